Background: an optimization exercise with open tools, aiming at small area, a short achievable clock period and few clock cycles per item. Do not read the settings as production practice.
The RTL was checked by simulation tests, not by an equivalence proof against the original design.
Order is by start time. A run may have started before the one above it ended, and the first run may already hold edits.
Some runs may be left out. An edit can pass the tests and still lose a function that they never use.

**flow/design.v**
```verilog
package pha_pkg;
  localparam int unsigned ErrW    = 14;
  localparam int unsigned GainW   = 16;
  localparam int unsigned ILimW   = 20;
  localparam int unsigned SpdW    = 15;
  localparam int unsigned SeekW   = 2;
  localparam int unsigned IntegW  = 22;
  localparam int unsigned DriveW  = 16;
  localparam int unsigned AddrW   = 3;
  localparam int unsigned CfgDataW = 20;
  localparam int unsigned ProdShift = 5;
  localparam logic [AddrW-1:0] RegPropGain  = 3'd0;
  localparam logic [AddrW-1:0] RegIntegGain = 3'd1;
  localparam logic [AddrW-1:0] RegIntegLim  = 3'd2;
  localparam logic [AddrW-1:0] RegSpeedLim  = 3'd3;
  localparam logic [AddrW-1:0] RegSeekDir   = 3'd4;
  localparam logic [SeekW-1:0] SeekLeft  = 2'd0;
  localparam logic [SeekW-1:0] SeekRight = 2'd1;
  localparam logic [SeekW-1:0] SeekNone  = 2'd2;
  localparam logic signed [DriveW-1:0] SeekValue = 16'sd6554;
  localparam logic [SpdW-1:0] SpeedLimReset = 15'd16384;
  typedef struct packed {
    logic signed [GainW-1:0] prop_gain;
    logic signed [GainW-1:0] integ_gain;
    logic [ILimW-1:0]        integ_limit;
    logic [SpdW-1:0]         speed_limit;
    logic [SeekW-1:0]        seek_direction;
  } cfg_t;
endpackage
import pha_pkg::*;
module pha_steer_calc (
  input  pha_pkg::cfg_t                               cfg_i,
  input  logic signed [pha_pkg::ErrW-1:0]             err_i,
  input  logic signed [pha_pkg::IntegW-1:0]           integ_i,
  input  logic                                        target_i,
  output logic signed [pha_pkg::DriveW-1:0]           left_o,
  output logic signed [pha_pkg::DriveW-1:0]           right_o,
  output logic signed [pha_pkg::DriveW-1:0]           steer_o,
  output logic                                        aligned_o
);
  localparam int unsigned PPropW = GainW + ErrW;
  localparam int unsigned PIntW  = GainW + IntegW;
  localparam int unsigned AccW   = PIntW + 1;
  localparam int unsigned ShW    = AccW - ProdShift;
  logic signed [PPropW-1:0] prop_prod;
  logic signed [PIntW-1:0]  integ_prod;
  logic signed [AccW-1:0]   acc;
  logic signed [AccW-1:0]   acc_sh;
  logic signed [ShW-1:0]    shifted;
  logic signed [DriveW-1:0] pi_steer;
  logic signed [DriveW-1:0] steer;
  logic signed [DriveW:0]   steer_x;
  logic signed [DriveW:0]   neg_x;
  logic signed [DriveW:0]   spd_hi;
  logic signed [DriveW:0]   spd_lo;
  logic signed [DriveW:0]   left_x;
  logic signed [DriveW:0]   right_x;
  localparam logic signed [ShW-1:0] SatHi = 34'sd32767;
  localparam logic signed [ShW-1:0] SatLo = -34'sd32768;
  always_comb begin
    prop_prod  = $signed(cfg_i.prop_gain) * err_i;
    integ_prod = $signed(cfg_i.integ_gain) * integ_i;
    acc = {{(AccW-PPropW){prop_prod[PPropW-1]}}, prop_prod}
        + {integ_prod[PIntW-1], integ_prod};
    acc_sh  = acc >>> ProdShift;
    shifted = acc_sh[ShW-1:0];
    if (shifted > SatHi) begin
      pi_steer = 16'sh7fff;
    end else if (shifted < SatLo) begin
      pi_steer = 16'sh8000;
    end else begin
      pi_steer = shifted[DriveW-1:0];
    end
    if (target_i) begin
      steer = pi_steer;
    end else if (cfg_i.seek_direction == SeekLeft) begin
      steer = SeekValue;
    end else if (cfg_i.seek_direction == SeekRight) begin
      steer = -SeekValue;
    end else begin
      steer = '0;
    end
    steer_x   = {steer[DriveW-1], steer};
    neg_x     = -steer_x;
    spd_hi    = $signed({2'b00, cfg_i.speed_limit});
    spd_lo    = -spd_hi;
    if (neg_x > spd_hi) begin
      left_x = spd_hi;
    end else if (neg_x < spd_lo) begin
      left_x = spd_lo;
    end else begin
      left_x = neg_x;
    end
    if (steer_x > spd_hi) begin
      right_x = spd_hi;
    end else if (steer_x < spd_lo) begin
      right_x = spd_lo;
    end else begin
      right_x = steer_x;
    end
    left_o    = left_x[DriveW-1:0];
    right_o   = right_x[DriveW-1:0];
    steer_o   = steer;
    aligned_o = target_i && (left_o == '0) && (right_o == '0);
  end
endmodule
import pha_pkg::*;
module pi_heading_aligner_top (
  input  logic                                clk_i,
  input  logic                                rst_ni,
  input  logic                                cfg_we_i,
  input  logic [pha_pkg::AddrW-1:0]           cfg_addr_i,
  input  logic [pha_pkg::CfgDataW-1:0]        cfg_wdata_i,
  input  logic                                in_valid_i,
  output logic                                in_ready_o,
  input  logic signed [pha_pkg::ErrW-1:0]     heading_error_i,
  input  logic                                target_valid_i,
  output logic                                out_valid_o,
  input  logic                                out_ready_i,
  output logic signed [pha_pkg::DriveW-1:0]   left_drive_o,
  output logic signed [pha_pkg::DriveW-1:0]   right_drive_o,
  output logic signed [pha_pkg::DriveW-1:0]   steer_value_o,
  output logic                                aligned_o
);
  pha_pkg::cfg_t cfg_q;
  logic signed [IntegW-1:0] integ_q, integ_d;
  logic signed [IntegW:0]   sum_x, lim_x;
  logic                     s1_valid_q;
  logic signed [ErrW-1:0]   s1_err_q;
  logic signed [IntegW-1:0] s1_integ_q;
  logic                     s1_target_q;
  logic                     out_valid_q;
  logic signed [DriveW-1:0] left_q, right_q, steer_q;
  logic                     aligned_q;
  logic signed [DriveW-1:0] left_d, right_d, steer_d;
  logic                     aligned_d;
  logic in_acc, s1_adv;
  always_ff @(posedge clk_i or negedge rst_ni) begin
    if (!rst_ni) begin
      cfg_q.prop_gain      <= '0;
      cfg_q.integ_gain     <= '0;
      cfg_q.integ_limit    <= '0;
      cfg_q.speed_limit    <= SpeedLimReset;
      cfg_q.seek_direction <= SeekNone;
    end else if (cfg_we_i) begin
      unique case (cfg_addr_i)
        RegPropGain:  cfg_q.prop_gain      <= $signed(cfg_wdata_i[GainW-1:0]);
        RegIntegGain: cfg_q.integ_gain     <= $signed(cfg_wdata_i[GainW-1:0]);
        RegIntegLim:  cfg_q.integ_limit    <= cfg_wdata_i[ILimW-1:0];
        RegSpeedLim:  cfg_q.speed_limit    <= cfg_wdata_i[SpdW-1:0];
        RegSeekDir:   cfg_q.seek_direction <= cfg_wdata_i[SeekW-1:0];
        default: ;
      endcase
    end
  end
  assign s1_adv     = s1_valid_q && (!out_valid_q || out_ready_i);
  assign in_ready_o = !s1_valid_q || s1_adv;
  assign in_acc     = in_valid_i && in_ready_o;
  always_comb begin
    sum_x = {integ_q[IntegW-1], integ_q}
          + {{(IntegW+1-ErrW){heading_error_i[ErrW-1]}}, heading_error_i};
    lim_x = $signed({{(IntegW+1-ILimW){1'b0}}, cfg_q.integ_limit});
    if (!target_valid_i) begin
      integ_d = '0;
    end else if (sum_x > lim_x) begin
      integ_d = lim_x[IntegW-1:0];
    end else if (sum_x < -lim_x) begin
      integ_d = -lim_x[IntegW-1:0];
    end else begin
      integ_d = sum_x[IntegW-1:0];
    end
  end
  always_ff @(posedge clk_i or negedge rst_ni) begin
    if (!rst_ni) begin
      integ_q    <= '0;
      s1_valid_q <= 1'b0;
    end else begin
      if (in_acc) begin
        integ_q <= integ_d;
      end
      if (in_acc) begin
        s1_valid_q <= 1'b1;
      end else if (s1_adv) begin
        s1_valid_q <= 1'b0;
      end
    end
  end
  always_ff @(posedge clk_i) begin
    if (in_acc) begin
      s1_err_q    <= heading_error_i;
      s1_integ_q  <= integ_d;
      s1_target_q <= target_valid_i;
    end
  end
  pha_steer_calc u_calc (
    .cfg_i     (cfg_q),
    .err_i     (s1_err_q),
    .integ_i   (s1_integ_q),
    .target_i  (s1_target_q),
    .left_o    (left_d),
    .right_o   (right_d),
    .steer_o   (steer_d),
    .aligned_o (aligned_d)
  );
  always_ff @(posedge clk_i or negedge rst_ni) begin
    if (!rst_ni) begin
      out_valid_q <= 1'b0;
    end else if (s1_adv) begin
      out_valid_q <= 1'b1;
    end else if (out_ready_i) begin
      out_valid_q <= 1'b0;
    end
  end
  always_ff @(posedge clk_i) begin
    if (s1_adv) begin
      left_q    <= left_d;
      right_q   <= right_d;
      steer_q   <= steer_d;
      aligned_q <= aligned_d;
    end
  end
  assign out_valid_o   = out_valid_q;
  assign left_drive_o  = left_q;
  assign right_drive_o = right_q;
  assign steer_value_o = steer_q;
  assign aligned_o     = aligned_q;
endmodule
```
**flow/run.sh**
```bash
#!/bin/bash
# synth_recipe.tcl (not shown) runs the flow's synth.tcl, then flattens the netlist and writes it again
# the make line also repeats each setting of config.mk as NAME=value (left out here)
make -C /OpenROAD-flow-scripts/flow DESIGN_CONFIG=/design/flow/config.mk WORK_HOME=/design/flow/orfs CLKGATE_MAP_FILE= SYNTH_SCRIPT=/design/flow/synth_recipe.tcl finish
```
**flow/config.mk**
```make
export PLATFORM = sky130hd
export DESIGN_NAME = pi_heading_aligner_top
export DESIGN_NICKNAME = pi_heading_aligner_top
export VERILOG_FILES = /design/flow/design.v
export SDC_FILE = /design/flow/constraint.sdc
export NUM_CORES = 4
export LEC_CHECK = 0
export CAP_MARGIN = 20
export CORE_MARGIN = 2
export CORE_UTILIZATION = 40
export SLEW_MARGIN = 20
```
**flow/constraint.sdc**
```tcl
create_clock -name core_clock -period 15.0 [get_ports {clk_i}]
set_input_delay 3.0000 -clock core_clock [delete_from_list [all_inputs] [get_ports {clk_i}]]
set_output_delay 3.0000 -clock core_clock [all_outputs]
set_load 0.01 [all_outputs]
```
==> flow_summary.toml, run 1 <==
[status]
status = "finished clean"

[synthesis]
ys.flop_type = "dfrtp_1"
synth_edf_count = 86
ys_top_cells_by_area = "fa_1 38%, ha_1 9.0%, inv_1 8.2%"
yosysTopAreaCell = "fa_1"
syn_nets = 4577
synth_compound_area_share_pct = 8.629
synthMuxAreaShare_pct = 2.884
netlist_area_um2 = 34230
synth_area_per_cell_um2 = 9.420
synth-simple-area-share_pct = 14.78
synth.most_common_cell = "inv_1"
synth_common_cells = "750 x inv_1, 653 x fa_1, 434 x nand2_1, 247 x ha_1, 221 x and2_1"
ys_ff_latch = 179
postSynthCellCount = 3634
synthXorXnorAreaFrac_pct = 2.251
synth_seq_area_share_pct = 14.35
ys_async_sr_fraction_pct = 51.96
synth_comb_area_leader = "adder cells"
yosysUniqueCellTypes = 91
synth_top_area_share_pct = 38.19
yosys_warnings = 2
synth_adder_area_share_pct = 47.21

[global_route]
gr-total-overflow = 0
grt_max_degree = 59
grt_pass1_vias = 26757
grt_pass1_wl_mm = 156.1
antenna_found_initial = 6
grt_usage_pct = 23.50

[clock_tree]
cts.sinks = 179
htreeDepth = 4
cts_root_buf = "clkbuf_16"
clockBufferDepth = 2
insertion_delay_ns = 0.50
hold_buffers = 0
path_clk_slew_ns = 0.07
cts_buffers = 17
cts_resized = 0
cts_tree = "done"
postCtsSetupRepairBufs = 0

[setup_path]
slowest_delay_ns = 0.78
cp_common_cell = "fa_1"
crit_slowest_cell = "nor4_1"
crit_family = "adder cells"
critPathLaunchType = "flop"
path_class = "reg -> reg"
worstPathRequired_ns = 15.36
critPathMaxFanout = 29
endpoint_kind = "flop"
cp.arrival_ns = 14.15
cp_num_buf_inv = 6

[routing]
viasPerCell = 5.291
dr.pass1.iters = 6
vias = 25366
drt_iter0_drc = 1707
drtAntennaViolNets = 0
wl_per_cell_um = 20.33
routed_wirelength_mm = 97.46
route.detailed.drc = 0

[timing]
max_slew_margin_pct = 25.25
fin_crit_sh_pct = 91.95
final_max_slew_viol_count = 0
hold_violations = 0
hold-worst-slack_ns = 0.4821
finalSetupViolations = 0
max_freq_ghz = 0.07250
fin_skew_ns = 0.01324
timing.setup.tns_ns = 0
worst_pin_slew_ns = 1.121
timing.final.ws_setup_ns = 1.207
rsz0062_at_grt = "false"
final.min_clock_period_ns = 13.79

[floorplan]
die_x_um = 296.6
die_h_um = 296.6
die-area_um2 = 87940
start_util_pct = 40.27
rows = 107
pin_count = 94
core_area_um2 = 85010

[placement]
place_ws_ns = 1.433
gp_congestion = 0.9293
post-dp-hpwl_mm = 80.95
io_buffers = 93

[worst_hold_path]
hold_path.class = "reg -> reg"

[flow_run]
drv_cap = 0

[layout]
area_growth_pct = 7.803
final_core_util_pct = 43.41
fin_nets = 4578
drive_gt1_share_pct = 4.660
-- placed cells by master, fill, tap and decap left out, types with 32 or more instances in the layout --
cell and count:
o21ai_0 114, nand2_1 434, ha_1 247, clkdlybuf4s50_1 92, buf_4 32, dfrtp_1 91, nor3_1 32, nor2_1 126
edfxtp_1 86, and2_1 220, fa_1 653, inv_1 749, nand2b_1 39, mux2_2 69, xnor2_1 74, a21oi_1 117
-- per-layer routing --
metal	track usage (%)	wire [um]
met2	41.25	49640
met1	30.71	40570
met3	2.279	4221
met4	7.157	2993
met5	0	29
-- per-stage QoR --
stage / cells / area (um^2)
floorplan: 3634 / 34230
global placement: 4760 / 36330
detailed placement: 4760 / 36330
CTS: 4792 / 36900
global route: 4794 / 36910
finish: 4794 / 36910
-- registers in the layout (all words and copies together) (netlist names) --
signal       count
out_valid_q      1
integ_q         22
aligned_q        1
cfg_q           69
right_q         16
left_q          16
s1_integ_q      22
s1_err_q        14
s1_target_q      1
steer_q         16
s1_valid_q       1
-- final timing paths --
path	from	endpoint	slack (ns)	cells past startpoint
min	s1_valid_q	out_valid_q	0.48	1
max reg2reg	cfg_q[52]	aligned_q	1.21	40
min in group asynchronous	rst_ni	cfg_q[52]	2.54	1
max	cfg_q[52]	aligned_q	1.21	40
max in group asynchronous	rst_ni	cfg_q[6]	11.22	2
min reg2reg	s1_valid_q	out_valid_q	0.48	1
-- layout make-up --
cell class	count	area (um^2)
diodes	2	5.005
multi-input cells	2560	26000
flip-flops and latches	179	4912
repair buffers	124	1161
inverters	753	2826
clock buffers	17	425.4
clock inverters	15	145.1
well taps	1144	1431
fillers	8397	48110
-- kinds of logic (layout without fill, tap and decap cells) --
family,after synthesis,in the layout
AOI/OAI and AO/OA,456,456
xor gates and xnor gates,88,88
adders and majority gates,900,900
buffers and inverters,895,909
DFF,179,179
muxes,90,90
other,0,2
and+or+nand+nor,1026,1026
Testbench counts, summed over its fixed seeds: cycles 5,856, items 5,760.
Power of run 1 is not shown: default switching activity piles up to over one toggle a cycle in this logic, so the estimate is an artifact.
==> inputs of run 2 (changes only) <==
==> flow/design.v (replaced) <==
package pha_pkg;
  localparam int unsigned ErrW    = 14;
  localparam int unsigned GainW   = 16;
  localparam int unsigned ILimW   = 20;
  localparam int unsigned SpdW    = 15;
  localparam int unsigned SeekW   = 2;
  localparam int unsigned IntegW  = 22;
  localparam int unsigned DriveW  = 16;
  localparam int unsigned AddrW   = 3;
  localparam int unsigned CfgDataW = 20;
  localparam int unsigned ProdShift = 5;
  localparam logic [AddrW-1:0] RegPropGain  = 3'd0;
  localparam logic [AddrW-1:0] RegIntegGain = 3'd1;
  localparam logic [AddrW-1:0] RegIntegLim  = 3'd2;
  localparam logic [AddrW-1:0] RegSpeedLim  = 3'd3;
  localparam logic [AddrW-1:0] RegSeekDir   = 3'd4;
  localparam logic [SeekW-1:0] SeekLeft  = 2'd0;
  localparam logic [SeekW-1:0] SeekRight = 2'd1;
  localparam logic [SeekW-1:0] SeekNone  = 2'd2;
  localparam logic signed [DriveW-1:0] SeekValue = 16'sd6554;
  localparam logic [SpdW-1:0] SpeedLimReset = 15'd16384;
  typedef struct packed {
    logic signed [GainW-1:0] prop_gain;
    logic signed [GainW-1:0] integ_gain;
    logic [ILimW-1:0]        integ_limit;
    logic [SpdW-1:0]         speed_limit;
    logic [SeekW-1:0]        seek_direction;
  } cfg_t;
endpackage
module pha_prop_mul (
  input  logic [15:0] kp_i,
  input  logic [13:0] e_i,
  output logic [29:0] p_o
);
  wire pm_one0 = kp_i[0] ^ 1'b0;
  wire pm_two0 = (kp_i[1] & ~kp_i[0] & ~1'b0) | (~kp_i[1] & kp_i[0] & 1'b0);
  wire pm_neg0 = kp_i[1];
  wire pm_one1 = kp_i[2] ^ kp_i[1];
  wire pm_two1 = (kp_i[3] & ~kp_i[2] & ~kp_i[1]) | (~kp_i[3] & kp_i[2] & kp_i[1]);
  wire pm_neg1 = kp_i[3];
  wire pm_one2 = kp_i[4] ^ kp_i[3];
  wire pm_two2 = (kp_i[5] & ~kp_i[4] & ~kp_i[3]) | (~kp_i[5] & kp_i[4] & kp_i[3]);
  wire pm_neg2 = kp_i[5];
  wire pm_one3 = kp_i[6] ^ kp_i[5];
  wire pm_two3 = (kp_i[7] & ~kp_i[6] & ~kp_i[5]) | (~kp_i[7] & kp_i[6] & kp_i[5]);
  wire pm_neg3 = kp_i[7];
  wire pm_one4 = kp_i[8] ^ kp_i[7];
  wire pm_two4 = (kp_i[9] & ~kp_i[8] & ~kp_i[7]) | (~kp_i[9] & kp_i[8] & kp_i[7]);
  wire pm_neg4 = kp_i[9];
  wire pm_one5 = kp_i[10] ^ kp_i[9];
  wire pm_two5 = (kp_i[11] & ~kp_i[10] & ~kp_i[9]) | (~kp_i[11] & kp_i[10] & kp_i[9]);
  wire pm_neg5 = kp_i[11];
  wire pm_one6 = kp_i[12] ^ kp_i[11];
  wire pm_two6 = (kp_i[13] & ~kp_i[12] & ~kp_i[11]) | (~kp_i[13] & kp_i[12] & kp_i[11]);
  wire pm_neg6 = kp_i[13];
  wire pm_one7 = kp_i[14] ^ kp_i[13];
  wire pm_two7 = (kp_i[15] & ~kp_i[14] & ~kp_i[13]) | (~kp_i[15] & kp_i[14] & kp_i[13]);
  wire pm_neg7 = kp_i[15];
  wire pm_w0 = (pm_one0 & e_i[0]) ^ pm_neg0;
  wire pm_w1 = ((pm_one0 & e_i[1]) | (pm_two0 & e_i[0])) ^ pm_neg0;
  wire pm_w2 = ((pm_one0 & e_i[2]) | (pm_two0 & e_i[1])) ^ pm_neg0;
  wire pm_w3 = ((pm_one0 & e_i[3]) | (pm_two0 & e_i[2])) ^ pm_neg0;
  wire pm_w4 = ((pm_one0 & e_i[4]) | (pm_two0 & e_i[3])) ^ pm_neg0;
  wire pm_w5 = ((pm_one0 & e_i[5]) | (pm_two0 & e_i[4])) ^ pm_neg0;
  wire pm_w6 = ((pm_one0 & e_i[6]) | (pm_two0 & e_i[5])) ^ pm_neg0;
  wire pm_w7 = ((pm_one0 & e_i[7]) | (pm_two0 & e_i[6])) ^ pm_neg0;
  wire pm_w8 = ((pm_one0 & e_i[8]) | (pm_two0 & e_i[7])) ^ pm_neg0;
  wire pm_w9 = ((pm_one0 & e_i[9]) | (pm_two0 & e_i[8])) ^ pm_neg0;
  wire pm_w10 = ((pm_one0 & e_i[10]) | (pm_two0 & e_i[9])) ^ pm_neg0;
  wire pm_w11 = ((pm_one0 & e_i[11]) | (pm_two0 & e_i[10])) ^ pm_neg0;
  wire pm_w12 = ((pm_one0 & e_i[12]) | (pm_two0 & e_i[11])) ^ pm_neg0;
  wire pm_w13 = ((pm_one0 & e_i[13]) | (pm_two0 & e_i[12])) ^ pm_neg0;
  wire pm_w14 = ~(((pm_one0 & e_i[13]) | (pm_two0 & e_i[13])) ^ pm_neg0);
  wire pm_w15 = (pm_one1 & e_i[0]) ^ pm_neg1;
  wire pm_w16 = ((pm_one1 & e_i[1]) | (pm_two1 & e_i[0])) ^ pm_neg1;
  wire pm_w17 = ((pm_one1 & e_i[2]) | (pm_two1 & e_i[1])) ^ pm_neg1;
  wire pm_w18 = ((pm_one1 & e_i[3]) | (pm_two1 & e_i[2])) ^ pm_neg1;
  wire pm_w19 = ((pm_one1 & e_i[4]) | (pm_two1 & e_i[3])) ^ pm_neg1;
  wire pm_w20 = ((pm_one1 & e_i[5]) | (pm_two1 & e_i[4])) ^ pm_neg1;
  wire pm_w21 = ((pm_one1 & e_i[6]) | (pm_two1 & e_i[5])) ^ pm_neg1;
  wire pm_w22 = ((pm_one1 & e_i[7]) | (pm_two1 & e_i[6])) ^ pm_neg1;
  wire pm_w23 = ((pm_one1 & e_i[8]) | (pm_two1 & e_i[7])) ^ pm_neg1;
  wire pm_w24 = ((pm_one1 & e_i[9]) | (pm_two1 & e_i[8])) ^ pm_neg1;
  wire pm_w25 = ((pm_one1 & e_i[10]) | (pm_two1 & e_i[9])) ^ pm_neg1;
  wire pm_w26 = ((pm_one1 & e_i[11]) | (pm_two1 & e_i[10])) ^ pm_neg1;
  wire pm_w27 = ((pm_one1 & e_i[12]) | (pm_two1 & e_i[11])) ^ pm_neg1;
  wire pm_w28 = ((pm_one1 & e_i[13]) | (pm_two1 & e_i[12])) ^ pm_neg1;
  wire pm_w29 = ~(((pm_one1 & e_i[13]) | (pm_two1 & e_i[13])) ^ pm_neg1);
  wire pm_w30 = (pm_one2 & e_i[0]) ^ pm_neg2;
  wire pm_w31 = ((pm_one2 & e_i[1]) | (pm_two2 & e_i[0])) ^ pm_neg2;
  wire pm_w32 = ((pm_one2 & e_i[2]) | (pm_two2 & e_i[1])) ^ pm_neg2;
  wire pm_w33 = ((pm_one2 & e_i[3]) | (pm_two2 & e_i[2])) ^ pm_neg2;
  wire pm_w34 = ((pm_one2 & e_i[4]) | (pm_two2 & e_i[3])) ^ pm_neg2;
  wire pm_w35 = ((pm_one2 & e_i[5]) | (pm_two2 & e_i[4])) ^ pm_neg2;
  wire pm_w36 = ((pm_one2 & e_i[6]) | (pm_two2 & e_i[5])) ^ pm_neg2;
  wire pm_w37 = ((pm_one2 & e_i[7]) | (pm_two2 & e_i[6])) ^ pm_neg2;
  wire pm_w38 = ((pm_one2 & e_i[8]) | (pm_two2 & e_i[7])) ^ pm_neg2;
  wire pm_w39 = ((pm_one2 & e_i[9]) | (pm_two2 & e_i[8])) ^ pm_neg2;
  wire pm_w40 = ((pm_one2 & e_i[10]) | (pm_two2 & e_i[9])) ^ pm_neg2;
  wire pm_w41 = ((pm_one2 & e_i[11]) | (pm_two2 & e_i[10])) ^ pm_neg2;
  wire pm_w42 = ((pm_one2 & e_i[12]) | (pm_two2 & e_i[11])) ^ pm_neg2;
  wire pm_w43 = ((pm_one2 & e_i[13]) | (pm_two2 & e_i[12])) ^ pm_neg2;
  wire pm_w44 = ~(((pm_one2 & e_i[13]) | (pm_two2 & e_i[13])) ^ pm_neg2);
  wire pm_w45 = (pm_one3 & e_i[0]) ^ pm_neg3;
  wire pm_w46 = ((pm_one3 & e_i[1]) | (pm_two3 & e_i[0])) ^ pm_neg3;
  wire pm_w47 = ((pm_one3 & e_i[2]) | (pm_two3 & e_i[1])) ^ pm_neg3;
  wire pm_w48 = ((pm_one3 & e_i[3]) | (pm_two3 & e_i[2])) ^ pm_neg3;
  wire pm_w49 = ((pm_one3 & e_i[4]) | (pm_two3 & e_i[3])) ^ pm_neg3;
  wire pm_w50 = ((pm_one3 & e_i[5]) | (pm_two3 & e_i[4])) ^ pm_neg3;
  wire pm_w51 = ((pm_one3 & e_i[6]) | (pm_two3 & e_i[5])) ^ pm_neg3;
  wire pm_w52 = ((pm_one3 & e_i[7]) | (pm_two3 & e_i[6])) ^ pm_neg3;
  wire pm_w53 = ((pm_one3 & e_i[8]) | (pm_two3 & e_i[7])) ^ pm_neg3;
  wire pm_w54 = ((pm_one3 & e_i[9]) | (pm_two3 & e_i[8])) ^ pm_neg3;
  wire pm_w55 = ((pm_one3 & e_i[10]) | (pm_two3 & e_i[9])) ^ pm_neg3;
  wire pm_w56 = ((pm_one3 & e_i[11]) | (pm_two3 & e_i[10])) ^ pm_neg3;
  wire pm_w57 = ((pm_one3 & e_i[12]) | (pm_two3 & e_i[11])) ^ pm_neg3;
  wire pm_w58 = ((pm_one3 & e_i[13]) | (pm_two3 & e_i[12])) ^ pm_neg3;
  wire pm_w59 = ~(((pm_one3 & e_i[13]) | (pm_two3 & e_i[13])) ^ pm_neg3);
  wire pm_w60 = (pm_one4 & e_i[0]) ^ pm_neg4;
  wire pm_w61 = ((pm_one4 & e_i[1]) | (pm_two4 & e_i[0])) ^ pm_neg4;
  wire pm_w62 = ((pm_one4 & e_i[2]) | (pm_two4 & e_i[1])) ^ pm_neg4;
  wire pm_w63 = ((pm_one4 & e_i[3]) | (pm_two4 & e_i[2])) ^ pm_neg4;
  wire pm_w64 = ((pm_one4 & e_i[4]) | (pm_two4 & e_i[3])) ^ pm_neg4;
  wire pm_w65 = ((pm_one4 & e_i[5]) | (pm_two4 & e_i[4])) ^ pm_neg4;
  wire pm_w66 = ((pm_one4 & e_i[6]) | (pm_two4 & e_i[5])) ^ pm_neg4;
  wire pm_w67 = ((pm_one4 & e_i[7]) | (pm_two4 & e_i[6])) ^ pm_neg4;
  wire pm_w68 = ((pm_one4 & e_i[8]) | (pm_two4 & e_i[7])) ^ pm_neg4;
  wire pm_w69 = ((pm_one4 & e_i[9]) | (pm_two4 & e_i[8])) ^ pm_neg4;
  wire pm_w70 = ((pm_one4 & e_i[10]) | (pm_two4 & e_i[9])) ^ pm_neg4;
  wire pm_w71 = ((pm_one4 & e_i[11]) | (pm_two4 & e_i[10])) ^ pm_neg4;
  wire pm_w72 = ((pm_one4 & e_i[12]) | (pm_two4 & e_i[11])) ^ pm_neg4;
  wire pm_w73 = ((pm_one4 & e_i[13]) | (pm_two4 & e_i[12])) ^ pm_neg4;
  wire pm_w74 = ~(((pm_one4 & e_i[13]) | (pm_two4 & e_i[13])) ^ pm_neg4);
  wire pm_w75 = (pm_one5 & e_i[0]) ^ pm_neg5;
  wire pm_w76 = ((pm_one5 & e_i[1]) | (pm_two5 & e_i[0])) ^ pm_neg5;
  wire pm_w77 = ((pm_one5 & e_i[2]) | (pm_two5 & e_i[1])) ^ pm_neg5;
  wire pm_w78 = ((pm_one5 & e_i[3]) | (pm_two5 & e_i[2])) ^ pm_neg5;
  wire pm_w79 = ((pm_one5 & e_i[4]) | (pm_two5 & e_i[3])) ^ pm_neg5;
  wire pm_w80 = ((pm_one5 & e_i[5]) | (pm_two5 & e_i[4])) ^ pm_neg5;
  wire pm_w81 = ((pm_one5 & e_i[6]) | (pm_two5 & e_i[5])) ^ pm_neg5;
  wire pm_w82 = ((pm_one5 & e_i[7]) | (pm_two5 & e_i[6])) ^ pm_neg5;
  wire pm_w83 = ((pm_one5 & e_i[8]) | (pm_two5 & e_i[7])) ^ pm_neg5;
  wire pm_w84 = ((pm_one5 & e_i[9]) | (pm_two5 & e_i[8])) ^ pm_neg5;
  wire pm_w85 = ((pm_one5 & e_i[10]) | (pm_two5 & e_i[9])) ^ pm_neg5;
  wire pm_w86 = ((pm_one5 & e_i[11]) | (pm_two5 & e_i[10])) ^ pm_neg5;
  wire pm_w87 = ((pm_one5 & e_i[12]) | (pm_two5 & e_i[11])) ^ pm_neg5;
  wire pm_w88 = ((pm_one5 & e_i[13]) | (pm_two5 & e_i[12])) ^ pm_neg5;
  wire pm_w89 = ~(((pm_one5 & e_i[13]) | (pm_two5 & e_i[13])) ^ pm_neg5);
  wire pm_w90 = (pm_one6 & e_i[0]) ^ pm_neg6;
  wire pm_w91 = ((pm_one6 & e_i[1]) | (pm_two6 & e_i[0])) ^ pm_neg6;
  wire pm_w92 = ((pm_one6 & e_i[2]) | (pm_two6 & e_i[1])) ^ pm_neg6;
  wire pm_w93 = ((pm_one6 & e_i[3]) | (pm_two6 & e_i[2])) ^ pm_neg6;
  wire pm_w94 = ((pm_one6 & e_i[4]) | (pm_two6 & e_i[3])) ^ pm_neg6;
  wire pm_w95 = ((pm_one6 & e_i[5]) | (pm_two6 & e_i[4])) ^ pm_neg6;
  wire pm_w96 = ((pm_one6 & e_i[6]) | (pm_two6 & e_i[5])) ^ pm_neg6;
  wire pm_w97 = ((pm_one6 & e_i[7]) | (pm_two6 & e_i[6])) ^ pm_neg6;
  wire pm_w98 = ((pm_one6 & e_i[8]) | (pm_two6 & e_i[7])) ^ pm_neg6;
  wire pm_w99 = ((pm_one6 & e_i[9]) | (pm_two6 & e_i[8])) ^ pm_neg6;
  wire pm_w100 = ((pm_one6 & e_i[10]) | (pm_two6 & e_i[9])) ^ pm_neg6;
  wire pm_w101 = ((pm_one6 & e_i[11]) | (pm_two6 & e_i[10])) ^ pm_neg6;
  wire pm_w102 = ((pm_one6 & e_i[12]) | (pm_two6 & e_i[11])) ^ pm_neg6;
  wire pm_w103 = ((pm_one6 & e_i[13]) | (pm_two6 & e_i[12])) ^ pm_neg6;
  wire pm_w104 = ~(((pm_one6 & e_i[13]) | (pm_two6 & e_i[13])) ^ pm_neg6);
  wire pm_w105 = (pm_one7 & e_i[0]) ^ pm_neg7;
  wire pm_w106 = ((pm_one7 & e_i[1]) | (pm_two7 & e_i[0])) ^ pm_neg7;
  wire pm_w107 = ((pm_one7 & e_i[2]) | (pm_two7 & e_i[1])) ^ pm_neg7;
  wire pm_w108 = ((pm_one7 & e_i[3]) | (pm_two7 & e_i[2])) ^ pm_neg7;
  wire pm_w109 = ((pm_one7 & e_i[4]) | (pm_two7 & e_i[3])) ^ pm_neg7;
  wire pm_w110 = ((pm_one7 & e_i[5]) | (pm_two7 & e_i[4])) ^ pm_neg7;
  wire pm_w111 = ((pm_one7 & e_i[6]) | (pm_two7 & e_i[5])) ^ pm_neg7;
  wire pm_w112 = ((pm_one7 & e_i[7]) | (pm_two7 & e_i[6])) ^ pm_neg7;
  wire pm_w113 = ((pm_one7 & e_i[8]) | (pm_two7 & e_i[7])) ^ pm_neg7;
  wire pm_w114 = ((pm_one7 & e_i[9]) | (pm_two7 & e_i[8])) ^ pm_neg7;
  wire pm_w115 = ((pm_one7 & e_i[10]) | (pm_two7 & e_i[9])) ^ pm_neg7;
  wire pm_w116 = ((pm_one7 & e_i[11]) | (pm_two7 & e_i[10])) ^ pm_neg7;
  wire pm_w117 = ((pm_one7 & e_i[12]) | (pm_two7 & e_i[11])) ^ pm_neg7;
  wire pm_w118 = ((pm_one7 & e_i[13]) | (pm_two7 & e_i[12])) ^ pm_neg7;
  wire pm_w119 = ~(((pm_one7 & e_i[13]) | (pm_two7 & e_i[13])) ^ pm_neg7);
  wire pm_s120 = pm_w14 ^ pm_w27;
  wire pm_c120 = pm_w14 & pm_w27;
  wire pm_s121 = pm_w10 ^ pm_w23;
  wire pm_c121 = pm_w10 & pm_w23;
  wire pm_s122 = pm_w11 ^ pm_w24;
  wire pm_c122 = pm_w11 & pm_w24;
  wire pm_s123 = pm_w12 ^ pm_w25 ^ pm_w38;
  wire pm_c123 = (pm_w12 & pm_w25) | (pm_w12 & pm_w38) | (pm_w25 & pm_w38);
  wire pm_s124 = pm_w51 ^ pm_w64;
  wire pm_c124 = pm_w51 & pm_w64;
  wire pm_s125 = pm_w13 ^ pm_w26 ^ pm_w39;
  wire pm_c125 = (pm_w13 & pm_w26) | (pm_w13 & pm_w39) | (pm_w26 & pm_w39);
  wire pm_s126 = pm_w52 ^ pm_w65;
  wire pm_c126 = pm_w52 & pm_w65;
  wire pm_s127 = pm_s120 ^ pm_w40 ^ pm_w53;
  wire pm_c127 = (pm_s120 & pm_w40) | (pm_s120 & pm_w53) | (pm_w40 & pm_w53);
  wire pm_s128 = pm_w66 ^ pm_w79 ^ pm_w92;
  wire pm_c128 = (pm_w66 & pm_w79) | (pm_w66 & pm_w92) | (pm_w79 & pm_w92);
  wire pm_s129 = pm_w105 ^ pm_neg7;
  wire pm_c129 = pm_w105 & pm_neg7;
  wire pm_s130 = pm_c120 ^ pm_w28 ^ pm_w41;
  wire pm_c130 = (pm_c120 & pm_w28) | (pm_c120 & pm_w41) | (pm_w28 & pm_w41);
  wire pm_s131 = pm_w54 ^ pm_w67 ^ pm_w80;
  wire pm_c131 = (pm_w54 & pm_w67) | (pm_w54 & pm_w80) | (pm_w67 & pm_w80);
  wire pm_s132 = pm_w93 ^ pm_w106 ^ 1'b1;
  wire pm_c132 = (pm_w93 & pm_w106) | (pm_w93 & 1'b1) | (pm_w106 & 1'b1);
  wire pm_s133 = pm_w29 ^ pm_w42 ^ pm_w55;
  wire pm_c133 = (pm_w29 & pm_w42) | (pm_w29 & pm_w55) | (pm_w42 & pm_w55);
  wire pm_s134 = pm_w68 ^ pm_w81 ^ pm_w94;
  wire pm_c134 = (pm_w68 & pm_w81) | (pm_w68 & pm_w94) | (pm_w81 & pm_w94);
  wire pm_s135 = pm_w43 ^ pm_w56 ^ pm_w69;
  wire pm_c135 = (pm_w43 & pm_w56) | (pm_w43 & pm_w69) | (pm_w56 & pm_w69);
  wire pm_s136 = pm_w82 ^ pm_w95;
  wire pm_c136 = pm_w82 & pm_w95;
  wire pm_s137 = pm_w44 ^ pm_w57 ^ pm_w70;
  wire pm_c137 = (pm_w44 & pm_w57) | (pm_w44 & pm_w70) | (pm_w57 & pm_w70);
  wire pm_s138 = pm_w58 ^ pm_w71;
  wire pm_c138 = pm_w58 & pm_w71;
  wire pm_s139 = pm_w6 ^ pm_w19;
  wire pm_c139 = pm_w6 & pm_w19;
  wire pm_s140 = pm_w7 ^ pm_w20;
  wire pm_c140 = pm_w7 & pm_w20;
  wire pm_s141 = pm_w8 ^ pm_w21 ^ pm_w34;
  wire pm_c141 = (pm_w8 & pm_w21) | (pm_w8 & pm_w34) | (pm_w21 & pm_w34);
  wire pm_s142 = pm_w47 ^ pm_w60;
  wire pm_c142 = pm_w47 & pm_w60;
  wire pm_s143 = pm_w9 ^ pm_w22 ^ pm_w35;
  wire pm_c143 = (pm_w9 & pm_w22) | (pm_w9 & pm_w35) | (pm_w22 & pm_w35);
  wire pm_s144 = pm_w48 ^ pm_w61;
  wire pm_c144 = pm_w48 & pm_w61;
  wire pm_s145 = pm_s121 ^ pm_w36 ^ pm_w49;
  wire pm_c145 = (pm_s121 & pm_w36) | (pm_s121 & pm_w49) | (pm_w36 & pm_w49);
  wire pm_s146 = pm_w62 ^ pm_w75 ^ pm_neg5;
  wire pm_c146 = (pm_w62 & pm_w75) | (pm_w62 & pm_neg5) | (pm_w75 & pm_neg5);
  wire pm_s147 = pm_c121 ^ pm_s122 ^ pm_w37;
  wire pm_c147 = (pm_c121 & pm_s122) | (pm_c121 & pm_w37) | (pm_s122 & pm_w37);
  wire pm_s148 = pm_w50 ^ pm_w63 ^ pm_w76;
  wire pm_c148 = (pm_w50 & pm_w63) | (pm_w50 & pm_w76) | (pm_w63 & pm_w76);
  wire pm_s149 = pm_c122 ^ pm_s123 ^ pm_s124;
  wire pm_c149 = (pm_c122 & pm_s123) | (pm_c122 & pm_s124) | (pm_s123 & pm_s124);
  wire pm_s150 = pm_w77 ^ pm_w90 ^ pm_neg6;
  wire pm_c150 = (pm_w77 & pm_w90) | (pm_w77 & pm_neg6) | (pm_w90 & pm_neg6);
  wire pm_s151 = pm_c123 ^ pm_c124 ^ pm_s125;
  wire pm_c151 = (pm_c123 & pm_c124) | (pm_c123 & pm_s125) | (pm_c124 & pm_s125);
  wire pm_s152 = pm_s126 ^ pm_w78 ^ pm_w91;
  wire pm_c152 = (pm_s126 & pm_w78) | (pm_s126 & pm_w91) | (pm_w78 & pm_w91);
  wire pm_s153 = pm_c125 ^ pm_c126 ^ pm_s127;
  wire pm_c153 = (pm_c125 & pm_c126) | (pm_c125 & pm_s127) | (pm_c126 & pm_s127);
  wire pm_s154 = pm_s128 ^ pm_s129 ^ 1'b1;
  wire pm_c154 = (pm_s128 & pm_s129) | (pm_s128 & 1'b1) | (pm_s129 & 1'b1);
  wire pm_s155 = pm_c127 ^ pm_c128 ^ pm_c129;
  wire pm_c155 = (pm_c127 & pm_c128) | (pm_c127 & pm_c129) | (pm_c128 & pm_c129);
  wire pm_s156 = pm_s130 ^ pm_s131 ^ pm_s132;
  wire pm_c156 = (pm_s130 & pm_s131) | (pm_s130 & pm_s132) | (pm_s131 & pm_s132);
  wire pm_s157 = pm_c130 ^ pm_c131 ^ pm_c132;
  wire pm_c157 = (pm_c130 & pm_c131) | (pm_c130 & pm_c132) | (pm_c131 & pm_c132);
  wire pm_s158 = pm_s133 ^ pm_s134 ^ pm_w107;
  wire pm_c158 = (pm_s133 & pm_s134) | (pm_s133 & pm_w107) | (pm_s134 & pm_w107);
  wire pm_s159 = pm_c133 ^ pm_c134 ^ pm_s135;
  wire pm_c159 = (pm_c133 & pm_c134) | (pm_c133 & pm_s135) | (pm_c134 & pm_s135);
  wire pm_s160 = pm_s136 ^ pm_w108 ^ 1'b1;
  wire pm_c160 = (pm_s136 & pm_w108) | (pm_s136 & 1'b1) | (pm_w108 & 1'b1);
  wire pm_s161 = pm_c135 ^ pm_c136 ^ pm_s137;
  wire pm_c161 = (pm_c135 & pm_c136) | (pm_c135 & pm_s137) | (pm_c136 & pm_s137);
  wire pm_s162 = pm_w83 ^ pm_w96 ^ pm_w109;
  wire pm_c162 = (pm_w83 & pm_w96) | (pm_w83 & pm_w109) | (pm_w96 & pm_w109);
  wire pm_s163 = pm_c137 ^ pm_s138 ^ pm_w84;
  wire pm_c163 = (pm_c137 & pm_s138) | (pm_c137 & pm_w84) | (pm_s138 & pm_w84);
  wire pm_s164 = pm_w97 ^ pm_w110 ^ 1'b1;
  wire pm_c164 = (pm_w97 & pm_w110) | (pm_w97 & 1'b1) | (pm_w110 & 1'b1);
  wire pm_s165 = pm_c138 ^ pm_w59 ^ pm_w72;
  wire pm_c165 = (pm_c138 & pm_w59) | (pm_c138 & pm_w72) | (pm_w59 & pm_w72);
  wire pm_s166 = pm_w85 ^ pm_w98 ^ pm_w111;
  wire pm_c166 = (pm_w85 & pm_w98) | (pm_w85 & pm_w111) | (pm_w98 & pm_w111);
  wire pm_s167 = pm_w73 ^ pm_w86 ^ pm_w99;
  wire pm_c167 = (pm_w73 & pm_w86) | (pm_w73 & pm_w99) | (pm_w86 & pm_w99);
  wire pm_s168 = pm_w112 ^ 1'b1;
  wire pm_c168 = pm_w112 & 1'b1;
  wire pm_s169 = pm_w74 ^ pm_w87 ^ pm_w100;
  wire pm_c169 = (pm_w74 & pm_w87) | (pm_w74 & pm_w100) | (pm_w87 & pm_w100);
  wire pm_s170 = pm_w88 ^ pm_w101;
  wire pm_c170 = pm_w88 & pm_w101;
  wire pm_s171 = pm_w4 ^ pm_w17;
  wire pm_c171 = pm_w4 & pm_w17;
  wire pm_s172 = pm_w5 ^ pm_w18;
  wire pm_c172 = pm_w5 & pm_w18;
  wire pm_s173 = pm_s139 ^ pm_w32 ^ pm_w45;
  wire pm_c173 = (pm_s139 & pm_w32) | (pm_s139 & pm_w45) | (pm_w32 & pm_w45);
  wire pm_s174 = pm_c139 ^ pm_s140 ^ pm_w33;
  wire pm_c174 = (pm_c139 & pm_s140) | (pm_c139 & pm_w33) | (pm_s140 & pm_w33);
  wire pm_s175 = pm_c140 ^ pm_s141 ^ pm_s142;
  wire pm_c175 = (pm_c140 & pm_s141) | (pm_c140 & pm_s142) | (pm_s141 & pm_s142);
  wire pm_s176 = pm_c141 ^ pm_c142 ^ pm_s143;
  wire pm_c176 = (pm_c141 & pm_c142) | (pm_c141 & pm_s143) | (pm_c142 & pm_s143);
  wire pm_s177 = pm_c143 ^ pm_c144 ^ pm_s145;
  wire pm_c177 = (pm_c143 & pm_c144) | (pm_c143 & pm_s145) | (pm_c144 & pm_s145);
  wire pm_s178 = pm_c145 ^ pm_c146 ^ pm_s147;
  wire pm_c178 = (pm_c145 & pm_c146) | (pm_c145 & pm_s147) | (pm_c146 & pm_s147);
  wire pm_s179 = pm_c147 ^ pm_c148 ^ pm_s149;
  wire pm_c179 = (pm_c147 & pm_c148) | (pm_c147 & pm_s149) | (pm_c148 & pm_s149);
  wire pm_s180 = pm_c149 ^ pm_c150 ^ pm_s151;
  wire pm_c180 = (pm_c149 & pm_c150) | (pm_c149 & pm_s151) | (pm_c150 & pm_s151);
  wire pm_s181 = pm_c151 ^ pm_c152 ^ pm_s153;
  wire pm_c181 = (pm_c151 & pm_c152) | (pm_c151 & pm_s153) | (pm_c152 & pm_s153);
  wire pm_s182 = pm_c153 ^ pm_c154 ^ pm_s155;
  wire pm_c182 = (pm_c153 & pm_c154) | (pm_c153 & pm_s155) | (pm_c154 & pm_s155);
  wire pm_s183 = pm_c155 ^ pm_c156 ^ pm_s157;
  wire pm_c183 = (pm_c155 & pm_c156) | (pm_c155 & pm_s157) | (pm_c156 & pm_s157);
  wire pm_s184 = pm_c157 ^ pm_c158 ^ pm_s159;
  wire pm_c184 = (pm_c157 & pm_c158) | (pm_c157 & pm_s159) | (pm_c158 & pm_s159);
  wire pm_s185 = pm_c159 ^ pm_c160 ^ pm_s161;
  wire pm_c185 = (pm_c159 & pm_c160) | (pm_c159 & pm_s161) | (pm_c160 & pm_s161);
  wire pm_s186 = pm_c161 ^ pm_c162 ^ pm_s163;
  wire pm_c186 = (pm_c161 & pm_c162) | (pm_c161 & pm_s163) | (pm_c162 & pm_s163);
  wire pm_s187 = pm_c163 ^ pm_c164 ^ pm_s165;
  wire pm_c187 = (pm_c163 & pm_c164) | (pm_c163 & pm_s165) | (pm_c164 & pm_s165);
  wire pm_s188 = pm_c165 ^ pm_c166 ^ pm_s167;
  wire pm_c188 = (pm_c165 & pm_c166) | (pm_c165 & pm_s167) | (pm_c166 & pm_s167);
  wire pm_s189 = pm_c167 ^ pm_c168 ^ pm_s169;
  wire pm_c189 = (pm_c167 & pm_c168) | (pm_c167 & pm_s169) | (pm_c168 & pm_s169);
  wire pm_s190 = pm_c169 ^ pm_s170 ^ pm_w114;
  wire pm_c190 = (pm_c169 & pm_s170) | (pm_c169 & pm_w114) | (pm_s170 & pm_w114);
  wire pm_s191 = pm_c170 ^ pm_w89 ^ pm_w102;
  wire pm_c191 = (pm_c170 & pm_w89) | (pm_c170 & pm_w102) | (pm_w89 & pm_w102);
  wire pm_s192 = pm_w103 ^ pm_w116;
  wire pm_c192 = pm_w103 & pm_w116;
  wire pm_s193 = pm_w2 ^ pm_w15;
  wire pm_c193 = pm_w2 & pm_w15;
  wire pm_s194 = pm_w3 ^ pm_w16;
  wire pm_c194 = pm_w3 & pm_w16;
  wire pm_s195 = pm_s171 ^ pm_w30 ^ pm_neg2;
  wire pm_c195 = (pm_s171 & pm_w30) | (pm_s171 & pm_neg2) | (pm_w30 & pm_neg2);
  wire pm_s196 = pm_c171 ^ pm_s172 ^ pm_w31;
  wire pm_c196 = (pm_c171 & pm_s172) | (pm_c171 & pm_w31) | (pm_s172 & pm_w31);
  wire pm_s197 = pm_c172 ^ pm_s173 ^ pm_neg3;
  wire pm_c197 = (pm_c172 & pm_s173) | (pm_c172 & pm_neg3) | (pm_s173 & pm_neg3);
  wire pm_s198 = pm_c173 ^ pm_s174 ^ pm_w46;
  wire pm_c198 = (pm_c173 & pm_s174) | (pm_c173 & pm_w46) | (pm_s174 & pm_w46);
  wire pm_s199 = pm_c174 ^ pm_s175 ^ pm_neg4;
  wire pm_c199 = (pm_c174 & pm_s175) | (pm_c174 & pm_neg4) | (pm_s175 & pm_neg4);
  wire pm_s200 = pm_c175 ^ pm_s176 ^ pm_s144;
  wire pm_c200 = (pm_c175 & pm_s176) | (pm_c175 & pm_s144) | (pm_s176 & pm_s144);
  wire pm_s201 = pm_c176 ^ pm_s177 ^ pm_s146;
  wire pm_c201 = (pm_c176 & pm_s177) | (pm_c176 & pm_s146) | (pm_s177 & pm_s146);
  wire pm_s202 = pm_c177 ^ pm_s178 ^ pm_s148;
  wire pm_c202 = (pm_c177 & pm_s178) | (pm_c177 & pm_s148) | (pm_s178 & pm_s148);
  wire pm_s203 = pm_c178 ^ pm_s179 ^ pm_s150;
  wire pm_c203 = (pm_c178 & pm_s179) | (pm_c178 & pm_s150) | (pm_s179 & pm_s150);
  wire pm_s204 = pm_c179 ^ pm_s180 ^ pm_s152;
  wire pm_c204 = (pm_c179 & pm_s180) | (pm_c179 & pm_s152) | (pm_s180 & pm_s152);
  wire pm_s205 = pm_c180 ^ pm_s181 ^ pm_s154;
  wire pm_c205 = (pm_c180 & pm_s181) | (pm_c180 & pm_s154) | (pm_s181 & pm_s154);
  wire pm_s206 = pm_c181 ^ pm_s182 ^ pm_s156;
  wire pm_c206 = (pm_c181 & pm_s182) | (pm_c181 & pm_s156) | (pm_s182 & pm_s156);
  wire pm_s207 = pm_c182 ^ pm_s183 ^ pm_s158;
  wire pm_c207 = (pm_c182 & pm_s183) | (pm_c182 & pm_s158) | (pm_s183 & pm_s158);
  wire pm_s208 = pm_c183 ^ pm_s184 ^ pm_s160;
  wire pm_c208 = (pm_c183 & pm_s184) | (pm_c183 & pm_s160) | (pm_s184 & pm_s160);
  wire pm_s209 = pm_c184 ^ pm_s185 ^ pm_s162;
  wire pm_c209 = (pm_c184 & pm_s185) | (pm_c184 & pm_s162) | (pm_s185 & pm_s162);
  wire pm_s210 = pm_c185 ^ pm_s186 ^ pm_s164;
  wire pm_c210 = (pm_c185 & pm_s186) | (pm_c185 & pm_s164) | (pm_s186 & pm_s164);
  wire pm_s211 = pm_c186 ^ pm_s187 ^ pm_s166;
  wire pm_c211 = (pm_c186 & pm_s187) | (pm_c186 & pm_s166) | (pm_s187 & pm_s166);
  wire pm_s212 = pm_c187 ^ pm_s188 ^ pm_s168;
  wire pm_c212 = (pm_c187 & pm_s188) | (pm_c187 & pm_s168) | (pm_s188 & pm_s168);
  wire pm_s213 = pm_c188 ^ pm_s189 ^ pm_w113;
  wire pm_c213 = (pm_c188 & pm_s189) | (pm_c188 & pm_w113) | (pm_s189 & pm_w113);
  wire pm_s214 = pm_c189 ^ pm_s190 ^ 1'b1;
  wire pm_c214 = (pm_c189 & pm_s190) | (pm_c189 & 1'b1) | (pm_s190 & 1'b1);
  wire pm_s215 = pm_c190 ^ pm_s191 ^ pm_w115;
  wire pm_c215 = (pm_c190 & pm_s191) | (pm_c190 & pm_w115) | (pm_s191 & pm_w115);
  wire pm_s216 = pm_c191 ^ pm_s192 ^ 1'b1;
  wire pm_c216 = (pm_c191 & pm_s192) | (pm_c191 & 1'b1) | (pm_s192 & 1'b1);
  wire pm_s217 = pm_c192 ^ pm_w104 ^ pm_w117;
  wire pm_c217 = (pm_c192 & pm_w104) | (pm_c192 & pm_w117) | (pm_w104 & pm_w117);
  wire pm_s218 = pm_w118 ^ 1'b1;
  wire pm_c218 = pm_w118 & 1'b1;
  wire [29:0] pm_r0 = {1'b1, pm_c218, pm_c217, pm_c216, pm_c215, pm_c214, pm_c213, pm_c212, pm_c211, pm_c210, pm_c209, pm_c208, pm_c207, pm_c206, pm_c205, pm_c204, pm_c203, pm_c202, pm_c201, pm_c200, pm_c199, pm_c198, pm_c197, pm_c196, pm_c195, pm_c194, pm_c193, pm_s193, pm_w1, pm_w0};
  wire [29:0] pm_r1 = {1'b0, pm_w119, pm_s218, pm_s217, pm_s216, pm_s215, pm_s214, pm_s213, pm_s212, pm_s211, pm_s210, pm_s209, pm_s208, pm_s207, pm_s206, pm_s205, pm_s204, pm_s203, pm_s202, pm_s201, pm_s200, pm_s199, pm_s198, pm_s197, pm_s196, pm_s195, pm_s194, pm_neg1, 1'b0, pm_neg0};
  assign p_o = pm_r0 + pm_r1;
endmodule
module pha_acc_sum (
  input  logic [15:0] ki_i,
  input  logic [20:0] integ_i,
  input  logic [29:0] p_i,
  output logic [36:0] acc_o
);
  wire am_one0 = ki_i[0] ^ 1'b0;
  wire am_two0 = (ki_i[1] & ~ki_i[0] & ~1'b0) | (~ki_i[1] & ki_i[0] & 1'b0);
  wire am_neg0 = ki_i[1];
  wire am_one1 = ki_i[2] ^ ki_i[1];
  wire am_two1 = (ki_i[3] & ~ki_i[2] & ~ki_i[1]) | (~ki_i[3] & ki_i[2] & ki_i[1]);
  wire am_neg1 = ki_i[3];
  wire am_one2 = ki_i[4] ^ ki_i[3];
  wire am_two2 = (ki_i[5] & ~ki_i[4] & ~ki_i[3]) | (~ki_i[5] & ki_i[4] & ki_i[3]);
  wire am_neg2 = ki_i[5];
  wire am_one3 = ki_i[6] ^ ki_i[5];
  wire am_two3 = (ki_i[7] & ~ki_i[6] & ~ki_i[5]) | (~ki_i[7] & ki_i[6] & ki_i[5]);
  wire am_neg3 = ki_i[7];
  wire am_one4 = ki_i[8] ^ ki_i[7];
  wire am_two4 = (ki_i[9] & ~ki_i[8] & ~ki_i[7]) | (~ki_i[9] & ki_i[8] & ki_i[7]);
  wire am_neg4 = ki_i[9];
  wire am_one5 = ki_i[10] ^ ki_i[9];
  wire am_two5 = (ki_i[11] & ~ki_i[10] & ~ki_i[9]) | (~ki_i[11] & ki_i[10] & ki_i[9]);
  wire am_neg5 = ki_i[11];
  wire am_one6 = ki_i[12] ^ ki_i[11];
  wire am_two6 = (ki_i[13] & ~ki_i[12] & ~ki_i[11]) | (~ki_i[13] & ki_i[12] & ki_i[11]);
  wire am_neg6 = ki_i[13];
  wire am_one7 = ki_i[14] ^ ki_i[13];
  wire am_two7 = (ki_i[15] & ~ki_i[14] & ~ki_i[13]) | (~ki_i[15] & ki_i[14] & ki_i[13]);
  wire am_neg7 = ki_i[15];
  wire am_w0 = (am_one0 & integ_i[0]) ^ am_neg0;
  wire am_w1 = ((am_one0 & integ_i[1]) | (am_two0 & integ_i[0])) ^ am_neg0;
  wire am_w2 = ((am_one0 & integ_i[2]) | (am_two0 & integ_i[1])) ^ am_neg0;
  wire am_w3 = ((am_one0 & integ_i[3]) | (am_two0 & integ_i[2])) ^ am_neg0;
  wire am_w4 = ((am_one0 & integ_i[4]) | (am_two0 & integ_i[3])) ^ am_neg0;
  wire am_w5 = ((am_one0 & integ_i[5]) | (am_two0 & integ_i[4])) ^ am_neg0;
  wire am_w6 = ((am_one0 & integ_i[6]) | (am_two0 & integ_i[5])) ^ am_neg0;
  wire am_w7 = ((am_one0 & integ_i[7]) | (am_two0 & integ_i[6])) ^ am_neg0;
  wire am_w8 = ((am_one0 & integ_i[8]) | (am_two0 & integ_i[7])) ^ am_neg0;
  wire am_w9 = ((am_one0 & integ_i[9]) | (am_two0 & integ_i[8])) ^ am_neg0;
  wire am_w10 = ((am_one0 & integ_i[10]) | (am_two0 & integ_i[9])) ^ am_neg0;
  wire am_w11 = ((am_one0 & integ_i[11]) | (am_two0 & integ_i[10])) ^ am_neg0;
  wire am_w12 = ((am_one0 & integ_i[12]) | (am_two0 & integ_i[11])) ^ am_neg0;
  wire am_w13 = ((am_one0 & integ_i[13]) | (am_two0 & integ_i[12])) ^ am_neg0;
  wire am_w14 = ((am_one0 & integ_i[14]) | (am_two0 & integ_i[13])) ^ am_neg0;
  wire am_w15 = ((am_one0 & integ_i[15]) | (am_two0 & integ_i[14])) ^ am_neg0;
  wire am_w16 = ((am_one0 & integ_i[16]) | (am_two0 & integ_i[15])) ^ am_neg0;
  wire am_w17 = ((am_one0 & integ_i[17]) | (am_two0 & integ_i[16])) ^ am_neg0;
  wire am_w18 = ((am_one0 & integ_i[18]) | (am_two0 & integ_i[17])) ^ am_neg0;
  wire am_w19 = ((am_one0 & integ_i[19]) | (am_two0 & integ_i[18])) ^ am_neg0;
  wire am_w20 = ((am_one0 & integ_i[20]) | (am_two0 & integ_i[19])) ^ am_neg0;
  wire am_w21 = ~(((am_one0 & integ_i[20]) | (am_two0 & integ_i[20])) ^ am_neg0);
  wire am_w22 = (am_one1 & integ_i[0]) ^ am_neg1;
  wire am_w23 = ((am_one1 & integ_i[1]) | (am_two1 & integ_i[0])) ^ am_neg1;
  wire am_w24 = ((am_one1 & integ_i[2]) | (am_two1 & integ_i[1])) ^ am_neg1;
  wire am_w25 = ((am_one1 & integ_i[3]) | (am_two1 & integ_i[2])) ^ am_neg1;
  wire am_w26 = ((am_one1 & integ_i[4]) | (am_two1 & integ_i[3])) ^ am_neg1;
  wire am_w27 = ((am_one1 & integ_i[5]) | (am_two1 & integ_i[4])) ^ am_neg1;
  wire am_w28 = ((am_one1 & integ_i[6]) | (am_two1 & integ_i[5])) ^ am_neg1;
  wire am_w29 = ((am_one1 & integ_i[7]) | (am_two1 & integ_i[6])) ^ am_neg1;
  wire am_w30 = ((am_one1 & integ_i[8]) | (am_two1 & integ_i[7])) ^ am_neg1;
  wire am_w31 = ((am_one1 & integ_i[9]) | (am_two1 & integ_i[8])) ^ am_neg1;
  wire am_w32 = ((am_one1 & integ_i[10]) | (am_two1 & integ_i[9])) ^ am_neg1;
  wire am_w33 = ((am_one1 & integ_i[11]) | (am_two1 & integ_i[10])) ^ am_neg1;
  wire am_w34 = ((am_one1 & integ_i[12]) | (am_two1 & integ_i[11])) ^ am_neg1;
  wire am_w35 = ((am_one1 & integ_i[13]) | (am_two1 & integ_i[12])) ^ am_neg1;
  wire am_w36 = ((am_one1 & integ_i[14]) | (am_two1 & integ_i[13])) ^ am_neg1;
  wire am_w37 = ((am_one1 & integ_i[15]) | (am_two1 & integ_i[14])) ^ am_neg1;
  wire am_w38 = ((am_one1 & integ_i[16]) | (am_two1 & integ_i[15])) ^ am_neg1;
  wire am_w39 = ((am_one1 & integ_i[17]) | (am_two1 & integ_i[16])) ^ am_neg1;
  wire am_w40 = ((am_one1 & integ_i[18]) | (am_two1 & integ_i[17])) ^ am_neg1;
  wire am_w41 = ((am_one1 & integ_i[19]) | (am_two1 & integ_i[18])) ^ am_neg1;
  wire am_w42 = ((am_one1 & integ_i[20]) | (am_two1 & integ_i[19])) ^ am_neg1;
  wire am_w43 = ~(((am_one1 & integ_i[20]) | (am_two1 & integ_i[20])) ^ am_neg1);
  wire am_w44 = (am_one2 & integ_i[0]) ^ am_neg2;
  wire am_w45 = ((am_one2 & integ_i[1]) | (am_two2 & integ_i[0])) ^ am_neg2;
  wire am_w46 = ((am_one2 & integ_i[2]) | (am_two2 & integ_i[1])) ^ am_neg2;
  wire am_w47 = ((am_one2 & integ_i[3]) | (am_two2 & integ_i[2])) ^ am_neg2;
  wire am_w48 = ((am_one2 & integ_i[4]) | (am_two2 & integ_i[3])) ^ am_neg2;
  wire am_w49 = ((am_one2 & integ_i[5]) | (am_two2 & integ_i[4])) ^ am_neg2;
  wire am_w50 = ((am_one2 & integ_i[6]) | (am_two2 & integ_i[5])) ^ am_neg2;
  wire am_w51 = ((am_one2 & integ_i[7]) | (am_two2 & integ_i[6])) ^ am_neg2;
  wire am_w52 = ((am_one2 & integ_i[8]) | (am_two2 & integ_i[7])) ^ am_neg2;
  wire am_w53 = ((am_one2 & integ_i[9]) | (am_two2 & integ_i[8])) ^ am_neg2;
  wire am_w54 = ((am_one2 & integ_i[10]) | (am_two2 & integ_i[9])) ^ am_neg2;
  wire am_w55 = ((am_one2 & integ_i[11]) | (am_two2 & integ_i[10])) ^ am_neg2;
  wire am_w56 = ((am_one2 & integ_i[12]) | (am_two2 & integ_i[11])) ^ am_neg2;
  wire am_w57 = ((am_one2 & integ_i[13]) | (am_two2 & integ_i[12])) ^ am_neg2;
  wire am_w58 = ((am_one2 & integ_i[14]) | (am_two2 & integ_i[13])) ^ am_neg2;
  wire am_w59 = ((am_one2 & integ_i[15]) | (am_two2 & integ_i[14])) ^ am_neg2;
  wire am_w60 = ((am_one2 & integ_i[16]) | (am_two2 & integ_i[15])) ^ am_neg2;
  wire am_w61 = ((am_one2 & integ_i[17]) | (am_two2 & integ_i[16])) ^ am_neg2;
  wire am_w62 = ((am_one2 & integ_i[18]) | (am_two2 & integ_i[17])) ^ am_neg2;
  wire am_w63 = ((am_one2 & integ_i[19]) | (am_two2 & integ_i[18])) ^ am_neg2;
  wire am_w64 = ((am_one2 & integ_i[20]) | (am_two2 & integ_i[19])) ^ am_neg2;
  wire am_w65 = ~(((am_one2 & integ_i[20]) | (am_two2 & integ_i[20])) ^ am_neg2);
  wire am_w66 = (am_one3 & integ_i[0]) ^ am_neg3;
  wire am_w67 = ((am_one3 & integ_i[1]) | (am_two3 & integ_i[0])) ^ am_neg3;
  wire am_w68 = ((am_one3 & integ_i[2]) | (am_two3 & integ_i[1])) ^ am_neg3;
  wire am_w69 = ((am_one3 & integ_i[3]) | (am_two3 & integ_i[2])) ^ am_neg3;
  wire am_w70 = ((am_one3 & integ_i[4]) | (am_two3 & integ_i[3])) ^ am_neg3;
  wire am_w71 = ((am_one3 & integ_i[5]) | (am_two3 & integ_i[4])) ^ am_neg3;
  wire am_w72 = ((am_one3 & integ_i[6]) | (am_two3 & integ_i[5])) ^ am_neg3;
  wire am_w73 = ((am_one3 & integ_i[7]) | (am_two3 & integ_i[6])) ^ am_neg3;
  wire am_w74 = ((am_one3 & integ_i[8]) | (am_two3 & integ_i[7])) ^ am_neg3;
  wire am_w75 = ((am_one3 & integ_i[9]) | (am_two3 & integ_i[8])) ^ am_neg3;
  wire am_w76 = ((am_one3 & integ_i[10]) | (am_two3 & integ_i[9])) ^ am_neg3;
  wire am_w77 = ((am_one3 & integ_i[11]) | (am_two3 & integ_i[10])) ^ am_neg3;
  wire am_w78 = ((am_one3 & integ_i[12]) | (am_two3 & integ_i[11])) ^ am_neg3;
  wire am_w79 = ((am_one3 & integ_i[13]) | (am_two3 & integ_i[12])) ^ am_neg3;
  wire am_w80 = ((am_one3 & integ_i[14]) | (am_two3 & integ_i[13])) ^ am_neg3;
  wire am_w81 = ((am_one3 & integ_i[15]) | (am_two3 & integ_i[14])) ^ am_neg3;
  wire am_w82 = ((am_one3 & integ_i[16]) | (am_two3 & integ_i[15])) ^ am_neg3;
  wire am_w83 = ((am_one3 & integ_i[17]) | (am_two3 & integ_i[16])) ^ am_neg3;
  wire am_w84 = ((am_one3 & integ_i[18]) | (am_two3 & integ_i[17])) ^ am_neg3;
  wire am_w85 = ((am_one3 & integ_i[19]) | (am_two3 & integ_i[18])) ^ am_neg3;
  wire am_w86 = ((am_one3 & integ_i[20]) | (am_two3 & integ_i[19])) ^ am_neg3;
  wire am_w87 = ~(((am_one3 & integ_i[20]) | (am_two3 & integ_i[20])) ^ am_neg3);
  wire am_w88 = (am_one4 & integ_i[0]) ^ am_neg4;
  wire am_w89 = ((am_one4 & integ_i[1]) | (am_two4 & integ_i[0])) ^ am_neg4;
  wire am_w90 = ((am_one4 & integ_i[2]) | (am_two4 & integ_i[1])) ^ am_neg4;
  wire am_w91 = ((am_one4 & integ_i[3]) | (am_two4 & integ_i[2])) ^ am_neg4;
  wire am_w92 = ((am_one4 & integ_i[4]) | (am_two4 & integ_i[3])) ^ am_neg4;
  wire am_w93 = ((am_one4 & integ_i[5]) | (am_two4 & integ_i[4])) ^ am_neg4;
  wire am_w94 = ((am_one4 & integ_i[6]) | (am_two4 & integ_i[5])) ^ am_neg4;
  wire am_w95 = ((am_one4 & integ_i[7]) | (am_two4 & integ_i[6])) ^ am_neg4;
  wire am_w96 = ((am_one4 & integ_i[8]) | (am_two4 & integ_i[7])) ^ am_neg4;
  wire am_w97 = ((am_one4 & integ_i[9]) | (am_two4 & integ_i[8])) ^ am_neg4;
  wire am_w98 = ((am_one4 & integ_i[10]) | (am_two4 & integ_i[9])) ^ am_neg4;
  wire am_w99 = ((am_one4 & integ_i[11]) | (am_two4 & integ_i[10])) ^ am_neg4;
  wire am_w100 = ((am_one4 & integ_i[12]) | (am_two4 & integ_i[11])) ^ am_neg4;
  wire am_w101 = ((am_one4 & integ_i[13]) | (am_two4 & integ_i[12])) ^ am_neg4;
  wire am_w102 = ((am_one4 & integ_i[14]) | (am_two4 & integ_i[13])) ^ am_neg4;
  wire am_w103 = ((am_one4 & integ_i[15]) | (am_two4 & integ_i[14])) ^ am_neg4;
  wire am_w104 = ((am_one4 & integ_i[16]) | (am_two4 & integ_i[15])) ^ am_neg4;
  wire am_w105 = ((am_one4 & integ_i[17]) | (am_two4 & integ_i[16])) ^ am_neg4;
  wire am_w106 = ((am_one4 & integ_i[18]) | (am_two4 & integ_i[17])) ^ am_neg4;
  wire am_w107 = ((am_one4 & integ_i[19]) | (am_two4 & integ_i[18])) ^ am_neg4;
  wire am_w108 = ((am_one4 & integ_i[20]) | (am_two4 & integ_i[19])) ^ am_neg4;
  wire am_w109 = ~(((am_one4 & integ_i[20]) | (am_two4 & integ_i[20])) ^ am_neg4);
  wire am_w110 = (am_one5 & integ_i[0]) ^ am_neg5;
  wire am_w111 = ((am_one5 & integ_i[1]) | (am_two5 & integ_i[0])) ^ am_neg5;
  wire am_w112 = ((am_one5 & integ_i[2]) | (am_two5 & integ_i[1])) ^ am_neg5;
  wire am_w113 = ((am_one5 & integ_i[3]) | (am_two5 & integ_i[2])) ^ am_neg5;
  wire am_w114 = ((am_one5 & integ_i[4]) | (am_two5 & integ_i[3])) ^ am_neg5;
  wire am_w115 = ((am_one5 & integ_i[5]) | (am_two5 & integ_i[4])) ^ am_neg5;
  wire am_w116 = ((am_one5 & integ_i[6]) | (am_two5 & integ_i[5])) ^ am_neg5;
  wire am_w117 = ((am_one5 & integ_i[7]) | (am_two5 & integ_i[6])) ^ am_neg5;
  wire am_w118 = ((am_one5 & integ_i[8]) | (am_two5 & integ_i[7])) ^ am_neg5;
  wire am_w119 = ((am_one5 & integ_i[9]) | (am_two5 & integ_i[8])) ^ am_neg5;
  wire am_w120 = ((am_one5 & integ_i[10]) | (am_two5 & integ_i[9])) ^ am_neg5;
  wire am_w121 = ((am_one5 & integ_i[11]) | (am_two5 & integ_i[10])) ^ am_neg5;
  wire am_w122 = ((am_one5 & integ_i[12]) | (am_two5 & integ_i[11])) ^ am_neg5;
  wire am_w123 = ((am_one5 & integ_i[13]) | (am_two5 & integ_i[12])) ^ am_neg5;
  wire am_w124 = ((am_one5 & integ_i[14]) | (am_two5 & integ_i[13])) ^ am_neg5;
  wire am_w125 = ((am_one5 & integ_i[15]) | (am_two5 & integ_i[14])) ^ am_neg5;
  wire am_w126 = ((am_one5 & integ_i[16]) | (am_two5 & integ_i[15])) ^ am_neg5;
  wire am_w127 = ((am_one5 & integ_i[17]) | (am_two5 & integ_i[16])) ^ am_neg5;
  wire am_w128 = ((am_one5 & integ_i[18]) | (am_two5 & integ_i[17])) ^ am_neg5;
  wire am_w129 = ((am_one5 & integ_i[19]) | (am_two5 & integ_i[18])) ^ am_neg5;
  wire am_w130 = ((am_one5 & integ_i[20]) | (am_two5 & integ_i[19])) ^ am_neg5;
  wire am_w131 = ~(((am_one5 & integ_i[20]) | (am_two5 & integ_i[20])) ^ am_neg5);
  wire am_w132 = (am_one6 & integ_i[0]) ^ am_neg6;
  wire am_w133 = ((am_one6 & integ_i[1]) | (am_two6 & integ_i[0])) ^ am_neg6;
  wire am_w134 = ((am_one6 & integ_i[2]) | (am_two6 & integ_i[1])) ^ am_neg6;
  wire am_w135 = ((am_one6 & integ_i[3]) | (am_two6 & integ_i[2])) ^ am_neg6;
  wire am_w136 = ((am_one6 & integ_i[4]) | (am_two6 & integ_i[3])) ^ am_neg6;
  wire am_w137 = ((am_one6 & integ_i[5]) | (am_two6 & integ_i[4])) ^ am_neg6;
  wire am_w138 = ((am_one6 & integ_i[6]) | (am_two6 & integ_i[5])) ^ am_neg6;
  wire am_w139 = ((am_one6 & integ_i[7]) | (am_two6 & integ_i[6])) ^ am_neg6;
  wire am_w140 = ((am_one6 & integ_i[8]) | (am_two6 & integ_i[7])) ^ am_neg6;
  wire am_w141 = ((am_one6 & integ_i[9]) | (am_two6 & integ_i[8])) ^ am_neg6;
  wire am_w142 = ((am_one6 & integ_i[10]) | (am_two6 & integ_i[9])) ^ am_neg6;
  wire am_w143 = ((am_one6 & integ_i[11]) | (am_two6 & integ_i[10])) ^ am_neg6;
  wire am_w144 = ((am_one6 & integ_i[12]) | (am_two6 & integ_i[11])) ^ am_neg6;
  wire am_w145 = ((am_one6 & integ_i[13]) | (am_two6 & integ_i[12])) ^ am_neg6;
  wire am_w146 = ((am_one6 & integ_i[14]) | (am_two6 & integ_i[13])) ^ am_neg6;
  wire am_w147 = ((am_one6 & integ_i[15]) | (am_two6 & integ_i[14])) ^ am_neg6;
  wire am_w148 = ((am_one6 & integ_i[16]) | (am_two6 & integ_i[15])) ^ am_neg6;
  wire am_w149 = ((am_one6 & integ_i[17]) | (am_two6 & integ_i[16])) ^ am_neg6;
  wire am_w150 = ((am_one6 & integ_i[18]) | (am_two6 & integ_i[17])) ^ am_neg6;
  wire am_w151 = ((am_one6 & integ_i[19]) | (am_two6 & integ_i[18])) ^ am_neg6;
  wire am_w152 = ((am_one6 & integ_i[20]) | (am_two6 & integ_i[19])) ^ am_neg6;
  wire am_w153 = ~(((am_one6 & integ_i[20]) | (am_two6 & integ_i[20])) ^ am_neg6);
  wire am_w154 = (am_one7 & integ_i[0]) ^ am_neg7;
  wire am_w155 = ((am_one7 & integ_i[1]) | (am_two7 & integ_i[0])) ^ am_neg7;
  wire am_w156 = ((am_one7 & integ_i[2]) | (am_two7 & integ_i[1])) ^ am_neg7;
  wire am_w157 = ((am_one7 & integ_i[3]) | (am_two7 & integ_i[2])) ^ am_neg7;
  wire am_w158 = ((am_one7 & integ_i[4]) | (am_two7 & integ_i[3])) ^ am_neg7;
  wire am_w159 = ((am_one7 & integ_i[5]) | (am_two7 & integ_i[4])) ^ am_neg7;
  wire am_w160 = ((am_one7 & integ_i[6]) | (am_two7 & integ_i[5])) ^ am_neg7;
  wire am_w161 = ((am_one7 & integ_i[7]) | (am_two7 & integ_i[6])) ^ am_neg7;
  wire am_w162 = ((am_one7 & integ_i[8]) | (am_two7 & integ_i[7])) ^ am_neg7;
  wire am_w163 = ((am_one7 & integ_i[9]) | (am_two7 & integ_i[8])) ^ am_neg7;
  wire am_w164 = ((am_one7 & integ_i[10]) | (am_two7 & integ_i[9])) ^ am_neg7;
  wire am_w165 = ((am_one7 & integ_i[11]) | (am_two7 & integ_i[10])) ^ am_neg7;
  wire am_w166 = ((am_one7 & integ_i[12]) | (am_two7 & integ_i[11])) ^ am_neg7;
  wire am_w167 = ((am_one7 & integ_i[13]) | (am_two7 & integ_i[12])) ^ am_neg7;
  wire am_w168 = ((am_one7 & integ_i[14]) | (am_two7 & integ_i[13])) ^ am_neg7;
  wire am_w169 = ((am_one7 & integ_i[15]) | (am_two7 & integ_i[14])) ^ am_neg7;
  wire am_w170 = ((am_one7 & integ_i[16]) | (am_two7 & integ_i[15])) ^ am_neg7;
  wire am_w171 = ((am_one7 & integ_i[17]) | (am_two7 & integ_i[16])) ^ am_neg7;
  wire am_w172 = ((am_one7 & integ_i[18]) | (am_two7 & integ_i[17])) ^ am_neg7;
  wire am_w173 = ((am_one7 & integ_i[19]) | (am_two7 & integ_i[18])) ^ am_neg7;
  wire am_w174 = ((am_one7 & integ_i[20]) | (am_two7 & integ_i[19])) ^ am_neg7;
  wire am_w175 = ~(((am_one7 & integ_i[20]) | (am_two7 & integ_i[20])) ^ am_neg7);
  wire am_s176 = am_w14 ^ am_w34;
  wire am_c176 = am_w14 & am_w34;
  wire am_s177 = am_w15 ^ am_w35;
  wire am_c177 = am_w15 & am_w35;
  wire am_s178 = am_w16 ^ am_w36;
  wire am_c178 = am_w16 & am_w36;
  wire am_s179 = am_w17 ^ am_w37;
  wire am_c179 = am_w17 & am_w37;
  wire am_s180 = am_w18 ^ am_w38;
  wire am_c180 = am_w18 & am_w38;
  wire am_s181 = am_w19 ^ am_w39;
  wire am_c181 = am_w19 & am_w39;
  wire am_s182 = am_w20 ^ am_w40;
  wire am_c182 = am_w20 & am_w40;
  wire am_s183 = am_w21 ^ am_w41 ^ am_w61;
  wire am_c183 = (am_w21 & am_w41) | (am_w21 & am_w61) | (am_w41 & am_w61);
  wire am_s184 = am_w42 ^ am_w62;
  wire am_c184 = am_w42 & am_w62;
  wire am_s185 = am_w8 ^ am_w28;
  wire am_c185 = am_w8 & am_w28;
  wire am_s186 = am_w9 ^ am_w29;
  wire am_c186 = am_w9 & am_w29;
  wire am_s187 = am_w10 ^ am_w30 ^ am_w50;
  wire am_c187 = (am_w10 & am_w30) | (am_w10 & am_w50) | (am_w30 & am_w50);
  wire am_s188 = am_w70 ^ am_w90;
  wire am_c188 = am_w70 & am_w90;
  wire am_s189 = am_w11 ^ am_w31 ^ am_w51;
  wire am_c189 = (am_w11 & am_w31) | (am_w11 & am_w51) | (am_w31 & am_w51);
  wire am_s190 = am_w71 ^ am_w91;
  wire am_c190 = am_w71 & am_w91;
  wire am_s191 = am_w12 ^ am_w32 ^ am_w52;
  wire am_c191 = (am_w12 & am_w32) | (am_w12 & am_w52) | (am_w32 & am_w52);
  wire am_s192 = am_w72 ^ am_w92 ^ am_w112;
  wire am_c192 = (am_w72 & am_w92) | (am_w72 & am_w112) | (am_w92 & am_w112);
  wire am_s193 = am_w132 ^ am_neg6;
  wire am_c193 = am_w132 & am_neg6;
  wire am_s194 = am_w13 ^ am_w33 ^ am_w53;
  wire am_c194 = (am_w13 & am_w33) | (am_w13 & am_w53) | (am_w33 & am_w53);
  wire am_s195 = am_w73 ^ am_w93 ^ am_w113;
  wire am_c195 = (am_w73 & am_w93) | (am_w73 & am_w113) | (am_w93 & am_w113);
  wire am_s196 = am_w133 ^ p_i[13];
  wire am_c196 = am_w133 & p_i[13];
  wire am_s197 = am_s176 ^ am_w54 ^ am_w74;
  wire am_c197 = (am_s176 & am_w54) | (am_s176 & am_w74) | (am_w54 & am_w74);
  wire am_s198 = am_w94 ^ am_w114 ^ am_w134;
  wire am_c198 = (am_w94 & am_w114) | (am_w94 & am_w134) | (am_w114 & am_w134);
  wire am_s199 = am_w154 ^ am_neg7 ^ p_i[14];
  wire am_c199 = (am_w154 & am_neg7) | (am_w154 & p_i[14]) | (am_neg7 & p_i[14]);
  wire am_s200 = am_c176 ^ am_s177 ^ am_w55;
  wire am_c200 = (am_c176 & am_s177) | (am_c176 & am_w55) | (am_s177 & am_w55);
  wire am_s201 = am_w75 ^ am_w95 ^ am_w115;
  wire am_c201 = (am_w75 & am_w95) | (am_w75 & am_w115) | (am_w95 & am_w115);
  wire am_s202 = am_w135 ^ am_w155 ^ p_i[15];
  wire am_c202 = (am_w135 & am_w155) | (am_w135 & p_i[15]) | (am_w155 & p_i[15]);
  wire am_s203 = am_c177 ^ am_s178 ^ am_w56;
  wire am_c203 = (am_c177 & am_s178) | (am_c177 & am_w56) | (am_s178 & am_w56);
  wire am_s204 = am_w76 ^ am_w96 ^ am_w116;
  wire am_c204 = (am_w76 & am_w96) | (am_w76 & am_w116) | (am_w96 & am_w116);
  wire am_s205 = am_w136 ^ am_w156 ^ p_i[16];
  wire am_c205 = (am_w136 & am_w156) | (am_w136 & p_i[16]) | (am_w156 & p_i[16]);
  wire am_s206 = am_c178 ^ am_s179 ^ am_w57;
  wire am_c206 = (am_c178 & am_s179) | (am_c178 & am_w57) | (am_s179 & am_w57);
  wire am_s207 = am_w77 ^ am_w97 ^ am_w117;
  wire am_c207 = (am_w77 & am_w97) | (am_w77 & am_w117) | (am_w97 & am_w117);
  wire am_s208 = am_w137 ^ am_w157 ^ p_i[17];
  wire am_c208 = (am_w137 & am_w157) | (am_w137 & p_i[17]) | (am_w157 & p_i[17]);
  wire am_s209 = am_c179 ^ am_s180 ^ am_w58;
  wire am_c209 = (am_c179 & am_s180) | (am_c179 & am_w58) | (am_s180 & am_w58);
  wire am_s210 = am_w78 ^ am_w98 ^ am_w118;
  wire am_c210 = (am_w78 & am_w98) | (am_w78 & am_w118) | (am_w98 & am_w118);
  wire am_s211 = am_w138 ^ am_w158 ^ p_i[18];
  wire am_c211 = (am_w138 & am_w158) | (am_w138 & p_i[18]) | (am_w158 & p_i[18]);
  wire am_s212 = am_c180 ^ am_s181 ^ am_w59;
  wire am_c212 = (am_c180 & am_s181) | (am_c180 & am_w59) | (am_s181 & am_w59);
  wire am_s213 = am_w79 ^ am_w99 ^ am_w119;
  wire am_c213 = (am_w79 & am_w99) | (am_w79 & am_w119) | (am_w99 & am_w119);
  wire am_s214 = am_w139 ^ am_w159 ^ p_i[19];
  wire am_c214 = (am_w139 & am_w159) | (am_w139 & p_i[19]) | (am_w159 & p_i[19]);
  wire am_s215 = am_c181 ^ am_s182 ^ am_w60;
  wire am_c215 = (am_c181 & am_s182) | (am_c181 & am_w60) | (am_s182 & am_w60);
  wire am_s216 = am_w80 ^ am_w100 ^ am_w120;
  wire am_c216 = (am_w80 & am_w100) | (am_w80 & am_w120) | (am_w100 & am_w120);
  wire am_s217 = am_w140 ^ am_w160 ^ p_i[20];
  wire am_c217 = (am_w140 & am_w160) | (am_w140 & p_i[20]) | (am_w160 & p_i[20]);
  wire am_s218 = am_c182 ^ am_s183 ^ am_w81;
  wire am_c218 = (am_c182 & am_s183) | (am_c182 & am_w81) | (am_s183 & am_w81);
  wire am_s219 = am_w101 ^ am_w121 ^ am_w141;
  wire am_c219 = (am_w101 & am_w121) | (am_w101 & am_w141) | (am_w121 & am_w141);
  wire am_s220 = am_w161 ^ p_i[21] ^ 1'b1;
  wire am_c220 = (am_w161 & p_i[21]) | (am_w161 & 1'b1) | (p_i[21] & 1'b1);
  wire am_s221 = am_c183 ^ am_s184 ^ am_w82;
  wire am_c221 = (am_c183 & am_s184) | (am_c183 & am_w82) | (am_s184 & am_w82);
  wire am_s222 = am_w102 ^ am_w122 ^ am_w142;
  wire am_c222 = (am_w102 & am_w122) | (am_w102 & am_w142) | (am_w122 & am_w142);
  wire am_s223 = am_w162 ^ p_i[22] ^ 1'b1;
  wire am_c223 = (am_w162 & p_i[22]) | (am_w162 & 1'b1) | (p_i[22] & 1'b1);
  wire am_s224 = am_c184 ^ am_w43 ^ am_w63;
  wire am_c224 = (am_c184 & am_w43) | (am_c184 & am_w63) | (am_w43 & am_w63);
  wire am_s225 = am_w83 ^ am_w103 ^ am_w123;
  wire am_c225 = (am_w83 & am_w103) | (am_w83 & am_w123) | (am_w103 & am_w123);
  wire am_s226 = am_w143 ^ am_w163 ^ p_i[23];
  wire am_c226 = (am_w143 & am_w163) | (am_w143 & p_i[23]) | (am_w163 & p_i[23]);
  wire am_s227 = am_w64 ^ am_w84 ^ am_w104;
  wire am_c227 = (am_w64 & am_w84) | (am_w64 & am_w104) | (am_w84 & am_w104);
  wire am_s228 = am_w124 ^ am_w144 ^ am_w164;
  wire am_c228 = (am_w124 & am_w144) | (am_w124 & am_w164) | (am_w144 & am_w164);
  wire am_s229 = p_i[24] ^ 1'b1;
  wire am_c229 = p_i[24] & 1'b1;
  wire am_s230 = am_w65 ^ am_w85 ^ am_w105;
  wire am_c230 = (am_w65 & am_w85) | (am_w65 & am_w105) | (am_w85 & am_w105);
  wire am_s231 = am_w125 ^ am_w145 ^ am_w165;
  wire am_c231 = (am_w125 & am_w145) | (am_w125 & am_w165) | (am_w145 & am_w165);
  wire am_s232 = am_w86 ^ am_w106 ^ am_w126;
  wire am_c232 = (am_w86 & am_w106) | (am_w86 & am_w126) | (am_w106 & am_w126);
  wire am_s233 = am_w146 ^ am_w166;
  wire am_c233 = am_w146 & am_w166;
  wire am_s234 = am_w87 ^ am_w107 ^ am_w127;
  wire am_c234 = (am_w87 & am_w107) | (am_w87 & am_w127) | (am_w107 & am_w127);
  wire am_s235 = am_w108 ^ am_w128;
  wire am_c235 = am_w108 & am_w128;
  wire am_s236 = am_w109 ^ am_w129;
  wire am_c236 = am_w109 & am_w129;
  wire am_s237 = am_w4 ^ am_w24;
  wire am_c237 = am_w4 & am_w24;
  wire am_s238 = am_w5 ^ am_w25;
  wire am_c238 = am_w5 & am_w25;
  wire am_s239 = am_w6 ^ am_w26 ^ am_w46;
  wire am_c239 = (am_w6 & am_w26) | (am_w6 & am_w46) | (am_w26 & am_w46);
  wire am_s240 = am_w66 ^ am_neg3;
  wire am_c240 = am_w66 & am_neg3;
  wire am_s241 = am_w7 ^ am_w27 ^ am_w47;
  wire am_c241 = (am_w7 & am_w27) | (am_w7 & am_w47) | (am_w27 & am_w47);
  wire am_s242 = am_w67 ^ p_i[7];
  wire am_c242 = am_w67 & p_i[7];
  wire am_s243 = am_s185 ^ am_w48 ^ am_w68;
  wire am_c243 = (am_s185 & am_w48) | (am_s185 & am_w68) | (am_w48 & am_w68);
  wire am_s244 = am_w88 ^ am_neg4 ^ p_i[8];
  wire am_c244 = (am_w88 & am_neg4) | (am_w88 & p_i[8]) | (am_neg4 & p_i[8]);
  wire am_s245 = am_c185 ^ am_s186 ^ am_w49;
  wire am_c245 = (am_c185 & am_s186) | (am_c185 & am_w49) | (am_s186 & am_w49);
  wire am_s246 = am_w69 ^ am_w89 ^ p_i[9];
  wire am_c246 = (am_w69 & am_w89) | (am_w69 & p_i[9]) | (am_w89 & p_i[9]);
  wire am_s247 = am_c186 ^ am_s187 ^ am_s188;
  wire am_c247 = (am_c186 & am_s187) | (am_c186 & am_s188) | (am_s187 & am_s188);
  wire am_s248 = am_w110 ^ am_neg5 ^ p_i[10];
  wire am_c248 = (am_w110 & am_neg5) | (am_w110 & p_i[10]) | (am_neg5 & p_i[10]);
  wire am_s249 = am_c187 ^ am_c188 ^ am_s189;
  wire am_c249 = (am_c187 & am_c188) | (am_c187 & am_s189) | (am_c188 & am_s189);
  wire am_s250 = am_s190 ^ am_w111 ^ p_i[11];
  wire am_c250 = (am_s190 & am_w111) | (am_s190 & p_i[11]) | (am_w111 & p_i[11]);
  wire am_s251 = am_c189 ^ am_c190 ^ am_s191;
  wire am_c251 = (am_c189 & am_c190) | (am_c189 & am_s191) | (am_c190 & am_s191);
  wire am_s252 = am_s192 ^ am_s193 ^ p_i[12];
  wire am_c252 = (am_s192 & am_s193) | (am_s192 & p_i[12]) | (am_s193 & p_i[12]);
  wire am_s253 = am_c191 ^ am_c192 ^ am_c193;
  wire am_c253 = (am_c191 & am_c192) | (am_c191 & am_c193) | (am_c192 & am_c193);
  wire am_s254 = am_s194 ^ am_s195 ^ am_s196;
  wire am_c254 = (am_s194 & am_s195) | (am_s194 & am_s196) | (am_s195 & am_s196);
  wire am_s255 = am_c194 ^ am_c195 ^ am_c196;
  wire am_c255 = (am_c194 & am_c195) | (am_c194 & am_c196) | (am_c195 & am_c196);
  wire am_s256 = am_s197 ^ am_s198 ^ am_s199;
  wire am_c256 = (am_s197 & am_s198) | (am_s197 & am_s199) | (am_s198 & am_s199);
  wire am_s257 = am_c197 ^ am_c198 ^ am_c199;
  wire am_c257 = (am_c197 & am_c198) | (am_c197 & am_c199) | (am_c198 & am_c199);
  wire am_s258 = am_s200 ^ am_s201 ^ am_s202;
  wire am_c258 = (am_s200 & am_s201) | (am_s200 & am_s202) | (am_s201 & am_s202);
  wire am_s259 = am_c200 ^ am_c201 ^ am_c202;
  wire am_c259 = (am_c200 & am_c201) | (am_c200 & am_c202) | (am_c201 & am_c202);
  wire am_s260 = am_s203 ^ am_s204 ^ am_s205;
  wire am_c260 = (am_s203 & am_s204) | (am_s203 & am_s205) | (am_s204 & am_s205);
  wire am_s261 = am_c203 ^ am_c204 ^ am_c205;
  wire am_c261 = (am_c203 & am_c204) | (am_c203 & am_c205) | (am_c204 & am_c205);
  wire am_s262 = am_s206 ^ am_s207 ^ am_s208;
  wire am_c262 = (am_s206 & am_s207) | (am_s206 & am_s208) | (am_s207 & am_s208);
  wire am_s263 = am_c206 ^ am_c207 ^ am_c208;
  wire am_c263 = (am_c206 & am_c207) | (am_c206 & am_c208) | (am_c207 & am_c208);
  wire am_s264 = am_s209 ^ am_s210 ^ am_s211;
  wire am_c264 = (am_s209 & am_s210) | (am_s209 & am_s211) | (am_s210 & am_s211);
  wire am_s265 = am_c209 ^ am_c210 ^ am_c211;
  wire am_c265 = (am_c209 & am_c210) | (am_c209 & am_c211) | (am_c210 & am_c211);
  wire am_s266 = am_s212 ^ am_s213 ^ am_s214;
  wire am_c266 = (am_s212 & am_s213) | (am_s212 & am_s214) | (am_s213 & am_s214);
  wire am_s267 = am_c212 ^ am_c213 ^ am_c214;
  wire am_c267 = (am_c212 & am_c213) | (am_c212 & am_c214) | (am_c213 & am_c214);
  wire am_s268 = am_s215 ^ am_s216 ^ am_s217;
  wire am_c268 = (am_s215 & am_s216) | (am_s215 & am_s217) | (am_s216 & am_s217);
  wire am_s269 = am_c215 ^ am_c216 ^ am_c217;
  wire am_c269 = (am_c215 & am_c216) | (am_c215 & am_c217) | (am_c216 & am_c217);
  wire am_s270 = am_s218 ^ am_s219 ^ am_s220;
  wire am_c270 = (am_s218 & am_s219) | (am_s218 & am_s220) | (am_s219 & am_s220);
  wire am_s271 = am_c218 ^ am_c219 ^ am_c220;
  wire am_c271 = (am_c218 & am_c219) | (am_c218 & am_c220) | (am_c219 & am_c220);
  wire am_s272 = am_s221 ^ am_s222 ^ am_s223;
  wire am_c272 = (am_s221 & am_s222) | (am_s221 & am_s223) | (am_s222 & am_s223);
  wire am_s273 = am_c221 ^ am_c222 ^ am_c223;
  wire am_c273 = (am_c221 & am_c222) | (am_c221 & am_c223) | (am_c222 & am_c223);
  wire am_s274 = am_s224 ^ am_s225 ^ am_s226;
  wire am_c274 = (am_s224 & am_s225) | (am_s224 & am_s226) | (am_s225 & am_s226);
  wire am_s275 = am_c224 ^ am_c225 ^ am_c226;
  wire am_c275 = (am_c224 & am_c225) | (am_c224 & am_c226) | (am_c225 & am_c226);
  wire am_s276 = am_s227 ^ am_s228 ^ am_s229;
  wire am_c276 = (am_s227 & am_s228) | (am_s227 & am_s229) | (am_s228 & am_s229);
  wire am_s277 = am_c227 ^ am_c228 ^ am_c229;
  wire am_c277 = (am_c227 & am_c228) | (am_c227 & am_c229) | (am_c228 & am_c229);
  wire am_s278 = am_s230 ^ am_s231 ^ p_i[25];
  wire am_c278 = (am_s230 & am_s231) | (am_s230 & p_i[25]) | (am_s231 & p_i[25]);
  wire am_s279 = am_c230 ^ am_c231 ^ am_s232;
  wire am_c279 = (am_c230 & am_c231) | (am_c230 & am_s232) | (am_c231 & am_s232);
  wire am_s280 = am_s233 ^ p_i[26] ^ 1'b1;
  wire am_c280 = (am_s233 & p_i[26]) | (am_s233 & 1'b1) | (p_i[26] & 1'b1);
  wire am_s281 = am_c232 ^ am_c233 ^ am_s234;
  wire am_c281 = (am_c232 & am_c233) | (am_c232 & am_s234) | (am_c233 & am_s234);
  wire am_s282 = am_w147 ^ am_w167 ^ p_i[27];
  wire am_c282 = (am_w147 & am_w167) | (am_w147 & p_i[27]) | (am_w167 & p_i[27]);
  wire am_s283 = am_c234 ^ am_s235 ^ am_w148;
  wire am_c283 = (am_c234 & am_s235) | (am_c234 & am_w148) | (am_s235 & am_w148);
  wire am_s284 = am_w168 ^ p_i[28] ^ 1'b1;
  wire am_c284 = (am_w168 & p_i[28]) | (am_w168 & 1'b1) | (p_i[28] & 1'b1);
  wire am_s285 = am_c235 ^ am_s236 ^ am_w149;
  wire am_c285 = (am_c235 & am_s236) | (am_c235 & am_w149) | (am_s236 & am_w149);
  wire am_s286 = am_w169 ^ ~p_i[29] ^ 1'b1;
  wire am_c286 = (am_w169 & ~p_i[29]) | (am_w169 & 1'b1) | (~p_i[29] & 1'b1);
  wire am_s287 = am_c236 ^ am_w130 ^ am_w150;
  wire am_c287 = (am_c236 & am_w130) | (am_c236 & am_w150) | (am_w130 & am_w150);
  wire am_s288 = am_w2 ^ am_w22;
  wire am_c288 = am_w2 & am_w22;
  wire am_s289 = am_w3 ^ am_w23;
  wire am_c289 = am_w3 & am_w23;
  wire am_s290 = am_s237 ^ am_w44 ^ am_neg2;
  wire am_c290 = (am_s237 & am_w44) | (am_s237 & am_neg2) | (am_w44 & am_neg2);
  wire am_s291 = am_c237 ^ am_s238 ^ am_w45;
  wire am_c291 = (am_c237 & am_s238) | (am_c237 & am_w45) | (am_s238 & am_w45);
  wire am_s292 = am_c238 ^ am_s239 ^ am_s240;
  wire am_c292 = (am_c238 & am_s239) | (am_c238 & am_s240) | (am_s239 & am_s240);
  wire am_s293 = am_c239 ^ am_c240 ^ am_s241;
  wire am_c293 = (am_c239 & am_c240) | (am_c239 & am_s241) | (am_c240 & am_s241);
  wire am_s294 = am_c241 ^ am_c242 ^ am_s243;
  wire am_c294 = (am_c241 & am_c242) | (am_c241 & am_s243) | (am_c242 & am_s243);
  wire am_s295 = am_c243 ^ am_c244 ^ am_s245;
  wire am_c295 = (am_c243 & am_c244) | (am_c243 & am_s245) | (am_c244 & am_s245);
  wire am_s296 = am_c245 ^ am_c246 ^ am_s247;
  wire am_c296 = (am_c245 & am_c246) | (am_c245 & am_s247) | (am_c246 & am_s247);
  wire am_s297 = am_c247 ^ am_c248 ^ am_s249;
  wire am_c297 = (am_c247 & am_c248) | (am_c247 & am_s249) | (am_c248 & am_s249);
  wire am_s298 = am_c249 ^ am_c250 ^ am_s251;
  wire am_c298 = (am_c249 & am_c250) | (am_c249 & am_s251) | (am_c250 & am_s251);
  wire am_s299 = am_c251 ^ am_c252 ^ am_s253;
  wire am_c299 = (am_c251 & am_c252) | (am_c251 & am_s253) | (am_c252 & am_s253);
  wire am_s300 = am_c253 ^ am_c254 ^ am_s255;
  wire am_c300 = (am_c253 & am_c254) | (am_c253 & am_s255) | (am_c254 & am_s255);
  wire am_s301 = am_c255 ^ am_c256 ^ am_s257;
  wire am_c301 = (am_c255 & am_c256) | (am_c255 & am_s257) | (am_c256 & am_s257);
  wire am_s302 = am_c257 ^ am_c258 ^ am_s259;
  wire am_c302 = (am_c257 & am_c258) | (am_c257 & am_s259) | (am_c258 & am_s259);
  wire am_s303 = am_c259 ^ am_c260 ^ am_s261;
  wire am_c303 = (am_c259 & am_c260) | (am_c259 & am_s261) | (am_c260 & am_s261);
  wire am_s304 = am_c261 ^ am_c262 ^ am_s263;
  wire am_c304 = (am_c261 & am_c262) | (am_c261 & am_s263) | (am_c262 & am_s263);
  wire am_s305 = am_c263 ^ am_c264 ^ am_s265;
  wire am_c305 = (am_c263 & am_c264) | (am_c263 & am_s265) | (am_c264 & am_s265);
  wire am_s306 = am_c265 ^ am_c266 ^ am_s267;
  wire am_c306 = (am_c265 & am_c266) | (am_c265 & am_s267) | (am_c266 & am_s267);
  wire am_s307 = am_c267 ^ am_c268 ^ am_s269;
  wire am_c307 = (am_c267 & am_c268) | (am_c267 & am_s269) | (am_c268 & am_s269);
  wire am_s308 = am_c269 ^ am_c270 ^ am_s271;
  wire am_c308 = (am_c269 & am_c270) | (am_c269 & am_s271) | (am_c270 & am_s271);
  wire am_s309 = am_c271 ^ am_c272 ^ am_s273;
  wire am_c309 = (am_c271 & am_c272) | (am_c271 & am_s273) | (am_c272 & am_s273);
  wire am_s310 = am_c273 ^ am_c274 ^ am_s275;
  wire am_c310 = (am_c273 & am_c274) | (am_c273 & am_s275) | (am_c274 & am_s275);
  wire am_s311 = am_c275 ^ am_c276 ^ am_s277;
  wire am_c311 = (am_c275 & am_c276) | (am_c275 & am_s277) | (am_c276 & am_s277);
  wire am_s312 = am_c277 ^ am_c278 ^ am_s279;
  wire am_c312 = (am_c277 & am_c278) | (am_c277 & am_s279) | (am_c278 & am_s279);
  wire am_s313 = am_c279 ^ am_c280 ^ am_s281;
  wire am_c313 = (am_c279 & am_c280) | (am_c279 & am_s281) | (am_c280 & am_s281);
  wire am_s314 = am_c281 ^ am_c282 ^ am_s283;
  wire am_c314 = (am_c281 & am_c282) | (am_c281 & am_s283) | (am_c282 & am_s283);
  wire am_s315 = am_c283 ^ am_c284 ^ am_s285;
  wire am_c315 = (am_c283 & am_c284) | (am_c283 & am_s285) | (am_c284 & am_s285);
  wire am_s316 = am_c285 ^ am_c286 ^ am_s287;
  wire am_c316 = (am_c285 & am_c286) | (am_c285 & am_s287) | (am_c286 & am_s287);
  wire am_s317 = am_c287 ^ am_w131 ^ am_w151;
  wire am_c317 = (am_c287 & am_w131) | (am_c287 & am_w151) | (am_w131 & am_w151);
  wire am_s318 = am_w152 ^ am_w172;
  wire am_c318 = am_w152 & am_w172;
  wire am_s319 = am_w0 ^ am_neg0;
  wire am_c319 = am_w0 & am_neg0;
  wire am_s320 = am_w1 ^ p_i[1];
  wire am_c320 = am_w1 & p_i[1];
  wire am_s321 = am_s288 ^ am_neg1 ^ p_i[2];
  wire am_c321 = (am_s288 & am_neg1) | (am_s288 & p_i[2]) | (am_neg1 & p_i[2]);
  wire am_s322 = am_c288 ^ am_s289 ^ p_i[3];
  wire am_c322 = (am_c288 & am_s289) | (am_c288 & p_i[3]) | (am_s289 & p_i[3]);
  wire am_s323 = am_c289 ^ am_s290 ^ p_i[4];
  wire am_c323 = (am_c289 & am_s290) | (am_c289 & p_i[4]) | (am_s290 & p_i[4]);
  wire am_s324 = am_c290 ^ am_s291 ^ p_i[5];
  wire am_c324 = (am_c290 & am_s291) | (am_c290 & p_i[5]) | (am_s291 & p_i[5]);
  wire am_s325 = am_c291 ^ am_s292 ^ p_i[6];
  wire am_c325 = (am_c291 & am_s292) | (am_c291 & p_i[6]) | (am_s292 & p_i[6]);
  wire am_s326 = am_c292 ^ am_s293 ^ am_s242;
  wire am_c326 = (am_c292 & am_s293) | (am_c292 & am_s242) | (am_s293 & am_s242);
  wire am_s327 = am_c293 ^ am_s294 ^ am_s244;
  wire am_c327 = (am_c293 & am_s294) | (am_c293 & am_s244) | (am_s294 & am_s244);
  wire am_s328 = am_c294 ^ am_s295 ^ am_s246;
  wire am_c328 = (am_c294 & am_s295) | (am_c294 & am_s246) | (am_s295 & am_s246);
  wire am_s329 = am_c295 ^ am_s296 ^ am_s248;
  wire am_c329 = (am_c295 & am_s296) | (am_c295 & am_s248) | (am_s296 & am_s248);
  wire am_s330 = am_c296 ^ am_s297 ^ am_s250;
  wire am_c330 = (am_c296 & am_s297) | (am_c296 & am_s250) | (am_s297 & am_s250);
  wire am_s331 = am_c297 ^ am_s298 ^ am_s252;
  wire am_c331 = (am_c297 & am_s298) | (am_c297 & am_s252) | (am_s298 & am_s252);
  wire am_s332 = am_c298 ^ am_s299 ^ am_s254;
  wire am_c332 = (am_c298 & am_s299) | (am_c298 & am_s254) | (am_s299 & am_s254);
  wire am_s333 = am_c299 ^ am_s300 ^ am_s256;
  wire am_c333 = (am_c299 & am_s300) | (am_c299 & am_s256) | (am_s300 & am_s256);
  wire am_s334 = am_c300 ^ am_s301 ^ am_s258;
  wire am_c334 = (am_c300 & am_s301) | (am_c300 & am_s258) | (am_s301 & am_s258);
  wire am_s335 = am_c301 ^ am_s302 ^ am_s260;
  wire am_c335 = (am_c301 & am_s302) | (am_c301 & am_s260) | (am_s302 & am_s260);
  wire am_s336 = am_c302 ^ am_s303 ^ am_s262;
  wire am_c336 = (am_c302 & am_s303) | (am_c302 & am_s262) | (am_s303 & am_s262);
  wire am_s337 = am_c303 ^ am_s304 ^ am_s264;
  wire am_c337 = (am_c303 & am_s304) | (am_c303 & am_s264) | (am_s304 & am_s264);
  wire am_s338 = am_c304 ^ am_s305 ^ am_s266;
  wire am_c338 = (am_c304 & am_s305) | (am_c304 & am_s266) | (am_s305 & am_s266);
  wire am_s339 = am_c305 ^ am_s306 ^ am_s268;
  wire am_c339 = (am_c305 & am_s306) | (am_c305 & am_s268) | (am_s306 & am_s268);
  wire am_s340 = am_c306 ^ am_s307 ^ am_s270;
  wire am_c340 = (am_c306 & am_s307) | (am_c306 & am_s270) | (am_s307 & am_s270);
  wire am_s341 = am_c307 ^ am_s308 ^ am_s272;
  wire am_c341 = (am_c307 & am_s308) | (am_c307 & am_s272) | (am_s308 & am_s272);
  wire am_s342 = am_c308 ^ am_s309 ^ am_s274;
  wire am_c342 = (am_c308 & am_s309) | (am_c308 & am_s274) | (am_s309 & am_s274);
  wire am_s343 = am_c309 ^ am_s310 ^ am_s276;
  wire am_c343 = (am_c309 & am_s310) | (am_c309 & am_s276) | (am_s310 & am_s276);
  wire am_s344 = am_c310 ^ am_s311 ^ am_s278;
  wire am_c344 = (am_c310 & am_s311) | (am_c310 & am_s278) | (am_s311 & am_s278);
  wire am_s345 = am_c311 ^ am_s312 ^ am_s280;
  wire am_c345 = (am_c311 & am_s312) | (am_c311 & am_s280) | (am_s312 & am_s280);
  wire am_s346 = am_c312 ^ am_s313 ^ am_s282;
  wire am_c346 = (am_c312 & am_s313) | (am_c312 & am_s282) | (am_s313 & am_s282);
  wire am_s347 = am_c313 ^ am_s314 ^ am_s284;
  wire am_c347 = (am_c313 & am_s314) | (am_c313 & am_s284) | (am_s314 & am_s284);
  wire am_s348 = am_c314 ^ am_s315 ^ am_s286;
  wire am_c348 = (am_c314 & am_s315) | (am_c314 & am_s286) | (am_s315 & am_s286);
  wire am_s349 = am_c315 ^ am_s316 ^ am_w170;
  wire am_c349 = (am_c315 & am_s316) | (am_c315 & am_w170) | (am_s316 & am_w170);
  wire am_s350 = am_c316 ^ am_s317 ^ am_w171;
  wire am_c350 = (am_c316 & am_s317) | (am_c316 & am_w171) | (am_s317 & am_w171);
  wire am_s351 = am_c317 ^ am_s318 ^ 1'b1;
  wire am_c351 = (am_c317 & am_s318) | (am_c317 & 1'b1) | (am_s318 & 1'b1);
  wire am_s352 = am_c318 ^ am_w153 ^ am_w173;
  wire am_c352 = (am_c318 & am_w153) | (am_c318 & am_w173) | (am_w153 & am_w173);
  wire am_s353 = am_w174 ^ 1'b1;
  wire am_c353 = am_w174 & 1'b1;
  wire [36:0] am_r0 = {1'b1, am_c353, am_c352, am_c351, am_c350, am_c349, am_c348, am_c347, am_c346, am_c345, am_c344, am_c343, am_c342, am_c341, am_c340, am_c339, am_c338, am_c337, am_c336, am_c335, am_c334, am_c333, am_c332, am_c331, am_c330, am_c329, am_c328, am_c327, am_c326, am_c325, am_c324, am_c323, am_c322, am_c321, am_c320, am_c319, am_s319};
  wire [36:0] am_r1 = {1'b0, am_w175, am_s353, am_s352, am_s351, am_s350, am_s349, am_s348, am_s347, am_s346, am_s345, am_s344, am_s343, am_s342, am_s341, am_s340, am_s339, am_s338, am_s337, am_s336, am_s335, am_s334, am_s333, am_s332, am_s331, am_s330, am_s329, am_s328, am_s327, am_s326, am_s325, am_s324, am_s323, am_s322, am_s321, am_s320, p_i[0]};
  assign acc_o = am_r0 + am_r1;
endmodule
import pha_pkg::*;
module pi_heading_aligner_top (
  input  logic                                clk_i,
  input  logic                                rst_ni,
  input  logic                                cfg_we_i,
  input  logic [pha_pkg::AddrW-1:0]           cfg_addr_i,
  input  logic [pha_pkg::CfgDataW-1:0]        cfg_wdata_i,
  input  logic                                in_valid_i,
  output logic                                in_ready_o,
  input  logic signed [pha_pkg::ErrW-1:0]     heading_error_i,
  input  logic                                target_valid_i,
  output logic                                out_valid_o,
  input  logic                                out_ready_i,
  output logic signed [pha_pkg::DriveW-1:0]   left_drive_o,
  output logic signed [pha_pkg::DriveW-1:0]   right_drive_o,
  output logic signed [pha_pkg::DriveW-1:0]   steer_value_o,
  output logic                                aligned_o
);
  localparam int unsigned IW = 21;   
  pha_pkg::cfg_t cfg_q;
  logic sk_valid_q, s0_valid_q, s1_valid_q, s2_valid_q, out_valid_q;
  logic adv, s0_load, in_acc;
  logic [ErrW-1:0]        sk_err_q, s0_err_q;
  logic                   sk_tgt_q, s0_tgt_q, s1_tgt_q, s2_tgt_q;
  logic signed [IW-1:0]   integ_q;
  logic [29:0]            s1_prop_q;
  logic [DriveW-1:0]      s2_raw_q;
  logic                   s2_ovf_q, s2_neg_q;
  logic signed [DriveW-1:0] left_q, right_q, steer_q;
  logic                   aligned_q;
  always_ff @(posedge clk_i or negedge rst_ni) begin
    if (!rst_ni) begin
      cfg_q.prop_gain      <= '0;
      cfg_q.integ_gain     <= '0;
      cfg_q.integ_limit    <= '0;
      cfg_q.speed_limit    <= SpeedLimReset;
      cfg_q.seek_direction <= SeekNone;
    end else if (cfg_we_i) begin
      unique case (cfg_addr_i)
        RegPropGain:  cfg_q.prop_gain      <= $signed(cfg_wdata_i[GainW-1:0]);
        RegIntegGain: cfg_q.integ_gain     <= $signed(cfg_wdata_i[GainW-1:0]);
        RegIntegLim:  cfg_q.integ_limit    <= cfg_wdata_i[ILimW-1:0];
        RegSpeedLim:  cfg_q.speed_limit    <= cfg_wdata_i[SpdW-1:0];
        RegSeekDir:   cfg_q.seek_direction <= cfg_wdata_i[SeekW-1:0];
        default: ;
      endcase
    end
  end
  assign adv        = !out_valid_q || out_ready_i;
  assign s0_load    = adv || !s0_valid_q;
  assign in_ready_o = !sk_valid_q;
  assign in_acc     = in_valid_i && !sk_valid_q;
  always_ff @(posedge clk_i or negedge rst_ni) begin
    if (!rst_ni) begin
      sk_valid_q  <= 1'b0;
      s0_valid_q  <= 1'b0;
      s1_valid_q  <= 1'b0;
      s2_valid_q  <= 1'b0;
      out_valid_q <= 1'b0;
    end else begin
      if (s0_load) begin
        sk_valid_q <= 1'b0;
        s0_valid_q <= sk_valid_q || in_acc;
      end else if (in_acc) begin
        sk_valid_q <= 1'b1;
      end
      if (adv) begin
        s1_valid_q  <= s0_valid_q;
        s2_valid_q  <= s1_valid_q;
        out_valid_q <= s2_valid_q;
      end
    end
  end
  always_ff @(posedge clk_i) begin
    if (!sk_valid_q) begin
      sk_err_q <= heading_error_i;
      sk_tgt_q <= target_valid_i;
    end
  end
  always_ff @(posedge clk_i) begin
    if (s0_load) begin
      s0_err_q <= sk_valid_q ? sk_err_q : heading_error_i;
      s0_tgt_q <= sk_valid_q ? sk_tgt_q : target_valid_i;
    end
  end
  logic signed [IW+1:0] sum_x, lim_x;
  logic signed [IW-1:0] integ_d;
  logic [29:0]          prop_d;
  always_comb begin
    sum_x = {{2{integ_q[IW-1]}}, integ_q}
          + {{(IW+2-ErrW){s0_err_q[ErrW-1]}}, s0_err_q};
    lim_x = $signed({{(IW+2-ILimW){1'b0}}, cfg_q.integ_limit});
    if (!s0_tgt_q) begin
      integ_d = '0;
    end else if (sum_x > lim_x) begin
      integ_d = lim_x[IW-1:0];
    end else if (sum_x < -lim_x) begin
      integ_d = -lim_x[IW-1:0];
    end else begin
      integ_d = sum_x[IW-1:0];
    end
  end
  pha_prop_mul u_prop (
    .kp_i (cfg_q.prop_gain),
    .e_i  (s0_err_q),
    .p_o  (prop_d)
  );
  always_ff @(posedge clk_i or negedge rst_ni) begin
    if (!rst_ni) begin
      integ_q <= '0;
    end else if (adv && s0_valid_q) begin
      integ_q <= integ_d;
    end
  end
  always_ff @(posedge clk_i) begin
    if (adv) begin
      s1_prop_q <= prop_d;
      s1_tgt_q  <= s0_tgt_q;
    end
  end
  logic [36:0] acc;
  pha_acc_sum u_acc (
    .ki_i    (cfg_q.integ_gain),
    .integ_i (integ_q),
    .p_i     (s1_prop_q),
    .acc_o   (acc)
  );
  always_ff @(posedge clk_i) begin
    if (adv) begin
      s2_raw_q <= acc[20:5];
      s2_ovf_q <= !((&acc[36:20]) || !(|acc[36:20]));
      s2_neg_q <= acc[36];
      s2_tgt_q <= s1_tgt_q;
    end
  end
  logic signed [DriveW-1:0] steer_d, right_d, left_d;
  logic signed [DriveW:0]   spd_x, steer_x;
  always_comb begin
    if (!s2_tgt_q) begin
      if (cfg_q.seek_direction == SeekLeft) begin
        steer_d = SeekValue;
      end else if (cfg_q.seek_direction == SeekRight) begin
        steer_d = -SeekValue;
      end else begin
        steer_d = '0;
      end
    end else if (s2_ovf_q) begin
      steer_d = s2_neg_q ? 16'sh8000 : 16'sh7fff;
    end else begin
      steer_d = s2_raw_q;
    end
    spd_x   = $signed({2'b00, cfg_q.speed_limit});
    steer_x = {steer_d[DriveW-1], steer_d};
    if (steer_x > spd_x) begin
      right_d = spd_x[DriveW-1:0];
      left_d  = -spd_x[DriveW-1:0];
    end else if (steer_x < -spd_x) begin
      right_d = -spd_x[DriveW-1:0];
      left_d  = spd_x[DriveW-1:0];
    end else begin
      right_d = steer_d;
      left_d  = -steer_d;
    end
  end
  always_ff @(posedge clk_i) begin
    if (adv) begin
      steer_q   <= steer_d;
      right_q   <= right_d;
      left_q    <= left_d;
      aligned_q <= s2_tgt_q && (right_d == '0);
    end
  end
  assign out_valid_o   = out_valid_q;
  assign left_drive_o  = left_q;
  assign right_drive_o = right_q;
  assign steer_value_o = steer_q;
  assign aligned_o     = aligned_q;
endmodule
--- a/flow/config.mk
+++ b/flow/config.mk
@@ -6,4 +6,5 @@
 export NUM_CORES = 4
 export LEC_CHECK = 0
+export ABC_CLOCK_PERIOD_IN_PS = 3500
 export CAP_MARGIN = 20
 export CORE_MARGIN = 2
==> run 2 against run 1 <==
Critical path depth decreased by 15. Highest routed layer unchanged. Die area fell by 6.5%. Non-clock buffer count up 46. Critical endpoint is now s2_ovf_q. Core utilization about the same. First-iteration DRC count up 60%. Synthesized area decreased by 6.5%. Hold slack got worse by 0.056 ns. Clock-buffer cell count grew 12. Via count increased by 15%. Largest cell class unchanged. Critical path type unchanged.
==> flow_summary.toml, run 2 <==
[synthesis]
synth.most_common_cell = "nand2_1"
yosysTopAreaCell = "fa_1"
ys_ff_latch = 223
ys_top_cells_by_area = "fa_1 13%, edfxtp_1 11%, ha_1 8.5%"
syn_nets = 4534
synth_area_per_cell_um2 = 7.874
postSynthCellCount = 4063
synth_top_area_share_pct = 13.20
yosys_warnings = 1
synth_seq_area_share_pct = 18.98
netlist_area_um2 = 31990
synth_edf_count = 113
yosysUniqueCellTypes = 96
ys.flop_type = "edfxtp_1"
ys_async_sr_fraction_pct = 42.60
synth_common_cells = "429 x nand2_1, 353 x inv_1, 325 x o21ai_0, 321 x a21oi_1, 303 x nor2_1"

[routing]
vias = 29113
drtAntennaViolNets = 0
route.detailed.drc = 0
routed_wirelength_mm = 102.3
viasPerCell = 5.862
dr.pass1.iters = 7
wl_per_cell_um = 20.60
drt_iter0_drc = 2724

[floorplan]
pin_count = 94
rows = 103
die_x_um = 286.8
core_area_um2 = 79130
die-area_um2 = 82260
die_h_um = 286.8
start_util_pct = 40.43

[global_route]
grt_max_degree = 91
grt_pass1_wl_mm = 159.8
grt_usage_pct = 24.42
antenna_found_initial = 2
grt_pass1_vias = 26782
gr-total-overflow = 0

[setup_path]
slowest_delay_ns = 0.69
critPathMaxFanout = 16
cp.arrival_ns = 7.95
worstPathRequired_ns = 15.32
crit_slowest_cell = "dfrtp_1"
cp_num_buf_inv = 6
endpoint_kind = "flop"
critPathLaunchType = "flop"
cp_common_cell = "inv_1"
path_class = "reg -> reg"
crit_family = "adder cells"

[timing]
fin_crit_sh_pct = 50.86
max_freq_ghz = 0.1311
hold_violations = 0
timing.final.ws_setup_ns = 7.371
final_max_slew_viol_count = 0
rsz0062_at_grt = "false"
worst_pin_slew_ns = 1.061
final.min_clock_period_ns = 7.629
max_slew_margin_pct = 28.98
timing.setup.tns_ns = 0
finalSetupViolations = 0
fin_skew_ns = 0.02913

[flow_run]
drv_cap = 0

[placement]
place_ws_ns = 7.402
io_buffers = 93
post-dp-hpwl_mm = 75.63
gp_congestion = 0.9206

[status]
status = "finished clean"

[clock_tree]
postCtsSetupRepairBufs = 0
insertion_delay_ns = 0.58
cts_root_buf = "clkbuf_16"
hold_buffers = 0
cts.sinks = 223
path_clk_slew_ns = 0.06
cts_resized = 0
htreeDepth = 1
cts_buffers = 26
cts_tree = "done"
clockBufferDepth = 3

[layout]
top_register = "cfg_q"
n_fill_cell = 7986
final_common_cell = "nand2_1"
largestRegisters = "cfg_q x69, s1_prop_q x30, integ_q x21"
fin_nets = 4366
area_growth_pct = 7.278
drive_gt1_share_pct = 6.386
final_cell_mix = "429 x nand2_1, 353 x inv_1, 325 x o21ai_0"
largest_register_ffs = 69

[worst_hold_path]
hold_path.class = "reg -> reg"
## run 2: worst paths after layout
check | startpoint | to | slack, ns | cells past startpoint
worst min register to register | s1_tgt_q | s2_tgt_q | 0.43 | 0
max in group asynchronous | rst_ni | cfg_q[44] | 11.38 | 2
worst min-delay path | s1_tgt_q | s2_tgt_q | 0.43 | 0
worst max-delay path | cfg_q[39] | s2_ovf_q | 7.37 | 25
worst max register to register | cfg_q[39] | s2_ovf_q | 7.37 | 25
min in group asynchronous | rst_ni | cfg_q[30] | 2.53 | 1
## run 2: worst register-to-register path, delay by kind of cell, from the launching register on
| family | cells | cell delay [ns] |
|---|---|---|
| adder cells (fa/ha/maj) | 6 | 2.49 |
| AO/OA/AOI/OAI | 7 | 1.68 |
| buffers and inverters | 6 | 0.93 |
| XOR/XNOR | 1 | 0.13 |
| flip-flops | 1 | 0.69 |
| AND/OR/NAND/NOR | 5 | 1.46 |
## run 2: metrics by stage
stage	utilization (%)	hold WS [ns]	area, um^2	std cells
finish	43.37	0.4261	34320	4966
global route	43.37	0.4480	34320	4965
detailed placement	42.28	0.4109	33450	4917
floorplan	-	0.4003	31990	4063
global placement	42.27	0.4035	33450	4917
CTS	43.37	0.4294	34310	4965
## run 2: cells by family after synthesis
family,after synthesis,synth area share (%)
adders and majority gates,538,25.13
and+or+nand+nor,1089,15.42
DFF,223,18.98
AOI/OAI and AO/OA,1258,24.92
xor gates and xnor gates,149,4.102
buffers and inverters,722,8.576
muxes,84,2.863
## run 2: area by class of cell
class / count / area [um^2] / area share, %
multi-input combinational: 3118 / 23220 / 67.64
sequential: 223 / 6085 / 17.73
timing repair buffer: 170 / 1506 / 4.389
inverter: 356 / 1336 / 3.893
tap: 1050 / 1314 / 3.828
clock buffer: 29 / 661.9 / 1.928
clock inverter: 19 / 200.2 / 0.5833
antenna: 1 / 2.502 / 0.007291
## run 2: layer usage
| metal | global-route usage [%] | share of wire [%] | up-vias |
|---|---|---|---|
| met5 | 0 | 0.0078 | - |
| met4 | 6.289 | 2.6 | 2 |
| met3 | 3.563 | 7.5 | 146 |
| met2 | 38.47 | 45 | 1049 |
| met1 | 35.02 | 45 | 13963 |
| li1 | - | - | 13953 |
Testbench counts for the RTL of run 2, summed over its fixed seeds: cycles 5,952, items 5,760.
Power of run 2 is left out for the same reason.
==> inputs of run 3 (changes only) <==
--- a/flow/config.mk
+++ b/flow/config.mk
@@ -6,5 +6,4 @@
 export NUM_CORES = 4
 export LEC_CHECK = 0
-export ABC_CLOCK_PERIOD_IN_PS = 3500
 export CAP_MARGIN = 20
 export CORE_MARGIN = 2
==> run 3 against run 2 <==
Register-to-register slack is essentially flat. Sequential share of layout area unchanged. Synthesized cell count unchanged. Core utilization unchanged.
==> flow_summary.toml, run 3 <==
[status]
status = "finished clean"

[synthesis]
ys.flop_type = "edfxtp_1"
syn_nets = 4534
yosys_warnings = 1
ys_ff_latch = 223
postSynthCellCount = 4063
synth_area_per_cell_um2 = 7.874
synth_edf_count = 113
yosysTopAreaCell = "fa_1"
synth_seq_area_share_pct = 18.98
synth_top_area_share_pct = 13.20
yosysUniqueCellTypes = 96
ys_top_cells_by_area = "fa_1 13%, edfxtp_1 11%, ha_1 8.5%"
netlist_area_um2 = 31990
synth_common_cells = "429 x nand2_1, 353 x inv_1, 325 x o21ai_0, 321 x a21oi_1, 303 x nor2_1"
ys_async_sr_fraction_pct = 42.60
synth.most_common_cell = "nand2_1"

[routing]
wl_per_cell_um = 20.60
dr.pass1.iters = 7
routed_wirelength_mm = 102.3
drt_iter0_drc = 2724
drtAntennaViolNets = 0
viasPerCell = 5.862
route.detailed.drc = 0
vias = 29113

[timing]
final.min_clock_period_ns = 7.629
worst_pin_slew_ns = 1.061
rsz0062_at_grt = "false"
timing.final.ws_setup_ns = 7.371
timing.setup.tns_ns = 0
fin_skew_ns = 0.02913
fin_crit_sh_pct = 50.86
max_freq_ghz = 0.1311
max_slew_margin_pct = 28.98
final_max_slew_viol_count = 0
finalSetupViolations = 0
hold_violations = 0

[setup_path]
critPathLaunchType = "flop"
cp.arrival_ns = 7.95
endpoint_kind = "flop"
path_class = "reg -> reg"
critPathMaxFanout = 16
worstPathRequired_ns = 15.32

[worst_hold_path]
hold_path.class = "reg -> reg"

[global_route]
antenna_found_initial = 2
grt_max_degree = 91
grt_usage_pct = 24.42
gr-total-overflow = 0
grt_pass1_vias = 26782
grt_pass1_wl_mm = 159.8

[layout]
final_cell_mix = "429 x nand2_1, 353 x inv_1, 325 x o21ai_0"
top_register = "cfg_q"
largestRegisters = "cfg_q x69, s1_prop_q x30, integ_q x21"
fin_nets = 4366
drive_gt1_share_pct = 6.386
stdcell_area_um2 = 34320
final_common_cell = "nand2_1"
largest_register_ffs = 69
area_growth_pct = 7.278

[clock_tree]
cts_root_buf = "clkbuf_16"
postCtsSetupRepairBufs = 0
insertion_delay_ns = 0.58
cts.sinks = 223
hold_buffers = 0
cts_resized = 0
cts_tree = "done"
path_clk_slew_ns = 0.06
clockBufferDepth = 3
htreeDepth = 1
cts_buffers = 26

[floorplan]
start_util_pct = 40.43
pin_count = 94
rows = 103
core_area_um2 = 79130
die-area_um2 = 82260
die_h_um = 286.8
die_x_um = 286.8

[placement]
gp_congestion = 0.9206
place_ws_ns = 7.402
placed_area_um2 = 33450
post-dp-hpwl_mm = 75.63
io_buffers = 93

[flow_run]
drv_cap = 0
[run 3: cell counts after synthesis]
No cell type changed its count.
[run 3: final timing paths]
check                           startpoint   endpoint  slack, ns  depth (start not counted)
worst max-delay path             cfg_q[39]   s2_ovf_q       7.37                         25
worst min-delay path              s1_tgt_q   s2_tgt_q       0.43                          0
worst max register to register   cfg_q[39]   s2_ovf_q       7.37                         25
worst min register to register    s1_tgt_q   s2_tgt_q       0.43                          0
max in group asynchronous           rst_ni  cfg_q[44]      11.38                          2
min in group asynchronous           rst_ni  cfg_q[30]       2.53                          1
[run 3: metrics by stage]
step	util (%)	instances	hold slack [ns]
final	43.37	4966	0.4261
after global routing	43.37	4965	0.4480
after CTS	43.37	4965	0.4294
after detailed placement	42.28	4917	0.4109
after global placement	42.27	4917	0.4035
after floorplan	-	4063	0.4003
[run 3: cell families (layout without fill, tap and decap cells)]
group,Yosys count,in the layout,synth area share [%]
adder cells (fa/ha/maj),538,538,25.13
AO/OA/AOI/OAI,1258,1258,24.92
other,0,1,0
multiplexers,84,84,2.863
AND/OR/NAND/NOR,1089,1089,15.42
flip-flops,223,223,18.98
buffers and inverters,722,574,8.576
XOR/XNOR,149,149,4.102
[run 3: metal layers]
| metal | global-route usage [%] | vias to the layer above | share of wire, % |
|---|---|---|---|
| met3 | 3.563 | 146 | 7.5 |
| met4 | 6.289 | 2 | 2.6 |
| li1 | - | 13953 | - |
| met5 | 0 | - | 0.0078 |
| met2 | 38.47 | 1049 | 45 |
| met1 | 35.02 | 13963 | 45 |
[run 3: cell type report]
| type | instances | area (um^2) |
|---|---|---|
| Clock buffer | 29 | 661.9 |
| Inverter | 356 | 1336 |
| Fill cell | 7986 | 44810 |
| Antenna cell | 1 | 2.502 |
| Clock inverter | 19 | 200.2 |
| Sequential cell | 223 | 6085 |
| Tap cell | 1050 | 1314 |
| Timing Repair Buffer | 170 | 1506 |
| Multi-Input combinational cell | 3118 | 23220 |
[run 3: critical path, cell delays in order (launching register included)]
cell	delay [ns]
dfrtp_1	0.69
inv_1	0.39
nor2_1	0.43
buf_4	0.30
a221oi_1	0.11
o22a_1	0.22
ha_1	0.27
inv_1	0.05
fa_1	0.49
inv_1	0.06
fa_1	0.41
inv_1	0.09
fa_1	0.45
fa_1	0.52
inv_1	0.04
ha_1	0.35
a21oi_1	0.28
o22ai_1	0.14
o31ai_2	0.30
nand3_1	0.20
o41ai_2	0.28
xnor2_1	0.13
or4b_1	0.56
nand4b_4	0.20
a2111oi_4	0.34
nor3_1	0.07
Power of run 3 is left out for the same reason.
==> inputs of run 4 (changes only) <==
==> flow/flow/run.sh (new file) <==
#!/bin/bash
set -euo pipefail
MARGIN=$(cat "$(dirname "$0")/setup_margin.txt")
bash standard.sh finish SETUP_SLACK_MARGIN=$MARGIN > flow_make.log 2>&1
==> flow/flow/setup_margin.txt (new file) <==
9
==> flow/standard.sh (new file) <==
#!/bin/bash
# synth_recipe.tcl (not shown) runs the flow's synth.tcl, then flattens the netlist and writes it again
# the make line also repeats each setting of config.mk as NAME=value (left out here)
make -C /OpenROAD-flow-scripts/flow DESIGN_CONFIG=/design/flow/config.mk WORK_HOME=/design/flow/orfs CLKGATE_MAP_FILE= SYNTH_SCRIPT=/design/flow/synth_recipe.tcl "${@:-finish}"
removed: flow/run.sh
==> run 4 against run 3 <==
Synthesized area stayed put. Wire length increased by 5.2%. Sequential cell count did not move. Global-route usage grew 1.0 points. Clock-buffer cell count rose by 3. Non-clock buffer count grew 130. Synthesized cell count unchanged. Critical path depth down 1.
==> flow_summary.toml, run 4 <==
[setup_path]
crit_slowest_cell = "or4b_4"
r2r_cells = 24
slowest_delay_ns = 0.55
cp_common_cell = "buf_4"
r2r_slack_ns = 8.38
r2r-start = "integ_q[20]"
crit_chain = "buf_4 > clkinv_4 > o31ai_1 > fa_1 > inv_1 > fa_1 > inv_1 > fa_1 > inv_1 > fa_2 > ha_4 > nand4_1 > buf_4 > buf_4 > buf_4 > nor2_1 > o31ai_4 > buf_4 > a311oi_2 > nand3_1 > or4b_4 > nand4b_4 > a2111oi_4 > nor3_2"
worstPathRequired_ns = 15.30
cp.arrival_ns = 6.92
critPathLaunchType = "flop"
regToRegEndpoint = "s2_ovf_q"
path_class = "reg -> reg"
endpoint_kind = "flop"
critPathMaxFanout = 25

[timing]
fin_crit_sh_pct = 44.12
timing.setup.tns_ns = 0
final_max_slew_viol_count = 0
fin_skew_ns = 0.02196
max_freq_ghz = 0.1511
worst_pin_slew_ns = 0.9832
hold_violations = 0
final.min_clock_period_ns = 6.618
rsz0062_at_grt = "true"
max_slew_margin_pct = 34.45
finalSetupViolations = 0

[synthesis]
synth-simple-area-share_pct = 15.42
synth_adder_area_share_pct = 25.13
synth.most_common_cell = "nand2_1"
netlist_area_um2 = 31990
yosys_warnings = 1
synthXorXnorAreaFrac_pct = 4.102
synth_compound_area_share_pct = 24.92
ys.flop_type = "edfxtp_1"
ys_top_cells_by_area = "fa_1 13%, edfxtp_1 11%, ha_1 8.5%"
syn_nets = 4534
synthMuxAreaShare_pct = 2.863
yosysTopAreaCell = "fa_1"
synth_comb_area_leader = "adder cells"
yosysUniqueCellTypes = 96
synth_top_area_share_pct = 13.20
ys_ff_latch = 223
ys_async_sr_fraction_pct = 42.60
synth_common_cells = "429 x nand2_1, 353 x inv_1, 325 x o21ai_0, 321 x a21oi_1, 303 x nor2_1"
synth_area_per_cell_um2 = 7.874
synth_seq_area_share_pct = 18.98
postSynthCellCount = 4063
synth_edf_count = 113

[layout]
final_cell_mix = "421 x nand2_1, 338 x inv_1, 318 x o21ai_0"
final_common_cell = "nand2_1"
diodes = 0
top_register = "cfg_q"
largestRegisters = "cfg_q x69, s1_prop_q x30, integ_q x21"
largest_register_ffs = 69
fin_nets = 4498
n_fill_cell = 7796
drive_gt1_share_pct = 13.44
area_growth_pct = 15.41

[global_route]
grt_pass1_wl_mm = 166.0
grt_usage_pct = 25.43
grt_pass1_vias = 27560
antenna_found_initial = 6
gr-total-overflow = 0
grt_max_degree = 91

[clock_tree]
cts.sinks = 223
htreeDepth = 1
path_clk_slew_ns = 0.06
hold_buffers = 0
clockBufferDepth = 3
cts_buffers = 26
insertion_delay_ns = 0.57
cts_root_buf = "clkbuf_16"
cts_tree = "done"

[worst_hold_path]
hold_path.class = "reg -> reg"
hold_end = "s2_tgt_q"
worst_hold_startpoint = "s1_tgt_q"
whs_path_depth = 0

[floorplan]
die_x_um = 286.8
start_util_pct = 40.43
die-area_um2 = 82260
die_h_um = 286.8
core_area_um2 = 79130
rows = 103
pin_count = 94

[placement]
io_buffers = 93
gp_congestion = 0.9124
post-dp-hpwl_mm = 75.13

[routing]
drt_iter0_drc = 3509
vias = 30234
routed_wirelength_mm = 107.6
wl_per_cell_um = 21.11
drtAntennaViolNets = 0
dr.pass1.iters = 7
route.detailed.drc = 0
viasPerCell = 5.932

[flow_run]
drv_cap = 0

[status]
status = "finished clean"
==> run 4: stage by stage <==
stage                     util (%)  std cells  worst slack [ns]  hold WS (ns)  instance area [um^2]
after global routing         46.66       5097             8.216        0.4333                 36920
after CTS                    45.85       5056             8.587        0.4301                 36280
after detailed placement     42.29       4918             7.154        0.4175                 33460
after floorplan                  -       4063             8.479        0.4003                 32010
after global placement       42.29       4918             7.241        0.4046                 33460
final                        46.66       5097             8.382        0.4251                 36920
==> run 4: how the worst max path moves through the flow <==
| stage | from | cells after the start | slack, ns | endpoint |
|---|---|---|---|---|
| after floorplan | cfg_q[39] | 23 | 8.48 | s2_ovf_q |
| after global placement | cfg_q[40] | 24 | 7.24 | s2_ovf_q |
| after detailed placement | cfg_q[40] | 24 | 7.15 | s2_ovf_q |
| after CTS | cfg_q[40] | 24 | 8.59 | s2_ovf_q |
| after global routing | cfg_q[50] | 28 | 8.22 | s2_ovf_q |
| final | integ_q[20] | 24 | 8.38 | s2_ovf_q |
==> run 4: cell families (layout without fill, tap and decap cells) <==
family | count (synthesis) | after routing
AOI/OAI and AO/OA | 1258 | 1258
and+or+nand+nor | 1089 | 1091
buffers and inverters | 722 | 704
adders and majority gates | 538 | 538
DFF | 223 | 223
xor gates and xnor gates | 149 | 149
muxes | 84 | 84
==> run 4: worst max-delay path: cells and delay by family, from the launching register on <==
| family | cells | cell delay (ns) |
|---|---|---|
| DFF | 1 | 0.32 |
| AOI/OAI and AO/OA | 4 | 1.15 |
| buffers and inverters | 9 | 1.50 |
| adders and majority gates | 5 | 2.15 |
| and+or+nand+nor | 6 | 1.22 |
==> run 4: routing by layer <==
| layer | global-route usage [%] | part of all wire [%] | vias up |
|---|---|---|---|
| li1 | - | - | 14254 |
| met3 | 3.373 | 8.4 | 210 |
| met1 | 36.42 | 43 | 14433 |
| met4 | 7.461 | 3.5 | 2 |
| met2 | 39.94 | 45 | 1335 |
| met5 | 0 | 0.012 | - |
==> run 4: timing repair <==
item | 4_1_cts | 5_1_grt
resized for setup | 216 | 73
gates cloned | 11 | 3
pin swaps | 84 | 32
endpoints found under the setup margin | 22 | 10
setup buffers | 79 | 38
==> run 4: final cells by class <==
| cell class | instances | area [um^2] | area share, % |
|---|---|---|---|
| multi-input combinational | 3120 | 24030 | 65.09 |
| sequential | 223 | 6118 | 16.57 |
| timing repair buffer | 300 | 3094 | 8.380 |
| inverter | 356 | 1384 | 3.748 |
| tap | 1050 | 1314 | 3.558 |
| clock buffer | 32 | 694.4 | 1.881 |
| clock inverter | 16 | 285.3 | 0.7726 |
Power of run 4 is left out for the same reason.
==> inputs of run 5 (changes only) <==
==> flow/design.v (replaced) <==
package pha_pkg;
  localparam int unsigned ErrW    = 14;
  localparam int unsigned GainW   = 16;
  localparam int unsigned ILimW   = 20;
  localparam int unsigned SpdW    = 15;
  localparam int unsigned SeekW   = 2;
  localparam int unsigned IntegW  = 22;
  localparam int unsigned DriveW  = 16;
  localparam int unsigned AddrW   = 3;
  localparam int unsigned CfgDataW = 20;
  localparam int unsigned ProdShift = 5;
  localparam logic [AddrW-1:0] RegPropGain  = 3'd0;
  localparam logic [AddrW-1:0] RegIntegGain = 3'd1;
  localparam logic [AddrW-1:0] RegIntegLim  = 3'd2;
  localparam logic [AddrW-1:0] RegSpeedLim  = 3'd3;
  localparam logic [AddrW-1:0] RegSeekDir   = 3'd4;
  localparam logic [SeekW-1:0] SeekLeft  = 2'd0;
  localparam logic [SeekW-1:0] SeekRight = 2'd1;
  localparam logic [SeekW-1:0] SeekNone  = 2'd2;
  localparam logic signed [DriveW-1:0] SeekValue = 16'sd6554;
  localparam logic [SpdW-1:0] SpeedLimReset = 15'd16384;
  typedef struct packed {
    logic signed [GainW-1:0] prop_gain;
    logic signed [GainW-1:0] integ_gain;
    logic [ILimW-1:0]        integ_limit;
    logic [SpdW-1:0]         speed_limit;
    logic [SeekW-1:0]        seek_direction;
  } cfg_t;
endpackage
module pha_prop_mul (
  input  logic [15:0] kp_i,
  input  logic [15:0] ki_i,
  input  logic [13:0] e_i,
  output logic [36:0] q_o
);
  wire pm_one0 = kp_i[0] ^ 1'b0;
  wire pm_two0 = (kp_i[1] & ~kp_i[0] & ~1'b0) | (~kp_i[1] & kp_i[0] & 1'b0);
  wire pm_neg0 = kp_i[1];
  wire pm_one1 = kp_i[2] ^ kp_i[1];
  wire pm_two1 = (kp_i[3] & ~kp_i[2] & ~kp_i[1]) | (~kp_i[3] & kp_i[2] & kp_i[1]);
  wire pm_neg1 = kp_i[3];
  wire pm_one2 = kp_i[4] ^ kp_i[3];
  wire pm_two2 = (kp_i[5] & ~kp_i[4] & ~kp_i[3]) | (~kp_i[5] & kp_i[4] & kp_i[3]);
  wire pm_neg2 = kp_i[5];
  wire pm_one3 = kp_i[6] ^ kp_i[5];
  wire pm_two3 = (kp_i[7] & ~kp_i[6] & ~kp_i[5]) | (~kp_i[7] & kp_i[6] & kp_i[5]);
  wire pm_neg3 = kp_i[7];
  wire pm_one4 = kp_i[8] ^ kp_i[7];
  wire pm_two4 = (kp_i[9] & ~kp_i[8] & ~kp_i[7]) | (~kp_i[9] & kp_i[8] & kp_i[7]);
  wire pm_neg4 = kp_i[9];
  wire pm_one5 = kp_i[10] ^ kp_i[9];
  wire pm_two5 = (kp_i[11] & ~kp_i[10] & ~kp_i[9]) | (~kp_i[11] & kp_i[10] & kp_i[9]);
  wire pm_neg5 = kp_i[11];
  wire pm_one6 = kp_i[12] ^ kp_i[11];
  wire pm_two6 = (kp_i[13] & ~kp_i[12] & ~kp_i[11]) | (~kp_i[13] & kp_i[12] & kp_i[11]);
  wire pm_neg6 = kp_i[13];
  wire pm_one7 = kp_i[14] ^ kp_i[13];
  wire pm_two7 = (kp_i[15] & ~kp_i[14] & ~kp_i[13]) | (~kp_i[15] & kp_i[14] & kp_i[13]);
  wire pm_neg7 = kp_i[15];
  wire pm_w0 = (pm_one0 & e_i[0]) ^ pm_neg0;
  wire pm_w1 = ((pm_one0 & e_i[1]) | (pm_two0 & e_i[0])) ^ pm_neg0;
  wire pm_w2 = ((pm_one0 & e_i[2]) | (pm_two0 & e_i[1])) ^ pm_neg0;
  wire pm_w3 = ((pm_one0 & e_i[3]) | (pm_two0 & e_i[2])) ^ pm_neg0;
  wire pm_w4 = ((pm_one0 & e_i[4]) | (pm_two0 & e_i[3])) ^ pm_neg0;
  wire pm_w5 = ((pm_one0 & e_i[5]) | (pm_two0 & e_i[4])) ^ pm_neg0;
  wire pm_w6 = ((pm_one0 & e_i[6]) | (pm_two0 & e_i[5])) ^ pm_neg0;
  wire pm_w7 = ((pm_one0 & e_i[7]) | (pm_two0 & e_i[6])) ^ pm_neg0;
  wire pm_w8 = ((pm_one0 & e_i[8]) | (pm_two0 & e_i[7])) ^ pm_neg0;
  wire pm_w9 = ((pm_one0 & e_i[9]) | (pm_two0 & e_i[8])) ^ pm_neg0;
  wire pm_w10 = ((pm_one0 & e_i[10]) | (pm_two0 & e_i[9])) ^ pm_neg0;
  wire pm_w11 = ((pm_one0 & e_i[11]) | (pm_two0 & e_i[10])) ^ pm_neg0;
  wire pm_w12 = ((pm_one0 & e_i[12]) | (pm_two0 & e_i[11])) ^ pm_neg0;
  wire pm_w13 = ((pm_one0 & e_i[13]) | (pm_two0 & e_i[12])) ^ pm_neg0;
  wire pm_w14 = ~(((pm_one0 & e_i[13]) | (pm_two0 & e_i[13])) ^ pm_neg0);
  wire pm_w15 = (pm_one1 & e_i[0]) ^ pm_neg1;
  wire pm_w16 = ((pm_one1 & e_i[1]) | (pm_two1 & e_i[0])) ^ pm_neg1;
  wire pm_w17 = ((pm_one1 & e_i[2]) | (pm_two1 & e_i[1])) ^ pm_neg1;
  wire pm_w18 = ((pm_one1 & e_i[3]) | (pm_two1 & e_i[2])) ^ pm_neg1;
  wire pm_w19 = ((pm_one1 & e_i[4]) | (pm_two1 & e_i[3])) ^ pm_neg1;
  wire pm_w20 = ((pm_one1 & e_i[5]) | (pm_two1 & e_i[4])) ^ pm_neg1;
  wire pm_w21 = ((pm_one1 & e_i[6]) | (pm_two1 & e_i[5])) ^ pm_neg1;
  wire pm_w22 = ((pm_one1 & e_i[7]) | (pm_two1 & e_i[6])) ^ pm_neg1;
  wire pm_w23 = ((pm_one1 & e_i[8]) | (pm_two1 & e_i[7])) ^ pm_neg1;
  wire pm_w24 = ((pm_one1 & e_i[9]) | (pm_two1 & e_i[8])) ^ pm_neg1;
  wire pm_w25 = ((pm_one1 & e_i[10]) | (pm_two1 & e_i[9])) ^ pm_neg1;
  wire pm_w26 = ((pm_one1 & e_i[11]) | (pm_two1 & e_i[10])) ^ pm_neg1;
  wire pm_w27 = ((pm_one1 & e_i[12]) | (pm_two1 & e_i[11])) ^ pm_neg1;
  wire pm_w28 = ((pm_one1 & e_i[13]) | (pm_two1 & e_i[12])) ^ pm_neg1;
  wire pm_w29 = ~(((pm_one1 & e_i[13]) | (pm_two1 & e_i[13])) ^ pm_neg1);
  wire pm_w30 = (pm_one2 & e_i[0]) ^ pm_neg2;
  wire pm_w31 = ((pm_one2 & e_i[1]) | (pm_two2 & e_i[0])) ^ pm_neg2;
  wire pm_w32 = ((pm_one2 & e_i[2]) | (pm_two2 & e_i[1])) ^ pm_neg2;
  wire pm_w33 = ((pm_one2 & e_i[3]) | (pm_two2 & e_i[2])) ^ pm_neg2;
  wire pm_w34 = ((pm_one2 & e_i[4]) | (pm_two2 & e_i[3])) ^ pm_neg2;
  wire pm_w35 = ((pm_one2 & e_i[5]) | (pm_two2 & e_i[4])) ^ pm_neg2;
  wire pm_w36 = ((pm_one2 & e_i[6]) | (pm_two2 & e_i[5])) ^ pm_neg2;
  wire pm_w37 = ((pm_one2 & e_i[7]) | (pm_two2 & e_i[6])) ^ pm_neg2;
  wire pm_w38 = ((pm_one2 & e_i[8]) | (pm_two2 & e_i[7])) ^ pm_neg2;
  wire pm_w39 = ((pm_one2 & e_i[9]) | (pm_two2 & e_i[8])) ^ pm_neg2;
  wire pm_w40 = ((pm_one2 & e_i[10]) | (pm_two2 & e_i[9])) ^ pm_neg2;
  wire pm_w41 = ((pm_one2 & e_i[11]) | (pm_two2 & e_i[10])) ^ pm_neg2;
  wire pm_w42 = ((pm_one2 & e_i[12]) | (pm_two2 & e_i[11])) ^ pm_neg2;
  wire pm_w43 = ((pm_one2 & e_i[13]) | (pm_two2 & e_i[12])) ^ pm_neg2;
  wire pm_w44 = ~(((pm_one2 & e_i[13]) | (pm_two2 & e_i[13])) ^ pm_neg2);
  wire pm_w45 = (pm_one3 & e_i[0]) ^ pm_neg3;
  wire pm_w46 = ((pm_one3 & e_i[1]) | (pm_two3 & e_i[0])) ^ pm_neg3;
  wire pm_w47 = ((pm_one3 & e_i[2]) | (pm_two3 & e_i[1])) ^ pm_neg3;
  wire pm_w48 = ((pm_one3 & e_i[3]) | (pm_two3 & e_i[2])) ^ pm_neg3;
  wire pm_w49 = ((pm_one3 & e_i[4]) | (pm_two3 & e_i[3])) ^ pm_neg3;
  wire pm_w50 = ((pm_one3 & e_i[5]) | (pm_two3 & e_i[4])) ^ pm_neg3;
  wire pm_w51 = ((pm_one3 & e_i[6]) | (pm_two3 & e_i[5])) ^ pm_neg3;
  wire pm_w52 = ((pm_one3 & e_i[7]) | (pm_two3 & e_i[6])) ^ pm_neg3;
  wire pm_w53 = ((pm_one3 & e_i[8]) | (pm_two3 & e_i[7])) ^ pm_neg3;
  wire pm_w54 = ((pm_one3 & e_i[9]) | (pm_two3 & e_i[8])) ^ pm_neg3;
  wire pm_w55 = ((pm_one3 & e_i[10]) | (pm_two3 & e_i[9])) ^ pm_neg3;
  wire pm_w56 = ((pm_one3 & e_i[11]) | (pm_two3 & e_i[10])) ^ pm_neg3;
  wire pm_w57 = ((pm_one3 & e_i[12]) | (pm_two3 & e_i[11])) ^ pm_neg3;
  wire pm_w58 = ((pm_one3 & e_i[13]) | (pm_two3 & e_i[12])) ^ pm_neg3;
  wire pm_w59 = ~(((pm_one3 & e_i[13]) | (pm_two3 & e_i[13])) ^ pm_neg3);
  wire pm_w60 = (pm_one4 & e_i[0]) ^ pm_neg4;
  wire pm_w61 = ((pm_one4 & e_i[1]) | (pm_two4 & e_i[0])) ^ pm_neg4;
  wire pm_w62 = ((pm_one4 & e_i[2]) | (pm_two4 & e_i[1])) ^ pm_neg4;
  wire pm_w63 = ((pm_one4 & e_i[3]) | (pm_two4 & e_i[2])) ^ pm_neg4;
  wire pm_w64 = ((pm_one4 & e_i[4]) | (pm_two4 & e_i[3])) ^ pm_neg4;
  wire pm_w65 = ((pm_one4 & e_i[5]) | (pm_two4 & e_i[4])) ^ pm_neg4;
  wire pm_w66 = ((pm_one4 & e_i[6]) | (pm_two4 & e_i[5])) ^ pm_neg4;
  wire pm_w67 = ((pm_one4 & e_i[7]) | (pm_two4 & e_i[6])) ^ pm_neg4;
  wire pm_w68 = ((pm_one4 & e_i[8]) | (pm_two4 & e_i[7])) ^ pm_neg4;
  wire pm_w69 = ((pm_one4 & e_i[9]) | (pm_two4 & e_i[8])) ^ pm_neg4;
  wire pm_w70 = ((pm_one4 & e_i[10]) | (pm_two4 & e_i[9])) ^ pm_neg4;
  wire pm_w71 = ((pm_one4 & e_i[11]) | (pm_two4 & e_i[10])) ^ pm_neg4;
  wire pm_w72 = ((pm_one4 & e_i[12]) | (pm_two4 & e_i[11])) ^ pm_neg4;
  wire pm_w73 = ((pm_one4 & e_i[13]) | (pm_two4 & e_i[12])) ^ pm_neg4;
  wire pm_w74 = ~(((pm_one4 & e_i[13]) | (pm_two4 & e_i[13])) ^ pm_neg4);
  wire pm_w75 = (pm_one5 & e_i[0]) ^ pm_neg5;
  wire pm_w76 = ((pm_one5 & e_i[1]) | (pm_two5 & e_i[0])) ^ pm_neg5;
  wire pm_w77 = ((pm_one5 & e_i[2]) | (pm_two5 & e_i[1])) ^ pm_neg5;
  wire pm_w78 = ((pm_one5 & e_i[3]) | (pm_two5 & e_i[2])) ^ pm_neg5;
  wire pm_w79 = ((pm_one5 & e_i[4]) | (pm_two5 & e_i[3])) ^ pm_neg5;
  wire pm_w80 = ((pm_one5 & e_i[5]) | (pm_two5 & e_i[4])) ^ pm_neg5;
  wire pm_w81 = ((pm_one5 & e_i[6]) | (pm_two5 & e_i[5])) ^ pm_neg5;
  wire pm_w82 = ((pm_one5 & e_i[7]) | (pm_two5 & e_i[6])) ^ pm_neg5;
  wire pm_w83 = ((pm_one5 & e_i[8]) | (pm_two5 & e_i[7])) ^ pm_neg5;
  wire pm_w84 = ((pm_one5 & e_i[9]) | (pm_two5 & e_i[8])) ^ pm_neg5;
  wire pm_w85 = ((pm_one5 & e_i[10]) | (pm_two5 & e_i[9])) ^ pm_neg5;
  wire pm_w86 = ((pm_one5 & e_i[11]) | (pm_two5 & e_i[10])) ^ pm_neg5;
  wire pm_w87 = ((pm_one5 & e_i[12]) | (pm_two5 & e_i[11])) ^ pm_neg5;
  wire pm_w88 = ((pm_one5 & e_i[13]) | (pm_two5 & e_i[12])) ^ pm_neg5;
  wire pm_w89 = ~(((pm_one5 & e_i[13]) | (pm_two5 & e_i[13])) ^ pm_neg5);
  wire pm_w90 = (pm_one6 & e_i[0]) ^ pm_neg6;
  wire pm_w91 = ((pm_one6 & e_i[1]) | (pm_two6 & e_i[0])) ^ pm_neg6;
  wire pm_w92 = ((pm_one6 & e_i[2]) | (pm_two6 & e_i[1])) ^ pm_neg6;
  wire pm_w93 = ((pm_one6 & e_i[3]) | (pm_two6 & e_i[2])) ^ pm_neg6;
  wire pm_w94 = ((pm_one6 & e_i[4]) | (pm_two6 & e_i[3])) ^ pm_neg6;
  wire pm_w95 = ((pm_one6 & e_i[5]) | (pm_two6 & e_i[4])) ^ pm_neg6;
  wire pm_w96 = ((pm_one6 & e_i[6]) | (pm_two6 & e_i[5])) ^ pm_neg6;
  wire pm_w97 = ((pm_one6 & e_i[7]) | (pm_two6 & e_i[6])) ^ pm_neg6;
  wire pm_w98 = ((pm_one6 & e_i[8]) | (pm_two6 & e_i[7])) ^ pm_neg6;
  wire pm_w99 = ((pm_one6 & e_i[9]) | (pm_two6 & e_i[8])) ^ pm_neg6;
  wire pm_w100 = ((pm_one6 & e_i[10]) | (pm_two6 & e_i[9])) ^ pm_neg6;
  wire pm_w101 = ((pm_one6 & e_i[11]) | (pm_two6 & e_i[10])) ^ pm_neg6;
  wire pm_w102 = ((pm_one6 & e_i[12]) | (pm_two6 & e_i[11])) ^ pm_neg6;
  wire pm_w103 = ((pm_one6 & e_i[13]) | (pm_two6 & e_i[12])) ^ pm_neg6;
  wire pm_w104 = ~(((pm_one6 & e_i[13]) | (pm_two6 & e_i[13])) ^ pm_neg6);
  wire pm_w105 = (pm_one7 & e_i[0]) ^ pm_neg7;
  wire pm_w106 = ((pm_one7 & e_i[1]) | (pm_two7 & e_i[0])) ^ pm_neg7;
  wire pm_w107 = ((pm_one7 & e_i[2]) | (pm_two7 & e_i[1])) ^ pm_neg7;
  wire pm_w108 = ((pm_one7 & e_i[3]) | (pm_two7 & e_i[2])) ^ pm_neg7;
  wire pm_w109 = ((pm_one7 & e_i[4]) | (pm_two7 & e_i[3])) ^ pm_neg7;
  wire pm_w110 = ((pm_one7 & e_i[5]) | (pm_two7 & e_i[4])) ^ pm_neg7;
  wire pm_w111 = ((pm_one7 & e_i[6]) | (pm_two7 & e_i[5])) ^ pm_neg7;
  wire pm_w112 = ((pm_one7 & e_i[7]) | (pm_two7 & e_i[6])) ^ pm_neg7;
  wire pm_w113 = ((pm_one7 & e_i[8]) | (pm_two7 & e_i[7])) ^ pm_neg7;
  wire pm_w114 = ((pm_one7 & e_i[9]) | (pm_two7 & e_i[8])) ^ pm_neg7;
  wire pm_w115 = ((pm_one7 & e_i[10]) | (pm_two7 & e_i[9])) ^ pm_neg7;
  wire pm_w116 = ((pm_one7 & e_i[11]) | (pm_two7 & e_i[10])) ^ pm_neg7;
  wire pm_w117 = ((pm_one7 & e_i[12]) | (pm_two7 & e_i[11])) ^ pm_neg7;
  wire pm_w118 = ((pm_one7 & e_i[13]) | (pm_two7 & e_i[12])) ^ pm_neg7;
  wire pm_w119 = ~(((pm_one7 & e_i[13]) | (pm_two7 & e_i[13])) ^ pm_neg7);
  wire am_neg0 = ki_i[1];
  wire am_neg1 = ki_i[3];
  wire am_neg2 = ki_i[5];
  wire am_neg3 = ki_i[7];
  wire am_neg4 = ki_i[9];
  wire am_neg5 = ki_i[11];
  wire am_neg6 = ki_i[13];
  wire am_neg7 = ki_i[15];
  wire pm_w120 = am_neg7 ^ ~pm_neg7;
  wire pm_w121 = am_neg7 & ~pm_neg7;
  wire pm_s122 = pm_w8 ^ pm_w21;
  wire pm_c122 = pm_w8 & pm_w21;
  wire pm_s123 = pm_w10 ^ pm_w23 ^ pm_w36;
  wire pm_c123 = (pm_w10 & pm_w23) | (pm_w10 & pm_w36) | (pm_w23 & pm_w36);
  wire pm_s124 = pm_w11 ^ pm_w24;
  wire pm_c124 = pm_w11 & pm_w24;
  wire pm_s125 = pm_w12 ^ pm_w25 ^ pm_w38;
  wire pm_c125 = (pm_w12 & pm_w25) | (pm_w12 & pm_w38) | (pm_w25 & pm_w38);
  wire pm_s126 = pm_w51 ^ pm_w64 ^ pm_w77;
  wire pm_c126 = (pm_w51 & pm_w64) | (pm_w51 & pm_w77) | (pm_w64 & pm_w77);
  wire pm_s127 = pm_w13 ^ pm_w26 ^ pm_w39;
  wire pm_c127 = (pm_w13 & pm_w26) | (pm_w13 & pm_w39) | (pm_w26 & pm_w39);
  wire pm_s128 = pm_w52 ^ pm_w65;
  wire pm_c128 = pm_w52 & pm_w65;
  wire pm_s129 = pm_w14 ^ pm_w27 ^ pm_w40;
  wire pm_c129 = (pm_w14 & pm_w27) | (pm_w14 & pm_w40) | (pm_w27 & pm_w40);
  wire pm_s130 = pm_w53 ^ pm_w66 ^ pm_w79;
  wire pm_c130 = (pm_w53 & pm_w66) | (pm_w53 & pm_w79) | (pm_w66 & pm_w79);
  wire pm_s131 = pm_w92 ^ pm_w105;
  wire pm_c131 = pm_w92 & pm_w105;
  wire pm_s132 = pm_w28 ^ pm_w41 ^ pm_w54;
  wire pm_c132 = (pm_w28 & pm_w41) | (pm_w28 & pm_w54) | (pm_w41 & pm_w54);
  wire pm_s133 = pm_w67 ^ pm_w80 ^ pm_w93;
  wire pm_c133 = (pm_w67 & pm_w80) | (pm_w67 & pm_w93) | (pm_w80 & pm_w93);
  wire pm_s134 = pm_w106 ^ ~pm_neg7 ^ pm_w121;
  wire pm_c134 = (pm_w106 & ~pm_neg7) | (pm_w106 & pm_w121) | (~pm_neg7 & pm_w121);
  wire pm_s135 = pm_w29 ^ pm_w42 ^ pm_w55;
  wire pm_c135 = (pm_w29 & pm_w42) | (pm_w29 & pm_w55) | (pm_w42 & pm_w55);
  wire pm_s136 = pm_w68 ^ pm_w81 ^ pm_w94;
  wire pm_c136 = (pm_w68 & pm_w81) | (pm_w68 & pm_w94) | (pm_w81 & pm_w94);
  wire pm_s137 = pm_w107 ^ pm_neg7;
  wire pm_c137 = pm_w107 & pm_neg7;
  wire pm_s138 = pm_w43 ^ pm_w56 ^ pm_w69;
  wire pm_c138 = (pm_w43 & pm_w56) | (pm_w43 & pm_w69) | (pm_w56 & pm_w69);
  wire pm_s139 = pm_w82 ^ pm_w95 ^ pm_w108;
  wire pm_c139 = (pm_w82 & pm_w95) | (pm_w82 & pm_w108) | (pm_w95 & pm_w108);
  wire pm_s140 = pm_w44 ^ pm_w57 ^ pm_w70;
  wire pm_c140 = (pm_w44 & pm_w57) | (pm_w44 & pm_w70) | (pm_w57 & pm_w70);
  wire pm_s141 = pm_w58 ^ pm_w71;
  wire pm_c141 = pm_w58 & pm_w71;
  wire pm_s142 = pm_w4 ^ pm_w17;
  wire pm_c142 = pm_w4 & pm_w17;
  wire pm_s143 = pm_w6 ^ pm_w19 ^ pm_w32;
  wire pm_c143 = (pm_w6 & pm_w19) | (pm_w6 & pm_w32) | (pm_w19 & pm_w32);
  wire pm_s144 = pm_w7 ^ pm_w20;
  wire pm_c144 = pm_w7 & pm_w20;
  wire pm_s145 = pm_s122 ^ pm_w34 ^ pm_w47;
  wire pm_c145 = (pm_s122 & pm_w34) | (pm_s122 & pm_w47) | (pm_w34 & pm_w47);
  wire pm_s146 = pm_w60 ^ pm_neg4;
  wire pm_c146 = pm_w60 & pm_neg4;
  wire pm_s147 = pm_c122 ^ pm_w9 ^ pm_w22;
  wire pm_c147 = (pm_c122 & pm_w9) | (pm_c122 & pm_w22) | (pm_w9 & pm_w22);
  wire pm_s148 = pm_w35 ^ pm_w48 ^ pm_w61;
  wire pm_c148 = (pm_w35 & pm_w48) | (pm_w35 & pm_w61) | (pm_w48 & pm_w61);
  wire pm_s149 = pm_s123 ^ pm_w49 ^ pm_w62;
  wire pm_c149 = (pm_s123 & pm_w49) | (pm_s123 & pm_w62) | (pm_w49 & pm_w62);
  wire pm_s150 = pm_w75 ^ pm_neg5 ^ am_neg5;
  wire pm_c150 = (pm_w75 & pm_neg5) | (pm_w75 & am_neg5) | (pm_neg5 & am_neg5);
  wire pm_s151 = pm_c123 ^ pm_s124 ^ pm_w37;
  wire pm_c151 = (pm_c123 & pm_s124) | (pm_c123 & pm_w37) | (pm_s124 & pm_w37);
  wire pm_s152 = pm_w50 ^ pm_w63 ^ pm_w76;
  wire pm_c152 = (pm_w50 & pm_w63) | (pm_w50 & pm_w76) | (pm_w63 & pm_w76);
  wire pm_s153 = pm_c124 ^ pm_s125 ^ pm_s126;
  wire pm_c153 = (pm_c124 & pm_s125) | (pm_c124 & pm_s126) | (pm_s125 & pm_s126);
  wire pm_s154 = pm_w90 ^ pm_neg6 ^ am_neg6;
  wire pm_c154 = (pm_w90 & pm_neg6) | (pm_w90 & am_neg6) | (pm_neg6 & am_neg6);
  wire pm_s155 = pm_c125 ^ pm_c126 ^ pm_s127;
  wire pm_c155 = (pm_c125 & pm_c126) | (pm_c125 & pm_s127) | (pm_c126 & pm_s127);
  wire pm_s156 = pm_s128 ^ pm_w78 ^ pm_w91;
  wire pm_c156 = (pm_s128 & pm_w78) | (pm_s128 & pm_w91) | (pm_w78 & pm_w91);
  wire pm_s157 = pm_c127 ^ pm_c128 ^ pm_s129;
  wire pm_c157 = (pm_c127 & pm_c128) | (pm_c127 & pm_s129) | (pm_c128 & pm_s129);
  wire pm_s158 = pm_s130 ^ pm_s131 ^ pm_w120;
  wire pm_c158 = (pm_s130 & pm_s131) | (pm_s130 & pm_w120) | (pm_s131 & pm_w120);
  wire pm_s159 = pm_c129 ^ pm_c130 ^ pm_c131;
  wire pm_c159 = (pm_c129 & pm_c130) | (pm_c129 & pm_c131) | (pm_c130 & pm_c131);
  wire pm_s160 = pm_s132 ^ pm_s133 ^ pm_s134;
  wire pm_c160 = (pm_s132 & pm_s133) | (pm_s132 & pm_s134) | (pm_s133 & pm_s134);
  wire pm_s161 = pm_c132 ^ pm_c133 ^ pm_c134;
  wire pm_c161 = (pm_c132 & pm_c133) | (pm_c132 & pm_c134) | (pm_c133 & pm_c134);
  wire pm_s162 = pm_s135 ^ pm_s136 ^ pm_s137;
  wire pm_c162 = (pm_s135 & pm_s136) | (pm_s135 & pm_s137) | (pm_s136 & pm_s137);
  wire pm_s163 = pm_c135 ^ pm_c136 ^ pm_c137;
  wire pm_c163 = (pm_c135 & pm_c136) | (pm_c135 & pm_c137) | (pm_c136 & pm_c137);
  wire pm_s164 = pm_s138 ^ pm_s139 ^ 1'b1;
  wire pm_c164 = (pm_s138 & pm_s139) | (pm_s138 & 1'b1) | (pm_s139 & 1'b1);
  wire pm_s165 = pm_c138 ^ pm_c139 ^ pm_s140;
  wire pm_c165 = (pm_c138 & pm_c139) | (pm_c138 & pm_s140) | (pm_c139 & pm_s140);
  wire pm_s166 = pm_w83 ^ pm_w96 ^ pm_w109;
  wire pm_c166 = (pm_w83 & pm_w96) | (pm_w83 & pm_w109) | (pm_w96 & pm_w109);
  wire pm_s167 = pm_c140 ^ pm_s141 ^ pm_w84;
  wire pm_c167 = (pm_c140 & pm_s141) | (pm_c140 & pm_w84) | (pm_s141 & pm_w84);
  wire pm_s168 = pm_w97 ^ pm_w110 ^ 1'b1;
  wire pm_c168 = (pm_w97 & pm_w110) | (pm_w97 & 1'b1) | (pm_w110 & 1'b1);
  wire pm_s169 = pm_c141 ^ pm_w59 ^ pm_w72;
  wire pm_c169 = (pm_c141 & pm_w59) | (pm_c141 & pm_w72) | (pm_w59 & pm_w72);
  wire pm_s170 = pm_w85 ^ pm_w98 ^ pm_w111;
  wire pm_c170 = (pm_w85 & pm_w98) | (pm_w85 & pm_w111) | (pm_w98 & pm_w111);
  wire pm_s171 = pm_w73 ^ pm_w86 ^ pm_w99;
  wire pm_c171 = (pm_w73 & pm_w86) | (pm_w73 & pm_w99) | (pm_w86 & pm_w99);
  wire pm_s172 = pm_w74 ^ pm_w87;
  wire pm_c172 = pm_w74 & pm_w87;
  wire pm_s173 = pm_w2 ^ pm_w15;
  wire pm_c173 = pm_w2 & pm_w15;
  wire pm_s174 = pm_s142 ^ pm_w30;
  wire pm_c174 = pm_s142 & pm_w30;
  wire pm_s175 = pm_c142 ^ pm_w5 ^ pm_w18;
  wire pm_c175 = (pm_c142 & pm_w5) | (pm_c142 & pm_w18) | (pm_w5 & pm_w18);
  wire pm_s176 = pm_s143 ^ pm_w45 ^ pm_neg3;
  wire pm_c176 = (pm_s143 & pm_w45) | (pm_s143 & pm_neg3) | (pm_w45 & pm_neg3);
  wire pm_s177 = pm_c143 ^ pm_s144 ^ pm_w33;
  wire pm_c177 = (pm_c143 & pm_s144) | (pm_c143 & pm_w33) | (pm_s144 & pm_w33);
  wire pm_s178 = pm_c144 ^ pm_s145 ^ pm_s146;
  wire pm_c178 = (pm_c144 & pm_s145) | (pm_c144 & pm_s146) | (pm_s145 & pm_s146);
  wire pm_s179 = pm_c145 ^ pm_c146 ^ pm_s147;
  wire pm_c179 = (pm_c145 & pm_c146) | (pm_c145 & pm_s147) | (pm_c146 & pm_s147);
  wire pm_s180 = pm_c147 ^ pm_c148 ^ pm_s149;
  wire pm_c180 = (pm_c147 & pm_c148) | (pm_c147 & pm_s149) | (pm_c148 & pm_s149);
  wire pm_s181 = pm_c149 ^ pm_c150 ^ pm_s151;
  wire pm_c181 = (pm_c149 & pm_c150) | (pm_c149 & pm_s151) | (pm_c150 & pm_s151);
  wire pm_s182 = pm_c151 ^ pm_c152 ^ pm_s153;
  wire pm_c182 = (pm_c151 & pm_c152) | (pm_c151 & pm_s153) | (pm_c152 & pm_s153);
  wire pm_s183 = pm_c153 ^ pm_c154 ^ pm_s155;
  wire pm_c183 = (pm_c153 & pm_c154) | (pm_c153 & pm_s155) | (pm_c154 & pm_s155);
  wire pm_s184 = pm_c155 ^ pm_c156 ^ pm_s157;
  wire pm_c184 = (pm_c155 & pm_c156) | (pm_c155 & pm_s157) | (pm_c156 & pm_s157);
  wire pm_s185 = pm_c157 ^ pm_c158 ^ pm_s159;
  wire pm_c185 = (pm_c157 & pm_c158) | (pm_c157 & pm_s159) | (pm_c158 & pm_s159);
  wire pm_s186 = pm_c159 ^ pm_c160 ^ pm_s161;
  wire pm_c186 = (pm_c159 & pm_c160) | (pm_c159 & pm_s161) | (pm_c160 & pm_s161);
  wire pm_s187 = pm_c161 ^ pm_c162 ^ pm_s163;
  wire pm_c187 = (pm_c161 & pm_c162) | (pm_c161 & pm_s163) | (pm_c162 & pm_s163);
  wire pm_s188 = pm_c163 ^ pm_c164 ^ pm_s165;
  wire pm_c188 = (pm_c163 & pm_c164) | (pm_c163 & pm_s165) | (pm_c164 & pm_s165);
  wire pm_s189 = pm_c165 ^ pm_c166 ^ pm_s167;
  wire pm_c189 = (pm_c165 & pm_c166) | (pm_c165 & pm_s167) | (pm_c166 & pm_s167);
  wire pm_s190 = pm_c167 ^ pm_c168 ^ pm_s169;
  wire pm_c190 = (pm_c167 & pm_c168) | (pm_c167 & pm_s169) | (pm_c168 & pm_s169);
  wire pm_s191 = pm_c169 ^ pm_c170 ^ pm_s171;
  wire pm_c191 = (pm_c169 & pm_c170) | (pm_c169 & pm_s171) | (pm_c170 & pm_s171);
  wire pm_s192 = pm_c171 ^ pm_s172 ^ pm_w100;
  wire pm_c192 = (pm_c171 & pm_s172) | (pm_c171 & pm_w100) | (pm_s172 & pm_w100);
  wire pm_s193 = pm_c172 ^ pm_w88 ^ pm_w101;
  wire pm_c193 = (pm_c172 & pm_w88) | (pm_c172 & pm_w101) | (pm_w88 & pm_w101);
  wire pm_s194 = pm_w89 ^ pm_w102;
  wire pm_c194 = pm_w89 & pm_w102;
  wire pm_s195 = pm_w0 ^ pm_neg0;
  wire pm_c195 = pm_w0 & pm_neg0;
  wire pm_s196 = pm_s173 ^ pm_neg1;
  wire pm_c196 = pm_s173 & pm_neg1;
  wire pm_s197 = pm_c173 ^ pm_w3 ^ pm_w16;
  wire pm_c197 = (pm_c173 & pm_w3) | (pm_c173 & pm_w16) | (pm_w3 & pm_w16);
  wire pm_s198 = pm_s174 ^ pm_neg2 ^ am_neg2;
  wire pm_c198 = (pm_s174 & pm_neg2) | (pm_s174 & am_neg2) | (pm_neg2 & am_neg2);
  wire pm_s199 = pm_c174 ^ pm_s175 ^ pm_w31;
  wire pm_c199 = (pm_c174 & pm_s175) | (pm_c174 & pm_w31) | (pm_s175 & pm_w31);
  wire pm_s200 = pm_c175 ^ pm_s176 ^ am_neg3;
  wire pm_c200 = (pm_c175 & pm_s176) | (pm_c175 & am_neg3) | (pm_s176 & am_neg3);
  wire pm_s201 = pm_c176 ^ pm_s177 ^ pm_w46;
  wire pm_c201 = (pm_c176 & pm_s177) | (pm_c176 & pm_w46) | (pm_s177 & pm_w46);
  wire pm_s202 = pm_c177 ^ pm_s178 ^ am_neg4;
  wire pm_c202 = (pm_c177 & pm_s178) | (pm_c177 & am_neg4) | (pm_s178 & am_neg4);
  wire pm_s203 = pm_c178 ^ pm_s179 ^ pm_s148;
  wire pm_c203 = (pm_c178 & pm_s179) | (pm_c178 & pm_s148) | (pm_s179 & pm_s148);
  wire pm_s204 = pm_c179 ^ pm_s180 ^ pm_s150;
  wire pm_c204 = (pm_c179 & pm_s180) | (pm_c179 & pm_s150) | (pm_s180 & pm_s150);
  wire pm_s205 = pm_c180 ^ pm_s181 ^ pm_s152;
  wire pm_c205 = (pm_c180 & pm_s181) | (pm_c180 & pm_s152) | (pm_s181 & pm_s152);
  wire pm_s206 = pm_c181 ^ pm_s182 ^ pm_s154;
  wire pm_c206 = (pm_c181 & pm_s182) | (pm_c181 & pm_s154) | (pm_s182 & pm_s154);
  wire pm_s207 = pm_c182 ^ pm_s183 ^ pm_s156;
  wire pm_c207 = (pm_c182 & pm_s183) | (pm_c182 & pm_s156) | (pm_s183 & pm_s156);
  wire pm_s208 = pm_c183 ^ pm_s184 ^ pm_s158;
  wire pm_c208 = (pm_c183 & pm_s184) | (pm_c183 & pm_s158) | (pm_s184 & pm_s158);
  wire pm_s209 = pm_c184 ^ pm_s185 ^ pm_s160;
  wire pm_c209 = (pm_c184 & pm_s185) | (pm_c184 & pm_s160) | (pm_s185 & pm_s160);
  wire pm_s210 = pm_c185 ^ pm_s186 ^ pm_s162;
  wire pm_c210 = (pm_c185 & pm_s186) | (pm_c185 & pm_s162) | (pm_s186 & pm_s162);
  wire pm_s211 = pm_c186 ^ pm_s187 ^ pm_s164;
  wire pm_c211 = (pm_c186 & pm_s187) | (pm_c186 & pm_s164) | (pm_s187 & pm_s164);
  wire pm_s212 = pm_c187 ^ pm_s188 ^ pm_s166;
  wire pm_c212 = (pm_c187 & pm_s188) | (pm_c187 & pm_s166) | (pm_s188 & pm_s166);
  wire pm_s213 = pm_c188 ^ pm_s189 ^ pm_s168;
  wire pm_c213 = (pm_c188 & pm_s189) | (pm_c188 & pm_s168) | (pm_s189 & pm_s168);
  wire pm_s214 = pm_c189 ^ pm_s190 ^ pm_s170;
  wire pm_c214 = (pm_c189 & pm_s190) | (pm_c189 & pm_s170) | (pm_s190 & pm_s170);
  wire pm_s215 = pm_c190 ^ pm_s191 ^ pm_w112;
  wire pm_c215 = (pm_c190 & pm_s191) | (pm_c190 & pm_w112) | (pm_s191 & pm_w112);
  wire pm_s216 = pm_c191 ^ pm_s192 ^ pm_w113;
  wire pm_c216 = (pm_c191 & pm_s192) | (pm_c191 & pm_w113) | (pm_s192 & pm_w113);
  wire pm_s217 = pm_c192 ^ pm_s193 ^ pm_w114;
  wire pm_c217 = (pm_c192 & pm_s193) | (pm_c192 & pm_w114) | (pm_s193 & pm_w114);
  wire pm_s218 = pm_c193 ^ pm_s194 ^ pm_w115;
  wire pm_c218 = (pm_c193 & pm_s194) | (pm_c193 & pm_w115) | (pm_s194 & pm_w115);
  wire pm_s219 = pm_c194 ^ pm_w103 ^ pm_w116;
  wire pm_c219 = (pm_c194 & pm_w103) | (pm_c194 & pm_w116) | (pm_w103 & pm_w116);
  wire pm_s220 = pm_w104 ^ pm_w117;
  wire pm_c220 = pm_w104 & pm_w117;
  wire [36:0] pm_r0 = {1'b1, 1'b0, 1'b1, 1'b0, 1'b1, 1'b0, 1'b1, 1'b0, pm_w119, pm_c220, pm_c219, pm_c218, pm_c217, pm_c216, pm_c215, pm_c214, pm_c213, pm_c212, pm_c211, pm_c210, pm_c209, pm_c208, pm_c207, pm_c206, pm_c205, pm_c204, pm_c203, pm_c202, pm_c201, pm_c200, pm_c199, pm_c198, pm_c197, pm_c196, pm_s196, pm_c195, pm_s195};
  wire [36:0] pm_r1 = {1'b0, 1'b0, 1'b0, 1'b0, 1'b0, 1'b0, 1'b0, 1'b0, 1'b0, pm_w118, pm_s220, pm_s219, pm_s218, pm_s217, pm_s216, pm_s215, pm_s214, pm_s213, pm_s212, pm_s211, pm_s210, pm_s209, pm_s208, pm_s207, pm_s206, pm_s205, pm_s204, pm_s203, pm_s202, pm_s201, pm_s200, pm_s199, pm_s198, pm_s197, am_neg1, pm_w1, am_neg0};
  assign q_o = pm_r0 + pm_r1;
endmodule
module pha_acc_sum (
  input  logic [15:0] ki_i,
  input  logic [20:0] integ_i,
  input  logic [36:0] q_i,
  output logic [36:0] acc_o
);
  wire am_one0 = ki_i[0] ^ 1'b0;
  wire am_two0 = (ki_i[1] & ~ki_i[0] & ~1'b0) | (~ki_i[1] & ki_i[0] & 1'b0);
  wire am_neg0 = ki_i[1];
  wire am_one1 = ki_i[2] ^ ki_i[1];
  wire am_two1 = (ki_i[3] & ~ki_i[2] & ~ki_i[1]) | (~ki_i[3] & ki_i[2] & ki_i[1]);
  wire am_neg1 = ki_i[3];
  wire am_one2 = ki_i[4] ^ ki_i[3];
  wire am_two2 = (ki_i[5] & ~ki_i[4] & ~ki_i[3]) | (~ki_i[5] & ki_i[4] & ki_i[3]);
  wire am_neg2 = ki_i[5];
  wire am_one3 = ki_i[6] ^ ki_i[5];
  wire am_two3 = (ki_i[7] & ~ki_i[6] & ~ki_i[5]) | (~ki_i[7] & ki_i[6] & ki_i[5]);
  wire am_neg3 = ki_i[7];
  wire am_one4 = ki_i[8] ^ ki_i[7];
  wire am_two4 = (ki_i[9] & ~ki_i[8] & ~ki_i[7]) | (~ki_i[9] & ki_i[8] & ki_i[7]);
  wire am_neg4 = ki_i[9];
  wire am_one5 = ki_i[10] ^ ki_i[9];
  wire am_two5 = (ki_i[11] & ~ki_i[10] & ~ki_i[9]) | (~ki_i[11] & ki_i[10] & ki_i[9]);
  wire am_neg5 = ki_i[11];
  wire am_one6 = ki_i[12] ^ ki_i[11];
  wire am_two6 = (ki_i[13] & ~ki_i[12] & ~ki_i[11]) | (~ki_i[13] & ki_i[12] & ki_i[11]);
  wire am_neg6 = ki_i[13];
  wire am_one7 = ki_i[14] ^ ki_i[13];
  wire am_two7 = (ki_i[15] & ~ki_i[14] & ~ki_i[13]) | (~ki_i[15] & ki_i[14] & ki_i[13]);
  wire am_neg7 = ki_i[15];
  wire am_w0 = (am_one0 & integ_i[0]) ^ am_neg0;
  wire am_w1 = ((am_one0 & integ_i[1]) | (am_two0 & integ_i[0])) ^ am_neg0;
  wire am_w2 = ((am_one0 & integ_i[2]) | (am_two0 & integ_i[1])) ^ am_neg0;
  wire am_w3 = ((am_one0 & integ_i[3]) | (am_two0 & integ_i[2])) ^ am_neg0;
  wire am_w4 = ((am_one0 & integ_i[4]) | (am_two0 & integ_i[3])) ^ am_neg0;
  wire am_w5 = ((am_one0 & integ_i[5]) | (am_two0 & integ_i[4])) ^ am_neg0;
  wire am_w6 = ((am_one0 & integ_i[6]) | (am_two0 & integ_i[5])) ^ am_neg0;
  wire am_w7 = ((am_one0 & integ_i[7]) | (am_two0 & integ_i[6])) ^ am_neg0;
  wire am_w8 = ((am_one0 & integ_i[8]) | (am_two0 & integ_i[7])) ^ am_neg0;
  wire am_w9 = ((am_one0 & integ_i[9]) | (am_two0 & integ_i[8])) ^ am_neg0;
  wire am_w10 = ((am_one0 & integ_i[10]) | (am_two0 & integ_i[9])) ^ am_neg0;
  wire am_w11 = ((am_one0 & integ_i[11]) | (am_two0 & integ_i[10])) ^ am_neg0;
  wire am_w12 = ((am_one0 & integ_i[12]) | (am_two0 & integ_i[11])) ^ am_neg0;
  wire am_w13 = ((am_one0 & integ_i[13]) | (am_two0 & integ_i[12])) ^ am_neg0;
  wire am_w14 = ((am_one0 & integ_i[14]) | (am_two0 & integ_i[13])) ^ am_neg0;
  wire am_w15 = ((am_one0 & integ_i[15]) | (am_two0 & integ_i[14])) ^ am_neg0;
  wire am_w16 = ((am_one0 & integ_i[16]) | (am_two0 & integ_i[15])) ^ am_neg0;
  wire am_w17 = ((am_one0 & integ_i[17]) | (am_two0 & integ_i[16])) ^ am_neg0;
  wire am_w18 = ((am_one0 & integ_i[18]) | (am_two0 & integ_i[17])) ^ am_neg0;
  wire am_w19 = ((am_one0 & integ_i[19]) | (am_two0 & integ_i[18])) ^ am_neg0;
  wire am_w20 = ((am_one0 & integ_i[20]) | (am_two0 & integ_i[19])) ^ am_neg0;
  wire am_w21 = ~(((am_one0 & integ_i[20]) | (am_two0 & integ_i[20])) ^ am_neg0);
  wire am_w22 = (am_one1 & integ_i[0]) ^ am_neg1;
  wire am_w23 = ((am_one1 & integ_i[1]) | (am_two1 & integ_i[0])) ^ am_neg1;
  wire am_w24 = ((am_one1 & integ_i[2]) | (am_two1 & integ_i[1])) ^ am_neg1;
  wire am_w25 = ((am_one1 & integ_i[3]) | (am_two1 & integ_i[2])) ^ am_neg1;
  wire am_w26 = ((am_one1 & integ_i[4]) | (am_two1 & integ_i[3])) ^ am_neg1;
  wire am_w27 = ((am_one1 & integ_i[5]) | (am_two1 & integ_i[4])) ^ am_neg1;
  wire am_w28 = ((am_one1 & integ_i[6]) | (am_two1 & integ_i[5])) ^ am_neg1;
  wire am_w29 = ((am_one1 & integ_i[7]) | (am_two1 & integ_i[6])) ^ am_neg1;
  wire am_w30 = ((am_one1 & integ_i[8]) | (am_two1 & integ_i[7])) ^ am_neg1;
  wire am_w31 = ((am_one1 & integ_i[9]) | (am_two1 & integ_i[8])) ^ am_neg1;
  wire am_w32 = ((am_one1 & integ_i[10]) | (am_two1 & integ_i[9])) ^ am_neg1;
  wire am_w33 = ((am_one1 & integ_i[11]) | (am_two1 & integ_i[10])) ^ am_neg1;
  wire am_w34 = ((am_one1 & integ_i[12]) | (am_two1 & integ_i[11])) ^ am_neg1;
  wire am_w35 = ((am_one1 & integ_i[13]) | (am_two1 & integ_i[12])) ^ am_neg1;
  wire am_w36 = ((am_one1 & integ_i[14]) | (am_two1 & integ_i[13])) ^ am_neg1;
  wire am_w37 = ((am_one1 & integ_i[15]) | (am_two1 & integ_i[14])) ^ am_neg1;
  wire am_w38 = ((am_one1 & integ_i[16]) | (am_two1 & integ_i[15])) ^ am_neg1;
  wire am_w39 = ((am_one1 & integ_i[17]) | (am_two1 & integ_i[16])) ^ am_neg1;
  wire am_w40 = ((am_one1 & integ_i[18]) | (am_two1 & integ_i[17])) ^ am_neg1;
  wire am_w41 = ((am_one1 & integ_i[19]) | (am_two1 & integ_i[18])) ^ am_neg1;
  wire am_w42 = ((am_one1 & integ_i[20]) | (am_two1 & integ_i[19])) ^ am_neg1;
  wire am_w43 = ~(((am_one1 & integ_i[20]) | (am_two1 & integ_i[20])) ^ am_neg1);
  wire am_w44 = (am_one2 & integ_i[0]) ^ am_neg2;
  wire am_w45 = ((am_one2 & integ_i[1]) | (am_two2 & integ_i[0])) ^ am_neg2;
  wire am_w46 = ((am_one2 & integ_i[2]) | (am_two2 & integ_i[1])) ^ am_neg2;
  wire am_w47 = ((am_one2 & integ_i[3]) | (am_two2 & integ_i[2])) ^ am_neg2;
  wire am_w48 = ((am_one2 & integ_i[4]) | (am_two2 & integ_i[3])) ^ am_neg2;
  wire am_w49 = ((am_one2 & integ_i[5]) | (am_two2 & integ_i[4])) ^ am_neg2;
  wire am_w50 = ((am_one2 & integ_i[6]) | (am_two2 & integ_i[5])) ^ am_neg2;
  wire am_w51 = ((am_one2 & integ_i[7]) | (am_two2 & integ_i[6])) ^ am_neg2;
  wire am_w52 = ((am_one2 & integ_i[8]) | (am_two2 & integ_i[7])) ^ am_neg2;
  wire am_w53 = ((am_one2 & integ_i[9]) | (am_two2 & integ_i[8])) ^ am_neg2;
  wire am_w54 = ((am_one2 & integ_i[10]) | (am_two2 & integ_i[9])) ^ am_neg2;
  wire am_w55 = ((am_one2 & integ_i[11]) | (am_two2 & integ_i[10])) ^ am_neg2;
  wire am_w56 = ((am_one2 & integ_i[12]) | (am_two2 & integ_i[11])) ^ am_neg2;
  wire am_w57 = ((am_one2 & integ_i[13]) | (am_two2 & integ_i[12])) ^ am_neg2;
  wire am_w58 = ((am_one2 & integ_i[14]) | (am_two2 & integ_i[13])) ^ am_neg2;
  wire am_w59 = ((am_one2 & integ_i[15]) | (am_two2 & integ_i[14])) ^ am_neg2;
  wire am_w60 = ((am_one2 & integ_i[16]) | (am_two2 & integ_i[15])) ^ am_neg2;
  wire am_w61 = ((am_one2 & integ_i[17]) | (am_two2 & integ_i[16])) ^ am_neg2;
  wire am_w62 = ((am_one2 & integ_i[18]) | (am_two2 & integ_i[17])) ^ am_neg2;
  wire am_w63 = ((am_one2 & integ_i[19]) | (am_two2 & integ_i[18])) ^ am_neg2;
  wire am_w64 = ((am_one2 & integ_i[20]) | (am_two2 & integ_i[19])) ^ am_neg2;
  wire am_w65 = ~(((am_one2 & integ_i[20]) | (am_two2 & integ_i[20])) ^ am_neg2);
  wire am_w66 = (am_one3 & integ_i[0]) ^ am_neg3;
  wire am_w67 = ((am_one3 & integ_i[1]) | (am_two3 & integ_i[0])) ^ am_neg3;
  wire am_w68 = ((am_one3 & integ_i[2]) | (am_two3 & integ_i[1])) ^ am_neg3;
  wire am_w69 = ((am_one3 & integ_i[3]) | (am_two3 & integ_i[2])) ^ am_neg3;
  wire am_w70 = ((am_one3 & integ_i[4]) | (am_two3 & integ_i[3])) ^ am_neg3;
  wire am_w71 = ((am_one3 & integ_i[5]) | (am_two3 & integ_i[4])) ^ am_neg3;
  wire am_w72 = ((am_one3 & integ_i[6]) | (am_two3 & integ_i[5])) ^ am_neg3;
  wire am_w73 = ((am_one3 & integ_i[7]) | (am_two3 & integ_i[6])) ^ am_neg3;
  wire am_w74 = ((am_one3 & integ_i[8]) | (am_two3 & integ_i[7])) ^ am_neg3;
  wire am_w75 = ((am_one3 & integ_i[9]) | (am_two3 & integ_i[8])) ^ am_neg3;
  wire am_w76 = ((am_one3 & integ_i[10]) | (am_two3 & integ_i[9])) ^ am_neg3;
  wire am_w77 = ((am_one3 & integ_i[11]) | (am_two3 & integ_i[10])) ^ am_neg3;
  wire am_w78 = ((am_one3 & integ_i[12]) | (am_two3 & integ_i[11])) ^ am_neg3;
  wire am_w79 = ((am_one3 & integ_i[13]) | (am_two3 & integ_i[12])) ^ am_neg3;
  wire am_w80 = ((am_one3 & integ_i[14]) | (am_two3 & integ_i[13])) ^ am_neg3;
  wire am_w81 = ((am_one3 & integ_i[15]) | (am_two3 & integ_i[14])) ^ am_neg3;
  wire am_w82 = ((am_one3 & integ_i[16]) | (am_two3 & integ_i[15])) ^ am_neg3;
  wire am_w83 = ((am_one3 & integ_i[17]) | (am_two3 & integ_i[16])) ^ am_neg3;
  wire am_w84 = ((am_one3 & integ_i[18]) | (am_two3 & integ_i[17])) ^ am_neg3;
  wire am_w85 = ((am_one3 & integ_i[19]) | (am_two3 & integ_i[18])) ^ am_neg3;
  wire am_w86 = ((am_one3 & integ_i[20]) | (am_two3 & integ_i[19])) ^ am_neg3;
  wire am_w87 = ~(((am_one3 & integ_i[20]) | (am_two3 & integ_i[20])) ^ am_neg3);
  wire am_w88 = (am_one4 & integ_i[0]) ^ am_neg4;
  wire am_w89 = ((am_one4 & integ_i[1]) | (am_two4 & integ_i[0])) ^ am_neg4;
  wire am_w90 = ((am_one4 & integ_i[2]) | (am_two4 & integ_i[1])) ^ am_neg4;
  wire am_w91 = ((am_one4 & integ_i[3]) | (am_two4 & integ_i[2])) ^ am_neg4;
  wire am_w92 = ((am_one4 & integ_i[4]) | (am_two4 & integ_i[3])) ^ am_neg4;
  wire am_w93 = ((am_one4 & integ_i[5]) | (am_two4 & integ_i[4])) ^ am_neg4;
  wire am_w94 = ((am_one4 & integ_i[6]) | (am_two4 & integ_i[5])) ^ am_neg4;
  wire am_w95 = ((am_one4 & integ_i[7]) | (am_two4 & integ_i[6])) ^ am_neg4;
  wire am_w96 = ((am_one4 & integ_i[8]) | (am_two4 & integ_i[7])) ^ am_neg4;
  wire am_w97 = ((am_one4 & integ_i[9]) | (am_two4 & integ_i[8])) ^ am_neg4;
  wire am_w98 = ((am_one4 & integ_i[10]) | (am_two4 & integ_i[9])) ^ am_neg4;
  wire am_w99 = ((am_one4 & integ_i[11]) | (am_two4 & integ_i[10])) ^ am_neg4;
  wire am_w100 = ((am_one4 & integ_i[12]) | (am_two4 & integ_i[11])) ^ am_neg4;
  wire am_w101 = ((am_one4 & integ_i[13]) | (am_two4 & integ_i[12])) ^ am_neg4;
  wire am_w102 = ((am_one4 & integ_i[14]) | (am_two4 & integ_i[13])) ^ am_neg4;
  wire am_w103 = ((am_one4 & integ_i[15]) | (am_two4 & integ_i[14])) ^ am_neg4;
  wire am_w104 = ((am_one4 & integ_i[16]) | (am_two4 & integ_i[15])) ^ am_neg4;
  wire am_w105 = ((am_one4 & integ_i[17]) | (am_two4 & integ_i[16])) ^ am_neg4;
  wire am_w106 = ((am_one4 & integ_i[18]) | (am_two4 & integ_i[17])) ^ am_neg4;
  wire am_w107 = ((am_one4 & integ_i[19]) | (am_two4 & integ_i[18])) ^ am_neg4;
  wire am_w108 = ((am_one4 & integ_i[20]) | (am_two4 & integ_i[19])) ^ am_neg4;
  wire am_w109 = ~(((am_one4 & integ_i[20]) | (am_two4 & integ_i[20])) ^ am_neg4);
  wire am_w110 = (am_one5 & integ_i[0]) ^ am_neg5;
  wire am_w111 = ((am_one5 & integ_i[1]) | (am_two5 & integ_i[0])) ^ am_neg5;
  wire am_w112 = ((am_one5 & integ_i[2]) | (am_two5 & integ_i[1])) ^ am_neg5;
  wire am_w113 = ((am_one5 & integ_i[3]) | (am_two5 & integ_i[2])) ^ am_neg5;
  wire am_w114 = ((am_one5 & integ_i[4]) | (am_two5 & integ_i[3])) ^ am_neg5;
  wire am_w115 = ((am_one5 & integ_i[5]) | (am_two5 & integ_i[4])) ^ am_neg5;
  wire am_w116 = ((am_one5 & integ_i[6]) | (am_two5 & integ_i[5])) ^ am_neg5;
  wire am_w117 = ((am_one5 & integ_i[7]) | (am_two5 & integ_i[6])) ^ am_neg5;
  wire am_w118 = ((am_one5 & integ_i[8]) | (am_two5 & integ_i[7])) ^ am_neg5;
  wire am_w119 = ((am_one5 & integ_i[9]) | (am_two5 & integ_i[8])) ^ am_neg5;
  wire am_w120 = ((am_one5 & integ_i[10]) | (am_two5 & integ_i[9])) ^ am_neg5;
  wire am_w121 = ((am_one5 & integ_i[11]) | (am_two5 & integ_i[10])) ^ am_neg5;
  wire am_w122 = ((am_one5 & integ_i[12]) | (am_two5 & integ_i[11])) ^ am_neg5;
  wire am_w123 = ((am_one5 & integ_i[13]) | (am_two5 & integ_i[12])) ^ am_neg5;
  wire am_w124 = ((am_one5 & integ_i[14]) | (am_two5 & integ_i[13])) ^ am_neg5;
  wire am_w125 = ((am_one5 & integ_i[15]) | (am_two5 & integ_i[14])) ^ am_neg5;
  wire am_w126 = ((am_one5 & integ_i[16]) | (am_two5 & integ_i[15])) ^ am_neg5;
  wire am_w127 = ((am_one5 & integ_i[17]) | (am_two5 & integ_i[16])) ^ am_neg5;
  wire am_w128 = ((am_one5 & integ_i[18]) | (am_two5 & integ_i[17])) ^ am_neg5;
  wire am_w129 = ((am_one5 & integ_i[19]) | (am_two5 & integ_i[18])) ^ am_neg5;
  wire am_w130 = ((am_one5 & integ_i[20]) | (am_two5 & integ_i[19])) ^ am_neg5;
  wire am_w131 = ~(((am_one5 & integ_i[20]) | (am_two5 & integ_i[20])) ^ am_neg5);
  wire am_w132 = (am_one6 & integ_i[0]) ^ am_neg6;
  wire am_w133 = ((am_one6 & integ_i[1]) | (am_two6 & integ_i[0])) ^ am_neg6;
  wire am_w134 = ((am_one6 & integ_i[2]) | (am_two6 & integ_i[1])) ^ am_neg6;
  wire am_w135 = ((am_one6 & integ_i[3]) | (am_two6 & integ_i[2])) ^ am_neg6;
  wire am_w136 = ((am_one6 & integ_i[4]) | (am_two6 & integ_i[3])) ^ am_neg6;
  wire am_w137 = ((am_one6 & integ_i[5]) | (am_two6 & integ_i[4])) ^ am_neg6;
  wire am_w138 = ((am_one6 & integ_i[6]) | (am_two6 & integ_i[5])) ^ am_neg6;
  wire am_w139 = ((am_one6 & integ_i[7]) | (am_two6 & integ_i[6])) ^ am_neg6;
  wire am_w140 = ((am_one6 & integ_i[8]) | (am_two6 & integ_i[7])) ^ am_neg6;
  wire am_w141 = ((am_one6 & integ_i[9]) | (am_two6 & integ_i[8])) ^ am_neg6;
  wire am_w142 = ((am_one6 & integ_i[10]) | (am_two6 & integ_i[9])) ^ am_neg6;
  wire am_w143 = ((am_one6 & integ_i[11]) | (am_two6 & integ_i[10])) ^ am_neg6;
  wire am_w144 = ((am_one6 & integ_i[12]) | (am_two6 & integ_i[11])) ^ am_neg6;
  wire am_w145 = ((am_one6 & integ_i[13]) | (am_two6 & integ_i[12])) ^ am_neg6;
  wire am_w146 = ((am_one6 & integ_i[14]) | (am_two6 & integ_i[13])) ^ am_neg6;
  wire am_w147 = ((am_one6 & integ_i[15]) | (am_two6 & integ_i[14])) ^ am_neg6;
  wire am_w148 = ((am_one6 & integ_i[16]) | (am_two6 & integ_i[15])) ^ am_neg6;
  wire am_w149 = ((am_one6 & integ_i[17]) | (am_two6 & integ_i[16])) ^ am_neg6;
  wire am_w150 = ((am_one6 & integ_i[18]) | (am_two6 & integ_i[17])) ^ am_neg6;
  wire am_w151 = ((am_one6 & integ_i[19]) | (am_two6 & integ_i[18])) ^ am_neg6;
  wire am_w152 = ((am_one6 & integ_i[20]) | (am_two6 & integ_i[19])) ^ am_neg6;
  wire am_w153 = ~(((am_one6 & integ_i[20]) | (am_two6 & integ_i[20])) ^ am_neg6);
  wire am_w154 = (am_one7 & integ_i[0]) ^ am_neg7;
  wire am_w155 = ((am_one7 & integ_i[1]) | (am_two7 & integ_i[0])) ^ am_neg7;
  wire am_w156 = ((am_one7 & integ_i[2]) | (am_two7 & integ_i[1])) ^ am_neg7;
  wire am_w157 = ((am_one7 & integ_i[3]) | (am_two7 & integ_i[2])) ^ am_neg7;
  wire am_w158 = ((am_one7 & integ_i[4]) | (am_two7 & integ_i[3])) ^ am_neg7;
  wire am_w159 = ((am_one7 & integ_i[5]) | (am_two7 & integ_i[4])) ^ am_neg7;
  wire am_w160 = ((am_one7 & integ_i[6]) | (am_two7 & integ_i[5])) ^ am_neg7;
  wire am_w161 = ((am_one7 & integ_i[7]) | (am_two7 & integ_i[6])) ^ am_neg7;
  wire am_w162 = ((am_one7 & integ_i[8]) | (am_two7 & integ_i[7])) ^ am_neg7;
  wire am_w163 = ((am_one7 & integ_i[9]) | (am_two7 & integ_i[8])) ^ am_neg7;
  wire am_w164 = ((am_one7 & integ_i[10]) | (am_two7 & integ_i[9])) ^ am_neg7;
  wire am_w165 = ((am_one7 & integ_i[11]) | (am_two7 & integ_i[10])) ^ am_neg7;
  wire am_w166 = ((am_one7 & integ_i[12]) | (am_two7 & integ_i[11])) ^ am_neg7;
  wire am_w167 = ((am_one7 & integ_i[13]) | (am_two7 & integ_i[12])) ^ am_neg7;
  wire am_w168 = ((am_one7 & integ_i[14]) | (am_two7 & integ_i[13])) ^ am_neg7;
  wire am_w169 = ((am_one7 & integ_i[15]) | (am_two7 & integ_i[14])) ^ am_neg7;
  wire am_w170 = ((am_one7 & integ_i[16]) | (am_two7 & integ_i[15])) ^ am_neg7;
  wire am_w171 = ((am_one7 & integ_i[17]) | (am_two7 & integ_i[16])) ^ am_neg7;
  wire am_w172 = ((am_one7 & integ_i[18]) | (am_two7 & integ_i[17])) ^ am_neg7;
  wire am_w173 = ((am_one7 & integ_i[19]) | (am_two7 & integ_i[18])) ^ am_neg7;
  wire am_w174 = ((am_one7 & integ_i[20]) | (am_two7 & integ_i[19])) ^ am_neg7;
  wire am_w175 = ~(((am_one7 & integ_i[20]) | (am_two7 & integ_i[20])) ^ am_neg7);
  wire am_s176 = am_w10 ^ am_w30;
  wire am_c176 = am_w10 & am_w30;
  wire am_s177 = am_w11 ^ am_w31 ^ am_w51;
  wire am_c177 = (am_w11 & am_w31) | (am_w11 & am_w51) | (am_w31 & am_w51);
  wire am_s178 = am_w12 ^ am_w32 ^ am_w52;
  wire am_c178 = (am_w12 & am_w32) | (am_w12 & am_w52) | (am_w32 & am_w52);
  wire am_s179 = am_w72 ^ am_w92;
  wire am_c179 = am_w72 & am_w92;
  wire am_s180 = am_w13 ^ am_w33 ^ am_w53;
  wire am_c180 = (am_w13 & am_w33) | (am_w13 & am_w53) | (am_w33 & am_w53);
  wire am_s181 = am_w73 ^ am_w93 ^ am_w113;
  wire am_c181 = (am_w73 & am_w93) | (am_w73 & am_w113) | (am_w93 & am_w113);
  wire am_s182 = am_w14 ^ am_w34 ^ am_w54;
  wire am_c182 = (am_w14 & am_w34) | (am_w14 & am_w54) | (am_w34 & am_w54);
  wire am_s183 = am_w74 ^ am_w94 ^ am_w114;
  wire am_c183 = (am_w74 & am_w94) | (am_w74 & am_w114) | (am_w94 & am_w114);
  wire am_s184 = am_w134 ^ am_w154;
  wire am_c184 = am_w134 & am_w154;
  wire am_s185 = am_w15 ^ am_w35 ^ am_w55;
  wire am_c185 = (am_w15 & am_w35) | (am_w15 & am_w55) | (am_w35 & am_w55);
  wire am_s186 = am_w75 ^ am_w95 ^ am_w115;
  wire am_c186 = (am_w75 & am_w95) | (am_w75 & am_w115) | (am_w95 & am_w115);
  wire am_s187 = am_w135 ^ am_w155 ^ q_i[15];
  wire am_c187 = (am_w135 & am_w155) | (am_w135 & q_i[15]) | (am_w155 & q_i[15]);
  wire am_s188 = am_w16 ^ am_w36 ^ am_w56;
  wire am_c188 = (am_w16 & am_w36) | (am_w16 & am_w56) | (am_w36 & am_w56);
  wire am_s189 = am_w76 ^ am_w96 ^ am_w116;
  wire am_c189 = (am_w76 & am_w96) | (am_w76 & am_w116) | (am_w96 & am_w116);
  wire am_s190 = am_w136 ^ am_w156 ^ q_i[16];
  wire am_c190 = (am_w136 & am_w156) | (am_w136 & q_i[16]) | (am_w156 & q_i[16]);
  wire am_s191 = am_w17 ^ am_w37 ^ am_w57;
  wire am_c191 = (am_w17 & am_w37) | (am_w17 & am_w57) | (am_w37 & am_w57);
  wire am_s192 = am_w77 ^ am_w97 ^ am_w117;
  wire am_c192 = (am_w77 & am_w97) | (am_w77 & am_w117) | (am_w97 & am_w117);
  wire am_s193 = am_w137 ^ am_w157 ^ q_i[17];
  wire am_c193 = (am_w137 & am_w157) | (am_w137 & q_i[17]) | (am_w157 & q_i[17]);
  wire am_s194 = am_w18 ^ am_w38 ^ am_w58;
  wire am_c194 = (am_w18 & am_w38) | (am_w18 & am_w58) | (am_w38 & am_w58);
  wire am_s195 = am_w78 ^ am_w98 ^ am_w118;
  wire am_c195 = (am_w78 & am_w98) | (am_w78 & am_w118) | (am_w98 & am_w118);
  wire am_s196 = am_w138 ^ am_w158 ^ q_i[18];
  wire am_c196 = (am_w138 & am_w158) | (am_w138 & q_i[18]) | (am_w158 & q_i[18]);
  wire am_s197 = am_w19 ^ am_w39 ^ am_w59;
  wire am_c197 = (am_w19 & am_w39) | (am_w19 & am_w59) | (am_w39 & am_w59);
  wire am_s198 = am_w79 ^ am_w99 ^ am_w119;
  wire am_c198 = (am_w79 & am_w99) | (am_w79 & am_w119) | (am_w99 & am_w119);
  wire am_s199 = am_w139 ^ am_w159 ^ q_i[19];
  wire am_c199 = (am_w139 & am_w159) | (am_w139 & q_i[19]) | (am_w159 & q_i[19]);
  wire am_s200 = am_w20 ^ am_w40 ^ am_w60;
  wire am_c200 = (am_w20 & am_w40) | (am_w20 & am_w60) | (am_w40 & am_w60);
  wire am_s201 = am_w80 ^ am_w100 ^ am_w120;
  wire am_c201 = (am_w80 & am_w100) | (am_w80 & am_w120) | (am_w100 & am_w120);
  wire am_s202 = am_w140 ^ am_w160 ^ q_i[20];
  wire am_c202 = (am_w140 & am_w160) | (am_w140 & q_i[20]) | (am_w160 & q_i[20]);
  wire am_s203 = am_w21 ^ am_w41 ^ am_w61;
  wire am_c203 = (am_w21 & am_w41) | (am_w21 & am_w61) | (am_w41 & am_w61);
  wire am_s204 = am_w81 ^ am_w101 ^ am_w121;
  wire am_c204 = (am_w81 & am_w101) | (am_w81 & am_w121) | (am_w101 & am_w121);
  wire am_s205 = am_w141 ^ am_w161 ^ q_i[21];
  wire am_c205 = (am_w141 & am_w161) | (am_w141 & q_i[21]) | (am_w161 & q_i[21]);
  wire am_s206 = am_w42 ^ am_w62 ^ am_w82;
  wire am_c206 = (am_w42 & am_w62) | (am_w42 & am_w82) | (am_w62 & am_w82);
  wire am_s207 = am_w102 ^ am_w122 ^ am_w142;
  wire am_c207 = (am_w102 & am_w122) | (am_w102 & am_w142) | (am_w122 & am_w142);
  wire am_s208 = am_w162 ^ q_i[22];
  wire am_c208 = am_w162 & q_i[22];
  wire am_s209 = am_w43 ^ am_w63 ^ am_w83;
  wire am_c209 = (am_w43 & am_w63) | (am_w43 & am_w83) | (am_w63 & am_w83);
  wire am_s210 = am_w103 ^ am_w123 ^ am_w143;
  wire am_c210 = (am_w103 & am_w123) | (am_w103 & am_w143) | (am_w123 & am_w143);
  wire am_s211 = am_w163 ^ q_i[23];
  wire am_c211 = am_w163 & q_i[23];
  wire am_s212 = am_w64 ^ am_w84 ^ am_w104;
  wire am_c212 = (am_w64 & am_w84) | (am_w64 & am_w104) | (am_w84 & am_w104);
  wire am_s213 = am_w124 ^ am_w144 ^ am_w164;
  wire am_c213 = (am_w124 & am_w144) | (am_w124 & am_w164) | (am_w144 & am_w164);
  wire am_s214 = am_w65 ^ am_w85 ^ am_w105;
  wire am_c214 = (am_w65 & am_w85) | (am_w65 & am_w105) | (am_w85 & am_w105);
  wire am_s215 = am_w125 ^ am_w145;
  wire am_c215 = am_w125 & am_w145;
  wire am_s216 = am_w86 ^ am_w106 ^ am_w126;
  wire am_c216 = (am_w86 & am_w106) | (am_w86 & am_w126) | (am_w106 & am_w126);
  wire am_s217 = am_w87 ^ am_w107;
  wire am_c217 = am_w87 & am_w107;
  wire am_s218 = am_w6 ^ am_w26;
  wire am_c218 = am_w6 & am_w26;
  wire am_s219 = am_w7 ^ am_w27 ^ am_w47;
  wire am_c219 = (am_w7 & am_w27) | (am_w7 & am_w47) | (am_w27 & am_w47);
  wire am_s220 = am_w8 ^ am_w28 ^ am_w48;
  wire am_c220 = (am_w8 & am_w28) | (am_w8 & am_w48) | (am_w28 & am_w48);
  wire am_s221 = am_w68 ^ am_w88;
  wire am_c221 = am_w68 & am_w88;
  wire am_s222 = am_w9 ^ am_w29 ^ am_w49;
  wire am_c222 = (am_w9 & am_w29) | (am_w9 & am_w49) | (am_w29 & am_w49);
  wire am_s223 = am_w69 ^ am_w89 ^ q_i[9];
  wire am_c223 = (am_w69 & am_w89) | (am_w69 & q_i[9]) | (am_w89 & q_i[9]);
  wire am_s224 = am_s176 ^ am_w50 ^ am_w70;
  wire am_c224 = (am_s176 & am_w50) | (am_s176 & am_w70) | (am_w50 & am_w70);
  wire am_s225 = am_w90 ^ am_w110 ^ q_i[10];
  wire am_c225 = (am_w90 & am_w110) | (am_w90 & q_i[10]) | (am_w110 & q_i[10]);
  wire am_s226 = am_c176 ^ am_s177 ^ am_w71;
  wire am_c226 = (am_c176 & am_s177) | (am_c176 & am_w71) | (am_s177 & am_w71);
  wire am_s227 = am_w91 ^ am_w111 ^ q_i[11];
  wire am_c227 = (am_w91 & am_w111) | (am_w91 & q_i[11]) | (am_w111 & q_i[11]);
  wire am_s228 = am_c177 ^ am_s178 ^ am_s179;
  wire am_c228 = (am_c177 & am_s178) | (am_c177 & am_s179) | (am_s178 & am_s179);
  wire am_s229 = am_w112 ^ am_w132 ^ q_i[12];
  wire am_c229 = (am_w112 & am_w132) | (am_w112 & q_i[12]) | (am_w132 & q_i[12]);
  wire am_s230 = am_c178 ^ am_c179 ^ am_s180;
  wire am_c230 = (am_c178 & am_c179) | (am_c178 & am_s180) | (am_c179 & am_s180);
  wire am_s231 = am_s181 ^ am_w133 ^ q_i[13];
  wire am_c231 = (am_s181 & am_w133) | (am_s181 & q_i[13]) | (am_w133 & q_i[13]);
  wire am_s232 = am_c180 ^ am_c181 ^ am_s182;
  wire am_c232 = (am_c180 & am_c181) | (am_c180 & am_s182) | (am_c181 & am_s182);
  wire am_s233 = am_s183 ^ am_s184 ^ q_i[14];
  wire am_c233 = (am_s183 & am_s184) | (am_s183 & q_i[14]) | (am_s184 & q_i[14]);
  wire am_s234 = am_c182 ^ am_c183 ^ am_c184;
  wire am_c234 = (am_c182 & am_c183) | (am_c182 & am_c184) | (am_c183 & am_c184);
  wire am_s235 = am_s185 ^ am_s186 ^ am_s187;
  wire am_c235 = (am_s185 & am_s186) | (am_s185 & am_s187) | (am_s186 & am_s187);
  wire am_s236 = am_c185 ^ am_c186 ^ am_c187;
  wire am_c236 = (am_c185 & am_c186) | (am_c185 & am_c187) | (am_c186 & am_c187);
  wire am_s237 = am_s188 ^ am_s189 ^ am_s190;
  wire am_c237 = (am_s188 & am_s189) | (am_s188 & am_s190) | (am_s189 & am_s190);
  wire am_s238 = am_c188 ^ am_c189 ^ am_c190;
  wire am_c238 = (am_c188 & am_c189) | (am_c188 & am_c190) | (am_c189 & am_c190);
  wire am_s239 = am_s191 ^ am_s192 ^ am_s193;
  wire am_c239 = (am_s191 & am_s192) | (am_s191 & am_s193) | (am_s192 & am_s193);
  wire am_s240 = am_c191 ^ am_c192 ^ am_c193;
  wire am_c240 = (am_c191 & am_c192) | (am_c191 & am_c193) | (am_c192 & am_c193);
  wire am_s241 = am_s194 ^ am_s195 ^ am_s196;
  wire am_c241 = (am_s194 & am_s195) | (am_s194 & am_s196) | (am_s195 & am_s196);
  wire am_s242 = am_c194 ^ am_c195 ^ am_c196;
  wire am_c242 = (am_c194 & am_c195) | (am_c194 & am_c196) | (am_c195 & am_c196);
  wire am_s243 = am_s197 ^ am_s198 ^ am_s199;
  wire am_c243 = (am_s197 & am_s198) | (am_s197 & am_s199) | (am_s198 & am_s199);
  wire am_s244 = am_c197 ^ am_c198 ^ am_c199;
  wire am_c244 = (am_c197 & am_c198) | (am_c197 & am_c199) | (am_c198 & am_c199);
  wire am_s245 = am_s200 ^ am_s201 ^ am_s202;
  wire am_c245 = (am_s200 & am_s201) | (am_s200 & am_s202) | (am_s201 & am_s202);
  wire am_s246 = am_c200 ^ am_c201 ^ am_c202;
  wire am_c246 = (am_c200 & am_c201) | (am_c200 & am_c202) | (am_c201 & am_c202);
  wire am_s247 = am_s203 ^ am_s204 ^ am_s205;
  wire am_c247 = (am_s203 & am_s204) | (am_s203 & am_s205) | (am_s204 & am_s205);
  wire am_s248 = am_c203 ^ am_c204 ^ am_c205;
  wire am_c248 = (am_c203 & am_c204) | (am_c203 & am_c205) | (am_c204 & am_c205);
  wire am_s249 = am_s206 ^ am_s207 ^ am_s208;
  wire am_c249 = (am_s206 & am_s207) | (am_s206 & am_s208) | (am_s207 & am_s208);
  wire am_s250 = am_c206 ^ am_c207 ^ am_c208;
  wire am_c250 = (am_c206 & am_c207) | (am_c206 & am_c208) | (am_c207 & am_c208);
  wire am_s251 = am_s209 ^ am_s210 ^ am_s211;
  wire am_c251 = (am_s209 & am_s210) | (am_s209 & am_s211) | (am_s210 & am_s211);
  wire am_s252 = am_c209 ^ am_c210 ^ am_c211;
  wire am_c252 = (am_c209 & am_c210) | (am_c209 & am_c211) | (am_c210 & am_c211);
  wire am_s253 = am_s212 ^ am_s213 ^ q_i[24];
  wire am_c253 = (am_s212 & am_s213) | (am_s212 & q_i[24]) | (am_s213 & q_i[24]);
  wire am_s254 = am_c212 ^ am_c213 ^ am_s214;
  wire am_c254 = (am_c212 & am_c213) | (am_c212 & am_s214) | (am_c213 & am_s214);
  wire am_s255 = am_s215 ^ am_w165 ^ q_i[25];
  wire am_c255 = (am_s215 & am_w165) | (am_s215 & q_i[25]) | (am_w165 & q_i[25]);
  wire am_s256 = am_c214 ^ am_c215 ^ am_s216;
  wire am_c256 = (am_c214 & am_c215) | (am_c214 & am_s216) | (am_c215 & am_s216);
  wire am_s257 = am_w146 ^ am_w166 ^ q_i[26];
  wire am_c257 = (am_w146 & am_w166) | (am_w146 & q_i[26]) | (am_w166 & q_i[26]);
  wire am_s258 = am_c216 ^ am_s217 ^ am_w127;
  wire am_c258 = (am_c216 & am_s217) | (am_c216 & am_w127) | (am_s217 & am_w127);
  wire am_s259 = am_w147 ^ am_w167 ^ q_i[27];
  wire am_c259 = (am_w147 & am_w167) | (am_w147 & q_i[27]) | (am_w167 & q_i[27]);
  wire am_s260 = am_c217 ^ am_w108 ^ am_w128;
  wire am_c260 = (am_c217 & am_w108) | (am_c217 & am_w128) | (am_w108 & am_w128);
  wire am_s261 = am_w148 ^ am_w168 ^ q_i[28];
  wire am_c261 = (am_w148 & am_w168) | (am_w148 & q_i[28]) | (am_w168 & q_i[28]);
  wire am_s262 = am_w109 ^ am_w129 ^ am_w149;
  wire am_c262 = (am_w109 & am_w129) | (am_w109 & am_w149) | (am_w129 & am_w149);
  wire am_s263 = am_w169 ^ q_i[29];
  wire am_c263 = am_w169 & q_i[29];
  wire am_s264 = am_w130 ^ am_w150 ^ am_w170;
  wire am_c264 = (am_w130 & am_w150) | (am_w130 & am_w170) | (am_w150 & am_w170);
  wire am_s265 = am_w131 ^ am_w151;
  wire am_c265 = am_w131 & am_w151;
  wire am_s266 = am_w4 ^ am_w24;
  wire am_c266 = am_w4 & am_w24;
  wire am_s267 = am_w5 ^ am_w25 ^ am_w45;
  wire am_c267 = (am_w5 & am_w25) | (am_w5 & am_w45) | (am_w25 & am_w45);
  wire am_s268 = am_s218 ^ am_w46 ^ am_w66;
  wire am_c268 = (am_s218 & am_w46) | (am_s218 & am_w66) | (am_w46 & am_w66);
  wire am_s269 = am_c218 ^ am_s219 ^ am_w67;
  wire am_c269 = (am_c218 & am_s219) | (am_c218 & am_w67) | (am_s219 & am_w67);
  wire am_s270 = am_c219 ^ am_s220 ^ am_s221;
  wire am_c270 = (am_c219 & am_s220) | (am_c219 & am_s221) | (am_s220 & am_s221);
  wire am_s271 = am_c220 ^ am_c221 ^ am_s222;
  wire am_c271 = (am_c220 & am_c221) | (am_c220 & am_s222) | (am_c221 & am_s222);
  wire am_s272 = am_c222 ^ am_c223 ^ am_s224;
  wire am_c272 = (am_c222 & am_c223) | (am_c222 & am_s224) | (am_c223 & am_s224);
  wire am_s273 = am_c224 ^ am_c225 ^ am_s226;
  wire am_c273 = (am_c224 & am_c225) | (am_c224 & am_s226) | (am_c225 & am_s226);
  wire am_s274 = am_c226 ^ am_c227 ^ am_s228;
  wire am_c274 = (am_c226 & am_c227) | (am_c226 & am_s228) | (am_c227 & am_s228);
  wire am_s275 = am_c228 ^ am_c229 ^ am_s230;
  wire am_c275 = (am_c228 & am_c229) | (am_c228 & am_s230) | (am_c229 & am_s230);
  wire am_s276 = am_c230 ^ am_c231 ^ am_s232;
  wire am_c276 = (am_c230 & am_c231) | (am_c230 & am_s232) | (am_c231 & am_s232);
  wire am_s277 = am_c232 ^ am_c233 ^ am_s234;
  wire am_c277 = (am_c232 & am_c233) | (am_c232 & am_s234) | (am_c233 & am_s234);
  wire am_s278 = am_c234 ^ am_c235 ^ am_s236;
  wire am_c278 = (am_c234 & am_c235) | (am_c234 & am_s236) | (am_c235 & am_s236);
  wire am_s279 = am_c236 ^ am_c237 ^ am_s238;
  wire am_c279 = (am_c236 & am_c237) | (am_c236 & am_s238) | (am_c237 & am_s238);
  wire am_s280 = am_c238 ^ am_c239 ^ am_s240;
  wire am_c280 = (am_c238 & am_c239) | (am_c238 & am_s240) | (am_c239 & am_s240);
  wire am_s281 = am_c240 ^ am_c241 ^ am_s242;
  wire am_c281 = (am_c240 & am_c241) | (am_c240 & am_s242) | (am_c241 & am_s242);
  wire am_s282 = am_c242 ^ am_c243 ^ am_s244;
  wire am_c282 = (am_c242 & am_c243) | (am_c242 & am_s244) | (am_c243 & am_s244);
  wire am_s283 = am_c244 ^ am_c245 ^ am_s246;
  wire am_c283 = (am_c244 & am_c245) | (am_c244 & am_s246) | (am_c245 & am_s246);
  wire am_s284 = am_c246 ^ am_c247 ^ am_s248;
  wire am_c284 = (am_c246 & am_c247) | (am_c246 & am_s248) | (am_c247 & am_s248);
  wire am_s285 = am_c248 ^ am_c249 ^ am_s250;
  wire am_c285 = (am_c248 & am_c249) | (am_c248 & am_s250) | (am_c249 & am_s250);
  wire am_s286 = am_c250 ^ am_c251 ^ am_s252;
  wire am_c286 = (am_c250 & am_c251) | (am_c250 & am_s252) | (am_c251 & am_s252);
  wire am_s287 = am_c252 ^ am_c253 ^ am_s254;
  wire am_c287 = (am_c252 & am_c253) | (am_c252 & am_s254) | (am_c253 & am_s254);
  wire am_s288 = am_c254 ^ am_c255 ^ am_s256;
  wire am_c288 = (am_c254 & am_c255) | (am_c254 & am_s256) | (am_c255 & am_s256);
  wire am_s289 = am_c256 ^ am_c257 ^ am_s258;
  wire am_c289 = (am_c256 & am_c257) | (am_c256 & am_s258) | (am_c257 & am_s258);
  wire am_s290 = am_c258 ^ am_c259 ^ am_s260;
  wire am_c290 = (am_c258 & am_c259) | (am_c258 & am_s260) | (am_c259 & am_s260);
  wire am_s291 = am_c260 ^ am_c261 ^ am_s262;
  wire am_c291 = (am_c260 & am_c261) | (am_c260 & am_s262) | (am_c261 & am_s262);
  wire am_s292 = am_c262 ^ am_c263 ^ am_s264;
  wire am_c292 = (am_c262 & am_c263) | (am_c262 & am_s264) | (am_c263 & am_s264);
  wire am_s293 = am_c264 ^ am_s265 ^ am_w171;
  wire am_c293 = (am_c264 & am_s265) | (am_c264 & am_w171) | (am_s265 & am_w171);
  wire am_s294 = am_c265 ^ am_w152 ^ am_w172;
  wire am_c294 = (am_c265 & am_w152) | (am_c265 & am_w172) | (am_w152 & am_w172);
  wire am_s295 = am_w153 ^ am_w173;
  wire am_c295 = am_w153 & am_w173;
  wire am_s296 = am_w2 ^ am_w22;
  wire am_c296 = am_w2 & am_w22;
  wire am_s297 = am_w3 ^ am_w23 ^ q_i[3];
  wire am_c297 = (am_w3 & am_w23) | (am_w3 & q_i[3]) | (am_w23 & q_i[3]);
  wire am_s298 = am_s266 ^ am_w44 ^ q_i[4];
  wire am_c298 = (am_s266 & am_w44) | (am_s266 & q_i[4]) | (am_w44 & q_i[4]);
  wire am_s299 = am_c266 ^ am_s267 ^ q_i[5];
  wire am_c299 = (am_c266 & am_s267) | (am_c266 & q_i[5]) | (am_s267 & q_i[5]);
  wire am_s300 = am_c267 ^ am_s268 ^ q_i[6];
  wire am_c300 = (am_c267 & am_s268) | (am_c267 & q_i[6]) | (am_s268 & q_i[6]);
  wire am_s301 = am_c268 ^ am_s269 ^ q_i[7];
  wire am_c301 = (am_c268 & am_s269) | (am_c268 & q_i[7]) | (am_s269 & q_i[7]);
  wire am_s302 = am_c269 ^ am_s270 ^ q_i[8];
  wire am_c302 = (am_c269 & am_s270) | (am_c269 & q_i[8]) | (am_s270 & q_i[8]);
  wire am_s303 = am_c270 ^ am_s271 ^ am_s223;
  wire am_c303 = (am_c270 & am_s271) | (am_c270 & am_s223) | (am_s271 & am_s223);
  wire am_s304 = am_c271 ^ am_s272 ^ am_s225;
  wire am_c304 = (am_c271 & am_s272) | (am_c271 & am_s225) | (am_s272 & am_s225);
  wire am_s305 = am_c272 ^ am_s273 ^ am_s227;
  wire am_c305 = (am_c272 & am_s273) | (am_c272 & am_s227) | (am_s273 & am_s227);
  wire am_s306 = am_c273 ^ am_s274 ^ am_s229;
  wire am_c306 = (am_c273 & am_s274) | (am_c273 & am_s229) | (am_s274 & am_s229);
  wire am_s307 = am_c274 ^ am_s275 ^ am_s231;
  wire am_c307 = (am_c274 & am_s275) | (am_c274 & am_s231) | (am_s275 & am_s231);
  wire am_s308 = am_c275 ^ am_s276 ^ am_s233;
  wire am_c308 = (am_c275 & am_s276) | (am_c275 & am_s233) | (am_s276 & am_s233);
  wire am_s309 = am_c276 ^ am_s277 ^ am_s235;
  wire am_c309 = (am_c276 & am_s277) | (am_c276 & am_s235) | (am_s277 & am_s235);
  wire am_s310 = am_c277 ^ am_s278 ^ am_s237;
  wire am_c310 = (am_c277 & am_s278) | (am_c277 & am_s237) | (am_s278 & am_s237);
  wire am_s311 = am_c278 ^ am_s279 ^ am_s239;
  wire am_c311 = (am_c278 & am_s279) | (am_c278 & am_s239) | (am_s279 & am_s239);
  wire am_s312 = am_c279 ^ am_s280 ^ am_s241;
  wire am_c312 = (am_c279 & am_s280) | (am_c279 & am_s241) | (am_s280 & am_s241);
  wire am_s313 = am_c280 ^ am_s281 ^ am_s243;
  wire am_c313 = (am_c280 & am_s281) | (am_c280 & am_s243) | (am_s281 & am_s243);
  wire am_s314 = am_c281 ^ am_s282 ^ am_s245;
  wire am_c314 = (am_c281 & am_s282) | (am_c281 & am_s245) | (am_s282 & am_s245);
  wire am_s315 = am_c282 ^ am_s283 ^ am_s247;
  wire am_c315 = (am_c282 & am_s283) | (am_c282 & am_s247) | (am_s283 & am_s247);
  wire am_s316 = am_c283 ^ am_s284 ^ am_s249;
  wire am_c316 = (am_c283 & am_s284) | (am_c283 & am_s249) | (am_s284 & am_s249);
  wire am_s317 = am_c284 ^ am_s285 ^ am_s251;
  wire am_c317 = (am_c284 & am_s285) | (am_c284 & am_s251) | (am_s285 & am_s251);
  wire am_s318 = am_c285 ^ am_s286 ^ am_s253;
  wire am_c318 = (am_c285 & am_s286) | (am_c285 & am_s253) | (am_s286 & am_s253);
  wire am_s319 = am_c286 ^ am_s287 ^ am_s255;
  wire am_c319 = (am_c286 & am_s287) | (am_c286 & am_s255) | (am_s287 & am_s255);
  wire am_s320 = am_c287 ^ am_s288 ^ am_s257;
  wire am_c320 = (am_c287 & am_s288) | (am_c287 & am_s257) | (am_s288 & am_s257);
  wire am_s321 = am_c288 ^ am_s289 ^ am_s259;
  wire am_c321 = (am_c288 & am_s289) | (am_c288 & am_s259) | (am_s289 & am_s259);
  wire am_s322 = am_c289 ^ am_s290 ^ am_s261;
  wire am_c322 = (am_c289 & am_s290) | (am_c289 & am_s261) | (am_s290 & am_s261);
  wire am_s323 = am_c290 ^ am_s291 ^ am_s263;
  wire am_c323 = (am_c290 & am_s291) | (am_c290 & am_s263) | (am_s291 & am_s263);
  wire am_s324 = am_c291 ^ am_s292 ^ q_i[30];
  wire am_c324 = (am_c291 & am_s292) | (am_c291 & q_i[30]) | (am_s292 & q_i[30]);
  wire am_s325 = am_c292 ^ am_s293 ^ q_i[31];
  wire am_c325 = (am_c292 & am_s293) | (am_c292 & q_i[31]) | (am_s293 & q_i[31]);
  wire am_s326 = am_c293 ^ am_s294 ^ q_i[32];
  wire am_c326 = (am_c293 & am_s294) | (am_c293 & q_i[32]) | (am_s294 & q_i[32]);
  wire am_s327 = am_c294 ^ am_s295 ^ q_i[33];
  wire am_c327 = (am_c294 & am_s295) | (am_c294 & q_i[33]) | (am_s295 & q_i[33]);
  wire am_s328 = am_c295 ^ am_w174 ^ q_i[34];
  wire am_c328 = (am_c295 & am_w174) | (am_c295 & q_i[34]) | (am_w174 & q_i[34]);
  wire am_s329 = am_w175 ^ q_i[35];
  wire am_c329 = am_w175 & q_i[35];
  wire [36:0] am_r0 = {am_c329, am_c328, am_c327, am_c326, am_c325, am_c324, am_c323, am_c322, am_c321, am_c320, am_c319, am_c318, am_c317, am_c316, am_c315, am_c314, am_c313, am_c312, am_c311, am_c310, am_c309, am_c308, am_c307, am_c306, am_c305, am_c304, am_c303, am_c302, am_c301, am_c300, am_c299, am_c298, am_c297, am_c296, am_s296, am_w1, am_w0};
  wire [36:0] am_r1 = {q_i[36], am_s329, am_s328, am_s327, am_s326, am_s325, am_s324, am_s323, am_s322, am_s321, am_s320, am_s319, am_s318, am_s317, am_s316, am_s315, am_s314, am_s313, am_s312, am_s311, am_s310, am_s309, am_s308, am_s307, am_s306, am_s305, am_s304, am_s303, am_s302, am_s301, am_s300, am_s299, am_s298, am_s297, q_i[2], q_i[1], q_i[0]};
  assign acc_o = am_r0 + am_r1;
endmodule
import pha_pkg::*;
module pi_heading_aligner_top (
  input  logic                                clk_i,
  input  logic                                rst_ni,
  input  logic                                cfg_we_i,
  input  logic [pha_pkg::AddrW-1:0]           cfg_addr_i,
  input  logic [pha_pkg::CfgDataW-1:0]        cfg_wdata_i,
  input  logic                                in_valid_i,
  output logic                                in_ready_o,
  input  logic signed [pha_pkg::ErrW-1:0]     heading_error_i,
  input  logic                                target_valid_i,
  output logic                                out_valid_o,
  input  logic                                out_ready_i,
  output logic signed [pha_pkg::DriveW-1:0]   left_drive_o,
  output logic signed [pha_pkg::DriveW-1:0]   right_drive_o,
  output logic signed [pha_pkg::DriveW-1:0]   steer_value_o,
  output logic                                aligned_o
);
  localparam int unsigned IW = 21;   
  pha_pkg::cfg_t cfg_q;
  logic sk_valid_q, s0_valid_q, s1_valid_q, s2_valid_q, out_valid_q;
  logic adv, s0_load, in_acc;
  logic [ErrW-1:0]        sk_err_q, s0_err_q;
  logic                   sk_tgt_q, s0_tgt_q, s1_tgt_q, s2_tgt_q;
  logic signed [IW-1:0]   integ_q;
  logic [36:0]            s1_prop_q;
  logic [DriveW-1:0]      s2_raw_q;
  logic                   s2_ones_q, s2_zeros_q, s2_neg_q;
  logic signed [DriveW-1:0] left_q, right_q, steer_q;
  logic                   aligned_q;
  always_ff @(posedge clk_i or negedge rst_ni) begin
    if (!rst_ni) begin
      cfg_q.prop_gain      <= '0;
      cfg_q.integ_gain     <= '0;
      cfg_q.integ_limit    <= '0;
      cfg_q.speed_limit    <= SpeedLimReset;
      cfg_q.seek_direction <= SeekNone;
    end else if (cfg_we_i) begin
      unique case (cfg_addr_i)
        RegPropGain:  cfg_q.prop_gain      <= $signed(cfg_wdata_i[GainW-1:0]);
        RegIntegGain: cfg_q.integ_gain     <= $signed(cfg_wdata_i[GainW-1:0]);
        RegIntegLim:  cfg_q.integ_limit    <= cfg_wdata_i[ILimW-1:0];
        RegSpeedLim:  cfg_q.speed_limit    <= cfg_wdata_i[SpdW-1:0];
        RegSeekDir:   cfg_q.seek_direction <= cfg_wdata_i[SeekW-1:0];
        default: ;
      endcase
    end
  end
  assign adv        = !out_valid_q || out_ready_i;
  assign s0_load    = adv || !s0_valid_q;
  assign in_ready_o = !sk_valid_q;
  assign in_acc     = in_valid_i && !sk_valid_q;
  always_ff @(posedge clk_i or negedge rst_ni) begin
    if (!rst_ni) begin
      sk_valid_q  <= 1'b0;
      s0_valid_q  <= 1'b0;
      s1_valid_q  <= 1'b0;
      s2_valid_q  <= 1'b0;
      out_valid_q <= 1'b0;
    end else begin
      if (s0_load) begin
        sk_valid_q <= 1'b0;
        s0_valid_q <= sk_valid_q || in_acc;
      end else if (in_acc) begin
        sk_valid_q <= 1'b1;
      end
      if (adv) begin
        s1_valid_q  <= s0_valid_q;
        s2_valid_q  <= s1_valid_q;
        out_valid_q <= s2_valid_q;
      end
    end
  end
  always_ff @(posedge clk_i) begin
    if (!sk_valid_q) begin
      sk_err_q <= heading_error_i;
      sk_tgt_q <= target_valid_i;
    end
  end
  always_ff @(posedge clk_i) begin
    if (s0_load) begin
      s0_err_q <= sk_valid_q ? sk_err_q : heading_error_i;
      s0_tgt_q <= sk_valid_q ? sk_tgt_q : target_valid_i;
    end
  end
  logic signed [IW:0]   sum_x;
  logic signed [IW+1:0] hi_x, lo_x, lim_x, integ_x, err_x;
  logic signed [IW-1:0] integ_d, nlim;
  logic [36:0]          prop_d;
  always_comb begin
    lim_x   = $signed({{(IW+2-ILimW){1'b0}}, cfg_q.integ_limit});
    integ_x = {{2{integ_q[IW-1]}}, integ_q};
    err_x   = {{(IW+2-ErrW){s0_err_q[ErrW-1]}}, s0_err_q};
    sum_x   = integ_x[IW:0] + err_x[IW:0];
    hi_x    = lim_x - integ_x - err_x;
    lo_x    = integ_x + err_x + lim_x;
    nlim    = -lim_x[IW-1:0];
    if (!s0_tgt_q) begin
      integ_d = '0;
    end else if (hi_x[IW+1]) begin
      integ_d = lim_x[IW-1:0];
    end else if (lo_x[IW+1]) begin
      integ_d = nlim;
    end else begin
      integ_d = sum_x[IW-1:0];
    end
  end
  pha_prop_mul u_prop (
    .kp_i (cfg_q.prop_gain),
    .ki_i (cfg_q.integ_gain),
    .e_i  (s0_err_q),
    .q_o  (prop_d)
  );
  always_ff @(posedge clk_i or negedge rst_ni) begin
    if (!rst_ni) begin
      integ_q <= '0;
    end else if (adv && s0_valid_q) begin
      integ_q <= integ_d;
    end
  end
  always_ff @(posedge clk_i) begin
    if (adv) begin
      s1_prop_q <= prop_d;
      s1_tgt_q  <= s0_tgt_q;
    end
  end
  logic [36:0] acc;
  pha_acc_sum u_acc (
    .ki_i    (cfg_q.integ_gain),
    .integ_i (integ_q),
    .q_i     (s1_prop_q),
    .acc_o   (acc)
  );
  always_ff @(posedge clk_i) begin
    if (adv) begin
      s2_raw_q   <= acc[20:5];
      s2_ones_q  <= &acc[36:21];
      s2_zeros_q <= ~|acc[36:21];
      s2_neg_q   <= acc[36];
      s2_tgt_q   <= s1_tgt_q;
    end
  end
  logic signed [DriveW-1:0] pi_steer, steer_d, right_d, left_d, spd, nspd, nsteer;
  logic                     in_range, neg, over;
  logic [SpdW-1:0]          mag;
  always_comb begin
    in_range = (s2_ones_q && s2_raw_q[DriveW-1]) || (s2_zeros_q && !s2_raw_q[DriveW-1]);
    if (in_range) begin
      pi_steer = s2_raw_q;
    end else begin
      pi_steer = s2_neg_q ? 16'sh8000 : 16'sh7fff;
    end
    if (s2_tgt_q) begin
      steer_d = pi_steer;
    end else if (cfg_q.seek_direction == SeekLeft) begin
      steer_d = SeekValue;
    end else if (cfg_q.seek_direction == SeekRight) begin
      steer_d = -SeekValue;
    end else begin
      steer_d = '0;
    end
    spd    = $signed({1'b0, cfg_q.speed_limit});
    nspd   = -spd;
    nsteer = -steer_d;
    neg    = steer_d[DriveW-1];
    mag    = steer_d[SpdW-1:0] ^ {SpdW{neg}};
    over   = {mag, neg} > {cfg_q.speed_limit, 1'b0};
    if (!over) begin
      right_d = steer_d;
      left_d  = nsteer;
    end else if (neg) begin
      right_d = nspd;
      left_d  = spd;
    end else begin
      right_d = spd;
      left_d  = nspd;
    end
  end
  always_ff @(posedge clk_i) begin
    if (adv) begin
      steer_q   <= steer_d;
      right_q   <= right_d;
      left_q    <= left_d;
      aligned_q <= s2_tgt_q && ((steer_d == '0) || (cfg_q.speed_limit == '0));
    end
  end
  assign out_valid_o   = out_valid_q;
  assign left_drive_o  = left_q;
  assign right_drive_o = right_q;
  assign steer_value_o = steer_q;
  assign aligned_o     = aligned_q;
endmodule
==> flow/flow/setup_margin.txt (replaced) <==
10
==> run 5 against run 4 <==
Core utilization rose by 3.0 points. Hold slack barely moved. Sequential share of layout area is 0.89 points lower. Sequential cell count is 1 higher. Fmax grew 8.1%. Clock skew up 0.0074 ns. Largest cell class unchanged.
==> flow_summary.toml, run 5 <==
[status]
status = "finished clean"

[routing]
viasPerCell = 6.204
highest_layer = "met4"
dr.pass1.iters = 7
drtAntennaViolNets = 0
vias = 31908
dr_wl_met3_mm = 12.80
met1Wirelength_mm = 48.17
routed_wirelength_mm = 122.3
route.detailed.drc = 0
wl_per_cell_um = 23.78
wl_met2_mm = 54.71
drt_iter0_drc = 4191

[floorplan]
pin_count = 94
die_x_um = 287.5
core_area_um2 = 79260
die-area_um2 = 82640
rows = 103
die_h_um = 287.5
start_util_pct = 40.56

[timing]
final_max_slew_viol_count = 0
final.min_clock_period_ns = 6.120
fin_skew_ns = 0.02937
timing.setup.tns_ns = 0
worst_pin_slew_ns = 0.9244
max_freq_ghz = 0.1634
fin_crit_sh_pct = 40.80
rsz0062_at_grt = "true"
finalSetupViolations = 0
hold_violations = 0
max_slew_margin_pct = 38.09

[synthesis]
syn_nets = 4533
ys.flop_type = "edfxtp_1"
synth_seq_area_share_pct = 18.99
synth_edf_count = 114
ys_async_sr_fraction_pct = 42.41
ys_ff_latch = 224
ys_top_cells_by_area = "fa_1 16%, edfxtp_1 11%, ha_1 7.9%"
postSynthCellCount = 4037
yosys_warnings = 1
synth_area_per_cell_um2 = 7.962
synth_top_area_share_pct = 15.57
yosysTopAreaCell = "fa_1"
netlist_area_um2 = 32140
synth.most_common_cell = "a21oi_1"
synth_common_cells = "477 x a21oi_1, 374 x nor2_1, 348 x inv_1, 328 x clkbuf_1, 296 x nand2_1"
yosysUniqueCellTypes = 86

[flow_run]
drv_cap = 0

[setup_path]
endpoint_kind = "flop"
slowest_delay_ns = 0.50
cp.arrival_ns = 6.56
worstPathRequired_ns = 15.44
crit_slowest_cell = "fa_1"
cp_num_buf_inv = 6
critPathMaxFanout = 8
path_class = "reg -> reg"
cp_common_cell = "inv_1"
critPathLaunchType = "flop"
crit_chain = "buf_12 > buf_4 > and2_4 > a221oi_2 > nor2_1 > a221oi_2 > fa_2 > inv_1 > fa_1 > inv_1 > fa_1 > inv_1 > fa_1 > inv_1 > ha_4 > a21o_4 > or3b_4 > o22ai_4 > a21oi_2 > a311o_2 > and3_4 > nor4_2 > nand2_1 > nor4_2"
crit_family = "adder cells"

[layout]
final_cell_mix = "451 x a21oi_1, 350 x nor2_1, 320 x inv_1"
multi_input_area_um2 = 25020
regArea_um2 = 6170
largest_register_ffs = 69
final_common_cell = "a21oi_1"
top_register = "cfg_q"
fin_nets = 4567
final_core_util_pct = 49.64
n_fill_cell = 7459
largestRegisters = "cfg_q x69, s1_prop_q x30, integ_q x21"
drive_gt1_share_pct = 18.94
area_growth_pct = 22.40

[clock_tree]
cts_buffers = 27
clockBufferDepth = 3
insertion_delay_ns = 0.60
cts.sinks = 224
path_clk_slew_ns = 0.08
cts_root_buf = "clkbuf_16"
htreeDepth = 1
hold_buffers = 0
cts_tree = "done"

[global_route]
grt_max_degree = 74
gr-total-overflow = 0
grt_usage_pct = 28.19
grt_pass1_wl_mm = 180.6
grt_pass1_vias = 29051
antenna_found_initial = 3

[placement]
gp_congestion = 0.9190
post-dp-hpwl_mm = 79.23
io_buffers = 93

[worst_hold_path]
hold_path.class = "reg -> reg"
## run 5: kinds of logic (layout without fill, tap and decap cells)
logic type | count (synthesis) | after routing | share of synthesized area [%]
compound gates | 1398 | 1398 | 27.56
xor+xnor | 155 | 155 | 4.223
fa+ha+maj | 476 | 476 | 24.19
buf+inv | 751 | 800 | 8.805
flops | 224 | 224 | 18.99
mux | 100 | 100 | 3.414
other cells | 0 | 1 | 0
simple gates | 933 | 939 | 12.82
## run 5: final cells by class
type	instances	area share, %
tap	1050	3.339
clock inverter	20	0.5152
antenna	1	0.006360
inverter	373	3.959
timing repair buffer	376	11.09
sequential	224	15.68
multi-input combinational	3068	63.59
clock buffer	30	1.800
timing repair inverter	1	0.01908
## run 5: repair_timing
action,in CTS,in global routing
pin swaps,80,73
gates cloned,23,8
resized for setup,360,176
setup buffers,116,61
endpoints found under the setup margin,44,32
## run 5: final timing paths
path / from / end / slack (ns) / depth (start not counted)
max reg2reg: cfg_q[42] / s2_ones_q / 8.88 / 24
min: s1_tgt_q / s2_tgt_q / 0.42 / 0
max: cfg_q[42] / s2_ones_q / 8.88 / 24
max in group asynchronous: rst_ni / cfg_q[43] / 11.17 / 2
min in group asynchronous: rst_ni / cfg_q[59] / 2.40 / 1
min reg2reg: s1_tgt_q / s2_tgt_q / 0.42 / 0
## run 5: routing by layer
metal | GRT usage, % | vias up
met2 | 44.83 | 1792
li1 | - | 14375
met3 | 5.222 | 405
met4 | 10.78 | 0
met1 | 37.97 | 15336
met5 | 0 | -
## run 5: metrics by stage
stage	hold WS [ns]	area, um^2	worst slack, ns	instances
after floorplan	0.4003	32830	9.314	4037
after global placement	0.4097	33970	7.923	4884
after detailed placement	0.4093	33970	7.797	4884
after CTS	0.4252	37930	9.019	5073
after global routing	0.4235	39340	8.641	5142
final	0.4249	39350	8.880	5143
Testbench counts for the RTL of run 5, summed over its fixed seeds: cycles 5,952, items 5,760.
Power of run 5 is left out for the same reason.
==> inputs of run 6 (changes only) <==
--- a/flow/config.mk
+++ b/flow/config.mk
@@ -6,4 +6,5 @@
 export NUM_CORES = 4
 export LEC_CHECK = 0
+export ABC_AREA = 1
 export CAP_MARGIN = 20
 export CORE_MARGIN = 2
==> run 6 against run 5 <==
Non-clock buffer count is 71 lower. Cell count is 7.9% lower. Via count is 18% lower. Highest routed layer is now met5. Die area is 12% lower. Design area is 11% lower. Sequential share of layout area is 1.9 points higher. Wire length is 19% lower. Critical endpoint is now s2_zeros_q. Critical path type unchanged.
==> flow_summary.toml, run 6 <==
[status]
status = "finished clean"

[flow_run]
drv_cap = 0

[layout]
final_common_cell = "nand2_1"
diodes = 0
n_fill_cell = 6786
largest_register_ffs = 69
final_cell_mix = "585 x nand2_1, 453 x inv_1, 328 x xor2_1"
largestRegisters = "cfg_q x69, s1_prop_q x30, integ_q x21"
fin_nets = 4275
area_growth_pct = 23.01
top_register = "cfg_q"
drive_gt1_share_pct = 18.85

[synthesis]
synth_top_area_share_pct = 17.63
yosysUniqueCellTypes = 54
synth_seq_area_share_pct = 21.50
synth_edf_count = 114
syn_nets = 4084
ys.flop_type = "edfxtp_1"
postSynthCellCount = 3588
yosys_warnings = 1
synth_common_cells = "657 x nand2_1, 504 x inv_1, 333 x xor2_1, 264 x o22ai_1, 250 x fa_1"
ys_ff_latch = 224
yosysTopAreaCell = "fa_1"
ys_async_sr_fraction_pct = 42.41
synth_area_per_cell_um2 = 7.912
netlist_area_um2 = 28390
ys_top_cells_by_area = "fa_1 18%, edfxtp_1 12%, xor2_1 10%"
synth.most_common_cell = "nand2_1"

[global_route]
grt_pass1_wl_mm = 148.4
grt_max_degree = 59
antenna_found_initial = 4
gr-total-overflow = 0
grt_pass1_vias = 24923
grt_usage_pct = 25.94

[setup_path]
path_class = "reg -> reg"
endpoint_kind = "flop"
cp.arrival_ns = 5.78
worstPathRequired_ns = 15.42
critPathMaxFanout = 9
critPathLaunchType = "flop"

[timing]
fin_skew_ns = 0.02250
hold_violations = 0
timing.final.ws_setup_ns = 9.639
max_slew_margin_pct = 39.12
finalSetupViolations = 0
timing.setup.tns_ns = 0
fin_crit_sh_pct = 35.74
final.min_clock_period_ns = 5.361
max_freq_ghz = 0.1865
worst_pin_slew_ns = 0.9109
final_max_slew_viol_count = 0
rsz0062_at_grt = "true"

[floorplan]
core_area_um2 = 70150
die_h_um = 270.4
die-area_um2 = 73120
die_x_um = 270.4
pin_count = 94
rows = 97
start_util_pct = 40.47

[routing]
dr.pass1.iters = 6
viasPerCell = 5.514
routed_wirelength_mm = 98.62
wl_per_cell_um = 20.81
drtAntennaViolNets = 0
drt_iter0_drc = 2733
route.detailed.drc = 0
vias = 26129

[clock_tree]
cts_root_buf = "clkbuf_16"
clockBufferDepth = 3
cts_buffers = 27
insertion_delay_ns = 0.58
path_clk_slew_ns = 0.06
cts.sinks = 224
htreeDepth = 1
cts_tree = "done"
hold_buffers = 0

[placement]
post-dp-hpwl_mm = 68.66
gp_congestion = 0.9138
place_ws_ns = 8.298
io_buffers = 93

[worst_hold_path]
hold_path.class = "reg -> reg"
run 6: cell types whose count changed in the layout (fill, tap and decap cells not counted), sizes merged, moves of 132 or more:
cell / change
nor2: -144
xor2: +285
nand2: +378
a21oi: -322
inv: +173
o22ai: +132
run 6: final cells by class:
| cell class | instances | area [um^2] | share of cell area [%] |
|---|---|---|---|
| Clock buffer | 34 | 732.0 | 2.096 |
| Clock inverter | 15 | 193.9 | 0.5553 |
| Inverter | 554 | 2322 | 6.649 |
| Multi-Input combinational cell | 2664 | 21510 | 61.59 |
| Sequential cell | 224 | 6138 | 17.58 |
| Tap cell | 940 | 1176 | 3.368 |
| Timing Repair Buffer | 305 | 2835 | 8.118 |
| Timing Repair inverter | 3 | 17.52 | 0.05016 |
run 6: metrics by stage:
stage | cells | area, um^2 | hold WS [ns] | util, %
floorplan | 3588 | 28480 | 0.4003 | -
global placement | 4489 | 30100 | 0.4059 | 42.90
detailed placement | 4489 | 30100 | 0.4304 | 42.90
CTS | 4641 | 33170 | 0.4413 | 47.29
global route | 4739 | 34920 | 0.4612 | 49.78
finish | 4739 | 34920 | 0.4448 | 49.78
run 6: path summary, 6_finish.rpt:
kind	startpoint	endpoint	slack, ns	depth (start not counted)
hold reg to reg	s1_tgt_q	s2_tgt_q	0.44	0
hold / removal	s1_tgt_q	s2_tgt_q	0.44	0
setup / recovery	cfg_q[42]	s2_zeros_q	9.64	27
max in group asynchronous	rst_ni	cfg_q[38]	11.33	2
min in group asynchronous	rst_ni	s2_valid_q	2.48	1
setup reg to reg	cfg_q[42]	s2_zeros_q	9.64	27
run 6: worst max-delay path: stages, from the launching register on:
cell and delay (ns):
dfrtp_4 0.55, clkinvlp_4 0.19, nand2_2 0.13, o21ai_4 0.08, buf_8 0.15, buf_4 0.14, o22ai_1 0.15, xor2_1 0.19
fa_1 0.20, inv_1 0.06, fa_1 0.53, inv_1 0.05, fa_1 0.47, inv_1 0.05, fa_1 0.56, inv_1 0.09
ha_4 0.32, nand2_2 0.10, o21ai_0 0.27, o21bai_2 0.20, inv_1 0.10, nand3_1 0.10, nand2_1 0.05, nand2_1 0.08
nand3_1 0.10, nor2_1 0.10, nand3_1 0.08, nor2_1 0.09
run 6: logic make-up (layout without fill, tap and decap cells):
logic type	after synthesis	in the layout	synth area share, %
DFF	224	224	21.50
buffers and inverters	712	911	9.572
AOI/OAI and AO/OA	706	711	14.24
muxes	1	1	0.03966
xor gates and xnor gates	371	371	11.45
and+or+nand+nor	1121	1128	16.63
adders and majority gates	453	453	26.58
run 6: per-layer routing:
metal,track usage [%],part of all wire (%),up-vias
met5,0,0.024,-
met3,4.347,8.9,289
met1,35.73,42,12453
li1,-,-,12138
met4,9.901,4.5,4
met2,40.75,44,1245
run 6: repair_timing:
action	in CTS	in global routing
gates cloned	18	8
setup buffers	85	89
pin swaps	56	129
gates resized for setup	345	278
endpoints found under the setup margin	41	57
endpoints found under the hold margin	0	0
Power of run 6 is left out for the same reason.
==> inputs of run 7 (changes only) <==
--- a/flow/design.v
+++ b/flow/design.v
@@ -20,7 +20,8 @@
   localparam logic signed [DriveW-1:0] SeekValue = 16'sd6554;
   localparam logic [SpdW-1:0] SpeedLimReset = 15'd16384;
+  localparam int unsigned GainEncW = 3 * GainW / 2;
   typedef struct packed {
-    logic signed [GainW-1:0] prop_gain;
-    logic signed [GainW-1:0] integ_gain;
+    logic [GainEncW-1:0]     prop_gain;
+    logic [GainEncW-1:0]     integ_gain;
     logic [ILimW-1:0]        integ_limit;
     logic [SpdW-1:0]         speed_limit;
@@ -29,33 +30,33 @@
 endpackage
 module pha_prop_mul (
-  input  logic [15:0] kp_i,
-  input  logic [15:0] ki_i,
+  input  logic [23:0] kp_i,
+  input  logic [23:0] ki_i,
   input  logic [13:0] e_i,
   output logic [36:0] q_o
 );
-  wire pm_one0 = kp_i[0] ^ 1'b0;
-  wire pm_two0 = (kp_i[1] & ~kp_i[0] & ~1'b0) | (~kp_i[1] & kp_i[0] & 1'b0);
-  wire pm_neg0 = kp_i[1];
-  wire pm_one1 = kp_i[2] ^ kp_i[1];
-  wire pm_two1 = (kp_i[3] & ~kp_i[2] & ~kp_i[1]) | (~kp_i[3] & kp_i[2] & kp_i[1]);
-  wire pm_neg1 = kp_i[3];
-  wire pm_one2 = kp_i[4] ^ kp_i[3];
-  wire pm_two2 = (kp_i[5] & ~kp_i[4] & ~kp_i[3]) | (~kp_i[5] & kp_i[4] & kp_i[3]);
-  wire pm_neg2 = kp_i[5];
-  wire pm_one3 = kp_i[6] ^ kp_i[5];
-  wire pm_two3 = (kp_i[7] & ~kp_i[6] & ~kp_i[5]) | (~kp_i[7] & kp_i[6] & kp_i[5]);
-  wire pm_neg3 = kp_i[7];
-  wire pm_one4 = kp_i[8] ^ kp_i[7];
-  wire pm_two4 = (kp_i[9] & ~kp_i[8] & ~kp_i[7]) | (~kp_i[9] & kp_i[8] & kp_i[7]);
-  wire pm_neg4 = kp_i[9];
-  wire pm_one5 = kp_i[10] ^ kp_i[9];
-  wire pm_two5 = (kp_i[11] & ~kp_i[10] & ~kp_i[9]) | (~kp_i[11] & kp_i[10] & kp_i[9]);
-  wire pm_neg5 = kp_i[11];
-  wire pm_one6 = kp_i[12] ^ kp_i[11];
-  wire pm_two6 = (kp_i[13] & ~kp_i[12] & ~kp_i[11]) | (~kp_i[13] & kp_i[12] & kp_i[11]);
-  wire pm_neg6 = kp_i[13];
-  wire pm_one7 = kp_i[14] ^ kp_i[13];
-  wire pm_two7 = (kp_i[15] & ~kp_i[14] & ~kp_i[13]) | (~kp_i[15] & kp_i[14] & kp_i[13]);
-  wire pm_neg7 = kp_i[15];
+  wire pm_one0 = kp_i[0];
+  wire pm_two0 = kp_i[1];
+  wire pm_neg0 = kp_i[2];
+  wire pm_one1 = kp_i[3];
+  wire pm_two1 = kp_i[4];
+  wire pm_neg1 = kp_i[5];
+  wire pm_one2 = kp_i[6];
+  wire pm_two2 = kp_i[7];
+  wire pm_neg2 = kp_i[8];
+  wire pm_one3 = kp_i[9];
+  wire pm_two3 = kp_i[10];
+  wire pm_neg3 = kp_i[11];
+  wire pm_one4 = kp_i[12];
+  wire pm_two4 = kp_i[13];
+  wire pm_neg4 = kp_i[14];
+  wire pm_one5 = kp_i[15];
+  wire pm_two5 = kp_i[16];
+  wire pm_neg5 = kp_i[17];
+  wire pm_one6 = kp_i[18];
+  wire pm_two6 = kp_i[19];
+  wire pm_neg6 = kp_i[20];
+  wire pm_one7 = kp_i[21];
+  wire pm_two7 = kp_i[22];
+  wire pm_neg7 = kp_i[23];
   wire pm_w0 = (pm_one0 & e_i[0]) ^ pm_neg0;
   wire pm_w1 = ((pm_one0 & e_i[1]) | (pm_two0 & e_i[0])) ^ pm_neg0;
@@ -178,12 +179,12 @@
   wire pm_w118 = ((pm_one7 & e_i[13]) | (pm_two7 & e_i[12])) ^ pm_neg7;
   wire pm_w119 = ~(((pm_one7 & e_i[13]) | (pm_two7 & e_i[13])) ^ pm_neg7);
-  wire am_neg0 = ki_i[1];
-  wire am_neg1 = ki_i[3];
-  wire am_neg2 = ki_i[5];
-  wire am_neg3 = ki_i[7];
-  wire am_neg4 = ki_i[9];
-  wire am_neg5 = ki_i[11];
-  wire am_neg6 = ki_i[13];
-  wire am_neg7 = ki_i[15];
+  wire am_neg0 = ki_i[2];
+  wire am_neg1 = ki_i[5];
+  wire am_neg2 = ki_i[8];
+  wire am_neg3 = ki_i[11];
+  wire am_neg4 = ki_i[14];
+  wire am_neg5 = ki_i[17];
+  wire am_neg6 = ki_i[20];
+  wire am_neg7 = ki_i[23];
   wire pm_w120 = am_neg7 ^ ~pm_neg7;
   wire pm_w121 = am_neg7 & ~pm_neg7;
@@ -391,33 +392,33 @@
 endmodule
 module pha_acc_sum (
-  input  logic [15:0] ki_i,
+  input  logic [23:0] ki_i,
   input  logic [20:0] integ_i,
   input  logic [36:0] q_i,
   output logic [36:0] acc_o
 );
-  wire am_one0 = ki_i[0] ^ 1'b0;
-  wire am_two0 = (ki_i[1] & ~ki_i[0] & ~1'b0) | (~ki_i[1] & ki_i[0] & 1'b0);
-  wire am_neg0 = ki_i[1];
-  wire am_one1 = ki_i[2] ^ ki_i[1];
-  wire am_two1 = (ki_i[3] & ~ki_i[2] & ~ki_i[1]) | (~ki_i[3] & ki_i[2] & ki_i[1]);
-  wire am_neg1 = ki_i[3];
-  wire am_one2 = ki_i[4] ^ ki_i[3];
-  wire am_two2 = (ki_i[5] & ~ki_i[4] & ~ki_i[3]) | (~ki_i[5] & ki_i[4] & ki_i[3]);
-  wire am_neg2 = ki_i[5];
-  wire am_one3 = ki_i[6] ^ ki_i[5];
-  wire am_two3 = (ki_i[7] & ~ki_i[6] & ~ki_i[5]) | (~ki_i[7] & ki_i[6] & ki_i[5]);
-  wire am_neg3 = ki_i[7];
-  wire am_one4 = ki_i[8] ^ ki_i[7];
-  wire am_two4 = (ki_i[9] & ~ki_i[8] & ~ki_i[7]) | (~ki_i[9] & ki_i[8] & ki_i[7]);
-  wire am_neg4 = ki_i[9];
-  wire am_one5 = ki_i[10] ^ ki_i[9];
-  wire am_two5 = (ki_i[11] & ~ki_i[10] & ~ki_i[9]) | (~ki_i[11] & ki_i[10] & ki_i[9]);
-  wire am_neg5 = ki_i[11];
-  wire am_one6 = ki_i[12] ^ ki_i[11];
-  wire am_two6 = (ki_i[13] & ~ki_i[12] & ~ki_i[11]) | (~ki_i[13] & ki_i[12] & ki_i[11]);
-  wire am_neg6 = ki_i[13];
-  wire am_one7 = ki_i[14] ^ ki_i[13];
-  wire am_two7 = (ki_i[15] & ~ki_i[14] & ~ki_i[13]) | (~ki_i[15] & ki_i[14] & ki_i[13]);
-  wire am_neg7 = ki_i[15];
+  wire am_one0 = ki_i[0];
+  wire am_two0 = ki_i[1];
+  wire am_neg0 = ki_i[2];
+  wire am_one1 = ki_i[3];
+  wire am_two1 = ki_i[4];
+  wire am_neg1 = ki_i[5];
+  wire am_one2 = ki_i[6];
+  wire am_two2 = ki_i[7];
+  wire am_neg2 = ki_i[8];
+  wire am_one3 = ki_i[9];
+  wire am_two3 = ki_i[10];
+  wire am_neg3 = ki_i[11];
+  wire am_one4 = ki_i[12];
+  wire am_two4 = ki_i[13];
+  wire am_neg4 = ki_i[14];
+  wire am_one5 = ki_i[15];
+  wire am_two5 = ki_i[16];
+  wire am_neg5 = ki_i[17];
+  wire am_one6 = ki_i[18];
+  wire am_two6 = ki_i[19];
+  wire am_neg6 = ki_i[20];
+  wire am_one7 = ki_i[21];
+  wire am_two7 = ki_i[22];
+  wire am_neg7 = ki_i[23];
   wire am_w0 = (am_one0 & integ_i[0]) ^ am_neg0;
   wire am_w1 = ((am_one0 & integ_i[1]) | (am_two0 & integ_i[0])) ^ am_neg0;
@@ -929,13 +930,24 @@
   pha_pkg::cfg_t cfg_q;
   logic sk_valid_q, s0_valid_q, s1_valid_q, s2_valid_q, out_valid_q;
-  logic adv, s0_load, in_acc;
+  logic adv, s0_load, in_acc, in_ready_q;
   logic [ErrW-1:0]        sk_err_q, s0_err_q;
   logic                   sk_tgt_q, s0_tgt_q, s1_tgt_q, s2_tgt_q;
   logic signed [IW-1:0]   integ_q;
   logic [36:0]            s1_prop_q;
-  logic [DriveW-1:0]      s2_raw_q;
-  logic                   s2_ones_q, s2_zeros_q, s2_neg_q;
+  logic [36:5]            s2_acc_q;
   logic signed [DriveW-1:0] left_q, right_q, steer_q;
   logic                   aligned_q;
+  logic [GainEncW-1:0] gain_enc;
+  always_comb begin
+    for (int j = 0; j < GainW / 2; j++) begin
+      logic y1, y0, ym;
+      y1 = cfg_wdata_i[2*j+1];
+      y0 = cfg_wdata_i[2*j];
+      ym = (j == 0) ? 1'b0 : cfg_wdata_i[2*j-1];
+      gain_enc[3*j]   = y0 ^ ym;
+      gain_enc[3*j+1] = (y1 & !y0 & !ym) | (!y1 & y0 & ym);
+      gain_enc[3*j+2] = y1;
+    end
+  end
   always_ff @(posedge clk_i or negedge rst_ni) begin
     if (!rst_ni) begin
@@ -947,6 +959,6 @@
     end else if (cfg_we_i) begin
       unique case (cfg_addr_i)
-        RegPropGain:  cfg_q.prop_gain      <= $signed(cfg_wdata_i[GainW-1:0]);
-        RegIntegGain: cfg_q.integ_gain     <= $signed(cfg_wdata_i[GainW-1:0]);
+        RegPropGain:  cfg_q.prop_gain      <= gain_enc;
+        RegIntegGain: cfg_q.integ_gain     <= gain_enc;
         RegIntegLim:  cfg_q.integ_limit    <= cfg_wdata_i[ILimW-1:0];
         RegSpeedLim:  cfg_q.speed_limit    <= cfg_wdata_i[SpdW-1:0];
@@ -958,8 +970,17 @@
   assign adv        = !out_valid_q || out_ready_i;
   assign s0_load    = adv || !s0_valid_q;
-  assign in_ready_o = !sk_valid_q;
+  assign in_ready_o = in_ready_q;
   assign in_acc     = in_valid_i && !sk_valid_q;
   always_ff @(posedge clk_i or negedge rst_ni) begin
     if (!rst_ni) begin
+      in_ready_q <= 1'b1;
+    end else if (s0_load) begin
+      in_ready_q <= 1'b1;
+    end else if (in_acc) begin
+      in_ready_q <= 1'b0;
+    end
+  end
+  always_ff @(posedge clk_i or negedge rst_ni) begin
+    if (!rst_ni) begin
       sk_valid_q  <= 1'b0;
       s0_valid_q  <= 1'b0;
@@ -994,23 +1015,24 @@
   end
   logic signed [IW:0]   sum_x;
-  logic signed [IW+1:0] hi_x, lo_x, lim_x, integ_x, err_x;
-  logic signed [IW-1:0] integ_d, nlim;
+  logic [IW-1:0]        imag;
+  logic                 sneg, over_lim;
+  logic signed [IW-1:0] integ_d, nlim, plim;
   logic [36:0]          prop_d;
   always_comb begin
-    lim_x   = $signed({{(IW+2-ILimW){1'b0}}, cfg_q.integ_limit});
-    integ_x = {{2{integ_q[IW-1]}}, integ_q};
-    err_x   = {{(IW+2-ErrW){s0_err_q[ErrW-1]}}, s0_err_q};
-    sum_x   = integ_x[IW:0] + err_x[IW:0];
-    hi_x    = lim_x - integ_x - err_x;
-    lo_x    = integ_x + err_x + lim_x;
-    nlim    = -lim_x[IW-1:0];
+    sum_x    = {integ_q[IW-1], integ_q}
+             + {{(IW+1-ErrW){s0_err_q[ErrW-1]}}, s0_err_q};
+    sneg     = sum_x[IW];
+    imag     = sum_x[IW-1:0] ^ {IW{sneg}};
+    over_lim = {imag, sneg} > {{(IW-ILimW){1'b0}}, cfg_q.integ_limit, 1'b0};
+    plim     = $signed({{(IW-ILimW){1'b0}}, cfg_q.integ_limit});
+    nlim     = -plim;
     if (!s0_tgt_q) begin
       integ_d = '0;
-    end else if (hi_x[IW+1]) begin
-      integ_d = lim_x[IW-1:0];
-    end else if (lo_x[IW+1]) begin
+    end else if (!over_lim) begin
+      integ_d = sum_x[IW-1:0];
+    end else if (sneg) begin
       integ_d = nlim;
     end else begin
-      integ_d = sum_x[IW-1:0];
+      integ_d = plim;
     end
   end
@@ -1043,9 +1065,6 @@
   always_ff @(posedge clk_i) begin
     if (adv) begin
-      s2_raw_q   <= acc[20:5];
-      s2_ones_q  <= &acc[36:21];
-      s2_zeros_q <= ~|acc[36:21];
-      s2_neg_q   <= acc[36];
-      s2_tgt_q   <= s1_tgt_q;
+      s2_acc_q <= acc[36:5];
+      s2_tgt_q <= s1_tgt_q;
     end
   end
@@ -1054,9 +1073,9 @@
   logic [SpdW-1:0]          mag;
   always_comb begin
-    in_range = (s2_ones_q && s2_raw_q[DriveW-1]) || (s2_zeros_q && !s2_raw_q[DriveW-1]);
+    in_range = (&s2_acc_q[36:20]) || !(|s2_acc_q[36:20]);
     if (in_range) begin
-      pi_steer = s2_raw_q;
+      pi_steer = s2_acc_q[20:5];
     end else begin
-      pi_steer = s2_neg_q ? 16'sh8000 : 16'sh7fff;
+      pi_steer = s2_acc_q[36] ? 16'sh8000 : 16'sh7fff;
     end
     if (s2_tgt_q) begin
==> run 7 against run 6 <==
Sequential share of layout area grew 2.7 points. First-iteration DRC count grew 10%. Hold slack got worse by 0.013 ns. Cell count shrank 0.59%. Critical path depth is 7 lower. Non-clock buffer count is 52 higher. Via count down 1.3%. Clock-buffer cell count grew 4. Sequential cell count grew 30. Setup slack better by 0.33 ns. Register-to-register slack gained 0.33 ns. Global-route usage shrank 1.4 points. Highest routed layer is now met4.
==> flow_summary.toml, run 7 <==
[floorplan]
pin_count = 94
start_util_pct = 40.32
die_x_um = 269.2
core_area_um2 = 69790
rows = 97
die-area_um2 = 72490
die_h_um = 269.2

[synthesis]
synth.most_common_cell = "nand2_1"
ys_top_cells_by_area = "fa_1 15%, edfxtp_1 14%, xor2_1 12%"
ys_async_sr_fraction_pct = 44.09
synth_area_per_cell_um2 = 8.047
postSynthCellCount = 3497
yosysUniqueCellTypes = 55
synth_edf_count = 127
synth_common_cells = "595 x nand2_1, 586 x inv_1, 381 x xor2_1, 264 x o22ai_1, 213 x fa_1"
synth_seq_area_share_pct = 24.59
syn_nets = 3913
yosys_warnings = 1
synth_top_area_share_pct = 15.15
ys_ff_latch = 254
netlist_area_um2 = 28140
yosysTopAreaCell = "fa_1"
ys.flop_type = "edfxtp_1"

[placement]
post-dp-hpwl_mm = 66.00
io_buffers = 93
gp_congestion = 0.9325
placed_area_um2 = 29790

[setup_path]
critPathMaxFanout = 4
crit_slowest_cell = "fa_1"
cp.arrival_ns = 5.36
worstPathRequired_ns = 15.34
slowest_delay_ns = 0.53
crit_chain = "clkinvlp_4 > o22ai_1 > xor2_1 > fa_1 > fa_1 > inv_1 > fa_1 > inv_1 > fa_1 > inv_1 > ha_4 > a21oi_1 > o21a_1 > inv_1 > a21oi_1 > o21ai_1 > a21oi_2 > inv_1 > a21oi_1 > xnor2_1"
critPathLaunchType = "flop"
r2r_cells = 20
endpoint_kind = "flop"
path_class = "reg -> reg"
cp_common_cell = "inv_1"

[layout]
final_common_cell = "nand2_1"
largestRegisters = "cfg_q x85, s2_acc_q x32, s1_prop_q x30"
stdcell_area_um2 = 34500
area_growth_pct = 22.60
final_core_util_pct = 49.44
largest_register_ffs = 85
diodes = 0
top_register = "cfg_q"
fin_nets = 4163
drive_gt1_share_pct = 19.57
final_cell_mix = "575 x nand2_1, 519 x inv_1, 373 x xor2_1"

[global_route]
use_met3_pct = 3.731
grt_usage_pct = 24.56
antenna_found_initial = 0
grt_pass1_vias = 24142
grt.busiest_layer = "met2"
met2_usage_pct = 39.01
use_met1_pct = 33.23
grt_pass1_wl_mm = 140.8
grt_max_degree = 63
gr-total-overflow = 0

[clock_tree]
clockBufferDepth = 3
cts_tree = "done"
cts_buffers = 31
insertion_delay_ns = 0.59
path_clk_slew_ns = 0.07
hold_buffers = 0
cts_root_buf = "clkbuf_16"
htreeDepth = 1
cts.sinks = 254

[routing]
vias = 25793
wl_per_cell_um = 20.29
drt_iter0_drc = 3011
routed_wirelength_mm = 95.60
viasPerCell = 5.475
drtAntennaViolNets = 0
route.detailed.drc = 0
dr.pass1.iters = 8

[timing]
final.min_clock_period_ns = 5.028
final_max_slew_viol_count = 0
worst_pin_slew_ns = 0.8849
timing.setup.tns_ns = 0
fin_skew_ns = 0.01630
hold-worst-slack_ns = 0.4314
fin_crit_sh_pct = 33.52
hold_violations = 0
max_freq_ghz = 0.1989
finalSetupViolations = 0
rsz0062_at_grt = "true"
max_slew_margin_pct = 40.84

[flow_run]
drv_cap = 0

[worst_hold_path]
hold_path.class = "reg -> reg"
whs_path_depth = 0

[status]
status = "finished clean"
[run 7: cell types whose count changed in the layout (fill, tap and decap cells not counted), moves of 29 or more]
| cell | before | now |
|---|---|---|
| nand3_1 | 130 | 88 |
| ha_1 | 172 | 127 |
| clkinvlp_4 | 18 | 78 |
| xor2_1 | 328 | 373 |
| buf_4 | 173 | 238 |
| fa_1 | 233 | 204 |
| inv_1 | 453 | 519 |
[run 7: kinds of logic after synthesis]
family / count (synthesis) / share of synthesized area (%)
muxes: 15 / 0.6002
xor gates and xnor gates: 417 / 12.98
buffers and inverters: 772 / 10.63
AOI/OAI and AO/OA: 677 / 13.85
and+or+nand+nor: 989 / 15.08
DFF: 254 / 24.59
adders and majority gates: 373 / 22.27
[run 7: worst max-delay path: cells and delay by family (launching register included)]
kind / cells / cell delay (ns)
buffers and inverters: 6 / 0.51
AOI/OAI and AO/OA: 7 / 1.28
xor gates and xnor gates: 2 / 0.32
adders and majority gates: 5 / 2.20
DFF: 1 / 0.45
[run 7: repair_timing]
item / in CTS / in global routing
cloned: 17 / 6
endpoints found under the setup margin: 68 / 75
setup buffers: 131 / 116
resized for setup: 125 / 259
pin swaps: 4 / 64
[run 7: final timing paths]
kind                             start            to  slack (ns)
max in group asynchronous       rst_ni     cfg_q[39]       11.22
min                           s1_tgt_q      s2_tgt_q        0.43
min in group asynchronous       rst_ni    s0_valid_q        2.46
min reg2reg                   s1_tgt_q      s2_tgt_q        0.43
max reg2reg                integ_q[12]  s2_acc_q[25]        9.97
max                        integ_q[12]  s2_acc_q[25]        9.97
[run 7: area by class of cell]
type                       count  area (um^2)
multi-input combinational   2472        19450
inverter                     610         2537
clock inverter                19        215.2
sequential                   254         6993
clock buffer                  38        853.3
timing repair buffer         357         3137
fill                        6585        35290
tap                          940         1176
timing repair inverter        21        140.1
[run 7: stage by stage]
stage | worst slack (ns) | instances
after floorplan | 9.420 | 3497
after global placement | 8.654 | 4384
after detailed placement | 8.959 | 4384
after CTS | 9.857 | 4589
after global routing | 9.807 | 4711
final | 9.972 | 4711
[run 7: layer usage]
metal | share of wire [%] | up-vias | routed length, um
li1 | - | 11851 | -
met1 | 41 | 12202 | 39570
met2 | 44 | 1382 | 42310
met3 | 9.0 | 358 | 8568
met4 | 5.4 | 0 | 5154
met5 | 0 | - | 0
Testbench counts for the RTL of run 7, summed over its fixed seeds: cycles 5,952, items 5,760.
Power of run 7 is left out for the same reason.
==> inputs of run 8 (changes only) <==
==> flow/flow/run.sh (replaced) <==
#!/bin/bash
set -euo pipefail
HERE="$(cd "$(dirname "$0")" && pwd)"
mapfile -t ARGS < "$HERE/make_args.txt"
bash standard.sh finish "${ARGS[@]}" > flow_make.log 2>&1
==> flow/flow/make_args.txt (new file) <==
SETUP_SLACK_MARGIN=10.5
removed: flow/flow/setup_margin.txt
==> run 8 against run 7 <==
Still clean on timing, DRC and antenna. Die area is the same. First-iteration DRC count shrank 6.4%. Sequential cell count is the same. Hold slack gained 0.039 ns. Critical path depth shrank 1. Synthesized area is the same. Non-clock buffer count grew 96.
==> flow_summary.toml, run 8 <==
[placement]
post-dp-hpwl_mm = 66.21
dp.cells = 4382
gp_congestion = 0.9276
io_buffers = 93

[synthesis]
netlist_area_um2 = 28140
synth_common_cells = "595 x nand2_1, 586 x inv_1, 381 x xor2_1, 264 x o22ai_1, 213 x fa_1"
postSynthCellCount = 3497
yosysTopAreaCell = "fa_1"
yosysUniqueCellTypes = 55
synth.most_common_cell = "nand2_1"
ys_top_cells_by_area = "fa_1 15%, edfxtp_1 14%, xor2_1 12%"
synth_top_area_share_pct = 15.15
synth_edf_count = 127
synth_seq_area_share_pct = 24.59
ys_ff_latch = 254
syn_nets = 3913
synth_area_per_cell_um2 = 8.047
ys_async_sr_fraction_pct = 44.09
ys.flop_type = "edfxtp_1"
yosys_warnings = 1

[setup_path]
critPathMaxFanout = 6
crit_slowest_cell = "fa_2"
crit_chain = "clkinvlp_4 > buf_4 > o22ai_1 > xor2_1 > fa_2 > inv_1 > fa_2 > fa_1 > inv_1 > fa_1 > inv_1 > ha_4 > nand2_2 > nor2_2 > inv_2 > nor4b_2 > nand2_1 > nand3_1 > nand2_1"
r2r_slack_ns = 9.94
cp_common_cell = "inv_1"
regToRegEndpoint = "s2_acc_q[31]"
slowest_delay_ns = 0.57
r2r_cells = 19
path_class = "reg -> reg"
critPathLaunchType = "flop"
cp.arrival_ns = 5.39
r2r-start = "integ_q[18]"
worstPathRequired_ns = 15.33
endpoint_kind = "flop"

[worst_hold_path]
hold_path.class = "reg -> reg"
hold_end = "sk_err_q[13]"
whs_path_depth = 1
worst_hold_startpoint = "sk_err_q[13]"

[status]
status = "finished clean"

[layout]
final_cell_mix = "539 x nand2_1, 464 x inv_1, 360 x xor2_1"
top_register = "cfg_q"
diodes = 0
fin_nets = 4262
largestRegisters = "cfg_q x85, s2_acc_q x32, s1_prop_q x30"
final_common_cell = "nand2_1"
drive_gt1_share_pct = 27.67
fin_cells = 4810
largest_register_ffs = 85
area_growth_pct = 30.95
n_fill_cell = 6187

[timing]
hold_violations = 0
rsz0062_at_grt = "true"
final_max_slew_viol_count = 0
timing.setup.tns_ns = 0
fin_skew_ns = 0.02725
worst_pin_slew_ns = 0.8049
max_freq_ghz = 0.1976
fin_crit_sh_pct = 33.74
finalSetupViolations = 0
final.min_clock_period_ns = 5.060
max_slew_margin_pct = 45.77

[clock_tree]
cts.sinks = 254
cts_buffers = 31
cts_tree = "done"
htreeDepth = 1
insertion_delay_ns = 0.59
cts_root_buf = "clkbuf_16"
clockBufferDepth = 3
path_clk_slew_ns = 0.06

[floorplan]
core_area_um2 = 69790
die_x_um = 269.2
die_h_um = 269.2
rows = 97
die-area_um2 = 72490
pin_count = 94
start_util_pct = 40.32

[routing]
vias = 26484
drtAntennaViolNets = 0
drt_iter0_drc = 2818
dr.pass1.iters = 7
route.detailed.drc = 0
routed_wirelength_mm = 100.5
wl_per_cell_um = 20.88
viasPerCell = 5.506

[flow_run]
drv_cap = 0

[global_route]
grt_usage_pct = 25.70
grt_pass1_vias = 25177
antenna_found_initial = 2
grt_pass1_wl_mm = 146.9
grt_max_degree = 65
gr-total-overflow = 0
## run 8: cell counts after synthesis
No cell type changed its count.
## run 8: per-stage QoR
stage	worst slack (ns)	util [%]	hold WS (ns)	area, um^2
floorplan	9.420	-	0.4003	28500
global placement	8.968	42.77	0.4538	29850
detailed placement	8.925	42.77	0.4590	29850
CTS	10.23	50.19	0.4720	35020
global route	9.885	52.81	0.4838	36850
finish	9.940	52.81	0.4702	36850
## run 8: metal layers
layer | vias to the layer above | track usage (%) | wire, um
met5 | - | 0 | 12
met3 | 419 | 4.586 | 9838
li1 | 12058 | - | -
met2 | 1520 | 41.26 | 44570
met4 | 2 | 10.63 | 5945
met1 | 12485 | 34.17 | 40080
## run 8: cell type report
class | instances | area [um^2] | area share (%)
sequential | 254 | 6999 | 18.99
clock inverter | 12 | 81.33 | 0.2207
multi-input combinational | 2475 | 20760 | 56.33
inverter | 610 | 2579 | 6.998
clock buffer | 45 | 943.4 | 2.560
tap | 940 | 1176 | 3.192
timing repair inverter | 21 | 145.1 | 0.3938
timing repair buffer | 453 | 4169 | 11.31
## run 8: critical path, delay by kind of cell, from the launching register on
| kind | cells | cell delay (ns) |
|---|---|---|
| and+or+nand+nor | 6 | 0.83 |
| adders and majority gates | 5 | 2.38 |
| buffers and inverters | 6 | 0.71 |
| DFF | 1 | 0.47 |
| xor gates and xnor gates | 1 | 0.17 |
| AOI/OAI and AO/OA | 1 | 0.27 |
## run 8: what timing repair did
item	CTS	global route
cloned	20	5
setup buffers	256	90
gates resized for setup	493	271
setup endpoints to repair	160	107
hold buffers	0	0
pin swaps	139	139
## run 8: how the worst max path moves through the flow
| stage | start | to | slack, ns | cells past startpoint |
|---|---|---|---|---|
| floorplan | out_ready_i | s1_valid_q | 9.42 | 5 |
| global placement | out_ready_i | integ_q[1] | 8.97 | 9 |
| detailed placement | out_ready_i | integ_q[0] | 8.92 | 9 |
| CTS | cfg_q[46] | s2_acc_q[25] | 10.23 | 21 |
| global route | integ_q[18] | s2_acc_q[31] | 9.88 | 19 |
| finish | integ_q[18] | s2_acc_q[31] | 9.94 | 19 |
## run 8: cell families (layout without fill, tap and decap cells)
family,after synthesis,in the layout,synth area share [%]
AO/OA/AOI/OAI,677,678,13.85
XOR/XNOR,417,417,12.98
adder cells (fa/ha/maj),373,373,22.27
buffers and inverters,772,1141,10.63
flip-flops,254,254,24.59
multiplexers,15,15,0.6002
AND/OR/NAND/NOR,989,992,15.08
Power of run 8 is left out for the same reason.
==> inputs of run 9 (changes only) <==
==> flow/flow/make_args.txt (replaced) <==
SETUP_SLACK_MARGIN=10
BUFFER_PORTS_ARGS=-buffer_cell sky130_fd_sc_hd__buf_1
==> run 9 against run 8 <==
Wire length is 6.5% lower. Fmax is 0.32% higher. Clock skew hardly changed. Non-clock buffer count is 106 lower. Hold slack worse by 0.040 ns. Synthesized area stayed put. Cell count is 2.2% lower. Sequential cell count stayed put. Critical endpoint is now s2_acc_q[25]. Critical path type unchanged.
==> flow_summary.toml, run 9 <==
[status]
status = "finished clean"

[layout]
drive_gt1_share_pct = 18.84
top_register = "cfg_q"
area_growth_pct = 19.78
regArea_um2 = 6998
largest_register_ffs = 85
multi_input_area_um2 = 19330
diodes = 0
final_common_cell = "nand2_1"
final_cell_mix = "583 x nand2_1, 514 x inv_1, 374 x xor2_1"
largestRegisters = "cfg_q x85, s2_acc_q x32, s1_prop_q x30"
stdcell_area_um2 = 33710
n_fill_cell = 6639
fin_nets = 4155

[routing]
viasPerCell = 5.461
vias = 25684
drt_iter0_drc = 2783
dr.pass1.iters = 8
wl_per_cell_um = 19.97
drtAntennaViolNets = 0
route.detailed.drc = 0
routed_wirelength_mm = 93.93

[timing]
fin_skew_ns = 0.02749
fin_crit_sh_pct = 33.63
final.min_clock_period_ns = 5.044
finalSetupViolations = 0
timing.setup.tns_ns = 0
rsz0062_at_grt = "true"
worst_pin_slew_ns = 0.9301
hold_violations = 0
max_slew_margin_pct = 37.82
hold-worst-slack_ns = 0.4303
final_max_slew_viol_count = 0
max_freq_ghz = 0.1982

[synthesis]
synth_seq_area_share_pct = 24.59
ys_async_sr_fraction_pct = 44.09
yosys_warnings = 1
ys_ff_latch = 254
ys.flop_type = "edfxtp_1"
yosysUniqueCellTypes = 55
synth_edf_count = 127
synth_top_area_share_pct = 15.15
yosysTopAreaCell = "fa_1"
netlist_area_um2 = 28140
postSynthCellCount = 3497
syn_nets = 3913
synth.most_common_cell = "nand2_1"
synth_common_cells = "595 x nand2_1, 586 x inv_1, 381 x xor2_1, 264 x o22ai_1, 213 x fa_1"
synth_area_per_cell_um2 = 8.047
ys_top_cells_by_area = "fa_1 15%, edfxtp_1 14%, xor2_1 12%"

[setup_path]
critPathLaunchType = "flop"
critPathMaxFanout = 5
worstPathRequired_ns = 15.33
cp.arrival_ns = 5.37
r2r_cells = 20
path_class = "reg -> reg"
endpoint_kind = "flop"

[floorplan]
rows = 97
start_util_pct = 40.32
die_x_um = 269.2
pin_count = 94
die-area_um2 = 72490
die_h_um = 269.2
core_area_um2 = 69790

[clock_tree]
htreeDepth = 1
insertion_delay_ns = 0.58
cts_root_buf = "clkbuf_16"
clockBufferDepth = 3
cts.sinks = 254
cts_tree = "done"
cts_buffers = 31
path_clk_slew_ns = 0.07

[worst_hold_path]
whs_path_depth = 0
hold_path.class = "reg -> reg"

[placement]
gp_congestion = 0.9238
post-dp-hpwl_mm = 66.23
io_buffers = 93
placed_area_um2 = 29210

[flow_run]
drv_cap = 0

[global_route]
grt_max_degree = 69
grt_pass1_vias = 23896
gr-total-overflow = 0
grt_usage_pct = 24.05
antenna_found_initial = 5
grt_pass1_wl_mm = 138.2
[run 9: cell counts after synthesis]
Identical to the previous run, type by type.
[run 9: kinds of logic (layout without fill, tap and decap cells)]
kind of cell             count (synthesis)  after routing  synth area share, %
AO/OA/AOI/OAI                          677            677                13.85
XOR/XNOR                               417            417                12.98
adder cells (fa/ha/maj)                373            373                22.27
buffers and inverters                  772           1037                10.63
flip-flops                             254            254                24.59
multiplexers                            15             15               0.6002
AND/OR/NAND/NOR                        989            990                15.08
[run 9: cell type report]
| cell class | count | share of cell area [%] |
|---|---|---|
| Clock inverter | 19 | 0.5902 |
| Inverter | 610 | 7.562 |
| Timing Repair Buffer | 347 | 7.328 |
| Sequential cell | 254 | 20.76 |
| Multi-Input combinational cell | 2472 | 57.34 |
| Clock buffer | 38 | 2.472 |
| Tap cell | 940 | 3.489 |
| Timing Repair inverter | 23 | 0.4529 |
[run 9: worst max-delay path, cell delays in order (launching register included)]
cell,delay [ns]
dfrtp_2,0.44
clkinvlp_4,0.20
o22ai_1,0.31
xor2_1,0.31
fa_1,0.47
fa_1,0.53
inv_1,0.06
fa_1,0.47
inv_1,0.05
fa_1,0.49
inv_1,0.04
ha_1,0.35
a21oi_2,0.18
o21a_1,0.13
inv_1,0.05
a21oi_1,0.12
o21ai_1,0.12
a21oi_2,0.16
inv_1,0.06
a21oi_1,0.17
xnor2_1,0.08
[run 9: final timing paths]
kind                                end  slack (ns)         from
min in group asynchronous    s2_valid_q        2.50       rst_ni
max in group asynchronous     cfg_q[45]       11.04       rst_ni
hold / removal                 s2_tgt_q        0.43     s1_tgt_q
hold reg to reg                s2_tgt_q        0.43     s1_tgt_q
setup / recovery           s2_acc_q[25]        9.96  integ_q[12]
setup reg to reg           s2_acc_q[25]        9.96  integ_q[12]
[run 9: stage by stage]
step / util (%) / cells / worst slack [ns]
after detailed placement: 41.85 / 4384 / 9.278
after global placement: 41.85 / 4384 / 9.037
final: 48.30 / 4703 / 9.956
after CTS: 45.26 / 4564 / 9.897
after floorplan: - / 3497 / 9.420
after global routing: 48.30 / 4703 / 9.739
[run 9: repair_timing]
item | CTS | global route
endpoints found under the setup margin | 72 | 74
gates resized for setup | 126 | 232
setup buffers | 106 | 131
hold buffers | 0 | 0
pin swaps | 4 | 48
cloned | 17 | 8
[run 9: metal layers]
metal  global-route usage (%)  wire [um]  vias up
met5                        0         40        -
met4                    8.571       4532        6
met3                    4.097       8782      342
met2                    38.29      41820     1353
met1                    32.92      38760    12130
li1                         -          -    11853
Power of run 9 is left out for the same reason.
==> inputs of run 10 (changes only) <==
==> flow/flow/make_args.txt (replaced) <==
SETUP_SLACK_MARGIN=9.6
BUFFER_PORTS_ARGS=-buffer_cell sky130_fd_sc_hd__buf_1
==> run 10 against run 9 <==
Sequential cell count unchanged. Global-route usage decreased by 1.1 points. Wire length decreased by 6.2%. Still clean on timing, DRC and antenna. Largest cell class unchanged. Setup slack got worse by 0.24 ns. Cell count decreased by 2.0%. Via count decreased by 4.6%. Highest routed layer unchanged. Clock skew increased by 0.0070 ns. Core utilization decreased by 2.7 points.
==> flow_summary.toml, run 10 <==
[layout]
drive_gt1_share_pct = 11.89
final_common_cell = "nand2_1"
area_growth_pct = 13.10
top_register = "cfg_q"
final_cell_mix = "593 x nand2_1, 528 x inv_1, 381 x xor2_1"
fin_cells = 4609
largestRegisters = "cfg_q x85, s2_acc_q x32, s1_prop_q x30"
largest_register_ffs = 85
fin_nets = 4060

[global_route]
grt_pass1_wl_mm = 132.1
grt_pass1_vias = 22915
grt_max_degree = 69
grt_usage_pct = 22.91
antenna_found_initial = 5
gr-total-overflow = 0

[floorplan]
die_h_um = 269.2
start_util_pct = 40.32
rows = 97
core_area_um2 = 69790
die_x_um = 269.2
die-area_um2 = 72490
pin_count = 94

[flow_run]
drv_cap = 0

[clock_tree]
cts.sinks = 254
hold_buffers = 0
cts_root_buf = "clkbuf_16"
insertion_delay_ns = 0.59
clockBufferDepth = 3
cts_buffers = 31
cts_tree = "done"
htreeDepth = 1
path_clk_slew_ns = 0.07

[timing]
worst_pin_slew_ns = 0.9354
max_freq_ghz = 0.1894
fin_crit_sh_pct = 35.20
hold_violations = 0
finalSetupViolations = 0
final.min_clock_period_ns = 5.280
max_slew_margin_pct = 37.46
final_max_slew_viol_count = 0
timing.setup.tns_ns = 0
rsz0062_at_grt = "false"
fin_skew_ns = 0.03450

[routing]
routed_wirelength_mm = 88.15
vias = 24494
route.detailed.drc = 0
drtAntennaViolNets = 0
wl_per_cell_um = 19.12
viasPerCell = 5.314
drt_iter0_drc = 2366
dr.pass1.iters = 8

[synthesis]
yosys_warnings = 1
synth_adder_area_share_pct = 22.27
synth-simple-area-share_pct = 15.08
synthMuxAreaShare_pct = 0.6002
ys_async_sr_fraction_pct = 44.09
synthXorXnorAreaFrac_pct = 12.98
synth_area_per_cell_um2 = 8.047
synth.most_common_cell = "nand2_1"
netlist_area_um2 = 28140
ys_top_cells_by_area = "fa_1 15%, edfxtp_1 14%, xor2_1 12%"
synth_comb_area_leader = "adder cells"
ys.flop_type = "edfxtp_1"
syn_nets = 3913
synth_seq_area_share_pct = 24.59
synth_common_cells = "595 x nand2_1, 586 x inv_1, 381 x xor2_1, 264 x o22ai_1, 213 x fa_1"
yosysUniqueCellTypes = 55
postSynthCellCount = 3497
synth_top_area_share_pct = 15.15
synth_compound_area_share_pct = 13.85
ys_ff_latch = 254
synth_edf_count = 127
yosysTopAreaCell = "fa_1"

[worst_hold_path]
hold_path.class = "reg -> reg"
whs_path_depth = 0
worst_hold_startpoint = "s1_tgt_q"
hold_end = "s2_tgt_q"

[setup_path]
crit_chain = "clkinvlp_4 > buf_4 > buf_4 > o22ai_1 > xor2_1 > fa_1 > fa_1 > inv_1 > fa_1 > inv_1 > fa_1 > inv_1 > ha_1 > nand2_1 > nor2_1 > inv_1 > nor4_1 > nand3_1 > nand3_1 > xor2_1"
worstPathRequired_ns = 15.32
r2r_slack_ns = 9.72
critPathLaunchType = "flop"
startpoint = "integ_q[10]"
critPathMaxFanout = 8
r2r-start = "integ_q[10]"
slowest_delay_ns = 0.51
cp.arrival_ns = 5.60
endpoint_kind = "flop"
r2r_cells = 20
crit_slowest_cell = "fa_1"
regToRegEndpoint = "s2_acc_q[33]"
cp_num_buf_inv = 7
path_class = "reg -> reg"
crit_family = "adder cells"

[placement]
io_buffers = 93
dp.cells = 4384
post-dp-hpwl_mm = 66.23
gp_congestion = 0.9238

[status]
status = "finished clean"
run 10: worst max-delay path by stage:
stage	to	slack [ns]	depth (start not counted)
2_1_floorplan	s1_valid_q	9.42	5
3_3_place_gp	integ_q[0]	9.04	8
3_5_place_dp	s2_acc_q[25]	9.28	20
4_1_cts	s2_acc_q[25]	9.54	22
5_1_grt	s2_acc_q[30]	9.58	20
6_report	s2_acc_q[33]	9.72	20
run 10: layout make-up:
cell class | count | area (um^2)
antenna | 1 | 2.502
clock buffer | 38 | 833.3
clock inverter | 19 | 198.9
fill | 6921 | 37960
inverter | 610 | 2529
multi-input combinational | 2471 | 18380
sequential | 254 | 6969
tap | 940 | 1176
timing repair buffer | 257 | 1622
timing repair inverter | 19 | 115.1
run 10: what timing repair did:
action | CTS | global route
setup buffers | 6 | 142
cloned | 0 | 19
endpoints found under the setup margin | 19 | 62
resized for setup | 16 | 98
run 10: cells by family (layout without fill, tap and decap cells):
kind of cell | Yosys count | after routing
buffers and inverters | 772 | 943
adders and majority gates | 373 | 373
other | 0 | 1
AOI/OAI and AO/OA | 677 | 677
xor gates and xnor gates | 417 | 417
and+or+nand+nor | 989 | 989
muxes | 15 | 15
DFF | 254 | 254
run 10: layer usage:
metal  global-route usage (%)  routed length (um)
met3                    4.586                7930
met5                        0                  40
met2                    36.26               39160
met4                    6.733                3463
met1                    31.63               37550
run 10: metrics by stage:
stage	hold slack [ns]	util, %	setup slack (ns)	area (um^2)
floorplan	0.4003	-	9.420	28270
global placement	0.4014	41.85	9.037	29200
detailed placement	0.4212	41.85	9.278	29210
CTS	0.4392	43.46	9.536	30330
global route	0.4382	45.60	9.582	31820
finish	0.4310	45.61	9.720	31830
Power of run 10 is left out for the same reason.
==> inputs of run 11 (changes only) <==
==> flow/flow/make_args.txt (replaced) <==
SETUP_SLACK_MARGIN=10
BUFFER_PORTS_ARGS=-buffer_cell sky130_fd_sc_hd__buf_1
--- a/flow/config.mk
+++ b/flow/config.mk
@@ -10,3 +10,4 @@
 export CORE_MARGIN = 2
 export CORE_UTILIZATION = 40
+export CTS_BUF_LIST = sky130_fd_sc_hd__clkbuf_4 sky130_fd_sc_hd__clkbuf_8
 export SLEW_MARGIN = 20
==> run 11 against run 10 <==
Still clean on timing, DRC and antenna. Fmax fell by 1.1%. Synthesized area did not move. Clock-buffer cell count rose by 31. Global-route usage rose by 1.6 points. Die area did not move. Cell count rose by 3.0%. Wire length rose by 8.6%. Register-to-register slack got worse by 0.06 ns. Design area rose by 7.6%. Critical path depth fell by 1. Clock skew rose by 0.041 ns. Via count rose by 5.5%. Critical path type unchanged. Critical endpoint is now s2_acc_q[28].
==> flow_summary.toml, run 11 <==
[setup_path]
startpoint = "integ_q[17]"
crit_family = "adder cells"
cp.arrival_ns = 5.70
endpoint_kind = "flop"
path_class = "reg -> reg"
worstPathRequired_ns = 15.36
setup.worst_path.end = "s2_acc_q[28]"
crit_chain = "clkinvlp_4 > buf_4 > o22ai_1 > xor2_1 > fa_1 > inv_1 > fa_1 > inv_1 > fa_1 > inv_1 > fa_1 > inv_1 > ha_4 > a21oi_2 > o21ai_1 > o21bai_1 > a21oi_1 > nand2_1 > xor2_1"
slowest_delay_ns = 0.60
r2r_cells = 19
cp_num_cells = 19
critPathLaunchType = "flop"
r2r_slack_ns = 9.66
r2r-start = "integ_q[17]"
regToRegEndpoint = "s2_acc_q[28]"
crit_slowest_cell = "fa_1"
cp_num_buf_inv = 6
critPathMaxFanout = 5

[clock_tree]
cts_buffers = 49
insertion_delay_ns = 0.67
cts.sinks = 254
htreeDepth = 2
path_clk_slew_ns = 0.07
cts_tree = "done"
clockBufferDepth = 3
cts_root_buf = "clkbuf_8"
hold_buffers = 0

[global_route]
grt_pass1_vias = 24247
grt_max_degree = 69
antenna_found_initial = 6
grt_usage_pct = 24.51
gr-total-overflow = 0
grt_pass1_wl_mm = 140.2

[synthesis]
yosys_warnings = 1
postSynthCellCount = 3497
yosysTopAreaCell = "fa_1"
synth.most_common_cell = "nand2_1"
synth_top_area_share_pct = 15.15
synth_seq_area_share_pct = 24.59
ys_top_cells_by_area = "fa_1 15%, edfxtp_1 14%, xor2_1 12%"
ys_async_sr_fraction_pct = 44.09
ys.flop_type = "edfxtp_1"
ys_ff_latch = 254
syn_nets = 3913
synth_area_per_cell_um2 = 8.047
synth_edf_count = 127
netlist_area_um2 = 28140
synth_common_cells = "595 x nand2_1, 586 x inv_1, 381 x xor2_1, 264 x o22ai_1, 213 x fa_1"
yosysUniqueCellTypes = 55

[layout]
largest_register_ffs = 85
multi_input_area_um2 = 19640
n_fill_cell = 6593
regArea_um2 = 6993
area_growth_pct = 21.64
largestRegisters = "cfg_q x85, s2_acc_q x32, s1_prop_q x30"
final_common_cell = "nand2_1"
final_cell_mix = "579 x nand2_1, 511 x inv_1, 365 x xor2_1"
final_core_util_pct = 49.05
fin_nets = 4180
top_register = "cfg_q"
drive_gt1_share_pct = 21.08

[routing]
drtAntennaViolNets = 0
routed_wirelength_mm = 95.70
drt_iter0_drc = 2736
vias = 25846
viasPerCell = 5.445
wl_per_cell_um = 20.16
dr.pass1.iters = 11
route.detailed.drc = 0

[timing]
rsz0062_at_grt = "true"
final.min_clock_period_ns = 5.340
finalSetupViolations = 0
final_max_slew_viol_count = 0
fin_crit_sh_pct = 35.60
max_freq_ghz = 0.1873
fin_skew_ns = 0.07516
hold_violations = 0
worst_pin_slew_ns = 0.9306
timing.setup.tns_ns = 0
max_slew_margin_pct = 37.81

[floorplan]
start_util_pct = 40.32
rows = 97
core_area_um2 = 69790
die-area_um2 = 72490
die_x_um = 269.2
die_h_um = 269.2
pin_count = 94

[status]
status = "finished clean"

[flow_run]
drv_cap = 0

[placement]
gp_congestion = 0.9238
io_buffers = 93
post-dp-hpwl_mm = 66.23

[worst_hold_path]
hold_path.class = "reg -> reg"
==> run 11: cell counts after synthesis <==
No cell type changed its count.
==> run 11: final cells by class <==
cell class                      count  share of cell area [%]
Antenna cell                        3                 0.02193
Clock buffer                       69                   2.573
Clock inverter                     22                  0.8151
Inverter                          610                   7.395
Multi-Input combinational cell   2472                   57.36
Sequential cell                   254                   20.43
Tap cell                          940                   3.436
Timing Repair Buffer              355                   7.508
Timing Repair inverter             22                  0.4606
==> run 11: worst min path at each step <==
stage / start / endpoint / slack, ns / depth (start not counted)
3_5_place_dp: s1_tgt_q / s2_tgt_q / 0.42 / 0
6_report: s1_tgt_q / s2_tgt_q / 0.42 / 0
2_1_floorplan: s1_tgt_q / s2_tgt_q / 0.40 / 0
5_1_grt: s1_tgt_q / s2_tgt_q / 0.43 / 0
3_3_place_gp: s1_tgt_q / s2_tgt_q / 0.40 / 0
4_1_cts: s1_tgt_q / s2_tgt_q / 0.42 / 0
==> run 11: timing repair <==
action,in CTS,in global routing
setup buffers,136,110
resized for setup,146,276
gates cloned,20,3
pin swaps,6,60
setup endpoints to repair,81,62
==> run 11: metal layers <==
| metal | routed length (um) | part of all wire [%] | up-vias | GRT usage [%] |
|---|---|---|---|---|
| met4 | 5013 | 5.2 | 8 | 9.762 |
| met2 | 42350 | 44 | 1330 | 38.66 |
| met3 | 9200 | 9.6 | 405 | 4.702 |
| li1 | - | - | 11907 | - |
| met5 | 49 | 0.051 | - | 0 |
| met1 | 39090 | 41 | 12196 | 33.11 |
==> run 11: per-stage QoR <==
stage                     setup WS (ns)  instance area (um^2)  std cells  hold slack [ns]
after floorplan                   9.420                 28270       3497           0.4003
after global placement            9.037                 29200       4384           0.4014
after detailed placement          9.278                 29210       4384           0.4212
final                             9.660                 34230       4747           0.4213
after global routing              9.535                 34230       4745           0.4250
after CTS                         9.949                 32030       4631           0.4215
==> run 11: cells by family after synthesis <==
family | count (synthesis) | share of synthesized area, %
AND/OR/NAND/NOR | 989 | 15.08
buffers and inverters | 772 | 10.63
AO/OA/AOI/OAI | 677 | 13.85
XOR/XNOR | 417 | 12.98
adder cells (fa/ha/maj) | 373 | 22.27
flip-flops | 254 | 24.59
multiplexers | 15 | 0.6002
Power of run 11 is left out for the same reason.
==> inputs of run 12 (changes only) <==
==> flow/flow/make_args.txt (replaced) <==
SETUP_SLACK_MARGIN=9.8
BUFFER_PORTS_ARGS=-buffer_cell sky130_fd_sc_hd__buf_1
--- a/flow/config.mk
+++ b/flow/config.mk
@@ -10,4 +10,3 @@
 export CORE_MARGIN = 2
 export CORE_UTILIZATION = 40
-export CTS_BUF_LIST = sky130_fd_sc_hd__clkbuf_4 sky130_fd_sc_hd__clkbuf_8
 export SLEW_MARGIN = 20
==> run 12 against run 11 <==
Still clean. Clock-buffer cell count down 31. Sequential cell count unchanged. Non-clock buffer count shrank 74. Fmax grew 3.7%. Setup slack improved by 0.19 ns. Global-route usage fell by 1.0 points. Critical path depth grew 2. Cell count fell by 2.2%. Die area stayed put. Design area fell by 5.6%. Critical path type unchanged. Largest cell class unchanged.
==> flow_summary.toml, run 12 <==
[status]
status = "finished clean"

[routing]
route.detailed.drc = 0
dr.pass1.iters = 8
drtAntennaViolNets = 0
drt_iter0_drc = 2532
routed_wirelength_mm = 90.37
vias = 24975
wl_per_cell_um = 19.47
viasPerCell = 5.381

[clock_tree]
cts_root_buf = "clkbuf_16"
cts_buffers = 31
path_clk_slew_ns = 0.06
clockBufferDepth = 3
htreeDepth = 1
insertion_delay_ns = 0.59
cts_tree = "done"
cts.sinks = 254
hold_buffers = 0

[global_route]
grt_pass1_wl_mm = 135.0
grt_pass1_vias = 23375
antenna_found_initial = 4
gr-total-overflow = 0
grt_usage_pct = 23.46
grt_max_degree = 69

[synthesis]
synth_top_area_share_pct = 15.15
ys_ff_latch = 254
yosysTopAreaCell = "fa_1"
synth_common_cells = "595 x nand2_1, 586 x inv_1, 381 x xor2_1, 264 x o22ai_1, 213 x fa_1"
ys_async_sr_fraction_pct = 44.09
synth_seq_area_share_pct = 24.59
syn_nets = 3913
synth_edf_count = 127
yosysUniqueCellTypes = 55
synth_area_per_cell_um2 = 8.047
ys_top_cells_by_area = "fa_1 15%, edfxtp_1 14%, xor2_1 12%"
netlist_area_um2 = 28140
postSynthCellCount = 3497
yosys_warnings = 1
synth.most_common_cell = "nand2_1"
ys.flop_type = "edfxtp_1"

[timing]
worst_pin_slew_ns = 0.9401
hold-worst-slack_ns = 0.4333
finalSetupViolations = 0
timing.setup.tns_ns = 0
max_slew_margin_pct = 37.15
fin_crit_sh_pct = 34.34
fin_skew_ns = 0.02827
max_freq_ghz = 0.1941
rsz0062_at_grt = "true"
final_max_slew_viol_count = 0
hold_violations = 0
final.min_clock_period_ns = 5.151

[layout]
largestRegisters = "cfg_q x85, s2_acc_q x32, s1_prop_q x30"
stdcell_area_um2 = 32300
drive_gt1_share_pct = 13.97
top_register = "cfg_q"
fin_nets = 4092
n_fill_cell = 6884
area_growth_pct = 14.77
final_common_cell = "nand2_1"
final_cell_mix = "590 x nand2_1, 527 x inv_1, 381 x xor2_1"
largest_register_ffs = 85

[setup_path]
critPathMaxFanout = 6
cp_common_cell = "inv_1"
cp_num_buf_inv = 7
worstPathRequired_ns = 15.32
endpoint_kind = "flop"
r2r-start = "cfg_q[40]"
regToRegEndpoint = "s2_acc_q[25]"
cp.arrival_ns = 5.47
critPathLaunchType = "flop"
slowest_delay_ns = 0.51
path_class = "reg -> reg"
r2r_cells = 21
r2r_slack_ns = 9.85
crit_chain = "clkinvlp_2 > o22ai_1 > xor2_1 > fa_1 > fa_1 > inv_1 > fa_1 > inv_1 > fa_1 > inv_1 > ha_1 > nand2_1 > nor2_1 > inv_1 > nor2_1 > inv_1 > o21ai_1 > a21oi_2 > inv_1 > a21oi_1 > xnor2_1"
crit_slowest_cell = "fa_1"
crit_family = "adder cells"

[placement]
io_buffers = 93
post-dp-hpwl_mm = 66.23
gp_congestion = 0.9238
placed_area_um2 = 29210

[worst_hold_path]
worst_hold_startpoint = "s1_tgt_q"
hold_path.class = "reg -> reg"
whs_path_depth = 0
hold_end = "s2_tgt_q"

[floorplan]
start_util_pct = 40.32
die_x_um = 269.2
pin_count = 94
rows = 97
core_area_um2 = 69790
die_h_um = 269.2
die-area_um2 = 72490

[flow_run]
drv_cap = 0
-- run 12: changes by cell type in the layout (fill, tap and decap cells not counted), sizes merged --
cell      change
buf          -75
bufinv        -3
clkbuf       -30
clkinv        -3
clkinvlp      +5
diode         -2
inv           +2
-- run 12: what timing repair did --
action,CTS,global route
resized for setup,67,113
setup buffers,60,112
endpoints found under the setup margin,57,55
gates cloned,6,21
pin swaps,0,11
-- run 12: kinds of logic after synthesis --
kind of cell / after synthesis / synth area share [%]
adder cells (fa/ha/maj): 373 / 22.27
buffers and inverters: 772 / 10.63
multiplexers: 15 / 0.6002
AND/OR/NAND/NOR: 989 / 15.08
AO/OA/AOI/OAI: 677 / 13.85
XOR/XNOR: 417 / 12.98
flip-flops: 254 / 24.59
-- run 12: final cells by class --
class                           instances  area, um^2  share of cell area (%)
Antenna cell                            1       2.502                0.007748
Clock buffer                           38       833.3                   2.580
Clock inverter                         19       198.9                  0.6159
Inverter                              610        2537                   7.856
Multi-Input combinational cell       2472       18520                   57.34
Sequential cell                       254        6988                   21.64
Tap cell                              940        1176                   3.641
Timing Repair Buffer                  281        1878                   5.815
Timing Repair inverter                 26       162.7                  0.5036
-- run 12: per-layer routing --
layer / global-route usage, % / up-vias / wire [um]
met5: 0 / - / 46
met4: 7.880 / 6 / 4036
met3: 4.871 / 258 / 8486
met2: 37.09 / 1233 / 40100
met1: 31.96 / 11735 / 37700
li1: - / 11743 / -
-- run 12: worst reg2reg max path: stages (launching register included) --
cell        delay (ns)
dfrtp_2           0.50
clkinvlp_2        0.30
o22ai_1           0.28
xor2_1            0.25
fa_1              0.48
fa_1              0.51
inv_1             0.05
fa_1              0.47
inv_1             0.05
fa_1              0.51
inv_1             0.05
ha_1              0.35
nand2_1           0.11
nor2_1            0.16
inv_1             0.07
nor2_1            0.09
inv_1             0.08
o21ai_1           0.26
a21oi_2           0.08
inv_1             0.07
a21oi_1           0.07
xnor2_1           0.13
-- run 12: per-stage QoR --
| stage | util (%) | instances | setup WS (ns) |
|---|---|---|---|
| after detailed placement | 41.85 | 4384 | 9.278 |
| final | 46.28 | 4641 | 9.849 |
| after floorplan | - | 3497 | 9.420 |
| after global routing | 46.28 | 4640 | 9.678 |
| after CTS | 44.42 | 4507 | 9.661 |
| after global placement | 41.85 | 4384 | 9.037 |
-- run 12: how the worst max path moves through the flow --
| stage | to | start | cells after the start |
|---|---|---|---|
| after floorplan | s1_valid_q | out_ready_i | 5 |
| after global placement | integ_q[0] | out_ready_i | 8 |
| after detailed placement | s2_acc_q[25] | cfg_q[45] | 20 |
| after CTS | s2_acc_q[25] | integ_q[5] | 21 |
| after global routing | s2_acc_q[25] | cfg_q[40] | 21 |
| final | s2_acc_q[25] | cfg_q[40] | 21 |
Power of run 12 is left out for the same reason.
==> inputs of run 13 (changes only) <==
--- a/flow/config.mk
+++ b/flow/config.mk
@@ -9,4 +9,5 @@
 export CAP_MARGIN = 20
 export CORE_MARGIN = 2
-export CORE_UTILIZATION = 40
+export CORE_UTILIZATION = 50
 export SLEW_MARGIN = 20
+export TNS_END_PERCENT = 5
==> run 13 against run 12 <==
Register-to-register slack better by 0.02 ns. Clock-buffer cell count up 3. Fmax up 0.40%. Critical path depth unchanged. Clock skew down 0.017 ns. Synthesized cell count unchanged. Largest cell class unchanged. Non-clock buffer count up 40. Sequential share of layout area about the same. Hold slack better by 0.0067 ns. Core utilization up 12 points. Via count up 2.2%. Setup slack better by 0.020 ns.
==> flow_summary.toml, run 13 <==
[setup_path]
slowest_delay_ns = 0.53
worstPathRequired_ns = 15.32
path_class = "reg -> reg"
critPathMaxFanout = 11
crit_slowest_cell = "fa_1"
cp_common_cell = "nand2_1"
crit_chain = "clkinvlp_4 > o22ai_1 > xor2_1 > fa_1 > fa_1 > inv_1 > fa_1 > inv_1 > fa_1 > inv_1 > ha_1 > a21o_1 > a21boi_1 > o21ai_0 > nand2_1 > nand3_2 > nand2_1 > nand2_1 > nand2_1 > nand2_1 > xor2_1"
endpoint_kind = "flop"
critPathLaunchType = "flop"
cp.arrival_ns = 5.45

[layout]
fin_cells = 4483
top_register = "cfg_q"
final_common_cell = "nand2_1"
largestRegisters = "cfg_q x85, s2_acc_q x32, s1_prop_q x30"
drive_gt1_share_pct = 14.49
stdcell_area_um2 = 32330
fin_nets = 4127
largest_register_ffs = 85
final_cell_mix = "590 x nand2_1, 525 x inv_1, 380 x xor2_1"
n_fill_cell = 5049
area_growth_pct = 14.88

[routing]
route.detailed.drc = 0
drtAntennaViolNets = 0
viasPerCell = 5.692
vias = 25516
routed_wirelength_mm = 95.12
drt_iter0_drc = 2527
wl_per_cell_um = 21.22
dr.pass1.iters = 6

[floorplan]
die-area_um2 = 58190
start_util_pct = 50.78
pin_count = 94
core_area_um2 = 55420
rows = 86
die_h_um = 241.2
die_x_um = 241.2

[global_route]
antenna_found_initial = 2
grt_pass1_wl_mm = 141.6
gr-total-overflow = 0
grt_max_degree = 68
grt_usage_pct = 31.78
grt_pass1_vias = 24085

[timing]
max_slew_margin_pct = 38.40
hold_violations = 0
final_max_slew_viol_count = 0
max_freq_ghz = 0.1949
rsz0062_at_grt = "true"
timing.setup.tns_ns = 0
worst_pin_slew_ns = 0.9240
fin_skew_ns = 0.01140
final.min_clock_period_ns = 5.131
finalSetupViolations = 0
fin_crit_sh_pct = 34.21

[synthesis]
synth_edf_count = 127
synth.most_common_cell = "nand2_1"
ys.flop_type = "edfxtp_1"
netlist_area_um2 = 28140
postSynthCellCount = 3497
ys_async_sr_fraction_pct = 44.09
synth_top_area_share_pct = 15.15
yosysUniqueCellTypes = 55
yosys_warnings = 1
ys_top_cells_by_area = "fa_1 15%, edfxtp_1 14%, xor2_1 12%"
syn_nets = 3913
synth_common_cells = "595 x nand2_1, 586 x inv_1, 381 x xor2_1, 264 x o22ai_1, 213 x fa_1"
ys_ff_latch = 254
yosysTopAreaCell = "fa_1"
synth_seq_area_share_pct = 24.59
synth_area_per_cell_um2 = 8.047

[clock_tree]
htreeDepth = 1
path_clk_slew_ns = 0.06
cts.sinks = 254
cts_tree = "done"
insertion_delay_ns = 0.58
clockBufferDepth = 3
cts_root_buf = "clkbuf_16"
cts_buffers = 29

[placement]
post-dp-hpwl_mm = 70.02
placed_area_um2 = 28890
dp.cells = 4191
gp_congestion = 0.9750
io_buffers = 93

[flow_run]
drv_cap = 0

[worst_hold_path]
hold_path.class = "reg -> reg"

[status]
status = "finished clean"
[run 13: logic make-up after synthesis]
family / count (synthesis) / share of synthesized area (%)
AND/OR/NAND/NOR: 989 / 15.08
buffers and inverters: 772 / 10.63
AO/OA/AOI/OAI: 677 / 13.85
XOR/XNOR: 417 / 12.98
adder cells (fa/ha/maj): 373 / 22.27
flip-flops: 254 / 24.59
multiplexers: 15 / 0.6002
[run 13: final cells by class]
class	instances	area, um^2	area share [%]
tap	748	935.9	2.895
antenna	1	2.502	0.007741
multi-input combinational	2471	18450	57.06
clock inverter	13	148.9	0.4606
clock buffer	41	812.0	2.512
timing repair buffer	321	2281	7.056
timing repair inverter	24	157.7	0.4877
inverter	610	2545	7.872
sequential	254	6998	21.65
[run 13: timing repair]
action | CTS | global route
pin swaps | 0 | 13
setup buffers | 65 | 148
hold endpoints to repair | 0 | 0
resized for setup | 53 | 137
setup endpoints to repair | 60 | 67
cloned | 9 | 15
hold buffers | 0 | 0
[run 13: critical path, delay by kind of cell (launching register included)]
family / cells / cell delay [ns]
fa+ha+maj: 5 / 2.33
compound gates: 4 / 0.83
xor+xnor: 2 / 0.45
simple gates: 6 / 0.45
buf+inv: 4 / 0.41
flops: 1 / 0.39
[run 13: metrics by stage]
step	utilization, %	setup slack (ns)	hold WS, ns
after floorplan	-	9.420	0.4003
after global placement	52.12	9.129	0.4188
after detailed placement	52.12	9.000	0.4328
after CTS	55.36	9.634	0.4469
after global routing	58.33	9.589	0.4549
final	58.34	9.869	0.4401
[run 13: final timing paths]
kind / start / end / slack [ns] / cells after the start
setup / recovery: cfg_q[68] / s1_prop_q[27] / 9.87 / 21
hold / removal: s1_tgt_q / s2_tgt_q / 0.44 / 0
setup reg to reg: cfg_q[68] / s1_prop_q[27] / 9.87 / 21
hold reg to reg: s1_tgt_q / s2_tgt_q / 0.44 / 0
max in group asynchronous: rst_ni / cfg_q[48] / 10.96 / 2
min in group asynchronous: rst_ni / s0_valid_q / 2.50 / 1
[run 13: layer usage]
metal | GRT usage, % | vias to the layer above | wire length, um
li1 | - | 11791 | -
met1 | 43.40 | 12128 | 39240
met2 | 50.41 | 1302 | 42080
met3 | 5.150 | 293 | 8495
met4 | 12.98 | 2 | 5295
met5 | 0 | - | 13
Power of run 13 is left out for the same reason.
==> inputs of run 14 (changes only) <==
--- a/flow/config.mk
+++ b/flow/config.mk
@@ -9,5 +9,5 @@
 export CAP_MARGIN = 20
 export CORE_MARGIN = 2
-export CORE_UTILIZATION = 50
+export CORE_UTILIZATION = 40
 export SLEW_MARGIN = 20
 export TNS_END_PERCENT = 5
==> run 14 against run 13 <==
Setup slack worse by 0.032 ns. Design area increased by 0.70%. Synthesized area did not move. Via count down 1.5%. Core utilization decreased by 12 points. Critical path depth is 3 lower. First-iteration DRC count rose by 8.0%. Cell count is 4.3% higher. Fmax fell by 0.62%.
==> flow_summary.toml, run 14 <==
[clock_tree]
insertion_delay_ns = 0.60
cts_tree = "done"
cts_buffers = 30
clockBufferDepth = 3
path_clk_slew_ns = 0.07
cts.sinks = 254
hold_buffers = 0
cts_root_buf = "clkbuf_16"
htreeDepth = 1

[setup_path]
worstPathRequired_ns = 15.34
path_class = "reg -> reg"
r2r-start = "integ_q[16]"
slowest_delay_ns = 0.55
cp.arrival_ns = 5.50
crit_slowest_cell = "fa_1"
critPathMaxFanout = 5
cp_common_cell = "fa_1"
cp_num_buf_inv = 5
critPathLaunchType = "flop"
r2r_slack_ns = 9.84
r2r_cells = 18
crit_family = "adder cells"
crit_chain = "clkinvlp_4 > buf_4 > o22ai_1 > xor2_1 > fa_1 > fa_1 > fa_1 > inv_1 > fa_1 > inv_1 > ha_1 > nand2_1 > nor2_1 > inv_1 > nor4_2 > nand3_1 > nand3_1 > xor2_1"
regToRegEndpoint = "s2_acc_q[33]"
endpoint_kind = "flop"

[timing]
finalSetupViolations = 0
final_max_slew_viol_count = 0
rsz0062_at_grt = "true"
hold_violations = 0
fin_skew_ns = 0.02433
max_slew_margin_pct = 39.28
timing.setup.tns_ns = 0
max_freq_ghz = 0.1937
final.min_clock_period_ns = 5.163
fin_crit_sh_pct = 34.42
worst_pin_slew_ns = 0.9108

[layout]
fin_nets = 4128
top_register = "cfg_q"
largestRegisters = "cfg_q x85, s2_acc_q x32, s1_prop_q x30"
regArea_um2 = 6998
fin_cells = 4676
final_core_util_pct = 46.65
area_growth_pct = 15.69
final_cell_mix = "592 x nand2_1, 524 x inv_1, 381 x xor2_1"
drive_gt1_share_pct = 14.61
n_fill_cell = 6790
diodes = 0
multi_input_area_um2 = 18440
largest_register_ffs = 85
final_common_cell = "nand2_1"

[worst_hold_path]
whs_path_depth = 0
worst_hold_startpoint = "s1_tgt_q"
hold_end = "s2_tgt_q"
hold_path.class = "reg -> reg"

[global_route]
grt_pass1_wl_mm = 132.7
gr-total-overflow = 0
use_met3_pct = 3.251
met2_usage_pct = 35.95
antenna_found_initial = 4
grt_max_degree = 67
use_met1_pct = 33.14
grt_pass1_vias = 22622
grt.busiest_layer = "met2"
grt_usage_pct = 23.13

[synthesis]
netlist_area_um2 = 28140
synth_area_per_cell_um2 = 8.047
synth_top_area_share_pct = 15.15
synth_common_cells = "595 x nand2_1, 586 x inv_1, 381 x xor2_1, 264 x o22ai_1, 213 x fa_1"
synth_edf_count = 127
yosys_warnings = 1
yosysTopAreaCell = "fa_1"
synth_seq_area_share_pct = 24.59
syn_nets = 3913
ys.flop_type = "edfxtp_1"
yosysUniqueCellTypes = 55
postSynthCellCount = 3497
ys_async_sr_fraction_pct = 44.09
ys_top_cells_by_area = "fa_1 15%, edfxtp_1 14%, xor2_1 12%"
synth.most_common_cell = "nand2_1"
ys_ff_latch = 254

[placement]
post-dp-hpwl_mm = 66.45
dp.cells = 4383
io_buffers = 93
gp_congestion = 0.9264

[routing]
viasPerCell = 5.375
wl_per_cell_um = 19.56
routed_wirelength_mm = 91.46
vias = 25134
dr.pass1.iters = 6
drtAntennaViolNets = 0
route.detailed.drc = 0
drt_iter0_drc = 2730

[floorplan]
core_area_um2 = 69790
die_h_um = 269.2
die_x_um = 269.2
rows = 97
die-area_um2 = 72490
pin_count = 94
start_util_pct = 40.32

[status]
status = "finished clean"

[flow_run]
drv_cap = 0
==> run 14: changes by cell type in the layout (fill, tap and decap cells not counted), sizes merged <==
cell	before	now
clkinvlp	90	106
buf	320	305
inv	542	546
clkbuf	42	40
clkinv	12	10
bufinv	3	4
diode	1	0
==> run 14: through the flow <==
stage               hold WS [ns]  cell area (um^2)  setup WS [ns]
floorplan                 0.4003             28190          9.420
global placement          0.4087             29130          9.318
detailed placement        0.4147             29130          9.277
CTS                       0.4373             30250          9.568
global route              0.4482             32560          9.588
finish                    0.4331             32560          9.837
==> run 14: routing by layer <==
layer / routed length, um / part of all wire (%) / vias to the layer above
li1: - / - / 11788
met1: 39020 / 43 / 11783
met2: 39980 / 44 / 1295
met3: 7921 / 8.7 / 262
met4: 4498 / 4.9 / 6
met5: 41 / 0.045 / -
==> run 14: worst register-to-register path: cells and delay by family, from the launching register on <==
kind | cells | cell delay, ns
XOR/XNOR | 2 | 0.29
adder cells (fa/ha/maj) | 5 | 2.34
flip-flops | 1 | 0.52
AND/OR/NAND/NOR | 5 | 0.84
buffers and inverters | 5 | 0.74
AO/OA/AOI/OAI | 1 | 0.17
==> run 14: kinds of logic after synthesis <==
family / synth area share (%)
AO/OA/AOI/OAI: 13.85
flip-flops: 24.59
multiplexers: 0.6002
buffers and inverters: 10.63
XOR/XNOR: 12.98
adder cells (fa/ha/maj): 22.27
AND/OR/NAND/NOR: 15.08
==> run 14: worst max path at each step <==
stage	start	cells past startpoint	to
5_1_grt	integ_q[16]	18	s2_acc_q[33]
2_1_floorplan	out_ready_i	5	s1_valid_q
4_1_cts	integ_q[14]	20	s2_acc_q[25]
3_3_place_gp	out_ready_i	8	integ_q[18]
3_5_place_dp	out_ready_i	8	integ_q[18]
6_report	integ_q[16]	18	s2_acc_q[33]
==> run 14: timing repair <==
| item | 4_1_cts | 5_1_grt |
|---|---|---|
| resized for setup | 12 | 177 |
| gates cloned | 0 | 37 |
| setup buffers | 4 | 196 |
| endpoints found under the setup margin | 57 | 69 |
| pin swaps | 0 | 11 |
==> run 14: area by class of cell <==
cell class | count | area share (%)
clock buffers | 36 | 2.533
repair buffers | 309 | 6.499
repair inverters | 36 | 0.6995
multi-input cells | 2471 | 56.64
well taps | 940 | 3.613
flip-flops and latches | 254 | 21.50
inverters | 610 | 7.837
clock inverters | 20 | 0.6841
Power of run 14 is left out for the same reason.
==> inputs of run 15 (changes only) <==
--- a/flow/design.v
+++ b/flow/design.v
@@ -33,5 +33,5 @@
   input  logic [23:0] ki_i,
   input  logic [13:0] e_i,
-  output logic [36:0] q_o
+  output logic [29:0] q_o
 );
   wire pm_one0 = kp_i[0];
@@ -394,5 +394,5 @@
   input  logic [23:0] ki_i,
   input  logic [20:0] integ_i,
-  input  logic [36:0] q_i,
+  input  logic [29:0] q_i,
   output logic [36:0] acc_o
 );
@@ -775,136 +775,130 @@
   wire am_s264 = am_w130 ^ am_w150 ^ am_w170;
   wire am_c264 = (am_w130 & am_w150) | (am_w130 & am_w170) | (am_w150 & am_w170);
-  wire am_s265 = am_w131 ^ am_w151;
-  wire am_c265 = am_w131 & am_w151;
-  wire am_s266 = am_w4 ^ am_w24;
-  wire am_c266 = am_w4 & am_w24;
-  wire am_s267 = am_w5 ^ am_w25 ^ am_w45;
-  wire am_c267 = (am_w5 & am_w25) | (am_w5 & am_w45) | (am_w25 & am_w45);
-  wire am_s268 = am_s218 ^ am_w46 ^ am_w66;
-  wire am_c268 = (am_s218 & am_w46) | (am_s218 & am_w66) | (am_w46 & am_w66);
-  wire am_s269 = am_c218 ^ am_s219 ^ am_w67;
-  wire am_c269 = (am_c218 & am_s219) | (am_c218 & am_w67) | (am_s219 & am_w67);
-  wire am_s270 = am_c219 ^ am_s220 ^ am_s221;
-  wire am_c270 = (am_c219 & am_s220) | (am_c219 & am_s221) | (am_s220 & am_s221);
-  wire am_s271 = am_c220 ^ am_c221 ^ am_s222;
-  wire am_c271 = (am_c220 & am_c221) | (am_c220 & am_s222) | (am_c221 & am_s222);
-  wire am_s272 = am_c222 ^ am_c223 ^ am_s224;
-  wire am_c272 = (am_c222 & am_c223) | (am_c222 & am_s224) | (am_c223 & am_s224);
-  wire am_s273 = am_c224 ^ am_c225 ^ am_s226;
-  wire am_c273 = (am_c224 & am_c225) | (am_c224 & am_s226) | (am_c225 & am_s226);
-  wire am_s274 = am_c226 ^ am_c227 ^ am_s228;
-  wire am_c274 = (am_c226 & am_c227) | (am_c226 & am_s228) | (am_c227 & am_s228);
-  wire am_s275 = am_c228 ^ am_c229 ^ am_s230;
-  wire am_c275 = (am_c228 & am_c229) | (am_c228 & am_s230) | (am_c229 & am_s230);
-  wire am_s276 = am_c230 ^ am_c231 ^ am_s232;
-  wire am_c276 = (am_c230 & am_c231) | (am_c230 & am_s232) | (am_c231 & am_s232);
-  wire am_s277 = am_c232 ^ am_c233 ^ am_s234;
-  wire am_c277 = (am_c232 & am_c233) | (am_c232 & am_s234) | (am_c233 & am_s234);
-  wire am_s278 = am_c234 ^ am_c235 ^ am_s236;
-  wire am_c278 = (am_c234 & am_c235) | (am_c234 & am_s236) | (am_c235 & am_s236);
-  wire am_s279 = am_c236 ^ am_c237 ^ am_s238;
-  wire am_c279 = (am_c236 & am_c237) | (am_c236 & am_s238) | (am_c237 & am_s238);
-  wire am_s280 = am_c238 ^ am_c239 ^ am_s240;
-  wire am_c280 = (am_c238 & am_c239) | (am_c238 & am_s240) | (am_c239 & am_s240);
-  wire am_s281 = am_c240 ^ am_c241 ^ am_s242;
-  wire am_c281 = (am_c240 & am_c241) | (am_c240 & am_s242) | (am_c241 & am_s242);
-  wire am_s282 = am_c242 ^ am_c243 ^ am_s244;
-  wire am_c282 = (am_c242 & am_c243) | (am_c242 & am_s244) | (am_c243 & am_s244);
-  wire am_s283 = am_c244 ^ am_c245 ^ am_s246;
-  wire am_c283 = (am_c244 & am_c245) | (am_c244 & am_s246) | (am_c245 & am_s246);
-  wire am_s284 = am_c246 ^ am_c247 ^ am_s248;
-  wire am_c284 = (am_c246 & am_c247) | (am_c246 & am_s248) | (am_c247 & am_s248);
-  wire am_s285 = am_c248 ^ am_c249 ^ am_s250;
-  wire am_c285 = (am_c248 & am_c249) | (am_c248 & am_s250) | (am_c249 & am_s250);
-  wire am_s286 = am_c250 ^ am_c251 ^ am_s252;
-  wire am_c286 = (am_c250 & am_c251) | (am_c250 & am_s252) | (am_c251 & am_s252);
-  wire am_s287 = am_c252 ^ am_c253 ^ am_s254;
-  wire am_c287 = (am_c252 & am_c253) | (am_c252 & am_s254) | (am_c253 & am_s254);
-  wire am_s288 = am_c254 ^ am_c255 ^ am_s256;
-  wire am_c288 = (am_c254 & am_c255) | (am_c254 & am_s256) | (am_c255 & am_s256);
-  wire am_s289 = am_c256 ^ am_c257 ^ am_s258;
-  wire am_c289 = (am_c256 & am_c257) | (am_c256 & am_s258) | (am_c257 & am_s258);
-  wire am_s290 = am_c258 ^ am_c259 ^ am_s260;
-  wire am_c290 = (am_c258 & am_c259) | (am_c258 & am_s260) | (am_c259 & am_s260);
-  wire am_s291 = am_c260 ^ am_c261 ^ am_s262;
-  wire am_c291 = (am_c260 & am_c261) | (am_c260 & am_s262) | (am_c261 & am_s262);
-  wire am_s292 = am_c262 ^ am_c263 ^ am_s264;
-  wire am_c292 = (am_c262 & am_c263) | (am_c262 & am_s264) | (am_c263 & am_s264);
-  wire am_s293 = am_c264 ^ am_s265 ^ am_w171;
-  wire am_c293 = (am_c264 & am_s265) | (am_c264 & am_w171) | (am_s265 & am_w171);
-  wire am_s294 = am_c265 ^ am_w152 ^ am_w172;
-  wire am_c294 = (am_c265 & am_w152) | (am_c265 & am_w172) | (am_w152 & am_w172);
-  wire am_s295 = am_w153 ^ am_w173;
-  wire am_c295 = am_w153 & am_w173;
-  wire am_s296 = am_w2 ^ am_w22;
-  wire am_c296 = am_w2 & am_w22;
-  wire am_s297 = am_w3 ^ am_w23 ^ q_i[3];
-  wire am_c297 = (am_w3 & am_w23) | (am_w3 & q_i[3]) | (am_w23 & q_i[3]);
-  wire am_s298 = am_s266 ^ am_w44 ^ q_i[4];
-  wire am_c298 = (am_s266 & am_w44) | (am_s266 & q_i[4]) | (am_w44 & q_i[4]);
-  wire am_s299 = am_c266 ^ am_s267 ^ q_i[5];
-  wire am_c299 = (am_c266 & am_s267) | (am_c266 & q_i[5]) | (am_s267 & q_i[5]);
-  wire am_s300 = am_c267 ^ am_s268 ^ q_i[6];
-  wire am_c300 = (am_c267 & am_s268) | (am_c267 & q_i[6]) | (am_s268 & q_i[6]);
-  wire am_s301 = am_c268 ^ am_s269 ^ q_i[7];
-  wire am_c301 = (am_c268 & am_s269) | (am_c268 & q_i[7]) | (am_s269 & q_i[7]);
-  wire am_s302 = am_c269 ^ am_s270 ^ q_i[8];
-  wire am_c302 = (am_c269 & am_s270) | (am_c269 & q_i[8]) | (am_s270 & q_i[8]);
-  wire am_s303 = am_c270 ^ am_s271 ^ am_s223;
-  wire am_c303 = (am_c270 & am_s271) | (am_c270 & am_s223) | (am_s271 & am_s223);
-  wire am_s304 = am_c271 ^ am_s272 ^ am_s225;
-  wire am_c304 = (am_c271 & am_s272) | (am_c271 & am_s225) | (am_s272 & am_s225);
-  wire am_s305 = am_c272 ^ am_s273 ^ am_s227;
-  wire am_c305 = (am_c272 & am_s273) | (am_c272 & am_s227) | (am_s273 & am_s227);
-  wire am_s306 = am_c273 ^ am_s274 ^ am_s229;
-  wire am_c306 = (am_c273 & am_s274) | (am_c273 & am_s229) | (am_s274 & am_s229);
-  wire am_s307 = am_c274 ^ am_s275 ^ am_s231;
-  wire am_c307 = (am_c274 & am_s275) | (am_c274 & am_s231) | (am_s275 & am_s231);
-  wire am_s308 = am_c275 ^ am_s276 ^ am_s233;
-  wire am_c308 = (am_c275 & am_s276) | (am_c275 & am_s233) | (am_s276 & am_s233);
-  wire am_s309 = am_c276 ^ am_s277 ^ am_s235;
-  wire am_c309 = (am_c276 & am_s277) | (am_c276 & am_s235) | (am_s277 & am_s235);
-  wire am_s310 = am_c277 ^ am_s278 ^ am_s237;
-  wire am_c310 = (am_c277 & am_s278) | (am_c277 & am_s237) | (am_s278 & am_s237);
-  wire am_s311 = am_c278 ^ am_s279 ^ am_s239;
-  wire am_c311 = (am_c278 & am_s279) | (am_c278 & am_s239) | (am_s279 & am_s239);
-  wire am_s312 = am_c279 ^ am_s280 ^ am_s241;
-  wire am_c312 = (am_c279 & am_s280) | (am_c279 & am_s241) | (am_s280 & am_s241);
-  wire am_s313 = am_c280 ^ am_s281 ^ am_s243;
-  wire am_c313 = (am_c280 & am_s281) | (am_c280 & am_s243) | (am_s281 & am_s243);
-  wire am_s314 = am_c281 ^ am_s282 ^ am_s245;
-  wire am_c314 = (am_c281 & am_s282) | (am_c281 & am_s245) | (am_s282 & am_s245);
-  wire am_s315 = am_c282 ^ am_s283 ^ am_s247;
-  wire am_c315 = (am_c282 & am_s283) | (am_c282 & am_s247) | (am_s283 & am_s247);
-  wire am_s316 = am_c283 ^ am_s284 ^ am_s249;
-  wire am_c316 = (am_c283 & am_s284) | (am_c283 & am_s249) | (am_s284 & am_s249);
-  wire am_s317 = am_c284 ^ am_s285 ^ am_s251;
-  wire am_c317 = (am_c284 & am_s285) | (am_c284 & am_s251) | (am_s285 & am_s251);
-  wire am_s318 = am_c285 ^ am_s286 ^ am_s253;
-  wire am_c318 = (am_c285 & am_s286) | (am_c285 & am_s253) | (am_s286 & am_s253);
-  wire am_s319 = am_c286 ^ am_s287 ^ am_s255;
-  wire am_c319 = (am_c286 & am_s287) | (am_c286 & am_s255) | (am_s287 & am_s255);
-  wire am_s320 = am_c287 ^ am_s288 ^ am_s257;
-  wire am_c320 = (am_c287 & am_s288) | (am_c287 & am_s257) | (am_s288 & am_s257);
-  wire am_s321 = am_c288 ^ am_s289 ^ am_s259;
-  wire am_c321 = (am_c288 & am_s289) | (am_c288 & am_s259) | (am_s289 & am_s259);
-  wire am_s322 = am_c289 ^ am_s290 ^ am_s261;
-  wire am_c322 = (am_c289 & am_s290) | (am_c289 & am_s261) | (am_s290 & am_s261);
-  wire am_s323 = am_c290 ^ am_s291 ^ am_s263;
-  wire am_c323 = (am_c290 & am_s291) | (am_c290 & am_s263) | (am_s291 & am_s263);
-  wire am_s324 = am_c291 ^ am_s292 ^ q_i[30];
-  wire am_c324 = (am_c291 & am_s292) | (am_c291 & q_i[30]) | (am_s292 & q_i[30]);
-  wire am_s325 = am_c292 ^ am_s293 ^ q_i[31];
-  wire am_c325 = (am_c292 & am_s293) | (am_c292 & q_i[31]) | (am_s293 & q_i[31]);
-  wire am_s326 = am_c293 ^ am_s294 ^ q_i[32];
-  wire am_c326 = (am_c293 & am_s294) | (am_c293 & q_i[32]) | (am_s294 & q_i[32]);
-  wire am_s327 = am_c294 ^ am_s295 ^ q_i[33];
-  wire am_c327 = (am_c294 & am_s295) | (am_c294 & q_i[33]) | (am_s295 & q_i[33]);
-  wire am_s328 = am_c295 ^ am_w174 ^ q_i[34];
-  wire am_c328 = (am_c295 & am_w174) | (am_c295 & q_i[34]) | (am_w174 & q_i[34]);
-  wire am_s329 = am_w175 ^ q_i[35];
-  wire am_c329 = am_w175 & q_i[35];
-  wire [36:0] am_r0 = {am_c329, am_c328, am_c327, am_c326, am_c325, am_c324, am_c323, am_c322, am_c321, am_c320, am_c319, am_c318, am_c317, am_c316, am_c315, am_c314, am_c313, am_c312, am_c311, am_c310, am_c309, am_c308, am_c307, am_c306, am_c305, am_c304, am_c303, am_c302, am_c301, am_c300, am_c299, am_c298, am_c297, am_c296, am_s296, am_w1, am_w0};
-  wire [36:0] am_r1 = {q_i[36], am_s329, am_s328, am_s327, am_s326, am_s325, am_s324, am_s323, am_s322, am_s321, am_s320, am_s319, am_s318, am_s317, am_s316, am_s315, am_s314, am_s313, am_s312, am_s311, am_s310, am_s309, am_s308, am_s307, am_s306, am_s305, am_s304, am_s303, am_s302, am_s301, am_s300, am_s299, am_s298, am_s297, q_i[2], q_i[1], q_i[0]};
+  wire am_s265 = am_w4 ^ am_w24;
+  wire am_c265 = am_w4 & am_w24;
+  wire am_s266 = am_w5 ^ am_w25 ^ am_w45;
+  wire am_c266 = (am_w5 & am_w25) | (am_w5 & am_w45) | (am_w25 & am_w45);
+  wire am_s267 = am_s218 ^ am_w46 ^ am_w66;
+  wire am_c267 = (am_s218 & am_w46) | (am_s218 & am_w66) | (am_w46 & am_w66);
+  wire am_s268 = am_c218 ^ am_s219 ^ am_w67;
+  wire am_c268 = (am_c218 & am_s219) | (am_c218 & am_w67) | (am_s219 & am_w67);
+  wire am_s269 = am_c219 ^ am_s220 ^ am_s221;
+  wire am_c269 = (am_c219 & am_s220) | (am_c219 & am_s221) | (am_s220 & am_s221);
+  wire am_s270 = am_c220 ^ am_c221 ^ am_s222;
+  wire am_c270 = (am_c220 & am_c221) | (am_c220 & am_s222) | (am_c221 & am_s222);
+  wire am_s271 = am_c222 ^ am_c223 ^ am_s224;
+  wire am_c271 = (am_c222 & am_c223) | (am_c222 & am_s224) | (am_c223 & am_s224);
+  wire am_s272 = am_c224 ^ am_c225 ^ am_s226;
+  wire am_c272 = (am_c224 & am_c225) | (am_c224 & am_s226) | (am_c225 & am_s226);
+  wire am_s273 = am_c226 ^ am_c227 ^ am_s228;
+  wire am_c273 = (am_c226 & am_c227) | (am_c226 & am_s228) | (am_c227 & am_s228);
+  wire am_s274 = am_c228 ^ am_c229 ^ am_s230;
+  wire am_c274 = (am_c228 & am_c229) | (am_c228 & am_s230) | (am_c229 & am_s230);
+  wire am_s275 = am_c230 ^ am_c231 ^ am_s232;
+  wire am_c275 = (am_c230 & am_c231) | (am_c230 & am_s232) | (am_c231 & am_s232);
+  wire am_s276 = am_c232 ^ am_c233 ^ am_s234;
+  wire am_c276 = (am_c232 & am_c233) | (am_c232 & am_s234) | (am_c233 & am_s234);
+  wire am_s277 = am_c234 ^ am_c235 ^ am_s236;
+  wire am_c277 = (am_c234 & am_c235) | (am_c234 & am_s236) | (am_c235 & am_s236);
+  wire am_s278 = am_c236 ^ am_c237 ^ am_s238;
+  wire am_c278 = (am_c236 & am_c237) | (am_c236 & am_s238) | (am_c237 & am_s238);
+  wire am_s279 = am_c238 ^ am_c239 ^ am_s240;
+  wire am_c279 = (am_c238 & am_c239) | (am_c238 & am_s240) | (am_c239 & am_s240);
+  wire am_s280 = am_c240 ^ am_c241 ^ am_s242;
+  wire am_c280 = (am_c240 & am_c241) | (am_c240 & am_s242) | (am_c241 & am_s242);
+  wire am_s281 = am_c242 ^ am_c243 ^ am_s244;
+  wire am_c281 = (am_c242 & am_c243) | (am_c242 & am_s244) | (am_c243 & am_s244);
+  wire am_s282 = am_c244 ^ am_c245 ^ am_s246;
+  wire am_c282 = (am_c244 & am_c245) | (am_c244 & am_s246) | (am_c245 & am_s246);
+  wire am_s283 = am_c246 ^ am_c247 ^ am_s248;
+  wire am_c283 = (am_c246 & am_c247) | (am_c246 & am_s248) | (am_c247 & am_s248);
+  wire am_s284 = am_c248 ^ am_c249 ^ am_s250;
+  wire am_c284 = (am_c248 & am_c249) | (am_c248 & am_s250) | (am_c249 & am_s250);
+  wire am_s285 = am_c250 ^ am_c251 ^ am_s252;
+  wire am_c285 = (am_c250 & am_c251) | (am_c250 & am_s252) | (am_c251 & am_s252);
+  wire am_s286 = am_c252 ^ am_c253 ^ am_s254;
+  wire am_c286 = (am_c252 & am_c253) | (am_c252 & am_s254) | (am_c253 & am_s254);
+  wire am_s287 = am_c254 ^ am_c255 ^ am_s256;
+  wire am_c287 = (am_c254 & am_c255) | (am_c254 & am_s256) | (am_c255 & am_s256);
+  wire am_s288 = am_c256 ^ am_c257 ^ am_s258;
+  wire am_c288 = (am_c256 & am_c257) | (am_c256 & am_s258) | (am_c257 & am_s258);
+  wire am_s289 = am_c258 ^ am_c259 ^ am_s260;
+  wire am_c289 = (am_c258 & am_c259) | (am_c258 & am_s260) | (am_c259 & am_s260);
+  wire am_s290 = am_c260 ^ am_c261 ^ am_s262;
+  wire am_c290 = (am_c260 & am_c261) | (am_c260 & am_s262) | (am_c261 & am_s262);
+  wire am_s291 = am_c262 ^ am_c263 ^ am_s264;
+  wire am_c291 = (am_c262 & am_c263) | (am_c262 & am_s264) | (am_c263 & am_s264);
+  wire am_s292 = am_c264 ^ am_w131 ^ am_w151;
+  wire am_c292 = (am_c264 & am_w131) | (am_c264 & am_w151) | (am_w131 & am_w151);
+  wire am_s293 = am_w152 ^ am_w172;
+  wire am_c293 = am_w152 & am_w172;
+  wire am_s294 = am_w2 ^ am_w22;
+  wire am_c294 = am_w2 & am_w22;
+  wire am_s295 = am_w3 ^ am_w23 ^ q_i[3];
+  wire am_c295 = (am_w3 & am_w23) | (am_w3 & q_i[3]) | (am_w23 & q_i[3]);
+  wire am_s296 = am_s265 ^ am_w44 ^ q_i[4];
+  wire am_c296 = (am_s265 & am_w44) | (am_s265 & q_i[4]) | (am_w44 & q_i[4]);
+  wire am_s297 = am_c265 ^ am_s266 ^ q_i[5];
+  wire am_c297 = (am_c265 & am_s266) | (am_c265 & q_i[5]) | (am_s266 & q_i[5]);
+  wire am_s298 = am_c266 ^ am_s267 ^ q_i[6];
+  wire am_c298 = (am_c266 & am_s267) | (am_c266 & q_i[6]) | (am_s267 & q_i[6]);
+  wire am_s299 = am_c267 ^ am_s268 ^ q_i[7];
+  wire am_c299 = (am_c267 & am_s268) | (am_c267 & q_i[7]) | (am_s268 & q_i[7]);
+  wire am_s300 = am_c268 ^ am_s269 ^ q_i[8];
+  wire am_c300 = (am_c268 & am_s269) | (am_c268 & q_i[8]) | (am_s269 & q_i[8]);
+  wire am_s301 = am_c269 ^ am_s270 ^ am_s223;
+  wire am_c301 = (am_c269 & am_s270) | (am_c269 & am_s223) | (am_s270 & am_s223);
+  wire am_s302 = am_c270 ^ am_s271 ^ am_s225;
+  wire am_c302 = (am_c270 & am_s271) | (am_c270 & am_s225) | (am_s271 & am_s225);
+  wire am_s303 = am_c271 ^ am_s272 ^ am_s227;
+  wire am_c303 = (am_c271 & am_s272) | (am_c271 & am_s227) | (am_s272 & am_s227);
+  wire am_s304 = am_c272 ^ am_s273 ^ am_s229;
+  wire am_c304 = (am_c272 & am_s273) | (am_c272 & am_s229) | (am_s273 & am_s229);
+  wire am_s305 = am_c273 ^ am_s274 ^ am_s231;
+  wire am_c305 = (am_c273 & am_s274) | (am_c273 & am_s231) | (am_s274 & am_s231);
+  wire am_s306 = am_c274 ^ am_s275 ^ am_s233;
+  wire am_c306 = (am_c274 & am_s275) | (am_c274 & am_s233) | (am_s275 & am_s233);
+  wire am_s307 = am_c275 ^ am_s276 ^ am_s235;
+  wire am_c307 = (am_c275 & am_s276) | (am_c275 & am_s235) | (am_s276 & am_s235);
+  wire am_s308 = am_c276 ^ am_s277 ^ am_s237;
+  wire am_c308 = (am_c276 & am_s277) | (am_c276 & am_s237) | (am_s277 & am_s237);
+  wire am_s309 = am_c277 ^ am_s278 ^ am_s239;
+  wire am_c309 = (am_c277 & am_s278) | (am_c277 & am_s239) | (am_s278 & am_s239);
+  wire am_s310 = am_c278 ^ am_s279 ^ am_s241;
+  wire am_c310 = (am_c278 & am_s279) | (am_c278 & am_s241) | (am_s279 & am_s241);
+  wire am_s311 = am_c279 ^ am_s280 ^ am_s243;
+  wire am_c311 = (am_c279 & am_s280) | (am_c279 & am_s243) | (am_s280 & am_s243);
+  wire am_s312 = am_c280 ^ am_s281 ^ am_s245;
+  wire am_c312 = (am_c280 & am_s281) | (am_c280 & am_s245) | (am_s281 & am_s245);
+  wire am_s313 = am_c281 ^ am_s282 ^ am_s247;
+  wire am_c313 = (am_c281 & am_s282) | (am_c281 & am_s247) | (am_s282 & am_s247);
+  wire am_s314 = am_c282 ^ am_s283 ^ am_s249;
+  wire am_c314 = (am_c282 & am_s283) | (am_c282 & am_s249) | (am_s283 & am_s249);
+  wire am_s315 = am_c283 ^ am_s284 ^ am_s251;
+  wire am_c315 = (am_c283 & am_s284) | (am_c283 & am_s251) | (am_s284 & am_s251);
+  wire am_s316 = am_c284 ^ am_s285 ^ am_s253;
+  wire am_c316 = (am_c284 & am_s285) | (am_c284 & am_s253) | (am_s285 & am_s253);
+  wire am_s317 = am_c285 ^ am_s286 ^ am_s255;
+  wire am_c317 = (am_c285 & am_s286) | (am_c285 & am_s255) | (am_s286 & am_s255);
+  wire am_s318 = am_c286 ^ am_s287 ^ am_s257;
+  wire am_c318 = (am_c286 & am_s287) | (am_c286 & am_s257) | (am_s287 & am_s257);
+  wire am_s319 = am_c287 ^ am_s288 ^ am_s259;
+  wire am_c319 = (am_c287 & am_s288) | (am_c287 & am_s259) | (am_s288 & am_s259);
+  wire am_s320 = am_c288 ^ am_s289 ^ am_s261;
+  wire am_c320 = (am_c288 & am_s289) | (am_c288 & am_s261) | (am_s289 & am_s261);
+  wire am_s321 = am_c289 ^ am_s290 ^ am_s263;
+  wire am_c321 = (am_c289 & am_s290) | (am_c289 & am_s263) | (am_s290 & am_s263);
+  wire am_s322 = am_c290 ^ am_s291 ^ 1'b1;
+  wire am_c322 = (am_c290 & am_s291) | (am_c290 & 1'b1) | (am_s291 & 1'b1);
+  wire am_s323 = am_c291 ^ am_s292 ^ am_w171;
+  wire am_c323 = (am_c291 & am_s292) | (am_c291 & am_w171) | (am_s292 & am_w171);
+  wire am_s324 = am_c292 ^ am_s293 ^ 1'b1;
+  wire am_c324 = (am_c292 & am_s293) | (am_c292 & 1'b1) | (am_s293 & 1'b1);
+  wire am_s325 = am_c293 ^ am_w153 ^ am_w173;
+  wire am_c325 = (am_c293 & am_w153) | (am_c293 & am_w173) | (am_w153 & am_w173);
+  wire am_s326 = am_w174 ^ 1'b1;
+  wire am_c326 = am_w174 & 1'b1;
+  wire [36:0] am_r0 = {1'b1, am_c326, am_c325, am_c324, am_c323, am_c322, am_c321, am_c320, am_c319, am_c318, am_c317, am_c316, am_c315, am_c314, am_c313, am_c312, am_c311, am_c310, am_c309, am_c308, am_c307, am_c306, am_c305, am_c304, am_c303, am_c302, am_c301, am_c300, am_c299, am_c298, am_c297, am_c296, am_c295, am_c294, am_s294, am_w1, am_w0};
+  wire [36:0] am_r1 = {1'b0, am_w175, am_s326, am_s325, am_s324, am_s323, am_s322, am_s321, am_s320, am_s319, am_s318, am_s317, am_s316, am_s315, am_s314, am_s313, am_s312, am_s311, am_s310, am_s309, am_s308, am_s307, am_s306, am_s305, am_s304, am_s303, am_s302, am_s301, am_s300, am_s299, am_s298, am_s297, am_s296, am_s295, q_i[2], q_i[1], q_i[0]};
   assign acc_o = am_r0 + am_r1;
 endmodule
@@ -934,5 +928,5 @@
   logic                   sk_tgt_q, s0_tgt_q, s1_tgt_q, s2_tgt_q;
   logic signed [IW-1:0]   integ_q;
-  logic [36:0]            s1_prop_q;
+  logic [29:0]            s1_prop_q;
   logic [36:5]            s2_acc_q;
   logic signed [DriveW-1:0] left_q, right_q, steer_q;
@@ -1018,5 +1012,5 @@
   logic                 sneg, over_lim;
   logic signed [IW-1:0] integ_d, nlim, plim;
-  logic [36:0]          prop_d;
+  logic [29:0]          prop_d;
   always_comb begin
     sum_x    = {integ_q[IW-1], integ_q}
==> run 15 against run 14 <==
Design area fell by 0.41%. Critical path depth rose by 1. Clock-buffer cell count rose by 5. Synthesized area fell by 0.42%. Largest cell class unchanged. Still clean on timing, DRC and antenna. Cell count fell by 0.36%. Wire length fell by 0.20%. Setup slack improved by 0.0094 ns. Register-to-register slack barely moved.
==> flow_summary.toml, run 15 <==
[synthesis]
synthXorXnorAreaFrac_pct = 13.06
synthMuxAreaShare_pct = 0.6028
synth_compound_area_share_pct = 13.92
synth_edf_count = 127
synth_common_cells = "599 x inv_1, 577 x nand2_1, 385 x xor2_1, 264 x o22ai_1, 214 x fa_1"
synth_area_per_cell_um2 = 8.002
yosysTopAreaCell = "fa_1"
postSynthCellCount = 3502
yosys_warnings = 1
yosysUniqueCellTypes = 53
synth.most_common_cell = "inv_1"
synth_seq_area_share_pct = 24.70
synth_adder_area_share_pct = 22.25
ys_ff_latch = 254
synth-simple-area-share_pct = 14.82
ys_async_sr_fraction_pct = 44.09
synth_comb_area_leader = "adder cells"
netlist_area_um2 = 28020
ys_top_cells_by_area = "fa_1 15%, edfxtp_1 14%, xor2_1 12%"
ys.flop_type = "edfxtp_1"
synth_top_area_share_pct = 15.29
syn_nets = 3915

[timing]
rsz0062_at_grt = "true"
fin_crit_sh_pct = 34.36
final_max_slew_viol_count = 0
max_freq_ghz = 0.1940
finalSetupViolations = 0
hold_violations = 0
final.min_clock_period_ns = 5.154
timing.setup.tns_ns = 0
timing.final.ws_setup_ns = 9.846
max_slew_margin_pct = 36.59
worst_pin_slew_ns = 0.9511
fin_skew_ns = 0.02023

[clock_tree]
insertion_delay_ns = 0.59
cts.sinks = 254
path_clk_slew_ns = 0.06
cts_tree = "done"
cts_root_buf = "clkbuf_16"
clockBufferDepth = 3
htreeDepth = 1
cts_buffers = 30

[routing]
routed_wirelength_mm = 91.28
drt_iter0_drc = 2834
vias = 25075
drtAntennaViolNets = 0
wl_per_cell_um = 19.59
viasPerCell = 5.382
dr.pass1.iters = 6
route.detailed.drc = 0

[floorplan]
die_x_um = 268.7
core_area_um2 = 69660
rows = 97
pin_count = 94
start_util_pct = 40.23
die_h_um = 268.7
die-area_um2 = 72190

[layout]
largest_register_ffs = 85
n_fill_cell = 6817
final_cell_mix = "572 x nand2_1, 537 x inv_1, 384 x xor2_1"
stdcell_area_um2 = 32420
drive_gt1_share_pct = 13.42
final_core_util_pct = 46.54
fin_nets = 4107
largestRegisters = "cfg_q x85, s2_acc_q x32, s1_prop_q x30"
top_register = "cfg_q"
final_common_cell = "nand2_1"
area_growth_pct = 15.70

[setup_path]
cp.arrival_ns = 5.49
critPathLaunchType = "flop"
path_class = "reg -> reg"
critPathMaxFanout = 10
endpoint_kind = "flop"
worstPathRequired_ns = 15.34

[placement]
placed_area_um2 = 29040
io_buffers = 93
gp_congestion = 0.9396
place_ws_ns = 9.055
post-dp-hpwl_mm = 67.00

[global_route]
grt_usage_pct = 23.75
grt_max_degree = 70
grt_pass1_wl_mm = 133.2
grt_pass1_vias = 23067
gr-total-overflow = 0
antenna_found_initial = 3

[flow_run]
drv_cap = 0

[status]
status = "finished clean"

[worst_hold_path]
hold_path.class = "reg -> reg"
-- run 15: cell count changes after synthesis, sizes merged, moves of 6 or more --
cell,before,now
nand3,113,130
inv,601,609
o21a,6,12
nand4,39,26
buf,38,31
nand2,623,600
nor2,171,190
a21oi,148,158
-- run 15: logic make-up after synthesis --
family | Yosys count
xor+xnor | 418
compound gates | 682
fa+ha+maj | 370
flops | 254
buf+inv | 775
simple gates | 988
mux | 15
-- run 15: path summary, 6_finish.rpt --
path | start | end | slack, ns | depth (start not counted)
max reg2reg | cfg_q[61] | s1_prop_q[19] | 9.85 | 19
min in group asynchronous | rst_ni | cfg_q[35] | 2.49 | 1
max | cfg_q[61] | s1_prop_q[19] | 9.85 | 19
max in group asynchronous | rst_ni | cfg_q[42] | 11.00 | 2
min | s2_valid_q | out_valid_q | 0.46 | 1
min reg2reg | s2_valid_q | out_valid_q | 0.46 | 1
-- run 15: what timing repair did --
action	4_1_cts	5_1_grt
gates resized for setup	41	126
pin swaps	0	8
cloned	2	20
setup buffers	39	150
hold buffers	0	0
setup endpoints to repair	53	57
-- run 15: metrics by stage --
stage	std cells	hold slack, ns
after floorplan	3502	0.4003
after global placement	4391	0.4500
after detailed placement	4391	0.4612
after CTS	4488	0.4630
after global routing	4659	0.4716
final	4659	0.4642
-- run 15: final cells by class --
class / count / area, um^2 / area share (%)
antenna: 1 / 2.502 / 0.007718
clock buffer: 41 / 917.1 / 2.829
clock inverter: 15 / 147.6 / 0.4554
inverter: 617 / 2569 / 7.923
multi-input combinational: 2473 / 18320 / 56.50
sequential: 254 / 6987 / 21.55
tap: 940 / 1176 / 3.628
timing repair buffer: 296 / 2163 / 6.672
timing repair inverter: 22 / 142.6 / 0.4399
-- run 15: layer usage --
metal	share of wire, %	track usage, %
met1	42	33.51
met2	44	37.06
met3	9.2	3.580
met4	4.5	8.273
met5	0.025	0
-- run 15: worst max-delay path, stage by stage (launching register included) --
cell,delay (ns)
dfrtp_2,0.47
clkinvlp_4,0.24
buf_4,0.19
o22ai_1,0.17
xor2_1,0.14
fa_1,0.54
inv_1,0.07
fa_1,0.50
fa_1,0.49
inv_1,0.06
fa_1,0.45
ha_1,0.39
a21oi_1,0.16
inv_1,0.07
a21oi_1,0.16
a21boi_1,0.37
o21ai_1,0.18
a21o_1,0.19
nand2_1,0.05
nand2_1,0.04
Testbench counts for the RTL of run 15, summed over its fixed seeds: cycles 5,952, items 5,760.
Power of run 15 is left out for the same reason.
==> inputs of run 16 (changes only) <==
==> flow/flow/make_args.txt (replaced) <==
SETUP_SLACK_MARGIN=10
BUFFER_PORTS_ARGS=-buffer_cell sky130_fd_sc_hd__buf_1
--- a/flow/config.mk
+++ b/flow/config.mk
@@ -11,3 +11,3 @@
 export CORE_UTILIZATION = 40
 export SLEW_MARGIN = 20
-export TNS_END_PERCENT = 5
+export TNS_END_PERCENT = 20
==> run 16 against run 15 <==
Critical path depth is the same. Register-to-register slack better by 0.05 ns. Via count grew 2.0%. Non-clock buffer count grew 66. Synthesized area unchanged. Cell count rose by 1.5%. Sequential cell count stayed put. Wire length rose by 4.4%. Highest routed layer unchanged.
==> flow_summary.toml, run 16 <==
[status]
status = "finished clean"

[routing]
viasPerCell = 5.409
dr_wl_met3_mm = 8.243
wl_per_cell_um = 20.16
vias = 25580
highest_layer = "met5"
wl_met2_mm = 42.99
drtAntennaViolNets = 0
dr.pass1.iters = 6
route.detailed.drc = 0
drt_iter0_drc = 2600
met1Wirelength_mm = 39.44
routed_wirelength_mm = 95.34

[worst_hold_path]
hold_path.class = "reg -> reg"

[setup_path]
cp_num_buf_inv = 6
slowest_delay_ns = 0.62
critPathMaxFanout = 5
crit_chain = "clkinvlp_4 > buf_4 > o22ai_1 > xor2_1 > fa_1 > inv_1 > fa_1 > inv_1 > fa_1 > inv_1 > fa_1 > inv_1 > ha_4 > a21oi_4 > o21a_1 > o221ai_1 > a31oi_1 > nand3_1 > xor2_1"
path_class = "reg -> reg"
crit_slowest_cell = "fa_1"
crit_family = "adder cells"
critPathLaunchType = "flop"
endpoint_kind = "flop"
cp.arrival_ns = 5.42
worstPathRequired_ns = 15.31

[synthesis]
netlist_area_um2 = 28020
ys_ff_latch = 254
synth_common_cells = "599 x inv_1, 577 x nand2_1, 385 x xor2_1, 264 x o22ai_1, 214 x fa_1"
syn_nets = 3915
ys_top_cells_by_area = "fa_1 15%, edfxtp_1 14%, xor2_1 12%"
synth_edf_count = 127
yosysTopAreaCell = "fa_1"
synth_top_area_share_pct = 15.29
yosysUniqueCellTypes = 53
ys_async_sr_fraction_pct = 44.09
synth.most_common_cell = "inv_1"
synth_area_per_cell_um2 = 8.002
ys.flop_type = "edfxtp_1"
synth_seq_area_share_pct = 24.70
yosys_warnings = 1
postSynthCellCount = 3502

[layout]
multi_input_area_um2 = 18920
final_cell_mix = "560 x nand2_1, 532 x inv_1, 379 x xor2_1"
area_growth_pct = 19.62
drive_gt1_share_pct = 17.99
top_register = "cfg_q"
stdcell_area_um2 = 33520
fin_nets = 4174
largest_register_ffs = 85
regArea_um2 = 6999
final_common_cell = "nand2_1"
n_fill_cell = 6750
largestRegisters = "cfg_q x85, s2_acc_q x32, s1_prop_q x30"

[floorplan]
die-area_um2 = 72190
die_h_um = 268.7
core_area_um2 = 69660
rows = 97
pin_count = 94
start_util_pct = 40.23
die_x_um = 268.7

[clock_tree]
cts_root_buf = "clkbuf_16"
path_clk_slew_ns = 0.07
cts_tree = "done"
insertion_delay_ns = 0.58
cts.sinks = 254
cts_buffers = 30
htreeDepth = 1
hold_buffers = 0
clockBufferDepth = 3

[placement]
gp_congestion = 0.9709
placed_area_um2 = 29130
place_ws_ns = 9.131
io_buffers = 93
post-dp-hpwl_mm = 69.39

[global_route]
gr-total-overflow = 0
antenna_found_initial = 5
grt_max_degree = 65
grt_pass1_wl_mm = 141.3
grt_usage_pct = 25.54
grt_pass1_vias = 24257

[timing]
max_slew_margin_pct = 35.67
hold_violations = 0
worst_pin_slew_ns = 0.9649
final_max_slew_viol_count = 0
finalSetupViolations = 0
rsz0062_at_grt = "true"
timing.setup.tns_ns = 0
max_freq_ghz = 0.1959
fin_skew_ns = 0.02556
fin_crit_sh_pct = 34.03
timing.final.ws_setup_ns = 9.895
hold-worst-slack_ns = 0.4666
final.min_clock_period_ns = 5.105

[flow_run]
drv_cap = 0
-- run 16: cell counts after synthesis --
Identical to the previous run, type by type.
-- run 16: per-layer routing --
layer	vias to the layer above	track usage (%)
met1	12038	33.81
met5	-	0
met2	1353	41.06
li1	11908	-
met3	279	4.502
met4	2	10.99
-- run 16: cell type report --
| cell class | count | area share (%) |
|---|---|---|
| Clock buffer | 42 | 2.747 |
| Clock inverter | 14 | 0.4106 |
| Timing Repair Buffer | 362 | 7.846 |
| Sequential cell | 254 | 20.88 |
| Timing Repair inverter | 23 | 0.4628 |
| Inverter | 617 | 7.681 |
| Multi-Input combinational cell | 2473 | 56.43 |
| Antenna cell | 4 | 0.02986 |
| Tap cell | 940 | 3.509 |
-- run 16: worst reg2reg max path: stages, from the launching register on --
cell	delay, ns
dfrtp_2	0.49
clkinvlp_4	0.26
buf_4	0.21
o22ai_1	0.25
xor2_1	0.18
fa_1	0.62
inv_1	0.08
fa_1	0.39
inv_1	0.08
fa_1	0.41
inv_1	0.08
fa_1	0.41
inv_1	0.11
ha_4	0.24
a21oi_4	0.15
o21a_1	0.16
o221ai_1	0.16
a31oi_1	0.28
nand3_1	0.13
xor2_1	0.16
-- run 16: final timing paths --
kind                       cells past startpoint            to  slack (ns)       from
setup / recovery                              19  s2_acc_q[33]        9.90  cfg_q[47]
setup reg to reg                              19  s2_acc_q[33]        9.90  cfg_q[47]
min in group asynchronous                      1   integ_q[18]        2.60     rst_ni
max in group asynchronous                      2     cfg_q[63]       11.07     rst_ni
hold reg to reg                                0      s1_tgt_q        0.47   s0_tgt_q
hold / removal                                 0      s1_tgt_q        0.47   s0_tgt_q
-- run 16: logic make-up after synthesis --
family / synth area share [%]
adders and majority gates: 22.25
buffers and inverters: 10.64
and+or+nand+nor: 14.82
AOI/OAI and AO/OA: 13.92
DFF: 24.70
muxes: 0.6028
xor gates and xnor gates: 13.06
-- run 16: stage by stage --
step	instances	utilization [%]
after floorplan	3502	-
after global placement	4393	41.81
after detailed placement	4393	41.81
after CTS	4609	45.67
after global routing	4725	48.11
final	4729	48.12
-- run 16: what timing repair did --
item | in CTS | in global routing
gates resized for setup | 123 | 183
pin swaps | 2 | 32
setup buffers | 143 | 110
endpoints found under the setup margin | 71 | 62
gates cloned | 17 | 6
Power of run 16 is left out for the same reason.
==> inputs of run 17 (changes only) <==
==> flow/flow/make_args.txt (replaced) <==
SETUP_SLACK_MARGIN=9.9
BUFFER_PORTS_ARGS=-buffer_cell sky130_fd_sc_hd__buf_1
--- a/flow/config.mk
+++ b/flow/config.mk
@@ -11,3 +11,3 @@
 export CORE_UTILIZATION = 40
 export SLEW_MARGIN = 20
-export TNS_END_PERCENT = 20
+export TNS_END_PERCENT = 5
==> run 17 against run 16 <==
Still clean on timing, DRC and antenna. Register-to-register slack gained 0.05 ns. Non-clock buffer count down 30. Synthesized area stayed put. Largest cell class unchanged.
==> flow_summary.toml, run 17 <==
[status]
status = "finished clean"

[floorplan]
die-area_um2 = 72190
start_util_pct = 40.23
die_x_um = 268.7
pin_count = 94
rows = 97
core_area_um2 = 69660
die_h_um = 268.7

[timing]
fin_skew_ns = 0.01935
max_slew_margin_pct = 36.21
final.min_clock_period_ns = 5.058
timing.setup.tns_ns = 0
fin_crit_sh_pct = 33.72
rsz0062_at_grt = "true"
timing.final.ws_setup_ns = 9.942
worst_pin_slew_ns = 0.9568
finalSetupViolations = 0
max_freq_ghz = 0.1977
final_max_slew_viol_count = 0
hold_violations = 0

[synthesis]
synth_edf_count = 127
yosysUniqueCellTypes = 53
synth_seq_area_share_pct = 24.70
synth_top_area_share_pct = 15.29
netlist_area_um2 = 28020
syn_nets = 3915
yosysTopAreaCell = "fa_1"
ys_top_cells_by_area = "fa_1 15%, edfxtp_1 14%, xor2_1 12%"
postSynthCellCount = 3502
ys_async_sr_fraction_pct = 44.09
synth.most_common_cell = "inv_1"
synth_area_per_cell_um2 = 8.002
ys.flop_type = "edfxtp_1"
ys_ff_latch = 254
yosys_warnings = 1
synth_common_cells = "599 x inv_1, 577 x nand2_1, 385 x xor2_1, 264 x o22ai_1, 214 x fa_1"

[global_route]
grt_pass1_vias = 23496
gr-total-overflow = 0
grt_pass1_wl_mm = 136.0
antenna_found_initial = 3
grt_max_degree = 70
grt_usage_pct = 24.30

[routing]
drt_iter0_drc = 2873
routed_wirelength_mm = 93.78
wl_per_cell_um = 19.95
route.detailed.drc = 0
viasPerCell = 5.414
drtAntennaViolNets = 0
dr.pass1.iters = 6
vias = 25449

[clock_tree]
clockBufferDepth = 3
cts_root_buf = "clkbuf_16"
insertion_delay_ns = 0.59
cts_buffers = 30
hold_buffers = 0
cts.sinks = 254
path_clk_slew_ns = 0.06
htreeDepth = 1
cts_tree = "done"

[layout]
top_register = "cfg_q"
area_growth_pct = 18.17
drive_gt1_share_pct = 16.01
fin_nets = 4149
largestRegisters = "cfg_q x85, s2_acc_q x32, s1_prop_q x30"
n_fill_cell = 6718
final_core_util_pct = 47.54
final_common_cell = "nand2_1"
largest_register_ffs = 85
final_cell_mix = "568 x nand2_1, 535 x inv_1, 383 x xor2_1"

[worst_hold_path]
hold_path.class = "reg -> reg"

[placement]
io_buffers = 93
post-dp-hpwl_mm = 67.00
place_ws_ns = 9.055
gp_congestion = 0.9396

[setup_path]
endpoint_kind = "flop"
path_class = "reg -> reg"
cp.arrival_ns = 5.38
critPathLaunchType = "flop"
critPathMaxFanout = 5
worstPathRequired_ns = 15.32

[flow_run]
drv_cap = 0
run 17: final cells by class:
cell class | instances | area, um^2 | share of cell area [%]
multi-input cells | 2473 | 18630 | 56.24
inverters | 617 | 2572 | 7.768
flip-flops and latches | 254 | 6998 | 21.13
clock inverters | 15 | 147.6 | 0.4458
repair inverters | 28 | 182.7 | 0.5516
well taps | 940 | 1176 | 3.552
clock buffers | 41 | 917.1 | 2.769
repair buffers | 332 | 2494 | 7.530
diodes | 1 | 2.502 | 0.007557
run 17: cells by family (layout without fill, tap and decap cells):
logic type | count (synthesis) | count (layout) | share of synthesized area (%)
simple gates | 988 | 988 | 14.82
buf+inv | 775 | 1033 | 10.64
compound gates | 682 | 682 | 13.92
xor+xnor | 418 | 418 | 13.06
fa+ha+maj | 370 | 370 | 22.25
flops | 254 | 254 | 24.70
mux | 15 | 15 | 0.6028
other cells | 0 | 1 | 0
run 17: path summary, 6_finish.rpt:
check / from / end / slack [ns] / cells past startpoint
max: cfg_q[40] / s2_acc_q[32] / 9.94 / 21
min: s2_valid_q / out_valid_q / 0.46 / 1
max reg2reg: cfg_q[40] / s2_acc_q[32] / 9.94 / 21
min reg2reg: s2_valid_q / out_valid_q / 0.46 / 1
max in group asynchronous: rst_ni / cfg_q[54] / 10.99 / 2
min in group asynchronous: rst_ni / cfg_q[35] / 2.49 / 1
run 17: what timing repair did:
item,CTS,global route
cloned,10,18
setup buffers,81,144
setup endpoints to repair,58,56
pin swaps,0,21
gates resized for setup,80,179
run 17: critical path, stage by stage (launching register included):
cell        delay, ns
dfrtp_2          0.45
clkinvlp_4       0.21
buf_4            0.21
o22ai_1          0.17
xor2_1           0.20
fa_2             0.30
inv_1            0.08
fa_1             0.53
inv_1            0.05
fa_1             0.48
inv_1            0.06
fa_1             0.56
inv_1            0.07
ha_2             0.39
nand2_1          0.12
nor2_1           0.17
inv_1            0.09
o21a_1           0.22
o21ai_1          0.19
a21oi_1          0.09
nand2_1          0.09
xor2_1           0.06
run 17: routing by layer:
| layer | vias to the layer above | part of all wire, % | track usage (%) |
|---|---|---|---|
| met3 | 316 | 8.9 | 4.119 |
| met1 | 12043 | 42 | 33.68 |
| met4 | 4 | 4.8 | 9.234 |
| met2 | 1273 | 44 | 37.94 |
| met5 | - | 0.025 | 0 |
| li1 | 11813 | - | - |
run 17: metrics by stage:
step                cells  cell area (um^2)  hold WS, ns
floorplan            3502             28080       0.4003
global placement     4391             29040       0.4500
detailed placement   4391             29040       0.4612
CTS                  4538             31210       0.4630
global route         4701             33120       0.4699
finish               4701             33120       0.4627
Power of run 17 is left out for the same reason.
==> inputs of run 18 (changes only) <==
==> flow/flow/make_args.txt (replaced) <==
SETUP_SLACK_MARGIN=9.8
BUFFER_PORTS_ARGS=-buffer_cell sky130_fd_sc_hd__buf_1
--- a/flow/config.mk
+++ b/flow/config.mk
@@ -11,3 +11,2 @@
 export CORE_UTILIZATION = 40
 export SLEW_MARGIN = 20
-export TNS_END_PERCENT = 5
==> run 18 against run 17 <==
Still clean on timing, DRC and antenna. Hold slack improved by 0.0072 ns. Non-clock buffer count is 2 lower. Setup slack got worse by 0.034 ns. Core utilization is 0.69 points lower. Register-to-register slack lost 0.03 ns. Cell count hardly changed. Clock-buffer cell count is 1 higher. Synthesized cell count is the same. Critical path depth fell by 1. Clock skew up 0.0056 ns. Highest routed layer unchanged.
==> flow_summary.toml, run 18 <==
[status]
status = "finished clean"

[floorplan]
pin_count = 94
rows = 97
die_h_um = 268.7
die_x_um = 268.7
core_area_um2 = 69660
die-area_um2 = 72190
start_util_pct = 40.23

[timing]
hold_violations = 0
timing.setup.tns_ns = 0
finalSetupViolations = 0
fin_skew_ns = 0.02492
max_slew_margin_pct = 34.54
worst_pin_slew_ns = 0.9819
fin_crit_sh_pct = 33.95
rsz0062_at_grt = "true"
final_max_slew_viol_count = 0
final.min_clock_period_ns = 5.092
max_freq_ghz = 0.1964

[layout]
multi_input_area_um2 = 18430
largestRegisters = "cfg_q x85, s2_acc_q x32, s1_prop_q x30"
fin_nets = 4144
final_core_util_pct = 46.85
largest_register_ffs = 85
final_common_cell = "nand2_1"
drive_gt1_share_pct = 14.81
area_growth_pct = 16.46
fin_cells = 4698
final_cell_mix = "572 x nand2_1, 538 x inv_1, 383 x xor2_1"
top_register = "cfg_q"
regArea_um2 = 6993
n_fill_cell = 6849

[setup_path]
slowest_delay_ns = 0.51
endpoint_kind = "flop"
path_class = "reg -> reg"
cp.arrival_ns = 5.42
crit_chain = "clkinvlp_4 > buf_4 > o22ai_1 > xor2_1 > fa_1 > fa_1 > fa_1 > inv_1 > fa_1 > inv_1 > ha_1 > nand2_2 > nor4_2 > nand2_1 > nand2_2 > nand2_1 > nand2_1 > nand3_1 > nand3_1 > nand2_1"
r2r-start = "integ_q[11]"
r2r_cells = 20
worstPathRequired_ns = 15.33
crit_slowest_cell = "fa_1"
r2r_slack_ns = 9.91
regToRegEndpoint = "s2_acc_q[26]"
critPathLaunchType = "flop"
critPathMaxFanout = 8

[placement]
post-dp-hpwl_mm = 69.39
gp_congestion = 0.9709
dp.cells = 4393
io_buffers = 93

[synthesis]
yosys_warnings = 1
syn_nets = 3915
ys_async_sr_fraction_pct = 44.09
postSynthCellCount = 3502
ys.flop_type = "edfxtp_1"
synth_top_area_share_pct = 15.29
synth_area_per_cell_um2 = 8.002
ys_ff_latch = 254
yosysUniqueCellTypes = 53
ys_top_cells_by_area = "fa_1 15%, edfxtp_1 14%, xor2_1 12%"
synth_common_cells = "599 x inv_1, 577 x nand2_1, 385 x xor2_1, 264 x o22ai_1, 214 x fa_1"
synth.most_common_cell = "inv_1"
netlist_area_um2 = 28020
yosysTopAreaCell = "fa_1"
synth_edf_count = 127
synth_seq_area_share_pct = 24.70

[routing]
vias = 25328
dr.pass1.iters = 6
drt_iter0_drc = 2772
wl_per_cell_um = 19.98
viasPerCell = 5.391
drtAntennaViolNets = 0
route.detailed.drc = 0
routed_wirelength_mm = 93.86

[clock_tree]
htreeDepth = 1
cts.sinks = 254
cts_buffers = 30
cts_root_buf = "clkbuf_16"
path_clk_slew_ns = 0.06
hold_buffers = 0
insertion_delay_ns = 0.58
cts_tree = "done"
clockBufferDepth = 3

[global_route]
gr-total-overflow = 0
grt_max_degree = 65
grt_pass1_vias = 23609
antenna_found_initial = 3
grt_usage_pct = 24.77
grt_pass1_wl_mm = 137.5

[worst_hold_path]
whs_path_depth = 1
hold_path.class = "reg -> reg"
worst_hold_startpoint = "sk_err_q[0]"
hold_end = "sk_err_q[0]"

[flow_run]
drv_cap = 0
## run 18: cell counts after synthesis
No cell type changed its count.
## run 18: worst max-delay path by stage
stage | startpoint | endpoint | cells past startpoint
6_report | integ_q[11] | s2_acc_q[26] | 20
2_1_floorplan | out_ready_i | s1_valid_q | 5
5_1_grt | cfg_q[44] | s2_acc_q[24] | 20
3_3_place_gp | cfg_q[51] | s2_acc_q[27] | 18
4_1_cts | cfg_q[40] | s2_acc_q[34] | 21
3_5_place_dp | cfg_q[51] | s2_acc_q[27] | 18
## run 18: metrics by stage
step | hold WS (ns) | setup slack (ns) | cell area, um^2
6_report | 0.4699 | 9.908 | 32640
5_1_grt | 0.4829 | 9.602 | 32630
4_1_cts | 0.4564 | 9.801 | 30970
3_5_place_dp | 0.4567 | 9.131 | 29130
3_3_place_gp | 0.4480 | 9.177 | 29130
2_1_floorplan | 0.4003 | 9.420 | 28150
## run 18: area by class of cell
cell class,instances,area share [%]
multi-input cells,2473,56.47
flip-flops and latches,254,21.43
inverters,617,7.875
repair buffers,330,6.844
well taps,940,3.604
clock buffers,42,2.822
repair inverters,25,0.5137
clock inverters,14,0.4217
diodes,3,0.02300
## run 18: worst max-delay path: cells and delay by family (launching register included)
family,cells,cell delay [ns]
and+or+nand+nor,9,1.12
adders and majority gates,5,2.29
DFF,1,0.42
buffers and inverters,4,0.52
AOI/OAI and AO/OA,1,0.23
xor gates and xnor gates,1,0.23
## run 18: what timing repair did
action / in CTS / in global routing
gates cloned: 6 / 19
hold endpoints to repair: 0 / 0
endpoints found under the setup margin: 34 / 55
resized for setup: 61 / 123
setup buffers: 66 / 155
pin swaps: 0 / 4
## run 18: logic make-up (layout without fill, tap and decap cells)
family | Yosys count | count (layout) | share of synthesized area, %
other | 0 | 3 | 0
XOR/XNOR | 418 | 418 | 13.06
buffers and inverters | 775 | 1028 | 10.64
multiplexers | 15 | 15 | 0.6028
AND/OR/NAND/NOR | 988 | 988 | 14.82
flip-flops | 254 | 254 | 24.70
AO/OA/AOI/OAI | 682 | 682 | 13.92
adder cells (fa/ha/maj) | 370 | 370 | 22.25
## run 18: layer usage
layer,share of wire [%],up-vias,track usage (%)
li1,-,11833,-
met1,41,11882,33.57
met2,45,1329,40.00
met3,8.9,282,3.826
met4,4.8,2,9.174
met5,0.011,-,0
Power of run 18 is left out for the same reason.

-- separate check: timing with driven ports --
Ports are ideal in the flow. The routed layouts listed here were re-timed in OpenROAD.
Step 1, drivers: a clkbuf_16 drives clk_i and a buf_2 each remaining input, both assumed.
Step 2 adds t to the input delays and takes it off the output delays; t is the mean of the earliest and latest rising clock arrival at the registers after step 1. Input paths then give back, and output paths get back, about the clock's delay inside the block.
Slacks: ideal / step 1 / step 2; pairs: ideal / step 1.
| run | t (ns) | setup slack, ns | hold WS [ns] | worst slew at a driven data input, ns | cell pins on the clock port's net |
|---|---|---|---|---|---|
| run 1 | 0.544 | 1.207 / 1.207 / 1.207 | 0.482 / 0.482 / 0.482 | 0.11 | 1 |
| run 2 | 0.623 | 7.371 / 7.371 / 7.371 | 0.426 / 0.426 / 0.426 | 0.06 | 1 |
| run 3 | 0.623 | 7.371 / 7.371 / 7.371 | 0.426 / 0.426 / 0.426 | 0.06 | 1 |
| run 4 | 0.611 | 8.382 / 8.382 / 8.382 | 0.425 / 0.425 / 0.425 | 0.06 | 1 |
| run 5 | 0.649 | 8.880 / 8.880 / 8.880 | 0.425 / 0.425 / 0.425 | 0.06 | 1 |
| run 6 | 0.629 | 9.639 / 9.639 / 9.639 | 0.445 / 0.445 / 0.445 | 0.08 | 1 |
| run 7 | 0.635 | 9.972 / 9.972 / 9.557 | 0.431 / 0.431 / 0.431 | 0.08 | 1 |
| run 8 | 0.638 | 9.940 / 9.940 / 9.940 | 0.470 / 0.470 / 0.470 | 0.09 | 1 |
| run 9 | 0.631 | 9.956 / 9.956 / 9.748 | 0.430 / 0.430 / 0.430 | 0.09 | 1 |
| run 10 | 0.629 | 9.720 / 9.720 / 9.375 | 0.431 / 0.431 / 0.431 | 0.08 | 1 |
| run 11 | 0.690 | 9.660 / 9.660 / 9.605 | 0.421 / 0.421 / 0.421 | 0.09 | 1 |
| run 12 | 0.626 | 9.849 / 9.849 / 9.588 | 0.433 / 0.433 / 0.433 | 0.08 | 1 |
| run 13 | 0.633 | 9.869 / 9.869 / 9.572 | 0.440 / 0.440 / 0.440 | 0.11 | 1 |
| run 14 | 0.647 | 9.837 / 9.837 / 9.554 | 0.433 / 0.433 / 0.433 | 0.09 | 1 |
| run 15 | 0.639 | 9.846 / 9.846 / 9.662 | 0.464 / 0.464 / 0.464 | 0.11 | 1 |
| run 16 | 0.623 | 9.895 / 9.895 / 9.808 | 0.467 / 0.467 / 0.467 | 0.12 | 1 |
| run 17 | 0.640 | 9.942 / 9.942 / 9.625 | 0.463 / 0.463 / 0.463 | 0.10 | 1 |
| run 18 | 0.623 | 9.908 / 9.908 / 9.575 | 0.470 / 0.470 / 0.470 | 0.12 | 1 |
After both steps setup and hold are still met in every run listed. For run 7, which loses most, drivers alone change the setup slack by 0.000 ns; drivers and shift together by -0.415 ns.
